What follows belongs to an exercise in optimizing a design on an open flow for small area, a short achievable clock period and few clock cycles per item; a production flow would make more cautious choices. Where RTL was checked, it was by simulation tests only, not by an equivalence proof against the original. Runs are listed by start time; runs that overlapped did not see each other's results, and the first one shown may already differ from the original design. Some runs may be left out. An edit can pass the tests and still lose a function that they never use. For runs 1 to 8, 13 to 15, 19, 28 and 29, only the layout was checked, not whether the RTL still works. Power is estimated from default activity; no workload was simulated.

### flow/run.sh
#!/bin/bash
# synth_recipe.tcl (not shown) runs the flow's synth.tcl, then flattens the netlist and writes it again
# the make line also repeats each setting of config.mk as NAME=value (left out here)
make -C /OpenROAD-flow-scripts/flow DESIGN_CONFIG=/design/flow/config.mk WORK_HOME=/design/flow/orfs CLKGATE_MAP_FILE= SYNTH_SCRIPT=/design/flow/synth_recipe.tcl finish
### flow/config.mk
export PLATFORM = sky130hd
export DESIGN_NAME = guide_offtarget_hamming_scan_unit
export DESIGN_NICKNAME = guide_offtarget_hamming_scan_unit
export VERILOG_FILES = /design/flow/design.v
export SDC_FILE = /design/flow/constraint.sdc
export NUM_CORES = 4
export LEC_CHECK = 0
export CAP_MARGIN = 20
export CORE_MARGIN = 2
export CORE_UTILIZATION = 30
export SLEW_MARGIN = 20
### flow/constraint.sdc
create_clock -name core_clock -period 6.0 [get_ports {i_clk}]
set_input_delay 1.2000 -clock core_clock [delete_from_list [all_inputs] [get_ports {i_clk}]]
set_output_delay 1.2000 -clock core_clock [all_outputs]
set_load 0.01 [all_outputs]
### flow/design.v
package gohs_pkg;
    localparam int WORD_W        = 63;   
    localparam int LEN_W         = 5;
    localparam int MAX_BASES     = 31;
    localparam int LIST_W        = 16;
    localparam int ID_W          = 32;
    localparam int MM_W          = 3;
    localparam int BIN_W         = 4;    
    localparam int MMC_W         = 6;    
    localparam int CFG_IDX_W     = 2;
    localparam int CLASS_Q_DEPTH = 4;
    localparam int OUT_Q_DEPTH   = 4;
    localparam int CLASS_W       = 1 + BIN_W + 1;                
    localparam int REC_W         = 1 + ID_W + MM_W + ID_W + 1 + 1;  
    typedef enum logic [CFG_IDX_W-1:0] {
        CFG_QUERY      = 2'd0,
        CFG_LEN        = 2'd1,
        CFG_MAX_LISTED = 2'd2
    } t_cfg_index;
    typedef enum logic {
        ST_RUN  = 1'b0,
        ST_HIST = 1'b1
    } t_back_state;
    typedef struct packed {
        logic             hit;
        logic [BIN_W-1:0] bin;
        logic             last;
    } t_class_item;
    typedef struct packed {
        logic            kind;
        logic [ID_W-1:0] entry_id;
        logic [MM_W-1:0] mismatches;
        logic [ID_W-1:0] bin_count;
        logic            list_complete;
        logic            last;
    } t_record;
endpackage
import gohs_pkg::*;
module guide_offtarget_hamming_scan_unit
#(
    parameter int HIT_MM_MAX  = 4,
    parameter int COUNT_WIDTH = 16
) (
    input  logic                 i_clk,
    input  logic                 i_rst_n,
    input  logic                 push,
    output logic                 full,
    input  logic [WORD_W-1:0]    i_entry_word,
    input  logic                 i_last_entry,
    output logic                 empty,
    input  logic                 pop,
    output logic                 o_kind,
    output logic [ID_W-1:0]      o_entry_id,
    output logic [MM_W-1:0]      o_mismatches,
    output logic [ID_W-1:0]      o_bin_count,
    output logic                 o_list_complete,
    output logic                 o_last,
    input  logic                 i_cfg_valid,
    output logic                 o_cfg_ready,
    input  logic [CFG_IDX_W-1:0] i_cfg_index,
    input  logic [WORD_W-1:0]    i_cfg_data
);
    localparam int CW    = COUNT_WIDTH;
    localparam int NB    = HIT_MM_MAX + 1;    
    localparam int DEPTH = 3;                 
    logic [WORD_W-1:0] r_query;
    logic [LEN_W-1:0]  r_len;
    logic [LIST_W-1:0] r_limit;
    logic [61:0]       r_rc;         
    logic              r_rdy;        
    logic [LEN_W-1:0]  r_k;          
    logic w_wr_q, w_wr_len, w_wr_lim, w_rebuild, w_rc_step;
    assign w_wr_q    = i_cfg_valid && r_rdy && (i_cfg_index == 2'd0);
    assign w_wr_len  = i_cfg_valid && r_rdy && (i_cfg_index == 2'd1);
    assign w_wr_lim  = i_cfg_valid && r_rdy && (i_cfg_index == 2'd2);
    assign w_rebuild = w_wr_q || w_wr_len;
    assign w_rc_step = !r_rdy && (r_k != r_len);
    assign o_cfg_ready = r_rdy;
    always_ff @(posedge i_clk) begin
        if (!i_rst_n) begin
            r_query <= '0;
            r_len   <= LEN_W'(20);
            r_limit <= LIST_W'(2000);
        end else begin
            if (w_wr_q)   r_query <= i_cfg_data;
            if (w_wr_len) r_len   <= i_cfg_data[LEN_W-1:0];
            if (w_wr_lim) r_limit <= i_cfg_data[LIST_W-1:0];
        end
    end
    always_ff @(posedge i_clk) begin
        if (!i_rst_n || w_rebuild) begin
            r_rdy <= 1'b0;
            r_k   <= '0;
        end else if (!r_rdy) begin
            if (r_k == r_len) begin
                r_rdy <= 1'b1;
            end else begin
                r_k <= r_k + LEN_W'(1);
            end
        end
    end
    always_ff @(posedge i_clk) begin
        if (w_rc_step) begin
            r_rc <= {r_rc[59:0], ~r_query[2*r_k +: 2]};
        end
    end
    logic [31:0] w_flag;      
    logic [30:0] w_low;       
    logic [62:0] w_dq;
    logic [61:0] w_dr;
    logic        w_opp;
    logic [31:0] w_mm;
    always_comb begin
        for (int p = 0; p < 32; p++) w_flag[p] = (r_len == LEN_W'(p));
        for (int p = 0; p < 31; p++) w_low[p]  = (r_len >  LEN_W'(p));
        w_dq  = r_query ^ i_entry_word;
        w_dr  = r_rc ^ i_entry_word[61:0];
        w_opp = 1'b0;
        for (int p = 0; p < 32; p++) w_opp = w_opp | (w_flag[p] & w_dq[2*p]);
        for (int p = 0; p < 31; p++) begin
            w_mm[p] = (w_opp && w_low[p]) ? (w_dr[2*p] | w_dr[2*p+1])
                                          : ((w_dq[2*p] & !w_flag[p]) | w_dq[2*p+1]);
        end
        w_mm[31] = w_dq[62] & !w_flag[31];
    end
    logic        r_full;
    logic        r_v1;
    logic        r_last1;
    logic [31:0] r_mm;
    logic        w_acc;
    assign full  = r_full;
    assign w_acc = push && !r_full;
    always_ff @(posedge i_clk) begin
        r_mm    <= w_mm;
        r_last1 <= i_last_entry;
    end
    logic [5:0] w_cnt;
    logic       w_c_hit;
    logic [2:0] w_c_bin;
    always_comb begin
        w_cnt = '0;
        for (int p = 0; p < 32; p++) w_cnt = w_cnt + 6'(r_mm[p]);
        w_c_hit = (w_cnt <= 6'(HIT_MM_MAX));
        w_c_bin = w_cnt[2:0];
    end
    logic [DEPTH-1:0] r_q_hit;
    logic [2:0]       r_q_bin [DEPTH];
    logic [DEPTH-1:0] r_q_last;
    logic [1:0]       r_q_cnt;
    logic             w_rd;
    logic [1:0]       w_cnt_rd;
    logic [1:0]       w_cnt_nx;
    assign w_cnt_rd = r_q_cnt - 2'(w_rd);
    assign w_cnt_nx = w_cnt_rd + 2'(r_v1);
    always_ff @(posedge i_clk) begin
        for (int i = 0; i < DEPTH; i++) begin
            if (r_v1 && w_cnt_rd == 2'(i)) begin
                r_q_hit[i]  <= w_c_hit;
                r_q_bin[i]  <= w_c_bin;
                r_q_last[i] <= r_last1;
            end else if (w_rd && i < DEPTH-1) begin
                r_q_hit[i]  <= r_q_hit[i+1];
                r_q_bin[i]  <= r_q_bin[i+1];
                r_q_last[i] <= r_q_last[i+1];
            end
        end
    end
    always_ff @(posedge i_clk) begin
        if (!i_rst_n) begin
            r_v1    <= 1'b0;
            r_q_cnt <= '0;
            r_full  <= 1'b1;
        end else begin
            r_v1    <= w_acc;
            r_q_cnt <= w_cnt_nx;
            r_full  <= w_rebuild || (!r_rdy && w_rc_step)
                    || ({1'b0, w_cnt_nx} + 3'(w_acc) >= 3'(DEPTH));
        end
    end
    logic          r_dump;
    logic [2:0]    r_s;
    logic          r_complete;
    logic [CW-1:0] r_id;         
    logic [CW-1:0] r_allow;      
    logic [CW-1:0] r_bin [NB];
    logic          r_empty;
    logic          w_out_free;
    logic          h_valid, h_hit, h_last;
    logic [2:0]    h_bin;
    logic          w_ge1, w_ge2;
    logic          w_proc;
    logic          w_hit_beat;
    logic [2:0]    w_sel;
    logic [CW-1:0] w_bsel;
    logic [CW-1:0] w_binc;
    logic          w_emit_h;
    assign h_valid    = (r_q_cnt != 2'd0);
    assign h_hit      = r_q_hit[0];
    assign h_bin      = r_q_bin[0];
    assign h_last     = r_q_last[0];
    assign w_out_free = r_empty || pop;
    assign w_ge1      = (r_allow != '0);
    assign w_ge2      = (r_allow[CW-1:1] != '0);
    always_comb begin
        if (r_dump) w_proc = h_valid && !h_hit && !h_last;
        else        w_proc = h_valid && (!h_hit || w_out_free);
    end
    assign w_rd       = w_proc;
    assign w_hit_beat = !r_dump && w_proc && h_hit && w_ge2;
    assign w_emit_h   = r_dump && w_out_free;
    assign w_sel  = r_dump ? r_s : h_bin;
    always_comb begin
        w_bsel = r_bin[0];
        for (int b = 1; b < NB; b++) if (w_sel == 3'(b)) w_bsel = r_bin[b];
        w_binc = (&w_bsel) ? w_bsel : w_bsel + CW'(1);
    end
    always_ff @(posedge i_clk) begin
        if (!i_rst_n) begin
            r_dump     <= 1'b0;
            r_s        <= '0;
            r_complete <= 1'b0;
            r_id       <= CW'(1);
            r_allow    <= CW'(2000);
            for (int b = 0; b < NB; b++) r_bin[b] <= '0;
        end else begin
            if (w_wr_lim) r_allow <= CW'(i_cfg_data[LIST_W-1:0]);
            if (w_proc) begin
                r_id <= h_last && !r_dump ? CW'(1) : r_id + CW'(1);
            end
            if (!r_dump && w_proc) begin
                if (h_last) begin
                    r_allow    <= CW'(r_limit);
                    r_complete <= h_hit ? w_ge2 : w_ge1;
                    r_dump     <= 1'b1;
                    r_s        <= '0;
                end else if (h_hit && w_ge1) begin
                    r_allow <= r_allow - CW'(1);
                end
                if (h_hit) begin
                    for (int b = 0; b < NB; b++) if (h_bin == 3'(b)) r_bin[b] <= w_binc;
                end
            end
            if (w_emit_h) begin
                for (int b = 0; b < NB; b++) if (r_s == 3'(b)) r_bin[b] <= '0;
                r_s <= r_s + 3'd1;
                if (r_s == 3'(HIT_MM_MAX)) r_dump <= 1'b0;
            end
        end
    end
    logic [CW-1:0] r_o_id;
    logic [CW-1:0] r_o_cnt;
    logic          r_o_kind, r_o_cpl, r_o_last;
    logic [2:0]    r_o_mm;
    always_ff @(posedge i_clk) begin
        if (!i_rst_n) begin
            r_empty <= 1'b1;
        end else if (w_out_free) begin
            r_empty <= !(w_hit_beat || w_emit_h);
        end
    end
    always_ff @(posedge i_clk) begin
        if (w_out_free) begin
            r_o_kind <= r_dump;
            r_o_id   <= r_dump ? '0 : r_id;
            r_o_mm   <= r_dump ? r_s : h_bin;
            r_o_cnt  <= r_dump ? w_bsel : '0;
            r_o_cpl  <= r_dump && r_complete;
            r_o_last <= r_dump && (r_s == 3'(HIT_MM_MAX));
        end
    end
    assign empty           = r_empty;
    assign o_kind          = r_o_kind;
    assign o_entry_id      = {{(ID_W-CW){1'b0}}, r_o_id};
    assign o_mismatches    = r_o_mm;
    assign o_bin_count     = {{(ID_W-CW){1'b0}}, r_o_cnt};
    assign o_list_complete = r_o_cpl;
    assign o_last          = r_o_last;
endmodule
==> run summary, run 1 <==
* Non-Filler Instances at 2934
* Number of detailed-route iterations in the first pass at 5
* Simple-gate share of the synthesized area at 0.179
* Iter 0 DRT Violations at 1097
* Max Clock Freq at 189 MHz
* Mapped Cells at 1930
* DRC violations left at 0
* Worst min path class: flip-flop to flip-flop
* Register area share after synthesis at 0.453
* CP Capture Type: flip-flop
* CTS tree: built
* Reg clk slew, reported paths at 0.06 ns
* Top-count cell post-synth: nand2_1
* WL final at 56600 microns
* P per Cell Area at 380 nW/um^2
* Clock Tree Buf Depth at 3
* Final-report setup violation count at 0
* FF+latch count, synth at 360
* Total Routing Usage GR at 0.175
* Pin count of the biggest net entering global routing at 103
* Fin. max-slew vios at 0
* Initial antenna violation count at 7
* Leakage at 8.14 nW
* Asr flop ratio synth at 0
* First-pass GRT wire length at 87000 microns
* Ports at 207
* PnR worst setup slack at 0.701 ns
* Cell variety after synth at 88
* XOR/XNOR Fraction of Synth Area at 0.0731
* Maxcap violations at 0
* Hold WS at 0.451 ns
* Port buffer count at 174
* Vias in the first global route at 14900
* Final cell utilization of the core at 0.373
* Routed WL per cell at 19.3 microns
* Via density at 5.19
* Compound-Gate Fraction of Synth Area at 0.156
* Clk root buf: clkbuf_16
* PostCTS Resize Cnt at 0
* Placer Congestion at 0.964
* Final hold viol count at 0
* YS warnings at 5
* Grt ovf at 0
* CTS buffer count at 41
* Number of flops mapped to enable cells by yosys at 115
* Most used DFF post-synth: dfxtp_1
* CP required at 6.32 ns
* Initial Utilization at 0.305
* Mapped cell area at 18500 sq um
* Clock skew at 0.0390 ns
* Relative slew slack at 0.311
* Std-Cell Rows at 90
* Worst Max-Slew Pin Slew at 1.03 ns
* Final instance area at 22600 sq um
* Hold bufs inserted after CTS at 0
* Worst path arrival time at 5.62 ns
* Detail Route Antenna Nets at 0
* Clock latency on the worst-skew pair at 0.59 ns
* Dpl cell area at 21200 sq um
* Critical Path Source Type: flip-flop
* Total negative setup slack at 0 ns
* Yosys top cell area share at 0.266
* Worst VDD drop at 0.268 mV
* RSZ-0062 raised after global routing: no
* Crit path max fanout at 4
* Setup Fix Bufs, Post-CTS at 0
* Status: timing/DRC/antenna clean
* Share of layout cells above drive strength 1 at 0.0949
* Nets at 2296
* Die width at 252 microns
* Synth top area cells: dfxtp_1 (27%), edfxtp_1 (19%), nand2_1 (6.3%), xor2_1 (4.0%), xnor2_1 (3.3%)
* Core area at 60600 sq um
* Sink Count at 360
* Syn Area/Cell at 9.56 sq um
* Tot Pwr at 8.58 mW
* Period minus WS final at 5.30 ns
* Vias at 15200
* Die ar. at 63500 sq um
* Placed Instances at 2855
* Die Y at 252 microns
* Final period util at 0.883
* Post-synth top cells: nand2_1 (312), dfxtp_1 (245), edfxtp_1 (115)
* Setup WS pre-CTS at 0.689 ns
* Multiplexer share of the synthesized area at 0.0488
* DPL Wire Length at 41400 microns
* Largest family of logic cells by synthesized area: simple AND/OR/NAND/NOR gates
* Synth-to-Final Area Change at 22.3%
* Adder-cell area share of the yosys netlist at 0.0410
* Cell taking the most area after synthesis: dfxtp_1
* Htree depth at 2
* Worst setup path category: flip-flop to flip-flop
[path summary, 6_finish.rpt]
check | cells past startpoint | startpoint | to | slack (ns)
worst min-delay path | 0 | r_rc[20]$_DFFE_PP_ | r_rc[22]$_DFFE_PP_ | 0.45
worst max register to register | 17 | r_mm[17]$_DFF_P_ | r_q_hit[0]$_DFFE_PP_ | 0.70
worst max-delay path | 17 | r_mm[17]$_DFF_P_ | r_q_hit[0]$_DFFE_PP_ | 0.70
worst min register to register | 0 | r_rc[20]$_DFFE_PP_ | r_rc[22]$_DFFE_PP_ | 0.45
[area by class of cell]
type / instances / area (sq um)
inverter: 70 / 263
fill: 6016 / 38000
clock inverter: 20 / 235
tap: 782 / 978
sequential: 360 / 8360
clock buffer: 56 / 1150
antenna: 3 / 7.51
timing repair buffer: 239 / 2230
multi-input combinational: 1404 / 9350
[state kept, by name (all words and copies together), names as in the netlist, 9 cells and up]
name / cells
r_allow: 16
r_bin: 80
r_id: 16
r_limit: 16
r_mm: 32
r_o_cnt: 16
r_o_id: 16
r_q_bin: 9
r_query: 63
r_rc: 62
[placed cells by master (no fill, tap or decap), types with 14 or more instances in the layout]
cell type	n
conb_1	32
nor3_1	34
dfxtp_1	244
edfxtp_1	115
nor2_1	105
a21boi_0	76
a22oi_1	17
a21oi_1	81
nor2b_1	25
mux4_2	20
inv_1	68
clkbuf_16	43
fa_1	24
ha_1	22
mux2i_1	28
xor2_1	85
clkdlybuf4s50_1	173
o211ai_1	27
nand2_1	312
buf_4	66
a31oi_1	14
nand3_1	78
and2_1	34
xnor2_1	69
o21ai_0	79
and3_1	30
[report_power, final]
part / switching (mW) / internal, mW
registers: 0.199 / 2.79
clock network: 1.07 / 1.50
logic: 1.81 / 1.21
[cell families (layout without fill, tap and decap cells)]
logic type,after synthesis,count (layout)
AO/OA/AOI/OAI,409,409
other,1,35
XOR/XNOR,154,154
multiplexers,61,61
flip-flops,360,360
AND/OR/NAND/NOR,702,702
adder cells (fa/ha/maj),46,46
buffers and inverters,197,385
[per-layer routing]
layer / track usage / routed length, microns
met5: 0 / 27
met4: 0.0546 / 1370
met3: 0.0305 / 4210
met2: 0.290 / 26000
met1: 0.233 / 25000
[critical path: stages, from the launching register on]
cell and delay, ns:
dfxtp_1 0.32, fa_1 0.56, inv_1 0.07, fa_1 0.50, inv_1 0.06, fa_1 0.48
inv_1 0.05, fa_1 0.46, fa_1 0.55, fa_1 0.42, inv_1 0.07, ha_1 0.16
inv_1 0.05, fa_1 0.40, xnor2_1 0.28, o21ai_0 0.13, and3_1 0.20, mux2_2 0.27
==> run 2: changes to the inputs <==
--- a/flow/config.mk
+++ b/flow/config.mk
@@ -7,2 +7,3 @@
 export LEC_CHECK = 0
+export ABC_CLOCK_PERIOD_IN_PS = 2500
 export CAP_MARGIN = 20
@@ -10,2 +11,3 @@
 export CORE_UTILIZATION = 30
+export SETUP_SLACK_MARGIN = 3.5
 export SLEW_MARGIN = 20
==> run summary, run 2 <==
* XOR/XNOR Fraction of Synth Area at 0.0731 (unchanged)
* Iter 0 DRT Violations at 1568 (+43%)
* Adder-cell area share of the yosys netlist at 0.0410 (unchanged)
* Sink Count at 360 (unchanged)
* Largest reg by FF count: r_bin
* Clock latency on the worst-skew pair at 0.58 ns (about the same)
* Maxcap violations at 0 (unchanged)
* Htree depth at 2 (unchanged)
* Worst Max-Slew Pin Slew at 0.987 ns (-0.0453 ns)
* Std-Cell Rows at 90 (unchanged)
* Final hold viol count at 0 (unchanged)
* Largest family of logic cells by synthesized area: simple AND/OR/NAND/NOR gates
* Max Clock Freq at 205 MHz (+8.8%)
* Bufs and invs on worst path at 5 (unchanged)
* Crit Reg-Reg Startpoint: r_mm[17]$_DFF_P_
* Worst min path class: flip-flop to flip-flop
* Via density at 5.38 (+3.8%)
* Nets at 2457 (+7.0%)
* Clk root buf: clkbuf_16
* Register area share after synthesis at 0.453 (unchanged)
* Synth top area cells: dfxtp_1 (27%), edfxtp_1 (19%), nand2_1 (6.3%), xor2_1 (4.0%), xnor2_1 (3.3%)
* Reg clk slew, reported paths at 0.06 ns (about the same)
* Compound-Gate Fraction of Synth Area at 0.156 (unchanged)
* Crit path max fanout at 3 (-1)
* Worst path arrival time at 5.18 ns (-0.44 ns)
* Largest stage delay, worst path at 0.54 ns (-0.02 ns)
* Synth-to-Final Area Change at 43.1%
* RSZ-0062 raised after global routing: yes
* Vias at 16700 (+9.4%)
* Asr flop ratio synth at 0 (unchanged)
* Mapped Cells at 1930 (unchanged)
* Worst-path cell chain: fa_1 -> inv_2 -> fa_1 -> inv_1 -> fa_1 -> inv_1 -> fa_1 -> fa_1 -> fa_1 -> inv_2 -> ha_4 -> inv_2 -> fa_2 -> xnor2_2 -> o21ai_2 -> and3_4 -> mux2_2
* Reg2Reg Depth at 17 (unchanged)
* Slowest CP cell: fa_1
* Routed WL per cell at 20.5 microns (+6.1%)
* Crit. path cell count at 17 (unchanged)
* Critical Path Source Type: flip-flop
* Final-report setup violation count at 0 (unchanged)
* CP required at 6.31 ns (about the same)
* Cell taking the most area after synthesis: dfxtp_1
* DPL Wire Length at 40300 microns (-2.6%)
* Placer Congestion at 0.927 (-3.9%)
* Die Y at 252 microns (unchanged)
* Cell variety after synth at 88 (unchanged)
* Total Routing Usage GR at 0.185 (+0.00930)
* Final period util at 0.812 (-0.0714)
* Largest registers: r_bin: 80 flops, r_query: 63 flops, r_rc: 62 flops
* Worst setup path category: flip-flop to flip-flop
* Final cell utilization of the core at 0.436 (+0.0632)
* Hold bufs inserted after CTS at 0 (unchanged)
* Most used cell, CP: fa_1
* CTS tree: built
* PnR worst setup slack at 1.13 ns (+0.429 ns)
* Hold path cells at 2 (+2)
* Most used DFF post-synth: dfxtp_1
* FF+latch count, synth at 360 (unchanged)
* Yosys top cell area share at 0.266 (unchanged)
* CP Capture Type: flip-flop
* YS warnings at 5 (unchanged)
* CTS buffer count at 41 (unchanged)
* Post-synth top cells: nand2_1 (312), dfxtp_1 (245), edfxtp_1 (115)
* Clock skew at 0.0243 ns (-0.0147 ns)
* Grt ovf at 0 (unchanged)
* Status: timing/DRC/antenna clean
* Multiplexer share of the synthesized area at 0.0488 (unchanged)
* Pin count of the biggest net entering global routing at 110 (+6.8%)
* Most frequent cells in the layout: nand2_1 (301), dfxtp_1 (235), buf_4 (130)
* Number of detailed-route iterations in the first pass at 5 (unchanged)
* Top-count cell post-synth: nand2_1
* P per Cell Area at 389 nW/um^2 (+2.3%)
* Number of flops mapped to enable cells by yosys at 115 (unchanged)
* Leakage at 9.83 nW (+21%)
* Top Family by Delay on Critical Path: adder cells
* Simple-gate share of the synthesized area at 0.179 (unchanged)
* Period minus WS final at 4.87 ns (-0.429 ns)
* Die ar. at 63500 sq um (unchanged)
* Port buffer count at 174 (unchanged)
* Hold EP: r_bin[3][10]$_SDFF_PN0_
* Setup WS pre-CTS at 1.05 ns (+0.364 ns)
* Vias in the first global route at 16000 (+6.9%)
* Ports at 207 (unchanged)
* Initial antenna violation count at 3 (-4)
* Share of layout cells above drive strength 1 at 0.287 (+0.192)
* Initial Utilization at 0.305 (unchanged)
* Largest register FFs at 80 (unchanged)
* Worst VDD drop at 0.376 mV (+40%)
* Clock Tree Buf Depth at 3 (unchanged)
* Mapped cell area at 18500 sq um (unchanged)
* Die width at 252 microns (unchanged)
* WL final at 63300 microns (+12%)
* Core area at 60600 sq um (unchanged)
* Detail Route Antenna Nets at 0 (unchanged)
* Total negative setup slack at 0 ns (unchanged)
* Syn Area/Cell at 9.56 sq um (unchanged)
* Relative slew slack at 0.335 (+0.0242)
* Hold WS at 0.459 ns (+0.00806 ns)
* DRC violations left at 0 (unchanged)
* Worst min-delay path startpoint: r_bin[3][10]$_SDFF_PN0_
* RR Endpoint: r_q_hit[0]$_DFFE_PP_
* FF-to-FF setup slack at 1.13 ns (+0.43 ns)
* First-pass GRT wire length at 91700 microns (+5.4%)
* Leading cell type in the layout, fill and taps excluded: nand2_1
* Fin. max-slew vios at 0 (unchanged)
## run 2: metal layers
layer  vias up  routed length (microns)  share of wire  GRT usage
li1       7469                        -              -          -
met1      8068                    24900           0.39      0.236
met2       899                    29800           0.47      0.302
met3       223                     5830          0.092     0.0406
met4         2                     2670          0.042     0.0756
met5         -                       17        0.00027          0
## run 2: worst max-delay path by stage
stage | slack, ns | start | end
2_1_floorplan | 1.25 | r_mm[17]$_DFF_P_ | r_q_hit[0]$_DFFE_PP_
3_3_place_gp | 1.14 | r_mm[17]$_DFF_P_ | r_q_hit[0]$_DFFE_PP_
3_5_place_dp | 1.05 | r_mm[17]$_DFF_P_ | r_q_hit[1]$_DFFE_PP_
4_1_cts | 1.08 | r_mm[17]$_DFF_P_ | r_q_hit[0]$_DFFE_PP_
5_1_grt | 0.97 | r_mm[17]$_DFF_P_ | r_q_hit[0]$_DFFE_PP_
6_report | 1.13 | r_mm[17]$_DFF_P_ | r_q_hit[0]$_DFFE_PP_
## run 2: cell type report
cell class,instances,area [sq um]
antenna,2,5.00
clock buffer,56,1090
clock inverter,20,229
fill,5538,34200
inverter,70,272
multi-input combinational,1406,11400
sequential,360,8390
tap,782,978
timing repair buffer,398,3990
## run 2: cells by family (layout without fill, tap and decap cells)
family,after synthesis,count (layout)
AO/OA/AOI/OAI,409,410
flip-flops,360,360
XOR/XNOR,154,154
AND/OR/NAND/NOR,702,703
other,1,34
adder cells (fa/ha/maj),46,46
buffers and inverters,197,544
multiplexers,61,61
## run 2: repair_timing
action                     CTS  global route
setup buffers              128            62
resized for setup          349           162
cloned                       5             2
pin swaps                  130            98
setup endpoints to repair  314           233
## run 2: worst min-delay path, stage by stage, from the launching register on
cell and delay, ns:
dfxtp_1 0.31, nand2_1 0.05, a21oi_1 0.05
## run 2: through the flow
step	area, sq um	std cells	total power [mW]
6_report	26400	3094	10.3
5_1_grt	26400	3094	10.7
4_1_cts	25200	3028	9.73
3_5_place_dp	21600	2819	6.36
3_3_place_gp	21600	2819	6.25
2_1_floorplan	19500	1961	5.38
## run 2: report_power, final
| group | internal, mW | switching (mW) | leakage (nW) |
|---|---|---|---|
| logic | 2.24 | 2.57 | 6.11 |
| clock network | 1.46 | 1.04 | 0.647 |
| registers | 2.79 | 0.163 | 3.07 |
==> run 3: changes to the inputs <==
--- a/flow/design.v
+++ b/flow/design.v
@@ -136,13 +136,38 @@
     end
-    logic [5:0] w_cnt;
+    function automatic logic [4:0] th_merge(input logic [4:0] a, input logic [4:0] b);
+        logic [5:0] x, y;
+        logic [4:0] t;
+        x = {a, 1'b1};
+        y = {b, 1'b1};
+        for (int k = 1; k <= 5; k++) begin
+            t[k-1] = 1'b0;
+            for (int i = 0; i <= k; i++) t[k-1] = t[k-1] | (x[i] & y[k-i]);
+        end
+        th_merge = t;
+    endfunction
+    logic [4:0] w_t4 [8];
+    logic [4:0] w_t8 [4];
+    logic [4:0] w_t16 [2];
+    logic [4:0] w_t32;
     logic       w_c_hit;
-    logic [2:0] w_c_bin;
+    logic [4:0] w_c_oh;
     always_comb begin
-        w_cnt = '0;
-        for (int p = 0; p < 32; p++) w_cnt = w_cnt + 6'(r_mm[p]);
-        w_c_hit = (w_cnt <= 6'(HIT_MM_MAX));
-        w_c_bin = w_cnt[2:0];
+        for (int g = 0; g < 8; g++) begin
+            logic a, b, c, d;
+            a = r_mm[4*g]; b = r_mm[4*g+1]; c = r_mm[4*g+2]; d = r_mm[4*g+3];
+            w_t4[g][0] = a | b | c | d;
+            w_t4[g][1] = (a & b) | (c & d) | ((a | b) & (c | d));
+            w_t4[g][2] = (a & b & (c | d)) | (c & d & (a | b));
+            w_t4[g][3] = a & b & c & d;
+            w_t4[g][4] = 1'b0;
+        end
+        for (int g = 0; g < 4; g++) w_t8[g]  = th_merge(w_t4[2*g], w_t4[2*g+1]);
+        for (int g = 0; g < 2; g++) w_t16[g] = th_merge(w_t8[2*g], w_t8[2*g+1]);
+        w_t32   = th_merge(w_t16[0], w_t16[1]);
+        w_c_hit = !w_t32[4];
+        w_c_oh  = {w_t32[3] & !w_t32[4], w_t32[2] & !w_t32[3], w_t32[1] & !w_t32[2],
+                   w_t32[0] & !w_t32[1], !w_t32[0]};
     end
     logic [DEPTH-1:0] r_q_hit;
-    logic [2:0]       r_q_bin [DEPTH];
+    logic [4:0]       r_q_oh [DEPTH];
     logic [DEPTH-1:0] r_q_last;
@@ -158,3 +183,3 @@
                 r_q_hit[i]  <= w_c_hit;
-                r_q_bin[i]  <= w_c_bin;
+                r_q_oh[i]   <= w_c_oh;
                 r_q_last[i] <= r_last1;
@@ -162,3 +187,3 @@
                 r_q_hit[i]  <= r_q_hit[i+1];
-                r_q_bin[i]  <= r_q_bin[i+1];
+                r_q_oh[i]   <= r_q_oh[i+1];
                 r_q_last[i] <= r_q_last[i+1];
@@ -180,3 +205,2 @@
     logic          r_dump;
-    logic [2:0]    r_s;
     logic          r_complete;
@@ -188,3 +212,5 @@
     logic          h_valid, h_hit, h_last;
+    logic [4:0]    h_oh;
     logic [2:0]    h_bin;
+    logic [4:0]    r_s_oh;
     logic          w_ge1, w_ge2;
@@ -192,3 +218,3 @@
     logic          w_hit_beat;
-    logic [2:0]    w_sel;
+    logic [4:0]    w_sel;
     logic [CW-1:0] w_bsel;
@@ -198,3 +224,4 @@
     assign h_hit      = r_q_hit[0];
-    assign h_bin      = r_q_bin[0];
+    assign h_oh       = r_q_oh[0];
+    assign h_bin      = {h_oh[4], h_oh[3] | h_oh[2], h_oh[3] | h_oh[1]};
     assign h_last     = r_q_last[0];
@@ -210,6 +237,6 @@
     assign w_emit_h   = r_dump && w_out_free;
-    assign w_sel  = r_dump ? r_s : h_bin;
+    assign w_sel  = r_dump ? r_s_oh : h_oh;
     always_comb begin
-        w_bsel = r_bin[0];
-        for (int b = 1; b < NB; b++) if (w_sel == 3'(b)) w_bsel = r_bin[b];
+        w_bsel = '0;
+        for (int b = 0; b < NB; b++) w_bsel = w_bsel | (r_bin[b] & {CW{w_sel[b]}});
         w_binc = (&w_bsel) ? w_bsel : w_bsel + CW'(1);
@@ -219,3 +246,3 @@
             r_dump     <= 1'b0;
-            r_s        <= '0;
+            r_s_oh     <= 5'b00001;
             r_complete <= 1'b0;
@@ -234,3 +261,3 @@
                     r_dump     <= 1'b1;
-                    r_s        <= '0;
+                            r_s_oh     <= 5'b00001;
                 end else if (h_hit && w_ge1) begin
@@ -239,3 +266,3 @@
                 if (h_hit) begin
-                    for (int b = 0; b < NB; b++) if (h_bin == 3'(b)) r_bin[b] <= w_binc;
+                    for (int b = 0; b < NB; b++) if (h_oh[b]) r_bin[b] <= w_binc;
                 end
@@ -243,5 +270,5 @@
             if (w_emit_h) begin
-                for (int b = 0; b < NB; b++) if (r_s == 3'(b)) r_bin[b] <= '0;
-                r_s <= r_s + 3'd1;
-                if (r_s == 3'(HIT_MM_MAX)) r_dump <= 1'b0;
+                for (int b = 0; b < NB; b++) if (r_s_oh[b]) r_bin[b] <= '0;
+                r_s_oh <= {r_s_oh[3:0], 1'b0};
+                if (r_s_oh[HIT_MM_MAX]) r_dump <= 1'b0;
             end
@@ -264,6 +291,6 @@
             r_o_id   <= r_dump ? '0 : r_id;
-            r_o_mm   <= r_dump ? r_s : h_bin;
+            r_o_mm   <= r_dump ? {r_s_oh[4], r_s_oh[3] | r_s_oh[2], r_s_oh[3] | r_s_oh[1]} : h_bin;
             r_o_cnt  <= r_dump ? w_bsel : '0;
             r_o_cpl  <= r_dump && r_complete;
-            r_o_last <= r_dump && (r_s == 3'(HIT_MM_MAX));
+            r_o_last <= r_dump && r_s_oh[HIT_MM_MAX];
         end
--- a/flow/config.mk
+++ b/flow/config.mk
@@ -7,3 +7,2 @@
 export LEC_CHECK = 0
-export ABC_CLOCK_PERIOD_IN_PS = 2500
 export CAP_MARGIN = 20
==> run summary, run 3 <==
* Status: timing/DRC/antenna clean
* Crit Reg-Reg Startpoint: r_dump$_SDFF_PN0_
* Register area share after synthesis at 0.458 (+0.00532)
* Relative slew slack at 0.377 (+0.0424)
* RSZ-0062 raised after global routing: yes
* Met3 track demand over resource at 0.0285 (-0.0122)
* Internal power at 5.11 mW (-21%)
* Mapped cell area at 18700 sq um (+1.4%)
* Clock share of power at 0.318 (+0.074)
* Sw Ratio at 0.335 (-0.0327)
* CTS buffer count at 41 (unchanged)
* Vias in the first global route at 16300 (+1.9%)
* Port buffer count at 174 (unchanged)
* Htree depth at 2 (unchanged)
* Die ar. at 64400 sq um (+1.4%)
* CP required at 6.46 ns (+0.15 ns)
* Leakage at 9.13 nW (-7.1%)
* Final-report setup violation count at 0 (unchanged)
* Leading cell type in the layout, fill and taps excluded: nand2_1
* Clock skew at 0.0403 ns (+0.0159 ns)
* Critical Path Source Type: flip-flop
* Most frequent cells in the layout: nand2_1 (309), dfxtp_1 (224), buf_4 (135)
* P per Cell Area at 301 nW/um^2 (-23%)
* Synth-to-Final Area Change at 36.3%
* M2 GR Usage at 0.301 (-0.000600)
* Final period util at 0.463 (-0.349)
* Std-Cell Rows at 91 (+1.1%)
* Worst min path class: flip-flop to flip-flop
* Ports at 207 (unchanged)
* Nets at 2436 (-0.85%)
* Ant diodes at 0 (-2)
* CP Capture Type: flip-flop
* M1 GR Usage at 0.228 (-0.00759)
* Worst VDD drop at 0.223 mV (-41%)
* Clock Tree Buf Depth at 3 (unchanged)
* Worst min-delay path startpoint: r_bin[2][7]$_SDFF_PN0_
* FF+latch count, synth at 368 (+2.2%)
* Asr flop ratio synth at 0 (unchanged)
* Post-synth top cells: nand2_1 (337), dfxtp_1 (247), edfxtp_1 (121)
* Largest registers: r_bin: 80 flops, r_query: 63 flops, r_rc: 62 flops
* Core area at 61700 sq um (+1.9%)
* Period minus WS final at 2.78 ns (-2.09 ns)
* Max Clock Freq at 360 MHz (+75%)
* Synth top area cells: dfxtp_1 (26%), edfxtp_1 (19%), nand2_1 (6.8%), xor2_1 (5.5%), a21boi_0 (3.5%)
* Sink Count at 368 (+2.2%)
* Initial Utilization at 0.303 (-0.00125)
* Reg clk slew, reported paths at 0.06 ns (about the same)
* Cell taking the most area after synthesis: dfxtp_1
* Pin count of the biggest net entering global routing at 76 (-31%)
* Maxcap violations at 0 (unchanged)
* Detail Route Antenna Nets at 0 (unchanged)
* Share of layout cells above drive strength 1 at 0.266 (-0.0203)
* Number of flops mapped to enable cells by yosys at 121 (+5.2%)
* Cell variety after synth at 104 (+18%)
* Largest register FFs at 80 (unchanged)
* Vias at 16800 (+0.61%)
* Iter 0 DRT Violations at 1624 (+3.6%)
* Tot Pwr at 7.67 mW (-25%)
* Net Sw Power at 2.57 mW (-32%)
* PnR worst setup slack at 3.22 ns (+2.09 ns)
* DRC violations left at 0 (unchanged)
* DPL Wire Length at 40200 microns (-0.11%)
* Hold path cells at 2 (unchanged)
* Mapped Cells at 1998 (+3.5%)
* WL final at 60800 microns (-3.9%)
* Worst setup path category: flip-flop to flip-flop
* Crit path from: r_dump$_SDFF_PN0_
* GRT busiest layer: met2
* Die Y at 254 microns (+0.71%)
* CTS tree: built
* Setup WS pre-CTS at 2.09 ns (+1.03 ns)
* Clock latency on the worst-skew pair at 0.58 ns (about the same)
* Non-Filler Instances at 3162 (+2.2%)
* Yosys top cell area share at 0.264 (-0.00165)
* Initial antenna violation count at 1 (-2)
* Syn Area/Cell at 9.37 sq um (-2.0%)
* Fin. max-slew vios at 0 (unchanged)
* Crit path max fanout at 8 (+5)
* Total negative setup slack at 0 ns (unchanged)
* Reg2Reg Depth at 10 (-7)
* Via density at 5.30 (-1.6%)
* Comb power frac at 0.295 (-0.174)
* Flop pwr share at 0.386 (+0.098)
* Most used DFF post-synth: dfxtp_1
* Final hold viol count at 0 (unchanged)
* Top-count cell post-synth: nand2_1
* Number of detailed-route iterations in the first pass at 9 (+4)
* Routed WL per cell at 19.2 microns (-6.0%)
* Placer Congestion at 0.924 (-0.27%)
* Total Routing Usage GR at 0.178 (-0.00649)
* Worst Max-Slew Pin Slew at 0.931 ns (-0.0561 ns)
* Grt ovf at 0 (unchanged)
* Worst path arrival time at 3.23 ns (-1.95 ns)
* Hold bufs inserted after CTS at 0 (unchanged)
* Die width at 254 microns (+0.71%)
* Placed Instances at 2917 (+3.5%)
* First-pass GRT wire length at 90900 microns (-0.90%)
* YS warnings at 8 (+3)
* Clk root buf: clkbuf_16
* Largest reg by FF count: r_bin
-- run 3: cell count changes after synthesis, sizes merged, moves of 12 or more --
cell,delta
ha,-12
nor3,+17
a21oi,+22
a22oi,+14
inv,-50
xnor2,-17
a222oi,+16
nand2,+24
fa,-24
xor2,+33
-- run 3: path summary, 6_finish.rpt --
kind / to / slack, ns
worst max-delay path: r_bin[3][12]$_SDFF_PN0_ / 3.22
worst min-delay path: r_bin[2][7]$_SDFF_PN0_ / 0.46
worst min register to register: r_bin[2][7]$_SDFF_PN0_ / 0.46
worst max register to register: r_bin[3][12]$_SDFF_PN0_ / 3.22
-- run 3: stage by stage --
| step | hold slack (ns) | util | instance area (sq um) |
|---|---|---|---|
| detailed placement | 0.452 | 0.348 | 21500 |
| floorplan | 0.417 | - | 19400 |
| global placement | 0.441 | 0.348 | 21500 |
| CTS | 0.460 | 0.396 | 24500 |
| global route | 0.479 | 0.414 | 25500 |
| finish | 0.461 | 0.414 | 25500 |
-- run 3: power groups by stage --
stage                     sequential [mW]  combinational (mW)  clock, mW
after floorplan                      3.00                1.10          0
after global routing                 2.99                2.40       2.59
after CTS                            2.97                2.06       2.49
after global placement               3.09                1.52          0
after detailed placement             3.10                1.56          0
final                                2.97                2.27       2.44
-- run 3: cell type report --
| cell class | instances | area, sq um |
|---|---|---|
| sequential | 368 | 8620 |
| fill | 5977 | 36200 |
| multi-input combinational | 1510 | 11300 |
| clock inverter | 21 | 180 |
| tap | 837 | 1050 |
| timing repair buffer | 351 | 3180 |
| inverter | 20 | 86.3 |
| clock buffer | 55 | 1130 |
-- run 3: cell families (layout without fill, tap and decap cells) --
| group | after synthesis | after routing | share of synthesized area |
|---|---|---|---|
| AO/OA/AOI/OAI | 482 | 484 | 0.177 |
| XOR/XNOR | 170 | 170 | 0.0795 |
| flip-flops | 368 | 368 | 0.458 |
| multiplexers | 54 | 54 | 0.0445 |
| AND/OR/NAND/NOR | 748 | 754 | 0.189 |
| buffers and inverters | 159 | 447 | 0.0413 |
| adder cells (fa/ha/maj) | 16 | 16 | 0.0102 |
| other | 1 | 32 | 0.000200 |
-- run 3: critical path, cell delays in order (launching register included) --
cell      delay [ns]
dfxtp_4         0.42
mux2_4          0.36
buf_6           0.15
a222oi_1        0.47
nand2_2         0.19
and4_4          0.28
buf_6           0.13
and4_4          0.16
mux2_4          0.35
nand2_2         0.08
a21oi_2         0.06
-- run 3: timing repair --
item | 4_1_cts | 5_1_grt
gates resized for setup | 318 | 184
cloned | 8 | 1
endpoints found under the setup margin | 345 | 249
pin swaps | 94 | 97
hold endpoints to repair | 0 | 0
setup buffers | 115 | 45
-- run 3: routing by layer --
metal	up-vias	routed length [microns]
met3	160	4020
met5	-	0
met4	0	2040
li1	7750	-
met2	709	29500
met1	8144	25300
==> run 4: changes to the inputs <==
--- a/flow/config.mk
+++ b/flow/config.mk
@@ -10,3 +10,2 @@
 export CORE_UTILIZATION = 30
-export SETUP_SLACK_MARGIN = 3.5
 export SLEW_MARGIN = 20
==> run summary, run 4 <==
* Crit path max fanout at 17 (+9)
* Period minus WS final at 4.16 ns (+1.38 ns)
* Core area at 61700 sq um (unchanged)
* Worst VDD drop at 0.225 mV (+0.92%)
* Share of layout cells above drive strength 1 at 0.0791 (-0.187)
* Via density at 5.22 (-1.5%)
* Maxcap violations at 0 (unchanged)
* Worst-path cell chain: clkdlybuf4s50_1 -> nor2_1 -> a21o_1 -> nor2_1 -> buf_4 -> nor2_1 -> inv_2 -> ha_1 -> xnor2_1 -> nand3_1 -> nand2_1
* Clk root buf: clkbuf_16
* Most frequent cells in the layout: nand2_1 (337), dfxtp_1 (247), clkdlybuf4s50_1 (173)
* Cell variety after synth at 104 (unchanged)
* PostCTS Resize Cnt at 0 (-100%)
* Relative slew slack at 0.292 (-0.0857)
* Iter 0 DRT Violations at 1289 (-21%)
* Mapped cell area at 18700 sq um (unchanged)
* Die ar. at 64400 sq um (unchanged)
* Post-synth top cells: nand2_1 (337), dfxtp_1 (247), edfxtp_1 (121)
* Total negative setup slack at 0 ns (unchanged)
* Slowest CP cell: nand3_1
* Clock latency on the worst-skew pair at 0.57 ns (about the same)
* CTS buffer count at 42 (+2.4%)
* Detail Route Antenna Nets at 0 (unchanged)
* Nets at 2272 (-6.7%)
* Cell taking the most area after synthesis: dfxtp_1
* Std-Cell Rows at 91 (unchanged)
* Sink Count at 368 (unchanged)
* Grt ovf at 0 (unchanged)
* CP required at 6.22 ns (-0.24 ns)
* Clock skew at 0.0192 ns (-0.0211 ns)
* CP Capture Type: flip-flop
* Total Routing Usage GR at 0.170 (-0.00774)
* Hold bufs inserted after CTS at 0 (unchanged)
* Most used cell, CP: nor2_1
* Final hold viol count at 0 (unchanged)
* Yosys top cell area share at 0.264 (unchanged)
* Worst Max-Slew Pin Slew at 1.06 ns (+0.128 ns)
* DPL Wire Length at 40100 microns (-0.30%)
* Most used DFF post-synth: dfxtp_1
* Dpl cell area at 21100 sq um (-1.8%)
* Port buffer count at 174 (unchanged)
* Worst min path class: flip-flop to flip-flop
* Syn Area/Cell at 9.37 sq um (unchanged)
* Worst path arrival time at 4.38 ns (+1.15 ns)
* Status: timing/DRC/antenna clean
* Clock Tree Buf Depth at 3 (unchanged)
* Placer Congestion at 0.876 (-5.2%)
* Number of flops mapped to enable cells by yosys at 121 (unchanged)
* Asr flop ratio synth at 0 (unchanged)
* Metal-1 WL at 25400 microns (+0.30%)
* Htree depth at 2 (unchanged)
* Final instance area at 22500 sq um (-12%)
* Pin count of the biggest net entering global routing at 75 (-1.3%)
* Largest reg by FF count: r_bin
* Largest stage delay, worst path at 0.42 ns (-0.05 ns)
* Synth top area cells: dfxtp_1 (26%), edfxtp_1 (19%), nand2_1 (6.8%), xor2_1 (5.5%), a21boi_0 (3.5%)
* Critical Path Source Type: input port
* Die Y at 254 microns (unchanged)
* WL final at 56200 microns (-7.6%)
* Synth-to-Final Area Change at 20.2%
* Ports at 207 (unchanged)
* Vias in the first global route at 15100 (-7.2%)
* FF+latch count, synth at 368 (unchanged)
* Vias at 15700 (-6.5%)
* Largest register FFs at 80 (unchanged)
* Reg clk slew, reported paths at 0.06 ns (about the same)
* Setup Fix Bufs, Post-CTS at 0 (-100%)
* YS warnings at 8 (unchanged)
* First-pass GRT wire length at 86600 microns (-4.7%)
* Register area share after synthesis at 0.458 (unchanged)
* Routed WL per cell at 18.7 microns (-2.6%)
* Highest metal used: met4
* P per Cell Area at 317 nW/um^2 (+5.2%)
* Met3 routed WL at 4160 microns (+3.6%)
* RSZ-0062 raised after global routing: no
* Bufs and invs on worst path at 3 (+1)
* Final period util at 0.694 (+0.231)
* Top Family by Delay on Critical Path: simple AND/OR/NAND/NOR gates
* Number of detailed-route iterations in the first pass at 6 (-3)
* Leakage at 7.76 nW (-15%)
* Leading cell type in the layout, fill and taps excluded: nand2_1
* Final cell utilization of the core at 0.365 (-0.0489)
* Mapped Cells at 1998 (unchanged)
* Fin. max-slew vios at 0 (unchanged)
* CTS tree: built
* Initial antenna violation count at 3 (+2)
* Max Clock Freq at 240 MHz (-33%)
* Top-count cell post-synth: nand2_1
* DRC violations left at 0 (unchanged)
* Die width at 254 microns (unchanged)
* Met2 WL at 25400 microns (-14%)
* Final-report setup violation count at 0 (unchanged)
* Worst setup path category: input port to flip-flop
* Initial Utilization at 0.303 (unchanged)
* Largest registers: r_bin: 80 flops, r_query: 63 flops, r_rc: 62 flops
[run 4: cell counts after synthesis]
No cell type changed its count.
[run 4: final timing paths]
| path | startpoint | endpoint | slack (ns) | depth (start not counted) |
|---|---|---|---|---|
| worst min-delay path | r_bin[2][6]$_SDFF_PN0_ | r_bin[2][6]$_SDFF_PN0_ | 0.45 | 2 |
| worst max-delay path | pop | r_q_oh[1][2]$_DFFE_PP_ | 1.84 | 11 |
| worst max register to register | r_dump$_SDFF_PN0_ | r_bin[2][0]$_SDFF_PN0_ | 2.26 | 11 |
| worst min register to register | r_bin[2][6]$_SDFF_PN0_ | r_bin[2][6]$_SDFF_PN0_ | 0.45 | 2 |
[run 4: area by class of cell]
cell class,instances,area [sq um]
clock inverters,11,97.6
fillers,6257,39200
inverters,20,75.1
multi-input cells,1502,9520
flip-flops and latches,368,8580
repair buffers,194,1890
clock buffers,66,1280
diodes,3,7.51
well taps,837,1050
[run 4: where the power goes]
part	total, mW	internal (mW)	switching (mW)	leakage, nW
sequential	2.99	2.82	0.172	3.15
clock	2.56	1.52	1.05	0.681
combinational	1.57	0.562	1.01	3.93
[run 4: kinds of logic after synthesis]
logic type,synth area share
adder cells (fa/ha/maj),0.0102
XOR/XNOR,0.0795
buffers and inverters,0.0413
other,0.000200
AO/OA/AOI/OAI,0.177
flip-flops,0.458
AND/OR/NAND/NOR,0.189
multiplexers,0.0445
[run 4: through the flow]
step	total power [mW]	setup WS (ns)	cells	hold WS, ns
3_3_place_gp	4.53	1.53	2920	0.439
6_report	7.12	1.84	3001	0.454
3_5_place_dp	4.58	1.33	2920	0.447
2_1_floorplan	3.98	0.596	2029	0.422
4_1_cts	7.16	1.88	2997	0.454
5_1_grt	7.43	1.56	3001	0.470
[run 4: worst reg2reg max path, stage by stage (launching register included)]
cell and delay [ns]:
dfxtp_1 0.55, mux2_4 0.45, a222oi_1 0.18, nand2_1 0.22
ha_1 0.32, inv_1 0.09, a21oi_1 0.17, and4_1 0.42
nand4_4 0.26, nor2_1 0.40, xor2_1 0.41, a21oi_1 0.13
[run 4: routing by layer]
layer  vias up  global-route usage
li1       7420                   -
met1      7523               0.238
met2       634               0.267
met3        91              0.0289
met4         0              0.0533
met5         -                   0
==> run 5: changes to the inputs <==
--- a/flow/design.v
+++ b/flow/design.v
@@ -64,3 +64,3 @@
     localparam int NB    = HIT_MM_MAX + 1;    
-    localparam int DEPTH = 3;                 
+    localparam int DEPTH = 4;                 
     logic [WORD_W-1:0] r_query;
@@ -71,2 +71,4 @@
     logic [LEN_W-1:0]  r_k;          
+    logic              r_qf;         
+    logic [1:0]        w_qpair;
     logic w_wr_q, w_wr_len, w_wr_lim, w_rebuild, w_rc_step;
@@ -101,5 +103,9 @@
     end
+    assign w_qpair = {1'b0, r_query} >> {r_k, 1'b0};
     always_ff @(posedge i_clk) begin
         if (w_rc_step) begin
-            r_rc <= {r_rc[59:0], ~r_query[2*r_k +: 2]};
+            r_rc <= {r_rc[59:0], ~w_qpair};
+        end
+        if (!r_rdy && !w_rc_step) begin
+            r_qf <= w_qpair[0];
         end
@@ -118,3 +124,4 @@
         w_opp = 1'b0;
-        for (int p = 0; p < 32; p++) w_opp = w_opp | (w_flag[p] & w_dq[2*p]);
+        for (int p = 0; p < 32; p++) w_opp = w_opp | (w_flag[p] & i_entry_word[2*p]);
+        w_opp = w_opp ^ r_qf;
         for (int p = 0; p < 31; p++) begin
@@ -170,2 +177,9 @@
     end
+    logic       r_v2, r_c_hit, r_c_last;
+    logic [4:0] r_c_oh;
+    always_ff @(posedge i_clk) begin
+        r_c_hit  <= w_c_hit;
+        r_c_oh   <= w_c_oh;
+        r_c_last <= r_last1;
+    end
     logic [DEPTH-1:0] r_q_hit;
@@ -173,14 +187,16 @@
     logic [DEPTH-1:0] r_q_last;
-    logic [1:0]       r_q_cnt;
+    logic [2:0]       r_q_cnt;
     logic             w_rd;
-    logic [1:0]       w_cnt_rd;
-    logic [1:0]       w_cnt_nx;
-    assign w_cnt_rd = r_q_cnt - 2'(w_rd);
-    assign w_cnt_nx = w_cnt_rd + 2'(r_v1);
+    logic [2:0]       w_cnt_rd;
+    logic [2:0]       w_cnt_nx;
+    logic [4:0]       w_head_oh_nx;
+    assign w_cnt_rd = r_q_cnt - 3'(w_rd);
+    assign w_cnt_nx = w_cnt_rd + 3'(r_v2);
+    assign w_head_oh_nx = (w_cnt_rd == 3'd0) ? r_c_oh : (w_rd ? r_q_oh[1] : r_q_oh[0]);
     always_ff @(posedge i_clk) begin
         for (int i = 0; i < DEPTH; i++) begin
-            if (r_v1 && w_cnt_rd == 2'(i)) begin
-                r_q_hit[i]  <= w_c_hit;
-                r_q_oh[i]   <= w_c_oh;
-                r_q_last[i] <= r_last1;
+            if (r_v2 && w_cnt_rd == 3'(i)) begin
+                r_q_hit[i]  <= r_c_hit;
+                r_q_oh[i]   <= r_c_oh;
+                r_q_last[i] <= r_c_last;
             end else if (w_rd && i < DEPTH-1) begin
@@ -195,2 +211,3 @@
             r_v1    <= 1'b0;
+            r_v2    <= 1'b0;
             r_q_cnt <= '0;
@@ -199,5 +216,6 @@
             r_v1    <= w_acc;
+            r_v2    <= r_v1;
             r_q_cnt <= w_cnt_nx;
             r_full  <= w_rebuild || (!r_rdy && w_rc_step)
-                    || ({1'b0, w_cnt_nx} + 3'(w_acc) >= 3'(DEPTH));
+                    || ({1'b0, w_cnt_nx} + 4'(r_v1) + 4'(w_acc) >= 4'(DEPTH));
         end
@@ -218,3 +236,3 @@
     logic          w_hit_beat;
-    logic [4:0]    w_sel;
+    logic [4:0]    r_sel;       
     logic [CW-1:0] w_bsel;
@@ -237,12 +255,32 @@
     assign w_emit_h   = r_dump && w_out_free;
-    assign w_sel  = r_dump ? r_s_oh : h_oh;
     always_comb begin
         w_bsel = '0;
-        for (int b = 0; b < NB; b++) w_bsel = w_bsel | (r_bin[b] & {CW{w_sel[b]}});
+        for (int b = 0; b < NB; b++) w_bsel = w_bsel | (r_bin[b] & {CW{r_sel[b]}});
         w_binc = (&w_bsel) ? w_bsel : w_bsel + CW'(1);
     end
+    logic       w_dump_nx;
+    logic [4:0] w_s_oh_nx;
+    always_comb begin
+        w_dump_nx = r_dump;
+        w_s_oh_nx = r_s_oh;
+        if (!r_dump && w_proc && h_last) begin
+            w_dump_nx = 1'b1;
+            w_s_oh_nx = 5'b00001;
+        end
+        if (w_emit_h) begin
+            w_s_oh_nx = {r_s_oh[3:0], 1'b0};
+            if (r_s_oh[HIT_MM_MAX]) w_dump_nx = 1'b0;
+        end
+    end
+    always_ff @(posedge i_clk) begin
+        if (!i_rst_n) begin
+            r_sel  <= '0;
+        end else begin
+            r_sel  <= w_dump_nx ? w_s_oh_nx : w_head_oh_nx;
+        end
+        r_dump <= i_rst_n && w_dump_nx;
+        r_s_oh <= w_s_oh_nx;
+    end
     always_ff @(posedge i_clk) begin
         if (!i_rst_n) begin
-            r_dump     <= 1'b0;
-            r_s_oh     <= 5'b00001;
             r_complete <= 1'b0;
@@ -260,4 +298,2 @@
                     r_complete <= h_hit ? w_ge2 : w_ge1;
-                    r_dump     <= 1'b1;
-                            r_s_oh     <= 5'b00001;
                 end else if (h_hit && w_ge1) begin
@@ -271,4 +307,2 @@
                 for (int b = 0; b < NB; b++) if (r_s_oh[b]) r_bin[b] <= '0;
-                r_s_oh <= {r_s_oh[3:0], 1'b0};
-                if (r_s_oh[HIT_MM_MAX]) r_dump <= 1'b0;
             end
--- a/flow/config.mk
+++ b/flow/config.mk
@@ -10,2 +10,3 @@
 export CORE_UTILIZATION = 30
+export SETUP_SLACK_MARGIN = 3.5
 export SLEW_MARGIN = 20
==> run summary, run 5 <==
* Final hold viol count at 0 (unchanged)
* Dpl cell area at 21900 sq um (+4.0%)
* Top Family by Delay on Critical Path: compound AO/OA/AOI/OAI gates
* Iter 0 DRT Violations at 1403 (+8.8%)
* Non-Filler Instances at 3201 (+6.7%)
* Critical Path Source Type: input port
* Net Sw Power at 2.72 mW (+22%)
* Crit. path cell count at 12 (+1)
* YS warnings at 8 (unchanged)
* Register area at 9090 sq um (+6.0%)
* Sw Ratio at 0.325 (+0.0126)
* Core area at 63300 sq um (+2.6%)
* Final instance area at 25500 sq um (+13%)
* Comb power frac at 0.281 (+0.061)
* Largest registers: r_bin: 80 flops, r_query: 63 flops, r_rc: 62 flops
* Period minus WS final at 3.03 ns (-1.14 ns)
* Bufs and invs on worst path at 4 (+1)
* Top-count cell post-synth: nand2_1
* Final cell utilization of the core at 0.402 (+0.0377)
* Die ar. at 66200 sq um (+2.8%)
* Worst path arrival time at 3.50 ns (-0.88 ns)
* Worst Max-Slew Pin Slew at 0.823 ns (-0.237 ns)
* Via density at 5.27 (+0.93%)
* Hold WS at 0.329 ns (-0.125 ns)
* Hold path cells at 0 (-2)
* Leakage at 9.22 nW (+19%)
* Worst VDD drop at 0.227 mV (+0.74%)
* Clk root buf: clkbuf_16
* Mapped cell area at 19200 sq um (+2.8%)
* Register area share after synthesis at 0.470 (+0.0118)
* Die Y at 257 microns (+1.4%)
* Reg clk slew, reported paths at 0.06 ns (about the same)
* Clock skew at 0.0198 ns (+0.000653 ns)
* Initial antenna violation count at 5 (+2)
* PnR worst setup slack at 2.97 ns (+1.14 ns)
* Std-Cell Rows at 92 (+1.1%)
* Hold bufs inserted after CTS at 0 (unchanged)
* Pin count of the biggest net entering global routing at 79 (+5.3%)
* Status: timing/DRC/antenna clean
* Worst setup path category: input port to flip-flop
* DRC violations left at 0 (unchanged)
* Port buffer count at 174 (unchanged)
* Relative slew slack at 0.450 (+0.158)
* Total Routing Usage GR at 0.184 (+0.0132)
* Number of detailed-route iterations in the first pass at 7 (+1)
* Fin. max-slew vios at 0 (unchanged)
* Worst min path class: flip-flop to flip-flop
* Number of fill cells at 6187 (-1.1%)
* Total negative setup slack at 0 ns (unchanged)
* Slowest CP cell: a2111oi_4
* Sink Count at 390 (+6.0%)
* WL final at 64200 microns (+14%)
* Grt ovf at 0 (unchanged)
* Most used DFF post-synth: dfxtp_1
* RSZ-0062 raised after global routing: yes
* Clock share of power at 0.327 (-0.033)
* Clock latency on the worst-skew pair at 0.59 ns (+0.02 ns)
* Cell variety after synth at 93 (-11%)
* Final period util at 0.504 (-0.190)
* Placer Congestion at 0.893 (+1.9%)
* Detail Route Antenna Nets at 0 (unchanged)
* Leading cell type in the layout, fill and taps excluded: nand2_1
* Placed Instances at 2996 (+2.6%)
* Clock Tree Buf Depth at 3 (unchanged)
* Initial Utilization at 0.304 (+0.000698)
* Crit path max fanout at 7 (-10)
* Reg2Reg Depth at 12 (+1)
* CP Capture Type: flip-flop
* Flop pwr share at 0.393 (-0.026)
* Most frequent cells in the layout: nand2_1 (365), dfxtp_1 (249), edfxtp_1 (124)
* CP required at 6.47 ns (+0.25 ns)
* Ant diodes at 0 (-3)
* Routed WL per cell at 20.0 microns (+7.0%)
* Syn Area/Cell at 9.32 sq um (-0.51%)
* Yosys top cell area share at 0.277 (+0.0125)
* Share of layout cells above drive strength 1 at 0.200 (+0.121)
* Htree depth at 2 (unchanged)
* Post-synth top cells: nand2_1 (386), dfxtp_1 (266), nor2_1 (125)
* Cell taking the most area after synthesis: dfxtp_1
* Largest reg by FF count: r_bin
* FF-to-FF setup slack at 3.02 ns (+0.76 ns)
* Worst-path cell chain: buf_8 -> and4b_1 -> a31o_2 -> a221o_1 -> a2111oi_4 -> buf_4 -> nand3_4 -> nor2b_4 -> buf_6 -> buf_12 -> a311oi_4 -> nor3_2
* Die width at 257 microns (+1.4%)
* Final-report setup violation count at 0 (unchanged)
* P per Cell Area at 328 nW/um^2 (+3.7%)
* DPL Wire Length at 43400 microns (+8.1%)
* Synth-to-Final Area Change at 32.3%
* Largest stage delay, worst path at 0.39 ns (-0.03 ns)
* Mapped Cells at 2065 (+3.4%)
* Ports at 207 (unchanged)
* Setup WS pre-CTS at 1.72 ns (+0.395 ns)
* CTS tree: built
* Synth top area cells: dfxtp_1 (28%), edfxtp_1 (19%), nand2_1 (7.5%), xor2_1 (4.5%), a21oi_1 (3.1%)
* Vias in the first global route at 16000 (+6.3%)
* Vias at 16900 (+7.7%)
* Asr flop ratio synth at 0 (unchanged)
* CTS buffer count at 44 (+4.8%)
* Nets at 2464 (+8.5%)
* Max Clock Freq at 330 MHz (+38%)
* Maxcap violations at 0 (unchanged)
* Number of flops mapped to enable cells by yosys at 124 (+2.5%)
* Largest register FFs at 80 (unchanged)
* Tot Pwr at 8.36 mW (+17%)
* Internal power at 5.64 mW (+15%)
* Area of the multi-input gates at 10700 sq um (+13%)
* First-pass GRT wire length at 95000 microns (+9.7%)
* FF+latch count, synth at 390 (+6.0%)
## run 5: cell types whose count changed after synthesis, moves of 12 or more
cell	before	now
buf_1	6	19
a21oi_1	102	118
nor2_1	112	125
dfxtp_1	247	266
nand2_1	337	386
mux2_2	5	21
nand3_1	81	66
nor3_1	51	15
o211ai_1	30	10
xor2_1	118	98
a22oi_1	31	19
## run 5: repair_timing
item / in CTS / in global routing
gates cloned: 10 / 1
gates resized for setup: 266 / 131
endpoints found under the setup margin: 354 / 255
endpoints found under the hold margin: 0 / 0
pin swaps: 45 / 64
setup buffers: 50 / 63
## run 5: path summary, 6_finish.rpt
check	start	endpoint
worst max-delay path	i_entry_word[60]	r_mm[18]$_DFF_P_
worst min-delay path	r_last1$_DFF_P_	r_c_last$_DFF_P_
worst max register to register	r_len[4]$_SDFFE_PN1P_	r_mm[18]$_DFF_P_
worst min register to register	r_last1$_DFF_P_	r_c_last$_DFF_P_
## run 5: power by group through the flow
| stage | sequential, mW | clock, mW | combinational, mW |
|---|---|---|---|
| finish | 3.28 | 2.73 | 2.35 |
| global route | 3.31 | 2.87 | 2.52 |
| CTS | 3.30 | 2.77 | 1.97 |
| detailed placement | 3.34 | 0 | 1.76 |
| global placement | 3.34 | 0 | 1.73 |
| floorplan | 3.25 | 0 | 1.21 |
## run 5: kinds of logic after synthesis
logic type	count (synthesis)	synth area share
adder cells (fa/ha/maj)	18	0.0107
AND/OR/NAND/NOR	790	0.192
XOR/XNOR	156	0.0710
other	1	0.000195
AO/OA/AOI/OAI	470	0.164
flip-flops	390	0.470
multiplexers	72	0.0512
buffers and inverters	168	0.0411
## run 5: area by class of cell
class	count	share of cell area
Tap cell	846	0.0416
Clock inverter	17	0.00742
Timing Repair Buffer	315	0.118
Multi-Input combinational cell	1544	0.422
Sequential cell	390	0.357
Clock buffer	64	0.0494
Inverter	25	0.00447
## run 5: layer usage
metal,global-route usage,vias up,share of wire
li1,-,7836,-
met1,0.249,8181,0.44
met2,0.296,705,0.46
met3,0.0285,139,0.071
met4,0.0671,6,0.036
met5,0,-,0.00064
==> run 6: changes to the inputs <==
--- a/flow/config.mk
+++ b/flow/config.mk
@@ -7,2 +7,3 @@
 export LEC_CHECK = 0
+export ABC_AREA = 1
 export CAP_MARGIN = 20
==> run summary, run 6 <==
* Status: timing/DRC/antenna clean
* Synth-to-Final Area Change at 25.6%
* Crit path max fanout at 8 (+1)
* Crit Reg-Reg Startpoint: r_q_last[0]$_DFFE_PP_
* Relative slew slack at 0.354 (-0.0955)
* Number of flops mapped to enable cells by yosys at 124 (unchanged)
* Share of layout cells above drive strength 1 at 0.0908 (-0.109)
* Post-synth top cells: nand2_1 (666), nor2_1 (489), dfxtp_1 (266)
* Syn Area/Cell at 7.30 sq um (-22%)
* Cell variety after synth at 47 (-49%)
* Total Routing Usage GR at 0.175 (-0.00843)
* Most frequent cells in the layout: nand2_1 (640), nor2_1 (476), dfxtp_1 (255)
* DRC violations left at 0 (unchanged)
* Synth top area cells: dfxtp_1 (27%), edfxtp_1 (19%), nand2_1 (12%), nor2_1 (9.2%), o21ai_0 (5.8%)
* Hold WS at 0.387 ns (+0.0575 ns)
* Leakage at 11.4 nW (+24%)
* Die Y at 262 microns (+2.0%)
* Reg clk slew, reported paths at 0.06 ns (about the same)
* Yosys top cell area share at 0.266 (-0.0109)
* P per Cell Area at 378 nW/um^2 (+15%)
* Nets at 3092 (+25%)
* CTS tree: built
* Worst setup path category: input port to flip-flop
* Largest reg by FF count: r_bin
* Worst VDD drop at 0.225 mV (-0.58%)
* Largest registers: r_bin: 80 flops, r_query: 63 flops, r_rc: 62 flops
* FF+latch count, synth at 390 (unchanged)
* Vias in the first global route at 17300 (+7.9%)
* Std-Cell Rows at 94 (+2.2%)
* First-pass GRT wire length at 96700 microns (+1.8%)
* CP Capture Type: flip-flop
* RR Endpoint: r_q_oh[1][2]$_DFFE_PP_
* Total negative setup slack at 0 ns (unchanged)
* Period minus WS final at 2.62 ns (-0.410 ns)
* Sink Count at 390 (unchanged)
* Largest register FFs at 80 (unchanged)
* Port buffer count at 174 (unchanged)
* Die ar. at 68900 sq um (+4.0%)
* Clock latency on the worst-skew pair at 0.58 ns (about the same)
* Worst min path class: flip-flop to flip-flop
* RSZ-0062 raised after global routing: yes
* Register area share after synthesis at 0.452 (-0.0184)
* Hold path cells at 0 (unchanged)
* Slowest CP cell: xnor2_4
* Clk root buf: clkbuf_16
* Most used DFF post-synth: dfxtp_1
* Maxcap violations at 0 (unchanged)
* Clock Tree Buf Depth at 3 (unchanged)
* Top-count cell post-synth: nand2_1
* Final hold viol count at 0 (unchanged)
* Worst Max-Slew Pin Slew at 0.969 ns (+0.146 ns)
* Max Clock Freq at 382 MHz (+16%)
* YS warnings at 8 (unchanged)
* Placer Congestion at 0.901 (+0.90%)
* Cell taking the most area after synthesis: dfxtp_1
* Crit path from: pop
* Initial antenna violation count at 3 (-2)
* Via density at 4.81 (-8.8%)
* Critical Path Source Type: input port
* WL final at 62400 microns (-2.7%)
* Leading cell type in the layout, fill and taps excluded: nand2_1
* Die width at 262 microns (+2.0%)
* Worst-path cell chain: buf_6 -> nor2_4 -> nand2_1 -> nand2_1 -> nor2_2 -> inv_2 -> nand2_8 -> ha_4 -> ha_4 -> xnor2_4 -> buf_4 -> buf_6 -> nand3_4 -> nand2_4
* Final period util at 0.436 (-0.0684)
* Htree depth at 2 (unchanged)
* Ports at 207 (unchanged)
* Asr flop ratio synth at 0 (unchanged)
* CP required at 6.26 ns (-0.21 ns)
* Iter 0 DRT Violations at 1501 (+7.0%)
* CTS buffer count at 45 (+2.3%)
* Detail Route Antenna Nets at 0 (unchanged)
* Core area at 66000 sq um (+4.2%)
* Worst min-delay path startpoint: r_last1$_DFF_P_
* Final-report setup violation count at 0 (unchanged)
* FF-to-FF setup slack at 3.52 ns (+0.50 ns)
* Largest stage delay, worst path at 0.20 ns (-0.19 ns)
* Mapped cell area at 20000 sq um (+4.1%)
* Worst path arrival time at 2.87 ns (-0.63 ns)
* Number of fill cells at 6865 (+11%)
* Vias at 18500 (+9.7%)
* Mapped Cells at 2744 (+33%)
* Initial Utilization at 0.304 (-0.000395)
* Fin. max-slew vios at 0 (unchanged)
* Routed WL per cell at 16.2 microns (-19%)
* Reg2Reg Depth at 10 (-2)
* Number of detailed-route iterations in the first pass at 5 (-2)
* DPL Wire Length at 43900 microns (+1.3%)
* Grt ovf at 0 (unchanged)
* Pin count of the biggest net entering global routing at 99 (+25%)
* Hold EP: r_c_last$_DFF_P_
* Tot Pwr at 9.52 mW (+14%)
* Clock skew at 0.0321 ns (+0.0122 ns)
==> run 6: cell count changes after synthesis, sizes merged, moves of 26 or more <==
cell and change:
a21boi -77, and2 -38, inv +241, mux2i -28, nand2 +286, nand3 +69, nand4 +26, nor2 +376
nor2b -33, o21ai +157, xnor2 +61, xor2 -82
==> run 6: worst max path at each step <==
stage                                   to  slack, ns
finish              r_q_oh[1][2]$_DFFE_PP_       3.38
global route          r_q_hit[1]$_DFFE_PP_       3.32
CTS                 r_q_oh[2][2]$_DFFE_PP_       3.45
detailed placement   r_q_last[2]$_DFFE_PP_       1.89
global placement      r_q_hit[2]$_DFFE_PP_       1.90
floorplan             r_q_hit[2]$_DFFE_PP_       2.82
==> run 6: final cells by class <==
type,instances,area [sq um],area share
diodes,3,7.51,0.000298
clock buffers,63,1300,0.0515
clock inverters,20,292,0.0116
inverters,269,1040,0.0412
multi-input cells,1996,9940,0.395
flip-flops and latches,390,9080,0.361
well taps,864,1080,0.0430
repair buffers,241,2400,0.0953
repair inverters,5,35.0,0.00139
==> run 6: what timing repair did <==
| item | in CTS | in global routing |
|---|---|---|
| setup endpoints to repair | 357 | 292 |
| setup buffers | 25 | 20 |
| endpoints found under the hold margin | 0 | 0 |
| gates resized for setup | 128 | 90 |
| gates cloned | 12 | 3 |
| hold buffers | 0 | 0 |
| pin swaps | 17 | 13 |
==> run 6: power by group <==
| group | leakage (nW) | internal [mW] | switching [mW] | total (mW) |
|---|---|---|---|---|
| sequential | 3.43 | 3.31 | 0.356 | 3.66 |
| combinational | 7.21 | 1.10 | 1.80 | 2.90 |
| clock | 0.777 | 1.81 | 1.15 | 2.96 |
| total | 11.4 | 6.22 | 3.30 | 9.52 |
==> run 6: per-layer routing <==
metal  up-vias  track usage  share of wire  wire length [microns]
met2       641        0.282           0.45                  27900
li1       9239            -              -                      -
met1      8497        0.242           0.45                  28100
met3       126       0.0271          0.074                   4650
met4         2       0.0536          0.028                   1740
met5         -            0        0.00021                     13
==> run 6: metrics by stage <==
stage | cells | worst slack [ns] | util | instance area [sq um]
after floorplan | 2775 | 2.82 | - | 20300
after global placement | 3705 | 1.90 | 0.342 | 22500
after detailed placement | 3705 | 1.89 | 0.342 | 22500
after CTS | 3825 | 3.45 | 0.374 | 24700
after global routing | 3848 | 3.32 | 0.381 | 25200
final | 3851 | 3.38 | 0.381 | 25200
==> run 6: worst max-delay path: cells and delay by family <==
kind,cells,cell delay [ns]
xor gates and xnor gates,1,0.20
adders and majority gates,2,0.34
buffers and inverters,4,0.45
and+or+nand+nor,7,0.66
==> run 6: cells by family after synthesis <==
kind of cell             count (synthesis)  share of synthesized area
buffers and inverters                  398                     0.0859
AO/OA/AOI/OAI                          423                      0.116
adder cells (fa/ha/maj)                 10                    0.00625
AND/OR/NAND/NOR                       1384                      0.279
other                                    1                   0.000187
flip-flops                             390                      0.452
XOR/XNOR                               135                     0.0590
multiplexers                             3                    0.00150
==> run 7: changes to the inputs <==
--- a/flow/config.mk
+++ b/flow/config.mk
@@ -10,3 +10,3 @@
 export CORE_MARGIN = 2
-export CORE_UTILIZATION = 30
+export CORE_UTILIZATION = 55
 export SETUP_SLACK_MARGIN = 3.5
==> run summary, run 7 <==
* Ant diodes at 0 (-3)
* Core area at 35700 sq um (-46%)
* First-pass GRT wire length at 96100 microns (-0.66%)
* P per Cell Area at 390 nW/um^2 (+3.0%)
* Largest stage delay, worst path at 0.21 ns (about the same)
* Leading cell type in the layout, fill and taps excluded: nand2_1
* Period minus WS final at 2.65 ns (+0.0394 ns)
* Flop pwr share at 0.382 (-0.003)
* Syn Area/Cell at 7.30 sq um (unchanged)
* Clk root buf: clkbuf_16
* Largest reg by FF count: r_bin
* Hold EP: r_c_last$_DFF_P_
* Number of fill cells at 3055 (-55%)
* Relative slew slack at 0.432 (+0.0779)
* Max Clock Freq at 377 MHz (-1.5%)
* Placer Congestion at 0.967 (+7.4%)
* Share of layout cells above drive strength 1 at 0.101 (+0.0101)
* Sw Ratio at 0.355 (+0.00864)
* YS warnings at 8 (unchanged)
* Worst path arrival time at 2.97 ns (+0.10 ns)
* Pin count of the biggest net entering global routing at 93 (-6.1%)
* Total Routing Usage GR at 0.319 (+0.144)
* Reg2Reg Depth at 14 (+4)
* Number of flops mapped to enable cells by yosys at 124 (unchanged)
* Die ar. at 38000 sq um (-45%)
* Clock share of power at 0.286 (-0.025)
* Worst setup path category: input port to flip-flop
* Die Y at 195 microns (-26%)
* Most frequent cells in the layout: nand2_1 (630), nor2_1 (472), dfxtp_1 (254)
* Net Sw Power at 3.42 mW (+3.8%)
* Hold path cells at 0 (unchanged)
* Number of detailed-route iterations in the first pass at 6 (+1)
* Worst min-delay path startpoint: r_last1$_DFF_P_
* Asr flop ratio synth at 0 (unchanged)
* Htree depth at 2 (unchanged)
* Dpl cell area at 22000 sq um (-2.4%)
* Final hold viol count at 0 (unchanged)
* Most used DFF post-synth: dfxtp_1
* Slowest CP cell: xnor2_4
* Vias at 19200 (+3.9%)
* Top-count cell post-synth: nand2_1
* Mapped cell area at 20000 sq um (unchanged)
* Adder-cell area share of the yosys netlist at 0.00625 (unchanged)
* Via density at 5.57 (+16%)
* Final-report setup violation count at 0 (unchanged)
* Synth-to-Final Area Change at 23.6%
* CP Capture Type: flip-flop
* Routed WL per cell at 18.0 microns (+11%)
* Detail Route Antenna Nets at 0 (unchanged)
* Clock skew at 0.0206 ns (-0.0115 ns)
* CP required at 6.32 ns (+0.06 ns)
* Largest family of logic cells by synthesized area: simple AND/OR/NAND/NOR gates
* Synth top area cells: dfxtp_1 (27%), edfxtp_1 (19%), nand2_1 (12%), nor2_1 (9.2%), o21ai_0 (5.8%)
* Simple-gate share of the synthesized area at 0.279 (unchanged)
* Crit Reg-Reg Startpoint: r_q_hit[0]$_DFFE_PP_
* Std-Cell Rows at 69 (-27%)
* WL final at 62200 microns (-0.29%)
* Port buffer count at 174 (unchanged)
* Largest registers: r_bin: 80 flops, r_query: 63 flops, r_rc: 62 flops
* Total negative setup slack at 0 ns (unchanged)
* Cell variety after synth at 47 (unchanged)
* CTS tree: built
* Worst min path class: flip-flop to flip-flop
* Largest register FFs at 80 (unchanged)
* Worst VDD drop at 0.291 mV (+29%)
* Die width at 195 microns (-26%)
* Grt ovf at 0 (unchanged)
* Post-synth top cells: nand2_1 (666), nor2_1 (489), dfxtp_1 (266)
* DPL Wire Length at 42000 microns (-4.4%)
* Comb power frac at 0.332 (+0.028)
* Mapped Cells at 2744 (unchanged)
* Leakage at 11.5 nW (+0.36%)
* Worst Max-Slew Pin Slew at 0.852 ns (-0.117 ns)
* DRC violations left at 0 (unchanged)
* Fin. max-slew vios at 0 (unchanged)
* Multiplexer share of the synthesized area at 0.00150 (unchanged)
* Final instance area at 24800 sq um (-1.7%)
* CTS buffer count at 44 (-2.2%)
* Final period util at 0.442 (+0.00656)
* Critical Path Source Type: input port
* Clock latency on the worst-skew pair at 0.57 ns (about the same)
* FF+latch count, synth at 390 (unchanged)
* Maxcap violations at 0 (unchanged)
* Worst-path cell chain: buf_6 -> nor2_4 -> nand2_2 -> nand2_2 -> nor2_4 -> buf_8 -> inv_8 -> nand2_8 -> ha_4 -> ha_4 -> xnor2_4 -> buf_6 -> nand4_1 -> buf_6 -> nand2_2 -> o21ai_1
* Status: timing/DRC/antenna clean
* Cell taking the most area after synthesis: dfxtp_1
* Vias in the first global route at 18300 (+5.7%)
* Ports at 207 (unchanged)
* RSZ-0062 raised after global routing: yes
* RR Endpoint: r_q_oh[2][1]$_DFFE_PP_
* Iter 0 DRT Violations at 1587 (+5.7%)
* Sink Count at 390 (unchanged)
* Reg clk slew, reported paths at 0.06 ns (about the same)
* Internal power at 6.22 mW (about the same)
* FF-to-FF setup slack at 3.51 ns (about the same)
* Initial antenna violation count at 0 (-3)
* Crit path max fanout at 8 (unchanged)
* Initial Utilization at 0.561 (+0.257)
* Clock Tree Buf Depth at 3 (unchanged)
* Yosys top cell area share at 0.266 (unchanged)
* Nets at 3101 (+0.29%)
* XOR/XNOR Fraction of Synth Area at 0.0590 (unchanged)
* Register area share after synthesis at 0.452 (unchanged)
* Compound-Gate Fraction of Synth Area at 0.116 (unchanged)
[run 7: power by group through the flow]
stage	clock, mW	combinational [mW]	sequential [mW]
4_1_cts	2.79	2.91	3.67
3_5_place_dp	0	2.60	3.71
6_report	2.76	3.20	3.68
3_3_place_gp	0	2.54	3.70
2_1_floorplan	0	1.88	3.60
5_1_grt	2.90	3.50	3.73
[run 7: area by class of cell]
cell class	count	area, sq um	share of cell area
Multi-Input combinational cell	1996	10000	0.405
Sequential cell	390	9090	0.367
Timing Repair Buffer	252	2470	0.0999
Clock buffer	63	1350	0.0545
Inverter	269	1050	0.0425
Tap cell	461	577	0.0233
Clock inverter	18	156	0.00632
Timing Repair inverter	4	27.5	0.00111
[run 7: logic make-up (layout without fill, tap and decap cells)]
family	after synthesis	after routing
mux	3	3
other cells	1	32
fa+ha+maj	10	10
compound gates	423	423
xor+xnor	135	135
simple gates	1384	1393
buf+inv	398	606
flops	390	390
[run 7: per-layer routing]
| metal | GRT usage | vias up | part of all wire |
|---|---|---|---|
| met1 | 0.379 | 8945 | 0.39 |
| met4 | 0.143 | 0 | 0.047 |
| met2 | 0.568 | 832 | 0.49 |
| met3 | 0.0533 | 190 | 0.069 |
| met5 | 0 | - | 0 |
| li1 | - | 9259 | - |
[run 7: how the worst max path moves through the flow]
stage,start,to,slack [ns],cells after the start
detailed placement,pop,r_q_oh[2][2]$_DFFE_PP_,1.72,13
floorplan,pop,r_q_hit[2]$_DFFE_PP_,2.82,13
global route,pop,r_q_oh[2][4]$_DFFE_PP_,3.29,16
global placement,pop,r_q_oh[2][1]$_DFFE_PP_,1.74,13
finish,pop,r_q_oh[2][1]$_DFFE_PP_,3.35,16
CTS,r_len[0]$_SDFFE_PN0P_,r_mm[15]$_DFF_P_,3.28,14
[run 7: critical path, delay by kind of cell]
kind                       cells  cell delay (ns)
and+or+nand+nor                7             0.53
buffers and inverters          5             0.62
adders and majority gates      2             0.34
AOI/OAI and AO/OA              1             0.07
xor gates and xnor gates       1             0.21
[run 7: timing repair]
action | in CTS | in global routing
setup buffers | 30 | 27
hold buffers | 0 | 0
endpoints found under the hold margin | 0 | 0
gates cloned | 13 | 4
gates resized for setup | 151 | 108
endpoints found under the setup margin | 368 | 251
pin swaps | 23 | 21
[run 7: per-stage QoR]
step | hold slack (ns) | instances | setup WS (ns) | utilization | total power, mW
after floorplan | 0.310 | 2775 | 2.82 | - | 5.48
after global placement | 0.311 | 3298 | 1.74 | 0.616 | 6.23
after detailed placement | 0.312 | 3298 | 1.72 | 0.616 | 6.31
after CTS | 0.326 | 3422 | 3.28 | 0.676 | 9.37
after global routing | 0.348 | 3453 | 3.29 | 0.693 | 10.1
final | 0.325 | 3453 | 3.35 | 0.693 | 9.64
==> run 8: changes to the inputs <==
--- a/flow/config.mk
+++ b/flow/config.mk
@@ -11,3 +11,3 @@
 export CORE_UTILIZATION = 55
-export SETUP_SLACK_MARGIN = 3.5
+export SETUP_SLACK_MARGIN = 3.8
 export SLEW_MARGIN = 20
==> run summary, run 8 <==
* Status: timing/DRC/antenna clean
* Std-Cell Rows at 69 (unchanged)
* RSZ-0062 raised after global routing: yes
* Initial Utilization at 0.561 (unchanged)
* Final-report setup violation count at 0 (unchanged)
* Dpl cell area at 22100 sq um (+0.27%)
* Placer Congestion at 0.925 (-4.4%)
* Largest register FFs at 80 (unchanged)
* Routed WL per cell at 20.0 microns (+11%)
* Syn Area/Cell at 7.30 sq um (unchanged)
* Period minus WS final at 2.60 ns (-0.0518 ns)
* Most used DFF post-synth: dfxtp_1
* Reg2Reg Depth at 13 (-1)
* Mapped cell area at 20000 sq um (unchanged)
* Worst path arrival time at 2.91 ns (-0.06 ns)
* XOR/XNOR Fraction of Synth Area at 0.0590 (unchanged)
* CP Capture Type: flip-flop
* Adder-cell area share of the yosys netlist at 0.00625 (unchanged)
* Worst Max-Slew Pin Slew at 1.28 ns (+0.426 ns)
* Worst min path class: flip-flop to flip-flop
* Die ar. at 38000 sq um (unchanged)
* Vias in the first global route at 18800 (+2.9%)
* Core area at 35700 sq um (unchanged)
* Leakage at 12.1 nW (+5.6%)
* Die width at 195 microns (unchanged)
* Final hold viol count at 0 (unchanged)
* Die Y at 195 microns (unchanged)
* Sink Count at 390 (unchanged)
* Clock latency on the worst-skew pair at 0.58 ns (about the same)
* Initial antenna violation count at 2 (+2)
* Iter 0 DRT Violations at 2039 (+28%)
* Asr flop ratio synth at 0 (unchanged)
* Critical Path Source Type: input port
* Total Routing Usage GR at 0.338 (+0.0191)
* First-pass GRT wire length at 101000 microns (+5.1%)
* Crit path max fanout at 8 (unchanged)
* Clock Tree Buf Depth at 3 (unchanged)
* Synth-to-Final Area Change at 32.6%
* Cell variety after synth at 47 (unchanged)
* Pin count of the biggest net entering global routing at 64 (-31%)
* Nets at 3195 (+3.0%)
* Total negative setup slack at 0 ns (unchanged)
* Fin. max-slew vios at 0 (unchanged)
* Register area share after synthesis at 0.452 (unchanged)
* Detail Route Antenna Nets at 0 (unchanged)
* DRC violations left at 0 (unchanged)
* Largest registers: r_bin: 80 flops, r_query: 63 flops, r_rc: 62 flops
* Largest reg by FF count: r_bin
* Clk root buf: clkbuf_16
* P per Cell Area at 383 nW/um^2 (-1.6%)
* Top-count cell post-synth: nand2_1
* Final period util at 0.434 (-0.00863)
* Relative slew slack at 0.148 (-0.284)
* Vias at 20400 (+6.0%)
* WL final at 70700 microns (+14%)
* YS warnings at 8 (unchanged)
* DPL Wire Length at 42300 microns (+0.82%)
* Number of detailed-route iterations in the first pass at 6 (unchanged)
* CTS tree: built
* Worst setup path category: input port to flip-flop
* Port buffer count at 174 (unchanged)
* Final instance area at 26600 sq um (+7.3%)
* Clock skew at 0.0221 ns (+0.00153 ns)
* FF+latch count, synth at 390 (unchanged)
* Ports at 207 (unchanged)
* Mapped Cells at 2744 (unchanged)
* Synth top area cells: dfxtp_1 (27%), edfxtp_1 (19%), nand2_1 (12%), nor2_1 (9.2%), o21ai_0 (5.8%)
* Grt ovf at 0 (unchanged)
* Share of layout cells above drive strength 1 at 0.193 (+0.0921)
* Hold bufs inserted after CTS at 0 (unchanged)
* CP required at 6.31 ns (about the same)
* Worst VDD drop at 0.272 mV (-6.7%)
* Maxcap violations at 0 (unchanged)
* Multiplexer share of the synthesized area at 0.00150 (unchanged)
* Htree depth at 2 (unchanged)
* Largest family of logic cells by synthesized area: simple AND/OR/NAND/NOR gates
* CTS buffer count at 41 (-6.8%)
* Yosys top cell area share at 0.266 (unchanged)
* Hold path cells at 0 (unchanged)
* Reg clk slew, reported paths at 0.06 ns (about the same)
* Post-synth top cells: nand2_1 (666), nor2_1 (489), dfxtp_1 (266)
* Via density at 5.75 (+3.2%)
* Cell taking the most area after synthesis: dfxtp_1
* Max Clock Freq at 384 MHz (+2.0%)
* Compound-Gate Fraction of Synth Area at 0.116 (unchanged)
* Leading cell type in the layout, fill and taps excluded: nand2_1
* Number of flops mapped to enable cells by yosys at 124 (unchanged)
* Simple-gate share of the synthesized area at 0.279 (unchanged)
* Most frequent cells in the layout: nand2_1 (600), nor2_1 (435), dfxtp_1 (251)
-- run 8: cell type report --
type,count,area [sq um]
clock inverters,8,52.6
repair buffers,347,3610
diodes,2,5.00
clock buffers,66,1240
well taps,461,577
fillers,2667,9180
repair inverters,5,33.8
multi-input cells,1997,10900
flip-flops and latches,390,9100
inverters,269,1090
-- run 8: final timing paths --
path	from	endpoint	slack, ns
worst min-delay path	r_last1$_DFF_P_	r_c_last$_DFF_P_	0.33
worst max register to register	r_len[1]$_SDFFE_PN0P_	r_mm[15]$_DFF_P_	3.45
worst max-delay path	pop	r_q_oh[2][0]$_DFFE_PP_	3.40
worst min register to register	r_last1$_DFF_P_	r_c_last$_DFF_P_	0.33
-- run 8: where the power goes --
| part | total (mW) | switching [mW] | internal (mW) |
|---|---|---|---|
| logic | 3.99 | 2.31 | 1.68 |
| clock network | 2.48 | 1.07 | 1.42 |
| registers | 3.71 | 0.397 | 3.31 |
-- run 8: metal layers --
metal  track usage  routed length [microns]
met5             0                        0
met4         0.208                     5660
met3        0.0508                     5790
met2         0.594                    33500
met1         0.389                    25800
-- run 8: stage by stage --
stage | hold WS, ns | setup WS (ns) | std cells | power (mW) | utilization
finish | 0.327 | 3.40 | 3545 | 10.2 | 0.743
CTS | 0.329 | 3.44 | 3467 | 9.42 | 0.692
floorplan | 0.310 | 2.84 | 2775 | 5.56 | -
detailed placement | 0.315 | 1.51 | 3294 | 6.34 | 0.617
global placement | 0.311 | 1.55 | 3294 | 6.26 | 0.617
global route | 0.341 | 3.34 | 3545 | 10.6 | 0.743
-- run 8: logic make-up after synthesis --
logic type | after synthesis
buffers and inverters | 398
multiplexers | 3
AO/OA/AOI/OAI | 423
adder cells (fa/ha/maj) | 10
XOR/XNOR | 135
other | 1
AND/OR/NAND/NOR | 1384
flip-flops | 390
-- run 8: repair_timing --
action,CTS,global route
gates resized for setup,356,326
endpoints found under the setup margin,400,263
setup buffers,80,62
pin swaps,40,87
gates cloned,19,14
-- run 8: critical path: stages --
cell and delay (ns):
buf_6 0.10, nor2_4 0.10, nand2_2 0.06, nand2_2 0.10, nor2_4 0.06, inv_8 0.08
nand2_8 0.05, ha_4 0.17, ha_4 0.17, xnor2_4 0.22, buf_6 0.13, nand4_1 0.14
buf_6 0.20, nand2_1 0.06, o21ai_1 0.06
==> run 9: changes to the inputs <==
--- a/flow/design.v
+++ b/flow/design.v
@@ -159,3 +159,3 @@
     logic       w_c_hit;
-    logic [4:0] w_c_oh;
+    logic [2:0] w_c_bin;
     always_comb begin
@@ -174,10 +174,9 @@
         w_c_hit = !w_t32[4];
-        w_c_oh  = {w_t32[3] & !w_t32[4], w_t32[2] & !w_t32[3], w_t32[1] & !w_t32[2],
-                   w_t32[0] & !w_t32[1], !w_t32[0]};
+        w_c_bin = {w_t32[3], w_t32[1] & !w_t32[3], (w_t32[0] & !w_t32[1]) | (w_t32[2] & !w_t32[3])};
     end
     logic       r_v2, r_c_hit, r_c_last;
-    logic [4:0] r_c_oh;
+    logic [2:0] r_c_bin;
     always_ff @(posedge i_clk) begin
         r_c_hit  <= w_c_hit;
-        r_c_oh   <= w_c_oh;
+        r_c_bin  <= w_c_bin;
         r_c_last <= r_last1;
@@ -185,3 +184,3 @@
     logic [DEPTH-1:0] r_q_hit;
-    logic [4:0]       r_q_oh [DEPTH];
+    logic [2:0]       r_q_bin [DEPTH];
     logic [DEPTH-1:0] r_q_last;
@@ -189,18 +188,33 @@
     logic             w_rd;
-    logic [2:0]       w_cnt_rd;
-    logic [2:0]       w_cnt_nx;
-    logic [4:0]       w_head_oh_nx;
-    assign w_cnt_rd = r_q_cnt - 3'(w_rd);
-    assign w_cnt_nx = w_cnt_rd + 3'(r_v2);
-    assign w_head_oh_nx = (w_cnt_rd == 3'd0) ? r_c_oh : (w_rd ? r_q_oh[1] : r_q_oh[0]);
+    logic [2:0]       w_head_bin_nx;
+    logic [DEPTH-1:0] w_at0, w_at1;
+    logic [2:0]       w_cnt0, w_cnt1;
+    logic             w_full0, w_full1;
+    always_comb begin
+        for (int i = 0; i < DEPTH; i++) begin
+            w_at0[i] = r_v2 && (r_q_cnt == 3'(i));
+            w_at1[i] = r_v2 && (r_q_cnt == 3'(i+1));
+        end
+        w_cnt0  = r_q_cnt + 3'(r_v2);
+        w_cnt1  = r_q_cnt + 3'(r_v2) - 3'd1;
+        w_full0 = ({1'b0, w_cnt0} + 4'(r_v1) + 4'(w_acc)) >= 4'(DEPTH);
+        w_full1 = ({1'b0, w_cnt1} + 4'(r_v1) + 4'(w_acc)) >= 4'(DEPTH);
+    end
+    assign w_head_bin_nx = w_rd ? (w_at1[0] ? r_c_bin : r_q_bin[1]) : (w_at0[0] ? r_c_bin : r_q_bin[0]);
     always_ff @(posedge i_clk) begin
         for (int i = 0; i < DEPTH; i++) begin
-            if (r_v2 && w_cnt_rd == 3'(i)) begin
+            if (w_rd) begin
+                if (w_at1[i]) begin
+                    r_q_hit[i]  <= r_c_hit;
+                    r_q_bin[i]  <= r_c_bin;
+                    r_q_last[i] <= r_c_last;
+                end else if (i < DEPTH-1) begin
+                    r_q_hit[i]  <= r_q_hit[i+1];
+                    r_q_bin[i]  <= r_q_bin[i+1];
+                    r_q_last[i] <= r_q_last[i+1];
+                end
+            end else if (w_at0[i]) begin
                 r_q_hit[i]  <= r_c_hit;
-                r_q_oh[i]   <= r_c_oh;
+                r_q_bin[i]  <= r_c_bin;
                 r_q_last[i] <= r_c_last;
-            end else if (w_rd && i < DEPTH-1) begin
-                r_q_hit[i]  <= r_q_hit[i+1];
-                r_q_oh[i]   <= r_q_oh[i+1];
-                r_q_last[i] <= r_q_last[i+1];
             end
@@ -217,7 +231,9 @@
             r_v2    <= r_v1;
-            r_q_cnt <= w_cnt_nx;
-            r_full  <= w_rebuild || (!r_rdy && w_rc_step)
-                    || ({1'b0, w_cnt_nx} + 4'(r_v1) + 4'(w_acc) >= 4'(DEPTH));
+            r_q_cnt <= w_rd ? w_cnt1 : w_cnt0;
+            r_full  <= w_rebuild || (!r_rdy && w_rc_step) || (w_rd ? w_full1 : w_full0);
         end
     end
+    function automatic logic [4:0] oh5(input logic [2:0] b);
+        oh5 = 5'b00001 << b;
+    endfunction
     logic          r_dump;
@@ -230,3 +246,2 @@
     logic          h_valid, h_hit, h_last;
-    logic [4:0]    h_oh;
     logic [2:0]    h_bin;
@@ -242,4 +257,3 @@
     assign h_hit      = r_q_hit[0];
-    assign h_oh       = r_q_oh[0];
-    assign h_bin      = {h_oh[4], h_oh[3] | h_oh[2], h_oh[3] | h_oh[1]};
+    assign h_bin      = r_q_bin[0];
     assign h_last     = r_q_last[0];
@@ -248,9 +262,16 @@
     assign w_ge2      = (r_allow[CW-1:1] != '0);
-    always_comb begin
-        if (r_dump) w_proc = h_valid && !h_hit && !h_last;
-        else        w_proc = h_valid && (!h_hit || w_out_free);
-    end
-    assign w_rd       = w_proc;
-    assign w_hit_beat = !r_dump && w_proc && h_hit && w_ge2;
-    assign w_emit_h   = r_dump && w_out_free;
+    logic          r_pend;
+    logic [2:0]    r_pid;
+    logic [2:0]    r_pbin;
+    logic          w_park, w_emit_p;
+    logic w_proc_free, w_proc_out;
+    assign w_park      = r_dump && h_valid && h_hit && !h_last && !r_pend
+                      && (r_id[CW-1:3] == '0);
+    assign w_proc_free = h_valid && !h_hit && !((r_dump || r_pend) && h_last) || w_park;
+    assign w_proc_out  = h_valid && h_hit && !r_dump && !r_pend;
+    assign w_proc      = w_proc_free || (w_proc_out && w_out_free);
+    assign w_rd        = w_proc;
+    assign w_emit_p    = !r_dump && r_pend && w_out_free;
+    assign w_hit_beat  = (w_proc_out || (!r_dump && r_pend)) && w_out_free && w_ge2;
+    assign w_emit_h    = r_dump && w_out_free;
     always_comb begin
@@ -262,2 +283,7 @@
     logic [4:0] w_s_oh_nx;
+    logic       w_pend_nx;
+    logic       w_bin_inc;      
+    logic       w_last_now;
+    assign w_bin_inc  = (w_proc_out || (!r_dump && r_pend)) && w_out_free;
+    assign w_last_now = !r_dump && !r_pend && w_proc && h_last;
     always_comb begin
@@ -265,3 +291,4 @@
         w_s_oh_nx = r_s_oh;
-        if (!r_dump && w_proc && h_last) begin
+        w_pend_nx = r_pend;
+        if (w_last_now) begin
             w_dump_nx = 1'b1;
@@ -273,2 +300,4 @@
         end
+        if (w_park)   w_pend_nx = 1'b1;
+        if (w_emit_p) w_pend_nx = 1'b0;
     end
@@ -278,6 +307,11 @@
         end else begin
-            r_sel  <= w_dump_nx ? w_s_oh_nx : w_head_oh_nx;
+            r_sel  <= w_dump_nx ? w_s_oh_nx : oh5(w_pend_nx ? (w_park ? h_bin : r_pbin) : w_head_bin_nx);
         end
         r_dump <= i_rst_n && w_dump_nx;
+        r_pend <= i_rst_n && w_pend_nx;
         r_s_oh <= w_s_oh_nx;
+        if (w_park) begin
+            r_pid <= r_id[2:0];
+            r_pbin <= h_bin;
+        end
     end
@@ -292,14 +326,12 @@
             if (w_proc) begin
-                r_id <= h_last && !r_dump ? CW'(1) : r_id + CW'(1);
+                r_id <= w_last_now ? CW'(1) : r_id + CW'(1);
             end
-            if (!r_dump && w_proc) begin
-                if (h_last) begin
-                    r_allow    <= CW'(r_limit);
-                    r_complete <= h_hit ? w_ge2 : w_ge1;
-                end else if (h_hit && w_ge1) begin
-                    r_allow <= r_allow - CW'(1);
-                end
-                if (h_hit) begin
-                    for (int b = 0; b < NB; b++) if (h_oh[b]) r_bin[b] <= w_binc;
-                end
+            if (w_last_now) begin
+                r_allow    <= CW'(r_limit);
+                r_complete <= h_hit ? w_ge2 : w_ge1;
+            end else if (w_bin_inc && w_ge1) begin
+                r_allow <= r_allow - CW'(1);
+            end
+            if (w_bin_inc) begin
+                for (int b = 0; b < NB; b++) if (r_sel[b]) r_bin[b] <= w_binc;
             end
@@ -324,4 +356,5 @@
             r_o_kind <= r_dump;
-            r_o_id   <= r_dump ? '0 : r_id;
-            r_o_mm   <= r_dump ? {r_s_oh[4], r_s_oh[3] | r_s_oh[2], r_s_oh[3] | r_s_oh[1]} : h_bin;
+            r_o_id   <= r_dump ? '0 : (r_pend ? CW'(r_pid) : r_id);
+            r_o_mm   <= r_dump ? {r_s_oh[4], r_s_oh[3] | r_s_oh[2], r_s_oh[3] | r_s_oh[1]}
+                      : (r_pend ? r_pbin : h_bin);
             r_o_cnt  <= r_dump ? w_bsel : '0;
--- a/flow/config.mk
+++ b/flow/config.mk
@@ -10,4 +10,4 @@
 export CORE_MARGIN = 2
-export CORE_UTILIZATION = 55
-export SETUP_SLACK_MARGIN = 3.8
+export CORE_UTILIZATION = 45
+export SETUP_SLACK_MARGIN = 3.3
 export SLEW_MARGIN = 20
==> run summary, run 9 <==
* WL final at 63900 microns (-9.7%)
* Routed WL per cell at 17.6 microns (-12%)
* DRC violations left at 0 (unchanged)
* Final hold viol count at 0 (unchanged)
* Syn Area/Cell at 7.28 sq um (-0.31%)
* Worst Max-Slew Pin Slew at 1.11 ns (-0.173 ns)
* Std-Cell Rows at 78 (+13%)
* Maxcap violations at 0 (unchanged)
* Port buffer count at 174 (unchanged)
* Vias at 19000 (-6.8%)
* Ant diodes at 0 (-2)
* FF-to-FF setup slack at 3.39 ns (-0.06 ns)
* Post-synth top cells: nand2_1 (690), nor2_1 (412), inv_1 (277)
* CTS tree: built
* Largest stage delay, worst path at 0.57 ns (+0.35 ns)
* Clock Tree Buf Depth at 3 (unchanged)
* Leading cell type in the layout, fill and taps excluded: nand2_1
* M2 GR Usage at 0.459 (-0.135)
* Crit path max fanout at 23 (+15)
* FF+latch count, synth at 387 (-0.77%)
* Synth top area cells: dfxtp_1 (27%), edfxtp_1 (16%), nand2_1 (13%), nor2_1 (7.5%), o21ai_0 (5.4%)
* YS warnings at 6 (-2)
* DPL Wire Length at 45500 microns (+7.5%)
* Top-count cell post-synth: nand2_1
* Detail Route Antenna Nets at 0 (unchanged)
* Max Clock Freq at 373 MHz (-2.9%)
* Synth-to-Final Area Change at 19.7%
* Period minus WS final at 2.68 ns (+0.0779 ns)
* Placer Congestion at 0.989 (+6.9%)
* Asr flop ratio synth at 0 (unchanged)
* CP Capture Type: flip-flop
* Worst VDD drop at 0.230 mV (-15%)
* Crit Reg-Reg Startpoint: r_len[1]$_SDFFE_PN0P_
* Tot Pwr at 8.41 mW (-17%)
* Die Y at 218 microns (+12%)
* Mapped Cells at 2826 (+3.0%)
* Crit path from: i_entry_word[6]
* Htree depth at 2 (unchanged)
* Most used cell, CP: nand2_1
* Register area share after synthesis at 0.431 (-0.0210)
* Non-Filler Instances at 3634 (+2.5%)
* Most frequent cells in the layout: nand2_1 (676), nor2_1 (403), dfxtp_1 (265)
* CTS buffer count at 44 (+7.3%)
* Mapped cell area at 20600 sq um (+2.7%)
* Clock latency on the worst-skew pair at 0.58 ns (about the same)
* Share of layout cells above drive strength 1 at 0.0775 (-0.116)
* Grt ovf at 0 (unchanged)
* RSZ-0062 raised after global routing: yes
* CP required at 6.43 ns (+0.12 ns)
* Final-report setup violation count at 0 (unchanged)
* Core area at 45300 sq um (+27%)
* Worst min path class: flip-flop to flip-flop
* Met3 track demand over resource at 0.0397 (-0.0111)
* Die width at 218 microns (+12%)
* Clock skew at 0.0159 ns (-0.00627 ns)
* GRT busiest layer: met2
* Largest reg by FF count: r_bin
* M1 GR Usage at 0.333 (-0.0568)
* Placed Instances at 3512 (+6.6%)
* Ports at 207 (unchanged)
* Cell variety after synth at 52 (+11%)
* Leakage at 11.1 nW (-8.5%)
* Clk root buf: clkbuf_16
* Sink Count at 387 (-0.77%)
* Critical Path Source Type: input port
* Via density at 5.23 (-9.1%)
* Worst path arrival time at 3.11 ns (+0.20 ns)
* Reg clk slew, reported paths at 0.06 ns (about the same)
* Total negative setup slack at 0 ns (unchanged)
* Largest register FFs at 80 (unchanged)
* Total Routing Usage GR at 0.267 (-0.0711)
* Fin. max-slew vios at 0 (unchanged)
* Cell taking the most area after synthesis: dfxtp_1
* Initial antenna violation count at 2 (unchanged)
* Pin count of the biggest net entering global routing at 110 (+72%)
* Vias in the first global route at 18000 (-4.4%)
* Nets at 3142 (-1.7%)
* Number of detailed-route iterations in the first pass at 6 (unchanged)
* Final period util at 0.447 (+0.0130)
* Die ar. at 47400 sq um (+25%)
* P per Cell Area at 341 nW/um^2 (-11%)
* Worst setup path category: input port to flip-flop
* Initial Utilization at 0.454 (-0.106)
* First-pass GRT wire length at 99400 microns (-1.6%)
* Slowest CP cell: clkdlybuf4s50_1
* Relative slew slack at 0.263 (+0.115)
* Worst min-delay path startpoint: r_last1$_DFF_P_
* Largest registers: r_bin: 80 flops, r_query: 63 flops, r_rc: 62 flops
* Status: timing/DRC/antenna clean
* Iter 0 DRT Violations at 1506 (-26%)
* Number of flops mapped to enable cells by yosys at 111 (-10%)
* Worst-path cell chain: clkdlybuf4s50_1 -> nand3_1 -> nand2_1 -> nor2_1 -> nand2_1 -> nor2_2 -> nand3_2 -> nand2_1 -> nand2_4 -> buf_12 -> nand3_1 -> nand2_1
* Most used DFF post-synth: dfxtp_1
* Yosys top cell area share at 0.269 (+0.00281)
-- run 9: cell type report --
type	count	area (sq um)
clock inverter	12	92.6
timing repair inverter	4	27.5
fill	4442	20700
multi-input combinational	2047	10200
sequential	387	8870
timing repair buffer	223	2210
tap	600	751
inverter	291	1160
clock buffer	70	1320
-- run 9: per-stage QoR --
stage | hold WS [ns] | utilization | cell area [sq um] | setup WS [ns]
2_1_floorplan | 0.310 | - | 20800 | 3.05
3_3_place_gp | 0.317 | 0.499 | 22600 | 1.96
3_5_place_dp | 0.320 | 0.499 | 22600 | 1.94
4_1_cts | 0.333 | 0.537 | 24300 | 3.27
5_1_grt | 0.340 | 0.544 | 24600 | 3.24
6_report | 0.327 | 0.544 | 24600 | 3.32
-- run 9: cell families after synthesis --
family / count (synthesis) / synth area share
AND/OR/NAND/NOR: 1427 / 0.290
AO/OA/AOI/OAI: 427 / 0.118
buffers and inverters: 427 / 0.0917
flip-flops: 387 / 0.431
XOR/XNOR: 147 / 0.0633
adder cells (fa/ha/maj): 10 / 0.00608
other: 1 / 0.000182
-- run 9: worst max-delay path, delay by kind of cell --
kind,cells,cell delay [ns]
buf+inv,2,0.77
simple gates,10,1.14
-- run 9: power breakdown --
| part | internal [mW] | switching [mW] |
|---|---|---|
| registers | 3.11 | 0.280 |
| logic | 0.914 | 1.45 |
| clock network | 1.55 | 1.10 |
-- run 9: what timing repair did --
item	4_1_cts	5_1_grt
gates cloned	8	0
setup buffers	12	20
setup endpoints to repair	235	178
pin swaps	5	5
hold buffers	0	0
resized for setup	36	55
-- run 9: worst paths after layout --
path,endpoint,cells after the start
worst min-delay path,r_c_last$_DFF_P_,0
worst max-delay path,r_mm[26]$_DFF_P_,12
worst max register to register,r_mm[26]$_DFF_P_,12
worst min register to register,r_c_last$_DFF_P_,0
-- run 9: per-layer routing --
metal / vias to the layer above / part of all wire
li1: 9425 / -
met1: 8745 / 0.42
met2: 647 / 0.47
met3: 167 / 0.062
met4: 4 / 0.043
met5: - / 0.00039
Testbench counts for the RTL of run 9, summed over its fixed seeds: cycles 12,608, entries 12,477.
==> run 10: changes to the inputs <==
==> flow/flow/run.sh (new file) <==
#!/bin/bash
# The standard layout (standard.sh, unchanged synthesis and steps); the only
# difference is that the port buffers are built from buf_1 cells instead of the
# resizer's default pick, clkdlybuf4s50_1. Every port still gets its buffer and
# repair_timing still resizes them where timing needs it.
set -uo pipefail
bash standard.sh BUFFER_PORTS_ARGS="-buffer_cell sky130_fd_sc_hd__buf_1" finish > standard.log 2>&1
rc=$?
# per-step tool logs of the run, kept with the grade
cp -r orfs/logs/sky130hd/guide_offtarget_hamming_scan_unit/base tool_logs 2>/dev/null
exit $rc
==> flow/standard.sh (new file) <==
#!/bin/bash
# synth_recipe.tcl (not shown) runs the flow's synth.tcl, then flattens the netlist and writes it again
# the make line also repeats each setting of config.mk as NAME=value (left out here)
make -C /OpenROAD-flow-scripts/flow DESIGN_CONFIG=/design/flow/config.mk WORK_HOME=/design/flow/orfs CLKGATE_MAP_FILE= SYNTH_SCRIPT=/design/flow/synth_recipe.tcl "${@:-finish}"
--- a/flow/config.mk
+++ b/flow/config.mk
@@ -10,4 +10,4 @@
 export CORE_MARGIN = 2
-export CORE_UTILIZATION = 45
-export SETUP_SLACK_MARGIN = 3.3
+export CORE_UTILIZATION = 30
+export SETUP_SLACK_MARGIN = 3.5
 export SLEW_MARGIN = 20
removed: flow/run.sh
==> run summary, run 10 <==
* Status: timing/DRC/antenna clean
* Ant diodes at 0 (unchanged)
* Detail Route Antenna Nets at 0 (unchanged)
* Total negative setup slack at 0 ns (unchanged)
* Critical Path End: r_bin[3][3]$_SDFF_PN0_
* Worst min path class: flip-flop to flip-flop
* Clk root buf: clkbuf_16
* Register area share after synthesis at 0.431 (unchanged)
* Crit path from: pop
* Std-Cell Rows at 96 (+23%)
* Clock Tree Buf Depth at 3 (unchanged)
* Most frequent cells in the layout: nand2_1 (675), nor2_1 (401), inv_1 (267)
* FF-to-FF setup slack at 3.62 ns (+0.23 ns)
* Mapped cell area at 20600 sq um (unchanged)
* Initial antenna violation count at 1 (-1)
* Core area at 68200 sq um (+51%)
* Most used DFF post-synth: dfxtp_1
* Largest reg by FF count: r_bin
* Iter 0 DRT Violations at 1650 (+9.6%)
* CP Capture Type: flip-flop
* Mapped Cells at 2826 (unchanged)
* P per Cell Area at 351 nW/um^2 (+2.8%)
* Period minus WS final at 2.40 ns (-0.276 ns)
* Slowest CP cell: buf_12
* WL final at 60400 microns (-5.5%)
* Leading cell type in the layout, fill and taps excluded: nand2_1
* Critical Path Source Type: input port
* Crit. path cell count at 13 (+1)
* Largest register FFs at 80 (unchanged)
* Worst setup path category: input port to flip-flop
* Die ar. at 70700 sq um (+49%)
* Via density at 4.80 (-8.1%)
* Top-count cell post-synth: nand2_1
* Fin. max-slew vios at 0 (unchanged)
* First-pass GRT wire length at 94600 microns (-4.8%)
* YS warnings at 6 (unchanged)
* Reg clk slew, reported paths at 0.06 ns (about the same)
* Maxcap violations at 0 (unchanged)
* Relative slew slack at 0.334 (+0.0704)
* Grt ovf at 0 (unchanged)
* Most used cell, CP: buf_4
* Worst-path cell chain: buf_1 -> nor2_4 -> clkinvlp_4 -> buf_12 -> nand2_4 -> a21oi_4 -> buf_4 -> buf_4 -> nand2_2 -> inv_8 -> o21ai_0 -> o21bai_1 -> inv_1
* Post-synth top cells: nand2_1 (690), nor2_1 (412), inv_1 (277)
* Reg2Reg Depth at 12 (unchanged)
* Hold WS at 0.381 ns (+0.0532 ns)
* Number of fill cells at 7313 (+65%)
* RSZ-0062 raised after global routing: yes
* Die Y at 266 microns (+22%)
* Number of flops mapped to enable cells by yosys at 111 (unchanged)
* Syn Area/Cell at 7.28 sq um (unchanged)
* DRC violations left at 0 (unchanged)
* Final hold viol count at 0 (unchanged)
* Final-report setup violation count at 0 (unchanged)
* Pin count of the biggest net entering global routing at 101 (-8.2%)
* Worst path arrival time at 2.86 ns (-0.25 ns)
* Number of detailed-route iterations in the first pass at 5 (-1)
* Worst VDD drop at 0.236 mV (+2.5%)
* Top Family by Delay on Critical Path: buffers and inverters
* Largest stage delay, worst path at 0.18 ns (-0.39 ns)
* Leakage at 10.6 nW (-4.3%)
* Htree depth at 2 (unchanged)
* CTS buffer count at 45 (+2.3%)
* Placer Congestion at 0.923 (-6.7%)
* Bufs and invs on worst path at 7 (+5)
* Final period util at 0.401 (-0.0460)
* CP required at 6.45 ns (+0.02 ns)
* Ports at 207 (unchanged)
* FF+latch count, synth at 387 (unchanged)
* Largest registers: r_bin: 80 flops, r_query: 63 flops, r_rc: 62 flops
* Cell variety after synth at 52 (unchanged)
* Clock skew at 0.0323 ns (+0.0164 ns)
* Asr flop ratio synth at 0 (unchanged)
* CTS tree: built
* Sink Count at 387 (unchanged)
* Share of layout cells above drive strength 1 at 0.0800 (+0.00251)
* Yosys top cell area share at 0.269 (unchanged)
* Port buffer count at 174 (unchanged)
* Crit path max fanout at 40 (+74%)
* RR Endpoint: r_bin[1][15]$_SDFF_PN0_
* Total Routing Usage GR at 0.166 (-0.101)
* Vias in the first global route at 17200 (-4.3%)
* Synth top area cells: dfxtp_1 (27%), edfxtp_1 (16%), nand2_1 (13%), nor2_1 (7.5%), o21ai_0 (5.4%)
* Die width at 266 microns (+22%)
* Routed WL per cell at 15.4 microns (-12%)
* Max Clock Freq at 416 MHz (+11%)
* Initial Utilization at 0.301 (-0.153)
* Worst Max-Slew Pin Slew at 1.00 ns (-0.106 ns)
* Synth-to-Final Area Change at 17.3%
* Vias at 18800 (-0.86%)
* DPL Wire Length at 42600 microns (-6.3%)
* Nets at 3146 (+0.13%)
* Cell taking the most area after synthesis: dfxtp_1
* Crit Reg-Reg Startpoint: r_sel[4]$_SDFF_PN0_
* Clock latency on the worst-skew pair at 0.58 ns (about the same)
-- run 10: how the worst min path moves through the flow --
stage	cells past startpoint	end	slack, ns	startpoint
global placement	0	r_c_last$_DFF_P_	0.41	r_last1$_DFF_P_
floorplan	0	r_c_last$_DFF_P_	0.31	r_last1$_DFF_P_
finish	0	r_c_last$_DFF_P_	0.38	r_last1$_DFF_P_
detailed placement	0	r_c_last$_DFF_P_	0.40	r_last1$_DFF_P_
global route	0	r_c_last$_DFF_P_	0.41	r_last1$_DFF_P_
CTS	0	r_c_last$_DFF_P_	0.42	r_last1$_DFF_P_
-- run 10: cell type report --
type / instances / area [sq um] / area share
Clock buffer: 71 / 1350 / 0.0558
Clock inverter: 13 / 204 / 0.00846
Inverter: 291 / 1170 / 0.0485
Multi-Input combinational cell: 2046 / 10200 / 0.425
Sequential cell: 387 / 8890 / 0.369
Tap cell: 882 / 1100 / 0.0458
Timing Repair Buffer: 226 / 1120 / 0.0464
Timing Repair inverter: 5 / 37.5 / 0.00156
-- run 10: metal layers --
metal,GRT usage,vias to the layer above,wire (microns)
li1,-,9437,-
met1,0.233,8627,27900
met2,0.259,638,26400
met3,0.0283,121,4290
met4,0.0527,2,1710
met5,0,-,13
-- run 10: where the power goes --
| part | internal [mW] | total [mW] | switching (mW) |
|---|---|---|---|
| clock network | 1.72 | 2.87 | 1.15 |
| registers | 3.11 | 3.39 | 0.280 |
| logic | 0.772 | 2.20 | 1.42 |
-- run 10: worst register-to-register path: stages (launching register included) --
cell and delay, ns:
dfxtp_4 0.42, nand2_1 0.09, nand2_1 0.09, nor3_4 0.30
inv_1 0.12, ha_1 0.27, nand3_2 0.16, nor2_4 0.05
buf_12 0.14, nand2_8 0.18, nand3_2 0.23, nor2_1 0.15
nor2_1 0.05
-- run 10: kinds of logic after synthesis --
| logic type | count (synthesis) | synth area share |
|---|---|---|
| XOR/XNOR | 147 | 0.0633 |
| flip-flops | 387 | 0.431 |
| other | 1 | 0.000182 |
| adder cells (fa/ha/maj) | 10 | 0.00608 |
| AND/OR/NAND/NOR | 1427 | 0.290 |
| buffers and inverters | 427 | 0.0917 |
| AO/OA/AOI/OAI | 427 | 0.118 |
-- run 10: what timing repair did --
item                                    4_1_cts  5_1_grt
endpoints found under the setup margin      308      193
pin swaps                                     6       10
cloned                                        6        2
gates resized for setup                      48       47
setup buffers                                13       27
hold buffers                                  0        0
-- run 10: stage by stage --
stage	setup slack, ns	util	cells	power [mW]	area, sq um
2_1_floorplan	3.05	-	2857	4.89	20800
3_3_place_gp	2.30	0.320	3788	5.31	21800
3_5_place_dp	2.28	0.320	3788	5.33	21800
4_1_cts	3.40	0.347	3891	8.34	23700
5_1_grt	3.47	0.354	3921	8.96	24100
6_report	3.60	0.354	3921	8.46	24100
==> run 11: changes to the inputs <==
==> flow/run.sh (new file) <==
#!/bin/bash
# synth_recipe.tcl (not shown) runs the flow's synth.tcl, then flattens the netlist and writes it again
# the make line also repeats each setting of config.mk as NAME=value (left out here)
make -C /OpenROAD-flow-scripts/flow DESIGN_CONFIG=/design/flow/config.mk WORK_HOME=/design/flow/orfs CLKGATE_MAP_FILE= SYNTH_SCRIPT=/design/flow/synth_recipe.tcl finish
removed: flow/flow/run.sh
removed: flow/standard.sh
==> run summary, run 11 <==
* Leakage at 11.4 nW (+8.0%)
* Worst setup path category: flip-flop to output port
* Die width at 266 microns (unchanged)
* Clock share of power at 0.325 (-0.014)
* Placer Congestion at 0.917 (-0.63%)
* Vias in the first global route at 17500 (+1.4%)
* Clock Tree Buf Depth at 3 (unchanged)
* Pin count of the biggest net entering global routing at 80 (-21%)
* Syn Area/Cell at 7.28 sq um (unchanged)
* Status: timing/DRC/antenna clean
* Std-Cell Rows at 96 (unchanged)
* Cell variety after synth at 52 (unchanged)
* Number of detailed-route iterations in the first pass at 7 (+2)
* Multiplexer share of the synthesized area at 0 (unchanged)
* Final-report setup violation count at 0 (unchanged)
* Final period util at 0.410 (+0.00890)
* Largest reg by FF count: r_bin
* Initial Utilization at 0.301 (unchanged)
* Mapped Cells at 2826 (unchanged)
* Sw Ratio at 0.341 (+0.00343)
* Worst path arrival time at 1.26 ns (-1.60 ns)
* Maxcap violations at 0 (unchanged)
* Ports at 207 (unchanged)
* Total negative setup slack at 0 ns (unchanged)
* Die Y at 266 microns (unchanged)
* Leading cell type in the layout, fill and taps excluded: nand2_1
* XOR/XNOR Fraction of Synth Area at 0.0633 (unchanged)
* Compound-Gate Fraction of Synth Area at 0.118 (unchanged)
* Period minus WS final at 2.46 ns (+0.0534 ns)
* Top-count cell post-synth: nand2_1
* Yosys top cell area share at 0.269 (unchanged)
* Most frequent cells in the layout: nand2_1 (675), nor2_1 (400), inv_1 (263), dfxtp_1 (263), o21ai_0 (214)
* Most used DFF post-synth: dfxtp_1
* Share of layout cells above drive strength 1 at 0.0899 (+0.00991)
* Detail Route Antenna Nets at 0 (unchanged)
* Adder-cell area share of the yosys netlist at 0.00608 (unchanged)
* Via density at 4.79 (-0.26%)
* Largest registers: r_bin: 80 flops, r_query: 63 flops, r_rc: 62 flops
* Hold bufs inserted after CTS at 0 (unchanged)
* Post-synth top cells: nand2_1 (690), nor2_1 (412), inv_1 (277)
* Net Sw Power at 2.92 mW (+2.4%)
* RSZ-0062 raised after global routing: yes
* Final hold viol count at 0 (unchanged)
* FF+latch count, synth at 387 (unchanged)
* Sink Count at 387 (unchanged)
* Nets at 3168 (+0.70%)
* CP Capture Type: output port
* Clk root buf: clkbuf_16
* Grt ovf at 0 (unchanged)
* Non-Filler Instances at 3942 (+0.54%)
* Simple-gate share of the synthesized area at 0.290 (unchanged)
* P per Cell Area at 338 nW/um^2 (-3.8%)
* Cell taking the most area after synthesis: dfxtp_1
* Number of flops mapped to enable cells by yosys at 111 (unchanged)
* Slowest CP cell: edfxtp_1
* Critical Path Source Type: flip-flop
* CP required at 4.80 ns (-1.65 ns)
* Mapped cell area at 20600 sq um (unchanged)
* Fin. max-slew vios at 0 (unchanged)
* Top Family by Delay on Critical Path: flip-flops
* Worst-path cell chain: dlygate4sd2_1
* CTS buffer count at 45 (unchanged)
* Internal power at 5.65 mW (+0.82%)
* Synth top area cells: dfxtp_1 (27%), edfxtp_1 (16%), nand2_1 (13%), nor2_1 (7.5%), o21ai_0 (5.4%)
* Routed WL per cell at 15.8 microns (+2.8%)
* Largest register FFs at 80 (unchanged)
* Relative slew slack at 0.461 (+0.128)
* Worst Max-Slew Pin Slew at 0.808 ns (-0.192 ns)
* WL final at 62400 microns (+3.3%)
* Worst min path class: flip-flop to flip-flop
* Comb power frac at 0.280 (+0.020)
* Clock latency on the worst-skew pair at 0.60 ns (+0.02 ns)
* Crit path max fanout at 1 (-98%)
* Largest stage delay, worst path at 0.38 ns (+0.20 ns)
* Worst VDD drop at 0.204 mV (-13%)
* Vias at 18900 (+0.28%)
* Total Routing Usage GR at 0.173 (+0.00662)
* Asr flop ratio synth at 0 (unchanged)
* Largest family of logic cells by synthesized area: simple AND/OR/NAND/NOR gates
* Die ar. at 70700 sq um (unchanged)
* CTS tree: built
* DRC violations left at 0 (unchanged)
* Initial antenna violation count at 1 (unchanged)
* Max Clock Freq at 407 MHz (-2.2%)
* Reg clk slew, reported paths at 0.06 ns (about the same)
* Placed Instances at 3789 (+0.026%)
* First-pass GRT wire length at 97700 microns (+3.2%)
* YS warnings at 6 (unchanged)
* Clock skew at 0.0302 ns (-0.00207 ns)
* Ant diodes at 0 (unchanged)
* Iter 0 DRT Violations at 1574 (-4.6%)
* Flop pwr share at 0.395 (-0.006)
* DPL Wire Length at 43100 microns (+1.1%)
* Register area share after synthesis at 0.431 (unchanged)
* Htree depth at 2 (unchanged)
* Bufs and invs on worst path at 1 (-6)
* Core area at 68200 sq um (unchanged)
* Synth-to-Final Area Change at 23.5%
* Tot Pwr at 8.58 mW (+1.3%)
* Port buffer count at 174 (unchanged)
[run 11: worst paths after layout]
path | cells past startpoint | to | from | slack, ns
worst max-delay path | 1 | o_mismatches[2] | r_o_mm[2]$_DFFE_PN_ | 3.54
worst min register to register | 0 | r_c_last$_DFF_P_ | r_last1$_DFF_P_ | 0.38
worst max register to register | 12 | r_mm[19]$_DFF_P_ | r_len[2]$_SDFFE_PN1P_ | 3.58
worst min-delay path | 0 | r_c_last$_DFF_P_ | r_last1$_DFF_P_ | 0.38
[run 11: timing repair]
item | in CTS | in global routing
setup buffers | 34 | 24
resized for setup | 138 | 43
cloned | 11 | 1
pin swaps | 12 | 5
endpoints found under the setup margin | 351 | 232
[run 11: through the flow]
stage / worst slack [ns] / utilization / instance area (sq um) / hold slack (ns)
floorplan: 3.05 / - / 20800 / 0.310
detailed placement: 1.91 / 0.336 / 22900 / 0.402
global route: 3.49 / 0.372 / 25400 / 0.399
global placement: 1.92 / 0.336 / 22900 / 0.404
CTS: 3.50 / 0.367 / 25100 / 0.420
finish: 3.54 / 0.372 / 25400 / 0.378
[run 11: layout make-up]
type / count / area, sq um
Clock buffer: 62 / 1340
Clock inverter: 21 / 165
Fill cell: 7092 / 42800
Inverter: 291 / 1200
Multi-Input combinational cell: 2049 / 10300
Sequential cell: 387 / 8890
Tap cell: 882 / 1100
Timing Repair Buffer: 246 / 2390
Timing Repair inverter: 4 / 30.0
[run 11: metal layers]
metal | part of all wire | global-route usage | vias up
met5 | 0.00026 | 0 | -
met4 | 0.026 | 0.0507 | 2
li1 | - | - | 9497
met3 | 0.075 | 0.0275 | 121
met2 | 0.44 | 0.273 | 678
met1 | 0.46 | 0.242 | 8579
[run 11: logic make-up after synthesis]
kind of cell | after synthesis
flops | 387
other cells | 1
fa+ha+maj | 10
simple gates | 1427
compound gates | 427
xor+xnor | 147
buf+inv | 427
[run 11: power by group through the flow]
stage | clock, mW | sequential, mW | combinational, mW
floorplan | 0 | 3.35 | 1.54
global placement | 0 | 3.43 | 2.00
detailed placement | 0 | 3.44 | 2.01
CTS | 2.86 | 3.39 | 2.26
global route | 2.95 | 3.43 | 2.69
finish | 2.78 | 3.39 | 2.41
==> run 12: changes to the inputs <==
==> flow/flow/run.sh (new file) <==
#!/bin/bash
# The standard layout (standard.sh, unchanged synthesis and steps); the only
# difference is that the port buffers are built from buf_1 cells instead of the
# resizer's default pick, clkdlybuf4s50_1. Every port still gets its buffer and
# repair_timing still resizes them where timing needs it.
set -uo pipefail
bash standard.sh BUFFER_PORTS_ARGS="-buffer_cell sky130_fd_sc_hd__buf_1" finish > standard.log 2>&1
rc=$?
# per-step tool logs of the run, kept with the grade
cp -r orfs/logs/sky130hd/guide_offtarget_hamming_scan_unit/base tool_logs 2>/dev/null
exit $rc
==> flow/standard.sh (new file) <==
#!/bin/bash
# synth_recipe.tcl (not shown) runs the flow's synth.tcl, then flattens the netlist and writes it again
# the make line also repeats each setting of config.mk as NAME=value (left out here)
make -C /OpenROAD-flow-scripts/flow DESIGN_CONFIG=/design/flow/config.mk WORK_HOME=/design/flow/orfs CLKGATE_MAP_FILE= SYNTH_SCRIPT=/design/flow/synth_recipe.tcl "${@:-finish}"
--- a/flow/config.mk
+++ b/flow/config.mk
@@ -10,4 +10,4 @@
 export CORE_MARGIN = 2
-export CORE_UTILIZATION = 30
-export SETUP_SLACK_MARGIN = 3.5
+export CORE_UTILIZATION = 45
+export SETUP_SLACK_MARGIN = 3.75
 export SLEW_MARGIN = 20
removed: flow/run.sh
==> run summary, run 12 <==
* CTS tree: built
* DRC violations left at 0 (unchanged)
* Bufs and invs on worst path at 1 (unchanged)
* Initial antenna violation count at 4 (+3)
* Final period util at 0.381 (-0.0284)
* Net Sw Power at 2.88 mW (-1.5%)
* Mapped Cells at 2826 (unchanged)
* Worst VDD drop at 0.255 mV (+25%)
* Status: timing/DRC/antenna clean
* Vias in the first global route at 18300 (+4.5%)
* Yosys top cell area share at 0.269 (unchanged)
* Most used DFF post-synth: dfxtp_1
* Placer Congestion at 0.968 (+5.6%)
* Fin. max-slew vios at 0 (unchanged)
* Relative slew slack at 0.510 (+0.0481)
* Via density at 5.27 (+10%)
* FF+latch count, synth at 387 (unchanged)
* First-pass GRT wire length at 99200 microns (+1.6%)
* CP required at 4.80 ns (about the same)
* Clock skew at 0.0151 ns (-0.0152 ns)
* Most frequent cells in the layout: nand2_1 (663), nor2_1 (396), inv_1 (260), dfxtp_1 (260), o21ai_0 (205)
* Leading cell type in the layout, fill and taps excluded: nand2_1
* P per Cell Area at 344 nW/um^2 (+1.8%)
* Worst setup path category: flip-flop to output port
* Largest reg by FF count: r_bin
* Max Clock Freq at 437 MHz (+7.4%)
* Final-report setup violation count at 0 (unchanged)
* Worst min path class: flip-flop to flip-flop
* YS warnings at 6 (unchanged)
* Core area at 45300 sq um (-34%)
* Iter 0 DRT Violations at 1533 (-2.6%)
* Die ar. at 47400 sq um (-33%)
* Leakage at 11.1 nW (-3.2%)
* Nets at 3198 (+0.95%)
* Largest register FFs at 80 (unchanged)
* Worst-path cell chain: clkbuf_2
* Sw Ratio at 0.341 (about the same)
* Maxcap violations at 0 (unchanged)
* Final hold viol count at 0 (unchanged)
* Number of detailed-route iterations in the first pass at 5 (-2)
* Largest registers: r_bin: 80 flops, r_query: 63 flops, r_rc: 62 flops
* Flop pwr share at 0.400 (+0.005)
* Share of layout cells above drive strength 1 at 0.122 (+0.0319)
* Mapped cell area at 20600 sq um (unchanged)
* Vias at 19400 (+2.9%)
* Hold bufs inserted after CTS at 0 (unchanged)
* Routed WL per cell at 17.7 microns (+12%)
* Register area share after synthesis at 0.431 (unchanged)
* Post-synth top cells: nand2_1 (690), nor2_1 (412), inv_1 (277)
* Number of fill cells at 4370 (-38%)
* Non-Filler Instances at 3689 (-6.4%)
* Clock share of power at 0.320 (-0.005)
* Clock latency on the worst-skew pair at 0.58 ns (-0.02 ns)
* Top Family by Delay on Critical Path: flip-flops
* Top-count cell post-synth: nand2_1
* Critical Path Source Type: flip-flop
* Die width at 218 microns (-18%)
* Cell taking the most area after synthesis: dfxtp_1
* Comb power frac at 0.281 (about the same)
* CP Capture Type: output port
* CTS buffer count at 43 (-4.4%)
* Slowest CP cell: edfxtp_1
* Detail Route Antenna Nets at 0 (unchanged)
* Initial Utilization at 0.454 (+0.153)
* Crit path max fanout at 1 (unchanged)
* Ports at 207 (unchanged)
* Cell variety after synth at 52 (unchanged)
* WL final at 65300 microns (+4.7%)
* Grt ovf at 0 (unchanged)
* Clock Tree Buf Depth at 3 (unchanged)
* Std-Cell Rows at 78 (-19%)
* Die Y at 218 microns (-18%)
* Synth-to-Final Area Change at 19.5%
* Synth top area cells: dfxtp_1 (27%), edfxtp_1 (16%), nand2_1 (13%), nor2_1 (7.5%), o21ai_0 (5.4%)
* Worst path arrival time at 1.09 ns (-0.17 ns)
* DPL Wire Length at 44900 microns (+4.2%)
* RSZ-0062 raised after global routing: yes
* Number of flops mapped to enable cells by yosys at 111 (unchanged)
* Total negative setup slack at 0 ns (unchanged)
* Period minus WS final at 2.29 ns (-0.170 ns)
* Total Routing Usage GR at 0.267 (+0.0939)
* Clk root buf: clkbuf_16
* Worst Max-Slew Pin Slew at 0.730 ns (-0.0778 ns)
* Syn Area/Cell at 7.28 sq um (unchanged)
* Htree depth at 2 (unchanged)
* Port buffer count at 174 (unchanged)
* Sink Count at 387 (unchanged)
* Largest stage delay, worst path at 0.37 ns (about the same)
* Pin count of the biggest net entering global routing at 100 (+25%)
* Reg clk slew, reported paths at 0.06 ns (about the same)
* Placed Instances at 3508 (-7.4%)
* Asr flop ratio synth at 0 (unchanged)
* Internal power at 5.57 mW (-1.6%)
[run 12: cell counts after synthesis]
Identical to the previous run, type by type.
[run 12: cell type report]
type / instances / area (sq um) / area share
multi-input combinational: 2051 / 10600 / 0.430
sequential: 387 / 8900 / 0.362
timing repair buffer: 277 / 1700 / 0.0693
clock buffer: 66 / 1360 / 0.0552
inverter: 291 / 1180 / 0.0481
tap: 600 / 751 / 0.0305
clock inverter: 13 / 95.1 / 0.00387
timing repair inverter: 3 / 20.0 / 0.000815
antenna: 1 / 2.50 / 0.000102
[run 12: worst paths after layout]
kind / slack, ns / cells after the start / end / from
worst max-delay path: 3.71 / 1 / o_entry_id[6] / r_o_id[6]$_SDFFCE_PN0N_
worst min register to register: 0.34 / 0 / r_c_last$_DFF_P_ / r_last1$_DFF_P_
worst max register to register: 3.75 / 14 / r_mm[17]$_DFF_P_ / r_len[4]$_SDFFE_PN1P_
worst min-delay path: 0.34 / 0 / r_c_last$_DFF_P_ / r_last1$_DFF_P_
[run 12: per-layer routing]
| metal | up-vias | GRT usage | wire (microns) |
|---|---|---|---|
| li1 | 9551 | - | - |
| met1 | 9000 | 0.341 | 27700 |
| met2 | 714 | 0.442 | 30500 |
| met3 | 158 | 0.0481 | 4420 |
| met4 | 2 | 0.114 | 2610 |
| met5 | - | 0 | 14 |
[run 12: kinds of logic (layout without fill, tap and decap cells)]
group	Yosys count	count (layout)	synth area share
and+or+nand+nor	1427	1435	0.290
AOI/OAI and AO/OA	427	427	0.118
buffers and inverters	427	650	0.0917
DFF	387	387	0.431
xor gates and xnor gates	147	147	0.0633
adders and majority gates	10	10	0.00608
other	1	33	0.000182
[run 12: timing repair]
item,in CTS,in global routing
endpoints found under the setup margin,346,213
pin swaps,13,15
resized for setup,91,115
gates cloned,9,3
setup buffers,25,64
[run 12: through the flow]
step | hold WS [ns] | power, mW | utilization | setup slack (ns) | instance area [sq um]
final | 0.336 | 8.44 | 0.543 | 3.71 | 24600
after global routing | 0.356 | 8.90 | 0.543 | 3.63 | 24600
after CTS | 0.335 | 8.24 | 0.522 | 3.66 | 23600
after detailed placement | 0.321 | 5.36 | 0.476 | 2.35 | 21500
after global placement | 0.321 | 5.32 | 0.476 | 2.35 | 21500
after floorplan | 0.310 | 5.00 | - | 3.05 | 20900
[run 12: power by group through the flow]
stage	Clock, mW	Combinational, mW	Sequential (mW)
6_report	2.70	2.37	3.38
5_1_grt	2.85	2.63	3.41
4_1_cts	2.75	2.10	3.39
3_5_place_dp	0	1.92	3.44
3_3_place_gp	0	1.89	3.43
2_1_floorplan	0	1.64	3.35
==> run 13: changes to the inputs <==
--- a/flow/design.v
+++ b/flow/design.v
@@ -64,3 +64,3 @@
     localparam int NB    = HIT_MM_MAX + 1;    
-    localparam int DEPTH = 4;                 
+    localparam int DEPTH = 3;                 
     logic [WORD_W-1:0] r_query;
@@ -176,9 +176,2 @@
     end
-    logic       r_v2, r_c_hit, r_c_last;
-    logic [2:0] r_c_bin;
-    always_ff @(posedge i_clk) begin
-        r_c_hit  <= w_c_hit;
-        r_c_bin  <= w_c_bin;
-        r_c_last <= r_last1;
-    end
     logic [DEPTH-1:0] r_q_hit;
@@ -186,3 +179,3 @@
     logic [DEPTH-1:0] r_q_last;
-    logic [2:0]       r_q_cnt;
+    logic [1:0]       r_q_cnt;
     logic             w_rd;
@@ -190,3 +183,3 @@
     logic [DEPTH-1:0] w_at0, w_at1;
-    logic [2:0]       w_cnt0, w_cnt1;
+    logic [1:0]       w_cnt0, w_cnt1;
     logic             w_full0, w_full1;
@@ -194,11 +187,11 @@
         for (int i = 0; i < DEPTH; i++) begin
-            w_at0[i] = r_v2 && (r_q_cnt == 3'(i));
-            w_at1[i] = r_v2 && (r_q_cnt == 3'(i+1));
+            w_at0[i] = r_v1 && (r_q_cnt == 2'(i));
+            w_at1[i] = r_v1 && (r_q_cnt == 2'(i+1));
         end
-        w_cnt0  = r_q_cnt + 3'(r_v2);
-        w_cnt1  = r_q_cnt + 3'(r_v2) - 3'd1;
-        w_full0 = ({1'b0, w_cnt0} + 4'(r_v1) + 4'(w_acc)) >= 4'(DEPTH);
-        w_full1 = ({1'b0, w_cnt1} + 4'(r_v1) + 4'(w_acc)) >= 4'(DEPTH);
+        w_cnt0  = r_q_cnt + 2'(r_v1);
+        w_cnt1  = r_q_cnt + 2'(r_v1) - 2'd1;
+        w_full0 = ({1'b0, w_cnt0} + 3'(w_acc)) >= 3'(DEPTH);
+        w_full1 = ({1'b0, w_cnt1} + 3'(w_acc)) >= 3'(DEPTH);
     end
-    assign w_head_bin_nx = w_rd ? (w_at1[0] ? r_c_bin : r_q_bin[1]) : (w_at0[0] ? r_c_bin : r_q_bin[0]);
+    assign w_head_bin_nx = w_rd ? (w_at1[0] ? w_c_bin : r_q_bin[1]) : (w_at0[0] ? w_c_bin : r_q_bin[0]);
     always_ff @(posedge i_clk) begin
@@ -207,5 +200,5 @@
                 if (w_at1[i]) begin
-                    r_q_hit[i]  <= r_c_hit;
-                    r_q_bin[i]  <= r_c_bin;
-                    r_q_last[i] <= r_c_last;
+                    r_q_hit[i]  <= w_c_hit;
+                    r_q_bin[i]  <= w_c_bin;
+                    r_q_last[i] <= r_last1;
                 end else if (i < DEPTH-1) begin
@@ -216,5 +209,5 @@
             end else if (w_at0[i]) begin
-                r_q_hit[i]  <= r_c_hit;
-                r_q_bin[i]  <= r_c_bin;
-                r_q_last[i] <= r_c_last;
+                r_q_hit[i]  <= w_c_hit;
+                r_q_bin[i]  <= w_c_bin;
+                r_q_last[i] <= r_last1;
             end
@@ -225,3 +218,2 @@
             r_v1    <= 1'b0;
-            r_v2    <= 1'b0;
             r_q_cnt <= '0;
@@ -230,3 +222,2 @@
             r_v1    <= w_acc;
-            r_v2    <= r_v1;
             r_q_cnt <= w_rd ? w_cnt1 : w_cnt0;
==> run summary, run 13 <==
* Port buffer count at 174 (unchanged)
* Synth top area cells: dfxtp_1 (27%), edfxtp_1 (17%), nand2_1 (9.7%), nor2_1 (7.0%), o21ai_0 (6.2%)
* Number of fill cells at 3854 (-12%)
* Tot Pwr at 8.57 mW (+1.4%)
* CTS buffer count at 43 (unchanged)
* Final hold viol count at 0 (unchanged)
* Top-count cell post-synth: nand2_1
* Worst VDD drop at 0.241 mV (-5.7%)
* Placed Instances at 3251 (-7.3%)
* Cell variety after synth at 64 (+23%)
* Critical Path Source Type: input port
* Vias in the first global route at 17800 (-2.7%)
* P per Cell Area at 333 nW/um^2 (-3.1%)
* Clock skew at 0.0146 ns (-0.000481 ns)
* Clock latency on the worst-skew pair at 0.58 ns (about the same)
* First-pass GRT wire length at 97200 microns (-2.1%)
* Die Y at 212 microns (-2.5%)
* Ports at 207 (unchanged)
* Hold bufs inserted after CTS at 0 (unchanged)
* Std-Cell Rows at 76 (-2.6%)
* Register area share after synthesis at 0.441 (+0.0101)
* Largest register FFs at 80 (unchanged)
* WL final at 67000 microns (+2.6%)
* Largest reg by FF count: r_bin
* Htree depth at 2 (unchanged)
* Worst min path class: flip-flop to flip-flop
* Clock Tree Buf Depth at 3 (unchanged)
* Grt ovf at 0 (unchanged)
* Leading cell type in the layout, fill and taps excluded: nand2_1
* Pin count of the biggest net entering global routing at 105 (+5.0%)
* Final-report setup violation count at 0 (unchanged)
* Reg clk slew, reported paths at 0.06 ns (about the same)
* CTS tree: built
* Leakage at 11.2 nW (+0.85%)
* Clock share of power at 0.303 (-0.017)
* Final instance area at 25700 sq um (+4.7%)
* Period minus WS final at 2.56 ns (+0.272 ns)
* Post-synth top cells: nand2_1 (507), nor2_1 (367), dfxtp_1 (264)
* Dpl cell area at 20500 sq um (-4.9%)
* Relative slew slack at 0.426 (-0.0838)
* Final period util at 0.427 (+0.0453)
* Total Routing Usage GR at 0.276 (+0.00913)
* Via density at 5.50 (+4.4%)
* Number of flops mapped to enable cells by yosys at 111 (unchanged)
* Syn Area/Cell at 7.55 sq um (+3.8%)
* Share of layout cells above drive strength 1 at 0.255 (+0.133)
* Ant diodes at 0 (-1)
* Largest registers: r_bin: 80 flops, r_query: 63 flops, r_rc: 62 flops
* Synth-to-Final Area Change at 31.6%
* DPL Wire Length at 40300 microns (-10%)
* Nets at 3045 (-4.8%)
* DRC violations left at 0 (unchanged)
* Cell taking the most area after synthesis: dfxtp_1
* Reg2Reg Depth at 16 (+2)
* Die ar. at 45100 sq um (-4.9%)
* Max Clock Freq at 391 MHz (-11%)
* Maxcap violations at 0 (unchanged)
* Net Sw Power at 3.00 mW (+4.2%)
* Flop pwr share at 0.382 (-0.018)
* Worst setup path category: input port to flip-flop
* Final cell utilization of the core at 0.599 (+0.0559)
* CP required at 6.50 ns (+1.70 ns)
* FF-to-FF setup slack at 3.46 ns (-0.29 ns)
* Clk root buf: clkbuf_16
* Crit path max fanout at 5 (+4)
* Initial Utilization at 0.455 (+0.000664)
* CP Capture Type: flip-flop
* Status: timing/DRC/antenna clean
* Core area at 43000 sq um (-5.1%)
* Die width at 212 microns (-2.5%)
* YS warnings at 6 (unchanged)
* RR Endpoint: r_mm[21]$_DFF_P_
* Most frequent cells in the layout: nand2_1 (428), nor2_1 (296), dfxtp_1 (231)
* Crit Reg-Reg Startpoint: r_len[3]$_SDFFE_PN0P_
* Crit path from: pop
* Asr flop ratio synth at 0 (unchanged)
* Detail Route Antenna Nets at 0 (unchanged)
* Worst path arrival time at 3.06 ns (+1.97 ns)
* Comb power frac at 0.314 (+0.033)
* Iter 0 DRT Violations at 1768 (+15%)
* Placer Congestion at 0.904 (-6.6%)
* RSZ-0062 raised after global routing: yes
* Sink Count at 375 (-3.1%)
* Number of detailed-route iterations in the first pass at 5 (unchanged)
* Internal power at 5.57 mW (about the same)
* Worst Max-Slew Pin Slew at 0.854 ns (+0.123 ns)
* Routed WL per cell at 19.1 microns (+7.7%)
* Sw Ratio at 0.350 (+0.00915)
* FF+latch count, synth at 375 (-3.1%)
* Vias at 19300 (-0.43%)
* Most used DFF post-synth: dfxtp_1
* Yosys top cell area share at 0.270 (+0.00169)
* Non-Filler Instances at 3517 (-4.7%)
* Mapped Cells at 2589 (-8.4%)
* Fin. max-slew vios at 0 (unchanged)
* Mapped cell area at 19600 sq um (-4.9%)
* Total negative setup slack at 0 ns (unchanged)
* Critical Path End: r_id[13]$_SDFFE_PN0N_
* Initial antenna violation count at 0 (-4)
run 13: worst max-delay path, stage by stage:
cell	delay (ns)
buf_6	0.09
nor2_4	0.14
buf_12	0.13
o21ai_2	0.05
o211ai_2	0.09
nand2_4	0.12
buf_6	0.13
buf_12	0.12
inv_12	0.04
nor2_4	0.03
buf_12	0.14
buf_8	0.13
buf_6	0.11
nor2_4	0.19
buf_6	0.14
nand2_1	0.07
a21oi_2	0.12
run 13: through the flow:
step,setup WS [ns],hold slack [ns]
3_5_place_dp,1.94,0.436
3_3_place_gp,2.10,0.429
2_1_floorplan,3.05,0.424
5_1_grt,3.37,0.473
6_report,3.44,0.464
4_1_cts,3.42,0.424
run 13: per-layer routing:
metal | GRT usage | share of wire | vias to the layer above
met5 | 0 | 0 | -
met4 | 0.130 | 0.051 | 0
met3 | 0.0634 | 0.087 | 261
met2 | 0.439 | 0.45 | 899
met1 | 0.355 | 0.41 | 9063
li1 | - | - | 9118
run 13: worst min path at each step:
stage                                        start                        to  slack (ns)  depth (start not counted)
after global routing            r_rc[39]$_DFFE_PP_        r_rc[41]$_DFFE_PP_        0.47                          0
after floorplan           r_limit[10]$_SDFFE_PN1P_  r_limit[10]$_SDFFE_PN1P_        0.42                          2
after detailed placement         r_full$_SDFF_PN1_           r_v1$_SDFF_PN0_        0.44                          1
final                      r_limit[9]$_SDFFE_PN1P_   r_limit[9]$_SDFFE_PN1P_        0.46                          2
after CTS                        r_full$_SDFF_PN1_           r_v1$_SDFF_PN0_        0.42                          1
after global placement           r_full$_SDFF_PN1_           r_v1$_SDFF_PN0_        0.43                          1
run 13: cell type report:
class | instances | area, sq um | area share
clock buffers | 58 | 1190 | 0.0461
clock inverters | 20 | 179 | 0.00695
inverters | 293 | 1240 | 0.0484
multi-input cells | 1834 | 11200 | 0.434
flip-flops and latches | 375 | 8710 | 0.338
well taps | 585 | 732 | 0.0284
repair buffers | 339 | 2420 | 0.0942
repair inverters | 13 | 92.6 | 0.00360
run 13: kinds of logic (layout without fill, tap and decap cells):
| group | Yosys count | count (layout) | share of synthesized area |
|---|---|---|---|
| simple gates | 1126 | 1143 | 0.243 |
| compound gates | 504 | 504 | 0.149 |
| buf+inv | 428 | 723 | 0.0939 |
| flops | 375 | 375 | 0.441 |
| xor+xnor | 139 | 139 | 0.0626 |
| fa+ha+maj | 12 | 12 | 0.00768 |
| mux | 4 | 4 | 0.00205 |
| other cells | 1 | 32 | 0.000192 |
run 13: repair_timing:
action,4_1_cts,5_1_grt
setup buffers,82,73
gates resized for setup,281,376
endpoints found under the setup margin,403,247
pin swaps,72,138
cloned,22,10
run 13: power groups by stage:
stage	Clock (mW)	Combinational (mW)	Sequential, mW
4_1_cts	2.63	2.36	3.25
5_1_grt	2.73	2.93	3.31
3_3_place_gp	0	1.77	3.29
3_5_place_dp	0	1.81	3.30
6_report	2.60	2.69	3.27
2_1_floorplan	0	1.44	3.22
==> run 14: changes to the inputs <==
--- a/flow/design.v
+++ b/flow/design.v
@@ -72,2 +72,6 @@
     logic              r_qf;         
+    logic [3:0]        r_lp0;        
+    logic [7:0]        r_lp1;        
+    logic              r_step;       
+    logic              w_step_nx;
     logic [1:0]        w_qpair;
@@ -78,3 +82,3 @@
     assign w_rebuild = w_wr_q || w_wr_len;
-    assign w_rc_step = !r_rdy && (r_k != r_len);
+    assign w_rc_step = r_step;
     assign o_cfg_ready = r_rdy;
@@ -85,3 +89,9 @@
             r_limit <= LIST_W'(2000);
+            r_lp0   <= 4'b0001;
+            r_lp1   <= 8'b0010_0000;
         end else begin
+            if (w_wr_len) begin
+                r_lp0 <= 4'b0001 << i_cfg_data[1:0];
+                r_lp1 <= 8'b0000_0001 << i_cfg_data[4:2];
+            end
             if (w_wr_q)   r_query <= i_cfg_data;
@@ -91,3 +101,11 @@
     end
+    always_comb begin
+        if (!i_rst_n)       w_step_nx = 1'b1;                         
+        else if (w_wr_len)  w_step_nx = (i_cfg_data[LEN_W-1:0] != '0);
+        else if (w_wr_q)    w_step_nx = (r_len != '0);
+        else if (r_step)    w_step_nx = (r_k + LEN_W'(1) != r_len);
+        else                w_step_nx = 1'b0;
+    end
     always_ff @(posedge i_clk) begin
+        r_step <= w_step_nx;
         if (!i_rst_n || w_rebuild) begin
@@ -96,3 +114,3 @@
         end else if (!r_rdy) begin
-            if (r_k == r_len) begin
+            if (!r_step) begin
                 r_rdy <= 1'b1;
@@ -119,3 +137,3 @@
     always_comb begin
-        for (int p = 0; p < 32; p++) w_flag[p] = (r_len == LEN_W'(p));
+        for (int p = 0; p < 32; p++) w_flag[p] = r_lp0[p % 4] & r_lp1[p / 4];
         for (int p = 0; p < 31; p++) w_low[p]  = (r_len >  LEN_W'(p));
@@ -223,3 +241,3 @@
             r_q_cnt <= w_rd ? w_cnt1 : w_cnt0;
-            r_full  <= w_rebuild || (!r_rdy && w_rc_step) || (w_rd ? w_full1 : w_full0);
+            r_full  <= w_rebuild || w_step_nx || r_step || (w_rd ? w_full1 : w_full0);
         end
--- a/flow/config.mk
+++ b/flow/config.mk
@@ -10,3 +10,3 @@
 export CORE_MARGIN = 2
-export CORE_UTILIZATION = 45
+export CORE_UTILIZATION = 30
 export SETUP_SLACK_MARGIN = 3.75
==> run summary, run 14 <==
* Setup WS pre-CTS at 2.07 ns (+0.126 ns)
* Grt ovf at 0 (unchanged)
* Vias in the first global route at 16700 (-5.9%)
* Pin count of the biggest net entering global routing at 104 (-0.95%)
* Max Clock Freq at 396 MHz (+1.3%)
* Worst VDD drop at 0.227 mV (-5.6%)
* Die width at 260 microns (+22%)
* Reg2Reg Depth at 10 (-6)
* Die Y at 260 microns (+22%)
* Final hold viol count at 0 (unchanged)
* Port buffer count at 174 (unchanged)
* Leakage at 11.0 nW (-1.2%)
* Asr flop ratio synth at 0 (unchanged)
* Clk root buf: clkbuf_16
* CP Capture Type: flip-flop
* Synth-to-Final Area Change at 32.8%
* Ant diodes at 0 (unchanged)
* Fin. max-slew vios at 0 (unchanged)
* Cell variety after synth at 69 (+7.8%)
* Detail Route Antenna Nets at 0 (unchanged)
* Status: timing/DRC/antenna clean
* Iter 0 DRT Violations at 1415 (-20%)
* Most used DFF post-synth: dfxtp_1
* Core area at 64700 sq um (+51%)
* Largest reg by FF count: r_bin
* Leading cell type in the layout, fill and taps excluded: nand2_1
* Critical Path Source Type: input port
* PnR worst setup slack at 3.47 ns (+0.0321 ns)
* Total negative setup slack at 0 ns (unchanged)
* Sink Count at 388 (+3.5%)
* Std-Cell Rows at 93 (+22%)
* FF+latch count, synth at 388 (+3.5%)
* Routed WL per cell at 16.6 microns (-13%)
* Initial antenna violation count at 3 (+3)
* RSZ-0062 raised after global routing: yes
* Yosys top cell area share at 0.282 (+0.0115)
* Hold path cells at 0 (-2)
* P per Cell Area at 351 nW/um^2 (+5.3%)
* Vias at 18400 (-5.0%)
* Clock Tree Buf Depth at 3 (unchanged)
* First-pass GRT wire length at 92600 microns (-4.6%)
* Worst Max-Slew Pin Slew at 0.905 ns (+0.0510 ns)
* Nets at 3003 (-1.4%)
* Ports at 207 (unchanged)
* Initial Utilization at 0.304 (-0.151)
* Period minus WS final at 2.53 ns (-0.0321 ns)
* Worst path arrival time at 3.05 ns (about the same)
* Clock skew at 0.0317 ns (+0.0171 ns)
* Reg clk slew, reported paths at 0.06 ns (about the same)
* Worst min path class: flip-flop to flip-flop
* Register area share after synthesis at 0.451 (+0.0103)
* DPL Wire Length at 40300 microns (-0.10%)
* Largest register FFs at 80 (unchanged)
* Relative slew slack at 0.397 (-0.0288)
* CP required at 6.53 ns (+0.03 ns)
* Crit path max fanout at 2 (-3)
* Largest registers: r_bin: 80 flops, r_query: 63 flops, r_rc: 62 flops
* Mapped cell area at 19700 sq um (+0.66%)
* Tot Pwr at 9.16 mW (+7.0%)
* Top-count cell post-synth: nand2_1
* Hold bufs inserted after CTS at 0 (unchanged)
* Maxcap violations at 0 (unchanged)
* Syn Area/Cell at 7.78 sq um (+3.0%)
* Number of flops mapped to enable cells by yosys at 111 (unchanged)
* Number of detailed-route iterations in the first pass at 7 (+2)
* Final-report setup violation count at 0 (unchanged)
* Die ar. at 67700 sq um (+50%)
* Via density at 4.90 (-11%)
* WL final at 62100 microns (-7.3%)
* Synth top area cells: dfxtp_1 (28%), edfxtp_1 (17%), nand2_1 (7.9%), o21ai_0 (7.0%), nor2_1 (6.4%)
* Htree depth at 2 (unchanged)
* Total Routing Usage GR at 0.172 (-0.104)
* Final period util at 0.421 (-0.00535)
* Most frequent cells in the layout: nand2_1 (349), nor2_1 (295), dfxtp_1 (244)
* Mapped Cells at 2529 (-2.3%)
* Clock latency on the worst-skew pair at 0.59 ns (about the same)
* Worst setup path category: input port to flip-flop
* CTS tree: built
* Share of layout cells above drive strength 1 at 0.253 (-0.00183)
* CTS buffer count at 45 (+4.7%)
* DRC violations left at 0 (unchanged)
* Placer Congestion at 0.874 (-3.3%)
* Cell taking the most area after synthesis: dfxtp_1
* YS warnings at 6 (unchanged)
* Post-synth top cells: nand2_1 (414), nor2_1 (336), dfxtp_1 (277)
[run 14: cell type report]
type                    count  area (sq um)
multi-input cells        1750         10600
repair buffers            371          2640
clock inverters            20           205
fillers                  6473         38600
inverters                 291          1260
clock buffers              64          1310
well taps                 855          1070
repair inverters           10          77.6
flip-flops and latches    388          8950
[run 14: power breakdown]
group	switching (mW)	leakage, nW	internal (mW)
sequential	0.272	3.37	3.11
combinational	1.72	6.92	1.25
clock	1.16	0.752	1.65
[run 14: repair_timing]
item,CTS,global route
setup buffers,102,81
pin swaps,61,100
resized for setup,226,341
gates cloned,6,7
setup endpoints to repair,268,258
[run 14: cells by family (layout without fill, tap and decap cells)]
group	after synthesis	after routing	share of synthesized area
XOR/XNOR	117	117	0.0524
AO/OA/AOI/OAI	607	607	0.183
flip-flops	388	388	0.451
adder cells (fa/ha/maj)	12	12	0.00763
multiplexers	6	6	0.00305
other	1	32	0.000191
buffers and inverters	423	756	0.0891
AND/OR/NAND/NOR	975	976	0.213
[run 14: metal layers]
layer  vias up  track usage  share of wire
li1       9019            -              -
met5         -            0        0.00063
met2       603        0.274           0.46
met3       100       0.0303          0.070
met4         6       0.0456          0.021
met1      8640        0.240           0.45
[run 14: final timing paths]
check             slack (ns)                  start            endpoint
setup / recovery        3.47       i_entry_word[58]    r_mm[29]$_DFF_P_
hold / removal          0.46     r_rc[39]$_DFFE_PP_  r_rc[41]$_DFFE_PP_
setup reg to reg        3.59  r_lp0[2]$_SDFFE_PN0P_    r_mm[16]$_DFF_P_
hold reg to reg         0.46     r_rc[39]$_DFFE_PP_  r_rc[41]$_DFFE_PP_
[run 14: stage by stage]
stage	std cells	area, sq um	hold slack (ns)	util
after global placement	3469	21200	0.450	0.328
final	3749	26100	0.464	0.404
after CTS	3661	24300	0.465	0.376
after floorplan	2560	20200	0.409	-
after global routing	3749	26100	0.470	0.404
after detailed placement	3469	21200	0.454	0.328
[run 14: worst max-delay path, stage by stage]
cell and delay [ns]:
buf_8 0.08, inv_4 0.03, buf_4 0.11, buf_4 0.12
buf_4 0.12, buf_4 0.12, buf_4 0.12, buf_4 0.13
buf_4 0.12, buf_4 0.12, buf_4 0.12, buf_4 0.12
buf_6 0.10, buf_4 0.12, nand2_1 0.07, a32oi_1 0.12
o21ai_1 0.12
==> run 15: changes to the inputs <==
--- a/flow/config.mk
+++ b/flow/config.mk
@@ -10,3 +10,3 @@
 export CORE_MARGIN = 2
-export CORE_UTILIZATION = 30
+export CORE_UTILIZATION = 45
 export SETUP_SLACK_MARGIN = 3.75
==> run summary, run 15 <==
* Clock latency on the worst-skew pair at 0.58 ns (about the same)
* Leakage at 11.0 nW (-0.51%)
* Total negative setup slack at 0 ns (unchanged)
* Die ar. at 45400 sq um (-33%)
* CP required at 6.44 ns (-0.09 ns)
* Register area share after synthesis at 0.451 (unchanged)
* Number of flops mapped to enable cells by yosys at 111 (unchanged)
* Final hold viol count at 0 (unchanged)
* Worst VDD drop at 0.233 mV (+2.3%)
* Initial antenna violation count at 1 (-2)
* Vias at 18500 (+0.82%)
* DPL Wire Length at 39800 microns (-1.2%)
* RR Endpoint: r_mm[8]$_DFF_P_
* Worst min path class: flip-flop to flip-flop
* Met2 WL at 29400 microns (+4.0%)
* Share of layout cells above drive strength 1 at 0.262 (+0.00836)
* Max Clock Freq at 375 MHz (-5.2%)
* Vias in the first global route at 17500 (+4.8%)
* Via density at 5.35 (+9.1%)
* Leading cell type in the layout, fill and taps excluded: nand2_1
* Syn Area/Cell at 7.78 sq um (unchanged)
* Placer Congestion at 0.920 (+5.3%)
* Pin count of the biggest net entering global routing at 112 (+7.7%)
* Number of fill cells at 3799 (-41%)
* Core area at 43100 sq um (-33%)
* Std-Cell Rows at 76 (-18%)
* Final cell utilization of the core at 0.602 (+0.198)
* Number of detailed-route iterations in the first pass at 6 (-1)
* Sink Count at 388 (unchanged)
* Ant diodes at 0 (unchanged)
* Crit Reg-Reg Startpoint: r_lp0[0]$_SDFFE_PN1P_
* Crit path from: i_entry_word[56]
* Reg clk slew, reported paths at 0.06 ns (about the same)
* CTS tree: built
* Tot Pwr at 9.11 mW (-0.59%)
* Mapped cell area at 19700 sq um (unchanged)
* Highest metal used: met5
* CP Capture Type: flip-flop
* Maxcap violations at 0 (unchanged)
* FF-to-FF setup slack at 3.42 ns (-0.17 ns)
* Yosys top cell area share at 0.282 (unchanged)
* Worst setup path category: input port to flip-flop
* YS warnings at 6 (unchanged)
* Synth-to-Final Area Change at 31.7%
* Detail Route Antenna Nets at 0 (unchanged)
* Worst path arrival time at 3.11 ns (+0.06 ns)
* P per Cell Area at 351 nW/um^2 (+0.27%)
* Clk root buf: clkbuf_16
* Metal-1 WL at 26100 microns (-7.1%)
* Critical Path End: r_mm[8]$_DFF_P_
* Routed WL per cell at 17.8 microns (+7.8%)
* Worst min-delay path startpoint: r_rc[35]$_DFFE_PP_
* Asr flop ratio synth at 0 (unchanged)
* RSZ-0062 raised after global routing: yes
* Initial Utilization at 0.457 (+0.153)
* First-pass GRT wire length at 93100 microns (+0.51%)
* FF+latch count, synth at 388 (unchanged)
* Met3 routed WL at 4180 microns (-3.3%)
* Relative slew slack at 0.392 (-0.00464)
* Most used DFF post-synth: dfxtp_1
* Htree depth at 2 (unchanged)
* Port buffer count at 174 (unchanged)
* Die Y at 213 microns (-18%)
* Most frequent cells in the layout: nand2_1 (336), nor2_1 (278), dfxtp_1 (245)
* Reg2Reg Depth at 13 (+3)
* DRC violations left at 0 (unchanged)
* Mapped Cells at 2529 (unchanged)
* Synth top area cells: dfxtp_1 (28%), edfxtp_1 (17%), nand2_1 (7.9%), o21ai_0 (7.0%), nor2_1 (6.4%)
* PnR worst setup slack at 3.33 ns (-0.140 ns)
* Register area at 8950 sq um (about the same)
* Crit path max fanout at 11 (+9)
* Cell taking the most area after synthesis: dfxtp_1
* Iter 0 DRT Violations at 1263 (-11%)
* Clock skew at 0.0201 ns (-0.0116 ns)
* Setup WS pre-CTS at 1.99 ns (-0.0771 ns)
* Largest register FFs at 80 (unchanged)
* Area of the multi-input gates at 10900 sq um (+2.8%)
* CTS buffer count at 44 (-2.2%)
* Period minus WS final at 2.67 ns (+0.140 ns)
* Post-synth top cells: nand2_1 (414), nor2_1 (336), dfxtp_1 (277)
* Largest reg by FF count: r_bin
* Worst Max-Slew Pin Slew at 0.912 ns (+0.00697 ns)
* Die width at 213 microns (-18%)
* Total Routing Usage GR at 0.262 (+0.0899)
* Critical Path Source Type: input port
* Grt ovf at 0 (unchanged)
* Final-report setup violation count at 0 (unchanged)
* WL final at 61800 microns (-0.47%)
* Final period util at 0.445 (+0.0233)
* Status: timing/DRC/antenna clean
* Top-count cell post-synth: nand2_1
* Fin. max-slew vios at 0 (unchanged)
* Clock Tree Buf Depth at 3 (unchanged)
* Cell variety after synth at 69 (unchanged)
* Nets at 2991 (-0.40%)
* Largest registers: r_bin: 80 flops, r_query: 63 flops, r_rc: 62 flops
* Hold bufs inserted after CTS at 0 (unchanged)
* Ports at 207 (unchanged)
-- run 15: cell counts after synthesis --
No cell type changed its count.
-- run 15: kinds of logic after synthesis --
family | Yosys count | share of synthesized area
and+or+nand+nor | 975 | 0.213
AOI/OAI and AO/OA | 607 | 0.183
buffers and inverters | 423 | 0.0891
DFF | 388 | 0.451
xor gates and xnor gates | 117 | 0.0524
adders and majority gates | 12 | 0.00763
muxes | 6 | 0.00305
other | 1 | 0.000191
-- run 15: timing repair --
action                     CTS  global route
setup buffers              109            64
resized for setup          326           294
pin swaps                  119           119
cloned                       9             4
setup endpoints to repair  235           264
-- run 15: critical path: stages --
cell and delay [ns]:
buf_12 0.11, clkinv_8 0.03, o22ai_2 0.05, inv_1 0.06, nand4_1 0.24, nor4_2 0.29
nand3_1 0.15, or2_4 0.32, nand2_8 0.11, buf_12 0.13, inv_16 0.06, o21ai_4 0.07
o211ai_1 0.12, o31a_1 0.16
-- run 15: worst min-delay path by stage --
stage | slack, ns | cells after the start | end
final | 0.47 | 0 | r_rc[37]$_DFFE_PP_
after global routing | 0.48 | 0 | r_rc[25]$_DFFE_PP_
after CTS | 0.47 | 0 | r_rc[37]$_DFFE_PP_
after detailed placement | 0.46 | 0 | r_pid[1]$_DFFE_PP_
after global placement | 0.44 | 1 | r_id[15]$_SDFFE_PN0N_
after floorplan | 0.41 | 0 | r_o_kind$_DFFE_PN_
-- run 15: stage by stage --
stage                     cells  hold slack, ns  area (sq um)
after floorplan            2560           0.409         20200
after global placement     3198           0.441         20900
after detailed placement   3198           0.455         20900
after CTS                  3395           0.470         24400
after global routing       3463           0.480         25900
final                      3463           0.467         25900
-- run 15: cell type report --
type	instances	area share
Inverter	291	0.0498
Timing Repair inverter	10	0.00294
Sequential cell	388	0.345
Timing Repair Buffer	359	0.0969
Clock inverter	13	0.00430
Tap cell	585	0.0282
Multi-Input combinational cell	1751	0.422
Clock buffer	66	0.0508
-- run 15: routing by layer --
layer | GRT usage | up-vias
met4 | 0.0908 | 2
met5 | 0 | -
met3 | 0.0463 | 143
li1 | - | 8985
met2 | 0.434 | 629
met1 | 0.345 | 8759
-- run 15: where the power goes --
group / leakage, nW / switching [mW] / internal, mW
sequential: 3.37 / 0.275 / 3.11
combinational: 6.91 / 1.79 / 1.26
clock: 0.700 / 1.08 / 1.59
total: 11.0 / 3.15 / 5.96
==> run 16: changes to the inputs <==
==> flow/design.v: back to that of run 9 <==
--- a/flow/config.mk
+++ b/flow/config.mk
@@ -10,3 +10,3 @@
 export CORE_MARGIN = 2
-export CORE_UTILIZATION = 45
+export CORE_UTILIZATION = 30
 export SETUP_SLACK_MARGIN = 3.75
==> run summary, run 16 <==
* Bufs and invs on worst path at 1 (-4)
* Final instance area at 24900 sq um (-3.8%)
* First-pass GRT wire length at 99500 microns (+6.8%)
* Status: timing/DRC/antenna clean
* Fin. max-slew vios at 0 (unchanged)
* Max Clock Freq at 435 MHz (+16%)
* Clk root buf: clkbuf_16
* Total Routing Usage GR at 0.178 (-0.0843)
* Grt ovf at 0 (unchanged)
* Post-synth top cells: nand2_1 (690), nor2_1 (412), inv_1 (277)
* Number of detailed-route iterations in the first pass at 6 (unchanged)
* Worst-path cell chain: clkbuf_2
* CP Capture Type: output port
* Syn Area/Cell at 7.28 sq um (-6.5%)
* Share of layout cells above drive strength 1 at 0.118 (-0.144)
* Register area share after synthesis at 0.431 (-0.0205)
* Initial Utilization at 0.301 (-0.155)
* Via density at 4.82 (-9.9%)
* Synth-to-Final Area Change at 21.2%
* Routed WL per cell at 16.6 microns (-6.8%)
* Leakage at 11.0 nW (+0.12%)
* Relative slew slack at 0.488 (+0.0956)
* Sink Count at 387 (-0.26%)
* Number of fill cells at 7158 (+88%)
* Worst setup path category: flip-flop to output port
* CTS buffer count at 43 (-2.3%)
* Hold bufs inserted after CTS at 0 (unchanged)
* Clock latency on the worst-skew pair at 0.59 ns (about the same)
* CTS tree: built
* Crit path max fanout at 1 (-10)
* Worst min path class: flip-flop to flip-flop
* Port buffer count at 174 (unchanged)
* Period minus WS final at 2.30 ns (-0.371 ns)
* Largest stage delay, worst path at 0.38 ns (+0.06 ns)
* Area of the multi-input gates at 10600 sq um (-3.4%)
* DRC violations left at 0 (unchanged)
* Std-Cell Rows at 96 (+26%)
* Die width at 266 microns (+25%)
* Largest register FFs at 80 (unchanged)
* YS warnings at 6 (unchanged)
* Die ar. at 70700 sq um (+56%)
* Ports at 207 (unchanged)
* Final period util at 0.383 (-0.0618)
* Die Y at 266 microns (+25%)
* Total negative setup slack at 0 ns (unchanged)
* Leading cell type in the layout, fill and taps excluded: nand2_1
* Initial antenna violation count at 9 (+8)
* Final-report setup violation count at 0 (unchanged)
* Synth top area cells: dfxtp_1 (27%), edfxtp_1 (16%), nand2_1 (13%), nor2_1 (7.5%), o21ai_0 (5.4%)
* Maxcap violations at 0 (unchanged)
* Worst VDD drop at 0.183 mV (-21%)
* FF+latch count, synth at 387 (-0.26%)
* Cell taking the most area after synthesis: dfxtp_1
* Mapped Cells at 2826 (+12%)
* Iter 0 DRT Violations at 1628 (+29%)
* Number of flops mapped to enable cells by yosys at 111 (unchanged)
* P per Cell Area at 344 nW/um^2 (-2.2%)
* Most frequent cells in the layout: nand2_1 (668), nor2_1 (398), inv_1 (262)
* Worst Max-Slew Pin Slew at 0.768 ns (-0.143 ns)
* Most used DFF post-synth: dfxtp_1
* WL final at 66100 microns (+6.9%)
* Clock Tree Buf Depth at 3 (unchanged)
* Largest reg by FF count: r_bin
* Final hold viol count at 0 (unchanged)
* Cell variety after synth at 52 (-25%)
* Clock skew at 0.0219 ns (+0.00186 ns)
* Vias in the first global route at 17600 (+0.44%)
* Top Family by Delay on Critical Path: flip-flops
* Register area at 8910 sq um (-0.39%)
* Yosys top cell area share at 0.269 (-0.0131)
* Reg clk slew, reported paths at 0.06 ns (about the same)
* Detail Route Antenna Nets at 0 (unchanged)
* Placer Congestion at 0.938 (+1.9%)
* Top-count cell post-synth: nand2_1
* Largest registers: r_bin: 80 flops, r_query: 63 flops, r_rc: 62 flops
* Htree depth at 2 (unchanged)
* RSZ-0062 raised after global routing: yes
* Nets at 3198 (+6.9%)
* Slowest CP cell: edfxtp_1
* Worst path arrival time at 1.10 ns (-2.01 ns)
* CP required at 4.80 ns (-1.64 ns)
* Dpl cell area at 21900 sq um (+4.8%)
* Core area at 68200 sq um (+58%)
* Mapped cell area at 20600 sq um (+4.5%)
* DPL Wire Length at 44800 microns (+13%)
* Asr flop ratio synth at 0 (unchanged)
* Vias at 19100 (+3.3%)
* Critical Path Source Type: flip-flop
* Pin count of the biggest net entering global routing at 104 (-7.1%)
## run 16: worst paths after layout
check	start	endpoint	slack, ns	cells past startpoint
worst max register to register	r_k[2]$_SDFFE_PP0P_	r_rc[10]$_DFFE_PP_	3.80	5
worst min-delay path	r_last1$_DFF_P_	r_c_last$_DFF_P_	0.34	0
worst min register to register	r_last1$_DFF_P_	r_c_last$_DFF_P_	0.34	0
worst max-delay path	r_o_id[7]$_SDFFCE_PN0N_	o_entry_id[7]	3.70	1
## run 16: metrics by stage
step | worst slack [ns] | hold WS [ns] | power [mW] | utilization | cells
finish | 3.70 | 0.339 | 8.58 | 0.366 | 3970
global route | 3.65 | 0.349 | 9.03 | 0.366 | 3970
CTS | 3.49 | 0.346 | 8.26 | 0.350 | 3899
detailed placement | 2.36 | 0.328 | 5.36 | 0.321 | 3786
global placement | 2.35 | 0.314 | 5.34 | 0.321 | 3786
floorplan | 3.05 | 0.310 | 5.00 | - | 2857
## run 16: cell families (layout without fill, tap and decap cells)
group,after synthesis,count (layout),share of synthesized area
AOI/OAI and AO/OA,427,427,0.118
xor gates and xnor gates,147,147,0.0633
adders and majority gates,10,10,0.00608
buffers and inverters,427,649,0.0917
DFF,387,387,0.431
other,1,34,0.000182
and+or+nand+nor,1427,1434,0.290
## run 16: final cells by class
class,count,share of cell area
Antenna cell,2,0.000201
Inverter,291,0.0481
Multi-Input combinational cell,2050,0.424
Tap cell,882,0.0443
Timing Repair Buffer,273,0.0676
Timing Repair inverter,8,0.00251
Clock inverter,15,0.00748
Sequential cell,387,0.357
Clock buffer,62,0.0488
## run 16: repair_timing
| action | CTS | global route |
|---|---|---|
| pin swaps | 8 | 19 |
| setup buffers | 27 | 63 |
| gates resized for setup | 89 | 107 |
| endpoints found under the setup margin | 371 | 273 |
| cloned | 9 | 6 |
## run 16: per-layer routing
layer  GRT usage  vias up  share of wire
met4      0.0645        8          0.035
li1            -     9536              -
met2       0.291      666           0.45
met1       0.236     8752           0.44
met5           0        -        0.00083
met3      0.0290      158          0.068
## run 16: report_power, final
part | internal [mW] | switching, mW
combinational | 0.955 | 1.57
sequential | 3.12 | 0.276
clock | 1.55 | 1.11
Testbench counts for the RTL of run 16, summed over its fixed seeds: cycles 12,608, entries 12,477.
==> run 17: changes to the inputs <==
--- a/flow/config.mk
+++ b/flow/config.mk
@@ -11,2 +11,4 @@
 export CORE_UTILIZATION = 30
+export CTS_CLUSTER_DIAMETER = 50
+export CTS_CLUSTER_SIZE = 20
 export SETUP_SLACK_MARGIN = 3.75
==> run summary, run 17 <==
* Internal power at 5.47 mW (-2.7%)
* RR Endpoint: r_rc[15]$_DFFE_PP_
* First-pass GRT wire length at 99400 microns (-0.10%)
* Die width at 266 microns (unchanged)
* Flop pwr share at 0.396 (about the same)
* Synth-to-Final Area Change at 20.6%
* Clk root buf: clkbuf_16
* Final period util at 0.386 (+0.00356)
* Syn Area/Cell at 7.28 sq um (unchanged)
* Sink Count at 387 (unchanged)
* Placed Instances at 3786 (unchanged)
* Bufs and invs on worst path at 1 (unchanged)
* CP required at 4.80 ns (about the same)
* Worst VDD drop at 0.256 mV (+40%)
* Critical Path Source Type: flip-flop
* CTS buffer count at 42 (-2.3%)
* Clock Tree Buf Depth at 3 (unchanged)
* DRC violations left at 0 (unchanged)
* Critical Path End: o_mismatches[2]
* Most frequent cells in the layout: nand2_1 (668), nor2_1 (398), inv_1 (261)
* Clock latency on the worst-skew pair at 0.60 ns (about the same)
* Htree depth at 2 (unchanged)
* Worst min path class: flip-flop to flip-flop
* YS warnings at 6 (unchanged)
* FF-to-FF setup slack at 3.82 ns (+0.02 ns)
* Initial Utilization at 0.301 (unchanged)
* Vias in the first global route at 17700 (+0.74%)
* Max Clock Freq at 431 MHz (-0.92%)
* Grt ovf at 0 (unchanged)
* Worst-path cell chain: clkbuf_2
* Cell variety after synth at 52 (unchanged)
* Post-synth top cells: nand2_1 (690), nor2_1 (412), inv_1 (277)
* Die ar. at 70700 sq um (unchanged)
* Reg2Reg Depth at 5 (unchanged)
* Synth top area cells: dfxtp_1 (27%), edfxtp_1 (16%), nand2_1 (13%), nor2_1 (7.5%), o21ai_0 (5.4%)
* Status: timing/DRC/antenna clean
* Largest registers: r_bin: 80 flops, r_query: 63 flops, r_rc: 62 flops
* Maxcap violations at 0 (unchanged)
* M1 GR Usage at 0.236 (about the same)
* Crit path max fanout at 1 (unchanged)
* Net Sw Power at 3.07 mW (+3.9%)
* Placer Congestion at 0.938 (unchanged)
* M2 GR Usage at 0.290 (-0.000847)
* Crit path from: r_o_mm[2]$_DFFE_PN_
* Period minus WS final at 2.32 ns (+0.0214 ns)
* P per Cell Area at 344 nW/um^2 (about the same)
* Mapped Cells at 2826 (unchanged)
* Top Family by Delay on Critical Path: flip-flops
* Iter 0 DRT Violations at 1686 (+3.6%)
* CTS tree: built
* Fin. max-slew vios at 0 (unchanged)
* Most used DFF post-synth: dfxtp_1
* Clock skew at 0.0307 ns (+0.00873 ns)
* Largest stage delay, worst path at 0.38 ns (about the same)
* Slowest CP cell: edfxtp_1
* Comb power frac at 0.290 (-0.004)
* Clock share of power at 0.314 (+0.004)
* RSZ-0062 raised after global routing: yes
* Reg clk slew, reported paths at 0.07 ns (about the same)
* Ports at 207 (unchanged)
* Leakage at 11.0 nW (-0.23%)
* Core area at 68200 sq um (unchanged)
* Largest reg by FF count: r_bin
* Initial antenna violation count at 10 (+1)
* Leading cell type in the layout, fill and taps excluded: nand2_1
* Top-count cell post-synth: nand2_1
* Pin count of the biggest net entering global routing at 104 (unchanged)
* Worst path arrival time at 1.12 ns (+0.02 ns)
* Detail Route Antenna Nets at 0 (unchanged)
* Hold WS at 0.328 ns (-0.0111 ns)
* Yosys top cell area share at 0.269 (unchanged)
* Mapped cell area at 20600 sq um (unchanged)
* Share of layout cells above drive strength 1 at 0.118 (about the same)
* Port buffer count at 174 (unchanged)
* Routed WL per cell at 16.7 microns (+0.37%)
* CP Capture Type: output port
* WL final at 66200 microns (+0.19%)
* Sw Ratio at 0.360 (+0.0149)
* Via density at 4.83 (+0.22%)
* Number of flops mapped to enable cells by yosys at 111 (unchanged)
* Die Y at 266 microns (unchanged)
* Vias at 19100 (+0.042%)
* Number of detailed-route iterations in the first pass at 8 (+2)
* Crit Reg-Reg Startpoint: r_k[2]$_SDFFE_PP0P_
* Std-Cell Rows at 96 (unchanged)
* Worst setup path category: flip-flop to output port
* Total Routing Usage GR at 0.178 (about the same)
* Final hold viol count at 0 (unchanged)
* DPL Wire Length at 44800 microns (unchanged)
* Met3 track demand over resource at 0.0275 (-0.00148)
* Asr flop ratio synth at 0 (unchanged)
* Total negative setup slack at 0 ns (unchanged)
* Largest register FFs at 80 (unchanged)
* Register area share after synthesis at 0.431 (unchanged)
* FF+latch count, synth at 387 (unchanged)
* Crit. path cell count at 1 (unchanged)
* Non-Filler Instances at 3963 (-0.18%)
* Worst Max-Slew Pin Slew at 0.829 ns (+0.0608 ns)
* Hold bufs inserted after CTS at 0 (unchanged)
* GRT busiest layer: met2
* Final-report setup violation count at 0 (unchanged)
* Relative slew slack at 0.444 (-0.0436)
* Nets at 3188 (-0.31%)
* Cell taking the most area after synthesis: dfxtp_1
* Tot Pwr at 8.54 mW (-0.41%)
==> run 17: logic make-up (layout without fill, tap and decap cells) <==
family,after synthesis,in the layout,synth area share
xor+xnor,147,147,0.0633
fa+ha+maj,10,10,0.00608
buf+inv,427,642,0.0917
compound gates,427,427,0.118
other cells,1,35,0.000182
simple gates,1427,1433,0.290
flops,387,387,0.431
==> run 17: through the flow <==
| step | setup WS [ns] | utilization | instance area, sq um |
|---|---|---|---|
| 2_1_floorplan | 3.05 | - | 20900 |
| 3_3_place_gp | 2.35 | 0.321 | 21900 |
| 3_5_place_dp | 2.36 | 0.321 | 21900 |
| 4_1_cts | 3.63 | 0.352 | 24000 |
| 5_1_grt | 3.63 | 0.364 | 24800 |
| 6_report | 3.68 | 0.364 | 24800 |
==> run 17: metal layers <==
metal,share of wire,up-vias,routed length (microns)
li1,-,9540,-
met1,0.43,8707,28700
met2,0.45,713,29900
met3,0.078,158,5140
met4,0.036,10,2410
met5,0.0010,-,66
==> run 17: layout make-up <==
class | count | area (sq um)
Antenna cell | 3 | 7.51
Multi-Input combinational cell | 2049 | 10500
Sequential cell | 387 | 8910
Fill cell | 7201 | 43400
Inverter | 291 | 1200
Tap cell | 882 | 1100
Timing Repair Buffer | 266 | 1590
Clock inverter | 33 | 349
Clock buffer | 45 | 1060
Timing Repair inverter | 7 | 51.3
==> run 17: worst min path at each step <==
stage	start	to	slack, ns	cells after the start
after global routing	r_last1$_DFF_P_	r_c_last$_DFF_P_	0.34	0
after floorplan	r_last1$_DFF_P_	r_c_last$_DFF_P_	0.31	0
after CTS	r_last1$_DFF_P_	r_c_last$_DFF_P_	0.34	0
after global placement	r_last1$_DFF_P_	r_c_last$_DFF_P_	0.31	0
after detailed placement	r_last1$_DFF_P_	r_c_last$_DFF_P_	0.33	0
final	r_last1$_DFF_P_	r_c_last$_DFF_P_	0.33	0
==> run 17: power by group through the flow <==
| stage | clock network, mW | logic (mW) | registers (mW) |
|---|---|---|---|
| 6_report | 2.68 | 2.48 | 3.38 |
| 5_1_grt | 2.83 | 2.75 | 3.42 |
| 4_1_cts | 2.73 | 2.16 | 3.39 |
| 3_5_place_dp | 0 | 1.91 | 3.45 |
| 3_3_place_gp | 0 | 1.90 | 3.44 |
| 2_1_floorplan | 0 | 1.64 | 3.35 |
==> run 17: what timing repair did <==
action | in CTS | in global routing
setup buffers | 40 | 42
setup endpoints to repair | 370 | 266
pin swaps | 9 | 15
gates resized for setup | 98 | 100
cloned | 7 | 7
endpoints found under the hold margin | 0 | 0
==> run 18: changes to the inputs <==
--- a/flow/config.mk
+++ b/flow/config.mk
@@ -11,4 +11,4 @@
 export CORE_UTILIZATION = 30
-export CTS_CLUSTER_DIAMETER = 50
-export CTS_CLUSTER_SIZE = 20
+export CTS_CLUSTER_DIAMETER = 40
+export CTS_CLUSTER_SIZE = 30
 export SETUP_SLACK_MARGIN = 3.75
==> run summary, run 18 <==
* Cell taking the most area after synthesis: dfxtp_1
* Non-Filler Instances at 3998 (+0.88%)
* Flop pwr share at 0.359 (-0.037)
* Clock share of power at 0.384 (+0.070)
* Leading cell type in the layout, fill and taps excluded: nand2_1
* Mapped cell area at 20600 sq um (unchanged)
* Worst-path cell chain: clkbuf_2
* CTS tree: built
* Placer Congestion at 0.938 (unchanged)
* Most used DFF post-synth: dfxtp_1
* Via density at 4.78 (-0.94%)
* Clock latency on the worst-skew pair at 0.62 ns (+0.02 ns)
* Vias at 19100 (-0.063%)
* Final period util at 0.390 (+0.00333)
* CP required at 4.80 ns (about the same)
* Clk root buf: clkbuf_16
* Largest stage delay, worst path at 0.38 ns (about the same)
* Setup WS pre-CTS at 2.36 ns (unchanged)
* Net Sw Power at 3.20 mW (+4.1%)
* Crit path max fanout at 1 (unchanged)
* Die Y at 266 microns (unchanged)
* Nets at 3206 (+0.56%)
* P per Cell Area at 372 nW/um^2 (+8.2%)
* PnR worst setup slack at 3.66 ns (-0.0200 ns)
* Top Family by Delay on Critical Path: flip-flops
* Max Clock Freq at 428 MHz (-0.85%)
* Crit. path cell count at 1 (unchanged)
* Fin. max-slew vios at 0 (unchanged)
* Final hold viol count at 0 (unchanged)
* Hold bufs inserted after CTS at 0 (unchanged)
* CTS buffer count at 59 (+40%)
* Reg clk slew, reported paths at 0.06 ns (about the same)
* Worst min path class: flip-flop to flip-flop
* Final-report setup violation count at 0 (unchanged)
* Register area share after synthesis at 0.431 (unchanged)
* Hold path cells at 0 (unchanged)
* WL final at 65000 microns (-1.8%)
* Largest reg by FF count: r_bin
* First-pass GRT wire length at 99700 microns (+0.35%)
* Worst path arrival time at 1.14 ns (+0.02 ns)
* Largest register FFs at 80 (unchanged)
* Largest registers: r_bin: 80 flops, r_query: 63 flops, r_rc: 62 flops
* Total Routing Usage GR at 0.178 (+0.000221)
* Asr flop ratio synth at 0 (unchanged)
* Yosys top cell area share at 0.269 (unchanged)
* Internal power at 6.26 mW (+15%)
* Clock Tree Buf Depth at 3 (unchanged)
* Period minus WS final at 2.34 ns (+0.0200 ns)
* Routed WL per cell at 16.3 microns (-2.7%)
* Iter 0 DRT Violations at 1723 (+2.2%)
* FF+latch count, synth at 387 (unchanged)
* Final cell utilization of the core at 0.372 (+0.00864)
* Initial Utilization at 0.301 (unchanged)
* Sink Count at 387 (unchanged)
* Die width at 266 microns (unchanged)
* Core area at 68200 sq um (unchanged)
* Post-synth top cells: nand2_1 (690), nor2_1 (412), inv_1 (277)
* Cell variety after synth at 52 (unchanged)
* CP Capture Type: output port
* Syn Area/Cell at 7.28 sq um (unchanged)
* Pin count of the biggest net entering global routing at 104 (unchanged)
* Port buffer count at 174 (unchanged)
* Bufs and invs on worst path at 1 (unchanged)
* Htree depth at 2 (unchanged)
* Die ar. at 70700 sq um (unchanged)
* Maxcap violations at 0 (unchanged)
* Worst VDD drop at 0.283 mV (+10%)
* Worst setup path category: flip-flop to output port
* Total negative setup slack at 0 ns (unchanged)
* Critical Path Source Type: flip-flop
* Worst Max-Slew Pin Slew at 0.813 ns (-0.0161 ns)
* Vias in the first global route at 17900 (+0.64%)
* Top-count cell post-synth: nand2_1
* Number of fill cells at 7119 (-1.1%)
* Share of layout cells above drive strength 1 at 0.128 (+0.00992)
* DPL Wire Length at 44800 microns (unchanged)
* Number of detailed-route iterations in the first pass at 5 (-3)
* Initial antenna violation count at 9 (-1)
* YS warnings at 6 (unchanged)
* Most frequent cells in the layout: nand2_1 (667), nor2_1 (398), inv_1 (261)
* Grt ovf at 0 (unchanged)
* Synth-to-Final Area Change at 23.5%
* Leakage at 11.3 nW (+3.1%)
* DRC violations left at 0 (unchanged)
* Std-Cell Rows at 96 (unchanged)
* RSZ-0062 raised after global routing: yes
* Status: timing/DRC/antenna clean
* Register area at 8910 sq um (about the same)
* Mapped Cells at 2826 (unchanged)
* Detail Route Antenna Nets at 0 (unchanged)
* Relative slew slack at 0.455 (+0.0108)
* Placed Instances at 3786 (unchanged)
* Ports at 207 (unchanged)
* Synth top area cells: dfxtp_1 (27%), edfxtp_1 (16%), nand2_1 (13%), nor2_1 (7.5%), o21ai_0 (5.4%)
* Slowest CP cell: edfxtp_1
* Number of flops mapped to enable cells by yosys at 111 (unchanged)
* Area of the multi-input gates at 10400 sq um (-0.94%)
* Reg2Reg Depth at 5 (unchanged)
* Comb power frac at 0.257 (-0.033)
* Sw Ratio at 0.338 (-0.0218)
* Clock skew at 0.0187 ns (-0.0119 ns)
[run 18: cell counts after synthesis]
Identical to the previous run, type by type.
[run 18: what timing repair did]
action	in CTS	in global routing
pin swaps	9	16
setup buffers	30	58
resized for setup	85	95
gates cloned	7	2
setup endpoints to repair	370	284
[run 18: area by class of cell]
cell class,instances,area share
repair inverters,4,0.000985
diodes,3,0.000296
clock inverters,44,0.0195
repair buffers,271,0.0633
well taps,882,0.0434
clock buffers,68,0.0644
flip-flops and latches,387,0.351
multi-input cells,2048,0.411
inverters,291,0.0464
[run 18: per-layer routing]
metal	global-route usage	part of all wire	up-vias
met3	0.0318	0.067	145
li1	-	-	9580
met2	0.288	0.45	660
met5	0	0.00083	-
met1	0.235	0.45	8723
met4	0.0708	0.034	8
[run 18: through the flow]
stage	total power, mW	instance area, sq um	hold slack, ns
2_1_floorplan	5.00	20900	0.310
3_3_place_gp	5.34	21900	0.314
3_5_place_dp	5.36	21900	0.328
4_1_cts	9.24	24600	0.341
5_1_grt	9.96	25400	0.346
6_report	9.46	25400	0.332
[run 18: worst paths after layout]
kind / startpoint / to / slack [ns]
setup / recovery: r_o_mm[2]$_DFFE_PN_ / o_mismatches[2] / 3.66
setup reg to reg: r_k[2]$_SDFFE_PP0P_ / r_rc[31]$_DFFE_PP_ / 3.81
hold reg to reg: r_last1$_DFF_P_ / r_c_last$_DFF_P_ / 0.33
hold / removal: r_last1$_DFF_P_ / r_c_last$_DFF_P_ / 0.33
[run 18: cells by family (layout without fill, tap and decap cells)]
| family | count (synthesis) | after routing | share of synthesized area |
|---|---|---|---|
| compound gates | 427 | 427 | 0.118 |
| xor+xnor | 147 | 147 | 0.0633 |
| fa+ha+maj | 10 | 10 | 0.00608 |
| buf+inv | 427 | 678 | 0.0917 |
| flops | 387 | 387 | 0.431 |
| other cells | 1 | 35 | 0.000182 |
| simple gates | 1427 | 1432 | 0.290 |
[run 18: power groups by stage]
stage | Clock, mW | Sequential, mW | Combinational [mW]
final | 3.63 | 3.39 | 2.43
after global placement | 0 | 3.44 | 1.90
after global routing | 3.82 | 3.43 | 2.71
after detailed placement | 0 | 3.45 | 1.91
after CTS | 3.69 | 3.40 | 2.15
after floorplan | 0 | 3.35 | 1.64
==> run 19: changes to the inputs <==
--- a/flow/design.v
+++ b/flow/design.v
@@ -72,2 +72,6 @@
     logic              r_qf;         
+    logic [3:0]        r_lp0;        
+    logic [7:0]        r_lp1;        
+    logic              r_step;       
+    logic              w_step_nx;
     logic [1:0]        w_qpair;
@@ -78,3 +82,3 @@
     assign w_rebuild = w_wr_q || w_wr_len;
-    assign w_rc_step = !r_rdy && (r_k != r_len);
+    assign w_rc_step = r_step;
     assign o_cfg_ready = r_rdy;
@@ -85,3 +89,9 @@
             r_limit <= LIST_W'(2000);
+            r_lp0   <= 4'b0001;
+            r_lp1   <= 8'b0010_0000;
         end else begin
+            if (w_wr_len) begin
+                r_lp0 <= 4'b0001 << i_cfg_data[1:0];
+                r_lp1 <= 8'b0000_0001 << i_cfg_data[4:2];
+            end
             if (w_wr_q)   r_query <= i_cfg_data;
@@ -91,3 +101,11 @@
     end
+    always_comb begin
+        if (!i_rst_n)       w_step_nx = 1'b1;                         
+        else if (w_wr_len)  w_step_nx = (i_cfg_data[LEN_W-1:0] != '0);
+        else if (w_wr_q)    w_step_nx = (r_len != '0);
+        else if (r_step)    w_step_nx = (r_k + LEN_W'(1) != r_len);
+        else                w_step_nx = 1'b0;
+    end
     always_ff @(posedge i_clk) begin
+        r_step <= w_step_nx;
         if (!i_rst_n || w_rebuild) begin
@@ -96,3 +114,3 @@
         end else if (!r_rdy) begin
-            if (r_k == r_len) begin
+            if (!r_step) begin
                 r_rdy <= 1'b1;
@@ -119,3 +137,3 @@
     always_comb begin
-        for (int p = 0; p < 32; p++) w_flag[p] = (r_len == LEN_W'(p));
+        for (int p = 0; p < 32; p++) w_flag[p] = r_lp0[p % 4] & r_lp1[p / 4];
         for (int p = 0; p < 31; p++) w_low[p]  = (r_len >  LEN_W'(p));
@@ -232,3 +250,3 @@
             r_q_cnt <= w_rd ? w_cnt1 : w_cnt0;
-            r_full  <= w_rebuild || (!r_rdy && w_rc_step) || (w_rd ? w_full1 : w_full0);
+            r_full  <= w_rebuild || w_step_nx || r_step || (w_rd ? w_full1 : w_full0);
         end
--- a/flow/config.mk
+++ b/flow/config.mk
@@ -11,4 +11,2 @@
 export CORE_UTILIZATION = 30
-export CTS_CLUSTER_DIAMETER = 40
-export CTS_CLUSTER_SIZE = 30
 export SETUP_SLACK_MARGIN = 3.75
==> run summary, run 19 <==
* Hold bufs inserted after CTS at 0 (unchanged)
* Sink Count at 400 (+3.4%)
* M2 GR Usage at 0.288 (about the same)
* Ant diodes at 0 (-3)
* Top-count cell post-synth: nand2_1
* Clk root buf: clkbuf_16
* Htree depth at 2 (unchanged)
* Share of layout cells above drive strength 1 at 0.139 (+0.0109)
* Most used DFF post-synth: dfxtp_1
* Final instance area at 25300 sq um (-0.25%)
* Total negative setup slack at 0 ns (unchanged)
* M1 GR Usage at 0.236 (+0.00107)
* Leakage at 11.2 nW (-0.84%)
* First-pass GRT wire length at 99100 microns (-0.64%)
* Bufs and invs on worst path at 1 (unchanged)
* Mapped cell area at 20900 sq um (+1.7%)
* Cell taking the most area after synthesis: dfxtp_1
* Synth top area cells: dfxtp_1 (28%), edfxtp_1 (16%), nand2_1 (11%), nor2_1 (7.6%), o21ai_0 (6.7%)
* Final hold viol count at 0 (unchanged)
* Vias at 19200 (+0.67%)
* Top Family by Delay on Critical Path: flip-flops
* Synth-to-Final Area Change at 21.1%
* Iter 0 DRT Violations at 1632 (-5.3%)
* Placer Congestion at 0.865 (-7.7%)
* Reg clk slew, reported paths at 0.06 ns (about the same)
* Grt ovf at 0 (unchanged)
* Status: timing/DRC/antenna clean
* Nets at 3186 (-0.62%)
* DPL Wire Length at 44800 microns (about the same)
* Post-synth top cells: nand2_1 (608), nor2_1 (423), dfxtp_1 (289)
* Detail Route Antenna Nets at 0 (unchanged)
* Clock Tree Buf Depth at 3 (unchanged)
* Period minus WS final at 2.33 ns (-0.00915 ns)
* Clock latency on the worst-skew pair at 0.60 ns (-0.02 ns)
* Port buffer count at 174 (unchanged)
* RSZ-0062 raised after global routing: yes
* CTS buffer count at 45 (-24%)
* Clock skew at 0.0268 ns (+0.00804 ns)
* Initial antenna violation count at 3 (-6)
* Worst VDD drop at 0.197 mV (-30%)
* Number of flops mapped to enable cells by yosys at 111 (unchanged)
* Dpl cell area at 22300 sq um (+2.0%)
* Largest registers: r_bin: 80 flops, r_query: 63 flops, r_rc: 62 flops
* Met3 track demand over resource at 0.0286 (-0.00320)
* Final period util at 0.388 (-0.00152)
* Routed WL per cell at 16.3 microns (+0.26%)
* Via density at 4.80 (+0.39%)
* Std-Cell Rows at 96 (unchanged)
* Syn Area/Cell at 7.36 sq um (+1.1%)
* P per Cell Area at 347 nW/um^2 (-6.8%)
* GRT busiest layer: met2
* Largest stage delay, worst path at 0.40 ns (+0.02 ns)
* Fin. max-slew vios at 0 (unchanged)
* Slowest CP cell: edfxtp_1
* Total Routing Usage GR at 0.174 (-0.00340)
* Worst-path cell chain: buf_6
* Largest register FFs at 80 (unchanged)
* Leading cell type in the layout, fill and taps excluded: nand2_1
* Register area share after synthesis at 0.436 (+0.00531)
* Mapped Cells at 2841 (+0.53%)
* Core area at 68800 sq um (+0.88%)
* CTS tree: built
* Vias in the first global route at 17400 (-2.8%)
* Most frequent cells in the layout: nand2_1 (577), nor2_1 (406), dfxtp_1 (276)
* Ports at 207 (unchanged)
* Pin count of the biggest net entering global routing at 102 (-1.9%)
* DRC violations left at 0 (unchanged)
* Critical Path Source Type: flip-flop
* CP Capture Type: output port
* YS warnings at 6 (unchanged)
* Yosys top cell area share at 0.277 (+0.00799)
* Initial Utilization at 0.304 (+0.00240)
* FF+latch count, synth at 400 (+3.4%)
* Largest reg by FF count: r_bin
* Final-report setup violation count at 0 (unchanged)
* Number of detailed-route iterations in the first pass at 6 (+1)
* Die Y at 268 microns (+0.83%)
* CP required at 4.80 ns (about the same)
* Maxcap violations at 0 (unchanged)
* Crit path max fanout at 1 (unchanged)
* WL final at 65300 microns (+0.54%)
* Worst Max-Slew Pin Slew at 0.717 ns (-0.0958 ns)
* Worst setup path category: flip-flop to output port
* Worst path arrival time at 1.13 ns (about the same)
* Max Clock Freq at 429 MHz (+0.39%)
* Die width at 268 microns (+0.83%)
* Number of fill cells at 7217 (+1.4%)
* Relative slew slack at 0.522 (+0.0668)
* Worst min path class: flip-flop to flip-flop
* Cell variety after synth at 53 (+1.9%)
* Die ar. at 71800 sq um (+1.7%)
* Asr flop ratio synth at 0 (unchanged)
-- run 19: changes by cell type after synthesis, sizes merged, moves of 15 or more --
cell | before | now
nand2 | 702 | 631
o21ai | 238 | 295
xnor2 | 115 | 80
a22o | 1 | 29
nor3 | 40 | 21
buf | 80 | 98
or2 | 4 | 20
o21bai | 16 | 31
-- run 19: final cells by class --
type	count	area (sq um)	area share
sequential	400	9150	0.361
clock inverter	15	128	0.00504
tap	931	1160	0.0460
inverter	289	1170	0.0461
timing repair buffer	254	1570	0.0618
multi-input combinational	2047	10800	0.426
timing repair inverter	5	40.0	0.00158
clock buffer	68	1330	0.0524
-- run 19: path summary, 6_finish.rpt --
kind / start / end / slack, ns / depth (start not counted)
max: r_o_cpl$_DFFE_PN_ / o_list_complete / 3.67 / 1
min: r_last1$_DFF_P_ / r_c_last$_DFF_P_ / 0.33 / 0
max reg2reg: r_k[2]$_SDFFE_PP0P_ / r_qf$_DFFE_PP_ / 3.75 / 7
min reg2reg: r_last1$_DFF_P_ / r_c_last$_DFF_P_ / 0.33 / 0
-- run 19: kinds of logic (layout without fill, tap and decap cells) --
logic type,Yosys count,count (layout),synth area share
AOI/OAI and AO/OA,544,544,0.152
xor gates and xnor gates,106,106,0.0444
adders and majority gates,10,10,0.00598
buffers and inverters,437,631,0.0913
DFF,400,400,0.436
muxes,3,3,0.00144
other,1,32,0.000179
and+or+nand+nor,1340,1352,0.269
-- run 19: where the power goes --
part | internal (mW) | switching, mW
combinational | 0.932 | 1.60
sequential | 3.23 | 0.297
clock | 1.58 | 1.16
total | 5.74 | 3.05
-- run 19: timing repair --
item | 4_1_cts | 5_1_grt
setup buffers | 33 | 32
endpoints found under the setup margin | 245 | 244
resized for setup | 87 | 168
gates cloned | 10 | 9
pin swaps | 10 | 33
-- run 19: layer usage --
metal | part of all wire | vias to the layer above
li1 | - | 9646
met1 | 0.44 | 8812
met2 | 0.47 | 673
met3 | 0.070 | 107
met4 | 0.024 | 6
met5 | 0.00067 | -
-- run 19: per-stage QoR --
step,utilization,hold slack (ns),std cells,total power [mW],setup slack (ns)
after floorplan,-,0.310,2872,5.14,3.05
after global placement,0.324,0.312,3841,5.53,2.46
after detailed placement,0.324,0.316,3841,5.54,2.43
after CTS,0.355,0.329,3967,8.62,3.62
after global routing,0.368,0.340,4009,9.28,3.62
final,0.368,0.326,4009,8.80,3.67
==> run 20: changes to the inputs <==
--- a/flow/design.v
+++ b/flow/design.v
@@ -72,6 +72,2 @@
     logic              r_qf;         
-    logic [3:0]        r_lp0;        
-    logic [7:0]        r_lp1;        
-    logic              r_step;       
-    logic              w_step_nx;
     logic [1:0]        w_qpair;
@@ -82,3 +78,3 @@
     assign w_rebuild = w_wr_q || w_wr_len;
-    assign w_rc_step = r_step;
+    assign w_rc_step = !r_rdy && (r_k != r_len);
     assign o_cfg_ready = r_rdy;
@@ -89,9 +85,3 @@
             r_limit <= LIST_W'(2000);
-            r_lp0   <= 4'b0001;
-            r_lp1   <= 8'b0010_0000;
         end else begin
-            if (w_wr_len) begin
-                r_lp0 <= 4'b0001 << i_cfg_data[1:0];
-                r_lp1 <= 8'b0000_0001 << i_cfg_data[4:2];
-            end
             if (w_wr_q)   r_query <= i_cfg_data;
@@ -101,11 +91,3 @@
     end
-    always_comb begin
-        if (!i_rst_n)       w_step_nx = 1'b1;                         
-        else if (w_wr_len)  w_step_nx = (i_cfg_data[LEN_W-1:0] != '0);
-        else if (w_wr_q)    w_step_nx = (r_len != '0);
-        else if (r_step)    w_step_nx = (r_k + LEN_W'(1) != r_len);
-        else                w_step_nx = 1'b0;
-    end
     always_ff @(posedge i_clk) begin
-        r_step <= w_step_nx;
         if (!i_rst_n || w_rebuild) begin
@@ -114,3 +96,3 @@
         end else if (!r_rdy) begin
-            if (!r_step) begin
+            if (r_k == r_len) begin
                 r_rdy <= 1'b1;
@@ -137,3 +119,3 @@
     always_comb begin
-        for (int p = 0; p < 32; p++) w_flag[p] = r_lp0[p % 4] & r_lp1[p / 4];
+        for (int p = 0; p < 32; p++) w_flag[p] = (r_len == LEN_W'(p));
         for (int p = 0; p < 31; p++) w_low[p]  = (r_len >  LEN_W'(p));
@@ -250,3 +232,3 @@
             r_q_cnt <= w_rd ? w_cnt1 : w_cnt0;
-            r_full  <= w_rebuild || w_step_nx || r_step || (w_rd ? w_full1 : w_full0);
+            r_full  <= w_rebuild || (!r_rdy && w_rc_step) || (w_rd ? w_full1 : w_full0);
         end
--- a/flow/config.mk
+++ b/flow/config.mk
@@ -11,3 +11,3 @@
 export CORE_UTILIZATION = 30
-export SETUP_SLACK_MARGIN = 3.75
+export SETUP_SLACK_MARGIN = 3.95
 export SLEW_MARGIN = 20
==> run summary, run 20 <==
* Die Y at 266 microns (-0.82%)
* Syn Area/Cell at 7.28 sq um (-1.1%)
* Htree depth at 2 (unchanged)
* YS warnings at 6 (unchanged)
* Mapped cell area at 20600 sq um (-1.7%)
* Reg2Reg Depth at 12 (+5)
* Flop pwr share at 0.335 (-0.066)
* Top-count cell post-synth: nand2_1
* RR Endpoint: r_mm[22]$_DFF_P_
* Worst VDD drop at 0.276 mV (+40%)
* Compound-Gate Fraction of Synth Area at 0.118 (-0.0341)
* Grt ovf at 0 (unchanged)
* Adder-cell area share of the yosys netlist at 0.00608 (+0.000101)
* Leading cell type in the layout, fill and taps excluded: nand2_1
* Number of flops mapped to enable cells by yosys at 111 (unchanged)
* XOR/XNOR Fraction of Synth Area at 0.0633 (+0.0189)
* Mapped Cells at 2826 (-0.53%)
* Clock Tree Buf Depth at 3 (unchanged)
* WL final at 78400 microns (+20%)
* First-pass GRT wire length at 110000 microns (+11%)
* DPL Wire Length at 45600 microns (+1.7%)
* Vias in the first global route at 19200 (+10%)
* Port buffer count at 174 (unchanged)
* Pin count of the biggest net entering global routing at 98 (-3.9%)
* Synth top area cells: dfxtp_1 (27%), edfxtp_1 (16%), nand2_1 (13%), nor2_1 (7.5%), o21ai_0 (5.4%)
* Internal power at 6.48 mW (+13%)
* Sw Ratio at 0.360 (+0.0130)
* FF+latch count, synth at 387 (-3.3%)
* PnR worst setup slack at 3.65 ns (-0.0216 ns)
* Largest register FFs at 80 (unchanged)
* Worst Max-Slew Pin Slew at 0.659 ns (-0.0581 ns)
* Clock share of power at 0.276 (-0.035)
* Hold bufs inserted after CTS at 0 (unchanged)
* Clock skew at 0.0171 ns (-0.00967 ns)
* Synth-to-Final Area Change at 40.4%
* Crit path from: r_len[2]$_SDFFE_PN1P_
* Final hold viol count at 0 (unchanged)
* Status: timing/DRC/antenna clean
* Hold EP: r_c_last$_DFF_P_
* Period minus WS final at 2.35 ns (+0.0216 ns)
* Most used DFF post-synth: dfxtp_1
* Nets at 3355 (+5.3%)
* P per Cell Area at 351 nW/um^2 (+1.0%)
* Fin. max-slew vios at 0 (unchanged)
* DRC violations left at 0 (unchanged)
* Number of detailed-route iterations in the first pass at 8 (+2)
* Crit path max fanout at 6 (+5)
* Reg clk slew, reported paths at 0.06 ns (about the same)
* RSZ-0062 raised after global routing: yes
* Net Sw Power at 3.65 mW (+19%)
* Clk root buf: clkbuf_16
* Core area at 68200 sq um (-0.87%)
* CTS buffer count at 45 (unchanged)
* Comb power frac at 0.389 (+0.101)
* CP required at 6.51 ns (+1.71 ns)
* CTS tree: built
* Initial Utilization at 0.301 (-0.00240)
* Total negative setup slack at 0 ns (unchanged)
* Cell taking the most area after synthesis: dfxtp_1
* Relative slew slack at 0.561 (+0.0388)
* Via density at 5.13 (+6.8%)
* Maxcap violations at 0 (unchanged)
* Vias at 21200 (+10%)
* Iter 0 DRT Violations at 2165 (+33%)
* Largest registers: r_bin: 80 flops, r_query: 63 flops, r_rc: 62 flops
* Routed WL per cell at 19.0 microns (+16%)
* Worst path arrival time at 2.86 ns (+1.73 ns)
* Cell variety after synth at 52 (-1.9%)
* Final period util at 0.392 (+0.00360)
* Initial antenna violation count at 10 (+7)
* Clock latency on the worst-skew pair at 0.59 ns (about the same)
* Leakage at 12.6 nW (+12%)
* Placer Congestion at 0.909 (+5.0%)
* Critical Path Source Type: flip-flop
* Final-report setup violation count at 0 (unchanged)
* Number of fill cells at 6572 (-8.9%)
* Die ar. at 70700 sq um (-1.6%)
* Worst min path class: flip-flop to flip-flop
* Tot Pwr at 10.1 mW (+15%)
* Most frequent cells in the layout: nand2_1 (565), nor2_1 (359), dfxtp_1 (261)
* Detail Route Antenna Nets at 0 (unchanged)
* Asr flop ratio synth at 0 (unchanged)
* Yosys top cell area share at 0.269 (-0.00799)
* Worst setup path category: flip-flop to flip-flop
* Die width at 266 microns (-0.82%)
* Largest family of logic cells by synthesized area: simple AND/OR/NAND/NOR gates
* Multiplexer share of the synthesized area at 0 (-0.00144)
* Total Routing Usage GR at 0.199 (+0.0245)
* Max Clock Freq at 425 MHz (-0.92%)
* Ports at 207 (unchanged)
* Post-synth top cells: nand2_1 (690), nor2_1 (412), inv_1 (277)
* Setup WS pre-CTS at 2.31 ns (-0.121 ns)
* CP Capture Type: flip-flop
* Hold path cells at 0 (unchanged)
* FF-to-FF setup slack at 3.65 ns (-0.10 ns)
* Simple-gate share of the synthesized area at 0.290 (+0.0214)
* Largest reg by FF count: r_bin
* Register area share after synthesis at 0.431 (-0.00531)
* Share of layout cells above drive strength 1 at 0.268 (+0.130)
* Std-Cell Rows at 96 (unchanged)
* Sink Count at 387 (-3.3%)
* Worst min-delay path startpoint: r_last1$_DFF_P_
* Crit Reg-Reg Startpoint: r_len[2]$_SDFFE_PN1P_
* Final cell utilization of the core at 0.423 (+0.0550)
[run 20: changes by cell type in the layout (fill, tap and decap cells not counted), moves of 46 or more]
cell,change
o21ai_0,-86
buf_4,+72
nand3_1,-64
nor2_1,-47
nand3_2,+59
buf_6,+46
nand2_2,+51
[run 20: worst max-delay path by stage]
| stage | endpoint | slack (ns) | cells past startpoint |
|---|---|---|---|
| 5_1_grt | r_mm[26]$_DFF_P_ | 3.64 | 12 |
| 4_1_cts | o_mismatches[0] | 3.67 | 1 |
| 3_5_place_dp | r_query[23]$_SDFFE_PN0P_ | 2.31 | 9 |
| 2_1_floorplan | r_bin[1][10]$_SDFF_PN0_ | 3.05 | 10 |
| 6_report | r_mm[22]$_DFF_P_ | 3.65 | 12 |
| 3_3_place_gp | r_query[19]$_SDFFE_PN0P_ | 2.33 | 9 |
[run 20: power groups by stage]
stage                     combinational [mW]  sequential, mW  clock (mW)
after CTS                               2.95            3.38        2.82
after global placement                  2.00            3.44           0
after floorplan                         1.72            3.35           0
after detailed placement                2.01            3.44           0
after global routing                    4.21            3.43        2.93
final                                   3.94            3.40        2.79
[run 20: logic make-up after synthesis]
group,Yosys count
DFF,387
AOI/OAI and AO/OA,427
xor gates and xnor gates,147
other,1
adders and majority gates,10
and+or+nand+nor,1427
buffers and inverters,427
[run 20: timing repair]
item,in CTS,in global routing
setup buffers,133,77
cloned,31,15
resized for setup,328,423
pin swaps,76,141
setup endpoints to repair,418,344
[run 20: final cells by class]
type                       count  area [sq um]  area share
sequential                   387          8900       0.308
clock inverter                18           166     0.00576
timing repair buffer         407          3450       0.119
tap                          882          1100      0.0382
inverter                     291          1290      0.0447
clock buffer                  65          1330      0.0462
multi-input combinational   2056         12300       0.427
antenna                        6          15.0    0.000520
timing repair inverter        23           275     0.00953
[run 20: per-layer routing]
layer | routed length [microns] | GRT usage | up-vias
li1 | - | - | 9926
met1 | 32000 | 0.264 | 9782
met2 | 34900 | 0.319 | 1167
met3 | 7290 | 0.0358 | 325
met4 | 4170 | 0.0809 | 6
met5 | 44 | 0 | -
[run 20: worst max-delay path: stages, from the launching register on]
cell,delay (ns)
dfxtp_4,0.44
clkinvlp_4,0.22
nand2_2,0.11
nor2_1,0.08
nand2_1,0.10
nand2_2,0.08
nor3_4,0.26
nand4_1,0.33
buf_6,0.28
clkbuf_16,0.17
nand3_2,0.07
nand2_1,0.06
nand2_2,0.09
[run 20: stage by stage]
stage	area, sq um	hold WS [ns]	std cells
after floorplan	21400	0.310	2857
after global placement	22300	0.313	3790
after detailed placement	22300	0.312	3790
after CTS	26600	0.325	4037
after global routing	28900	0.350	4131
final	28900	0.324	4135
Testbench counts for the RTL of run 20, summed over its fixed seeds: cycles 12,608, entries 12,477.
==> run 21: changes to the inputs <==
--- a/flow/config.mk
+++ b/flow/config.mk
@@ -10,4 +10,4 @@
 export CORE_MARGIN = 2
-export CORE_UTILIZATION = 30
-export SETUP_SLACK_MARGIN = 3.95
+export CORE_UTILIZATION = 40
+export SETUP_SLACK_MARGIN = 3.72
 export SLEW_MARGIN = 20
==> run summary, run 21 <==
* WL final at 65400 microns (-17%)
* Clock Tree Buf Depth at 3 (unchanged)
* Largest stage delay, worst path at 0.39 ns (-0.05 ns)
* Final-report setup violation count at 0 (unchanged)
* First-pass GRT wire length at 99800 microns (-9.1%)
* Nets at 3203 (-4.5%)
* Final hold viol count at 0 (unchanged)
* CP Capture Type: output port
* FF-to-FF setup slack at 3.71 ns (+0.06 ns)
* Detail Route Antenna Nets at 0 (unchanged)
* Leading cell type in the layout, fill and taps excluded: nand2_1
* Std-Cell Rows at 83 (-14%)
* Total Routing Usage GR at 0.236 (+0.0373)
* Worst-path cell chain: clkbuf_2
* Synth-to-Final Area Change at 20.2%
* Mapped cell area at 20600 sq um (unchanged)
* Worst Max-Slew Pin Slew at 0.700 ns (+0.0409 ns)
* Total negative setup slack at 0 ns (unchanged)
* Hold WS at 0.407 ns (+0.0828 ns)
* Crit path max fanout at 1 (-5)
* XOR/XNOR Fraction of Synth Area at 0.0633 (unchanged)
* Reg clk slew, reported paths at 0.06 ns (about the same)
* Iter 0 DRT Violations at 1706 (-21%)
* Die width at 231 microns (-13%)
* Clock latency on the worst-skew pair at 0.59 ns (about the same)
* P per Cell Area at 345 nW/um^2 (-1.6%)
* Largest register FFs at 80 (unchanged)
* Compound-Gate Fraction of Synth Area at 0.118 (unchanged)
* Vias in the first global route at 18000 (-6.0%)
* Bufs and invs on worst path at 1 (-2)
* Hold bufs inserted after CTS at 0 (unchanged)
* Clk root buf: clkbuf_16
* Simple-gate share of the synthesized area at 0.290 (unchanged)
* Non-Filler Instances at 3776 (-8.7%)
* Number of flops mapped to enable cells by yosys at 111 (unchanged)
* Htree depth at 2 (unchanged)
* Via density at 5.16 (+0.53%)
* Largest registers: r_bin: 80 flops, r_query: 63 flops, r_rc: 62 flops
* Initial antenna violation count at 4 (-6)
* Status: timing/DRC/antenna clean
* Sink Count at 387 (unchanged)
* Initial Utilization at 0.403 (+0.101)
* Final period util at 0.387 (-0.00480)
* Most used DFF post-synth: dfxtp_1
* Relative slew slack at 0.533 (-0.0273)
* Die Y at 231 microns (-13%)
* Grt ovf at 0 (unchanged)
* Die ar. at 53300 sq um (-25%)
* CTS tree: built
* YS warnings at 6 (unchanged)
* CP required at 4.80 ns (-1.71 ns)
* Top Family by Delay on Critical Path: flip-flops
* FF+latch count, synth at 387 (unchanged)
* Worst setup path category: flip-flop to output port
* Asr flop ratio synth at 0 (unchanged)
* Core area at 51100 sq um (-25%)
* Number of detailed-route iterations in the first pass at 6 (-2)
* Vias at 19500 (-8.2%)
* Share of layout cells above drive strength 1 at 0.122 (-0.146)
* Ports at 207 (unchanged)
* Multiplexer share of the synthesized area at 0 (unchanged)
* DRC violations left at 0 (unchanged)
* RSZ-0062 raised after global routing: yes
* Period minus WS final at 2.32 ns (-0.0288 ns)
* Syn Area/Cell at 7.28 sq um (unchanged)
* Routed WL per cell at 17.3 microns (-8.7%)
* Number of fill cells at 5172 (-21%)
* Cell variety after synth at 52 (unchanged)
* Setup WS pre-CTS at 2.34 ns (+0.0303 ns)
* Most frequent cells in the layout: nand2_1 (659), nor2_1 (396), inv_1 (261), dfxtp_1 (261), o21ai_0 (204)
* Largest family of logic cells by synthesized area: simple AND/OR/NAND/NOR gates
* Adder-cell area share of the yosys netlist at 0.00608 (unchanged)
* PnR worst setup slack at 3.68 ns (+0.0288 ns)
* Worst path arrival time at 1.12 ns (-1.74 ns)
* CTS buffer count at 46 (+2.2%)
* Critical Path Source Type: flip-flop
* Largest reg by FF count: r_bin
* Cell taking the most area after synthesis: dfxtp_1
* Maxcap violations at 0 (unchanged)
* Fin. max-slew vios at 0 (unchanged)
* Slowest CP cell: edfxtp_1
* Port buffer count at 174 (unchanged)
* Post-synth top cells: nand2_1 (690), nor2_1 (412), inv_1 (277)
* DPL Wire Length at 45400 microns (-0.48%)
* Clock skew at 0.0159 ns (-0.00122 ns)
* Yosys top cell area share at 0.269 (unchanged)
* Worst VDD drop at 0.227 mV (-17%)
* Synth top area cells: dfxtp_1 (27%), edfxtp_1 (16%), nand2_1 (13%), nor2_1 (7.5%), o21ai_0 (5.4%)
* Placed Instances at 3588 (-5.3%)
* Register area share after synthesis at 0.431 (unchanged)
* Max Clock Freq at 431 MHz (+1.2%)
* Leakage at 11.1 nW (-12%)
* Ant diodes at 0 (-6)
* Mapped Cells at 2826 (unchanged)
* Placer Congestion at 0.988 (+8.7%)
* Worst min path class: flip-flop to flip-flop
* Top-count cell post-synth: nand2_1
* Pin count of the biggest net entering global routing at 99 (+1.0%)
-- run 21: cell families (layout without fill, tap and decap cells) --
group | count (synthesis) | in the layout
other | 1 | 32
buffers and inverters | 427 | 661
DFF | 387 | 387
AOI/OAI and AO/OA | 427 | 427
adders and majority gates | 10 | 10
and+or+nand+nor | 1427 | 1432
xor gates and xnor gates | 147 | 147
-- run 21: timing repair --
item                       in CTS  in global routing
gates resized for setup        88                125
setup buffers                  29                 58
setup endpoints to repair     309                263
pin swaps                      12                 28
cloned                          8                  8
-- run 21: per-layer routing --
| layer | vias to the layer above | global-route usage | share of wire |
|---|---|---|---|
| met5 | - | 0 | 0.00073 |
| met2 | 728 | 0.384 | 0.46 |
| li1 | 9559 | - | - |
| met1 | 9012 | 0.317 | 0.43 |
| met4 | 8 | 0.0875 | 0.038 |
| met3 | 160 | 0.0366 | 0.071 |
-- run 21: path summary, 6_finish.rpt --
| path | depth (start not counted) | start | to |
|---|---|---|---|
| max | 1 | r_o_cnt[14]$_SDFFCE_PN0N_ | o_bin_count[14] |
| min | 0 | r_last1$_DFF_P_ | r_c_last$_DFF_P_ |
| max reg2reg | 12 | r_len[4]$_SDFFE_PN1P_ | r_mm[27]$_DFF_P_ |
| min reg2reg | 0 | r_last1$_DFF_P_ | r_c_last$_DFF_P_ |
-- run 21: through the flow --
stage	power [mW]	area [sq um]	utilization
floorplan	4.99	20900	-
global placement	5.32	21600	0.423
detailed placement	5.36	21600	0.424
CTS	8.33	23800	0.465
global route	8.98	24700	0.484
finish	8.53	24700	0.484
-- run 21: layout make-up --
| class | count | area [sq um] | area share |
|---|---|---|---|
| clock buffers | 65 | 1280 | 0.0519 |
| clock inverters | 20 | 173 | 0.00698 |
| inverters | 291 | 1190 | 0.0481 |
| multi-input cells | 2048 | 10500 | 0.426 |
| flip-flops and latches | 387 | 8900 | 0.360 |
| well taps | 680 | 851 | 0.0344 |
| repair buffers | 281 | 1780 | 0.0718 |
| repair inverters | 4 | 23.8 | 0.000961 |
-- run 21: report_power, final --
group | total (mW) | leakage (nW) | switching (mW) | internal [mW]
combinational | 2.40 | 7.02 | 1.52 | 0.883
clock | 2.74 | 0.714 | 1.13 | 1.61
sequential | 3.38 | 3.37 | 0.268 | 3.12
total | 8.53 | 11.1 | 2.91 | 5.61
==> run 22: changes to the inputs <==
--- a/flow/config.mk
+++ b/flow/config.mk
@@ -7,7 +7,6 @@
 export LEC_CHECK = 0
-export ABC_AREA = 1
 export CAP_MARGIN = 20
 export CORE_MARGIN = 2
-export CORE_UTILIZATION = 40
-export SETUP_SLACK_MARGIN = 3.72
+export CORE_UTILIZATION = 30
+export SETUP_SLACK_MARGIN = 3.75
 export SLEW_MARGIN = 20
==> run summary, run 22 <==
* Status: timing/DRC/antenna clean
* Worst min path class: flip-flop to flip-flop
* WL final at 70900 microns (+8.5%)
* Maxcap violations at 0 (unchanged)
* Max Clock Freq at 336 MHz (-22%)
* CTS buffer count at 43 (-6.5%)
* Final hold viol count at 0 (unchanged)
* Most used cell, CP: buf_8
* Bufs and invs on worst path at 3 (+2)
* DPL Wire Length at 45700 microns (+0.63%)
* Cell variety after synth at 87 (+67%)
* Vias in the first global route at 18200 (+0.87%)
* Dpl cell area at 21600 sq um (-0.13%)
* Nets at 2647 (-17%)
* Die Y at 262 microns (+14%)
* Ports at 207 (unchanged)
* Largest registers: r_bin: 80 flops, r_query: 63 flops, r_rc: 62 flops
* Net Sw Power at 2.89 mW (-0.81%)
* Largest family of logic cells by synthesized area: compound AO/OA/AOI/OAI gates
* Flop pwr share at 0.383 (-0.014)
* Vias at 18800 (-3.2%)
* Clock share of power at 0.322 (about the same)
* Slowest CP cell: or4_1
* Hold bufs inserted after CTS at 0 (unchanged)
* Reg clk slew, reported paths at 0.06 ns (about the same)
* XOR/XNOR Fraction of Synth Area at 0.0617 (-0.00161)
* Most frequent cells in the layout: nand2_1 (368), dfxtp_1 (246), buf_1 (132)
* Final-report setup violation count at 0 (unchanged)
* First-pass GRT wire length at 105000 microns (+5.5%)
* DRC violations left at 0 (unchanged)
* Crit. path cell count at 11 (+10)
* Clk root buf: clkbuf_16
* Largest register FFs at 80 (unchanged)
* Sink Count at 387 (unchanged)
* FF+latch count, synth at 387 (unchanged)
* Pin count of the biggest net entering global routing at 71 (-28%)
* Top-count cell post-synth: nand2_1
* RSZ-0062 raised after global routing: yes
* Number of detailed-route iterations in the first pass at 6 (unchanged)
* P per Cell Area at 324 nW/um^2 (-6.1%)
* Clock Tree Buf Depth at 3 (unchanged)
* Htree depth at 2 (unchanged)
* Syn Area/Cell at 8.89 sq um (+22%)
* CP required at 6.46 ns (+1.66 ns)
* Multiplexer share of the synthesized area at 0.0392 (+0.0392)
* Cell taking the most area after synthesis: dfxtp_1
* Period minus WS final at 2.98 ns (+0.656 ns)
* Std-Cell Rows at 94 (+13%)
* Number of flops mapped to enable cells by yosys at 111 (unchanged)
* Mapped Cells at 2251 (-20%)
* Crit path max fanout at 5 (+4)
* Comb power frac at 0.295 (+0.013)
* Worst-path cell chain: buf_8 -> mux2_4 -> a221o_1 -> a31oi_1 -> nor4bb_2 -> and4_4 -> buf_12 -> xor2_4 -> buf_8 -> or4_1 -> o31a_1
* Hold path cells at 0 (unchanged)
* Worst Max-Slew Pin Slew at 1.14 ns (+0.436 ns)
* Clock skew at 0.0181 ns (+0.00220 ns)
* Top Family by Delay on Critical Path: simple AND/OR/NAND/NOR gates
* CTS tree: built
* Grt ovf at 0 (unchanged)
* Yosys top cell area share at 0.276 (+0.00751)
* Asr flop ratio synth at 0 (unchanged)
* Leakage at 9.06 nW (-18%)
* Final instance area at 26400 sq um (+6.8%)
* Total Routing Usage GR at 0.190 (-0.0459)
* CP Capture Type: flip-flop
* Fin. max-slew vios at 0 (unchanged)
* Placer Congestion at 0.899 (-9.0%)
* Number of fill cells at 6416 (+24%)
* Share of layout cells above drive strength 1 at 0.255 (+0.134)
* Worst VDD drop at 0.229 mV (+0.75%)
* Iter 0 DRT Violations at 2034 (+19%)
* Die ar. at 68800 sq um (+29%)
* Leading cell type in the layout, fill and taps excluded: nand2_1
* Routed WL per cell at 20.8 microns (+20%)
* Relative slew slack at 0.237 (-0.296)
* Internal power at 5.66 mW (+0.89%)
* Port buffer count at 174 (unchanged)
* Total negative setup slack at 0 ns (unchanged)
* Compound-Gate Fraction of Synth Area at 0.199 (+0.0814)
* Register area share after synthesis at 0.443 (+0.0120)
* Mapped cell area at 20000 sq um (-2.7%)
* Simple-gate share of the synthesized area at 0.199 (-0.0908)
* Worst setup path category: input port to flip-flop
* Reg2Reg Depth at 11 (-1)
* Via density at 5.54 (+7.4%)
* Initial Utilization at 0.304 (-0.0988)
* Final period util at 0.496 (+0.109)
* Clock latency on the worst-skew pair at 0.59 ns (about the same)
* Sw Ratio at 0.338 (-0.00381)
* YS warnings at 6 (unchanged)
* Synth-to-Final Area Change at 32.0%
* Largest stage delay, worst path at 0.39 ns (about the same)
* Adder-cell area share of the yosys netlist at 0.0125 (+0.00642)
* Largest reg by FF count: r_bin
* Core area at 65900 sq um (+29%)
* Worst path arrival time at 3.44 ns (+2.32 ns)
* Synth top area cells: dfxtp_1 (28%), edfxtp_1 (17%), nand2_1 (7.8%), xor2_1 (3.6%), a21oi_1 (3.3%)
* Post-synth top cells: nand2_1 (414), dfxtp_1 (276), nor2_1 (138)
* Detail Route Antenna Nets at 0 (unchanged)
* Die width at 262 microns (+14%)
* Initial antenna violation count at 6 (+2)
* Most used DFF post-synth: dfxtp_1
* Critical Path Source Type: input port
-- run 22: cell type report --
| type | count | area [sq um] | share of cell area |
|---|---|---|---|
| Inverter | 29 | 113 | 0.00426 |
| Multi-Input combinational cell | 1700 | 12300 | 0.466 |
| Clock inverter | 27 | 279 | 0.0106 |
| Tap cell | 864 | 1080 | 0.0409 |
| Clock buffer | 53 | 1180 | 0.0445 |
| Timing Repair Buffer | 340 | 2500 | 0.0946 |
| Antenna cell | 1 | 2.50 | 0.0000947 |
| Timing Repair inverter | 2 | 12.5 | 0.000474 |
| Sequential cell | 387 | 8930 | 0.338 |
-- run 22: metrics by stage --
step	util	power, mW	std cells	hold slack (ns)	setup slack (ns)
after floorplan	-	4.47	2282	0.310	2.81
after global placement	0.328	4.90	3170	0.317	1.82
after detailed placement	0.328	4.95	3170	0.315	1.77
after CTS	0.382	8.21	3358	0.332	3.07
after global routing	0.401	8.91	3403	0.349	2.97
final	0.401	8.55	3403	0.331	3.02
-- run 22: per-layer routing --
metal / vias to the layer above / share of wire / GRT usage
li1: 8596 / - / -
met1: 9161 / 0.41 / 0.248
met2: 910 / 0.47 / 0.314
met3: 172 / 0.083 / 0.0359
met4: 10 / 0.035 / 0.0680
met5: - / 0.00090 / 0
-- run 22: cells by family after synthesis --
kind of cell	after synthesis
flops	387
mux	53
compound gates	577
xor+xnor	141
other cells	1
buf+inv	202
fa+ha+maj	22
simple gates	868
-- run 22: power groups by stage --
stage	logic (mW)	clock network [mW]	registers, mW
6_report	2.52	2.76	3.27
5_1_grt	2.70	2.90	3.30
4_1_cts	2.17	2.79	3.25
3_5_place_dp	1.66	0	3.30
3_3_place_gp	1.62	0	3.29
2_1_floorplan	1.27	0	3.20
-- run 22: final timing paths --
check        slack [ns]          endpoint             startpoint
max                3.02   r_mm[7]$_DFF_P_       i_entry_word[30]
min                0.33  r_c_last$_DFF_P_        r_last1$_DFF_P_
max reg2reg        3.07   r_mm[7]$_DFF_P_  r_len[3]$_SDFFE_PN0P_
min reg2reg        0.33  r_c_last$_DFF_P_        r_last1$_DFF_P_
-- run 22: worst reg2reg max path: stages (launching register included) --
cell      delay [ns]
dfxtp_4         0.43
buf_4           0.21
and2_1          0.25
a221o_1         0.34
a31oi_1         0.16
nor4bb_2        0.24
and4_4          0.30
buf_12          0.13
xor2_4          0.08
buf_8           0.18
or4_1           0.40
o31a_1          0.12
-- run 22: repair_timing --
| item | CTS | global route |
|---|---|---|
| setup endpoints to repair | 348 | 264 |
| pin swaps | 80 | 91 |
| setup buffers | 95 | 40 |
| gates resized for setup | 270 | 230 |
| gates cloned | 13 | 4 |
==> run 23: changes to the inputs <==
--- a/flow/config.mk
+++ b/flow/config.mk
@@ -7,2 +7,3 @@
 export LEC_CHECK = 0
+export ABC_AREA = 1
 export CAP_MARGIN = 20
@@ -10,2 +11,3 @@
 export CORE_UTILIZATION = 30
+export PLACE_DENSITY = 0.85
 export SETUP_SLACK_MARGIN = 3.75
==> run summary, run 23 <==
* Status: timing/DRC/antenna clean
* Cell taking the most area after synthesis: dfxtp_1
* Comb power frac at 0.300 (+0.005)
* Synth top area cells: dfxtp_1 (27%), edfxtp_1 (16%), nand2_1 (13%), nor2_1 (7.5%), o21ai_0 (5.4%)
* Port buffer count at 174 (unchanged)
* Final hold viol count at 0 (unchanged)
* DPL Wire Length at 43300 microns (-5.3%)
* Met3 track demand over resource at 0.0355 (-0.000459)
* Die Y at 266 microns (+1.4%)
* Reg2Reg Depth at 8 (-3)
* Ports at 207 (unchanged)
* Routed WL per cell at 16.7 microns (-20%)
* M2 GR Usage at 0.280 (-0.0332)
* Nets at 3195 (+21%)
* First-pass GRT wire length at 97600 microns (-7.4%)
* Flop pwr share at 0.404 (+0.021)
* Sw Ratio at 0.353 (+0.0150)
* Clock skew at 0.0321 ns (+0.0140 ns)
* RSZ-0062 raised after global routing: yes
* Grt ovf at 0 (unchanged)
* Number of detailed-route iterations in the first pass at 6 (unchanged)
* CP required at 6.44 ns (-0.02 ns)
* Post-synth top cells: nand2_1 (690), nor2_1 (412), inv_1 (277)
* Total Routing Usage GR at 0.171 (-0.0191)
* Clock share of power at 0.296 (-0.026)
* Core area at 68200 sq um (+3.6%)
* Fin. max-slew vios at 0 (unchanged)
* Internal power at 5.43 mW (-4.1%)
* Initial antenna violation count at 4 (-2)
* Net Sw Power at 2.96 mW (+2.5%)
* P per Cell Area at 337 nW/um^2 (+4.2%)
* Critical Path Source Type: input port
* Iter 0 DRT Violations at 2478 (+22%)
* Die ar. at 70700 sq um (+2.8%)
* Final-report setup violation count at 0 (unchanged)
* Pin count of the biggest net entering global routing at 114 (+61%)
* Most used DFF post-synth: dfxtp_1
* Vias at 20400 (+8.2%)
* Yosys top cell area share at 0.269 (-0.00751)
* Htree depth at 2 (unchanged)
* Hold path cells at 0 (unchanged)
* Maxcap violations at 0 (unchanged)
* Initial Utilization at 0.301 (-0.00232)
* Vias in the first global route at 18100 (-0.48%)
* Worst VDD drop at 0.203 mV (-11%)
* Top-count cell post-synth: nand2_1
* Syn Area/Cell at 7.28 sq um (-18%)
* M1 GR Usage at 0.220 (-0.0282)
* Clock Tree Buf Depth at 3 (unchanged)
* Leading cell type in the layout, fill and taps excluded: nand2_1
* Clock latency on the worst-skew pair at 0.56 ns (-0.03 ns)
* Final period util at 0.386 (-0.110)
* Largest registers: r_bin: 80 flops, r_query: 63 flops, r_rc: 62 flops
* Reg clk slew, reported paths at 0.06 ns (about the same)
* Worst min path class: flip-flop to flip-flop
* PnR worst setup slack at 3.68 ns (+0.661 ns)
* Clk root buf: clkbuf_16
* Detail Route Antenna Nets at 0 (unchanged)
* Mapped cell area at 20600 sq um (+2.8%)
* Mapped Cells at 2826 (+26%)
* Die width at 266 microns (+1.4%)
* Period minus WS final at 2.32 ns (-0.661 ns)
* Std-Cell Rows at 96 (+2.1%)
* WL final at 66300 microns (-6.5%)
* DRC violations left at 0 (unchanged)
* CTS tree: built
* Hold bufs inserted after CTS at 0 (unchanged)
* Largest register FFs at 80 (unchanged)
* Synth-to-Final Area Change at 20.9%
* Worst Max-Slew Pin Slew at 0.613 ns (-0.523 ns)
* CP Capture Type: flip-flop
* Relative slew slack at 0.588 (+0.351)
* Total negative setup slack at 0 ns (unchanged)
* Sink Count at 387 (unchanged)
* Setup WS pre-CTS at 2.32 ns (+0.542 ns)
* YS warnings at 6 (unchanged)
* Hold WS at 0.318 ns (-0.0131 ns)
* Cell variety after synth at 52 (-40%)
* Share of layout cells above drive strength 1 at 0.126 (-0.129)
* GRT busiest layer: met2
* Worst setup path category: input port to flip-flop
* Leakage at 11.0 nW (+21%)
* Crit path max fanout at 8 (+3)
* Via density at 5.14 (-7.2%)
* Number of fill cells at 6781 (+5.7%)
* Max Clock Freq at 432 MHz (+29%)
* Number of flops mapped to enable cells by yosys at 111 (unchanged)
* Asr flop ratio synth at 0 (unchanged)
* FF+latch count, synth at 387 (unchanged)
* Most frequent cells in the layout: nand2_1 (658), nor2_1 (389), dfxtp_1 (260)
* Placer Congestion at 0.975 (+8.4%)
* Worst path arrival time at 2.76 ns (-0.68 ns)
* Register area share after synthesis at 0.431 (-0.0120)
* Largest reg by FF count: r_bin
* CTS buffer count at 40 (-7.0%)
[run 23: changes by cell type after synthesis, sizes merged, moves of 56 or more]
cell and change:
xnor2 +57, nand3 +139, nor2 +286, nand2 +288
a21boi -86, clkbuf -62, and2 -56, o21ai +157
inv +256
[run 23: logic make-up after synthesis]
| family | synth area share |
|---|---|
| AO/OA/AOI/OAI | 0.118 |
| XOR/XNOR | 0.0633 |
| adder cells (fa/ha/maj) | 0.00608 |
| buffers and inverters | 0.0917 |
| flip-flops | 0.431 |
| other | 0.000182 |
| AND/OR/NAND/NOR | 0.290 |
[run 23: critical path: stages]
cell        delay (ns)
buf_2             0.10
nor2_4            0.04
buf_6             0.12
clkinvlp_4        0.09
nand2_4           0.06
a21oi_4           0.22
buf_6             0.17
inv_2             0.05
nor2_4            0.22
buf_8             0.17
nand3_2           0.10
nand2_1           0.13
inv_1             0.06
[run 23: through the flow]
stage	util	cells	total power [mW]	cell area, sq um
after detailed placement	0.321	3787	5.33	21900
after global routing	0.365	3967	8.79	24900
after CTS	0.351	3910	8.11	24000
after floorplan	-	2857	5.00	20900
final	0.365	3967	8.39	24900
after global placement	0.321	3787	5.27	21900
[run 23: timing repair]
action	in CTS	in global routing
setup endpoints to repair	355	236
hold endpoints to repair	0	0
pin swaps	11	32
gates cloned	12	10
setup buffers	38	44
resized for setup	107	150
[run 23: power groups by stage]
stage | Combinational (mW) | Clock [mW] | Sequential, mW
6_report | 2.52 | 2.48 | 3.39
5_1_grt | 2.76 | 2.61 | 3.42
4_1_cts | 2.23 | 2.49 | 3.39
3_5_place_dp | 1.89 | 0 | 3.44
3_3_place_gp | 1.85 | 0 | 3.42
2_1_floorplan | 1.64 | 0 | 3.35
[run 23: per-layer routing]
layer  vias to the layer above  share of wire
li1                       9549              -
met1                      9285           0.38
met2                      1291           0.46
met3                       264           0.11
met4                         2          0.046
met5                         -        0.00018
[run 23: final cells by class]
type,count,area (sq um),area share
repair buffers,269,1640,0.0660
diodes,3,7.51,0.000302
clock buffers,64,1190,0.0477
flip-flops and latches,387,8910,0.358
repair inverters,10,70.1,0.00282
multi-input cells,2052,10700,0.429
well taps,882,1100,0.0444
inverters,291,1200,0.0483
clock inverters,9,90.1,0.00362
[run 23: worst paths after layout]
check	start	endpoint	slack, ns
setup / recovery	pop	r_bin[0][6]$_SDFF_PN0_	3.68
hold / removal	r_last1$_DFF_P_	r_c_last$_DFF_P_	0.32
setup reg to reg	r_k[1]$_SDFFE_PP0P_	r_qf$_DFFE_PP_	3.70
hold reg to reg	r_last1$_DFF_P_	r_c_last$_DFF_P_	0.32
==> run 24: changes to the inputs <==
--- a/flow/config.mk
+++ b/flow/config.mk
@@ -11,3 +11,4 @@
 export CORE_UTILIZATION = 30
-export PLACE_DENSITY = 0.85
+export CTS_CLUSTER_DIAMETER = 60
+export CTS_CLUSTER_SIZE = 25
 export SETUP_SLACK_MARGIN = 3.75
==> run summary, run 24 <==
* Total negative setup slack at 0 ns (unchanged)
* Std-Cell Rows at 96 (unchanged)
* Maxcap violations at 0 (unchanged)
* Register area share after synthesis at 0.431 (unchanged)
* Sink Count at 387 (unchanged)
* PnR worst setup slack at 3.68 ns (-0.00233 ns)
* Worst-path cell chain: clkbuf_2
* Period minus WS final at 2.32 ns (+0.00233 ns)
* Largest stage delay, worst path at 0.39 ns (+0.17 ns)
* Number of fill cells at 7237 (+6.7%)
* Bufs and invs on worst path at 1 (-6)
* Routed WL per cell at 16.3 microns (-2.5%)
* Via density at 4.79 (-6.8%)
* Clk root buf: clkbuf_16
* Leading cell type in the layout, fill and taps excluded: nand2_1
* Share of layout cells above drive strength 1 at 0.110 (-0.0164)
* Simple-gate share of the synthesized area at 0.290 (unchanged)
* Status: timing/DRC/antenna clean
* Slowest CP cell: edfxtp_1
* WL final at 64100 microns (-3.4%)
* Worst setup path category: flip-flop to output port
* First-pass GRT wire length at 98600 microns (+1.0%)
* CP required at 4.80 ns (-1.64 ns)
* Mapped cell area at 20600 sq um (unchanged)
* Yosys top cell area share at 0.269 (unchanged)
* Number of detailed-route iterations in the first pass at 6 (unchanged)
* Most used DFF post-synth: dfxtp_1
* Worst min path class: flip-flop to flip-flop
* Synth-to-Final Area Change at 17.6%
* Multiplexer share of the synthesized area at 0 (unchanged)
* DPL Wire Length at 44800 microns (+3.6%)
* Vias in the first global route at 17400 (-3.7%)
* Synth top area cells: dfxtp_1 (27%), edfxtp_1 (16%), nand2_1 (13%), nor2_1 (7.5%), o21ai_0 (5.4%)
* Post-synth top cells: nand2_1 (690), nor2_1 (412), inv_1 (277)
* Cell variety after synth at 52 (unchanged)
* YS warnings at 6 (unchanged)
* Critical Path Source Type: flip-flop
* CTS buffer count at 31 (-23%)
* Nets at 3161 (-1.1%)
* DRC violations left at 0 (unchanged)
* Port buffer count at 174 (unchanged)
* Max Clock Freq at 431 MHz (-0.10%)
* Fin. max-slew vios at 0 (unchanged)
* Crit path max fanout at 1 (-7)
* Worst VDD drop at 0.200 mV (-1.3%)
* Largest reg by FF count: r_bin
* Final-report setup violation count at 0 (unchanged)
* Worst Max-Slew Pin Slew at 0.785 ns (+0.171 ns)
* Worst path arrival time at 1.12 ns (-1.64 ns)
* Clock latency on the worst-skew pair at 0.61 ns (+0.05 ns)
* Die Y at 266 microns (unchanged)
* Cell taking the most area after synthesis: dfxtp_1
* CP Capture Type: output port
* Leakage at 10.7 nW (-2.7%)
* Largest family of logic cells by synthesized area: simple AND/OR/NAND/NOR gates
* Pin count of the biggest net entering global routing at 104 (-8.8%)
* Relative slew slack at 0.477 (-0.111)
* FF+latch count, synth at 387 (unchanged)
* Most frequent cells in the layout: nand2_1 (667), nor2_1 (395), inv_1 (262)
* RSZ-0062 raised after global routing: yes
* Top Family by Delay on Critical Path: flip-flops
* Adder-cell area share of the yosys netlist at 0.00608 (unchanged)
* Die width at 266 microns (unchanged)
* Clock skew at 0.0270 ns (-0.00509 ns)
* Initial antenna violation count at 10 (+6)
* Setup WS pre-CTS at 2.36 ns (+0.0415 ns)
* CTS tree: built
* Grt ovf at 0 (unchanged)
* Largest registers: r_bin: 80 flops, r_query: 63 flops, r_rc: 62 flops
* Final hold viol count at 0 (unchanged)
* Final period util at 0.387 (+0.000388)
* Initial Utilization at 0.301 (unchanged)
* Mapped Cells at 2826 (unchanged)
* Hold bufs inserted after CTS at 0 (unchanged)
* Placer Congestion at 0.938 (-3.8%)
* XOR/XNOR Fraction of Synth Area at 0.0633 (unchanged)
* Compound-Gate Fraction of Synth Area at 0.118 (unchanged)
* Final cell utilization of the core at 0.354 (-0.0101)
* Ports at 207 (unchanged)
* Largest register FFs at 80 (unchanged)
* Number of flops mapped to enable cells by yosys at 111 (unchanged)
* P per Cell Area at 323 nW/um^2 (-4.1%)
* Detail Route Antenna Nets at 0 (unchanged)
* Htree depth at 1 (-1)
* Total Routing Usage GR at 0.175 (+0.00368)
* Vias at 18800 (-7.8%)
* Iter 0 DRT Violations at 1609 (-35%)
* Clock Tree Buf Depth at 3 (unchanged)
* Reg clk slew, reported paths at 0.08 ns (+0.02 ns)
* Syn Area/Cell at 7.28 sq um (unchanged)
* Die ar. at 70700 sq um (unchanged)
* Asr flop ratio synth at 0 (unchanged)
* Core area at 68200 sq um (unchanged)
* Top-count cell post-synth: nand2_1
==> run 24: final timing paths <==
check                           from  slack (ns)                to  depth (start not counted)
max          r_o_id[7]$_SDFFCE_PN0N_        3.68     o_entry_id[7]                          1
min                  r_last1$_DFF_P_        0.34  r_c_last$_DFF_P_                          0
max reg2reg    r_len[1]$_SDFFE_PN0P_        3.80  r_mm[17]$_DFF_P_                         13
min reg2reg          r_last1$_DFF_P_        0.34  r_c_last$_DFF_P_                          0
==> run 24: per-layer routing <==
layer | global-route usage | wire (microns) | up-vias
li1 | - | - | 9477
met1 | 0.237 | 28300 | 8537
met2 | 0.287 | 28900 | 658
met3 | 0.0235 | 4620 | 132
met4 | 0.0585 | 2190 | 6
met5 | 0 | 41 | -
==> run 24: repair_timing <==
action	CTS	global route
resized for setup	88	90
endpoints found under the setup margin	370	306
setup buffers	28	43
pin swaps	10	15
gates cloned	8	1
==> run 24: cells by family after synthesis <==
logic type / after synthesis
compound gates: 427
other cells: 1
flops: 387
xor+xnor: 147
buf+inv: 427
fa+ha+maj: 10
simple gates: 1427
==> run 24: final cells by class <==
cell class / count / area (sq um) / area share
clock buffers: 31 / 776 / 0.0321
multi-input cells: 2048 / 10500 / 0.432
well taps: 882 / 1100 / 0.0456
repair buffers: 254 / 1450 / 0.0600
diodes: 5 / 12.5 / 0.000517
flip-flops and latches: 387 / 8910 / 0.368
repair inverters: 4 / 27.5 / 0.00114
inverters: 291 / 1180 / 0.0487
clock inverters: 26 / 273 / 0.0113
==> run 24: stage by stage <==
| step | area (sq um) | power, mW | std cells | hold WS, ns |
|---|---|---|---|---|
| 3_3_place_gp | 21900 | 5.34 | 3786 | 0.314 |
| 3_5_place_dp | 21900 | 5.36 | 3786 | 0.328 |
| 6_report | 24200 | 7.82 | 3928 | 0.338 |
| 4_1_cts | 23500 | 7.70 | 3879 | 0.347 |
| 5_1_grt | 24200 | 8.28 | 3926 | 0.353 |
| 2_1_floorplan | 20900 | 5.00 | 2857 | 0.310 |
==> run 24: report_power, final <==
group / switching [mW] / internal, mW
registers: 0.282 / 3.11
logic: 1.47 / 0.818
clock network: 1.13 / 1.02
==> run 25: changes to the inputs <==
--- a/flow/config.mk
+++ b/flow/config.mk
@@ -10,3 +10,3 @@
 export CORE_MARGIN = 2
-export CORE_UTILIZATION = 30
+export CORE_UTILIZATION = 45
 export CTS_CLUSTER_DIAMETER = 60
==> run summary, run 25 <==
* Status: timing/DRC/antenna clean
* Critical Path End: o_mismatches[0]
* Placer Congestion at 0.968 (+3.2%)
* FF+latch count, synth at 387 (unchanged)
* Clock Tree Buf Depth at 3 (unchanged)
* Clock skew at 0.0236 ns (-0.00341 ns)
* Worst min path class: flip-flop to flip-flop
* Maxcap violations at 0 (unchanged)
* Syn Area/Cell at 7.28 sq um (unchanged)
* Reg clk slew, reported paths at 0.08 ns (about the same)
* Pin count of the biggest net entering global routing at 100 (-3.8%)
* Non-Filler Instances at 3672 (-6.5%)
* Die Y at 218 microns (-18%)
* Leakage at 11.0 nW (+3.2%)
* Worst setup path category: flip-flop to output port
* Max Clock Freq at 439 MHz (+1.8%)
* CTS tree: built
* Reg2Reg Depth at 6 (-7)
* Post-synth top cells: nand2_1 (690), nor2_1 (412), inv_1 (277)
* Die ar. at 47400 sq um (-33%)
* Largest stage delay, worst path at 0.37 ns (-0.02 ns)
* Largest registers: r_bin: 80 flops, r_query: 63 flops, r_rc: 62 flops
* Final period util at 0.380 (-0.00669)
* Most used DFF post-synth: dfxtp_1
* Top Family by Delay on Critical Path: flip-flops
* Worst min-delay path startpoint: r_last1$_DFF_P_
* Worst Max-Slew Pin Slew at 0.756 ns (-0.0288 ns)
* Std-Cell Rows at 78 (-19%)
* Top-count cell post-synth: nand2_1
* Via density at 5.26 (+9.9%)
* CP required at 4.80 ns (about the same)
* Die width at 218 microns (-18%)
* DRC violations left at 0 (unchanged)
* Largest register FFs at 80 (unchanged)
* Ports at 207 (unchanged)
* Worst path arrival time at 1.08 ns (-0.04 ns)
* Critical Path Source Type: flip-flop
* Fin. max-slew vios at 0 (unchanged)
* YS warnings at 6 (unchanged)
* Placed Instances at 3508 (-7.3%)
* Total negative setup slack at 0 ns (unchanged)
* Total Routing Usage GR at 0.265 (+0.0905)
* Worst VDD drop at 0.276 mV (+38%)
* Core area at 45300 sq um (-34%)
* Initial Utilization at 0.454 (+0.153)
* Clk root buf: clkbuf_16
* Detail Route Antenna Nets at 0 (unchanged)
* FF-to-FF setup slack at 3.81 ns (about the same)
* CP Capture Type: output port
* Crit. path cell count at 1 (unchanged)
* Cell taking the most area after synthesis: dfxtp_1
* Vias in the first global route at 18200 (+4.7%)
* Iter 0 DRT Violations at 1535 (-4.6%)
* Cell variety after synth at 52 (unchanged)
* Relative slew slack at 0.492 (+0.0154)
* Share of layout cells above drive strength 1 at 0.118 (+0.00804)
* Slowest CP cell: edfxtp_1
* Mapped Cells at 2826 (unchanged)
* RSZ-0062 raised after global routing: yes
* Most frequent cells in the layout: nand2_1 (662), nor2_1 (395), inv_1 (261), dfxtp_1 (261), o21ai_0 (206)
* DPL Wire Length at 44900 microns (+0.22%)
* WL final at 65100 microns (+1.7%)
* Routed WL per cell at 17.7 microns (+8.8%)
* Sink Count at 387 (unchanged)
* Register area share after synthesis at 0.431 (unchanged)
* Final hold viol count at 0 (unchanged)
* Clock latency on the worst-skew pair at 0.57 ns (-0.04 ns)
* Crit path max fanout at 1 (unchanged)
* Bufs and invs on worst path at 1 (unchanged)
* Htree depth at 2 (+1)
* Crit Reg-Reg Startpoint: r_k[1]$_SDFFE_PP0P_
* Yosys top cell area share at 0.269 (unchanged)
* Port buffer count at 174 (unchanged)
* Grt ovf at 0 (unchanged)
* Leading cell type in the layout, fill and taps excluded: nand2_1
* Mapped cell area at 20600 sq um (unchanged)
* Initial antenna violation count at 4 (-6)
* Crit path from: r_o_mm[0]$_DFFE_PN_
* Final-report setup violation count at 0 (unchanged)
* Nets at 3185 (+0.76%)
* P per Cell Area at 339 nW/um^2 (+4.9%)
* Asr flop ratio synth at 0 (unchanged)
* RR Endpoint: r_rc[1]$_DFFE_PP_
* Number of detailed-route iterations in the first pass at 6 (unchanged)
* Synth-to-Final Area Change at 18.7%
* Period minus WS final at 2.28 ns (-0.0402 ns)
* Worst-path cell chain: clkbuf_2
* Vias at 19300 (+2.7%)
* First-pass GRT wire length at 99000 microns (+0.43%)
* Number of flops mapped to enable cells by yosys at 111 (unchanged)
* CTS buffer count at 38 (+23%)
* Largest reg by FF count: r_bin
* Synth top area cells: dfxtp_1 (27%), edfxtp_1 (16%), nand2_1 (13%), nor2_1 (7.5%), o21ai_0 (5.4%)
-- run 25: stage by stage --
step	area (sq um)	power [mW]	hold slack, ns	worst slack, ns	util
floorplan	20900	5.00	0.310	3.05	-
global placement	21500	5.32	0.321	2.35	0.476
detailed placement	21500	5.36	0.321	2.35	0.476
CTS	23600	8.11	0.340	3.67	0.521
global route	24400	8.75	0.361	3.66	0.539
finish	24400	8.29	0.344	3.72	0.539
-- run 25: metal layers --
metal  track usage  vias to the layer above  routed length, microns
met5             0                        -                       0
met4         0.105                        0                    2590
met2         0.444                      695                   30500
li1              -                     9530                       -
met1         0.343                     8945                   27800
met3        0.0430                      150                    4230
-- run 25: power by group --
| group | leakage [nW] | switching (mW) | internal, mW | total [mW] |
|---|---|---|---|---|
| combinational | 6.97 | 1.52 | 0.846 | 2.37 |
| sequential | 3.37 | 0.265 | 3.11 | 3.38 |
| clock | 0.661 | 1.11 | 1.43 | 2.54 |
| total | 11.0 | 2.89 | 5.39 | 8.29 |
-- run 25: area by class of cell --
type | count | area [sq um]
timing repair inverter | 4 | 28.8
sequential | 387 | 8900
multi-input combinational | 2051 | 10600
inverter | 291 | 1180
clock buffer | 53 | 1210
antenna | 1 | 2.50
fill | 4369 | 20900
clock inverter | 17 | 125
timing repair buffer | 268 | 1640
tap | 600 | 751
-- run 25: worst min-delay path by stage --
| stage | to | slack (ns) | cells after the start |
|---|---|---|---|
| after floorplan | r_c_last$_DFF_P_ | 0.31 | 0 |
| after global placement | r_c_last$_DFF_P_ | 0.32 | 0 |
| after detailed placement | r_c_last$_DFF_P_ | 0.32 | 0 |
| after CTS | r_c_last$_DFF_P_ | 0.34 | 0 |
| after global routing | r_c_last$_DFF_P_ | 0.36 | 0 |
| final | r_c_last$_DFF_P_ | 0.34 | 0 |
-- run 25: cell families after synthesis --
family | share of synthesized area
other | 0.000182
AND/OR/NAND/NOR | 0.290
adder cells (fa/ha/maj) | 0.00608
flip-flops | 0.431
AO/OA/AOI/OAI | 0.118
buffers and inverters | 0.0917
XOR/XNOR | 0.0633
-- run 25: repair_timing --
action / CTS / global route
hold buffers: 0 / 0
gates cloned: 8 / 5
setup endpoints to repair: 356 / 209
resized for setup: 93 / 112
pin swaps: 14 / 16
setup buffers: 32 / 48
==> run 26: changes to the inputs <==
--- a/flow/config.mk
+++ b/flow/config.mk
@@ -11,4 +11,4 @@
 export CORE_UTILIZATION = 45
-export CTS_CLUSTER_DIAMETER = 60
-export CTS_CLUSTER_SIZE = 25
+export CTS_CLUSTER_DIAMETER = 50
+export CTS_CLUSTER_SIZE = 20
 export SETUP_SLACK_MARGIN = 3.75
==> run summary, run 26 <==
* Status: timing/DRC/antenna clean
* DPL Wire Length at 44900 microns (unchanged)
* Leading cell type in the layout, fill and taps excluded: nand2_1
* WL final at 65200 microns (+0.16%)
* Htree depth at 2 (unchanged)
* CTS buffer count at 44 (+16%)
* Worst Max-Slew Pin Slew at 0.758 ns (+0.00187 ns)
* First-pass GRT wire length at 99400 microns (+0.47%)
* Max Clock Freq at 436 MHz (-0.62%)
* Std-Cell Rows at 78 (unchanged)
* Final-report setup violation count at 0 (unchanged)
* Clock skew at 0.0203 ns (-0.00328 ns)
* Crit path max fanout at 1 (unchanged)
* Final cell utilization of the core at 0.543 (+0.00403)
* Relative slew slack at 0.495 (+0.00263)
* Maxcap violations at 0 (unchanged)
* Mapped cell area at 20600 sq um (unchanged)
* Setup WS pre-CTS at 2.35 ns (unchanged)
* FF+latch count, synth at 387 (unchanged)
* CP required at 4.80 ns (about the same)
* Grt ovf at 0 (unchanged)
* Vias at 19400 (+0.49%)
* Leakage at 11.1 nW (+0.89%)
* Worst path arrival time at 1.09 ns (about the same)
* PnR worst setup slack at 3.71 ns (-0.0142 ns)
* Worst setup path category: flip-flop to output port
* Mapped Cells at 2826 (unchanged)
* Synth top area cells: dfxtp_1 (27%), edfxtp_1 (16%), nand2_1 (13%), nor2_1 (7.5%), o21ai_0 (5.4%)
* Largest register FFs at 80 (unchanged)
* Critical Path Source Type: flip-flop
* Reg clk slew, reported paths at 0.07 ns (about the same)
* Vias in the first global route at 18200 (-0.016%)
* Top-count cell post-synth: nand2_1
* Number of flops mapped to enable cells by yosys at 111 (unchanged)
* Largest stage delay, worst path at 0.38 ns (about the same)
* RSZ-0062 raised after global routing: yes
* P per Cell Area at 346 nW/um^2 (+2.0%)
* Die width at 218 microns (unchanged)
* Clock latency on the worst-skew pair at 0.59 ns (+0.02 ns)
* Share of layout cells above drive strength 1 at 0.124 (+0.00587)
* Yosys top cell area share at 0.269 (unchanged)
* Cell variety after synth at 52 (unchanged)
* Bufs and invs on worst path at 1 (unchanged)
* Final period util at 0.382 (+0.00237)
* Sink Count at 387 (unchanged)
* Post-synth top cells: nand2_1 (690), nor2_1 (412), inv_1 (277)
* Via density at 5.26 (about the same)
* Top Family by Delay on Critical Path: flip-flops
* Most frequent cells in the layout: nand2_1 (664), nor2_1 (396), dfxtp_1 (261)
* Routed WL per cell at 17.7 microns (-0.27%)
* Worst VDD drop at 0.320 mV (+16%)
* Clock Tree Buf Depth at 3 (unchanged)
* Core area at 45300 sq um (unchanged)
* Fin. max-slew vios at 0 (unchanged)
* YS warnings at 6 (unchanged)
* Period minus WS final at 2.29 ns (+0.0142 ns)
* Synth-to-Final Area Change at 19.6%
* Syn Area/Cell at 7.28 sq um (unchanged)
* Largest reg by FF count: r_bin
* Slowest CP cell: edfxtp_1
* Die Y at 218 microns (unchanged)
* Largest registers: r_bin: 80 flops, r_query: 63 flops, r_rc: 62 flops
* CTS tree: built
* Total Routing Usage GR at 0.266 (+0.000607)
* Number of detailed-route iterations in the first pass at 6 (unchanged)
* Detail Route Antenna Nets at 0 (unchanged)
* Iter 0 DRT Violations at 1497 (-2.5%)
* Initial antenna violation count at 4 (unchanged)
* Nets at 3195 (+0.31%)
* Total negative setup slack at 0 ns (unchanged)
* Worst-path cell chain: clkbuf_2
* Register area share after synthesis at 0.431 (unchanged)
* DRC violations left at 0 (unchanged)
* Port buffer count at 174 (unchanged)
* Cell taking the most area after synthesis: dfxtp_1
* Final hold viol count at 0 (unchanged)
* Worst min path class: flip-flop to flip-flop
* Die ar. at 47400 sq um (unchanged)
* Most used DFF post-synth: dfxtp_1
* CP Capture Type: output port
* Ports at 207 (unchanged)
* Pin count of the biggest net entering global routing at 100 (unchanged)
* Placer Congestion at 0.968 (unchanged)
* Hold bufs inserted after CTS at 0 (unchanged)
* Clk root buf: clkbuf_16
* Initial Utilization at 0.454 (unchanged)
* Asr flop ratio synth at 0 (unchanged)
==> run 26: timing repair <==
action / 4_1_cts / 5_1_grt
gates resized for setup: 100 / 114
endpoints found under the hold margin: 0 / 0
setup endpoints to repair: 341 / 201
cloned: 9 / 4
setup buffers: 28 / 56
pin swaps: 12 / 18
==> run 26: path summary, 6_finish.rpt <==
path / slack, ns / depth (start not counted) / start / to
max reg2reg: 3.76 / 13 / r_len[0]$_SDFFE_PN0P_ / r_mm[22]$_DFF_P_
min reg2reg: 0.34 / 0 / r_last1$_DFF_P_ / r_c_last$_DFF_P_
min: 0.34 / 0 / r_last1$_DFF_P_ / r_c_last$_DFF_P_
max: 3.71 / 1 / r_o_id[6]$_SDFFCE_PN0N_ / o_entry_id[6]
==> run 26: report_power, final <==
| part | leakage [nW] | switching (mW) | internal [mW] | total [mW] |
|---|---|---|---|---|
| Clock | 0.746 | 1.23 | 1.56 | 2.80 |
| Sequential | 3.37 | 0.273 | 3.11 | 3.39 |
| Combinational | 6.99 | 1.50 | 0.827 | 2.33 |
| Total | 11.1 | 3.01 | 5.50 | 8.51 |
==> run 26: metal layers <==
metal	up-vias	GRT usage	wire (microns)
met5	-	0	0
met4	0	0.105	2400
met3	151	0.0363	4160
met2	743	0.451	30800
met1	8984	0.343	27800
li1	9537	-	-
==> run 26: per-stage QoR <==
step	std cells	area (sq um)	hold WS [ns]	power, mW
6_report	3688	24600	0.335	8.51
5_1_grt	3687	24600	0.351	8.96
4_1_cts	3627	23700	0.333	8.35
3_5_place_dp	3508	21500	0.321	5.36
3_3_place_gp	3508	21500	0.321	5.32
2_1_floorplan	2857	20900	0.310	5.00
==> run 26: final cells by class <==
class	instances	area [sq um]
Timing Repair Buffer	273	1650
Tap cell	600	751
Fill cell	4361	20700
Multi-Input combinational cell	2050	10600
Inverter	291	1200
Sequential cell	387	8900
Timing Repair inverter	4	28.8
Clock inverter	34	337
Clock buffer	48	1180
Antenna cell	1	2.50
==> run 26: kinds of logic after synthesis <==
family	share of synthesized area
buf+inv	0.0917
xor+xnor	0.0633
compound gates	0.118
flops	0.431
simple gates	0.290
other cells	0.000182
fa+ha+maj	0.00608
==> run 27: changes to the inputs <==
--- a/flow/config.mk
+++ b/flow/config.mk
@@ -10,6 +10,6 @@
 export CORE_MARGIN = 2
-export CORE_UTILIZATION = 45
-export CTS_CLUSTER_DIAMETER = 50
-export CTS_CLUSTER_SIZE = 20
-export SETUP_SLACK_MARGIN = 3.75
+export CORE_UTILIZATION = 30
+export CTS_CLUSTER_DIAMETER = 60
+export CTS_CLUSTER_SIZE = 25
+export SETUP_SLACK_MARGIN = 3.8
 export SLEW_MARGIN = 20
==> run summary, run 27 <==
* Status: timing/DRC/antenna clean
* WL final at 68000 microns (+4.3%)
* Final hold viol count at 0 (unchanged)
* Die ar. at 70700 sq um (+49%)
* Max Clock Freq at 432 MHz (-0.87%)
* PnR worst setup slack at 3.69 ns (-0.0201 ns)
* Worst Max-Slew Pin Slew at 0.597 ns (-0.160 ns)
* Nets at 3199 (+0.13%)
* Yosys top cell area share at 0.269 (unchanged)
* Synth-to-Final Area Change at 21.8%
* Most frequent cells in the layout: nand2_1 (664), nor2_1 (395), inv_1 (262)
* Synth top area cells: dfxtp_1 (27%), edfxtp_1 (16%), nand2_1 (13%), nor2_1 (7.5%), o21ai_0 (5.4%)
* Syn Area/Cell at 7.28 sq um (unchanged)
* DRC violations left at 0 (unchanged)
* Relative slew slack at 0.599 (+0.104)
* Critical Path Source Type: flip-flop
* Largest stage delay, worst path at 0.39 ns (about the same)
* Number of flops mapped to enable cells by yosys at 111 (unchanged)
* Clk root buf: clkbuf_16
* Pin count of the biggest net entering global routing at 114 (+14%)
* Share of layout cells above drive strength 1 at 0.129 (+0.00478)
* Slowest CP cell: edfxtp_1
* Register area share after synthesis at 0.431 (unchanged)
* FF+latch count, synth at 387 (unchanged)
* RSZ-0062 raised after global routing: yes
* Period minus WS final at 2.31 ns (+0.0201 ns)
* Placed Instances at 3787 (+8.0%)
* Grt ovf at 0 (unchanged)
* Non-Filler Instances at 3966 (+7.5%)
* Crit Reg-Reg Startpoint: r_len[4]$_SDFFE_PN1P_
* Worst min path class: flip-flop to flip-flop
* Total Routing Usage GR at 0.181 (-0.0849)
* Clock skew at 0.0395 ns (+0.0191 ns)
* Post-synth top cells: nand2_1 (690), nor2_1 (412), inv_1 (277)
* Crit path max fanout at 1 (unchanged)
* Reg clk slew, reported paths at 0.08 ns (about the same)
* Leading cell type in the layout, fill and taps excluded: nand2_1
* Cell taking the most area after synthesis: dfxtp_1
* Worst setup path category: flip-flop to output port
* Detail Route Antenna Nets at 0 (unchanged)
* Vias in the first global route at 17700 (-3.0%)
* First-pass GRT wire length at 101000 microns (+1.3%)
* CTS buffer count at 34 (-23%)
* Setup WS pre-CTS at 2.27 ns (-0.0858 ns)
* CP required at 4.80 ns (about the same)
* Largest register FFs at 80 (unchanged)
* Clock latency on the worst-skew pair at 0.59 ns (about the same)
* Largest registers: r_bin: 80 flops, r_query: 63 flops, r_rc: 62 flops
* Crit path from: r_o_last$_DFFE_PN_
* Ports at 207 (unchanged)
* CP Capture Type: output port
* Placer Congestion at 0.956 (-1.2%)
* Initial Utilization at 0.301 (-0.153)
* Top-count cell post-synth: nand2_1
* Initial antenna violation count at 9 (+5)
* Most used DFF post-synth: dfxtp_1
* Via density at 4.89 (-7.1%)
* Htree depth at 2 (unchanged)
* Hold bufs inserted after CTS at 0 (unchanged)
* CTS tree: built
* Total negative setup slack at 0 ns (unchanged)
* DPL Wire Length at 44900 microns (about the same)
* Mapped Cells at 2826 (unchanged)
* Asr flop ratio synth at 0 (unchanged)
* Worst min-delay path startpoint: r_last1$_DFF_P_
* Maxcap violations at 0 (unchanged)
* Largest reg by FF count: r_bin
* Final period util at 0.386 (+0.00334)
* Number of detailed-route iterations in the first pass at 6 (unchanged)
* Worst path arrival time at 1.11 ns (+0.02 ns)
* Leakage at 11.0 nW (-0.94%)
* Bufs and invs on worst path at 1 (unchanged)
* Fin. max-slew vios at 0 (unchanged)
* Final cell utilization of the core at 0.367 (-0.176)
* Routed WL per cell at 17.2 microns (-3.0%)
* Core area at 68200 sq um (+51%)
* Sink Count at 387 (unchanged)
* P per Cell Area at 336 nW/um^2 (-2.8%)
* Top Family by Delay on Critical Path: flip-flops
* Std-Cell Rows at 96 (+23%)
* Clock Tree Buf Depth at 3 (unchanged)
* YS warnings at 6 (unchanged)
* Iter 0 DRT Violations at 1740 (+16%)
* Die width at 266 microns (+22%)
* Mapped cell area at 20600 sq um (unchanged)
* Die Y at 266 microns (+22%)
* Cell variety after synth at 52 (unchanged)
* Final-report setup violation count at 0 (unchanged)
* Vias at 19400 (-0.057%)
* Worst VDD drop at 0.221 mV (-31%)
* Port buffer count at 174 (unchanged)
* Worst-path cell chain: clkbuf_2
-- run 27: cell counts after synthesis --
Identical to the previous run, type by type.
-- run 27: path summary, 6_finish.rpt --
kind                      end  cells after the start  slack (ns)
max                    o_last                      1        3.69
min          r_c_last$_DFF_P_                      0        0.33
max reg2reg  r_mm[28]$_DFF_P_                     11        3.81
min reg2reg  r_c_last$_DFF_P_                      0        0.33
-- run 27: layout make-up --
class | instances | area [sq um]
repair buffers | 278 | 1750
fillers | 7084 | 43200
clock inverters | 23 | 292
well taps | 882 | 1100
multi-input cells | 2052 | 10700
flip-flops and latches | 387 | 8910
inverters | 291 | 1220
clock buffers | 39 | 943
diodes | 3 | 7.51
repair inverters | 11 | 92.6
-- run 27: through the flow --
| stage | hold slack (ns) | instance area (sq um) | total power, mW |
|---|---|---|---|
| 3_5_place_dp | 0.320 | 21900 | 5.40 |
| 5_1_grt | 0.344 | 25000 | 8.87 |
| 6_report | 0.334 | 25100 | 8.42 |
| 2_1_floorplan | 0.310 | 21000 | 5.03 |
| 3_3_place_gp | 0.313 | 21900 | 5.37 |
| 4_1_cts | 0.340 | 24100 | 8.19 |
-- run 27: what timing repair did --
item | CTS | global route
endpoints found under the setup margin | 370 | 265
pin swaps | 12 | 32
resized for setup | 108 | 141
setup buffers | 35 | 57
cloned | 14 | 8
-- run 27: cells by family (layout without fill, tap and decap cells) --
group,after synthesis,count (layout),share of synthesized area
and+or+nand+nor,1427,1436,0.290
AOI/OAI and AO/OA,427,427,0.118
buffers and inverters,427,642,0.0917
DFF,387,387,0.431
xor gates and xnor gates,147,147,0.0633
adders and majority gates,10,10,0.00608
other,1,35,0.000182
-- run 27: per-layer routing --
layer	up-vias	GRT usage	share of wire
met4	8	0.0577	0.035
met2	781	0.297	0.46
li1	9558	-	-
met1	8901	0.245	0.43
met5	-	0	0.00062
met3	156	0.0264	0.074
-- run 27: power breakdown --
| group | switching (mW) | internal (mW) | total [mW] |
|---|---|---|---|
| Sequential | 0.277 | 3.11 | 3.39 |
| Clock | 1.22 | 1.22 | 2.45 |
| Combinational | 1.62 | 0.968 | 2.59 |
| Total | 3.12 | 5.30 | 8.42 |
==> run 28: changes to the inputs <==
--- a/flow/design.v
+++ b/flow/design.v
@@ -354,3 +354,10 @@
     always_ff @(posedge i_clk) begin
-        if (w_out_free) begin
+        if (!i_rst_n) begin
+            r_o_kind <= 1'b0;
+            r_o_id   <= '0;
+            r_o_mm   <= '0;
+            r_o_cnt  <= '0;
+            r_o_cpl  <= 1'b0;
+            r_o_last <= 1'b0;
+        end else if (w_out_free) begin
             r_o_kind <= r_dump;
--- a/flow/config.mk
+++ b/flow/config.mk
@@ -13,3 +13,3 @@
 export CTS_CLUSTER_SIZE = 25
-export SETUP_SLACK_MARGIN = 3.8
+export SETUP_SLACK_MARGIN = 3.75
 export SLEW_MARGIN = 20
==> run summary, run 28 <==
* Status: timing/DRC/antenna clean
* DPL Wire Length at 43400 microns (-3.2%)
* WL final at 68100 microns (about the same)
* Cell taking the most area after synthesis: dfxtp_1
* Highest metal used: met5
* Vias at 19900 (+2.4%)
* Routed WL per cell at 16.8 microns (-2.0%)
* Pin count of the biggest net entering global routing at 110 (-3.5%)
* Std-Cell Rows at 95 (-1.0%)
* Cell variety after synth at 54 (+3.8%)
* DRC violations left at 0 (unchanged)
* Critical Path End: r_mm[23]$_DFF_P_
* Placed Instances at 3822 (+0.92%)
* Clock skew at 0.0345 ns (-0.00497 ns)
* FF-to-FF setup slack at 3.60 ns (-0.21 ns)
* Fin. max-slew vios at 0 (unchanged)
* Most used DFF post-synth: dfxtp_1
* Mapped Cells at 2876 (+1.8%)
* Hold path cells at 0 (unchanged)
* Reg clk slew, reported paths at 0.08 ns (about the same)
* Vias in the first global route at 17700 (+0.36%)
* Die Y at 265 microns (-0.46%)
* Final hold viol count at 0 (unchanged)
* Final cell utilization of the core at 0.390 (+0.0224)
* CTS tree: built
* Leakage at 11.4 nW (+4.1%)
* Maxcap violations at 0 (unchanged)
* Initial Utilization at 0.303 (+0.00190)
* Total Routing Usage GR at 0.178 (-0.00333)
* Number of detailed-route iterations in the first pass at 6 (unchanged)
* Grt ovf at 0 (unchanged)
* Core area at 67200 sq um (-1.6%)
* Register area share after synthesis at 0.416 (-0.0146)
* Nets at 3292 (+2.9%)
* Non-Filler Instances at 4051 (+2.1%)
* Yosys top cell area share at 0.309 (+0.0399)
* Share of layout cells above drive strength 1 at 0.187 (+0.0580)
* Port buffer count at 174 (unchanged)
* Final-report setup violation count at 0 (unchanged)
* RR Endpoint: r_mm[23]$_DFF_P_
* Detail Route Antenna Nets at 0 (unchanged)
* Clock latency on the worst-skew pair at 0.60 ns (about the same)
* Initial antenna violation count at 7 (-2)
* Mapped cell area at 20400 sq um (-0.94%)
* Die width at 265 microns (-0.46%)
* Leading cell type in the layout, fill and taps excluded: nand2_1
* Clock Tree Buf Depth at 3 (unchanged)
* Htree depth at 2 (unchanged)
* Synth-to-Final Area Change at 28.4%
* Placer Congestion at 0.928 (-2.9%)
* Iter 0 DRT Violations at 1694 (-2.6%)
* Crit Reg-Reg Startpoint: r_len[2]$_SDFFE_PN1P_
* Worst path arrival time at 2.89 ns (+1.78 ns)
* Hold bufs inserted after CTS at 0 (unchanged)
* Syn Area/Cell at 7.08 sq um (-2.7%)
* Metal-1 WL at 29600 microns (+0.43%)
* Post-synth top cells: nand2_1 (746), nor2_1 (360), dfxtp_1 (314)
* Number of fill cells at 6823 (-3.7%)
* Max Clock Freq at 417 MHz (-3.6%)
* Total negative setup slack at 0 ns (unchanged)
* Critical Path Source Type: flip-flop
* First-pass GRT wire length at 99800 microns (-0.92%)
* RSZ-0062 raised after global routing: yes
* YS warnings at 6 (unchanged)
* Reg2Reg Depth at 16 (+5)
* Ports at 207 (unchanged)
* CTS buffer count at 34 (unchanged)
* CP required at 6.48 ns (+1.68 ns)
* Largest register FFs at 80 (unchanged)
* Period minus WS final at 2.40 ns (+0.0875 ns)
* Clk root buf: clkbuf_16
* CP Capture Type: flip-flop
* Via density at 4.91 (+0.28%)
* P per Cell Area at 329 nW/um^2 (-2.2%)
* FF+latch count, synth at 387 (unchanged)
* Top-count cell post-synth: nand2_1
* Synth top area cells: dfxtp_1 (31%), nand2_1 (14%), edfxtp_1 (11%), nor2_1 (6.6%), o21ai_0 (6.1%)
* Crit path max fanout at 8 (+7)
* Met3 routed WL at 5350 microns (+5.6%)
* Largest reg by FF count: r_bin
* Asr flop ratio synth at 0 (unchanged)
* Relative slew slack at 0.556 (-0.0430)
* Die ar. at 70000 sq um (-0.93%)
* Met2 WL at 30300 microns (-2.3%)
* Most frequent cells in the layout: nand2_1 (690), nor2_1 (314), dfxtp_1 (262)
* Sink Count at 387 (unchanged)
* Worst setup path category: flip-flop to flip-flop
* Largest registers: r_bin: 80 flops, r_query: 63 flops, r_rc: 62 flops
* Final period util at 0.400 (+0.0146)
* Crit path from: r_len[2]$_SDFFE_PN1P_
* Worst min path class: flip-flop to flip-flop
* Worst VDD drop at 0.274 mV (+24%)
* Number of flops mapped to enable cells by yosys at 73 (-34%)
* Worst Max-Slew Pin Slew at 0.660 ns (+0.0630 ns)
-- run 28: changes by cell type after synthesis, sizes merged, moves of 31 or more --
cell,before,now
nand2,702,759
edfxtp,111,73
nand3,212,166
dfxtp,276,314
nor2,424,376
a21oi,80,111
-- run 28: layer usage --
| metal | GRT usage | vias up |
|---|---|---|
| met5 | 0 | - |
| met4 | 0.0702 | 6 |
| met3 | 0.0336 | 187 |
| met2 | 0.279 | 821 |
| met1 | 0.241 | 9036 |
| li1 | - | 9826 |
-- run 28: power breakdown --
part	switching [mW]	internal (mW)	total, mW
Clock	1.20	1.24	2.44
Sequential	0.249	3.02	3.27
Combinational	1.78	1.12	2.90
Total	3.23	5.38	8.61
-- run 28: area by class of cell --
class | instances | area, sq um | area share
timing repair buffer | 327 | 2570 | 0.0982
multi-input combinational | 2100 | 11500 | 0.438
sequential | 387 | 8580 | 0.328
antenna | 5 | 12.5 | 0.000478
tap | 873 | 1090 | 0.0418
timing repair inverter | 5 | 35.0 | 0.00134
inverter | 293 | 1190 | 0.0455
clock inverter | 24 | 335 | 0.0128
clock buffer | 37 | 883 | 0.0338
-- run 28: worst min-delay path by stage --
stage | startpoint | endpoint
finish | r_last1$_DFF_P_ | r_c_last$_DFF_P_
detailed placement | r_last1$_DFF_P_ | r_c_last$_DFF_P_
floorplan | r_last1$_DFF_P_ | r_c_last$_DFF_P_
global placement | r_last1$_DFF_P_ | r_c_last$_DFF_P_
global route | r_last1$_DFF_P_ | r_c_last$_DFF_P_
CTS | r_last1$_DFF_P_ | r_c_last$_DFF_P_
-- run 28: timing repair --
item,in CTS,in global routing
gates cloned,15,16
pin swaps,12,60
setup endpoints to repair,336,300
gates resized for setup,198,268
setup buffers,46,86
-- run 28: stage by stage --
| step | hold slack (ns) | setup slack (ns) | total power [mW] | area, sq um |
|---|---|---|---|---|
| final | 0.333 | 3.60 | 8.61 | 26200 |
| after global routing | 0.349 | 3.56 | 9.06 | 26200 |
| after CTS | 0.340 | 3.70 | 8.10 | 24200 |
| after detailed placement | 0.324 | 2.33 | 5.27 | 21800 |
| after global placement | 0.320 | 2.36 | 5.25 | 21800 |
| after floorplan | 0.310 | 3.40 | 4.88 | 20900 |
-- run 28: kinds of logic (layout without fill, tap and decap cells) --
family / after synthesis / count (layout) / synth area share
and+or+nand+nor: 1419 / 1437 / 0.291
AOI/OAI and AO/OA: 475 / 475 / 0.131
buffers and inverters: 438 / 686 / 0.0919
DFF: 387 / 387 / 0.416
xor gates and xnor gates: 146 / 146 / 0.0635
adders and majority gates: 10 / 10 / 0.00614
other: 1 / 37 / 0.000184
-- run 28: worst max-delay path, cell delays in order (launching register included) --
cell and delay [ns]:
dfxtp_4 0.44, clkinvlp_4 0.19, buf_6 0.17, nand2_8 0.08, nor2_4 0.05, nand3_2 0.08
nand2_1 0.06, nor2_1 0.15, nand2_1 0.11, nor2_4 0.13, buf_4 0.13, nand3_4 0.08
buf_12 0.18, nand2_8 0.14, nand3_1 0.12, nand2_1 0.10, nand2_1 0.08
==> run 29: changes to the inputs <==
--- a/flow/config.mk
+++ b/flow/config.mk
@@ -13,3 +13,3 @@
 export CTS_CLUSTER_SIZE = 25
-export SETUP_SLACK_MARGIN = 3.75
+export SETUP_SLACK_MARGIN = 3.85
 export SLEW_MARGIN = 20
==> run summary, run 29 <==
* Status: timing/DRC/antenna clean
* Nets at 3343 (+1.5%)
* Worst min-delay path startpoint: r_last1$_DFF_P_
* Internal power at 5.49 mW (+2.1%)
* Sink Count at 387 (unchanged)
* Number of detailed-route iterations in the first pass at 6 (unchanged)
* DPL Wire Length at 44300 microns (+2.1%)
* Worst path arrival time at 2.97 ns (+0.08 ns)
* Placed Instances at 3821 (-0.026%)
* Pin count of the biggest net entering global routing at 105 (-4.5%)
* FF+latch count, synth at 387 (unchanged)
* P per Cell Area at 327 nW/um^2 (-0.63%)
* Period minus WS final at 2.50 ns (+0.0975 ns)
* Top-count cell post-synth: nand2_1
* Routed WL per cell at 17.6 microns (+4.7%)
* Final cell utilization of the core at 0.402 (+0.0128)
* Sw Ratio at 0.378 (+0.00328)
* Number of flops mapped to enable cells by yosys at 73 (unchanged)
* Reg2Reg Depth at 15 (-1)
* Cell variety after synth at 54 (unchanged)
* CP required at 6.47 ns (about the same)
* Flop pwr share at 0.373 (-0.007)
* Synth top area cells: dfxtp_1 (31%), nand2_1 (14%), edfxtp_1 (11%), nor2_1 (6.6%), o21ai_0 (6.1%)
* Post-synth top cells: nand2_1 (746), nor2_1 (360), dfxtp_1 (314)
* Most frequent cells in the layout: nand2_1 (693), nor2_1 (320), dfxtp_1 (261)
* Clock Tree Buf Depth at 3 (unchanged)
* Via density at 5.03 (+2.4%)
* Die Y at 265 microns (unchanged)
* Maxcap violations at 0 (unchanged)
* Leading cell type in the layout, fill and taps excluded: nand2_1
* CP Capture Type: flip-flop
* Final period util at 0.416 (+0.0163)
* Final-report setup violation count at 0 (unchanged)
* Relative slew slack at 0.539 (-0.0162)
* Most used DFF post-synth: dfxtp_1
* Final hold viol count at 0 (unchanged)
* Non-Filler Instances at 4102 (+1.3%)
* Register area share after synthesis at 0.416 (unchanged)
* Clock latency on the worst-skew pair at 0.58 ns (-0.02 ns)
* Htree depth at 2 (unchanged)
* Core area at 67200 sq um (unchanged)
* Worst VDD drop at 0.232 mV (-15%)
* Max Clock Freq at 400 MHz (-3.9%)
* Net Sw Power at 3.34 mW (+3.5%)
* Hold WS at 0.341 ns (+0.00721 ns)
* Largest registers: r_bin: 80 flops, r_query: 63 flops, r_rc: 62 flops
* Clock share of power at 0.279 (-0.004)
* Port buffer count at 174 (unchanged)
* YS warnings at 6 (unchanged)
* Share of layout cells above drive strength 1 at 0.210 (+0.0230)
* Mapped cell area at 20400 sq um (unchanged)
* Die width at 265 microns (unchanged)
* DRC violations left at 0 (unchanged)
* Reg clk slew, reported paths at 0.09 ns (about the same)
* Cell taking the most area after synthesis: dfxtp_1
* Initial antenna violation count at 4 (-3)
* Std-Cell Rows at 95 (unchanged)
* Fin. max-slew vios at 0 (unchanged)
* RSZ-0062 raised after global routing: yes
* Asr flop ratio synth at 0 (unchanged)
* Placer Congestion at 0.923 (-0.50%)
* Vias at 20600 (+3.7%)
* Syn Area/Cell at 7.08 sq um (unchanged)
* Hold path cells at 0 (unchanged)
* Ports at 207 (unchanged)
* Die ar. at 70000 sq um (unchanged)
* RR Endpoint: r_mm[3]$_DFF_P_
* Initial Utilization at 0.303 (unchanged)
* First-pass GRT wire length at 106000 microns (+6.6%)
* Clk root buf: clkbuf_16
* Crit Reg-Reg Startpoint: r_len[0]$_SDFFE_PN0P_
* Vias in the first global route at 18900 (+6.6%)
* Total negative setup slack at 0 ns (unchanged)
* Iter 0 DRT Violations at 1783 (+5.3%)
* Yosys top cell area share at 0.309 (unchanged)
* Leakage at 11.9 nW (+4.1%)
* CTS tree: built
* Comb power frac at 0.348 (+0.011)
* Worst min path class: flip-flop to flip-flop
* Largest register FFs at 80 (unchanged)
* Synth-to-Final Area Change at 32.6%
* Tot Pwr at 8.83 mW (+2.6%)
* WL final at 72200 microns (+6.0%)
* Detail Route Antenna Nets at 0 (unchanged)
* Largest reg by FF count: r_bin
* Critical Path Source Type: flip-flop
* Crit path max fanout at 8 (unchanged)
* Clock skew at 0.0416 ns (+0.00710 ns)
* Worst Max-Slew Pin Slew at 0.684 ns (+0.0240 ns)
* Worst setup path category: flip-flop to flip-flop
* Grt ovf at 0 (unchanged)
* Mapped Cells at 2876 (unchanged)
* CTS buffer count at 36 (+5.9%)
* Total Routing Usage GR at 0.191 (+0.0128)
* Hold EP: r_c_last$_DFF_P_
* FF-to-FF setup slack at 3.50 ns (-0.10 ns)
## run 29: cell types whose count changed in the layout (fill, tap and decap cells not counted), sizes merged
cell,delta
buf,+50
nand4,+3
clkinv,+1
clkinvlp,-2
clkbuf,+6
nand3,+1
diode,-2
nand2,-5
bufinv,-1
## run 29: area by class of cell
| class | count | area (sq um) |
|---|---|---|
| Fill cell | 6782 | 40100 |
| Multi-Input combinational cell | 2099 | 11700 |
| Sequential cell | 387 | 8580 |
| Timing Repair Buffer | 378 | 3120 |
| Inverter | 293 | 1210 |
| Tap cell | 873 | 1090 |
| Clock buffer | 42 | 953 |
| Clock inverter | 23 | 305 |
| Timing Repair inverter | 4 | 27.5 |
| Antenna cell | 3 | 7.51 |
## run 29: metal layers
layer / wire (microns) / vias to the layer above / track usage / share of wire
met5: 13 / - / 0 / 0.00018
met2: 31400 / 1033 / 0.300 / 0.44
met1: 30500 / 9396 / 0.255 / 0.42
li1: - / 9932 / - / -
met3: 6490 / 256 / 0.0373 / 0.090
met4: 3750 / 2 / 0.0795 / 0.052
## run 29: critical path, stage by stage, from the launching register on
cell,delay [ns]
dfxtp_4,0.42
buf_4,0.21
nand3_2,0.18
nor2_4,0.06
nand2_1,0.17
nand2_1,0.12
nor2_2,0.12
nand2_1,0.09
nor2_4,0.22
nand3_4,0.13
nand2_8,0.10
buf_6,0.15
clkbuf_16,0.17
nand3_2,0.08
nand2_1,0.08
nand2_1,0.07
## run 29: repair_timing
item	CTS	global route
gates resized for setup	340	166
pin swaps	37	79
setup buffers	115	64
cloned	22	12
endpoints found under the setup margin	358	276
hold buffers	0	0
## run 29: worst max path at each step
stage	from	depth (start not counted)	slack, ns	to
after floorplan	pop	9	3.40	r_q_bin[3][0]$_DFFE_PP_
after global placement	pop	12	2.38	r_allow[2]$_SDFFE_PN0P_
after detailed placement	pop	10	2.31	r_bin[0][13]$_SDFF_PN0_
after CTS	r_o_cnt[7]$_SDFFE_PN0N_	1	3.72	o_bin_count[7]
after global routing	r_len[2]$_SDFFE_PN1P_	16	3.46	r_mm[3]$_DFF_P_
final	r_len[0]$_SDFFE_PN0P_	15	3.50	r_mm[3]$_DFF_P_
## run 29: per-stage QoR
step	instance area [sq um]	setup WS (ns)
after floorplan	21100	3.40
after global placement	21900	2.38
after detailed placement	21900	2.31
after CTS	25700	3.72
after global routing	27000	3.46
final	27000	3.50
## run 29: cells by family (layout without fill, tap and decap cells)
| kind of cell | after synthesis | count (layout) | synth area share |
|---|---|---|---|
| XOR/XNOR | 146 | 146 | 0.0635 |
| buffers and inverters | 438 | 740 | 0.0919 |
| AO/OA/AOI/OAI | 475 | 475 | 0.131 |
| flip-flops | 387 | 387 | 0.416 |
| adder cells (fa/ha/maj) | 10 | 10 | 0.00614 |
| AND/OR/NAND/NOR | 1419 | 1436 | 0.291 |
| other | 1 | 35 | 0.000184 |
## run 29: power groups by stage
stage	Sequential [mW]	Clock, mW	Combinational (mW)
finish	3.29	2.46	3.08
global route	3.32	2.60	3.36
floorplan	3.22	0	1.67
detailed placement	3.36	0	1.93
global placement	3.35	0	1.91
CTS	3.28	2.50	2.71
==> run 30: changes to the inputs <==
--- a/flow/design.v
+++ b/flow/design.v
@@ -354,10 +354,3 @@
     always_ff @(posedge i_clk) begin
-        if (!i_rst_n) begin
-            r_o_kind <= 1'b0;
-            r_o_id   <= '0;
-            r_o_mm   <= '0;
-            r_o_cnt  <= '0;
-            r_o_cpl  <= 1'b0;
-            r_o_last <= 1'b0;
-        end else if (w_out_free) begin
+        if (w_out_free) begin
             r_o_kind <= r_dump;
--- a/flow/config.mk
+++ b/flow/config.mk
@@ -11,5 +11,5 @@
 export CORE_UTILIZATION = 30
-export CTS_CLUSTER_DIAMETER = 60
-export CTS_CLUSTER_SIZE = 25
-export SETUP_SLACK_MARGIN = 3.85
+export CTS_CLUSTER_DIAMETER = 55
+export CTS_CLUSTER_SIZE = 22
+export SETUP_SLACK_MARGIN = 3.72
 export SLEW_MARGIN = 20
==> run summary, run 30 <==
* Total Routing Usage GR at 0.175 (-0.0160)
* Maxcap violations at 0 (unchanged)
* Sink Count at 387 (unchanged)
* Fin. max-slew vios at 0 (unchanged)
* Final hold viol count at 0 (unchanged)
* Most used DFF post-synth: dfxtp_1
* Crit. path cell count at 1 (-14)
* Clock share of power at 0.312 (+0.033)
* Die Y at 266 microns (+0.47%)
* Non-Filler Instances at 3935 (-4.1%)
* RSZ-0062 raised after global routing: yes
* Final-report setup violation count at 0 (unchanged)
* Internal power at 5.30 mW (-3.5%)
* Worst min-delay path startpoint: r_last1$_DFF_P_
* Relative slew slack at 0.582 (+0.0423)
* Yosys top cell area share at 0.269 (-0.0399)
* CTS buffer count at 37 (+2.8%)
* Share of layout cells above drive strength 1 at 0.112 (-0.0977)
* Via density at 4.88 (-3.0%)
* Reg2Reg Depth at 14 (-1)
* First-pass GRT wire length at 98200 microns (-7.6%)
* Worst min path class: flip-flop to flip-flop
* Highest metal used: met5
* Leakage at 10.8 nW (-9.1%)
* Std-Cell Rows at 96 (+1.1%)
* Initial antenna violation count at 8 (+4)
* Cell variety after synth at 52 (-3.7%)
* Detail Route Antenna Nets at 0 (unchanged)
* Final period util at 0.383 (-0.0333)
* P per Cell Area at 336 nW/um^2 (+2.9%)
* Status: timing/DRC/antenna clean
* Worst VDD drop at 0.184 mV (-21%)
* Grt ovf at 0 (unchanged)
* CP required at 4.80 ns (-1.67 ns)
* Critical Path Source Type: flip-flop
* Die width at 266 microns (+0.47%)
* Crit path from: r_o_cnt[13]$_SDFFCE_PN0N_
* Nets at 3163 (-5.4%)
* Placer Congestion at 0.961 (+4.0%)
* Pin count of the biggest net entering global routing at 106 (+0.95%)
* Top Family by Delay on Critical Path: flip-flops
* Comb power frac at 0.277 (-0.071)
* Worst path arrival time at 1.10 ns (-1.87 ns)
* Max Clock Freq at 435 MHz (+8.7%)
* Initial Utilization at 0.301 (-0.00190)
* Asr flop ratio synth at 0 (unchanged)
* Met3 routed WL at 4880 microns (-25%)
* Slowest CP cell: edfxtp_1
* Routed WL per cell at 16.6 microns (-5.8%)
* Iter 0 DRT Violations at 1683 (-5.6%)
* Net Sw Power at 2.94 mW (-12%)
* Worst setup path category: flip-flop to output port
* Core area at 68200 sq um (+1.6%)
* Period minus WS final at 2.30 ns (-0.200 ns)
* Register area share after synthesis at 0.431 (+0.0146)
* Leading cell type in the layout, fill and taps excluded: nand2_1
* Cell taking the most area after synthesis: dfxtp_1
* Die ar. at 70700 sq um (+0.94%)
* Number of detailed-route iterations in the first pass at 6 (unchanged)
* CP Capture Type: output port
* Synth top area cells: dfxtp_1 (27%), edfxtp_1 (16%), nand2_1 (13%), nor2_1 (7.5%), o21ai_0 (5.4%)
* FF+latch count, synth at 387 (unchanged)
* Largest register FFs at 80 (unchanged)
* Largest reg by FF count: r_bin
* Crit path max fanout at 1 (-7)
* DRC violations left at 0 (unchanged)
* Htree depth at 2 (unchanged)
* Ports at 207 (unchanged)
* Largest registers: r_bin: 80 flops, r_query: 63 flops, r_rc: 62 flops
* CTS tree: built
* Synth-to-Final Area Change at 19.2%
* Metal-1 WL at 28900 microns (-5.1%)
* Hold path cells at 0 (unchanged)
* Number of flops mapped to enable cells by yosys at 111 (+52%)
* Mapped Cells at 2826 (-1.7%)
* Met2 WL at 29600 microns (-5.9%)
* Hold bufs inserted after CTS at 0 (unchanged)
* Vias in the first global route at 17500 (-7.5%)
* Sw Ratio at 0.357 (-0.0214)
* Worst-path cell chain: clkbuf_2
* Total negative setup slack at 0 ns (unchanged)
* Crit Reg-Reg Startpoint: r_len[1]$_SDFFE_PN0P_
* DPL Wire Length at 45800 microns (+3.3%)
* Most frequent cells in the layout: nand2_1 (666), nor2_1 (396), inv_1 (262)
* YS warnings at 6 (unchanged)
* Port buffer count at 174 (unchanged)
* Post-synth top cells: nand2_1 (690), nor2_1 (412), inv_1 (277)
* Top-count cell post-synth: nand2_1
* Reg clk slew, reported paths at 0.07 ns (-0.02 ns)
* Vias at 19200 (-6.9%)
* Syn Area/Cell at 7.28 sq um (+2.7%)
* Bufs and invs on worst path at 1 (-2)
* Largest stage delay, worst path at 0.39 ns (-0.03 ns)
* Placed Instances at 3788 (-0.86%)
* Clock skew at 0.0177 ns (-0.0239 ns)
* Clock Tree Buf Depth at 3 (unchanged)
* Mapped cell area at 20600 sq um (+0.95%)
* Flop pwr share at 0.411 (+0.038)
* Clk root buf: clkbuf_16
* WL final at 65200 microns (-9.7%)
* Clock latency on the worst-skew pair at 0.57 ns (about the same)
* Worst Max-Slew Pin Slew at 0.627 ns (-0.0572 ns)
==> run 30: path summary, 6_finish.rpt <==
kind	endpoint	slack [ns]
worst min-delay path	r_c_last$_DFF_P_	0.32
worst max register to register	r_mm[8]$_DFF_P_	3.76
worst max-delay path	o_bin_count[13]	3.70
worst min register to register	r_c_last$_DFF_P_	0.32
==> run 30: metal layers <==
layer,track usage,up-vias
met5,0,-
met1,0.237,8852
met3,0.0310,136
met2,0.284,718
li1,-,9482
met4,0.0513,6
==> run 30: through the flow <==
stage	util	instance area [sq um]	worst slack [ns]	hold WS [ns]	total power, mW
floorplan	-	20900	3.05	0.310	4.99
global placement	0.321	21900	2.29	0.313	5.33
detailed placement	0.321	21900	2.26	0.318	5.34
CTS	0.349	23800	3.68	0.324	8.09
global route	0.359	24500	3.59	0.332	8.68
finish	0.359	24500	3.70	0.320	8.24
==> run 30: what timing repair did <==
action | CTS | global route
pin swaps | 10 | 12
gates cloned | 6 | 6
resized for setup | 87 | 106
endpoints found under the setup margin | 357 | 207
setup buffers | 27 | 35
==> run 30: power by group through the flow <==
stage	clock network, mW	logic [mW]	registers, mW
final	2.57	2.28	3.39
after global routing	2.71	2.54	3.43
after CTS	2.61	2.09	3.39
after detailed placement	0	1.90	3.44
after global placement	0	1.89	3.44
after floorplan	0	1.63	3.35
==> run 30: cells by family after synthesis <==
logic type | count (synthesis) | synth area share
compound gates | 427 | 0.118
xor+xnor | 147 | 0.0633
fa+ha+maj | 10 | 0.00608
buf+inv | 427 | 0.0917
flops | 387 | 0.431
other cells | 1 | 0.000182
simple gates | 1427 | 0.290
==> run 30: layout make-up <==
cell class                      count  area (sq um)
Sequential cell                   387          8910
Tap cell                          882          1100
Timing Repair inverter              6          46.3
Inverter                          291          1190
Fill cell                        7221         43700
Clock inverter                     26           270
Clock buffer                       42          1050
Timing Repair Buffer              248          1440
Multi-Input combinational cell   2048         10500
Antenna cell                        5          12.5
Testbench counts for the RTL of run 30, summed over its fixed seeds: cycles 12,608, entries 12,477.
==> run 31: changes to the inputs <==
--- a/flow/config.mk
+++ b/flow/config.mk
@@ -10,6 +10,6 @@
 export CORE_MARGIN = 2
-export CORE_UTILIZATION = 30
-export CTS_CLUSTER_DIAMETER = 55
-export CTS_CLUSTER_SIZE = 22
-export SETUP_SLACK_MARGIN = 3.72
+export CORE_UTILIZATION = 35
+export CTS_CLUSTER_DIAMETER = 60
+export CTS_CLUSTER_SIZE = 25
+export SETUP_SLACK_MARGIN = 3.75
 export SLEW_MARGIN = 20
==> run summary, run 31 <==
* Number of flops mapped to enable cells by yosys at 111 (unchanged)
* Number of fill cells at 6051 (-16%)
* Number of detailed-route iterations in the first pass at 5 (-1)
* CTS buffer count at 38 (+2.7%)
* Clock Tree Buf Depth at 3 (unchanged)
* Worst-path cell chain: clkbuf_2
* Leakage at 10.9 nW (+0.98%)
* Slowest CP cell: edfxtp_1
* Initial Utilization at 0.355 (+0.0537)
* Top-count cell post-synth: nand2_1
* Clock skew at 0.0275 ns (+0.00974 ns)
* Crit Reg-Reg Startpoint: r_sel[1]$_SDFF_PN0_
* Die ar. at 60700 sq um (-14%)
* Post-synth top cells: nand2_1 (690), nor2_1 (412), inv_1 (277)
* Largest stage delay, worst path at 0.39 ns (about the same)
* Via density at 4.92 (+0.81%)
* Status: timing/DRC/antenna clean
* DPL Wire Length at 43900 microns (-4.3%)
* Die width at 246 microns (-7.3%)
* Worst min-delay path startpoint: r_last1$_DFF_P_
* Nets at 3180 (+0.54%)
* Mapped Cells at 2826 (unchanged)
* Worst setup path category: flip-flop to output port
* Mapped cell area at 20600 sq um (unchanged)
* FF-to-FF setup slack at 3.83 ns (+0.07 ns)
* Top Family by Delay on Critical Path: flip-flops
* Cell taking the most area after synthesis: dfxtp_1
* Largest registers: r_bin: 80 flops, r_query: 63 flops, r_rc: 62 flops
* Most frequent cells in the layout: nand2_1 (662), nor2_1 (391), inv_1 (260), dfxtp_1 (260), o21ai_0 (205)
* Share of layout cells above drive strength 1 at 0.124 (+0.0118)
* Final-report setup violation count at 0 (unchanged)
* Final hold viol count at 0 (unchanged)
* Relative slew slack at 0.564 (-0.0181)
* FF+latch count, synth at 387 (unchanged)
* Cell variety after synth at 52 (unchanged)
* Hold bufs inserted after CTS at 0 (unchanged)
* Bufs and invs on worst path at 1 (unchanged)
* Detail Route Antenna Nets at 0 (unchanged)
* Max Clock Freq at 436 MHz (+0.18%)
* Total negative setup slack at 0 ns (unchanged)
* P per Cell Area at 338 nW/um^2 (+0.63%)
* Critical Path Source Type: flip-flop
* Sink Count at 387 (unchanged)
* CP required at 4.80 ns (about the same)
* CP Capture Type: output port
* Worst path arrival time at 1.09 ns (about the same)
* Total Routing Usage GR at 0.202 (+0.0276)
* Port buffer count at 174 (unchanged)
* CTS tree: built
* Fin. max-slew vios at 0 (unchanged)
* Asr flop ratio synth at 0 (unchanged)
* Std-Cell Rows at 88 (-8.3%)
* Vias in the first global route at 17300 (-1.2%)
* Most used DFF post-synth: dfxtp_1
* Syn Area/Cell at 7.28 sq um (unchanged)
* Non-Filler Instances at 3834 (-2.6%)
* Htree depth at 2 (unchanged)
* WL final at 63900 microns (-2.0%)
* Maxcap violations at 0 (unchanged)
* Hold EP: r_c_last$_DFF_P_
* Final cell utilization of the core at 0.424 (+0.0647)
* Core area at 57900 sq um (-15%)
* Largest register FFs at 80 (unchanged)
* Period minus WS final at 2.29 ns (-0.00411 ns)
* RSZ-0062 raised after global routing: yes
* Routed WL per cell at 16.7 microns (+0.61%)
* RR Endpoint: r_bin[1][8]$_SDFF_PN0_
* Placed Instances at 3672 (-3.1%)
* First-pass GRT wire length at 97300 microns (-0.91%)
* Crit path max fanout at 1 (unchanged)
* Clk root buf: clkbuf_16
* Register area at 8910 sq um (about the same)
* Pin count of the biggest net entering global routing at 91 (-14%)
* Register area share after synthesis at 0.431 (unchanged)
* Worst min path class: flip-flop to flip-flop
* Placer Congestion at 0.989 (+3.0%)
* Hold path cells at 0 (unchanged)
* Hold WS at 0.330 ns (+0.00995 ns)
* Reg clk slew, reported paths at 0.07 ns (about the same)
* Yosys top cell area share at 0.269 (unchanged)
* Worst VDD drop at 0.246 mV (+34%)
* Initial antenna violation count at 10 (+2)
* Leading cell type in the layout, fill and taps excluded: nand2_1
* Final period util at 0.382 (-0.000685)
* Worst Max-Slew Pin Slew at 0.654 ns (+0.0263 ns)
* Vias at 18900 (-1.8%)
* Iter 0 DRT Violations at 1595 (-5.2%)
* Synth-to-Final Area Change at 19.4%
* Die Y at 246 microns (-7.3%)
* YS warnings at 6 (unchanged)
* Reg2Reg Depth at 12 (-2)
* Clock latency on the worst-skew pair at 0.58 ns (about the same)
* Largest reg by FF count: r_bin
* DRC violations left at 0 (unchanged)
* Synth top area cells: dfxtp_1 (27%), edfxtp_1 (16%), nand2_1 (13%), nor2_1 (7.5%), o21ai_0 (5.4%)
* Grt ovf at 0 (unchanged)
* Ports at 207 (unchanged)
* Area of the multi-input gates at 10600 sq um (+1.2%)
## run 31: cell counts after synthesis
Identical to the previous run, type by type.
## run 31: repair_timing
action / 4_1_cts / 5_1_grt
endpoints found under the setup margin: 357 / 327
setup buffers: 24 / 51
pin swaps: 9 / 17
resized for setup: 103 / 131
cloned: 8 / 6
## run 31: how the worst max path moves through the flow
stage,startpoint,to,slack (ns),depth (start not counted)
after detailed placement,pop,r_allow[2]$_SDFFE_PN0P_,2.41,12
after CTS,r_o_id[3]$_SDFFCE_PN0N_,o_entry_id[3],3.66,1
after global placement,pop,r_allow[2]$_SDFFE_PN0P_,2.42,12
after floorplan,pop,r_bin[1][10]$_SDFF_PN0_,3.05,10
after global routing,r_o_id[3]$_SDFFCE_PN0N_,o_entry_id[3],3.65,1
final,r_o_id[3]$_SDFFCE_PN0N_,o_entry_id[3],3.71,1
## run 31: logic make-up (layout without fill, tap and decap cells)
group / count (synthesis) / count (layout) / share of synthesized area
and+or+nand+nor: 1427 / 1436 / 0.290
AOI/OAI and AO/OA: 427 / 427 / 0.118
buffers and inverters: 427 / 626 / 0.0917
DFF: 387 / 387 / 0.431
xor gates and xnor gates: 147 / 147 / 0.0633
adders and majority gates: 10 / 10 / 0.00608
other: 1 / 36 / 0.000182
## run 31: power breakdown
part | switching [mW] | leakage [nW] | internal (mW) | total (mW)
combinational | 1.53 | 6.96 | 0.936 | 2.47
clock | 1.16 | 0.609 | 1.30 | 2.47
sequential | 0.262 | 3.37 | 3.11 | 3.37
## run 31: cell type report
cell class,instances,area share
diodes,4,0.000408
clock buffers,45,0.0411
clock inverters,24,0.0101
inverters,291,0.0484
multi-input cells,2052,0.432
flip-flops and latches,387,0.363
well taps,765,0.0390
repair buffers,263,0.0655
repair inverters,3,0.000815
## run 31: per-layer routing
| metal | GRT usage | wire length (microns) |
|---|---|---|
| met1 | 0.276 | 28600 |
| met2 | 0.327 | 29000 |
| met3 | 0.0318 | 4510 |
| met4 | 0.0620 | 1720 |
| met5 | 0 | 80 |
## run 31: per-stage QoR
stage | setup slack (ns) | power (mW) | area (sq um)
floorplan | 3.05 | 5.00 | 20900
global placement | 2.42 | 5.31 | 21700
detailed placement | 2.41 | 5.32 | 21700
CTS | 3.66 | 8.01 | 23700
global route | 3.65 | 8.79 | 24500
finish | 3.71 | 8.31 | 24600

separate check: timing with driven ports:
Ports are ideal in the flow. The routed layouts listed here were re-timed in OpenROAD. Step 1 sets driving cells, clkbuf_16 on the clock port and buf_2 on the other inputs (assumed; they add their load-dependent delay and slew). Step 2 moves the port delays by t, midway between the first and last clock arrival at a register: inputs arrive t later, outputs are due t later. That takes back most of the time a late clock gives input paths. a / b / c = ideal / step 1 / step 2; a / b = the first two.
run	t (ns)	slack for setup (ns)	worst slew at a driven data input, ns
run 1	0.633	0.701 / 0.701 / 0.701	0.12
run 2	0.616	1.129 / 1.129 / 1.129	0.13
run 3	0.625	3.221 / 3.221 / 2.740	0.07
run 4	0.617	1.836 / 1.867 / 1.251	0.09
run 5	0.643	2.974 / 2.997 / 2.354	0.15
run 6	0.629	3.385 / 3.415 / 2.786	0.13
run 7	0.620	3.345 / 3.363 / 2.743	0.08
run 8	0.626	3.397 / 3.421 / 2.795	0.21
run 9	0.631	3.319 / 3.293 / 2.726	0.11
run 10	0.627	3.595 / 3.558 / 3.008	0.07
run 11	0.641	3.542 / 3.479 / 2.952	0.08
run 12	0.633	3.712 / 3.655 / 3.188	0.14
run 13	0.622	3.440 / 3.460 / 2.841	0.07
run 14	0.635	3.472 / 3.465 / 2.831	0.10
run 15	0.621	3.332 / 3.341 / 2.720	0.10
run 16	0.637	3.703 / 3.640 / 3.203	0.17
run 17	0.644	3.681 / 3.620 / 3.165	0.17
run 18	0.673	3.661 / 3.602 / 3.138	0.16
run 19	0.633	3.671 / 3.617 / 3.088	0.10
run 20	0.644	3.649 / 3.635 / 3.022	0.16
run 21	0.633	3.678 / 3.624 / 3.103	0.12
run 22	0.637	3.022 / 3.033 / 2.396	0.10
run 23	0.607	3.683 / 3.655 / 3.110	0.09
run 24	0.661	3.681 / 3.618 / 3.198	0.16
run 25	0.609	3.721 / 3.669 / 3.220	0.14
run 26	0.633	3.707 / 3.652 / 3.184	0.14
run 27	0.628	3.687 / 3.627 / 3.179	0.15
run 28	0.639	3.599 / 3.599 / 3.019	0.13
run 29	0.625	3.502 / 3.502 / 2.932	0.09
run 30	0.629	3.702 / 3.638 / 3.130	0.15
run 31	0.625	3.706 / 3.647 / 3.182	0.14
After both steps setup and hold are still met in every run listed. For run 14, which loses most, drivers alone change the setup slack by -0.007 ns; drivers and shift together by -0.641 ns.
